From an optimization exercise on the open Yosys and OpenROAD flow, aimed at small area, a short achievable clock period and few clock cycles per item; shortcuts taken in it are not production practice.
RTL that was checked went through simulation tests only; none was proved equivalent to the original.
The runs stand in the order in which they began. Some may have run side by side, so a run need not build on the results above it, and the first need not be the original design.
Some runs may be left out. An edit can pass the tests and still lose a function that they never use.
For runs 3 to 16, 18 to 21, 29, 34 and 35, only the layout was checked, not whether the RTL still works.
Power is estimated from default activity; no workload was simulated. No driver is modelled on the clock port, so clocking that relies on it looks cheaper here than on a real chip.

==> design/flow/design.v <==
module intra4x4_pred_engine #(
    parameter int PIX_W    = 8,
    parameter int BLK_COLS = 64,
    parameter int BLK_ROWS = 64,
    parameter int ADDR_W   = 14
) (
    input  logic                     clk,
    input  logic                     rst_n,
    input  logic                     start,
    input  logic [1:0]               mode_cfg,
    output logic                     fetch_req,
    output logic [ADDR_W-1:0]        fetch_addr,
    input  logic                     fetch_valid,
    input  logic [4*PIX_W-1:0]       fetch_data,
    output logic                     res_valid,
    input  logic                     res_ready,
    output logic [16*(PIX_W+1)-1:0]  res_data,
    output logic [1:0]               res_mode,
    output logic [PIX_W+3:0]         res_sad,
    output logic                     busy,
    output logic                     frame_done
);
    localparam int RES_W = PIX_W + 1;
    localparam int SAD_W = PIX_W + 4;
    localparam int COL_W = (BLK_COLS > 1) ? $clog2(BLK_COLS) : 1;
    localparam int ROW_W = (BLK_ROWS > 1) ? $clog2(BLK_ROWS) : 1;
    typedef enum logic [2:0] {
        S_IDLE  = 3'd0,
        S_FETCH = 3'd1,
        S_CALC  = 3'd2,
        S_OUT   = 3'd3
    } state_t;
    state_t             state, state_d;
    logic [ROW_W-1:0]   blk_row;
    logic [COL_W-1:0]   blk_col;
    logic [1:0]         beat;
    logic [1:0]         mode_q;
    logic [PIX_W-1:0]   cur_pix    [16];
    logic [PIX_W-1:0]   top_cache  [BLK_COLS][4];
    logic [PIX_W-1:0]   left_cache [4];
    logic [PIX_W-1:0]   top_row    [4];
    logic               last_blk, hs, beat_done;
    logic               top_av, left_av;
    logic [SAD_W-1:0]   sum_t, sum_l, dc_tmp;
    logic [PIX_W-1:0]   dc_pred;
    logic [RES_W-1:0]   res_dc [16];
    logic [RES_W-1:0]   res_h  [16];
    logic [RES_W-1:0]   res_v  [16];
    logic [SAD_W-1:0]   sad_dc, sad_h, sad_v, sad_sel;
    logic [1:0]         sel;
    logic [16*RES_W-1:0] res_sel;
    function automatic logic [PIX_W-1:0] abs_res(input logic [RES_W-1:0] v);
        logic [RES_W-1:0] m;
        m = v[RES_W-1] ? ('0 - v) : v;
        abs_res = m[PIX_W-1:0];
    endfunction
    assign last_blk  = (blk_row == ROW_W'(BLK_ROWS - 1)) && (blk_col == COL_W'(BLK_COLS - 1));
    assign hs        = (state == S_OUT) && res_ready;
    assign beat_done = (state == S_FETCH) && fetch_valid;
    assign fetch_req  = (state == S_FETCH);
    assign fetch_addr = (state == S_FETCH)
                      ? ADDR_W'({blk_row, beat}) * ADDR_W'(BLK_COLS) + ADDR_W'(blk_col)
                      : '0;
    assign res_valid  = (state == S_OUT);
    assign busy       = (state != S_IDLE);
    always_comb begin
        state_d = state;
        case (state)
            S_IDLE:  if (start) state_d = S_FETCH;
            S_FETCH: if (fetch_valid && beat == 2'd3) state_d = S_CALC;
            S_CALC:  state_d = S_OUT;
            S_OUT:   if (res_ready) state_d = last_blk ? S_IDLE : S_FETCH;
            default: state_d = S_IDLE;
        endcase
    end
    always_ff @(posedge clk or negedge rst_n) begin
        if (!rst_n) begin
            state      <= S_IDLE;
            blk_row    <= '0;
            blk_col    <= '0;
            beat       <= '0;
            mode_q     <= '0;
            res_data   <= '0;
            res_mode   <= '0;
            res_sad    <= '0;
            frame_done <= 1'b0;
        end else begin
            state      <= state_d;
            frame_done <= hs && last_blk;
            if (state == S_IDLE && start) begin
                blk_row <= '0;
                blk_col <= '0;
                beat    <= '0;
                mode_q  <= mode_cfg;
            end
            if (beat_done) beat <= beat + 2'd1;
            if (state == S_CALC) begin
                res_data <= res_sel;
                res_mode <= sel;
                res_sad  <= sad_sel;
            end
            if (hs && !last_blk) begin
                mode_q <= mode_cfg;
                if (blk_col == COL_W'(BLK_COLS - 1)) begin
                    blk_col <= '0;
                    blk_row <= blk_row + ROW_W'(1);
                end else begin
                    blk_col <= blk_col + COL_W'(1);
                end
            end
        end
    end
    always_ff @(posedge clk) begin
        if (beat_done) begin
            for (int c = 0; c < 4; c++)
                cur_pix[{beat, 2'(c)}] <= fetch_data[c*PIX_W +: PIX_W];
        end
        if (hs) begin
            for (int i = 0; i < 4; i++) begin
                top_cache[blk_col][i] <= cur_pix[12 + i];
                left_cache[i]         <= cur_pix[4*i + 3];
            end
        end
    end
    always_comb begin
        top_av = (blk_row != '0);
        left_av = (blk_col != '0);
        sum_t = '0;
        sum_l = '0;
        for (int i = 0; i < 4; i++) begin
            top_row[i] = top_cache[blk_col][i];
            sum_t = sum_t + SAD_W'(top_row[i]);
            sum_l = sum_l + SAD_W'(left_cache[i]);
        end
        if (top_av && left_av)  dc_tmp = (sum_t + sum_l + SAD_W'(4)) >> 3;
        else if (top_av)        dc_tmp = (sum_t + SAD_W'(2)) >> 2;
        else if (left_av)       dc_tmp = (sum_l + SAD_W'(2)) >> 2;
        else                    dc_tmp = SAD_W'(1) << (PIX_W - 1);
        dc_pred = dc_tmp[PIX_W-1:0];
        sad_dc = '0;
        sad_h  = '0;
        sad_v  = '0;
        for (int k = 0; k < 16; k++) begin
            res_dc[k] = {1'b0, cur_pix[k]} - {1'b0, dc_pred};
            res_h[k]  = {1'b0, cur_pix[k]} - {1'b0, left_cache[k/4]};
            res_v[k]  = {1'b0, cur_pix[k]} - {1'b0, top_row[k%4]};
            sad_dc = sad_dc + SAD_W'(abs_res(res_dc[k]));
            sad_h  = sad_h  + SAD_W'(abs_res(res_h[k]));
            sad_v  = sad_v  + SAD_W'(abs_res(res_v[k]));
        end
        sel = 2'b00;
        sad_sel = sad_dc;
        case (mode_q)
            2'b01: if (left_av) sel = 2'b01;
            2'b10: if (top_av)  sel = 2'b10;
            2'b11: begin
                if (top_av && sad_v < sad_sel) begin
                    sel = 2'b10;
                    sad_sel = sad_v;
                end
                if (left_av && sad_h < sad_sel) begin
                    sel = 2'b01;
                    sad_sel = sad_h;
                end
            end
            default: sel = 2'b00;
        endcase
        case (sel)
            2'b01:   sad_sel = sad_h;
            2'b10:   sad_sel = sad_v;
            default: sad_sel = sad_dc;
        endcase
        res_sel = '0;
        for (int k = 0; k < 16; k++) begin
            case (sel)
                2'b01:   res_sel[k*RES_W +: RES_W] = res_h[k];
                2'b10:   res_sel[k*RES_W +: RES_W] = res_v[k];
                default: res_sel[k*RES_W +: RES_W] = res_dc[k];
            endcase
        end
    end
endmodule
==> design/flow/run.sh <==
#!/bin/bash
# synth_recipe.tcl (not shown) runs the flow's synth.tcl, then flattens the netlist and writes it again
# the make line also repeats each setting of config.mk as NAME=value (left out here)
make -C /OpenROAD-flow-scripts/flow DESIGN_CONFIG=/design/flow/config.mk WORK_HOME=/design/flow/orfs CLKGATE_MAP_FILE= SYNTH_SCRIPT=/design/flow/synth_recipe.tcl finish
==> design/flow/config.mk <==
export PLATFORM = sky130hd
export DESIGN_NAME = intra4x4_pred_engine
export DESIGN_NICKNAME = intra4x4_pred_engine
export VERILOG_FILES = /design/flow/design.v
export SDC_FILE = /design/flow/constraint.sdc
export NUM_CORES = 4
export LEC_CHECK = 0
export CAP_MARGIN = 20
export CORE_MARGIN = 2
export CORE_UTILIZATION = 40
export SLEW_MARGIN = 20
==> design/flow/constraint.sdc <==
create_clock -name core_clock -period 20.0 [get_ports {clk}]
set_input_delay 4.0000 -clock core_clock [delete_from_list [all_inputs] [get_ports {clk}]]
set_output_delay 4.0000 -clock core_clock [all_outputs]
set_load 0.01 [all_outputs]
==> flow_metrics.env, run 1 <==
export IMPL_status="no timing/DRC/antenna violations"
export IMPL_syn_num_nets=9063
export IMPL_seq_area_frac_synth_pct=57.0
export IMPL_nFillCells=26900
export IMPL_syn_avg_cell_area_sq_um=15.4
export IMPL_drive_gt1_share_pct=18.6
export IMPL_cp_required_ns=20.81
export IMPL_synthAdderAreaFrac_pct=12.4
export IMPL_core_sq_um=309000
export IMPL_finalCriticalPeriod_ns=19.42
export IMPL_synth_flop_cell="edfxtp_1"
export IMPL_area_growth_pct=15.4
export IMPL_crit_buf_inv=14
export IMPL_clk_pin_slew_worst_paths_ns=0.06
export IMPL_crit_fanout=46
export IMPL_netlist_area_sq_um=124000
export IMPL_synth_simple_area_share_pct=3.89
export IMPL_synthArstFlopShare_pct=7.42
export IMPL_multiInputGateArea_sq_um=50600
export IMPL_cp_arrival_ns=20.22
export IMPL_num_io_pins=215
export IMPL_routed_wl_um=465000
export IMPL_die_w_um=561
export IMPL_finish_instance_area_sq_um=143000
export IMPL_setup_tns_ns=0
export IMPL_insertion_delay_ns=0.90
export IMPL_drcViolationCount=0
export IMPL_place_inst=12500
export IMPL_synth_distinct_cells=92
export IMPL_num_rows=204
export IMPL_grt_pass1_vias=76600
export IMPL_synth_compound_area_share_pct=7.66
export IMPL_clock_path_buffers=4
export IMPL_r2r_cells=67
export IMPL_clock_sinks=2385
export IMPL_ys_ff_latch=2385
export IMPL_cts_tree="built"
export IMPL_drt_iter0_markers=10300
export IMPL_synthXorXnorAreaFrac_pct=4.64
export IMPL_rsz0062_at_grt="no"
export IMPL_drtAntennaViolNets=0
export IMPL_synthMuxAreaShare_pct=11.6
export IMPL_min_period_over_period_pct=97.1
export IMPL_fin_cells=13100
export IMPL_die_h_um=561
export IMPL_route_detailed_wl_per_inst_um=35.7
export IMPL_cp_end_kind="flop"
export IMPL_ys_warn_count=6
export IMPL_cp_depth=67
export IMPL_cts_buffers=264
export IMPL_layout_nets=9688
export IMPL_relSlewSlack_pct=18.0
export IMPL_max_stage_delay_ns=0.85
export IMPL_gp_congestion=1.04
export IMPL_crit_top_cell="fa_1"
export IMPL_grtUsageTotal_pct=29.1
export IMPL_skew_ns=0.0773
export IMPL_cts_max_level=5
export IMPL_start_kind="flop"
export IMPL_routed_via_density=6.01
export IMPL_start_util_pct=40.2
export IMPL_worst_slew_pin_slew_ns=1.23
export IMPL_clock_fmax_ghz=0.0515
export IMPL_crit_family="adder cells"
export IMPL_synth_edff_count=2208
export IMPL_placed_cell_area_sq_um=135000
export IMPL_antenna_found_initial=52
export IMPL_syn_inst=8066
export IMPL_dp_hpwl_um=333000
export IMPL_synth_comb_area_leader="adder cells"
export IMPL_hold_path_class="reg2reg"
export IMPL_min_path_cells=0
export IMPL_drtPass1Iterations=6
export IMPL_drv_cap=0
export IMPL_grt_max_degree=111
export IMPL_cts_root_buf="clkbuf_16"
export IMPL_crit_type="reg2reg"
export IMPL_grt_pass1_wl_um=632000
export IMPL_regArea_sq_um=70800
export IMPL_hold_viol_final=0
export IMPL_dieArea_sq_um=315000
export IMPL_vias=78500
export IMPL_setup_violations_final=0
export IMPL_slowest_stage="o221ai_1"
export IMPL_grt_remaining_overflow=0
export IMPL_maxSlewViolCount=0
export IMPL_io_buffers=214
flip-flops by register name, indices dropped and copies added, names as in the netlist:
| register | flops |
|---|---|
| top_cache | 2048 |
| res_data | 144 |
| cur_pix | 128 |
| left_cache | 32 |
| res_sad | 12 |
| blk_col | 6 |
| blk_row | 6 |
| beat | 2 |
| mode_q | 2 |
| res_mode | 2 |
| state | 2 |
| frame_done | 1 |
cell usage in the layout, fill, tap and decap left out, types with 33 or more instances in the layout:
master           count
o21ai_0            146
a22oi_1             92
diode_2             33
o31ai_1             49
nor2b_1             50
o211ai_1            40
mux4_2             567
nor2_1             263
clkinv_2            42
clkinv_1            54
a21o_1             211
xnor2_1            403
clkbuf_1            53
ha_1               559
edfxtp_1          2208
a221o_1             50
inv_1              641
buf_4              372
mux2i_1             53
buf_12              52
fa_1               396
a21oi_1            365
nor2_4              65
clkbuf_16          272
nand2_1            260
mux2_2              94
dfrtp_1            171
nor3_1              63
clkdlybuf4s50_1    213
and2_1              46
nand3_1             95
xor2_1             239
o21bai_1           114
nand2b_1            43
a221oi_1            81
what timing repair did:
action | 4_1_cts | 5_1_grt
setup endpoints to repair | 0 | 156
gates resized for setup | 0 | 15
hold buffers | 0 | 0
setup buffers | 0 | 4
metal layers:
metal / vias to the layer above / wire, um / GRT usage, % / share of wire (%)
met3: 1138 / 41100 / 5.40 / 8.8
met2: 4447 / 211000 / 45.1 / 45
li1: 32200 / - / - / -
met5: - / 103 / 0 / 0.022
met1: 40700 / 176000 / 37.4 / 38
met4: 16 / 37500 / 19.5 / 8.1
cells in the mapped netlist (11+ instances only):
cell | number | area share [%]
a211oi_1 | 25 | 0.15
a21o_1 | 211 | 1.3
a21oi_1 | 367 | 1.5
a221o_1 | 50 | 0.40
a221oi_1 | 85 | 0.60
a22o_1 | 23 | 0.16
a22oi_1 | 94 | 0.57
a31oi_1 | 14 | 0.071
a41oi_1 | 11 | 0.078
and2_1 | 46 | 0.23
buf_1 | 65 | 0.20
buf_2 | 28 | 0.11
clkbuf_1 | 182 | 0.55
dfrtp_1 | 177 | 3.6
edfxtp_1 | 2208 | 53
fa_1 | 396 | 6.4
ha_1 | 562 | 5.7
inv_1 | 641 | 1.9
maj3_1 | 23 | 0.19
maj3_2 | 18 | 0.16
mux2_2 | 94 | 0.85
mux2i_1 | 54 | 0.44
mux4_2 | 567 | 10
nand2_1 | 264 | 0.80
nand2b_1 | 43 | 0.22
nand3_1 | 95 | 0.38
nand3b_1 | 30 | 0.18
nand4_1 | 29 | 0.15
nor2_1 | 329 | 0.99
nor2b_1 | 50 | 0.25
nor3_1 | 66 | 0.27
nor4_1 | 11 | 0.055
o2111ai_1 | 11 | 0.078
o211ai_1 | 40 | 0.24
o21ai_0 | 150 | 0.60
o21bai_1 | 114 | 0.69
o221ai_1 | 28 | 0.20
o31ai_1 | 49 | 0.30
or3_1 | 17 | 0.086
xnor2_1 | 403 | 2.8
xor2_1 | 241 | 1.7
stage by stage:
| stage | utilization (%) | worst slack (ns) | hold WS [ns] |
|---|---|---|---|
| floorplan | - | 0.217 | 0.426 |
| global placement | 43.7 | 0.588 | 0.442 |
| detailed placement | 43.7 | 0.588 | 0.452 |
| CTS | 46.3 | 0.492 | 0.459 |
| global route | 46.4 | 0.00477 | 0.478 |
| finish | 46.4 | 0.581 | 0.461 |
final cells by class:
cell class,instances,share of cell area [%]
sequential,2385,49.4
multi-input combinational,4753,35.3
timing repair buffer,642,4.21
tap,4120,3.60
clock buffer,331,4.95
inverter,645,1.69
clock inverter,141,0.805
antenna,33,0.0576
cells by family after synthesis:
family,Yosys count
flip-flops,2385
AO/OA/AOI/OAI,1366
AND/OR/NAND/NOR,1022
adder cells (fa/ha/maj),999
buffers and inverters,928
multiplexers,715
XOR/XNOR,651
worst paths after layout:
path,from,end,slack (ns)
setup reg to reg,blk_col[1],res_data[82],0.58
setup / recovery,blk_col[1],res_data[82],0.58
hold / removal,cur_pix[2][24],left_cache[2][0],0.46
max in group asynchronous,rst_n,beat[1],15.63
hold reg to reg,cur_pix[2][24],left_cache[2][0],0.46
min in group asynchronous,rst_n,res_data[121],3.09
Testbench counts, summed over its fixed seeds: cycles 393,232, blocks 65,536.
Power of run 1 is not shown: default switching activity piles up to over one toggle a cycle in this logic, so the estimate is an artifact.
==> inputs of run 2 (changes only) <==
==> design/flow/design.v (replaced) <==
module intra4x4_pred_engine #(
    parameter int PIX_W    = 8,
    parameter int BLK_COLS = 64,
    parameter int BLK_ROWS = 64,
    parameter int ADDR_W   = 14
) (
    input  logic                     clk,
    input  logic                     rst_n,
    input  logic                     start,
    input  logic [1:0]               mode_cfg,
    output logic                     fetch_req,
    output logic [ADDR_W-1:0]        fetch_addr,
    input  logic                     fetch_valid,
    input  logic [4*PIX_W-1:0]       fetch_data,
    output logic                     res_valid,
    input  logic                     res_ready,
    output logic [16*(PIX_W+1)-1:0]  res_data,
    output logic [1:0]               res_mode,
    output logic [PIX_W+3:0]         res_sad,
    output logic                     busy,
    output logic                     frame_done
);
    localparam int RES_W = PIX_W + 1;
    localparam int SAD_W = PIX_W + 4;
    localparam int RS_W  = PIX_W + 2;
    localparam int ROW_W = 4 * PIX_W;
    localparam int COL_W = $clog2(BLK_COLS);
    localparam int BR_W  = $clog2(BLK_ROWS);
    localparam int CNT_W = BR_W + COL_W + 2;           
    localparam int NROWS = BLK_ROWS * BLK_COLS * 4;    
    localparam int RING  = BLK_COLS * 4;               
    localparam int LAG_W = $clog2(RING);
    localparam int WTAP  = 6;                          
    logic               running;
    logic [1:0]         mode_q;
    logic [CNT_W-1:0]   fcnt;           
    logic               fdone;          
    logic [CNT_W:0]     ecnt;           
    logic [LAG_W-1:0]   lag;            
    logic               lastres;        
    logic [ROW_W-1:0]   fifo [4];
    logic [1:0]         wptr, rptr;
    logic [2:0]         fcount;
    logic               xfer, ev, ev_res, hs;
    logic [ROW_W-1:0]   head;
    logic [1:0]         er;             
    logic [2:0]         fcount_n;
    assign xfer   = fetch_req && fetch_valid;
    assign hs     = res_valid && res_ready;
    assign er     = ecnt[1:0];
    assign head   = fifo[rptr];
    assign ev_res = (er == 2'd0) && (ecnt != '0);
    assign ev     = running && (lag == '0)
                 && (ecnt[CNT_W] ? (ecnt[CNT_W-1:0] == '0) : (fcount != 3'd0))
                 && !(ev_res && res_valid);
    assign fcount_n = fcount + 3'(xfer) - 3'(ev && !ecnt[CNT_W]);
    assign fetch_addr = {fcnt[CNT_W-1 -: BR_W], fcnt[1:0], fcnt[2 +: COL_W]};
    assign busy       = running;
    always_ff @(posedge clk or negedge rst_n) begin
        if (!rst_n) begin
            running    <= 1'b0;
            mode_q     <= '0;
            fcnt       <= '0;
            fdone      <= 1'b0;
            ecnt       <= '0;
            lag        <= '0;
            lastres    <= 1'b0;
            wptr       <= '0;
            rptr       <= '0;
            fcount     <= '0;
            fetch_req  <= 1'b0;
            res_valid  <= 1'b0;
            frame_done <= 1'b0;
        end else begin
            frame_done <= hs && lastres;
            if (!running) begin
                if (start) begin
                    running   <= 1'b1;
                    mode_q    <= mode_cfg;
                    fcnt      <= '0;
                    fdone     <= 1'b0;
                    ecnt      <= '0;
                    lag       <= '0;
                    lastres   <= 1'b0;
                    wptr      <= '0;
                    rptr      <= '0;
                    fcount    <= '0;
                    fetch_req <= 1'b1;
                end
            end else begin
                if (xfer) begin
                    fcnt <= fcnt + CNT_W'(1);
                    wptr <= wptr + 2'd1;
                    if (fcnt == CNT_W'(NROWS - 1)) fdone <= 1'b1;
                end
                fcount <= fcount_n;
                if (ev) begin
                    ecnt <= ecnt + (CNT_W+1)'(1);
                    if (!ecnt[CNT_W]) rptr <= rptr + 2'd1;
                end
                lag <= (ev || ecnt == '0) ? '0 : lag + LAG_W'(1);
                if (fetch_req && !fetch_valid)
                    fetch_req <= 1'b1;
                else
                    fetch_req <= !(fdone || (xfer && fcnt == CNT_W'(NROWS - 1)))
                              && (fcount_n != 3'd4);
                if (ev && ev_res) begin
                    res_valid <= 1'b1;
                    if (ecnt[CNT_W]) lastres <= 1'b1;
                end else if (hs) begin
                    res_valid <= 1'b0;
                    if (lastres) running <= 1'b0;
                end
            end
        end
    end
    always_ff @(posedge clk) begin
        if (xfer) fifo[wptr] <= fetch_data;
    end
    logic [ROW_W-1:0]   chain_c0, chain_c1, chain_c2, chain_c3;
    logic [PIX_W-1:0]   lcol4, lcol5, lcol6, lcol7;
    logic [PIX_W-1:0]   dcr, dcr2;
    logic [SAD_W-1:0]   acc_dc, acc_h, acc_v;
    logic [PIX_W-1:0]   ring [RING];
    logic               ring_we;
    assign ring_we = ev && ev_res;
    always_ff @(posedge clk) begin
        for (int k = 0; k < RING; k++) begin
            if (k >= WTAP && k < WTAP + 4 && ring_we)
                ring[k] <= chain_c0[(k - WTAP)*PIX_W +: PIX_W];
            else
                ring[k] <= ring[(k + RING - 1) % RING];
        end
    end
    always_ff @(posedge clk) begin
        if (ev) begin
            chain_c0 <= head;
            chain_c1 <= chain_c0;
            chain_c2 <= chain_c1;
            chain_c3 <= chain_c2;
            lcol4    <= chain_c3[ROW_W-1 -: PIX_W];
            lcol5    <= lcol4;
            lcol6    <= lcol5;
            lcol7    <= lcol6;
        end
    end
    logic [PIX_W-1:0]   t_sad [4];
    logic [PIX_W-1:0]   lpix;
    logic [RS_W-1:0]    rs_dc, rs_h, rs_v;
    function automatic logic [PIX_W-1:0] absdiff(input logic [PIX_W-1:0] a,
                                                 input logic [PIX_W-1:0] b);
        absdiff = (a >= b) ? (a - b) : (b - a);
    endfunction
    always_comb begin
        for (int c = 0; c < 4; c++) begin
            case (er)
                2'd0:    t_sad[c] = ring[c + 1];
                2'd1:    t_sad[c] = ring[c + 2];
                2'd2:    t_sad[c] = ring[c + 3];
                default: t_sad[c] = ring[c + 4];
            endcase
        end
        lpix  = chain_c3[ROW_W-1 -: PIX_W];
        rs_dc = '0;
        rs_h  = '0;
        rs_v  = '0;
        for (int c = 0; c < 4; c++) begin
            rs_dc = rs_dc + RS_W'(absdiff(head[c*PIX_W +: PIX_W], dcr));
            rs_h  = rs_h  + RS_W'(absdiff(head[c*PIX_W +: PIX_W], lpix));
            rs_v  = rs_v  + RS_W'(absdiff(head[c*PIX_W +: PIX_W], t_sad[c]));
        end
    end
    always_ff @(posedge clk) begin
        if (ev) begin
            acc_dc <= ((er == 2'd0) ? '0 : acc_dc) + SAD_W'(rs_dc);
            acc_h  <= ((er == 2'd0) ? '0 : acc_h)  + SAD_W'(rs_h);
            acc_v  <= ((er == 2'd0) ? '0 : acc_v)  + SAD_W'(rs_v);
        end
    end
    logic [COL_W-1:0]   e_bc;
    logic [BR_W-1:0]    e_br;
    logic               n_tav, n_lav;
    logic [SAD_W-1:0]   sum_t, sum_l, dc_tmp;
    assign e_bc = ecnt[2 +: COL_W];
    assign e_br = ecnt[2 + COL_W +: BR_W];
    always_comb begin
        n_lav = (e_bc != COL_W'(BLK_COLS - 1));
        n_tav = (e_br != '0) || (e_bc == COL_W'(BLK_COLS - 1));
        sum_t = SAD_W'(ring[0]) + SAD_W'(ring[1]) + SAD_W'(ring[2]) + SAD_W'(ring[3]);
        sum_l = SAD_W'(head[ROW_W-1 -: PIX_W]) + SAD_W'(chain_c0[ROW_W-1 -: PIX_W])
              + SAD_W'(chain_c1[ROW_W-1 -: PIX_W]) + SAD_W'(chain_c2[ROW_W-1 -: PIX_W]);
        if (n_tav && n_lav)  dc_tmp = (sum_t + sum_l + SAD_W'(4)) >> 3;
        else if (n_tav)      dc_tmp = (sum_t + SAD_W'(2)) >> 2;
        else if (n_lav)      dc_tmp = (sum_l + SAD_W'(2)) >> 2;
        else                 dc_tmp = SAD_W'(1) << (PIX_W - 1);
    end
    always_ff @(posedge clk) begin
        if (!running) begin
            dcr  <= 8'd128;                                  
        end else if (ev && er == 2'd3) begin
            dcr  <= dc_tmp[PIX_W-1:0];
            dcr2 <= dcr;
        end
    end
    logic               p_tav, p_lav;
    logic [1:0]         sel;
    logic [SAD_W-1:0]   sad_sel;
    logic [PIX_W-1:0]   prow [4][4];
    logic [PIX_W-1:0]   lft  [4];
    logic [PIX_W-1:0]   pred;
    logic [16*RES_W-1:0] res_sel;
    always_comb begin
        p_lav = (e_bc != COL_W'(1));
        p_tav = (e_bc == '0) ? (e_br != BR_W'(1)) : (e_br != '0);
        sel = 2'b00;
        sad_sel = acc_dc;
        case (mode_q)
            2'b01: if (p_lav) sel = 2'b01;
            2'b10: if (p_tav) sel = 2'b10;
            2'b11: begin
                if (p_tav && acc_v < sad_sel) begin
                    sel = 2'b10;
                    sad_sel = acc_v;
                end
                if (p_lav && acc_h < sad_sel) begin
                    sel = 2'b01;
                    sad_sel = acc_h;
                end
            end
            default: sel = 2'b00;
        endcase
        case (sel)
            2'b01:   sad_sel = acc_h;
            2'b10:   sad_sel = acc_v;
            default: sad_sel = acc_dc;
        endcase
        for (int c = 0; c < 4; c++) begin
            prow[0][c] = chain_c3[c*PIX_W +: PIX_W];
            prow[1][c] = chain_c2[c*PIX_W +: PIX_W];
            prow[2][c] = chain_c1[c*PIX_W +: PIX_W];
            prow[3][c] = chain_c0[c*PIX_W +: PIX_W];
        end
        lft[0] = lcol7;
        lft[1] = lcol6;
        lft[2] = lcol5;
        lft[3] = lcol4;
        res_sel = '0;
        for (int r = 0; r < 4; r++) begin
            for (int c = 0; c < 4; c++) begin
                case (sel)
                    2'b01:   pred = lft[r];
                    2'b10:   pred = ring[WTAP - 1 + c];
                    default: pred = dcr2;
                endcase
                res_sel[(4*r + c)*RES_W +: RES_W] = {1'b0, prow[r][c]} - {1'b0, pred};
            end
        end
    end
    always_ff @(posedge clk) begin
        if (ev && ev_res) begin
            res_data <= res_sel;
            res_mode <= sel;
            res_sad  <= sad_sel;
        end
    end
endmodule
==> flow_metrics.env, run 2 <==
export IMPL_num_rows=163
export IMPL_setup_violations_final=0
export IMPL_timing_rr_start="ecnt[1]"
export IMPL_drive_gt1_share_pct=9.05
export IMPL_antenna_found_initial=21
export IMPL_cp_required_ns=20.57
export IMPL_cts_tree="built"
export IMPL_ys_ff_latch=2598
export IMPL_synth_edff_count=490
export IMPL_grt_remaining_overflow=0
export IMPL_final_common_cell="dfxtp_1"
export IMPL_regMostFlops="ring"
export IMPL_worstHoldStart="ring[139][4]"
export IMPL_crit_family="compound AO/OA/AOI/OAI gates"
export IMPL_crit_type="reg2reg"
export IMPL_gp_congestion=0.934
export IMPL_maxSlewViolCount=0
export IMPL_synthTopCellsByArea="dfxtp_1 (52%), edfxtp_1 (19%), ha_1 (6.7%), fa_1 (3.6%), dfrtp_1 (1.6%)"
export IMPL_slowest_stage="buf_4"
export IMPL_finalWorstSetupSlack_ns=11.24
export IMPL_crit_top_cell="fa_1"
export IMPL_r2r_end="acc_v[11]"
export IMPL_cts_root_buf="clkbuf_16"
export IMPL_skew_ns=0.0829
export IMPL_insertion_delay_ns=0.91
export IMPL_syn_num_nets=6091
export IMPL_reg_top3="ring x2048, res_data x144, fifo x128"
export IMPL_worst_slew_pin_slew_ns=1.06
export IMPL_clock_fmax_ghz=0.114
export IMPL_cts_buffers=275
export IMPL_clk_pin_slew_worst_paths_ns=0.06
export IMPL_ys_warn_count=257
export IMPL_synthArstFlopShare_pct=2.00
export IMPL_synth_flop_cell="dfxtp_1"
export IMPL_min_period_over_period_pct=43.8
export IMPL_final_cell_mix="dfxtp_1 (2056), edfxtp_1 (490), ha_1 (425), inv_1 (327), clkbuf_16 (285)"
export IMPL_yosysTopAreaCellShare_pct=51.8
export IMPL_dp_hpwl_um=128000
export IMPL_clock_path_buffers=4
export IMPL_drtPass1Iterations=6
export IMPL_netlist_area_sq_um=79500
export IMPL_vias=41100
export IMPL_relSlewSlack_pct=29.6
export IMPL_crit_fanout=50
export IMPL_drt_iter0_markers=2733
export IMPL_routed_wl_um=180000
export IMPL_grt_pass1_vias=41700
export IMPL_drv_cap=0
export IMPL_layout_nets=6527
export IMPL_seq_area_frac_synth_pct=71.9
export IMPL_r2r_cells=31
export IMPL_min_path_cells=0
export IMPL_clock_sinks=2598
export IMPL_num_io_pins=215
export IMPL_fin_cells=8756
export IMPL_start_util_pct=40.3
export IMPL_drcViolationCount=0
export IMPL_core_sq_um=197000
export IMPL_final_util_pct=47.6
export IMPL_cp_end_kind="flop"
export IMPL_syn_inst=5483
export IMPL_crit_start="ecnt[1]"
export IMPL_rsz0062_at_grt="no"
export IMPL_crit_buf_inv=4
export IMPL_dieArea_sq_um=202000
export IMPL_area_growth_pct=18.2
export IMPL_route_detailed_wl_per_inst_um=20.5
export IMPL_grt_max_degree=111
export IMPL_max_stage_delay_ns=0.57
export IMPL_nFillCells=17300
export IMPL_hold_path_class="reg2reg"
export IMPL_status="no timing/DRC/antenna violations"
export IMPL_io_buffers=214
export IMPL_r2r_slack_ns=11.24
export IMPL_die_w_um=450
export IMPL_place_inst=8282
export IMPL_synth_most_common_cell="dfxtp_1"
export IMPL_grtUsageTotal_pct=17.7
export IMPL_setup_tns_ns=0
export IMPL_cts_max_level=5
export IMPL_cts_resized=0
export IMPL_start_kind="flop"
export IMPL_hold_viol_final=0
export IMPL_min_to="ring[140][4]"
export IMPL_place_ws_ns=11.28
export IMPL_drtAntennaViolNets=0
export IMPL_grt_pass1_wl_um=267000
export IMPL_largest_reg_flops=2048
export IMPL_die_h_um=450
export IMPL_syn_avg_cell_area_sq_um=14.5
export IMPL_finalCriticalPeriod_ns=8.76
export IMPL_cts_hold_buf=0
export IMPL_yosys_top_cells_count="dfxtp_1 (2056), edfxtp_1 (490), ha_1 (427)"
export IMPL_routed_via_density=4.69
export IMPL_yosys_area_top_type="dfxtp_1"
export IMPL_cp_arrival_ns=9.33
export IMPL_post_cts_buffers=0
export IMPL_synth_distinct_cells=89
==> run 2: metal layers <==
metal  part of all wire [%]  vias to the layer above  global-route usage [%]  routed length, um
met3                    5.6                      359                    3.86              10000
met2                     46                     1132                    28.0              82000
li1                       -                    19600                       -                  -
met1                     44                    20000                    23.1              78900
met5                 0.0050                        -                       0                  9
met4                    4.8                        2                    8.45               8660
==> run 2: worst max path at each step <==
stage / cells past startpoint / slack (ns) / end
finish: 31 / 11.24 / acc_v[11]
global route: 31 / 10.62 / acc_v[11]
CTS: 29 / 11.23 / acc_h[11]
detailed placement: 29 / 11.28 / acc_h[11]
global placement: 29 / 11.34 / acc_h[11]
floorplan: 31 / 12.13 / acc_h[11]
==> run 2: kinds of logic (layout without fill, tap and decap cells) <==
family / after synthesis / count (layout) / share of synthesized area [%]
fa+ha+maj: 569 / 569 / 10.3
xor+xnor: 231 / 231 / 2.55
compound gates: 868 / 868 / 7.02
flops: 2598 / 2598 / 71.9
simple gates: 670 / 670 / 3.99
mux: 133 / 133 / 2.25
buf+inv: 414 / 1044 / 1.97
other cells: 0 / 3 / 0
==> run 2: area by class of cell <==
class	count	area (sq um)	share of cell area, %
diodes	3	7.51	0.00799
clock buffers	380	7900	8.41
clock inverters	91	1200	1.27
inverters	332	1260	1.34
multi-input cells	2471	20800	22.1
flip-flops and latches	2598	57200	60.9
well taps	2640	3300	3.52
repair buffers	241	2340	2.49
==> run 2: per-stage QoR <==
stage | instance area (sq um) | hold WS, ns
floorplan | 79500 | 0.310
global placement | 84800 | 0.310
detailed placement | 84800 | 0.312
finish | 93900 | 0.266
global route | 93900 | 0.268
CTS | 93900 | 0.259
Testbench counts for the RTL of run 2, summed over its fixed seeds: cycles 262,208, blocks 65,536.
Power of run 2 is left out for the same reason.
==> inputs of run 3 (changes only) <==
--- a/design/flow/design.v
+++ b/design/flow/design.v
@@ -30,7 +30,7 @@
     localparam int NROWS = BLK_ROWS * BLK_COLS * 4;    
     localparam int RING  = BLK_COLS * 4;               
     localparam int LAG_W = $clog2(RING);
-    localparam int WTAP  = 6;                          
+    localparam int WTAP  = 7;                          
     logic               running;
     logic [1:0]         mode_q;
     logic [CNT_W-1:0]   fcnt;           
@@ -49,9 +49,9 @@
     assign hs     = res_valid && res_ready;
     assign er     = ecnt[1:0];
     assign head   = fifo[rptr];
-    assign ev_res = (er == 2'd0) && (ecnt != '0);
+    assign ev_res = (er == 2'd1) && (ecnt[CNT_W:2] != '0);
     assign ev     = running && (lag == '0)
-                 && (ecnt[CNT_W] ? (ecnt[CNT_W-1:0] == '0) : (fcount != 3'd0))
+                 && (ecnt[CNT_W] ? (ecnt[CNT_W-1:1] == '0) : (fcount != 3'd0))
                  && !(ev_res && res_valid);
     assign fcount_n = fcount + 3'(xfer) - 3'(ev && !ecnt[CNT_W]);
     assign fetch_addr = {fcnt[CNT_W-1 -: BR_W], fcnt[1:0], fcnt[2 +: COL_W]};
@@ -117,8 +117,9 @@
     always_ff @(posedge clk) begin
         if (xfer) fifo[wptr] <= fetch_data;
     end
-    logic [ROW_W-1:0]   chain_c0, chain_c1, chain_c2, chain_c3;
-    logic [PIX_W-1:0]   lcol4, lcol5, lcol6, lcol7;
+    logic [ROW_W-1:0]   chain_c0, chain_c1, chain_c2, chain_c3, chain_c4;
+    logic [PIX_W-1:0]   lcol5, lcol6, lcol7, lcol8;
+    logic [RS_W-1:0]    rsq_dc, rsq_h, rsq_v;
     logic [PIX_W-1:0]   dcr, dcr2;
     logic [SAD_W-1:0]   acc_dc, acc_h, acc_v;
     logic [PIX_W-1:0]   ring [RING];
@@ -127,7 +128,7 @@
     always_ff @(posedge clk) begin
         for (int k = 0; k < RING; k++) begin
             if (k >= WTAP && k < WTAP + 4 && ring_we)
-                ring[k] <= chain_c0[(k - WTAP)*PIX_W +: PIX_W];
+                ring[k] <= chain_c1[(k - WTAP)*PIX_W +: PIX_W];
             else
                 ring[k] <= ring[(k + RING - 1) % RING];
         end
@@ -138,18 +139,32 @@
             chain_c1 <= chain_c0;
             chain_c2 <= chain_c1;
             chain_c3 <= chain_c2;
-            lcol4    <= chain_c3[ROW_W-1 -: PIX_W];
-            lcol5    <= lcol4;
+            chain_c4 <= chain_c3;
+            lcol5    <= chain_c4[ROW_W-1 -: PIX_W];
             lcol6    <= lcol5;
             lcol7    <= lcol6;
+            lcol8    <= lcol7;
         end
     end
     logic [PIX_W-1:0]   t_sad [4];
     logic [PIX_W-1:0]   lpix;
     logic [RS_W-1:0]    rs_dc, rs_h, rs_v;
-    function automatic logic [PIX_W-1:0] absdiff(input logic [PIX_W-1:0] a,
-                                                 input logic [PIX_W-1:0] b);
-        absdiff = (a >= b) ? (a - b) : (b - a);
+    function automatic logic [PIX_W:0] sdiff(input logic [PIX_W-1:0] a,
+                                             input logic [PIX_W-1:0] b);
+        sdiff = {1'b0, a} - {1'b0, b};
+    endfunction
+    function automatic logic [RS_W-1:0] rowsum(input logic [ROW_W-1:0] p,
+                                               input logic [ROW_W-1:0] q);
+        logic [PIX_W:0]   d [4];
+        logic [RS_W-1:0]  x, s;
+        x = '0;
+        s = '0;
+        for (int c = 0; c < 4; c++) begin
+            d[c] = sdiff(p[c*PIX_W +: PIX_W], q[c*PIX_W +: PIX_W]);
+            x = x + RS_W'(d[c][PIX_W-1:0] ^ {PIX_W{d[c][PIX_W]}});
+            s = s + RS_W'(d[c][PIX_W]);
+        end
+        rowsum = x + s;
     endfunction
     always_comb begin
         for (int c = 0; c < 4; c++) begin
@@ -161,20 +176,18 @@
             endcase
         end
         lpix  = chain_c3[ROW_W-1 -: PIX_W];
-        rs_dc = '0;
-        rs_h  = '0;
-        rs_v  = '0;
-        for (int c = 0; c < 4; c++) begin
-            rs_dc = rs_dc + RS_W'(absdiff(head[c*PIX_W +: PIX_W], dcr));
-            rs_h  = rs_h  + RS_W'(absdiff(head[c*PIX_W +: PIX_W], lpix));
-            rs_v  = rs_v  + RS_W'(absdiff(head[c*PIX_W +: PIX_W], t_sad[c]));
-        end
+        rs_dc = rowsum(head, {4{dcr}});
+        rs_h  = rowsum(head, {4{lpix}});
+        rs_v  = rowsum(head, {t_sad[3], t_sad[2], t_sad[1], t_sad[0]});
     end
     always_ff @(posedge clk) begin
         if (ev) begin
-            acc_dc <= ((er == 2'd0) ? '0 : acc_dc) + SAD_W'(rs_dc);
-            acc_h  <= ((er == 2'd0) ? '0 : acc_h)  + SAD_W'(rs_h);
-            acc_v  <= ((er == 2'd0) ? '0 : acc_v)  + SAD_W'(rs_v);
+            rsq_dc <= rs_dc;
+            rsq_h  <= rs_h;
+            rsq_v  <= rs_v;
+            acc_dc <= ((er == 2'd1) ? '0 : acc_dc) + SAD_W'(rsq_dc);
+            acc_h  <= ((er == 2'd1) ? '0 : acc_h)  + SAD_W'(rsq_h);
+            acc_v  <= ((er == 2'd1) ? '0 : acc_v)  + SAD_W'(rsq_v);
         end
     end
     logic [COL_W-1:0]   e_bc;
@@ -235,15 +248,15 @@
             default: sad_sel = acc_dc;
         endcase
         for (int c = 0; c < 4; c++) begin
-            prow[0][c] = chain_c3[c*PIX_W +: PIX_W];
-            prow[1][c] = chain_c2[c*PIX_W +: PIX_W];
-            prow[2][c] = chain_c1[c*PIX_W +: PIX_W];
-            prow[3][c] = chain_c0[c*PIX_W +: PIX_W];
-        end
-        lft[0] = lcol7;
-        lft[1] = lcol6;
-        lft[2] = lcol5;
-        lft[3] = lcol4;
+            prow[0][c] = chain_c4[c*PIX_W +: PIX_W];
+            prow[1][c] = chain_c3[c*PIX_W +: PIX_W];
+            prow[2][c] = chain_c2[c*PIX_W +: PIX_W];
+            prow[3][c] = chain_c1[c*PIX_W +: PIX_W];
+        end
+        lft[0] = lcol8;
+        lft[1] = lcol7;
+        lft[2] = lcol6;
+        lft[3] = lcol5;
         res_sel = '0;
         for (int r = 0; r < 4; r++) begin
             for (int c = 0; c < 4; c++) begin
==> flow_metrics.env, run 3 <==
export IMPL_status="no timing/DRC/antenna violations"
export IMPL_worst_slew_pin_slew_ns=1.05
export IMPL_fin_cells=8678
export IMPL_final_common_cell="dfxtp_1"
export IMPL_cts_buffers=282
export IMPL_insertion_delay_ns=0.92
export IMPL_cp_end_kind="flop"
export IMPL_hold_path_class="reg2reg"
export IMPL_layout_nets=6372
export IMPL_drcViolationCount=0
export IMPL_yosys_top_cells_count="dfxtp_1 (2056), edfxtp_1 (552), ha_1 (379)"
export IMPL_grt_pass1_vias=40700
export IMPL_routed_via_density=4.62
export IMPL_gp_congestion=0.895
export IMPL_dieArea_sq_um=203000
export IMPL_yosys_area_top_type="dfxtp_1"
export IMPL_maxSlewViolCount=0
export IMPL_yosysTopAreaCellShare_pct=51.7
export IMPL_clock_sinks=2660
export IMPL_clk_pin_slew_worst_paths_ns=0.06
export IMPL_crit_type="reg2reg"
export IMPL_cts_root_buf="clkbuf_16"
export IMPL_synthArstFlopShare_pct=1.95
export IMPL_cts_tree="built"
export IMPL_seq_area_frac_synth_pct=74.1
export IMPL_regMostFlops="ring"
export IMPL_drive_gt1_share_pct=9.06
export IMPL_num_rows=163
export IMPL_placed_cell_area_sq_um=85000
export IMPL_grt_max_degree=175
export IMPL_clock_fmax_ghz=0.129
export IMPL_final_cell_mix="dfxtp_1 (2056), edfxtp_1 (552), ha_1 (376), clkbuf_16 (296), o21ai_0 (295)"
export IMPL_drtPass1Iterations=9
export IMPL_vias=40100
export IMPL_area_growth_pct=18.3
export IMPL_finalCriticalPeriod_ns=7.76
export IMPL_grt_remaining_overflow=0
export IMPL_hold_viol_final=0
export IMPL_start_kind="flop"
export IMPL_antenna_found_initial=13
export IMPL_start_util_pct=40.3
export IMPL_synth_flop_cell="dfxtp_1"
export IMPL_ys_ff_latch=2660
export IMPL_drv_cap=0
export IMPL_setup_tns_ns=0
export IMPL_cp_required_ns=20.63
export IMPL_synth_edff_count=552
export IMPL_num_io_pins=215
export IMPL_cts_resized=0
export IMPL_core_sq_um=198000
export IMPL_drt_iter0_markers=2628
export IMPL_syn_inst=5388
export IMPL_syn_num_nets=5924
export IMPL_crit_fanout=34
export IMPL_skew_ns=0.0837
export IMPL_largest_reg_flops=2048
export IMPL_grtUsageTotal_pct=15.9
export IMPL_dp_hpwl_um=110000
export IMPL_route_detailed_wl_per_inst_um=18.5
export IMPL_io_buffers=214
export IMPL_post_cts_buffers=0
export IMPL_place_inst=8192
export IMPL_crit_buf_inv=6
export IMPL_grt_pass1_wl_um=245000
export IMPL_routed_wl_um=160000
export IMPL_crit_family="adder cells"
export IMPL_synth_most_common_cell="dfxtp_1"
export IMPL_reg_top3="ring x2048, res_data x144, fifo x128"
export IMPL_finish_instance_area_sq_um=94300
export IMPL_slowest_stage="mux4_2"
export IMPL_die_w_um=450
export IMPL_die_h_um=450
export IMPL_cp_arrival_ns=8.39
export IMPL_drtAntennaViolNets=0
export IMPL_relSlewSlack_pct=29.9
export IMPL_synthTopCellsByArea="dfxtp_1 (52%), edfxtp_1 (21%), ha_1 (6.0%), fa_1 (3.0%), xnor2_1 (2.2%)"
export IMPL_netlist_area_sq_um=79700
export IMPL_rsz0062_at_grt="no"
export IMPL_syn_avg_cell_area_sq_um=14.8
export IMPL_clock_path_buffers=4
export IMPL_setup_violations_final=0
export IMPL_min_period_over_period_pct=38.8
export IMPL_max_stage_delay_ns=0.65
export IMPL_cts_max_level=5
export IMPL_ys_warn_count=260
export IMPL_synth_distinct_cells=68
export IMPL_cts_hold_buf=0
## run 3: cell types whose count changed after synthesis, moves of 27 or more
cell,before,now
nor2_1,135,183
inv_1,327,294
edfxtp_1,490,552
nand2_1,280,202
a21oi_1,239,200
o21ai_0,217,295
xnor2_1,131,197
ha_1,427,379
a21o_1,129,80
mux2i_1,57,15
a22oi_1,32,5
## run 3: layout make-up
class	count	area [sq um]
antenna	2	5.00
inverter	295	1110
fill	17000	103000
tap	2640	3300
clock inverter	98	1090
timing repair buffer	238	2330
clock buffer	386	8170
multi-input combinational	2359	19200
sequential	2660	59000
## run 3: metal layers
layer	global-route usage (%)	share of wire, %	wire length (um)	vias up
li1	-	-	-	19300
met1	22.8	48	77200	19500
met2	23.6	43	69400	994
met3	3.90	6.0	9550	289
met4	4.77	2.4	3810	12
met5	0	0.049	78	-
## run 3: path summary, 6_finish.rpt
check | slack (ns) | depth (start not counted) | startpoint | to
hold / removal | 0.27 | 0 | ring[204][2] | ring[205][2]
setup reg to reg | 12.24 | 30 | rptr[0] | rsq_dc[8]
max in group asynchronous | 16.27 | 2 | rst_n | mode_q[0]
hold reg to reg | 0.27 | 0 | ring[204][2] | ring[205][2]
min in group asynchronous | 3.19 | 2 | rst_n | fcnt[6]
setup / recovery | 12.24 | 30 | rptr[0] | rsq_dc[8]
## run 3: cell families (layout without fill, tap and decap cells)
logic type,count (synthesis),in the layout,synth area share [%]
muxes,81,81,1.57
AOI/OAI and AO/OA,805,805,6.22
xor gates and xnor gates,308,308,3.39
other,0,2,0
and+or+nand+nor,668,668,4.04
DFF,2660,2660,74.1
buffers and inverters,369,1017,1.77
adders and majority gates,497,497,8.92
## run 3: metrics by stage
stage	setup WS, ns	hold WS [ns]	util, %
2_1_floorplan	12.50	0.310	-
4_1_cts	12.13	0.279	47.7
3_3_place_gp	12.22	0.310	43.0
6_report	12.24	0.273	47.7
5_1_grt	11.61	0.294	47.7
3_5_place_dp	12.19	0.312	43.0
Power of run 3 is left out for the same reason.
==> inputs of run 4 (changes only) <==
--- a/design/flow/config.mk
+++ b/design/flow/config.mk
@@ -5,6 +5,7 @@
 export SDC_FILE = /design/flow/constraint.sdc
 export NUM_CORES = 4
 export LEC_CHECK = 0
+export ABC_CLOCK_PERIOD_IN_PS = 5000
 export CAP_MARGIN = 20
 export CORE_MARGIN = 2
 export CORE_UTILIZATION = 40
==> flow_metrics.env, run 4 <==
export IMPL_final_common_cell="dfxtp_1"
export IMPL_cts_root_buf="clkbuf_16"
export IMPL_min_period_over_period_pct=38.8
export IMPL_clk_pin_slew_worst_paths_ns=0.06
export IMPL_yosys_top_cells_count="dfxtp_1 (2056), edfxtp_1 (552), ha_1 (379)"
export IMPL_final_cell_mix="dfxtp_1 (2056), edfxtp_1 (552), ha_1 (376), clkbuf_16 (296), o21ai_0 (295)"
export IMPL_crit_type="reg2reg"
export IMPL_max_stage_delay_ns=0.65
export IMPL_core_sq_um=198000
export IMPL_setup_violations_final=0
export IMPL_final_util_pct=47.7
export IMPL_grt_pass1_wl_um=245000
export IMPL_cp_required_ns=20.63
export IMPL_cp_arrival_ns=8.39
export IMPL_synthArstFlopShare_pct=1.95
export IMPL_die_w_um=450
export IMPL_hold_path_class="reg2reg"
export IMPL_num_io_pins=215
export IMPL_grt_pass1_vias=40700
export IMPL_yosys_area_top_type="dfxtp_1"
export IMPL_synth_most_common_cell="dfxtp_1"
export IMPL_cts_hold_buf=0
export IMPL_relSlewSlack_pct=29.9
export IMPL_cts_resized=0
export IMPL_drv_cap=0
export IMPL_crit_start="rptr[0]"
export IMPL_gp_congestion=0.895
export IMPL_crit_buf_inv=6
export IMPL_drtPass1Iterations=9
export IMPL_skew_ns=0.0837
export IMPL_crit_family="adder cells"
export IMPL_io_buffers=214
export IMPL_start_util_pct=40.3
export IMPL_antenna_found_initial=13
export IMPL_netlist_area_sq_um=79700
export IMPL_worst_slew_pin_slew_ns=1.05
export IMPL_drive_gt1_share_pct=9.06
export IMPL_synth_flop_cell="dfxtp_1"
export IMPL_rsz0062_at_grt="no"
export IMPL_timing_rr_start="rptr[0]"
export IMPL_clock_fmax_ghz=0.129
export IMPL_dp_hpwl_um=110000
export IMPL_yosysTopAreaCellShare_pct=51.7
export IMPL_finalCriticalPeriod_ns=7.76
export IMPL_seq_area_frac_synth_pct=74.1
export IMPL_start_kind="flop"
export IMPL_synth_edff_count=552
export IMPL_grtUsageTotal_pct=15.9
export IMPL_cts_max_level=5
export IMPL_post_cts_buffers=0
export IMPL_slowest_stage="mux4_2"
export IMPL_hold_viol_final=0
export IMPL_vias=40100
export IMPL_cp_end_kind="flop"
export IMPL_reg_top3="ring x2048, res_data x144, fifo x128"
export IMPL_cts_tree="built"
export IMPL_num_rows=163
export IMPL_ys_warn_count=260
export IMPL_setup_tns_ns=0
export IMPL_synth_distinct_cells=68
export IMPL_drtAntennaViolNets=0
export IMPL_syn_num_nets=5924
export IMPL_ys_ff_latch=2660
export IMPL_route_detailed_wl_per_inst_um=18.5
export IMPL_largest_reg_flops=2048
export IMPL_regMostFlops="ring"
export IMPL_status="no timing/DRC/antenna violations"
export IMPL_routed_wl_um=160000
export IMPL_dieArea_sq_um=203000
export IMPL_grt_remaining_overflow=0
export IMPL_worstHoldStart="ring[204][2]"
export IMPL_routed_via_density=4.62
export IMPL_crit_fanout=34
export IMPL_whs_ns=0.273
export IMPL_clock_path_buffers=4
export IMPL_syn_inst=5388
export IMPL_layout_nets=6372
export IMPL_cts_buffers=282
export IMPL_insertion_delay_ns=0.92
export IMPL_syn_avg_cell_area_sq_um=14.8
export IMPL_drcViolationCount=0
export IMPL_synthTopCellsByArea="dfxtp_1 (52%), edfxtp_1 (21%), ha_1 (6.0%), fa_1 (3.0%), xnor2_1 (2.2%)"
export IMPL_die_h_um=450
export IMPL_clock_sinks=2660
export IMPL_maxSlewViolCount=0
export IMPL_grt_max_degree=175
export IMPL_drt_iter0_markers=2628
export IMPL_area_growth_pct=18.3
==> run 4: cell counts in the layout (fill, tap and decap cells not counted) <==
No cell type changed its count.
==> run 4: final timing paths <==
path                                end  slack, ns  depth (start not counted)
max reg2reg                   rsq_dc[8]      12.24                         30
min                        ring[205][2]       0.27                          0
min in group asynchronous       fcnt[6]       3.19                          2
min reg2reg                ring[205][2]       0.27                          0
max in group asynchronous     mode_q[0]      16.27                          2
max                           rsq_dc[8]      12.24                         30
==> run 4: kinds of logic (layout without fill, tap and decap cells) <==
group,Yosys count,count (layout),share of synthesized area [%]
adders and majority gates,497,497,8.92
AOI/OAI and AO/OA,805,805,6.22
and+or+nand+nor,668,668,4.04
muxes,81,81,1.57
other,0,2,0
xor gates and xnor gates,308,308,3.39
DFF,2660,2660,74.1
buffers and inverters,369,1017,1.77
==> run 4: through the flow <==
stage / cell area (sq um) / worst slack (ns) / std cells
2_1_floorplan: 79700 / 12.50 / 5388
3_3_place_gp: 85000 / 12.22 / 8192
3_5_place_dp: 85000 / 12.19 / 8192
4_1_cts: 94300 / 12.13 / 8676
5_1_grt: 94300 / 11.61 / 8677
6_report: 94300 / 12.24 / 8678
==> run 4: cell type report <==
type                            count  area [sq um]
Inverter                          295          1110
Sequential cell                  2660         59000
Timing Repair Buffer              238          2330
Clock buffer                      386          8170
Multi-Input combinational cell   2359         19200
Clock inverter                     98          1090
Antenna cell                        2          5.00
Tap cell                         2640          3300
Fill cell                       17000        103000
==> run 4: per-layer routing <==
layer / global-route usage, % / vias to the layer above / routed length [um]
met5: 0 / - / 78
met4: 4.77 / 12 / 3810
met3: 3.90 / 289 / 9550
met2: 23.6 / 994 / 69400
met1: 22.8 / 19500 / 77200
li1: - / 19300 / -
==> run 4: worst reg2reg max path, delay by kind of cell (launching register included) <==
family	cells	cell delay, ns
flip-flops	1	0.34
AO/OA/AOI/OAI	10	2.08
XOR/XNOR	2	0.33
adder cells (fa/ha/maj)	7	2.74
multiplexers	1	0.68
AND/OR/NAND/NOR	4	0.35
buffers and inverters	6	0.96
Power of run 4 is left out for the same reason.
==> inputs of run 5 (changes only) <==
==> design/flow/design.v (replaced) <==
module intra4x4_pred_engine #(
    parameter int PIX_W    = 8,
    parameter int BLK_COLS = 64,
    parameter int BLK_ROWS = 64,
    parameter int ADDR_W   = 14
) (
    input  logic                     clk,
    input  logic                     rst_n,
    input  logic                     start,
    input  logic [1:0]               mode_cfg,
    output logic                     fetch_req,
    output logic [ADDR_W-1:0]        fetch_addr,
    input  logic                     fetch_valid,
    input  logic [4*PIX_W-1:0]       fetch_data,
    output logic                     res_valid,
    input  logic                     res_ready,
    output logic [16*(PIX_W+1)-1:0]  res_data,
    output logic [1:0]               res_mode,
    output logic [PIX_W+3:0]         res_sad,
    output logic                     busy,
    output logic                     frame_done
);
    localparam int RES_W = PIX_W + 1;
    localparam int SAD_W = PIX_W + 4;
    localparam int ROW_W = 4 * PIX_W;
    localparam int COL_W = $clog2(BLK_COLS);
    localparam int BR_W  = $clog2(BLK_ROWS);
    localparam int CNT_W = BR_W + COL_W + 2;           
    localparam int NROWS = BLK_ROWS * BLK_COLS * 4;    
    localparam int RING  = BLK_COLS * 4;               
    localparam int LAG_W = $clog2(RING);
    localparam int WTAP  = 8;                          
    logic               running;
    logic [1:0]         mode_q;
    logic [CNT_W-1:0]   fcnt;           
    logic               fdone;          
    logic [CNT_W:0]     ecnt;           
    logic [LAG_W-1:0]   lag;            
    logic               lagz;           
    logic               lastres;        
    logic [ROW_W-1:0]   fifo [4];
    logic [1:0]         wptr, rptr, rptr_n;
    logic [2:0]         fcount, fcount_n;
    logic               fnz;            
    logic               xfer, ev, pop, hs;
    logic [1:0]         er;             
    logic               e_flush;        
    logic               e_flush_ok;     
    logic               e_res;          
    logic               e_sel;          
    assign xfer       = fetch_req && fetch_valid;
    assign hs         = res_valid && res_ready;
    assign er         = ecnt[1:0];
    assign e_flush    = ecnt[CNT_W];
    assign e_flush_ok = (ecnt[CNT_W-1:2] == '0) && (er != 2'd3);
    assign e_res      = (er == 2'd2) && (ecnt[CNT_W:2] != '0);
    assign e_sel      = (er == 2'd1) && (ecnt[CNT_W:2] != '0);
    assign ev         = running && lagz && (e_flush ? e_flush_ok : fnz)
                     && !(e_res && res_valid);
    assign pop        = ev && !e_flush;
    assign rptr_n     = rptr + 2'(pop);
    assign fcount_n   = fcount + 3'(xfer) - 3'(pop);
    assign fetch_addr = {fcnt[CNT_W-1 -: BR_W], fcnt[1:0], fcnt[2 +: COL_W]};
    assign busy       = running;
    always_ff @(posedge clk or negedge rst_n) begin
        if (!rst_n) begin
            running    <= 1'b0;
            mode_q     <= '0;
            fcnt       <= '0;
            fdone      <= 1'b0;
            ecnt       <= '0;
            lag        <= '0;
            lagz       <= 1'b1;
            lastres    <= 1'b0;
            wptr       <= '0;
            rptr       <= '0;
            fcount     <= '0;
            fnz        <= 1'b0;
            fetch_req  <= 1'b0;
            res_valid  <= 1'b0;
            frame_done <= 1'b0;
        end else begin
            frame_done <= hs && lastres;
            if (!running) begin
                if (start) begin
                    running   <= 1'b1;
                    mode_q    <= mode_cfg;
                    fcnt      <= '0;
                    fdone     <= 1'b0;
                    ecnt      <= '0;
                    lag       <= '0;
                    lagz      <= 1'b1;
                    lastres   <= 1'b0;
                    wptr      <= '0;
                    rptr      <= '0;
                    fcount    <= '0;
                    fnz       <= 1'b0;
                    fetch_req <= 1'b1;
                end
            end else begin
                if (xfer) begin
                    fcnt <= fcnt + CNT_W'(1);
                    wptr <= wptr + 2'd1;
                    if (fcnt == CNT_W'(NROWS - 1)) fdone <= 1'b1;
                end
                fcount <= fcount_n;
                fnz    <= (fcount_n != 3'd0);
                rptr   <= rptr_n;
                if (ev) ecnt <= ecnt + (CNT_W+1)'(1);
                if (ev || ecnt == '0) begin
                    lag  <= '0;
                    lagz <= 1'b1;
                end else begin
                    lag  <= lag + LAG_W'(1);
                    lagz <= (lag == LAG_W'(RING - 1));
                end
                if (fetch_req && !fetch_valid)
                    fetch_req <= 1'b1;
                else
                    fetch_req <= !(fdone || (xfer && fcnt == CNT_W'(NROWS - 1)))
                              && (fcount_n != 3'd4);
                if (ev && e_res) begin
                    res_valid <= 1'b1;
                    if (e_flush) lastres <= 1'b1;
                end else if (hs) begin
                    res_valid <= 1'b0;
                    if (lastres) running <= 1'b0;
                end
            end
        end
    end
    logic [ROW_W-1:0]   x_row;
    always_ff @(posedge clk) begin
        if (xfer) fifo[wptr] <= fetch_data;
        x_row <= (fcount == 3'(pop)) ? fetch_data : fifo[rptr_n];
    end
    logic [ROW_W-1:0]   chain [6];      
    logic [PIX_W-1:0]   lcol  [4];      
    logic [PIX_W-1:0]   dcr, dcr2;
    logic [PIX_W+1:0]   psum;
    logic [SAD_W-1:0]   acc [3];        
    logic [PIX_W:0]     pa  [3];
    logic [PIX_W:0]     pb  [3];
    logic               sa  [3];
    logic               sb  [3];
    logic [1:0]         sel_q;
    logic [SAD_W-1:0]   sad_q;
    logic [PIX_W-1:0]   ring [RING];
    logic               ring_we;
    logic [PIX_W-1:0]   t_q [4];        
    logic [PIX_W+1:0]   sum_t_q;        
    logic [1:0]         er_n;
    assign ring_we = ev && e_res;
    assign er_n    = er + 2'(ev);
    always_ff @(posedge clk) begin
        for (int k = 0; k < RING; k++) begin
            if (k >= WTAP && k < WTAP + 4 && ring_we)
                ring[k] <= chain[2][(k - WTAP)*PIX_W +: PIX_W];
            else
                ring[k] <= ring[(k + RING - 1) % RING];
        end
        for (int c = 0; c < 4; c++) begin
            case (er_n)
                2'd0:    t_q[c] <= ring[c];
                2'd1:    t_q[c] <= ring[c + 1];
                2'd2:    t_q[c] <= ring[c + 2];
                default: t_q[c] <= ring[c + 3];
            endcase
        end
        sum_t_q <= (PIX_W+2)'(ring[RING - 1]) + (PIX_W+2)'(ring[0])
                 + (PIX_W+2)'(ring[1]) + (PIX_W+2)'(ring[2]);
    end
    always_ff @(posedge clk) begin
        if (ev) begin
            chain[0] <= x_row;
            for (int k = 1; k < 6; k++) chain[k] <= chain[k - 1];
            lcol[0] <= chain[5][ROW_W-1 -: PIX_W];
            for (int k = 1; k < 4; k++) lcol[k] <= lcol[k - 1];
        end
    end
    function automatic logic [PIX_W:0] sdiff(input logic [PIX_W-1:0] a,
                                             input logic [PIX_W-1:0] b);
        sdiff = {1'b0, a} - {1'b0, b};
    endfunction
    function automatic logic [PIX_W-1:0] mag(input logic [PIX_W:0] d);
        mag = d[PIX_W-1:0] ^ {PIX_W{d[PIX_W]}};
    endfunction
    logic [PIX_W-1:0]   pred_sad [3][4];
    logic [PIX_W:0]     dd [3][4];
    always_comb begin
        for (int c = 0; c < 4; c++) begin
            pred_sad[0][c] = dcr;
            pred_sad[1][c] = chain[3][ROW_W-1 -: PIX_W];    
            pred_sad[2][c] = t_q[c];
            for (int m = 0; m < 3; m++)
                dd[m][c] = sdiff(x_row[c*PIX_W +: PIX_W], pred_sad[m][c]);
        end
    end
    always_ff @(posedge clk) begin
        if (ev) begin
            for (int m = 0; m < 3; m++) begin
                pa[m] <= (PIX_W+1)'(mag(dd[m][0])) + (PIX_W+1)'(mag(dd[m][1]))
                       + (PIX_W+1)'(dd[m][0][PIX_W]);
                pb[m] <= (PIX_W+1)'(mag(dd[m][2])) + (PIX_W+1)'(mag(dd[m][3]))
                       + (PIX_W+1)'(dd[m][2][PIX_W]);
                sa[m] <= dd[m][1][PIX_W];
                sb[m] <= dd[m][3][PIX_W];
                acc[m] <= ((er == 2'd1) ? SAD_W'(0) : acc[m])
                        + SAD_W'(pa[m]) + SAD_W'(pb[m])
                        + SAD_W'(sa[m]) + SAD_W'(sb[m]);
            end
        end
    end
    logic [COL_W-1:0]   e_bc;
    logic [BR_W-1:0]    e_br;
    logic               n_tav, n_lav;
    logic [SAD_W-1:0]   dc_sum, dc_tmp;
    assign e_bc = ecnt[2 +: COL_W];
    assign e_br = ecnt[2 + COL_W +: BR_W];
    always_comb begin
        n_lav  = (e_bc != COL_W'(BLK_COLS - 1));
        n_tav  = (e_br != '0) || (e_bc == COL_W'(BLK_COLS - 1));
        dc_sum = SAD_W'(psum) + SAD_W'(x_row[ROW_W-1 -: PIX_W]);
        if (n_tav && n_lav)  dc_tmp = (SAD_W'(sum_t_q) + dc_sum + SAD_W'(4)) >> 3;
        else if (n_tav)      dc_tmp = (SAD_W'(sum_t_q) + SAD_W'(2)) >> 2;
        else if (n_lav)      dc_tmp = (dc_sum + SAD_W'(2)) >> 2;
        else                 dc_tmp = SAD_W'(1) << (PIX_W - 1);
    end
    always_ff @(posedge clk) begin
        if (!running) begin
            dcr  <= 8'd128;                                  
        end else if (ev && er == 2'd3) begin
            dcr  <= dc_tmp[PIX_W-1:0];
            dcr2 <= dcr;
        end
        if (ev && er == 2'd2)
            psum <= (PIX_W+2)'(x_row[ROW_W-1 -: PIX_W])
                  + (PIX_W+2)'(chain[0][ROW_W-1 -: PIX_W])
                  + (PIX_W+2)'(chain[1][ROW_W-1 -: PIX_W]);
    end
    logic               p_tav, p_lav;
    logic [1:0]         sel;
    logic [SAD_W-1:0]   sad_sel;
    always_comb begin
        p_lav = (e_bc != COL_W'(1));
        p_tav = (e_bc == '0) ? (e_br != BR_W'(1)) : (e_br != '0);
        sel = 2'b00;
        sad_sel = acc[0];
        case (mode_q)
            2'b01: if (p_lav) sel = 2'b01;
            2'b10: if (p_tav) sel = 2'b10;
            2'b11: begin
                if (p_tav && acc[2] < sad_sel) begin
                    sel = 2'b10;
                    sad_sel = acc[2];
                end
                if (p_lav && acc[1] < sad_sel) begin
                    sel = 2'b01;
                    sad_sel = acc[1];
                end
            end
            default: sel = 2'b00;
        endcase
        case (sel)
            2'b01:   sad_sel = acc[1];
            2'b10:   sad_sel = acc[2];
            default: sad_sel = acc[0];
        endcase
    end
    always_ff @(posedge clk) begin
        if (ev && e_sel) begin
            sel_q <= sel;
            sad_q <= sad_sel;
        end
    end
    logic [PIX_W-1:0]   pred;
    logic [16*RES_W-1:0] res_sel;
    always_comb begin
        res_sel = '0;
        for (int r = 0; r < 4; r++) begin
            for (int c = 0; c < 4; c++) begin
                case (sel_q)
                    2'b01:   pred = lcol[3 - r];
                    2'b10:   pred = ring[WTAP - 1 + c];
                    default: pred = dcr2;
                endcase
                res_sel[(4*r + c)*RES_W +: RES_W] =
                    {1'b0, chain[5 - r][c*PIX_W +: PIX_W]} - {1'b0, pred};
            end
        end
    end
    always_ff @(posedge clk) begin
        if (ev && e_res) begin
            res_data <= res_sel;
            res_mode <= sel_q;
            res_sad  <= sad_q;
        end
    end
endmodule
--- a/design/flow/config.mk
+++ b/design/flow/config.mk
@@ -5,7 +5,6 @@
 export SDC_FILE = /design/flow/constraint.sdc
 export NUM_CORES = 4
 export LEC_CHECK = 0
-export ABC_CLOCK_PERIOD_IN_PS = 5000
 export CAP_MARGIN = 20
 export CORE_MARGIN = 2
 export CORE_UTILIZATION = 40
==> flow_metrics.env, run 5 <==
export IMPL_regMostFlops="ring"
export IMPL_synth_distinct_cells=74
export IMPL_cp_required_ns=16.00
export IMPL_min_to="ring[129][4]"
export IMPL_syn_inst=5626
export IMPL_min_period_over_period_pct=30.9
export IMPL_cts_root_buf="clkbuf_16"
export IMPL_grt_pass1_wl_um=259000
export IMPL_clock_sinks=2822
export IMPL_status="no timing/DRC/antenna violations"
export IMPL_die_h_um=465
export IMPL_yosysTopAreaCellShare_pct=50.1
export IMPL_cts_max_level=5
export IMPL_grtUsageTotal_pct=15.7
export IMPL_maxSlewViolCount=0
export IMPL_io_buffers=214
export IMPL_grt_max_degree=159
export IMPL_num_rows=169
export IMPL_routed_via_density=4.65
export IMPL_r2r_slack_ns=14.19
export IMPL_start_kind="flop"
export IMPL_start_util_pct=40.2
export IMPL_clock_fmax_ghz=0.162
export IMPL_reg_top3="ring x2048, chain x192, res_data x144"
export IMPL_final_common_cell="dfxtp_1"
export IMPL_routed_wl_um=170000
export IMPL_largest_reg_flops=2048
export IMPL_post_cts_buffers=0
export IMPL_antenna_found_initial=18
export IMPL_final_cell_mix="dfxtp_1 (2130), edfxtp_1 (638), ha_1 (374), clkbuf_16 (305), inv_1 (257)"
export IMPL_die_w_um=465
export IMPL_slowest_stage="clkdlybuf4s50_1"
export IMPL_ys_warn_count=264
export IMPL_dp_hpwl_um=115000
export IMPL_drcViolationCount=0
export IMPL_cp_arrival_ns=2.18
export IMPL_diodes=0
export IMPL_path_cells="buf_4 > clkdlybuf4s50_1"
export IMPL_layout_nets=6594
export IMPL_seq_area_frac_synth_pct=74.3
export IMPL_cts_resized=0
export IMPL_hold_path_class="reg2reg"
export IMPL_cts_tree="built"
export IMPL_yosys_top_cells_count="dfxtp_1 (2130), edfxtp_1 (638), ha_1 (376)"
export IMPL_insertion_delay_ns=0.91
export IMPL_num_io_pins=215
export IMPL_gp_congestion=0.824
export IMPL_crit_fanout=31
export IMPL_synth_edff_count=638
export IMPL_worstHoldStart="ring[128][4]"
export IMPL_cp_end_kind="output pin"
export IMPL_grt_pass1_vias=42500
export IMPL_crit_type="reg2out"
export IMPL_clk_pin_slew_worst_paths_ns=0.06
export IMPL_r2r_cells=18
export IMPL_vias=42400
export IMPL_finalCriticalPeriod_ns=6.18
export IMPL_crit_buf_inv=2
export IMPL_drt_iter0_markers=2933
export IMPL_timing_rr_start="ecnt[4]"
export IMPL_crit_family="buffers and inverters"
export IMPL_finalWorstSetupSlack_ns=13.82
export IMPL_grt_remaining_overflow=0
export IMPL_drtAntennaViolNets=0
export IMPL_max_stage_delay_ns=0.68
export IMPL_cts_buffers=292
export IMPL_syn_num_nets=6135
export IMPL_dieArea_sq_um=216000
export IMPL_drv_cap=0
export IMPL_syn_avg_cell_area_sq_um=15.1
export IMPL_min_path_cells=0
export IMPL_worst_slew_pin_slew_ns=1.10
export IMPL_ys_ff_latch=2822
export IMPL_cts_hold_buf=0
export IMPL_skew_ns=0.0890
export IMPL_setup_violations_final=0
export IMPL_drtPass1Iterations=6
export IMPL_place_ws_ns=13.69
export IMPL_core_sq_um=212000
export IMPL_area_growth_pct=17.9
export IMPL_synth_most_common_cell="dfxtp_1"
export IMPL_drive_gt1_share_pct=9.59
export IMPL_route_detailed_wl_per_inst_um=18.7
export IMPL_rsz0062_at_grt="no"
export IMPL_whs_ns=0.259
export IMPL_setup_tns_ns=0
export IMPL_netlist_area_sq_um=85100
export IMPL_r2r_end="sad_q[8]"
export IMPL_synth_flop_cell="dfxtp_1"
export IMPL_yosys_area_top_type="dfxtp_1"
export IMPL_relSlewSlack_pct=26.7
export IMPL_clock_path_buffers=4
export IMPL_synthArstFlopShare_pct=1.91
export IMPL_synthTopCellsByArea="dfxtp_1 (50%), edfxtp_1 (23%), ha_1 (5.5%), fa_1 (2.2%), xnor2_1 (2.1%)"
export IMPL_hold_viol_final=0
export IMPL_nFillCells=18000
[run 5: through the flow]
| step | instance area [sq um] | util, % | std cells |
|---|---|---|---|
| after CTS | 100000 | 47.4 | 9120 |
| after detailed placement | 90600 | 42.8 | 8610 |
| after global routing | 100000 | 47.4 | 9122 |
| after global placement | 90600 | 42.8 | 8610 |
| after floorplan | 85100 | - | 5626 |
| final | 100000 | 47.4 | 9122 |
[run 5: cell families after synthesis]
logic type      share of synthesized area, %
flops                                   74.3
simple gates                            4.35
mux                                     2.73
buf+inv                                 1.50
xor+xnor                                3.38
compound gates                          6.05
fa+ha+maj                               7.74
[run 5: worst max-delay path by stage]
| stage | startpoint | end | slack (ns) | depth (start not counted) |
|---|---|---|---|---|
| after floorplan | ecnt[10] | ring[8][0] | 14.22 | 10 |
| after global placement | fetch_valid | fetch_req | 13.65 | 10 |
| after detailed placement | fetch_valid | fetch_req | 13.69 | 10 |
| after CTS | running | busy | 13.72 | 2 |
| after global routing | ecnt[4] | sad_q[11] | 13.68 | 19 |
| final | running | busy | 13.82 | 2 |
[run 5: layout make-up]
| cell class | count | area, sq um | area share [%] |
|---|---|---|---|
| flip-flops and latches | 2822 | 63200 | 63.0 |
| clock inverters | 102 | 1130 | 1.13 |
| repair buffers | 235 | 2340 | 2.34 |
| multi-input cells | 2477 | 20700 | 20.6 |
| well taps | 2821 | 3530 | 3.52 |
| inverters | 257 | 965 | 0.962 |
| clock buffers | 408 | 8520 | 8.49 |
[run 5: routing by layer]
metal	vias to the layer above	part of all wire, %	GRT usage (%)
met5	-	0.0076	0
met4	2	3.0	5.44
met3	334	5.3	3.12
met2	999	44	24.0
met1	20600	47	22.4
li1	20400	-	-
[run 5: worst register-to-register path, stage by stage, from the launching register on]
cell and delay, ns:
dfrtp_1 0.44, or4_4 0.59, nor4_1 0.17, or4_1 0.32, nand2_1 0.15, a21oi_2 0.79, a21oi_1 0.21, ha_1 0.34
a21o_1 0.16, a21o_1 0.17, a21o_1 0.16, a21o_1 0.17, a211o_1 0.31, a21oi_1 0.12, o21ai_1 0.10, a211oi_1 0.35
ha_1 0.56, a221oi_1 0.35, a21oi_1 0.08
Power of run 5 is not shown: the default activity estimate is doubtful for this run.
==> inputs of run 6 (changes only) <==
--- a/design/flow/config.mk
+++ b/design/flow/config.mk
@@ -8,4 +8,5 @@
 export CAP_MARGIN = 20
 export CORE_MARGIN = 2
 export CORE_UTILIZATION = 40
+export CTS_BUF_LIST = sky130_fd_sc_hd__clkbuf_4
 export SLEW_MARGIN = 20
==> flow_metrics.env, run 6 <==
export IMPL_r2r_slack_ns=14.24
export IMPL_cp_arrival_ns=2.61
export IMPL_routed_wl_um=174000
export IMPL_grt_remaining_overflow=0
export IMPL_maxSlewViolCount=0
export IMPL_crit_type="reg2out"
export IMPL_regMostFlops="ring"
export IMPL_route_detailed_wl_per_inst_um=17.7
export IMPL_core_sq_um=212000
export IMPL_cts_root_buf="clkbuf_4"
export IMPL_gp_congestion=0.824
export IMPL_final_common_cell="dfxtp_1"
export IMPL_cp_required_ns=16.00
export IMPL_drive_gt1_share_pct=17.7
export IMPL_crit_fanout=31
export IMPL_grt_pass1_wl_um=268000
export IMPL_yosys_area_top_type="dfxtp_1"
export IMPL_area_growth_pct=17.1
export IMPL_dp_hpwl_um=115000
export IMPL_hold_viol_final=0
export IMPL_largest_reg_flops=2048
export IMPL_nFillCells=18600
export IMPL_finish_instance_area_sq_um=99600
export IMPL_max_stage_delay_ns=0.67
export IMPL_vias=44600
export IMPL_synth_edff_count=638
export IMPL_routed_via_density=4.53
export IMPL_status="no timing/DRC/antenna violations"
export IMPL_min_period_over_period_pct=33.1
export IMPL_worst_slew_pin_slew_ns=1.16
export IMPL_synth_distinct_cells=74
export IMPL_seq_area_frac_synth_pct=74.3
export IMPL_clock_fmax_ghz=0.151
export IMPL_synthArstFlopShare_pct=1.91
export IMPL_cp_end_kind="output pin"
export IMPL_syn_avg_cell_area_sq_um=15.1
export IMPL_synth_most_common_cell="dfxtp_1"
export IMPL_syn_inst=5626
export IMPL_clk_pin_slew_worst_paths_ns=0.07
export IMPL_num_io_pins=215
export IMPL_final_util_pct=47.1
export IMPL_num_rows=169
export IMPL_io_buffers=214
export IMPL_reg_top3="ring x2048, chain x192, res_data x144"
export IMPL_clock_sinks=2822
export IMPL_path_cells="buf_4 > clkdlybuf4s50_1"
export IMPL_yosys_top_cells_count="dfxtp_1 (2130), edfxtp_1 (638), ha_1 (376)"
export IMPL_grtUsageTotal_pct=16.2
export IMPL_antenna_found_initial=22
export IMPL_synth_flop_cell="dfxtp_1"
export IMPL_yosysTopAreaCellShare_pct=50.1
export IMPL_netlist_area_sq_um=85100
export IMPL_die_w_um=465
export IMPL_finalCriticalPeriod_ns=6.61
export IMPL_final_cell_mix="dfxtp_1 (2130), clkbuf_4 (1036), edfxtp_1 (638), ha_1 (374), inv_1 (257)"
export IMPL_slowest_stage="clkdlybuf4s50_1"
export IMPL_layout_nets=6993
export IMPL_clock_path_buffers=4
export IMPL_placed_cell_area_sq_um=90600
export IMPL_dieArea_sq_um=216000
export IMPL_drcViolationCount=0
export IMPL_drt_iter0_markers=2757
export IMPL_synthTopCellsByArea="dfxtp_1 (50%), edfxtp_1 (23%), ha_1 (5.5%), fa_1 (2.2%), xnor2_1 (2.1%)"
export IMPL_grt_pass1_vias=46200
export IMPL_cts_tree="built"
export IMPL_drv_cap=0
export IMPL_cts_buffers=691
export IMPL_setup_tns_ns=0
export IMPL_hold_path_class="reg2reg"
export IMPL_ys_warn_count=264
export IMPL_start_util_pct=40.2
export IMPL_syn_num_nets=6135
export IMPL_setup_violations_final=0
export IMPL_cts_hold_buf=0
export IMPL_insertion_delay_ns=1.38
export IMPL_relSlewSlack_pct=22.0
export IMPL_post_cts_buffers=0
export IMPL_grt_max_degree=159
export IMPL_drtPass1Iterations=8
export IMPL_start_kind="flop"
export IMPL_cts_resized=0
export IMPL_die_h_um=465
export IMPL_skew_ns=0.143
export IMPL_cts_max_level=6
export IMPL_drtAntennaViolNets=0
export IMPL_ys_ff_latch=2822
export IMPL_rsz0062_at_grt="no"
[run 6: cell counts after synthesis]
No cell type changed its count.
[run 6: cells by family (layout without fill, tap and decap cells)]
| logic type | after synthesis | after routing | share of synthesized area (%) |
|---|---|---|---|
| compound gates | 812 | 812 | 6.05 |
| xor+xnor | 328 | 328 | 3.38 |
| fa+ha+maj | 470 | 470 | 7.74 |
| buf+inv | 327 | 1713 | 1.50 |
| flops | 2822 | 2822 | 74.3 |
| mux | 144 | 144 | 2.73 |
| other cells | 0 | 13 | 0 |
| simple gates | 723 | 723 | 4.35 |
[run 6: per-stage QoR]
stage | hold slack, ns | std cells | worst slack, ns
floorplan | 0.310 | 5626 | 14.22
global placement | 0.310 | 8610 | 13.65
detailed placement | 0.312 | 8610 | 13.69
CTS | 0.227 | 9831 | 13.16
global route | 0.216 | 9842 | 13.14
finish | 0.241 | 9846 | 13.39
[run 6: worst paths after layout]
check / startpoint / end / cells after the start
max: running / busy / 2
min: ring[43][5] / ring[44][5] / 0
max reg2reg: ecnt[4] / sad_q[2] / 18
min reg2reg: ring[43][5] / ring[44][5] / 0
max in group asynchronous: rst_n / frame_done / 2
min in group asynchronous: rst_n / fcnt[10] / 2
[run 6: worst max-delay path: cells and delay by family, from the launching register on]
kind	cells	cell delay, ns
buffers and inverters	2	0.98
DFF	1	0.32
[run 6: cell type report]
| type | count | area (sq um) | share of cell area, % |
|---|---|---|---|
| flip-flops and latches | 2822 | 63200 | 63.4 |
| multi-input cells | 2477 | 20700 | 20.7 |
| clock buffers | 1036 | 7780 | 7.81 |
| well taps | 2821 | 3530 | 3.54 |
| repair buffers | 235 | 2350 | 2.36 |
| clock inverters | 185 | 1160 | 1.16 |
| inverters | 257 | 965 | 0.968 |
| diodes | 13 | 32.5 | 0.0327 |
[run 6: per-layer routing]
| layer | track usage, % | vias to the layer above | part of all wire [%] |
|---|---|---|---|
| li1 | - | 21700 | - |
| met1 | 22.1 | 21500 | 47 |
| met2 | 24.3 | 1135 | 45 |
| met3 | 4.42 | 311 | 6.1 |
| met4 | 6.62 | 4 | 2.8 |
| met5 | 0 | - | 0.015 |
Power of run 6 is not shown: the default activity estimate is doubtful for this run.
==> inputs of run 7 (changes only) <==
--- a/design/flow/config.mk
+++ b/design/flow/config.mk
@@ -8,5 +8,6 @@
 export CAP_MARGIN = 20
 export CORE_MARGIN = 2
 export CORE_UTILIZATION = 40
-export CTS_BUF_LIST = sky130_fd_sc_hd__clkbuf_4
+export CTS_BUF_LIST = sky130_fd_sc_hd__clkbuf_8
+export CTS_CLUSTER_SIZE = 30
 export SLEW_MARGIN = 20
==> flow_metrics.env, run 7 <==
export IMPL_status="no timing/DRC/antenna violations"
export IMPL_yosysTopAreaCellShare_pct=50.1
export IMPL_crit_type="reg2out"
export IMPL_drive_gt1_share_pct=11.7
export IMPL_post_cts_buffers=0
export IMPL_hold_viol_final=0
export IMPL_syn_num_nets=6135
export IMPL_antenna_found_initial=19
export IMPL_nFillCells=18300
export IMPL_grtUsageTotal_pct=15.9
export IMPL_grt_remaining_overflow=0
export IMPL_grt_pass1_wl_um=263000
export IMPL_cp_arrival_ns=2.30
export IMPL_hold_path_class="reg2reg"
export IMPL_routed_via_density=4.59
export IMPL_die_w_um=465
export IMPL_area_growth_pct=17.1
export IMPL_synth_most_common_cell="dfxtp_1"
export IMPL_drtAntennaViolNets=0
export IMPL_clock_path_buffers=4
export IMPL_syn_avg_cell_area_sq_um=15.1
export IMPL_vias=43100
export IMPL_start_kind="flop"
export IMPL_final_util_pct=47.1
export IMPL_grt_pass1_vias=43800
export IMPL_drt_iter0_markers=2813
export IMPL_path_cells="buf_4 > clkdlybuf4s50_1"
export IMPL_relSlewSlack_pct=23.9
export IMPL_io_buffers=214
export IMPL_slowest_stage="clkdlybuf4s50_1"
export IMPL_worst_slew_pin_slew_ns=1.14
export IMPL_route_detailed_wl_per_inst_um=18.4
export IMPL_crit_fanout=31
export IMPL_synth_edff_count=638
export IMPL_setup_violations_final=0
export IMPL_dieArea_sq_um=216000
export IMPL_setup_tns_ns=0
export IMPL_whs_ns=0.253
export IMPL_cp_end_kind="output pin"
export IMPL_finalCriticalPeriod_ns=6.30
export IMPL_clock_fmax_ghz=0.159
export IMPL_num_io_pins=215
export IMPL_cts_resized=0
export IMPL_cts_root_buf="clkbuf_8"
export IMPL_reg_top3="ring x2048, chain x192, res_data x144"
export IMPL_final_cell_mix="dfxtp_1 (2130), edfxtp_1 (638), clkbuf_8 (528), inv_1 (400), ha_1 (374)"
export IMPL_rsz0062_at_grt="no"
export IMPL_yosys_area_top_type="dfxtp_1"
export IMPL_syn_inst=5626
export IMPL_core_sq_um=212000
export IMPL_largest_reg_flops=2048
export IMPL_clk_pin_slew_worst_paths_ns=0.07
export IMPL_cts_max_level=5
export IMPL_synthArstFlopShare_pct=1.91
export IMPL_dp_hpwl_um=115000
export IMPL_skew_ns=0.101
export IMPL_synth_distinct_cells=74
export IMPL_drv_cap=0
export IMPL_regMostFlops="ring"
export IMPL_start_util_pct=40.2
export IMPL_die_h_um=465
export IMPL_ys_warn_count=264
export IMPL_min_period_over_period_pct=31.5
export IMPL_cts_hold_buf=0
export IMPL_netlist_area_sq_um=85100
export IMPL_drtPass1Iterations=11
export IMPL_synthTopCellsByArea="dfxtp_1 (50%), edfxtp_1 (23%), ha_1 (5.5%), fa_1 (2.2%), xnor2_1 (2.1%)"
export IMPL_grt_max_degree=159
export IMPL_routed_wl_um=172000
export IMPL_ys_ff_latch=2822
export IMPL_insertion_delay_ns=1.07
export IMPL_layout_nets=6736
export IMPL_drcViolationCount=0
export IMPL_cts_buffers=434
export IMPL_seq_area_frac_synth_pct=74.3
export IMPL_gp_congestion=0.824
export IMPL_max_stage_delay_ns=0.68
export IMPL_cp_required_ns=16.00
export IMPL_synth_flop_cell="dfxtp_1"
export IMPL_yosys_top_cells_count="dfxtp_1 (2130), edfxtp_1 (638), ha_1 (376)"
export IMPL_final_common_cell="dfxtp_1"
export IMPL_cts_tree="built"
export IMPL_num_rows=169
export IMPL_clock_sinks=2822
export IMPL_maxSlewViolCount=0
-- run 7: cell count changes in the layout (fill, tap and decap cells not counted), sizes merged --
cell,delta
bufinv,+7
diode,-11
inv,+135
clkinvlp,+4
clkinv,-81
clkbuf,-508
-- run 7: kinds of logic (layout without fill, tap and decap cells) --
| family | count (synthesis) | in the layout | share of synthesized area [%] |
|---|---|---|---|
| adders and majority gates | 470 | 470 | 7.74 |
| buffers and inverters | 327 | 1270 | 1.50 |
| xor gates and xnor gates | 328 | 328 | 3.38 |
| muxes | 144 | 144 | 2.73 |
| AOI/OAI and AO/OA | 812 | 812 | 6.05 |
| other | 0 | 2 | 0 |
| and+or+nand+nor | 723 | 723 | 4.35 |
| DFF | 2822 | 2822 | 74.3 |
-- run 7: final timing paths --
path	startpoint	endpoint	slack, ns	cells after the start
min in group asynchronous	rst_n	fcnt[10]	3.12	2
max reg2reg	ecnt[4]	sad_q[8]	14.23	18
max	running	busy	13.70	2
min reg2reg	ring[130][4]	ring[131][4]	0.25	0
min	ring[130][4]	ring[131][4]	0.25	0
max in group asynchronous	rst_n	res_valid	16.33	2
-- run 7: cell type report --
type	instances	area (sq um)	area share, %
sequential	2822	63200	63.4
multi-input combinational	2477	20700	20.8
clock buffer	528	7270	7.30
tap	2821	3530	3.54
timing repair buffer	235	2340	2.35
clock inverter	250	1660	1.66
inverter	257	965	0.969
antenna	2	5.00	0.00503
-- run 7: per-stage QoR --
step	area [sq um]	std cells	worst slack (ns)
finish	99600	9392	13.70
global route	99600	9392	13.52
CTS	99500	9388	13.53
detailed placement	90600	8610	13.69
global placement	90600	8610	13.65
floorplan	85100	5626	14.22
-- run 7: per-layer routing --
layer / track usage (%) / routed length (um)
met1: 22.3 / 81200
met2: 23.9 / 75800
met3: 3.62 / 10000
met4: 6.04 / 5380
met5: 0 / 13
-- run 7: worst max-delay path: cells and delay by family, from the launching register on --
kind	cells	cell delay, ns
flops	1	0.32
buf+inv	2	0.99
Power of run 7 is not shown: the default activity estimate is doubtful for this run.
==> inputs of run 8 (changes only) <==
--- a/design/flow/design.v
+++ b/design/flow/design.v
@@ -30,7 +30,10 @@
     localparam int RING  = BLK_COLS * 4;               
     localparam int LAG_W = $clog2(RING);
     localparam int WTAP  = 8;                          
-    logic               running;
+    logic               running;        
+    logic               idle;           
+    logic               nreq;           
+    logic               nvalid;         
     logic [1:0]         mode_q;
     logic [CNT_W-1:0]   fcnt;           
     logic               fdone;          
@@ -48,15 +51,14 @@
     logic               e_flush_ok;     
     logic               e_res;          
     logic               e_sel;          
-    assign xfer       = fetch_req && fetch_valid;
-    assign hs         = res_valid && res_ready;
+    assign xfer       = !nreq && fetch_valid;
+    assign hs         = !nvalid && res_ready;
     assign er         = ecnt[1:0];
     assign e_flush    = ecnt[CNT_W];
     assign e_flush_ok = (ecnt[CNT_W-1:2] == '0) && (er != 2'd3);
     assign e_res      = (er == 2'd2) && (ecnt[CNT_W:2] != '0);
     assign e_sel      = (er == 2'd1) && (ecnt[CNT_W:2] != '0);
-    assign ev         = running && lagz && (e_flush ? e_flush_ok : fnz)
-                     && !(e_res && res_valid);
+    assign ev         = lagz && (e_flush ? e_flush_ok : fnz) && !(e_res && !nvalid);
     assign pop        = ev && !e_flush;
     assign rptr_n     = rptr + 2'(pop);
     assign fcount_n   = fcount + 3'(xfer) - 3'(pop);
@@ -65,6 +67,9 @@
     always_ff @(posedge clk or negedge rst_n) begin
         if (!rst_n) begin
             running    <= 1'b0;
+            idle       <= 1'b1;
+            nreq       <= 1'b1;
+            nvalid     <= 1'b1;
             mode_q     <= '0;
             fcnt       <= '0;
             fdone      <= 1'b0;
@@ -81,9 +86,11 @@
             frame_done <= 1'b0;
         end else begin
             frame_done <= hs && lastres;
-            if (!running) begin
+            if (idle) begin
                 if (start) begin
                     running   <= 1'b1;
+                    idle      <= 1'b0;
+                    nreq      <= 1'b0;
                     mode_q    <= mode_cfg;
                     fcnt      <= '0;
                     fdone     <= 1'b0;
@@ -106,7 +113,7 @@
                 fcount <= fcount_n;
                 fnz    <= (fcount_n != 3'd0);
                 rptr   <= rptr_n;
-                if (ev) ecnt <= ecnt + (CNT_W+1)'(1);
+                if (ev) ecnt <= ecnt_n;
                 if (ev || ecnt == '0) begin
                     lag  <= '0;
                     lagz <= 1'b1;
@@ -114,17 +121,26 @@
                     lag  <= lag + LAG_W'(1);
                     lagz <= (lag == LAG_W'(RING - 1));
                 end
-                if (fetch_req && !fetch_valid)
+                if (!nreq && !fetch_valid) begin
                     fetch_req <= 1'b1;
-                else
+                    nreq      <= 1'b0;
+                end else begin
                     fetch_req <= !(fdone || (xfer && fcnt == CNT_W'(NROWS - 1)))
                               && (fcount_n != 3'd4);
+                    nreq      <= fdone || (xfer && fcnt == CNT_W'(NROWS - 1))
+                              || (fcount_n == 3'd4);
+                end
                 if (ev && e_res) begin
                     res_valid <= 1'b1;
+                    nvalid    <= 1'b0;
                     if (e_flush) lastres <= 1'b1;
                 end else if (hs) begin
                     res_valid <= 1'b0;
-                    if (lastres) running <= 1'b0;
+                    nvalid    <= 1'b1;
+                    if (lastres) begin
+                        running <= 1'b0;
+                        idle    <= 1'b1;
+                    end
                 end
             end
         end
@@ -213,13 +229,27 @@
     end
     logic [COL_W-1:0]   e_bc;
     logic [BR_W-1:0]    e_br;
-    logic               n_tav, n_lav;
+    logic               n_tav, n_lav;   
+    logic               p_tav, p_lav;   
+    logic [CNT_W:0]     ecnt_n;
     logic [SAD_W-1:0]   dc_sum, dc_tmp;
-    assign e_bc = ecnt[2 +: COL_W];
-    assign e_br = ecnt[2 + COL_W +: BR_W];
+    assign ecnt_n = ecnt + (CNT_W+1)'(1);
+    assign e_bc   = ecnt_n[2 +: COL_W];
+    assign e_br   = ecnt_n[2 + COL_W +: BR_W];
+    always_ff @(posedge clk) begin
+        if (idle) begin
+            n_lav <= 1'b1;
+            n_tav <= 1'b0;
+            p_lav <= 1'b1;
+            p_tav <= 1'b1;
+        end else if (ev) begin
+            n_lav <= (e_bc != COL_W'(BLK_COLS - 1));
+            n_tav <= (e_br != '0) || (e_bc == COL_W'(BLK_COLS - 1));
+            p_lav <= (e_bc != COL_W'(1));
+            p_tav <= (e_bc == '0) ? (e_br != BR_W'(1)) : (e_br != '0);
+        end
+    end
     always_comb begin
-        n_lav  = (e_bc != COL_W'(BLK_COLS - 1));
-        n_tav  = (e_br != '0) || (e_bc == COL_W'(BLK_COLS - 1));
         dc_sum = SAD_W'(psum) + SAD_W'(x_row[ROW_W-1 -: PIX_W]);
         if (n_tav && n_lav)  dc_tmp = (SAD_W'(sum_t_q) + dc_sum + SAD_W'(4)) >> 3;
         else if (n_tav)      dc_tmp = (SAD_W'(sum_t_q) + SAD_W'(2)) >> 2;
@@ -227,7 +257,7 @@
         else                 dc_tmp = SAD_W'(1) << (PIX_W - 1);
     end
     always_ff @(posedge clk) begin
-        if (!running) begin
+        if (idle) begin
             dcr  <= 8'd128;                                  
         end else if (ev && er == 2'd3) begin
             dcr  <= dc_tmp[PIX_W-1:0];
@@ -238,27 +268,20 @@
                   + (PIX_W+2)'(chain[0][ROW_W-1 -: PIX_W])
                   + (PIX_W+2)'(chain[1][ROW_W-1 -: PIX_W]);
     end
-    logic               p_tav, p_lav;
     logic [1:0]         sel;
     logic [SAD_W-1:0]   sad_sel;
+    logic               v_lt_dc, h_lt_dc, h_lt_v, pick_v, pick_h;
     always_comb begin
-        p_lav = (e_bc != COL_W'(1));
-        p_tav = (e_bc == '0) ? (e_br != BR_W'(1)) : (e_br != '0);
+        v_lt_dc = acc[2] < acc[0];
+        h_lt_dc = acc[1] < acc[0];
+        h_lt_v  = acc[1] < acc[2];
+        pick_v  = p_tav && v_lt_dc;
+        pick_h  = p_lav && (pick_v ? h_lt_v : h_lt_dc);
         sel = 2'b00;
-        sad_sel = acc[0];
         case (mode_q)
             2'b01: if (p_lav) sel = 2'b01;
             2'b10: if (p_tav) sel = 2'b10;
-            2'b11: begin
-                if (p_tav && acc[2] < sad_sel) begin
-                    sel = 2'b10;
-                    sad_sel = acc[2];
-                end
-                if (p_lav && acc[1] < sad_sel) begin
-                    sel = 2'b01;
-                    sad_sel = acc[1];
-                end
-            end
+            2'b11: sel = pick_h ? 2'b01 : (pick_v ? 2'b10 : 2'b00);
             default: sel = 2'b00;
         endcase
         case (sel)
--- a/design/flow/config.mk
+++ b/design/flow/config.mk
@@ -8,6 +8,4 @@
 export CAP_MARGIN = 20
 export CORE_MARGIN = 2
 export CORE_UTILIZATION = 40
-export CTS_BUF_LIST = sky130_fd_sc_hd__clkbuf_8
-export CTS_CLUSTER_SIZE = 30
 export SLEW_MARGIN = 20
==> flow_metrics.env, run 8 <==
export IMPL_met2WireLength_um=68800
export IMPL_netlist_area_sq_um=85600
export IMPL_ys_ff_latch=2829
export IMPL_clk_pin_slew_worst_paths_ns=0.06
export IMPL_min_path_cells=0
export IMPL_cts_root_buf="clkbuf_16"
export IMPL_clock_path_buffers=4
export IMPL_drtAntennaViolNets=0
export IMPL_crit_buf_inv=1
export IMPL_cts_buffers=295
export IMPL_dp_hpwl_um=112000
export IMPL_cp_end_kind="flop"
export IMPL_area_growth_pct=17.7
export IMPL_synth_edff_count=638
export IMPL_nFillCells=18200
export IMPL_routed_via_density=4.61
export IMPL_maxSlewViolCount=0
export IMPL_p_clk_share_pct=37.9
export IMPL_relSlewSlack_pct=28.3
export IMPL_synthArstFlopShare_pct=2.01
export IMPL_io_buffers=214
export IMPL_layout_nets=6544
export IMPL_grt_pass1_vias=42200
export IMPL_crit_family="simple AND/OR/NAND/NOR gates"
export IMPL_r2r_cells=15
export IMPL_reg_top3="ring x2048, chain x192, res_data x144"
export IMPL_cts_hold_buf=0
export IMPL_hold_path_class="reg2reg"
export IMPL_die_w_um=467
export IMPL_top_layer="met5"
export IMPL_place_inst=8550
export IMPL_pwr_share_comb_pct=17.9
export IMPL_die_h_um=467
export IMPL_syn_num_nets=6099
export IMPL_cts_tree="built"
export IMPL_p_per_area_nw_per_um2=140
export IMPL_timing_rr_start="x_row[25]"
export IMPL_min_period_over_period_pct=29.6
export IMPL_cp_required_ns=20.72
export IMPL_crit_top_cell="nor2_1"
export IMPL_ir_worst_vdd_mv=0.126
export IMPL_drcViolationCount=0
export IMPL_clock_sinks=2829
export IMPL_crit_type="in2reg"
export IMPL_slowest_stage="and2_1"
export IMPL_hold_viol_final=0
export IMPL_synth_distinct_cells=78
export IMPL_gp_congestion=0.827
export IMPL_synth_flop_cell="dfxtp_1"
export IMPL_core_sq_um=212000
export IMPL_start_kind="primary input"
export IMPL_dieArea_sq_um=218000
export IMPL_synthTopCellsByArea="dfxtp_1 (50%), edfxtp_1 (22%), ha_1 (5.6%), xnor2_1 (2.6%), mux4_2 (2.5%)"
export IMPL_netSwitchingFraction_pct=26.0
export IMPL_grtUsageTotal_pct=15.1
export IMPL_cts_resized=0
export IMPL_drt_iter0_markers=2763
export IMPL_insertion_delay_ns=0.90
export IMPL_drv_cap=0
export IMPL_yosysTopAreaCellShare_pct=49.9
export IMPL_final_cell_mix="dfxtp_1 (2134), edfxtp_1 (638), ha_1 (384), clkbuf_16 (314), a21oi_1 (261)"
export IMPL_post_cts_buffers=0
export IMPL_setup_violations_final=0
export IMPL_ys_warn_count=264
export IMPL_finish_instance_area_sq_um=101000
export IMPL_internal_power_w=0.0104
export IMPL_syn_avg_cell_area_sq_um=15.3
export IMPL_max_stage_delay_ns=0.74
export IMPL_skew_ns=0.0766
export IMPL_rsz0062_at_grt="no"
export IMPL_setup_tns_ns=0
export IMPL_worst_slew_pin_slew_ns=1.08
export IMPL_num_io_pins=215
export IMPL_min_to="ring[224][5]"
export IMPL_grt_pass1_wl_um=251000
export IMPL_vias=41800
export IMPL_dr_wl_met3_um=9020
export IMPL_fin_cells=9067
export IMPL_grt_remaining_overflow=0
export IMPL_final_common_cell="dfxtp_1"
export IMPL_largest_reg_flops=2048
export IMPL_power_w=0.0141
export IMPL_start_util_pct=40.3
export IMPL_p_sw_w=0.00366
export IMPL_cp_arrival_ns=6.64
export IMPL_syn_inst=5581
export IMPL_path_cells="clkdlybuf4s50_1 > and2_1 > nor2_1 > nor4_1 > nand3_1 > xor2_1 > nor2_1"
export IMPL_route_detailed_wl_per_inst_um=18.1
export IMPL_worstHoldStart="ring[223][5]"
export IMPL_crit_fanout=18
export IMPL_drtPass1Iterations=5
export IMPL_r2r_slack_ns=14.91
export IMPL_clock_fmax_ghz=0.169
export IMPL_num_rows=169
export IMPL_placed_cell_area_sq_um=91100
export IMPL_synth_most_common_cell="dfxtp_1"
export IMPL_wl_met1_um=79000
export IMPL_cts_max_level=5
export IMPL_r2r_end="dcr[6]"
export IMPL_yosys_area_top_type="dfxtp_1"
export IMPL_status="no timing/DRC/antenna violations"
export IMPL_yosys_top_cells_count="dfxtp_1 (2134), edfxtp_1 (638), ha_1 (385)"
export IMPL_place_ws_ns=13.20
export IMPL_routed_wl_um=164000
export IMPL_regMostFlops="ring"
export IMPL_drive_gt1_share_pct=10.5
export IMPL_power_share_sequential_pct=44.2
export IMPL_antenna_found_initial=8
export IMPL_p_leak_nw=40.2
export IMPL_finalWorstSetupSlack_ns=14.08
export IMPL_finalCriticalPeriod_ns=5.92
export IMPL_seq_area_frac_synth_pct=74.0
export IMPL_grt_max_degree=81
==> run 8: power groups by stage <==
| stage | registers (W) | logic (W) | clock network [W] |
|---|---|---|---|
| after global routing | 0.00624 | 0.00284 | 0.00574 |
| after CTS | 0.00623 | 0.00258 | 0.00551 |
| final | 0.00623 | 0.00253 | 0.00534 |
| after floorplan | 0.00628 | 0.00195 | 0 |
| after detailed placement | 0.00636 | 0.00256 | 0 |
| after global placement | 0.00635 | 0.00252 | 0 |
==> run 8: worst max path at each step <==
stage | slack [ns] | cells past startpoint | to | start
2_1_floorplan | 6.80 | 10 | t_q[0][1] | ecnt[9]
5_1_grt | 13.91 | 8 | fcnt[11] | fetch_valid
6_report | 14.08 | 7 | fcnt[11] | start
3_5_place_dp | 13.20 | 11 | fetch_req | fetch_valid
3_3_place_gp | 13.18 | 7 | fcnt[11] | start
4_1_cts | 14.00 | 1 | fetch_addr[9] | fcnt[9]
==> run 8: cell type report <==
cell class                 count  area (sq um)  share of cell area [%]
antenna                        4          10.0                 0.00994
clock buffer                 403          8550                    8.49
clock inverter               110          1080                    1.07
inverter                     240           908                   0.902
multi-input combinational   2420         21000                    20.9
sequential                  2829         63300                    62.8
tap                         2821          3530                    3.50
timing repair buffer         240          2330                    2.31
==> run 8: worst register-to-register path, stage by stage, from the launching register on <==
cell and delay (ns):
dfxtp_1 0.89, ha_1 0.40, a21o_1 0.16, a21o_1 0.20, xor2_1 0.47, ha_1 0.35
ha_1 0.33, nor3_1 0.19, a211oi_1 0.13, and4_1 0.23, a2111oi_0 0.75, o21bai_1 0.19
xor2_1 0.18, nand3_1 0.09, o311a_1 0.16, a211oi_1 0.25
==> run 8: logic make-up after synthesis <==
group | share of synthesized area, %
XOR/XNOR | 3.88
AND/OR/NAND/NOR | 3.03
multiplexers | 3.51
adder cells (fa/ha/maj) | 7.83
buffers and inverters | 1.50
AO/OA/AOI/OAI | 6.28
flip-flops | 74.0
==> run 8: per-stage QoR <==
step	hold WS, ns	util, %
2_1_floorplan	0.310	-
3_3_place_gp	0.310	42.9
3_5_place_dp	0.312	42.9
4_1_cts	0.286	47.4
5_1_grt	0.304	47.5
6_report	0.292	47.5
==> run 8: metal layers <==
layer / vias to the layer above / track usage [%]
met3: 349 / 3.21
met2: 911 / 21.7
met4: 6 / 6.93
li1: 20300 / -
met1: 20200 / 21.9
met5: - / 0
==> inputs of run 9 (changes only) <==
==> design/flow/flow/run.sh (new file) <==
#!/bin/bash
# Standard ORFS layout with a larger setup repair margin.
bash standard.sh SETUP_SLACK_MARGIN=14.6 finish > standard.log 2>&1
==> design/flow/standard.sh (new file) <==
#!/bin/bash
# synth_recipe.tcl (not shown) runs the flow's synth.tcl, then flattens the netlist and writes it again
# the make line also repeats each setting of config.mk as NAME=value (left out here)
make -C /OpenROAD-flow-scripts/flow DESIGN_CONFIG=/design/flow/config.mk WORK_HOME=/design/flow/orfs CLKGATE_MAP_FILE= SYNTH_SCRIPT=/design/flow/synth_recipe.tcl "${@:-finish}"
removed: design/flow/run.sh
==> flow_metrics.env, run 9 <==
export IMPL_maxSlewViolCount=0
export IMPL_grt_pass1_vias=42200
export IMPL_cts_tree="built"
export IMPL_ys_ff_latch=2829
export IMPL_grt_max_degree=174
export IMPL_yosysTopAreaCellShare_pct=49.9
export IMPL_num_io_pins=215
export IMPL_synthArstFlopShare_pct=2.01
export IMPL_cts_max_level=5
export IMPL_path_cells="buf_2"
export IMPL_dp_hpwl_um=112000
export IMPL_num_rows=169
export IMPL_hold_path_class="reg2reg"
export IMPL_grt_remaining_overflow=0
export IMPL_clk_pin_slew_worst_paths_ns=0.06
export IMPL_route_detailed_wl_per_inst_um=18.2
export IMPL_start_util_pct=40.3
export IMPL_finalCriticalPeriod_ns=5.47
export IMPL_final_util_pct=47.1
export IMPL_insertion_delay_ns=0.90
export IMPL_worst_slew_pin_slew_ns=1.09
export IMPL_die_h_um=467
export IMPL_rsz0062_at_grt="yes"
export IMPL_clock_path_buffers=4
export IMPL_grt_pass1_wl_um=254000
export IMPL_cp_end_kind="output pin"
export IMPL_hold_viol_final=0
export IMPL_synthTopCellsByArea="dfxtp_1 (50%), edfxtp_1 (22%), ha_1 (5.6%), xnor2_1 (2.6%), mux4_2 (2.5%)"
export IMPL_core_sq_um=212000
export IMPL_synth_most_common_cell="dfxtp_1"
export IMPL_crit_type="reg2out"
export IMPL_ys_warn_count=264
export IMPL_cts_root_buf="clkbuf_16"
export IMPL_p_leak_nw=40.3
export IMPL_drtPass1Iterations=5
export IMPL_vias=41900
export IMPL_final_cell_mix="dfxtp_1 (2133), edfxtp_1 (638), ha_1 (383), clkbuf_16 (309), a21oi_1 (261)"
export IMPL_fin_cells=9077
export IMPL_setup_tns_ns=0
export IMPL_finalWorstSetupSlack_ns=14.53
export IMPL_max_stage_delay_ns=0.40
export IMPL_largest_reg_flops=2048
export IMPL_drt_iter0_markers=2614
export IMPL_clock_sinks=2829
export IMPL_clock_fmax_ghz=0.183
export IMPL_crit_buf_inv=1
export IMPL_syn_num_nets=6099
export IMPL_dieArea_sq_um=218000
export IMPL_syn_inst=5581
export IMPL_cp_arrival_ns=1.47
export IMPL_cp_required_ns=16.00
export IMPL_relSlewSlack_pct=27.1
export IMPL_final_common_cell="dfxtp_1"
export IMPL_grtUsageTotal_pct=15.2
export IMPL_yosys_top_cells_count="dfxtp_1 (2134), edfxtp_1 (638), ha_1 (385)"
export IMPL_reg_top3="ring x2048, chain x192, res_data x144"
export IMPL_io_buffers=214
export IMPL_drv_cap=0
export IMPL_drtAntennaViolNets=0
export IMPL_slowest_stage="edfxtp_1"
export IMPL_skew_ns=0.0697
export IMPL_ir_worst_vdd_mv=0.104
export IMPL_die_w_um=467
export IMPL_p_per_area_nw_per_um2=140
export IMPL_regMostFlops="ring"
export IMPL_yosys_area_top_type="dfxtp_1"
export IMPL_synth_distinct_cells=78
export IMPL_routed_via_density=4.62
export IMPL_start_kind="flop"
export IMPL_gp_congestion=0.824
export IMPL_setup_violations_final=0
export IMPL_netlist_area_sq_um=85600
export IMPL_syn_avg_cell_area_sq_um=15.3
export IMPL_antenna_found_initial=10
export IMPL_place_ws_ns=13.29
export IMPL_drive_gt1_share_pct=13.6
export IMPL_status="no timing/DRC/antenna violations"
export IMPL_synth_flop_cell="dfxtp_1"
export IMPL_cts_buffers=293
export IMPL_place_inst=8547
export IMPL_crit_fanout=1
export IMPL_seq_area_frac_synth_pct=74.0
export IMPL_area_growth_pct=16.7
export IMPL_min_period_over_period_pct=27.3
export IMPL_routed_wl_um=165000
export IMPL_crit_family="flip-flops"
export IMPL_synth_edff_count=638
export IMPL_layout_nets=6563
export IMPL_drcViolationCount=0
## run 9: cell counts after synthesis
Identical to the previous run, type by type.
## run 9: report_power, final
part | total, W | internal, W | switching (W)
Sequential | 0.00623 | 0.00609 | 0.000137
Clock | 0.00524 | 0.00314 | 0.00210
Combinational | 0.00256 | 0.00115 | 0.00142
## run 9: final cells by class
class                   instances  area (sq um)
diodes                          2          5.00
repair buffers                261          1700
clock inverters                98           896
flip-flops and latches       2829         63300
fillers                     18400        112000
multi-input cells            2420         21100
clock buffers                 406          8490
well taps                    2821          3530
inverters                     240           908
## run 9: stage by stage
step | hold slack [ns] | area (sq um) | power, W
floorplan | 0.310 | 85600 | 0.00822
detailed placement | 0.312 | 91100 | 0.00893
CTS | 0.269 | 99700 | 0.0142
finish | 0.274 | 99900 | 0.0140
global route | 0.280 | 99900 | 0.0147
global placement | 0.310 | 91100 | 0.00888
## run 9: layer usage
metal,routed length [um],track usage [%]
met1,81400,22.3
met2,70900,22.4
met3,7600,2.90
met4,5180,5.30
met5,27,0
## run 9: worst paths after layout
check / from / endpoint / slack [ns] / depth (start not counted)
hold reg to reg: ring[215][3] / ring[216][3] / 0.27 / 0
max in group asynchronous: rst_n / rptr[0] / 16.17 / 2
min in group asynchronous: rst_n / fcnt[8] / 3.27 / 2
setup / recovery: res_sad[9] / res_sad[9] / 14.53 / 1
setup reg to reg: x_row[0] / pa[2][7] / 14.96 / 16
hold / removal: ring[215][3] / ring[216][3] / 0.27 / 0
## run 9: timing repair
action                     CTS  global route
setup buffers               11            11
setup endpoints to repair  190           186
hold buffers                 0             0
gates resized for setup    712             8
pin swaps                    0             5
## run 9: logic make-up after synthesis
logic type | share of synthesized area, %
flops | 74.0
mux | 3.51
simple gates | 3.03
fa+ha+maj | 7.83
xor+xnor | 3.88
buf+inv | 1.50
compound gates | 6.28
==> inputs of run 10 (changes only) <==
==> design/flow/flow/run.sh (replaced) <==
#!/bin/bash
# Standard ORFS layout with a larger setup repair margin and no CTS dummy loads.
bash standard.sh SETUP_SLACK_MARGIN=14.6 "CTS_ARGS=-sink_clustering_enable -repair_clock_nets -dont_use_dummy_load" finish > standard.log 2>&1
==> flow_metrics.env, run 10 <==
export IMPL_gp_congestion=0.824
export IMPL_r2r_slack_ns=14.97
export IMPL_final_util_pct=46.1
export IMPL_num_rows=169
export IMPL_status="no timing/DRC/antenna violations"
export IMPL_clock_path_buffers=4
export IMPL_final_common_cell="dfxtp_1"
export IMPL_synthMuxAreaShare_pct=3.51
export IMPL_slowest_stage="edfxtp_1"
export IMPL_worst_slew_pin_slew_ns=1.15
export IMPL_synth_flop_cell="dfxtp_1"
export IMPL_synth_comb_area_leader="adder cells"
export IMPL_dieArea_sq_um=218000
export IMPL_synth_most_common_cell="dfxtp_1"
export IMPL_ys_ff_latch=2829
export IMPL_yosys_area_top_type="dfxtp_1"
export IMPL_finalWorstSetupSlack_ns=14.54
export IMPL_cts_max_level=5
export IMPL_synth_compound_area_share_pct=6.28
export IMPL_max_stage_delay_ns=0.41
export IMPL_synth_simple_area_share_pct=3.03
export IMPL_start_util_pct=40.3
export IMPL_relSlewSlack_pct=23.5
export IMPL_drive_gt1_share_pct=11.7
export IMPL_crit_fanout=1
export IMPL_crit_type="reg2out"
export IMPL_drtAntennaViolNets=0
export IMPL_cp_arrival_ns=1.46
export IMPL_cp_end_kind="output pin"
export IMPL_drt_iter0_markers=2757
export IMPL_r2r_cells=16
export IMPL_clock_fmax_ghz=0.183
export IMPL_cts_tree="built"
export IMPL_drtPass1Iterations=6
export IMPL_whs_ns=0.276
export IMPL_num_io_pins=215
export IMPL_synth_distinct_cells=78
export IMPL_syn_avg_cell_area_sq_um=15.3
export IMPL_power_w=0.0133
export IMPL_final_cell_mix="dfxtp_1 (2133), edfxtp_1 (638), ha_1 (383), clkbuf_16 (293), a21oi_1 (261)"
export IMPL_die_h_um=467
export IMPL_cts_root_buf="clkbuf_16"
export IMPL_clk_pin_slew_worst_paths_ns=0.06
export IMPL_min_path_cells=0
export IMPL_antenna_found_initial=11
export IMPL_p_leak_nw=39.2
export IMPL_path_cells="buf_2"
export IMPL_start_kind="flop"
export IMPL_cp_required_ns=16.00
export IMPL_grt_remaining_overflow=0
export IMPL_grt_pass1_wl_um=252000
export IMPL_route_detailed_wl_per_inst_um=18.5
export IMPL_rsz0062_at_grt="yes"
export IMPL_die_w_um=467
export IMPL_crit_family="flip-flops"
export IMPL_synthArstFlopShare_pct=2.01
export IMPL_regMostFlops="ring"
export IMPL_synthXorXnorAreaFrac_pct=3.88
export IMPL_cts_hold_buf=0
export IMPL_min_period_over_period_pct=27.3
export IMPL_clock_sinks=2829
export IMPL_skew_ns=0.0715
export IMPL_drv_cap=0
export IMPL_cts_buffers=293
export IMPL_layout_nets=6563
export IMPL_min_to="ring[143][6]"
export IMPL_hold_path_class="reg2reg"
export IMPL_reg_top3="ring x2048, chain x192, res_data x144"
export IMPL_yosys_top_cells_count="dfxtp_1 (2134), edfxtp_1 (638), ha_1 (385)"
export IMPL_vias=41600
export IMPL_core_sq_um=212000
export IMPL_worstHoldStart="ring[142][6]"
export IMPL_synthTopCellsByArea="dfxtp_1 (50%), edfxtp_1 (22%), ha_1 (5.6%), xnor2_1 (2.6%), mux4_2 (2.5%)"
export IMPL_timing_rr_start="x_row[0]"
export IMPL_routed_wl_um=164000
export IMPL_drcViolationCount=0
export IMPL_crit_buf_inv=1
export IMPL_grt_max_degree=174
export IMPL_grtUsageTotal_pct=15.1
export IMPL_place_ws_ns=13.29
export IMPL_syn_num_nets=6099
export IMPL_dp_hpwl_um=112000
export IMPL_area_growth_pct=14.3
export IMPL_syn_inst=5581
export IMPL_routed_via_density=4.69
export IMPL_yosysTopAreaCellShare_pct=49.9
export IMPL_finalCriticalPeriod_ns=5.46
export IMPL_synth_edff_count=638
export IMPL_largest_reg_flops=2048
export IMPL_setup_violations_final=0
export IMPL_setup_tns_ns=0
export IMPL_grt_pass1_vias=41900
export IMPL_p_per_area_nw_per_um2=136
export IMPL_seq_area_frac_synth_pct=74.0
export IMPL_ir_worst_vdd_mv=0.104
export IMPL_r2r_end="pa[2][7]"
export IMPL_synthAdderAreaFrac_pct=7.83
export IMPL_hold_viol_final=0
export IMPL_ys_warn_count=264
export IMPL_insertion_delay_ns=0.91
export IMPL_io_buffers=214
export IMPL_maxSlewViolCount=0
export IMPL_netlist_area_sq_um=85600
## run 10: through the flow
step / std cells / instance area, sq um
4_1_cts: 8851 / 97700
6_report: 8869 / 97900
2_1_floorplan: 5581 / 85600
3_5_place_dp: 8547 / 91100
3_3_place_gp: 8547 / 91100
5_1_grt: 8866 / 97900
## run 10: logic make-up (layout without fill, tap and decap cells)
logic type	count (synthesis)	after routing
XOR/XNOR	379	379
AND/OR/NAND/NOR	535	535
adder cells (fa/ha/maj)	479	479
flip-flops	2829	2829
other	0	5
AO/OA/AOI/OAI	851	851
buffers and inverters	332	794
multiplexers	176	176
## run 10: worst max path at each step
stage,from,to,slack [ns],cells after the start
3_3_place_gp,fetch_valid,fetch_req,13.24,11
5_1_grt,res_sad[1],res_sad[1],14.46,1
2_1_floorplan,fetch_valid,fetch_req,14.25,11
6_report,res_data[103],res_data[103],14.54,1
3_5_place_dp,fetch_valid,fetch_req,13.29,11
4_1_cts,res_data[106],res_data[106],14.45,1
## run 10: timing repair
action | in CTS | in global routing
setup buffers | 11 | 11
pin swaps | 0 | 5
setup endpoints to repair | 200 | 189
resized for setup | 712 | 9
## run 10: area by class of cell
| type | instances | area (sq um) |
|---|---|---|
| Multi-Input combinational cell | 2420 | 21100 |
| Clock buffer | 293 | 7330 |
| Fill cell | 18500 | 114000 |
| Inverter | 240 | 908 |
| Sequential cell | 2829 | 63300 |
| Antenna cell | 5 | 12.5 |
| Tap cell | 2821 | 3530 |
| Timing Repair Buffer | 261 | 1700 |
## run 10: metal layers
layer	GRT usage [%]	vias to the layer above	part of all wire, %
li1	-	20100	-
met1	22.0	20300	49
met2	22.3	881	43
met3	3.17	330	5.1
met4	5.42	4	3.3
met5	0	-	0.016
## run 10: power by group
part / switching (W) / total (W) / leakage, nW / internal, W
combinational: 0.00142 / 0.00257 / 12.1 / 0.00115
sequential: 0.000137 / 0.00623 / 23.6 / 0.00610
clock: 0.00191 / 0.00447 / 3.61 / 0.00257
total: 0.00347 / 0.0133 / 39.2 / 0.00981
==> inputs of run 11 (changes only) <==
--- a/design/flow/design.v
+++ b/design/flow/design.v
@@ -36,6 +36,8 @@
     logic               nvalid;         
     logic [1:0]         mode_q;
     logic [CNT_W-1:0]   fcnt;           
+    logic [CNT_W-1:0]   fcnt_inc;       
+    logic               flast;          
     logic               fdone;          
     logic [CNT_W:0]     ecnt;           
     logic [LAG_W-1:0]   lag;            
@@ -61,7 +63,13 @@
     assign ev         = lagz && (e_flush ? e_flush_ok : fnz) && !(e_res && !nvalid);
     assign pop        = ev && !e_flush;
     assign rptr_n     = rptr + 2'(pop);
-    assign fcount_n   = fcount + 3'(xfer) - 3'(pop);
+    logic [2:0]         fc_x, fc_nx;    
+    logic               fr_x, fr_nx;    
+    assign fc_x       = fcount + 3'd1 - 3'(pop);
+    assign fc_nx      = fcount - 3'(pop);
+    assign fcount_n   = xfer ? fc_x : fc_nx;
+    assign fr_x       = !(fdone || flast) && (fc_x != 3'd4);
+    assign fr_nx      = !fdone && (fc_nx != 3'd4);
     assign fetch_addr = {fcnt[CNT_W-1 -: BR_W], fcnt[1:0], fcnt[2 +: COL_W]};
     assign busy       = running;
     always_ff @(posedge clk or negedge rst_n) begin
@@ -72,6 +80,8 @@
             nvalid     <= 1'b1;
             mode_q     <= '0;
             fcnt       <= '0;
+            fcnt_inc   <= CNT_W'(1);
+            flast      <= 1'b0;
             fdone      <= 1'b0;
             ecnt       <= '0;
             lag        <= '0;
@@ -93,6 +103,8 @@
                     nreq      <= 1'b0;
                     mode_q    <= mode_cfg;
                     fcnt      <= '0;
+                    fcnt_inc  <= CNT_W'(1);
+                    flast     <= 1'b0;
                     fdone     <= 1'b0;
                     ecnt      <= '0;
                     lag       <= '0;
@@ -106,12 +118,14 @@
                 end
             end else begin
                 if (xfer) begin
-                    fcnt <= fcnt + CNT_W'(1);
-                    wptr <= wptr + 2'd1;
-                    if (fcnt == CNT_W'(NROWS - 1)) fdone <= 1'b1;
+                    fcnt     <= fcnt_inc;
+                    fcnt_inc <= fcnt_inc + CNT_W'(1);
+                    flast    <= (fcnt_inc == CNT_W'(NROWS - 1));
+                    wptr     <= wptr + 2'd1;
+                    if (flast) fdone <= 1'b1;
                 end
                 fcount <= fcount_n;
-                fnz    <= (fcount_n != 3'd0);
+                fnz    <= xfer ? (fc_x != 3'd0) : (fc_nx != 3'd0);
                 rptr   <= rptr_n;
                 if (ev) ecnt <= ecnt_n;
                 if (ev || ecnt == '0) begin
@@ -121,14 +135,12 @@
                     lag  <= lag + LAG_W'(1);
                     lagz <= (lag == LAG_W'(RING - 1));
                 end
-                if (!nreq && !fetch_valid) begin
-                    fetch_req <= 1'b1;
-                    nreq      <= 1'b0;
+                if (nreq) begin
+                    fetch_req <= fr_nx;
+                    nreq      <= !fr_nx;
                 end else begin
-                    fetch_req <= !(fdone || (xfer && fcnt == CNT_W'(NROWS - 1)))
-                              && (fcount_n != 3'd4);
-                    nreq      <= fdone || (xfer && fcnt == CNT_W'(NROWS - 1))
-                              || (fcount_n == 3'd4);
+                    fetch_req <= fetch_valid ? fr_x : 1'b1;
+                    nreq      <= fetch_valid ? !fr_x : 1'b0;
                 end
                 if (ev && e_res) begin
                     res_valid <= 1'b1;
==> design/flow/flow/run.sh (replaced) <==
#!/bin/bash
# Standard ORFS layout with a larger setup repair margin and no CTS dummy loads.
bash standard.sh SETUP_SLACK_MARGIN=15.2 "CTS_ARGS=-sink_clustering_enable -repair_clock_nets -dont_use_dummy_load" finish > standard.log 2>&1
==> flow_metrics.env, run 11 <==
export IMPL_status="no timing/DRC/antenna violations"
export IMPL_start_kind="flop"
export IMPL_finalCriticalPeriod_ns=5.49
export IMPL_insertion_delay_ns=0.93
export IMPL_power_share_sequential_pct=47.9
export IMPL_grt_pass1_vias=41800
export IMPL_yosys_area_top_type="dfxtp_1"
export IMPL_maxSlewViolCount=0
export IMPL_syn_num_nets=6139
export IMPL_antenna_found_initial=20
export IMPL_path_cells="buf_2"
export IMPL_crit_fanout=1
export IMPL_clock_fmax_ghz=0.182
export IMPL_hold_path_class="reg2reg"
export IMPL_netlist_area_sq_um=85300
export IMPL_max_stage_delay_ns=0.41
export IMPL_finalWorstSetupSlack_ns=14.51
export IMPL_drtPass1Iterations=19
export IMPL_final_cell_mix="dfxtp_1 (2132), edfxtp_1 (638), ha_1 (385), clkbuf_16 (295), xnor2_1 (245)"
export IMPL_layout_nets=6644
export IMPL_internal_power_w=0.00966
export IMPL_pwr_share_comb_pct=17.4
export IMPL_worst_slew_pin_slew_ns=1.14
export IMPL_setup_tns_ns=0
export IMPL_clock_path_buffers=4
export IMPL_p_per_area_nw_per_um2=132
export IMPL_clk_pin_slew_worst_paths_ns=0.06
export IMPL_cts_root_buf="clkbuf_16"
export IMPL_io_buffers=214
export IMPL_crit_type="reg2out"
export IMPL_p_leak_nw=38.3
export IMPL_synthTopCellsByArea="dfxtp_1 (50%), edfxtp_1 (22%), ha_1 (5.7%), xnor2_1 (2.5%), fa_1 (2.2%)"
export IMPL_syn_avg_cell_area_sq_um=15.2
export IMPL_place_ws_ns=13.61
export IMPL_routed_wl_um=170000
export IMPL_min_period_over_period_pct=27.5
export IMPL_slowest_stage="edfxtp_1"
export IMPL_skew_ns=0.0913
export IMPL_grt_remaining_overflow=0
export IMPL_routed_via_density=4.68
export IMPL_cp_required_ns=16.00
export IMPL_route_detailed_wl_per_inst_um=18.9
export IMPL_start_util_pct=40.2
export IMPL_drcViolationCount=0
export IMPL_grt_max_degree=168
export IMPL_clock_sinks=2844
export IMPL_crit_family="flip-flops"
export IMPL_num_rows=169
export IMPL_synthArstFlopShare_pct=2.53
export IMPL_drive_gt1_share_pct=11.9
export IMPL_netSwitchingFraction_pct=25.5
export IMPL_ys_ff_latch=2844
export IMPL_crit_buf_inv=1
export IMPL_dieArea_sq_um=217000
export IMPL_relSlewSlack_pct=24.1
export IMPL_reg_top3="ring x2048, chain x192, res_data x144"
export IMPL_r2r_slack_ns=15.32
export IMPL_num_io_pins=215
export IMPL_yosys_top_cells_count="dfxtp_1 (2134), edfxtp_1 (638), ha_1 (389)"
export IMPL_synth_most_common_cell="dfxtp_1"
export IMPL_cts_buffers=295
export IMPL_final_common_cell="dfxtp_1"
export IMPL_die_w_um=466
export IMPL_nFillCells=18300
export IMPL_synth_flop_cell="dfxtp_1"
export IMPL_rsz0062_at_grt="yes"
export IMPL_drv_cap=0
export IMPL_vias=41900
export IMPL_synth_distinct_cells=75
export IMPL_dp_hpwl_um=114000
export IMPL_drt_iter0_markers=2874
export IMPL_synth_edff_count=638
export IMPL_grtUsageTotal_pct=15.5
export IMPL_core_sq_um=212000
export IMPL_seq_area_frac_synth_pct=74.7
export IMPL_cp_end_kind="output pin"
export IMPL_regMostFlops="ring"
export IMPL_setup_violations_final=0
export IMPL_ir_worst_vdd_mv=0.120
export IMPL_ys_warn_count=264
export IMPL_syn_inst=5618
export IMPL_grt_pass1_wl_um=255000
export IMPL_drtAntennaViolNets=0
export IMPL_p_sw_w=0.00331
export IMPL_area_growth_pct=15.1
export IMPL_cts_max_level=5
export IMPL_hold_viol_final=0
export IMPL_p_clk_share_pct=34.7
export IMPL_largest_reg_flops=2048
export IMPL_cp_arrival_ns=1.49
export IMPL_yosysTopAreaCellShare_pct=50.1
export IMPL_die_h_um=466
export IMPL_gp_congestion=0.844
export IMPL_cts_tree="built"
==> run 11: timing repair <==
item,in CTS,in global routing
setup buffers,6,41
gates resized for setup,721,19
hold buffers,0,0
pin swaps,6,7
setup endpoints to repair,344,217
cloned,6,1
==> run 11: power groups by stage <==
stage | sequential [W] | clock (W) | combinational (W)
after global routing | 0.00621 | 0.00488 | 0.00249
after global placement | 0.00633 | 0 | 0.00218
after CTS | 0.00621 | 0.00466 | 0.00223
final | 0.00621 | 0.00451 | 0.00226
after floorplan | 0.00625 | 0 | 0.00163
after detailed placement | 0.00633 | 0 | 0.00221
==> run 11: stage by stage <==
| stage | util (%) | cells | instance area [sq um] | total power (W) | hold slack (ns) |
|---|---|---|---|---|---|
| final | 46.3 | 8951 | 98100 | 0.0130 | 0.262 |
| after floorplan | - | 5618 | 85500 | 0.00788 | 0.310 |
| after global routing | 46.3 | 8943 | 98100 | 0.0136 | 0.265 |
| after CTS | 46.0 | 8899 | 97700 | 0.0131 | 0.258 |
| after global placement | 42.9 | 8591 | 91000 | 0.00851 | 0.310 |
| after detailed placement | 42.9 | 8592 | 91000 | 0.00854 | 0.312 |
==> run 11: cell families after synthesis <==
| group | after synthesis | synth area share [%] |
|---|---|---|
| flops | 2844 | 74.7 |
| compound gates | 843 | 6.30 |
| simple gates | 638 | 3.52 |
| fa+ha+maj | 482 | 7.89 |
| xor+xnor | 372 | 3.82 |
| buf+inv | 324 | 1.43 |
| mux | 115 | 2.35 |
==> run 11: path summary, 6_finish.rpt <==
check                      cells after the start            to         start
setup / recovery                               1  res_data[64]  res_data[64]
hold / removal                                 0  ring[192][1]  ring[191][1]
setup reg to reg                              16      pb[2][7]     x_row[24]
hold reg to reg                                0  ring[192][1]  ring[191][1]
max in group asynchronous                      2       ecnt[0]         rst_n
min in group asynchronous                      2       fcnt[9]         rst_n
==> run 11: worst register-to-register path, cell delays in order, from the launching register on <==
cell and delay [ns]:
dfxtp_1 0.37, clkinvlp_4 0.26, ha_1 0.22, inv_1 0.07, fa_1 0.41, a21oi_2 0.19, o2111ai_1 0.26, a21o_1 0.27
a21oi_4 0.27, buf_4 0.17, xor2_1 0.25, ha_1 0.30, and3_1 0.17, a311o_1 0.34, a41o_1 0.26, o41a_1 0.33
xor2_1 0.33
==> run 11: cell type report <==
class | instances | area [sq um] | share of cell area (%)
multi-input cells | 2457 | 20700 | 21.1
inverters | 244 | 935 | 0.953
diodes | 9 | 22.5 | 0.0230
flip-flops and latches | 2844 | 63700 | 64.9
clock buffers | 295 | 7380 | 7.52
repair buffers | 281 | 1860 | 1.89
well taps | 2821 | 3530 | 3.60
==> run 11: layer usage <==
| layer | global-route usage [%] | wire [um] | vias up |
|---|---|---|---|
| met1 | 22.1 | 80700 | 20400 |
| met2 | 23.3 | 73700 | 966 |
| met5 | 0 | 75 | - |
| met3 | 2.94 | 8760 | 333 |
| met4 | 6.23 | 6340 | 12 |
| li1 | - | - | 20200 |
==> inputs of run 12 (changes only) <==
==> design/flow/flow/run.sh (replaced) <==
#!/bin/bash
# Standard ORFS layout with a larger setup repair margin, no CTS dummy loads, larger sink clusters.
bash standard.sh SETUP_SLACK_MARGIN=14.6 "CTS_ARGS=-sink_clustering_enable -repair_clock_nets -dont_use_dummy_load -sink_clustering_size 30 -sink_clustering_max_diameter 100" finish > standard.log 2>&1
==> flow_metrics.env, run 12 <==
export IMPL_dp_hpwl_um=115000
export IMPL_hold_path_class="reg2reg"
export IMPL_ys_ff_latch=2844
export IMPL_endpoint="res_data[140]"
export IMPL_regMostFlops="ring"
export IMPL_setup_violations_final=0
export IMPL_grt_max_degree=156
export IMPL_fin_cells=8716
export IMPL_drt_iter0_markers=2916
export IMPL_num_io_pins=215
export IMPL_reg_top3="ring x2048, chain x192, res_data x144"
export IMPL_finish_instance_area_sq_um=92900
export IMPL_gp_congestion=0.854
export IMPL_r2r_cells=18
export IMPL_synth_flop_cell="dfxtp_1"
export IMPL_synthArstFlopShare_pct=2.53
export IMPL_hold_viol_final=0
export IMPL_rsz0062_at_grt="yes"
export IMPL_dieArea_sq_um=217000
export IMPL_synthTopCellsByArea="dfxtp_1 (50%), edfxtp_1 (22%), ha_1 (5.7%), xnor2_1 (2.5%), fa_1 (2.2%)"
export IMPL_cp_arrival_ns=1.38
export IMPL_clock_path_buffers=3
export IMPL_layout_nets=6413
export IMPL_route_detailed_wl_per_inst_um=19.0
export IMPL_whs_ns=0.271
export IMPL_p_leak_nw=35.8
export IMPL_p_per_area_nw_per_um2=118
export IMPL_place_ws_ns=13.49
export IMPL_nFillCells=18800
export IMPL_drive_gt1_share_pct=8.10
export IMPL_synth_most_common_cell="dfxtp_1"
export IMPL_relSlewSlack_pct=27.1
export IMPL_max_stage_delay_ns=0.41
export IMPL_seq_area_frac_synth_pct=74.7
export IMPL_grtUsageTotal_pct=15.1
export IMPL_grt_pass1_vias=40300
export IMPL_insertion_delay_ns=0.82
export IMPL_netlist_area_sq_um=85300
export IMPL_grt_pass1_wl_um=250000
export IMPL_ir_worst_vdd_mv=0.0771
export IMPL_syn_avg_cell_area_sq_um=15.2
export IMPL_maxSlewViolCount=0
export IMPL_crit_family="flip-flops"
export IMPL_routed_wl_um=165000
export IMPL_final_common_cell="dfxtp_1"
export IMPL_num_rows=169
export IMPL_routed_via_density=4.63
export IMPL_syn_num_nets=6139
export IMPL_yosys_area_top_type="dfxtp_1"
export IMPL_path_cells="buf_2"
export IMPL_r2r_end="pb[1][8]"
export IMPL_largest_reg_flops=2048
export IMPL_status="no timing/DRC/antenna violations"
export IMPL_min_period_over_period_pct=26.9
export IMPL_cts_max_level=3
export IMPL_yosysTopAreaCellShare_pct=50.1
export IMPL_clock_sinks=2844
export IMPL_finalCriticalPeriod_ns=5.38
export IMPL_skew_ns=0.133
export IMPL_final_cell_mix="dfxtp_1 (2134), edfxtp_1 (638), ha_1 (385), xnor2_1 (245), inv_1 (241)"
export IMPL_crit_buf_inv=1
export IMPL_regArea_sq_um=63700
export IMPL_antenna_found_initial=19
export IMPL_drv_cap=0
export IMPL_cp_depth=1
export IMPL_drtAntennaViolNets=0
export IMPL_multiInputGateArea_sq_um=20500
export IMPL_drcViolationCount=0
export IMPL_finalWorstSetupSlack_ns=14.62
export IMPL_setup_tns_ns=0
export IMPL_cts_root_buf="clkbuf_16"
export IMPL_core_sq_um=212000
export IMPL_start_util_pct=40.2
export IMPL_placed_cell_area_sq_um=91000
export IMPL_vias=40400
export IMPL_clk_pin_slew_worst_paths_ns=0.10
export IMPL_cts_buffers=108
export IMPL_clock_fmax_ghz=0.186
export IMPL_io_buffers=214
export IMPL_die_h_um=466
export IMPL_start_kind="flop"
export IMPL_place_inst=8601
export IMPL_worst_slew_pin_slew_ns=1.09
export IMPL_yosys_top_cells_count="dfxtp_1 (2134), edfxtp_1 (638), ha_1 (389)"
export IMPL_synth_distinct_cells=75
export IMPL_cp_required_ns=16.00
export IMPL_cts_tree="built"
export IMPL_crit_type="reg2out"
export IMPL_r2r_slack_ns=15.01
export IMPL_area_growth_pct=8.93
export IMPL_grt_remaining_overflow=0
export IMPL_die_w_um=466
export IMPL_slowest_stage="edfxtp_1"
export IMPL_timing_rr_start="x_row[24]"
export IMPL_crit_fanout=1
export IMPL_cp_end_kind="output pin"
export IMPL_syn_inst=5618
export IMPL_synth_edff_count=638
export IMPL_crit_start="res_data[140]"
export IMPL_ys_warn_count=264
export IMPL_drtPass1Iterations=22
-- run 12: cell counts after synthesis --
Identical to the previous run, type by type.
-- run 12: how the worst min path moves through the flow --
stage,cells after the start,from,end
3_3_place_gp,0,ring[216][1],ring[217][1]
6_report,0,ring[206][0],ring[207][0]
4_1_cts,0,ring[206][0],ring[207][0]
2_1_floorplan,0,ring[99][0],ring[100][0]
5_1_grt,0,ring[196][0],ring[197][0]
3_5_place_dp,0,ring[111][0],ring[112][0]
-- run 12: layout make-up --
type                    instances  area share [%]
flip-flops and latches       2844            68.6
multi-input cells            2450            22.1
well taps                    2821            3.80
clock buffers                 108            2.91
repair buffers                244            1.65
inverters                     244           0.998
diodes                          5          0.0135
-- run 12: kinds of logic (layout without fill, tap and decap cells) --
| logic type | after synthesis | count (layout) | synth area share [%] |
|---|---|---|---|
| other | 0 | 5 | 0 |
| flip-flops | 2844 | 2844 | 74.7 |
| AND/OR/NAND/NOR | 638 | 638 | 3.52 |
| buffers and inverters | 324 | 596 | 1.43 |
| XOR/XNOR | 372 | 372 | 3.82 |
| AO/OA/AOI/OAI | 843 | 843 | 6.30 |
| multiplexers | 115 | 115 | 2.35 |
| adder cells (fa/ha/maj) | 482 | 482 | 7.89 |
-- run 12: repair_timing --
action                                  CTS  global route
hold buffers                              0             0
pin swaps                                 0             0
endpoints found under the setup margin  184           196
gates resized for setup                 705             8
hold endpoints to repair                  0             0
setup buffers                             2             0
-- run 12: per-stage QoR --
stage                     utilization (%)  power (W)
final                                43.8     0.0109
after global routing                 43.8     0.0115
after detailed placement             42.9    0.00854
after global placement               42.9    0.00851
after floorplan                         -    0.00787
after CTS                            43.8     0.0111
-- run 12: power by group --
part | switching [W] | total, W | internal, W
Combinational | 0.00125 | 0.00221 | 0.000957
Sequential | 0.000102 | 0.00617 | 0.00607
Clock | 0.00159 | 0.00256 | 0.000970
Total | 0.00295 | 0.0109 | 0.00800
-- run 12: routing by layer --
metal / vias up / global-route usage [%] / wire length (um)
li1: 19700 / - / -
met1: 19800 / 22.3 / 81200
met2: 663 / 22.8 / 71600
met3: 220 / 2.21 / 7140
met4: 12 / 5.13 / 5380
met5: - / 0 / 76
==> inputs of run 13 (changes only) <==
--- a/design/flow/design.v
+++ b/design/flow/design.v
@@ -52,14 +52,12 @@
     logic               e_flush;        
     logic               e_flush_ok;     
     logic               e_res;          
-    logic               e_sel;          
     assign xfer       = !nreq && fetch_valid;
     assign hs         = !nvalid && res_ready;
     assign er         = ecnt[1:0];
     assign e_flush    = ecnt[CNT_W];
     assign e_flush_ok = (ecnt[CNT_W-1:2] == '0) && (er != 2'd3);
     assign e_res      = (er == 2'd2) && (ecnt[CNT_W:2] != '0);
-    assign e_sel      = (er == 2'd1) && (ecnt[CNT_W:2] != '0);
     assign ev         = lagz && (e_flush ? e_flush_ok : fnz) && !(e_res && !nvalid);
     assign pop        = ev && !e_flush;
     assign rptr_n     = rptr + 2'(pop);
@@ -224,16 +222,28 @@
                 dd[m][c] = sdiff(x_row[c*PIX_W +: PIX_W], pred_sad[m][c]);
         end
     end
+    logic               p_v, p_row0, p_row3, p_tav, p_lav;
+    logic               a_v, a_tav, a_lav;
     always_ff @(posedge clk) begin
-        if (ev) begin
+        p_v    <= pop;
+        p_row0 <= (er == 2'd0);
+        p_row3 <= (er == 2'd3);
+        p_tav  <= (ecnt[2 + COL_W +: BR_W] != '0);
+        p_lav  <= (ecnt[2 +: COL_W] != '0);
+        for (int m = 0; m < 3; m++) begin
+            pa[m] <= (PIX_W+1)'(mag(dd[m][0])) + (PIX_W+1)'(mag(dd[m][1]))
+                   + (PIX_W+1)'(dd[m][0][PIX_W]);
+            pb[m] <= (PIX_W+1)'(mag(dd[m][2])) + (PIX_W+1)'(mag(dd[m][3]))
+                   + (PIX_W+1)'(dd[m][2][PIX_W]);
+            sa[m] <= dd[m][1][PIX_W];
+            sb[m] <= dd[m][3][PIX_W];
+        end
+        a_v   <= p_v && p_row3;
+        a_tav <= p_tav;
+        a_lav <= p_lav;
+        if (p_v) begin
             for (int m = 0; m < 3; m++) begin
-                pa[m] <= (PIX_W+1)'(mag(dd[m][0])) + (PIX_W+1)'(mag(dd[m][1]))
-                       + (PIX_W+1)'(dd[m][0][PIX_W]);
-                pb[m] <= (PIX_W+1)'(mag(dd[m][2])) + (PIX_W+1)'(mag(dd[m][3]))
-                       + (PIX_W+1)'(dd[m][2][PIX_W]);
-                sa[m] <= dd[m][1][PIX_W];
-                sb[m] <= dd[m][3][PIX_W];
-                acc[m] <= ((er == 2'd1) ? SAD_W'(0) : acc[m])
+                acc[m] <= (p_row0 ? SAD_W'(0) : acc[m])
                         + SAD_W'(pa[m]) + SAD_W'(pb[m])
                         + SAD_W'(sa[m]) + SAD_W'(sb[m]);
             end
@@ -242,7 +252,6 @@
     logic [COL_W-1:0]   e_bc;
     logic [BR_W-1:0]    e_br;
     logic               n_tav, n_lav;   
-    logic               p_tav, p_lav;   
     logic [CNT_W:0]     ecnt_n;
     logic [SAD_W-1:0]   dc_sum, dc_tmp;
     assign ecnt_n = ecnt + (CNT_W+1)'(1);
@@ -252,13 +261,9 @@
         if (idle) begin
             n_lav <= 1'b1;
             n_tav <= 1'b0;
-            p_lav <= 1'b1;
-            p_tav <= 1'b1;
         end else if (ev) begin
             n_lav <= (e_bc != COL_W'(BLK_COLS - 1));
             n_tav <= (e_br != '0) || (e_bc == COL_W'(BLK_COLS - 1));
-            p_lav <= (e_bc != COL_W'(1));
-            p_tav <= (e_bc == '0) ? (e_br != BR_W'(1)) : (e_br != '0);
         end
     end
     always_comb begin
@@ -287,12 +292,12 @@
         v_lt_dc = acc[2] < acc[0];
         h_lt_dc = acc[1] < acc[0];
         h_lt_v  = acc[1] < acc[2];
-        pick_v  = p_tav && v_lt_dc;
-        pick_h  = p_lav && (pick_v ? h_lt_v : h_lt_dc);
+        pick_v  = a_tav && v_lt_dc;
+        pick_h  = a_lav && (pick_v ? h_lt_v : h_lt_dc);
         sel = 2'b00;
         case (mode_q)
-            2'b01: if (p_lav) sel = 2'b01;
-            2'b10: if (p_tav) sel = 2'b10;
+            2'b01: if (a_lav) sel = 2'b01;
+            2'b10: if (a_tav) sel = 2'b10;
             2'b11: sel = pick_h ? 2'b01 : (pick_v ? 2'b10 : 2'b00);
             default: sel = 2'b00;
         endcase
@@ -303,7 +308,7 @@
         endcase
     end
     always_ff @(posedge clk) begin
-        if (ev && e_sel) begin
+        if (a_v) begin
             sel_q <= sel;
             sad_q <= sad_sel;
         end
==> design/flow/flow/run.sh (replaced) <==
#!/bin/bash
# Standard ORFS layout with a larger setup repair margin, no CTS dummy loads, larger sink clusters.
bash standard.sh SETUP_SLACK_MARGIN=14.6 "CTS_ARGS=-sink_clustering_enable -repair_clock_nets -dont_use_dummy_load -sink_clustering_size 30 -sink_clustering_max_diameter 60" finish > standard.log 2>&1
==> flow_metrics.env, run 13 <==
export IMPL_seq_area_frac_synth_pct=74.8
export IMPL_timing_rr_start="x_row[24]"
export IMPL_die_h_um=464
export IMPL_crit_fanout=32
export IMPL_clock_fmax_ghz=0.185
export IMPL_regArea_sq_um=63200
export IMPL_min_period_over_period_pct=27.0
export IMPL_r2r_cells=19
export IMPL_synthArstFlopShare_pct=2.53
export IMPL_rsz0062_at_grt="yes"
export IMPL_cts_tree="built"
export IMPL_fin_cells=8682
export IMPL_io_buffers=214
export IMPL_drcViolationCount=0
export IMPL_status="no timing/DRC/antenna violations"
export IMPL_gp_congestion=0.837
export IMPL_clock_path_buffers=3
export IMPL_die_w_um=464
export IMPL_yosys_top_cells_count="dfxtp_1 (2200), edfxtp_1 (578), ha_1 (388)"
export IMPL_area_growth_pct=10.5
export IMPL_syn_avg_cell_area_sq_um=15.3
export IMPL_crit_start="fetch_valid"
export IMPL_num_rows=168
export IMPL_multiInputGateArea_sq_um=20200
export IMPL_yosysTopAreaCellShare_pct=52.1
export IMPL_synth_flop_cell="dfxtp_1"
export IMPL_drtPass1Iterations=5
export IMPL_ys_ff_latch=2850
export IMPL_grt_pass1_wl_um=245000
export IMPL_cts_max_level=4
export IMPL_min_path_cells=0
export IMPL_r2r_slack_ns=15.05
export IMPL_syn_inst=5537
export IMPL_synthTopCellsByArea="dfxtp_1 (52%), edfxtp_1 (21%), ha_1 (5.7%), xnor2_1 (2.5%), fa_1 (2.2%)"
export IMPL_synth_edff_count=578
export IMPL_cts_root_buf="clkbuf_16"
export IMPL_drive_gt1_share_pct=8.85
export IMPL_worst_slew_pin_slew_ns=1.14
export IMPL_cp_arrival_ns=5.79
export IMPL_largest_reg_flops=2048
export IMPL_antenna_found_initial=22
export IMPL_setup_tns_ns=0
export IMPL_relSlewSlack_pct=24.3
export IMPL_routed_via_density=4.62
export IMPL_route_detailed_wl_per_inst_um=18.6
export IMPL_crit_type="in2reg"
export IMPL_synth_distinct_cells=76
export IMPL_drt_iter0_markers=2905
export IMPL_grt_max_degree=165
export IMPL_reg_top3="ring x2048, chain x192, res_data x144"
export IMPL_endpoint="fifo[3][9]"
export IMPL_maxSlewViolCount=0
export IMPL_start_kind="primary input"
export IMPL_clock_sinks=2850
export IMPL_yosys_area_top_type="dfxtp_1"
export IMPL_regMostFlops="ring"
export IMPL_synth_most_common_cell="dfxtp_1"
export IMPL_r2r_end="pb[0][8]"
export IMPL_worstHoldStart="ring[210][4]"
export IMPL_netlist_area_sq_um=84500
export IMPL_final_cell_mix="dfxtp_1 (2200), edfxtp_1 (578), ha_1 (387), inv_1 (246), a21oi_1 (245)"
export IMPL_nFillCells=18700
export IMPL_num_io_pins=215
export IMPL_cp_end_kind="flop"
export IMPL_layout_nets=6395
export IMPL_clk_pin_slew_worst_paths_ns=0.11
export IMPL_syn_num_nets=6057
export IMPL_vias=40100
export IMPL_insertion_delay_ns=0.83
export IMPL_finalCriticalPeriod_ns=5.41
export IMPL_hold_path_class="reg2reg"
export IMPL_start_util_pct=40.3
export IMPL_dieArea_sq_um=215000
export IMPL_place_inst=8510
export IMPL_grtUsageTotal_pct=15.0
export IMPL_setup_violations_final=0
export IMPL_final_util_pct=44.5
export IMPL_grt_pass1_vias=40100
export IMPL_dp_hpwl_um=112000
export IMPL_cp_required_ns=20.38
export IMPL_drv_cap=0
export IMPL_hold_viol_final=0
export IMPL_skew_ns=0.140
export IMPL_routed_wl_um=162000
export IMPL_final_common_cell="dfxtp_1"
export IMPL_grt_remaining_overflow=0
export IMPL_ys_warn_count=264
export IMPL_cts_buffers=159
export IMPL_drtAntennaViolNets=0
export IMPL_core_sq_um=210000
run 13: metal layers:
metal	share of wire, %	up-vias	GRT usage (%)
met3	5.6	282	3.14
met5	0.062	-	0
met4	3.3	14	5.11
li1	-	19500	-
met2	42	816	21.8
met1	49	19400	22.1
run 13: cell families (layout without fill, tap and decap cells):
kind of cell               count (synthesis)  after routing  share of synthesized area [%]
xor gates and xnor gates                 371            371                           3.84
DFF                                     2850           2850                           74.8
muxes                                    140            140                           2.71
adders and majority gates                481            481                           7.95
buffers and inverters                    324            660                           1.44
and+or+nand+nor                          532            532                           3.03
other                                      0              4                              0
AOI/OAI and AO/OA                        839            839                           6.26
run 13: worst max-delay path, cell delays in order:
cell and delay, ns:
clkdlybuf4s50_1 0.51, nor2b_1 0.41, and2_2 0.84
run 13: final cells by class:
class	instances	share of cell area (%)
Antenna cell	4	0.0107
Clock buffer	159	4.26
Inverter	249	1.02
Multi-Input combinational cell	2363	21.6
Sequential cell	2850	67.7
Tap cell	2805	3.76
Timing Repair Buffer	252	1.71
run 13: what timing repair did:
| item | 4_1_cts | 5_1_grt |
|---|---|---|
| endpoints found under the setup margin | 186 | 319 |
| hold buffers | 0 | 0 |
| pin swaps | 0 | 0 |
| setup buffers | 7 | 2 |
| resized for setup | 718 | 10 |
run 13: how the worst min path moves through the flow:
stage	slack (ns)	endpoint
6_report	0.26	ring[211][4]
5_1_grt	0.26	ring[211][4]
4_1_cts	0.26	ring[211][4]
3_5_place_dp	0.31	ring[117][1]
3_3_place_gp	0.31	ring[214][7]
2_1_floorplan	0.31	a_lav
run 13: metrics by stage:
stage / instance area (sq um) / hold slack [ns] / setup slack (ns)
finish: 93400 / 0.258 / 14.59
global route: 93400 / 0.261 / 14.48
CTS: 93400 / 0.259 / 14.51
detailed placement: 90200 / 0.312 / 13.36
global placement: 90200 / 0.311 / 13.43
floorplan: 84500 / 0.310 / 14.62
Power of run 13 is not shown: the default activity estimate is doubtful for this run.
==> inputs of run 14 (changes only) <==
==> design/flow/flow/run.sh (replaced) <==
#!/bin/bash
# Standard ORFS layout with a larger setup repair margin, no CTS dummy loads, larger sink clusters.
bash standard.sh SETUP_SLACK_MARGIN=14.6 "CTS_ARGS=-sink_clustering_enable -repair_clock_nets -dont_use_dummy_load -sink_clustering_size 25 -sink_clustering_max_diameter 80" finish > standard.log 2>&1
==> flow_metrics.env, run 14 <==
export IMPL_cts_buffers=147
export IMPL_start_kind="flop"
export IMPL_setup_tns_ns=0
export IMPL_skew_ns=0.131
export IMPL_drcViolationCount=0
export IMPL_worstHoldStart="ring[247][5]"
export IMPL_cts_max_level=4
export IMPL_cts_hold_buf=0
export IMPL_synth_flop_cell="dfxtp_1"
export IMPL_clock_path_buffers=3
export IMPL_synth_most_common_cell="dfxtp_1"
export IMPL_synth_compound_area_share_pct=6.26
export IMPL_final_cell_mix="dfxtp_1 (2200), edfxtp_1 (578), ha_1 (387), inv_1 (246), a21oi_1 (245)"
export IMPL_drive_gt1_share_pct=8.65
export IMPL_final_common_cell="dfxtp_1"
export IMPL_num_rows=168
export IMPL_num_io_pins=215
export IMPL_grt_remaining_overflow=0
export IMPL_cp_required_ns=16.00
export IMPL_clock_sinks=2850
export IMPL_yosysTopAreaCellShare_pct=52.1
export IMPL_grt_pass1_wl_um=245000
export IMPL_dieArea_sq_um=215000
export IMPL_max_stage_delay_ns=0.48
export IMPL_clk_pin_slew_worst_paths_ns=0.10
export IMPL_syn_avg_cell_area_sq_um=15.3
export IMPL_cts_tree="built"
export IMPL_io_buffers=214
export IMPL_cp_end_kind="output pin"
export IMPL_setup_violations_final=0
export IMPL_dp_hpwl_um=112000
export IMPL_slowest_stage="edfxtp_1"
export IMPL_drtPass1Iterations=5
export IMPL_routed_wl_um=162000
export IMPL_worst_slew_pin_slew_ns=1.12
export IMPL_synth_comb_area_leader="adder cells"
export IMPL_seq_area_frac_synth_pct=74.8
export IMPL_regMostFlops="ring"
export IMPL_crit_type="reg2out"
export IMPL_path_cells="buf_2"
export IMPL_synthXorXnorAreaFrac_pct=3.84
export IMPL_cp_depth=1
export IMPL_drtAntennaViolNets=0
export IMPL_clock_fmax_ghz=0.184
export IMPL_syn_inst=5537
export IMPL_largest_reg_flops=2048
export IMPL_cts_root_buf="clkbuf_16"
export IMPL_netlist_area_sq_um=84500
export IMPL_crit_family="flip-flops"
export IMPL_relSlewSlack_pct=25.3
export IMPL_grt_pass1_vias=40000
export IMPL_hold_viol_final=0
export IMPL_drt_iter0_markers=2700
export IMPL_synth_simple_area_share_pct=3.03
export IMPL_routed_via_density=4.64
export IMPL_min_path_cells=0
export IMPL_gp_congestion=0.837
export IMPL_synthArstFlopShare_pct=2.53
export IMPL_r2r_end="pb[0][8]"
export IMPL_min_to="ring[248][5]"
export IMPL_die_h_um=464
export IMPL_rsz0062_at_grt="yes"
export IMPL_yosys_top_cells_count="dfxtp_1 (2200), edfxtp_1 (578), ha_1 (388)"
export IMPL_finalCriticalPeriod_ns=5.44
export IMPL_syn_num_nets=6057
export IMPL_maxSlewViolCount=0
export IMPL_area_growth_pct=10.2
export IMPL_start_util_pct=40.3
export IMPL_drv_cap=0
export IMPL_ys_warn_count=264
export IMPL_synthTopCellsByArea="dfxtp_1 (52%), edfxtp_1 (21%), ha_1 (5.7%), xnor2_1 (2.5%), fa_1 (2.2%)"
export IMPL_vias=40200
export IMPL_ys_ff_latch=2850
export IMPL_grt_max_degree=165
export IMPL_yosys_area_top_type="dfxtp_1"
export IMPL_cp_arrival_ns=1.44
export IMPL_synth_distinct_cells=76
export IMPL_grtUsageTotal_pct=15.0
export IMPL_synthMuxAreaShare_pct=2.71
export IMPL_synthAdderAreaFrac_pct=7.95
export IMPL_reg_top3="ring x2048, chain x192, res_data x144"
export IMPL_core_sq_um=210000
export IMPL_r2r_slack_ns=15.08
export IMPL_layout_nets=6382
export IMPL_hold_path_class="reg2reg"
export IMPL_die_w_um=464
export IMPL_status="no timing/DRC/antenna violations"
export IMPL_antenna_found_initial=22
export IMPL_nFillCells=18700
export IMPL_crit_fanout=1
export IMPL_insertion_delay_ns=0.82
export IMPL_route_detailed_wl_per_inst_um=18.6
export IMPL_timing_rr_start="x_row[24]"
export IMPL_synth_edff_count=578
export IMPL_min_period_over_period_pct=27.2
export IMPL_r2r_cells=19
export IMPL_crit_buf_inv=1
run 14: logic make-up (layout without fill, tap and decap cells):
group,count (synthesis),after routing
AOI/OAI and AO/OA,839,839
xor gates and xnor gates,371,371
adders and majority gates,481,481
buffers and inverters,324,647
DFF,2850,2850
muxes,140,140
other,0,4
and+or+nand+nor,532,532
run 14: worst max-delay path by stage:
stage,from,endpoint
finish,res_sad[0],res_sad[0]
detailed placement,start,fcnt_inc[13]
floorplan,ecnt[2],res_data[0]
global route,fetch_valid,fifo[3][9]
global placement,start,fcnt_inc[13]
CTS,res_sad[0],res_sad[0]
run 14: routing by layer:
| layer | wire length (um) | track usage (%) | vias up |
|---|---|---|---|
| li1 | - | - | 19500 |
| met1 | 79600 | 22.1 | 19600 |
| met2 | 68200 | 21.9 | 817 |
| met3 | 8580 | 2.92 | 269 |
| met4 | 5240 | 5.15 | 12 |
| met5 | 80 | 0 | - |
run 14: through the flow:
step	instance area [sq um]	std cells	utilization (%)	worst slack [ns]	hold WS [ns]
5_1_grt	93100	8667	44.4	14.47	0.247
2_1_floorplan	84500	5537	-	14.62	0.310
3_5_place_dp	90200	8510	43.0	13.36	0.312
4_1_cts	93100	8665	44.4	14.46	0.239
3_3_place_gp	90200	8510	43.0	13.43	0.311
6_report	93100	8669	44.4	14.56	0.249
run 14: layout make-up:
class | instances | area, sq um | area share [%]
tap | 2805 | 3510 | 3.77
timing repair buffer | 251 | 1590 | 1.71
inverter | 249 | 955 | 1.03
clock buffer | 147 | 3680 | 3.95
sequential | 2850 | 63200 | 67.9
multi-input combinational | 2363 | 20200 | 21.7
antenna | 4 | 10.0 | 0.0107
run 14: timing repair:
item,CTS,global route
gates resized for setup,718,10
endpoints found under the hold margin,0,0
setup buffers,8,0
setup endpoints to repair,186,314
Power of run 14 is not shown: the default activity estimate is doubtful for this run.
==> inputs of run 15 (changes only) <==
--- a/design/flow/design.v
+++ b/design/flow/design.v
@@ -157,7 +157,7 @@
     end
     logic [ROW_W-1:0]   x_row;
     always_ff @(posedge clk) begin
-        if (xfer) fifo[wptr] <= fetch_data;
+        if (!nreq) fifo[wptr] <= fetch_data;
         x_row <= (fcount == 3'(pop)) ? fetch_data : fifo[rptr_n];
     end
     logic [ROW_W-1:0]   chain [6];      
==> design/flow/flow/run.sh (replaced) <==
#!/bin/bash
# Standard ORFS layout with a larger setup repair margin, no CTS dummy loads, larger sink clusters.
bash standard.sh SETUP_SLACK_MARGIN=14.6 "CTS_ARGS=-sink_clustering_enable -repair_clock_nets -dont_use_dummy_load -sink_clustering_size 30 -sink_clustering_max_diameter 100" finish > standard.log 2>&1
==> flow_metrics.env, run 15 <==
export IMPL_drt_iter0_markers=2981
export IMPL_largest_reg_flops=2048
export IMPL_finalCriticalPeriod_ns=5.38
export IMPL_syn_avg_cell_area_sq_um=14.9
export IMPL_regMostFlops="ring"
export IMPL_status="no timing/DRC/antenna violations"
export IMPL_crit_fanout=1
export IMPL_drtAntennaViolNets=0
export IMPL_core_sq_um=212000
export IMPL_ys_warn_count=264
export IMPL_clock_sinks=2850
export IMPL_vias=40900
export IMPL_grt_remaining_overflow=0
export IMPL_routed_via_density=4.65
export IMPL_skew_ns=0.146
export IMPL_synth_most_common_cell="dfxtp_1"
export IMPL_final_cell_mix="dfxtp_1 (2199), edfxtp_1 (578), ha_1 (387), inv_1 (281), o21ai_0 (269)"
export IMPL_crit_buf_inv=1
export IMPL_crit_type="reg2out"
export IMPL_num_io_pins=215
export IMPL_drcViolationCount=0
export IMPL_clock_path_buffers=3
export IMPL_cts_tree="built"
export IMPL_layout_nets=6497
export IMPL_gp_congestion=0.839
export IMPL_hold_path_class="reg2reg"
export IMPL_num_rows=169
export IMPL_die_w_um=465
export IMPL_cp_arrival_ns=1.38
export IMPL_ir_worst_vdd_mv=0.119
export IMPL_setup_violations_final=0
export IMPL_clk_pin_slew_worst_paths_ns=0.10
export IMPL_synthArstFlopShare_pct=2.53
export IMPL_reg_top3="ring x2048, chain x192, res_data x144"
export IMPL_p_leak_nw=36.1
export IMPL_drive_gt1_share_pct=8.17
export IMPL_max_stage_delay_ns=0.41
export IMPL_min_period_over_period_pct=26.9
export IMPL_io_buffers=214
export IMPL_final_util_pct=43.8
export IMPL_start_util_pct=40.2
export IMPL_rsz0062_at_grt="yes"
export IMPL_final_common_cell="dfxtp_1"
export IMPL_hold_viol_final=0
export IMPL_slowest_stage="edfxtp_1"
export IMPL_die_h_um=465
export IMPL_maxSlewViolCount=0
export IMPL_seq_area_frac_synth_pct=74.2
export IMPL_cts_root_buf="clkbuf_16"
export IMPL_synthTopCellsByArea="dfxtp_1 (52%), edfxtp_1 (20%), ha_1 (5.7%), xnor2_1 (2.4%), fa_1 (2.2%)"
export IMPL_whs_ns=0.250
export IMPL_syn_num_nets=6215
export IMPL_cts_max_level=3
export IMPL_fin_cells=8803
export IMPL_drv_cap=0
export IMPL_setup_tns_ns=0
export IMPL_yosysTopAreaCellShare_pct=51.7
export IMPL_cts_buffers=113
export IMPL_synth_distinct_cells=78
export IMPL_worst_slew_pin_slew_ns=1.04
export IMPL_cp_end_kind="output pin"
export IMPL_start_kind="flop"
export IMPL_routed_wl_um=167000
export IMPL_syn_inst=5695
export IMPL_synth_flop_cell="dfxtp_1"
export IMPL_yosys_area_top_type="dfxtp_1"
export IMPL_relSlewSlack_pct=30.4
export IMPL_antenna_found_initial=20
export IMPL_dieArea_sq_um=217000
export IMPL_clock_fmax_ghz=0.186
export IMPL_netlist_area_sq_um=85100
export IMPL_p_per_area_nw_per_um2=135
export IMPL_grt_pass1_vias=40400
export IMPL_dp_hpwl_um=117000
export IMPL_cp_required_ns=16.00
export IMPL_grtUsageTotal_pct=15.3
export IMPL_yosys_top_cells_count="dfxtp_1 (2200), edfxtp_1 (578), ha_1 (388)"
export IMPL_route_detailed_wl_per_inst_um=18.9
export IMPL_ys_ff_latch=2850
export IMPL_drtPass1Iterations=5
export IMPL_insertion_delay_ns=0.82
export IMPL_grt_pass1_wl_um=252000
export IMPL_place_inst=8681
export IMPL_path_cells="buf_2"
export IMPL_synth_edff_count=578
export IMPL_area_growth_pct=8.99
export IMPL_crit_family="flip-flops"
export IMPL_grt_max_degree=73
## run 15: cell types whose count changed after synthesis, sizes merged, moves of 21 or more
| cell | change |
|---|---|
| o21ai | +56 |
| a21o | -61 |
| o21bai | -21 |
| a21boi | +26 |
| a21oi | -44 |
| inv | +33 |
| nand2 | +61 |
| nor2 | +29 |
## run 15: timing repair
item                                    in CTS  in global routing
pin swaps                                    0                  0
hold buffers                                 0                  0
gates resized for setup                    711                  6
cloned                                       0                  1
setup buffers                                1                  0
endpoints found under the setup margin     251                150
## run 15: area by class of cell
| class | count | area [sq um] |
|---|---|---|
| diodes | 7 | 17.5 |
| well taps | 2821 | 3530 |
| inverters | 282 | 1060 |
| multi-input cells | 2485 | 20600 |
| fillers | 18900 | 119000 |
| repair buffers | 245 | 1530 |
| flip-flops and latches | 2850 | 63200 |
| clock buffers | 113 | 2830 |
## run 15: layer usage
layer | GRT usage, % | wire [um]
met5 | 0 | 115
met4 | 4.78 | 4790
met3 | 2.27 | 7390
met2 | 23.0 | 72000
met1 | 22.7 | 82200
## run 15: kinds of logic after synthesis
| group | count (synthesis) | synth area share, % |
|---|---|---|
| AOI/OAI and AO/OA | 840 | 6.14 |
| xor gates and xnor gates | 344 | 3.54 |
| adders and majority gates | 481 | 7.89 |
| buffers and inverters | 361 | 1.64 |
| DFF | 2850 | 74.2 |
| muxes | 134 | 2.66 |
| and+or+nand+nor | 685 | 3.89 |
## run 15: through the flow
stage / power, W / setup slack (ns) / instance area, sq um
4_1_cts: 0.0127 / 14.49 / 92700
5_1_grt: 0.0133 / 14.50 / 92800
6_report: 0.0126 / 14.62 / 92800
3_5_place_dp: 0.0101 / 13.32 / 90800
2_1_floorplan: 0.00908 / 14.64 / 85100
3_3_place_gp: 0.0100 / 13.31 / 90800
## run 15: path summary, 6_finish.rpt
check | startpoint | to | slack (ns) | cells after the start
min reg2reg | ring[73][4] | ring[74][4] | 0.25 | 0
max in group asynchronous | rst_n | ecnt[6] | 15.92 | 1
max | res_data[138] | res_data[138] | 14.62 | 1
min in group asynchronous | rst_n | fcnt[12] | 3.36 | 1
min | ring[73][4] | ring[74][4] | 0.25 | 0
max reg2reg | x_row[16] | pb[2][7] | 15.12 | 16
## run 15: power breakdown
| group | internal [W] | switching, W | leakage (nW) |
|---|---|---|---|
| Combinational | 0.00157 | 0.00200 | 10.9 |
| Clock | 0.00101 | 0.00161 | 1.39 |
| Sequential | 0.00618 | 0.000206 | 23.9 |
==> inputs of run 16 (changes only) <==
==> design/flow/flow/run.sh (replaced) <==
#!/bin/bash
# Standard ORFS layout with a larger setup repair margin, no CTS dummy loads, larger sink clusters.
bash standard.sh SETUP_SLACK_MARGIN=14.6 "CTS_ARGS=-sink_clustering_enable -repair_clock_nets -dont_use_dummy_load -sink_clustering_size 30 -sink_clustering_max_diameter 80" finish > standard.log 2>&1
==> flow_metrics.env, run 16 <==
export IMPL_num_rows=169
export IMPL_max_stage_delay_ns=0.43
export IMPL_drtAntennaViolNets=0
export IMPL_final_common_cell="dfxtp_1"
export IMPL_internal_power_w=0.00897
export IMPL_cts_tree="built"
export IMPL_synth_distinct_cells=78
export IMPL_placed_cell_area_sq_um=90800
export IMPL_insertion_delay_ns=0.85
export IMPL_grtUsageTotal_pct=15.4
export IMPL_synthMuxAreaShare_pct=2.66
export IMPL_hold_path_class="reg2reg"
export IMPL_netlist_area_sq_um=85100
export IMPL_dr_wl_met3_um=7390
export IMPL_cp_required_ns=16.00
export IMPL_start_kind="flop"
export IMPL_whs_ns=0.273
export IMPL_min_path_cells=0
export IMPL_ir_worst_vdd_mv=0.122
export IMPL_cp_end_kind="output pin"
export IMPL_met2WireLength_um=71700
export IMPL_synth_simple_area_share_pct=3.89
export IMPL_yosys_area_top_type="dfxtp_1"
export IMPL_routed_wl_um=167000
export IMPL_p_sw_w=0.00385
export IMPL_grt_pass1_wl_um=253000
export IMPL_synth_flop_cell="dfxtp_1"
export IMPL_hold_viol_final=0
export IMPL_r2r_end="res_data[49]"
export IMPL_setup_tns_ns=0
export IMPL_cp_arrival_ns=1.42
export IMPL_gp_congestion=0.839
export IMPL_synthTopCellsByArea="dfxtp_1 (52%), edfxtp_1 (20%), ha_1 (5.7%), xnor2_1 (2.4%), fa_1 (2.2%)"
export IMPL_relSlewSlack_pct=30.2
export IMPL_timing_rr_start="ecnt[12]"
export IMPL_io_buffers=214
export IMPL_r2r_cells=9
export IMPL_synthXorXnorAreaFrac_pct=3.54
export IMPL_area_growth_pct=9.70
export IMPL_synth_edff_count=578
export IMPL_power_share_sequential_pct=49.8
export IMPL_yosysTopAreaCellShare_pct=51.7
export IMPL_clock_sinks=2850
export IMPL_worst_slew_pin_slew_ns=1.05
export IMPL_drcViolationCount=0
export IMPL_r2r_slack_ns=15.11
export IMPL_cts_buffers=136
export IMPL_skew_ns=0.151
export IMPL_largest_reg_flops=2048
export IMPL_routed_via_density=4.65
export IMPL_die_w_um=465
export IMPL_layout_nets=6521
export IMPL_num_io_pins=215
export IMPL_synth_comb_area_leader="adder cells"
export IMPL_finish_instance_area_sq_um=93400
export IMPL_ys_ff_latch=2850
export IMPL_cts_hold_buf=0
export IMPL_yosys_top_cells_count="dfxtp_1 (2200), edfxtp_1 (578), ha_1 (388)"
export IMPL_rsz0062_at_grt="yes"
export IMPL_slowest_stage="edfxtp_1"
export IMPL_final_cell_mix="dfxtp_1 (2199), edfxtp_1 (578), ha_1 (387), inv_1 (281), o21ai_0 (269)"
export IMPL_crit_fanout=1
export IMPL_crit_buf_inv=1
export IMPL_pwr_share_comb_pct=27.9
export IMPL_synthAdderAreaFrac_pct=7.89
export IMPL_cts_max_level=4
export IMPL_grt_max_degree=73
export IMPL_grt_pass1_vias=40600
export IMPL_fin_cells=8823
export IMPL_synth_compound_area_share_pct=6.14
export IMPL_dieArea_sq_um=217000
export IMPL_vias=41000
export IMPL_place_inst=8681
export IMPL_drv_cap=0
export IMPL_netSwitchingFraction_pct=30.1
export IMPL_synthArstFlopShare_pct=2.53
export IMPL_p_clk_share_pct=22.3
export IMPL_route_detailed_wl_per_inst_um=18.9
export IMPL_p_leak_nw=36.4
export IMPL_setup_violations_final=0
export IMPL_drtPass1Iterations=5
export IMPL_worstHoldStart="ring[100][0]"
export IMPL_clock_fmax_ghz=0.185
export IMPL_clk_pin_slew_worst_paths_ns=0.10
export IMPL_syn_num_nets=6215
export IMPL_cts_root_buf="clkbuf_16"
export IMPL_dp_hpwl_um=117000
export IMPL_antenna_found_initial=22
export IMPL_finalCriticalPeriod_ns=5.42
export IMPL_path_cells="buf_2"
export IMPL_maxSlewViolCount=0
export IMPL_wl_met1_um=82200
export IMPL_min_period_over_period_pct=27.1
export IMPL_top_layer="met5"
export IMPL_status="no timing/DRC/antenna violations"
export IMPL_ys_warn_count=264
export IMPL_grt_remaining_overflow=0
export IMPL_drt_iter0_markers=3073
export IMPL_min_to="ring[101][0]"
export IMPL_regMostFlops="ring"
export IMPL_drive_gt1_share_pct=8.55
export IMPL_crit_family="flip-flops"
export IMPL_syn_avg_cell_area_sq_um=14.9
export IMPL_synth_most_common_cell="dfxtp_1"
export IMPL_start_util_pct=40.2
export IMPL_core_sq_um=212000
export IMPL_clock_path_buffers=3
export IMPL_reg_top3="ring x2048, chain x192, res_data x144"
export IMPL_crit_type="reg2out"
export IMPL_p_per_area_nw_per_um2=137
export IMPL_seq_area_frac_synth_pct=74.2
export IMPL_syn_inst=5695
export IMPL_die_h_um=465
==> run 16: cell counts after synthesis <==
No cell type changed its count.
==> run 16: final cells by class <==
cell class,count,area [sq um]
inverter,282,1060
clock buffer,136,3400
tap,2821,3530
sequential,2850,63200
multi-input combinational,2484,20600
timing repair buffer,247,1570
fill,18900,118000
antenna,3,7.51
==> run 16: kinds of logic after synthesis <==
kind of cell,count (synthesis)
DFF,2850
buffers and inverters,361
xor gates and xnor gates,344
and+or+nand+nor,685
AOI/OAI and AO/OA,840
muxes,134
adders and majority gates,481
==> run 16: worst max path at each step <==
stage,from,end,slack [ns],cells after the start
CTS,res_data[15],res_data[15],14.46,1
global route,res_data[16],res_data[16],14.48,1
finish,res_data[15],res_data[15],14.58,1
detailed placement,start,fcnt_inc[13],13.32,5
global placement,start,fcnt_inc[13],13.31,5
floorplan,start,fcnt_inc[13],14.64,5
==> run 16: metal layers <==
metal / global-route usage (%) / vias up
li1: - / 20000
met1: 22.7 / 20100
met2: 22.9 / 744
met3: 2.58 / 232
met4: 5.26 / 20
met5: 0 / -
==> run 16: power by group through the flow <==
stage / Combinational, W / Clock [W] / Sequential (W)
after detailed placement: 0.00360 / 0 / 0.00652
after CTS: 0.00362 / 0.00299 / 0.00639
after global placement: 0.00352 / 0 / 0.00652
final: 0.00357 / 0.00286 / 0.00639
after global routing: 0.00399 / 0.00318 / 0.00641
after floorplan: 0.00268 / 0 / 0.00640
==> run 16: per-stage QoR <==
step | total power, W | worst slack [ns] | util (%)
2_1_floorplan | 0.00908 | 14.64 | -
3_3_place_gp | 0.0100 | 13.31 | 42.8
3_5_place_dp | 0.0101 | 13.32 | 42.8
4_1_cts | 0.0130 | 14.46 | 44.0
5_1_grt | 0.0136 | 14.48 | 44.1
6_report | 0.0128 | 14.58 | 44.1
==> run 16: what timing repair did <==
| action | 4_1_cts | 5_1_grt |
|---|---|---|
| setup buffers | 1 | 2 |
| pin swaps | 0 | 0 |
| gates resized for setup | 716 | 7 |
| endpoints found under the setup margin | 252 | 223 |
==> inputs of run 17 (changes only) <==
--- a/design/flow/design.v
+++ b/design/flow/design.v
@@ -58,7 +58,7 @@
     assign e_flush    = ecnt[CNT_W];
     assign e_flush_ok = (ecnt[CNT_W-1:2] == '0) && (er != 2'd3);
     assign e_res      = (er == 2'd2) && (ecnt[CNT_W:2] != '0);
-    assign ev         = lagz && (e_flush ? e_flush_ok : fnz) && !(e_res && !nvalid);
+    assign ev         = !idle && lagz && (e_flush ? e_flush_ok : fnz) && !(e_res && !nvalid);
     assign pop        = ev && !e_flush;
     assign rptr_n     = rptr + 2'(pop);
     logic [2:0]         fc_x, fc_nx;    
@@ -76,19 +76,6 @@
             idle       <= 1'b1;
             nreq       <= 1'b1;
             nvalid     <= 1'b1;
-            mode_q     <= '0;
-            fcnt       <= '0;
-            fcnt_inc   <= CNT_W'(1);
-            flast      <= 1'b0;
-            fdone      <= 1'b0;
-            ecnt       <= '0;
-            lag        <= '0;
-            lagz       <= 1'b1;
-            lastres    <= 1'b0;
-            wptr       <= '0;
-            rptr       <= '0;
-            fcount     <= '0;
-            fnz        <= 1'b0;
             fetch_req  <= 1'b0;
             res_valid  <= 1'b0;
             frame_done <= 1'b0;
@@ -99,40 +86,9 @@
                     running   <= 1'b1;
                     idle      <= 1'b0;
                     nreq      <= 1'b0;
-                    mode_q    <= mode_cfg;
-                    fcnt      <= '0;
-                    fcnt_inc  <= CNT_W'(1);
-                    flast     <= 1'b0;
-                    fdone     <= 1'b0;
-                    ecnt      <= '0;
-                    lag       <= '0;
-                    lagz      <= 1'b1;
-                    lastres   <= 1'b0;
-                    wptr      <= '0;
-                    rptr      <= '0;
-                    fcount    <= '0;
-                    fnz       <= 1'b0;
                     fetch_req <= 1'b1;
                 end
             end else begin
-                if (xfer) begin
-                    fcnt     <= fcnt_inc;
-                    fcnt_inc <= fcnt_inc + CNT_W'(1);
-                    flast    <= (fcnt_inc == CNT_W'(NROWS - 1));
-                    wptr     <= wptr + 2'd1;
-                    if (flast) fdone <= 1'b1;
-                end
-                fcount <= fcount_n;
-                fnz    <= xfer ? (fc_x != 3'd0) : (fc_nx != 3'd0);
-                rptr   <= rptr_n;
-                if (ev) ecnt <= ecnt_n;
-                if (ev || ecnt == '0) begin
-                    lag  <= '0;
-                    lagz <= 1'b1;
-                end else begin
-                    lag  <= lag + LAG_W'(1);
-                    lagz <= (lag == LAG_W'(RING - 1));
-                end
                 if (nreq) begin
                     fetch_req <= fr_nx;
                     nreq      <= !fr_nx;
@@ -143,7 +99,6 @@
                 if (ev && e_res) begin
                     res_valid <= 1'b1;
                     nvalid    <= 1'b0;
-                    if (e_flush) lastres <= 1'b1;
                 end else if (hs) begin
                     res_valid <= 1'b0;
                     nvalid    <= 1'b1;
@@ -155,6 +110,43 @@
             end
         end
     end
+    always_ff @(posedge clk) begin
+        if (idle) begin
+            mode_q    <= mode_cfg;
+            fcnt      <= '0;
+            fcnt_inc  <= CNT_W'(1);
+            flast     <= 1'b0;
+            fdone     <= 1'b0;
+            ecnt      <= '0;
+            lag       <= '0;
+            lagz      <= 1'b1;
+            lastres   <= 1'b0;
+            wptr      <= '0;
+            rptr      <= '0;
+            fcount    <= '0;
+            fnz       <= 1'b0;
+        end else begin
+            if (xfer) begin
+                fcnt     <= fcnt_inc;
+                fcnt_inc <= fcnt_inc + CNT_W'(1);
+                flast    <= (fcnt_inc == CNT_W'(NROWS - 1));
+                wptr     <= wptr + 2'd1;
+                if (flast) fdone <= 1'b1;
+            end
+            fcount <= fcount_n;
+            fnz    <= xfer ? (fc_x != 3'd0) : (fc_nx != 3'd0);
+            rptr   <= rptr_n;
+            if (ev) ecnt <= ecnt_n;
+            if (ev || ecnt == '0) begin
+                lag  <= '0;
+                lagz <= 1'b1;
+            end else begin
+                lag  <= lag + LAG_W'(1);
+                lagz <= (lag == LAG_W'(RING - 1));
+            end
+            if (ev && e_res && e_flush) lastres <= 1'b1;
+        end
+    end
     logic [ROW_W-1:0]   x_row;
     always_ff @(posedge clk) begin
         if (!nreq) fifo[wptr] <= fetch_data;
@@ -315,6 +307,16 @@
     end
     logic [PIX_W-1:0]   pred;
     logic [16*RES_W-1:0] res_sel;
+    function automatic logic [PIX_W:0] rsub(input logic [PIX_W-1:0] a,
+                                            input logic [PIX_W-1:0] b);
+        logic cy;
+        cy = 1'b1;
+        for (int i = 0; i < PIX_W; i++) begin
+            rsub[i] = a[i] ^ ~b[i] ^ cy;
+            cy      = (a[i] & ~b[i]) | (cy & (a[i] ^ ~b[i]));
+        end
+        rsub[PIX_W] = ~cy;
+    endfunction
     always_comb begin
         res_sel = '0;
         for (int r = 0; r < 4; r++) begin
@@ -325,7 +327,7 @@
                     default: pred = dcr2;
                 endcase
                 res_sel[(4*r + c)*RES_W +: RES_W] =
-                    {1'b0, chain[5 - r][c*PIX_W +: PIX_W]} - {1'b0, pred};
+                    rsub(chain[5 - r][c*PIX_W +: PIX_W], pred);
             end
         end
     end
==> flow_metrics.env, run 17 <==
export IMPL_routed_wl_um=150000
export IMPL_synth_edff_count=580
export IMPL_cts_tree="built"
export IMPL_grt_pass1_wl_um=228000
export IMPL_drv_cap=0
export IMPL_synth_compound_area_share_pct=4.76
export IMPL_regMostFlops="ring"
export IMPL_synthTopCellsByArea="dfxtp_1 (55%), edfxtp_1 (21%), fa_1 (4.6%), ha_1 (4.2%), xnor2_1 (2.0%)"
export IMPL_num_rows=167
export IMPL_clk_pin_slew_worst_paths_ns=0.11
export IMPL_r2r_end="pb[2][7]"
export IMPL_synth_comb_area_leader="adder cells"
export IMPL_clock_fmax_ghz=0.182
export IMPL_syn_num_nets=5835
export IMPL_die_w_um=460
export IMPL_synth_most_common_cell="dfxtp_1"
export IMPL_ys_warn_count=264
export IMPL_synth_flop_cell="dfxtp_1"
export IMPL_cp_depth=1
export IMPL_dp_hpwl_um=103000
export IMPL_r2r_cells=16
export IMPL_setup_tns_ns=0
export IMPL_hold_viol_final=0
export IMPL_rsz0062_at_grt="yes"
export IMPL_drtPass1Iterations=5
export IMPL_synthXorXnorAreaFrac_pct=2.91
export IMPL_core_sq_um=207000
export IMPL_crit_fanout=1
export IMPL_min_period_over_period_pct=27.5
export IMPL_route_detailed_wl_per_inst_um=18.0
export IMPL_largest_reg_flops=2048
export IMPL_finalCriticalPeriod_ns=5.50
export IMPL_yosysTopAreaCellShare_pct=54.6
export IMPL_r2r_slack_ns=14.95
export IMPL_num_io_pins=215
export IMPL_path_cells="buf_2"
export IMPL_synthMuxAreaShare_pct=2.79
export IMPL_synthArstFlopShare_pct=0.246
export IMPL_timing_rr_start="x_row[16]"
export IMPL_syn_avg_cell_area_sq_um=15.6
export IMPL_gp_congestion=0.832
export IMPL_crit_buf_inv=1
export IMPL_insertion_delay_ns=0.82
export IMPL_routed_via_density=4.53
export IMPL_setup_violations_final=0
export IMPL_slowest_stage="edfxtp_1"
export IMPL_cts_root_buf="clkbuf_16"
export IMPL_nFillCells=18300
export IMPL_clock_path_buffers=3
export IMPL_cp_arrival_ns=1.50
export IMPL_fin_cells=8323
export IMPL_grt_pass1_vias=37700
export IMPL_area_growth_pct=9.44
export IMPL_cp_required_ns=16.00
export IMPL_skew_ns=0.134
export IMPL_relSlewSlack_pct=28.9
export IMPL_cts_buffers=121
export IMPL_max_stage_delay_ns=0.53
export IMPL_crit_start="res_mode[0]"
export IMPL_drive_gt1_share_pct=9.19
export IMPL_placed_cell_area_sq_um=88500
export IMPL_min_path_cells=0
export IMPL_vias=37700
export IMPL_die_h_um=460
export IMPL_cp_end_kind="output pin"
export IMPL_crit_family="flip-flops"
export IMPL_layout_nets=6121
export IMPL_grt_max_degree=146
export IMPL_endpoint="res_mode[0]"
export IMPL_seq_area_frac_synth_pct=75.7
export IMPL_synthAdderAreaFrac_pct=8.71
export IMPL_grt_remaining_overflow=0
export IMPL_syn_inst=5331
export IMPL_dieArea_sq_um=211000
export IMPL_yosys_area_top_type="dfxtp_1"
export IMPL_place_inst=8197
export IMPL_finish_instance_area_sq_um=90900
export IMPL_crit_type="reg2out"
export IMPL_final_cell_mix="dfxtp_1 (2249), edfxtp_1 (580), inv_1 (358), ha_1 (274), a21oi_1 (223)"
export IMPL_antenna_found_initial=18
export IMPL_drcViolationCount=0
export IMPL_drt_iter0_markers=2332
export IMPL_start_kind="flop"
export IMPL_synth_distinct_cells=79
export IMPL_worst_slew_pin_slew_ns=1.07
export IMPL_final_common_cell="dfxtp_1"
export IMPL_synth_simple_area_share_pct=3.08
export IMPL_ys_ff_latch=2850
export IMPL_hold_path_class="reg2reg"
export IMPL_maxSlewViolCount=0
export IMPL_io_buffers=214
export IMPL_reg_top3="ring x2048, chain x192, res_data x144"
export IMPL_yosys_top_cells_count="dfxtp_1 (2263), edfxtp_1 (580), inv_1 (358)"
export IMPL_status="no timing/DRC/antenna violations"
export IMPL_netlist_area_sq_um=83000
export IMPL_start_util_pct=40.2
export IMPL_drtAntennaViolNets=0
export IMPL_grtUsageTotal_pct=14.1
export IMPL_clock_sinks=2850
export IMPL_cts_max_level=3
run 17: cell count changes after synthesis, sizes merged, moves of 22 or more:
| cell | delta |
|---|---|
| a21boi | -24 |
| a21oi | +24 |
| and2 | -22 |
| dfrtp | -63 |
| dfxtp | +63 |
| fa | +96 |
| ha | -112 |
| inv | +77 |
| nand2 | -69 |
| o21ai | -127 |
| o21bai | -29 |
| xnor2 | -37 |
| xor2 | -31 |
run 17: repair_timing:
item / in CTS / in global routing
hold buffers: 0 / 0
setup buffers: 1 / 0
resized for setup: 735 / 27
endpoints found under the setup margin: 176 / 126
run 17: kinds of logic (layout without fill, tap and decap cells):
logic type                 Yosys count  count (layout)
and+or+nand+nor                    539             539
muxes                              143             143
DFF                               2850            2850
xor gates and xnor gates           276             276
AOI/OAI and AO/OA                  622             622
buffers and inverters              436             720
other                                0               4
adders and majority gates          465             465
run 17: worst min path at each step:
| stage | to | startpoint |
|---|---|---|
| 2_1_floorplan | a_lav | p_lav |
| 6_report | ring[201][4] | ring[200][4] |
| 3_3_place_gp | ring[49][5] | ring[48][5] |
| 5_1_grt | ring[201][4] | ring[200][4] |
| 3_5_place_dp | ring[115][6] | ring[114][6] |
| 4_1_cts | ring[201][4] | ring[200][4] |
run 17: worst reg2reg max path, cell delays in order (launching register included):
cell,delay (ns)
dfxtp_1,0.70
inv_1,0.34
ha_1,0.29
inv_1,0.08
fa_1,0.23
a21oi_1,0.13
nand4b_1,0.22
and3_1,0.19
a21oi_1,0.81
xnor2_1,0.27
ha_1,0.37
nand2_1,0.07
nor2_1,0.04
a311o_1,0.38
a41o_1,0.29
o41ai_2,0.24
xnor2_1,0.22
run 17: metrics by stage:
step | hold slack [ns] | util [%] | setup WS, ns
after global placement | 0.310 | 42.8 | 13.87
final | 0.273 | 44.0 | 14.50
after detailed placement | 0.312 | 42.8 | 13.87
after CTS | 0.263 | 43.9 | 14.38
after floorplan | 0.310 | - | 14.84
after global routing | 0.263 | 44.0 | 14.42
run 17: layer usage:
| metal | part of all wire [%] | GRT usage (%) | vias up |
|---|---|---|---|
| met5 | 0.021 | 0 | - |
| met4 | 3.7 | 5.02 | 4 |
| met3 | 4.9 | 2.70 | 234 |
| met2 | 42 | 20.6 | 687 |
| met1 | 50 | 20.8 | 18400 |
| li1 | - | - | 18300 |
run 17: area by class of cell:
type	instances	area, sq um	share of cell area [%]
Timing Repair Buffer	239	1650	1.82
Inverter	360	1360	1.50
Multi-Input combinational cell	2045	18500	20.4
Clock buffer	121	3030	3.33
Sequential cell	2850	62900	69.2
Tap cell	2704	3380	3.72
Antenna cell	4	10.0	0.0110
Testbench counts for the RTL of run 17, summed over its fixed seeds: cycles 262,240, blocks 65,536.
Power of run 17 is left out: the tool's default activity adds up to more than one toggle a clock period on the data nets, which glitch-free logic cannot reach.
==> inputs of run 18 (changes only) <==
--- a/design/flow/design.v
+++ b/design/flow/design.v
@@ -157,10 +157,8 @@
     logic [PIX_W-1:0]   dcr, dcr2;
     logic [PIX_W+1:0]   psum;
     logic [SAD_W-1:0]   acc [3];        
-    logic [PIX_W:0]     pa  [3];
-    logic [PIX_W:0]     pb  [3];
-    logic               sa  [3];
-    logic               sb  [3];
+    logic [PIX_W-1:0]   mg  [3][4];     
+    logic               sg  [3][4];     
     logic [1:0]         sel_q;
     logic [SAD_W-1:0]   sad_q;
     logic [PIX_W-1:0]   ring [RING];
@@ -196,9 +194,15 @@
             for (int k = 1; k < 4; k++) lcol[k] <= lcol[k - 1];
         end
     end
-    function automatic logic [PIX_W:0] sdiff(input logic [PIX_W-1:0] a,
-                                             input logic [PIX_W-1:0] b);
-        sdiff = {1'b0, a} - {1'b0, b};
+    function automatic logic [PIX_W:0] rsub(input logic [PIX_W-1:0] a,
+                                            input logic [PIX_W-1:0] b);
+        logic cy;
+        cy = 1'b1;
+        for (int i = 0; i < PIX_W; i++) begin
+            rsub[i] = a[i] ^ ~b[i] ^ cy;
+            cy      = (a[i] & ~b[i]) | (cy & (a[i] ^ ~b[i]));
+        end
+        rsub[PIX_W] = ~cy;
     endfunction
     function automatic logic [PIX_W-1:0] mag(input logic [PIX_W:0] d);
         mag = d[PIX_W-1:0] ^ {PIX_W{d[PIX_W]}};
@@ -211,7 +215,7 @@
             pred_sad[1][c] = chain[3][ROW_W-1 -: PIX_W];    
             pred_sad[2][c] = t_q[c];
             for (int m = 0; m < 3; m++)
-                dd[m][c] = sdiff(x_row[c*PIX_W +: PIX_W], pred_sad[m][c]);
+                dd[m][c] = rsub(x_row[c*PIX_W +: PIX_W], pred_sad[m][c]);
         end
     end
     logic               p_v, p_row0, p_row3, p_tav, p_lav;
@@ -223,12 +227,10 @@
         p_tav  <= (ecnt[2 + COL_W +: BR_W] != '0);
         p_lav  <= (ecnt[2 +: COL_W] != '0);
         for (int m = 0; m < 3; m++) begin
-            pa[m] <= (PIX_W+1)'(mag(dd[m][0])) + (PIX_W+1)'(mag(dd[m][1]))
-                   + (PIX_W+1)'(dd[m][0][PIX_W]);
-            pb[m] <= (PIX_W+1)'(mag(dd[m][2])) + (PIX_W+1)'(mag(dd[m][3]))
-                   + (PIX_W+1)'(dd[m][2][PIX_W]);
-            sa[m] <= dd[m][1][PIX_W];
-            sb[m] <= dd[m][3][PIX_W];
+            for (int c = 0; c < 4; c++) begin
+                mg[m][c] <= mag(dd[m][c]);
+                sg[m][c] <= dd[m][c][PIX_W];
+            end
         end
         a_v   <= p_v && p_row3;
         a_tav <= p_tav;
@@ -236,8 +238,10 @@
         if (p_v) begin
             for (int m = 0; m < 3; m++) begin
                 acc[m] <= (p_row0 ? SAD_W'(0) : acc[m])
-                        + SAD_W'(pa[m]) + SAD_W'(pb[m])
-                        + SAD_W'(sa[m]) + SAD_W'(sb[m]);
+                        + SAD_W'(mg[m][0]) + SAD_W'(mg[m][1])
+                        + SAD_W'(mg[m][2]) + SAD_W'(mg[m][3])
+                        + SAD_W'(sg[m][0]) + SAD_W'(sg[m][1])
+                        + SAD_W'(sg[m][2]) + SAD_W'(sg[m][3]);
             end
         end
     end
@@ -307,16 +311,6 @@
     end
     logic [PIX_W-1:0]   pred;
     logic [16*RES_W-1:0] res_sel;
-    function automatic logic [PIX_W:0] rsub(input logic [PIX_W-1:0] a,
-                                            input logic [PIX_W-1:0] b);
-        logic cy;
-        cy = 1'b1;
-        for (int i = 0; i < PIX_W; i++) begin
-            rsub[i] = a[i] ^ ~b[i] ^ cy;
-            cy      = (a[i] & ~b[i]) | (cy & (a[i] ^ ~b[i]));
-        end
-        rsub[PIX_W] = ~cy;
-    endfunction
     always_comb begin
         res_sel = '0;
         for (int r = 0; r < 4; r++) begin
==> flow_metrics.env, run 18 <==
export IMPL_timing_rr_start="sel_q[0]"
export IMPL_clk_pin_slew_worst_paths_ns=0.10
export IMPL_layout_nets=5811
export IMPL_synth_edff_count=580
export IMPL_synth_flop_cell="dfxtp_1"
export IMPL_syn_avg_cell_area_sq_um=16.4
export IMPL_grt_remaining_overflow=0
export IMPL_status="no timing/DRC/antenna violations"
export IMPL_seq_area_frac_synth_pct=77.8
export IMPL_relSlewSlack_pct=28.4
export IMPL_skew_ns=0.0790
export IMPL_crit_family="flip-flops"
export IMPL_setup_tns_ns=0
export IMPL_routed_wl_um=139000
export IMPL_syn_inst=5019
export IMPL_clock_fmax_ghz=0.186
export IMPL_crit_buf_inv=1
export IMPL_regMostFlops="ring"
export IMPL_reg_top3="ring x2048, chain x192, res_data x144"
export IMPL_final_common_cell="dfxtp_1"
export IMPL_min_path_cells=0
export IMPL_whs_ns=0.246
export IMPL_num_rows=166
export IMPL_synthTopCellsByArea="dfxtp_1 (56%), edfxtp_1 (21%), fa_1 (7.3%), ha_1 (2.5%), inv_1 (2.1%)"
export IMPL_io_buffers=214
export IMPL_slowest_stage="edfxtp_1"
export IMPL_netlist_area_sq_um=82100
export IMPL_vias=34900
export IMPL_start_kind="flop"
export IMPL_die_h_um=457
export IMPL_rsz0062_at_grt="yes"
export IMPL_crit_type="reg2out"
export IMPL_largest_reg_flops=2048
export IMPL_yosysTopAreaCellShare_pct=56.3
export IMPL_yosys_top_cells_count="dfxtp_1 (2311), edfxtp_1 (580), inv_1 (469)"
export IMPL_r2r_end="res_data[61]"
export IMPL_cp_required_ns=16.00
export IMPL_drv_cap=0
export IMPL_hold_path_class="reg2reg"
export IMPL_ys_warn_count=262
export IMPL_yosys_area_top_type="dfxtp_1"
export IMPL_area_growth_pct=9.77
export IMPL_min_to="ring[225][1]"
export IMPL_maxSlewViolCount=0
export IMPL_cts_root_buf="clkbuf_16"
export IMPL_max_stage_delay_ns=0.43
export IMPL_drt_iter0_markers=2356
export IMPL_dieArea_sq_um=209000
export IMPL_min_period_over_period_pct=26.9
export IMPL_synthArstFlopShare_pct=0.242
export IMPL_setup_violations_final=0
export IMPL_start_util_pct=40.2
export IMPL_ys_ff_latch=2898
export IMPL_synth_distinct_cells=67
export IMPL_grt_pass1_wl_um=214000
export IMPL_worst_slew_pin_slew_ns=1.07
export IMPL_insertion_delay_ns=0.79
export IMPL_place_ws_ns=13.73
export IMPL_cp_arrival_ns=1.38
export IMPL_grtUsageTotal_pct=13.4
export IMPL_cts_max_level=4
export IMPL_final_util_pct=44.1
export IMPL_finalCriticalPeriod_ns=5.38
export IMPL_path_cells="buf_2"
export IMPL_r2r_cells=16
export IMPL_clock_path_buffers=3
export IMPL_core_sq_um=204000
export IMPL_synth_most_common_cell="dfxtp_1"
export IMPL_cts_tree="built"
export IMPL_worstHoldStart="ring[224][1]"
export IMPL_route_detailed_wl_per_inst_um=17.4
export IMPL_drive_gt1_share_pct=9.61
export IMPL_hold_viol_final=0
export IMPL_num_io_pins=215
export IMPL_antenna_found_initial=17
export IMPL_cts_buffers=134
export IMPL_drcViolationCount=0
export IMPL_clock_sinks=2898
export IMPL_drtAntennaViolNets=0
export IMPL_final_cell_mix="dfxtp_1 (2297), edfxtp_1 (580), inv_1 (469), fa_1 (300)"
export IMPL_grt_max_degree=90
export IMPL_cp_end_kind="output pin"
export IMPL_routed_via_density=4.36
export IMPL_finalWorstSetupSlack_ns=14.62
export IMPL_crit_fanout=1
export IMPL_drtPass1Iterations=5
export IMPL_gp_congestion=0.814
export IMPL_dp_hpwl_um=95900
export IMPL_grt_pass1_vias=35600
export IMPL_r2r_slack_ns=14.87
export IMPL_die_w_um=457
export IMPL_syn_num_nets=5520
run 18: worst reg2reg max path: stages (launching register included):
cell      delay (ns)
edfxtp_1        0.39
inv_1           0.06
ha_1            0.27
buf_4           0.43
nor2b_2         0.77
a21oi_1         0.12
ha_1            0.24
fa_1            0.42
fa_1            0.41
inv_1           0.11
fa_1            0.23
fa_1            0.19
inv_1           0.07
fa_1            0.37
inv_1           0.10
fa_1            0.29
fa_1            0.45
run 18: layout make-up:
class / count / area [sq um]
diodes: 12 / 30.0
clock buffers: 134 / 3350
fillers: 18000 / 114000
inverters: 470 / 1770
multi-input cells: 1565 / 16200
flip-flops and latches: 2898 / 63900
well taps: 2688 / 3360
repair buffers: 241 / 1530
run 18: per-stage QoR:
stage,instances,instance area [sq um]
2_1_floorplan,5019,82100
4_1_cts,7995,90100
3_5_place_dp,7856,87500
5_1_grt,7997,90100
6_report,8008,90100
3_3_place_gp,7856,87500
run 18: kinds of logic (layout without fill, tap and decap cells):
family                   count (synthesis)  after routing  share of synthesized area (%)
other                                    0             12                              0
adder cells (fa/ha/maj)                462            462                           9.78
AND/OR/NAND/NOR                        375            375                           2.22
buffers and inverters                  556            845                           2.59
XOR/XNOR                               187            187                           1.99
multiplexers                           131            131                           2.67
flip-flops                            2898           2898                           77.8
AO/OA/AOI/OAI                          410            410                           2.96
run 18: worst max-delay path by stage:
stage,from,depth (start not counted),end
after floorplan,fetch_valid,7,fcnt_inc[12]
after global placement,fetch_valid,5,fcnt_inc[13]
after detailed placement,fetch_valid,5,fcnt_inc[13]
after CTS,frame_done,1,frame_done
after global routing,res_data[105],1,res_data[105]
final,res_data[114],1,res_data[114]
run 18: metal layers:
metal / track usage [%] / share of wire [%] / vias to the layer above
met3: 2.74 / 4.9 / 237
met5: 0 / 0.052 / -
li1: - / - / 16800
met1: 18.8 / 47 / 17300
met4: 4.49 / 3.2 / 12
met2: 20.7 / 45 / 613
run 18: what timing repair did:
item,in CTS,in global routing
setup endpoints to repair,177,81
hold buffers,0,0
setup buffers,5,1
resized for setup,741,3
Power of run 18 is not shown: the default activity estimate is doubtful for this run.
==> inputs of run 19 (changes only) <==
--- a/design/flow/design.v
+++ b/design/flow/design.v
@@ -36,17 +36,18 @@
     logic               nvalid;         
     logic [1:0]         mode_q;
     logic [CNT_W-1:0]   fcnt;           
-    logic [CNT_W-1:0]   fcnt_inc;       
     logic               flast;          
     logic               fdone;          
     logic [CNT_W:0]     ecnt;           
     logic [LAG_W-1:0]   lag;            
     logic               lagz;           
     logic               lastres;        
-    logic [ROW_W-1:0]   fifo [4];
-    logic [1:0]         wptr, rptr, rptr_n;
-    logic [2:0]         fcount, fcount_n;
+    logic [ROW_W-1:0]   fifo [3];
+    logic [1:0]         wptr, rptr;
+    logic [2:0]         fcount, fcount_n;   
     logic               fnz;            
+    logic               to_x;           
+    logic               from_f;         
     logic               xfer, ev, pop, hs;
     logic [1:0]         er;             
     logic               e_flush;        
@@ -60,7 +61,8 @@
     assign e_res      = (er == 2'd2) && (ecnt[CNT_W:2] != '0);
     assign ev         = !idle && lagz && (e_flush ? e_flush_ok : fnz) && !(e_res && !nvalid);
     assign pop        = ev && !e_flush;
-    assign rptr_n     = rptr + 2'(pop);
+    assign to_x       = (fcount == 3'd0) || (pop && fcount == 3'd1);
+    assign from_f     = pop && (fcount >= 3'd2);
     logic [2:0]         fc_x, fc_nx;    
     logic               fr_x, fr_nx;    
     assign fc_x       = fcount + 3'd1 - 3'(pop);
@@ -114,7 +116,6 @@
         if (idle) begin
             mode_q    <= mode_cfg;
             fcnt      <= '0;
-            fcnt_inc  <= CNT_W'(1);
             flast     <= 1'b0;
             fdone     <= 1'b0;
             ecnt      <= '0;
@@ -127,15 +128,14 @@
             fnz       <= 1'b0;
         end else begin
             if (xfer) begin
-                fcnt     <= fcnt_inc;
-                fcnt_inc <= fcnt_inc + CNT_W'(1);
-                flast    <= (fcnt_inc == CNT_W'(NROWS - 1));
-                wptr     <= wptr + 2'd1;
+                fcnt     <= fcnt + CNT_W'(1);
+                flast    <= (fcnt == CNT_W'(NROWS - 2));
+                if (!to_x) wptr <= (wptr == 2'd2) ? 2'd0 : wptr + 2'd1;
                 if (flast) fdone <= 1'b1;
             end
             fcount <= fcount_n;
             fnz    <= xfer ? (fc_x != 3'd0) : (fc_nx != 3'd0);
-            rptr   <= rptr_n;
+            if (from_f) rptr <= (rptr == 2'd2) ? 2'd0 : rptr + 2'd1;
             if (ev) ecnt <= ecnt_n;
             if (ev || ecnt == '0) begin
                 lag  <= '0;
@@ -150,7 +150,8 @@
     logic [ROW_W-1:0]   x_row;
     always_ff @(posedge clk) begin
         if (!nreq) fifo[wptr] <= fetch_data;
-        x_row <= (fcount == 3'(pop)) ? fetch_data : fifo[rptr_n];
+        if (pop || fcount == 3'd0)
+            x_row <= from_f ? fifo[rptr] : fetch_data;
     end
     logic [ROW_W-1:0]   chain [6];      
     logic [PIX_W-1:0]   lcol  [4];      
--- a/design/flow/config.mk
+++ b/design/flow/config.mk
@@ -7,5 +7,5 @@
 export LEC_CHECK = 0
 export CAP_MARGIN = 20
 export CORE_MARGIN = 2
-export CORE_UTILIZATION = 40
+export CORE_UTILIZATION = 60
 export SLEW_MARGIN = 20
==> flow_metrics.env, run 19 <==
export IMPL_core_sq_um=134000
export IMPL_syn_num_nets=5567
export IMPL_insertion_delay_ns=0.76
export IMPL_antenna_found_initial=6
export IMPL_cp_required_ns=16.00
export IMPL_hold_path_class="reg2reg"
export IMPL_crit_type="reg2out"
export IMPL_status="no timing/DRC/antenna violations"
export IMPL_hold_viol_final=0
export IMPL_grt_remaining_overflow=0
export IMPL_drive_gt1_share_pct=6.84
export IMPL_cts_max_level=3
export IMPL_seq_area_frac_synth_pct=77.7
export IMPL_cp_end_kind="output pin"
export IMPL_largest_reg_flops=2048
export IMPL_grt_max_degree=81
export IMPL_slowest_stage="edfxtp_1"
export IMPL_vias=34500
export IMPL_worstHoldStart="ring[252][3]"
export IMPL_maxSlewViolCount=0
export IMPL_start_util_pct=60.5
export IMPL_drt_iter0_markers=2401
export IMPL_skew_ns=0.101
export IMPL_routed_via_density=4.86
export IMPL_wl_met1_um=64900
export IMPL_crit_fanout=1
export IMPL_syn_inst=5070
export IMPL_cts_hold_buf=0
export IMPL_cp_arrival_ns=1.35
export IMPL_clock_fmax_ghz=0.187
export IMPL_path_cells="clkdlybuf4s15_2"
export IMPL_place_inst=6987
export IMPL_met2WireLength_um=59600
export IMPL_worst_slew_pin_slew_ns=0.983
export IMPL_rsz0062_at_grt="no"
export IMPL_yosysTopAreaCellShare_pct=56.0
export IMPL_synthTopCellsByArea="dfxtp_1 (56%), edfxtp_1 (22%), fa_1 (7.4%), ha_1 (2.4%), inv_1 (2.4%)"
export IMPL_route_detailed_wl_per_inst_um=18.6
export IMPL_cts_tree="built"
export IMPL_clock_sinks=2854
export IMPL_drcViolationCount=0
export IMPL_crit_start="res_data[82]"
export IMPL_max_stage_delay_ns=0.41
export IMPL_io_buffers=214
export IMPL_area_growth_pct=8.19
export IMPL_ys_ff_latch=2854
export IMPL_gp_congestion=0.841
export IMPL_grt_pass1_wl_um=205000
export IMPL_synth_flop_cell="dfxtp_1"
export IMPL_drtPass1Iterations=5
export IMPL_synth_distinct_cells=67
export IMPL_drv_cap=0
export IMPL_dp_hpwl_um=90900
export IMPL_num_rows=134
export IMPL_finalCriticalPeriod_ns=5.35
export IMPL_crit_family="flip-flops"
export IMPL_clock_path_buffers=3
export IMPL_nFillCells=9569
export IMPL_regArea_sq_um=63000
export IMPL_clk_pin_slew_worst_paths_ns=0.11
export IMPL_synth_most_common_cell="dfxtp_1"
export IMPL_grtUsageTotal_pct=19.6
export IMPL_num_io_pins=215
export IMPL_routed_wl_um=132000
export IMPL_final_cell_mix="dfxtp_1 (2253), edfxtp_1 (580), inv_1 (511), fa_1 (300), a21oi_1 (193)"
export IMPL_regMostFlops="ring"
export IMPL_top_layer="met5"
export IMPL_yosys_top_cells_count="dfxtp_1 (2267), edfxtp_1 (580), inv_1 (512)"
export IMPL_die_w_um=371
export IMPL_reg_top3="ring x2048, chain x192, res_data x144"
export IMPL_timing_rr_start="sel_q[1]"
export IMPL_cts_buffers=114
export IMPL_ys_warn_count=262
export IMPL_start_kind="flop"
export IMPL_multiInputGateArea_sq_um=15800
export IMPL_synthArstFlopShare_pct=0.245
export IMPL_die_h_um=371
export IMPL_yosys_area_top_type="dfxtp_1"
export IMPL_drtAntennaViolNets=0
export IMPL_final_common_cell="dfxtp_1"
export IMPL_syn_avg_cell_area_sq_um=16.0
export IMPL_cts_root_buf="clkbuf_16"
export IMPL_setup_violations_final=0
export IMPL_netlist_area_sq_um=81000
export IMPL_relSlewSlack_pct=34.5
export IMPL_dieArea_sq_um=138000
export IMPL_grt_pass1_vias=34700
export IMPL_fin_cells=7103
export IMPL_crit_buf_inv=1
export IMPL_min_period_over_period_pct=26.7
export IMPL_setup_tns_ns=0
export IMPL_layout_nets=5833
export IMPL_dr_wl_met3_um=5170
export IMPL_synth_edff_count=580
[run 19: cell count changes in the layout (fill, tap and decap cells not counted), sizes merged, moves of 42 or more]
cell	change
buf	-95
clkdlybuf4s15	+73
dfxtp	-44
inv	+42
[run 19: per-stage QoR]
stage          area (sq um)  hold WS [ns]  utilization [%]  setup slack (ns)
5_1_grt               87600         0.266             65.5             14.60
2_1_floorplan         81000         0.310                -             14.72
3_5_place_dp          85200         0.312             63.7             13.62
4_1_cts               87700         0.267             65.6             14.48
6_report              87600         0.272             65.5             14.65
3_3_place_gp          85200         0.310             63.7             13.64
[run 19: logic make-up (layout without fill, tap and decap cells)]
family / count (synthesis) / count (layout) / share of synthesized area [%]
adder cells (fa/ha/maj): 458 / 458 / 9.85
multiplexers: 100 / 100 / 1.78
buffers and inverters: 599 / 863 / 2.82
AO/OA/AOI/OAI: 470 / 470 / 3.36
XOR/XNOR: 191 / 191 / 2.07
other: 0 / 1 / 0
AND/OR/NAND/NOR: 398 / 398 / 2.37
flip-flops: 2854 / 2854 / 77.7
[run 19: path summary, 6_finish.rpt]
path	to	slack, ns	cells past startpoint
worst max-delay path	res_data[82]	14.65	1
worst min register to register	ring[253][3]	0.27	0
worst min-delay path	ring[253][3]	0.27	0
min in group asynchronous	res_valid	3.57	1
max in group asynchronous	nreq	16.00	1
worst max register to register	res_data[7]	14.92	15
[run 19: final cells by class]
type,instances,share of cell area [%]
diodes,1,0.00286
clock buffers,114,3.26
inverters,512,2.20
multi-input cells,1617,18.0
flip-flops and latches,2854,71.9
well taps,1768,2.52
repair buffers,237,2.12
[run 19: metal layers]
metal / GRT usage (%) / vias up
li1: - / 16800
met1: 29.6 / 16900
met2: 30.5 / 604
met3: 2.47 / 164
met4: 4.67 / 6
met5: 0 / -
[run 19: worst register-to-register path: cells and delay by family, from the launching register on]
family | cells | cell delay [ns]
AOI/OAI and AO/OA | 1 | 0.12
DFF | 1 | 0.45
adders and majority gates | 9 | 2.82
buffers and inverters | 4 | 0.73
and+or+nand+nor | 1 | 0.78
[run 19: what timing repair did]
item                                    4_1_cts  5_1_grt
endpoints found under the setup margin      180       25
hold endpoints to repair                      0        0
pin swaps                                     0        0
setup buffers                                 1        0
resized for setup                           554       25
Power of run 19 is not shown: the default activity estimate is doubtful for this run.
==> inputs of run 20 (changes only) <==
--- a/design/flow/config.mk
+++ b/design/flow/config.mk
@@ -7,5 +7,5 @@
 export LEC_CHECK = 0
 export CAP_MARGIN = 20
 export CORE_MARGIN = 2
-export CORE_UTILIZATION = 60
+export CORE_UTILIZATION = 40
 export SLEW_MARGIN = 20
==> flow_metrics.env, run 20 <==
export IMPL_drcViolationCount=0
export IMPL_synth_flop_cell="dfxtp_1"
export IMPL_syn_avg_cell_area_sq_um=16.0
export IMPL_vias=34800
export IMPL_cts_buffers=130
export IMPL_synth_comb_area_leader="adder cells"
export IMPL_synth_edff_count=580
export IMPL_seq_area_frac_synth_pct=77.7
export IMPL_grt_max_degree=92
export IMPL_num_rows=165
export IMPL_start_kind="flop"
export IMPL_synth_most_common_cell="dfxtp_1"
export IMPL_core_sq_um=202000
export IMPL_ys_ff_latch=2854
export IMPL_finalCriticalPeriod_ns=5.41
export IMPL_cts_hold_buf=0
export IMPL_yosys_area_top_type="dfxtp_1"
export IMPL_slowest_stage="edfxtp_1"
export IMPL_insertion_delay_ns=0.79
export IMPL_synthAdderAreaFrac_pct=9.85
export IMPL_clock_sinks=2854
export IMPL_yosysTopAreaCellShare_pct=56.0
export IMPL_path_cells="buf_2"
export IMPL_clock_path_buffers=3
export IMPL_num_io_pins=215
export IMPL_worst_slew_pin_slew_ns=1.12
export IMPL_crit_fanout=1
export IMPL_syn_num_nets=5567
export IMPL_synth_compound_area_share_pct=3.36
export IMPL_hold_path_class="reg2reg"
export IMPL_grt_pass1_vias=35600
export IMPL_cp_end_kind="output pin"
export IMPL_reg_top3="ring x2048, chain x192, res_data x144"
export IMPL_crit_family="flip-flops"
export IMPL_crit_buf_inv=1
export IMPL_setup_violations_final=0
export IMPL_drtAntennaViolNets=0
export IMPL_synth_distinct_cells=67
export IMPL_min_period_over_period_pct=27.0
export IMPL_skew_ns=0.0837
export IMPL_clk_pin_slew_worst_paths_ns=0.11
export IMPL_finalWorstSetupSlack_ns=14.59
export IMPL_maxSlewViolCount=0
export IMPL_synthTopCellsByArea="dfxtp_1 (56%), edfxtp_1 (22%), fa_1 (7.4%), ha_1 (2.4%), inv_1 (2.4%)"
export IMPL_layout_nets=5860
export IMPL_synthMuxAreaShare_pct=1.78
export IMPL_cts_max_level=4
export IMPL_relSlewSlack_pct=25.0
export IMPL_r2r_slack_ns=15.09
export IMPL_die_h_um=454
export IMPL_cts_tree="built"
export IMPL_place_inst=7888
export IMPL_drtPass1Iterations=5
export IMPL_rsz0062_at_grt="yes"
export IMPL_route_detailed_wl_per_inst_um=16.5
export IMPL_hold_viol_final=0
export IMPL_drv_cap=0
export IMPL_grtUsageTotal_pct=13.1
export IMPL_routed_wl_um=132000
export IMPL_setup_tns_ns=0
export IMPL_max_stage_delay_ns=0.45
export IMPL_netlist_area_sq_um=81000
export IMPL_cp_required_ns=16.00
export IMPL_routed_via_density=4.33
export IMPL_die_w_um=454
export IMPL_drive_gt1_share_pct=8.30
export IMPL_start_util_pct=40.2
export IMPL_crit_type="reg2out"
export IMPL_synth_simple_area_share_pct=2.37
export IMPL_dp_hpwl_um=89400
export IMPL_largest_reg_flops=2048
export IMPL_synthArstFlopShare_pct=0.245
export IMPL_area_growth_pct=9.78
export IMPL_nFillCells=17700
export IMPL_ys_warn_count=262
export IMPL_syn_inst=5070
export IMPL_dieArea_sq_um=206000
export IMPL_gp_congestion=0.818
export IMPL_fin_cells=8036
export IMPL_synthXorXnorAreaFrac_pct=2.07
export IMPL_drt_iter0_markers=2031
export IMPL_grt_pass1_wl_um=207000
export IMPL_cts_root_buf="clkbuf_16"
export IMPL_clock_fmax_ghz=0.185
export IMPL_yosys_top_cells_count="dfxtp_1 (2267), edfxtp_1 (580), inv_1 (512)"
export IMPL_final_cell_mix="dfxtp_1 (2251), edfxtp_1 (580), inv_1 (511), fa_1 (300), a21oi_1 (193)"
export IMPL_cp_arrival_ns=1.41
export IMPL_io_buffers=214
export IMPL_regMostFlops="ring"
export IMPL_final_common_cell="dfxtp_1"
export IMPL_place_ws_ns=13.57
export IMPL_whs_ns=0.232
export IMPL_grt_remaining_overflow=0
export IMPL_antenna_found_initial=6
export IMPL_status="no timing/DRC/antenna violations"
-- run 20: cell counts after synthesis --
Identical to the previous run, type by type.
-- run 20: final timing paths --
check,to,cells past startpoint,from
min in group asynchronous,frame_done,1,rst_n
worst min-delay path,ring[52][1],0,ring[51][1]
worst max register to register,res_data[43],16,sel_q[0]
max in group asynchronous,idle,1,rst_n
worst max-delay path,res_data[114],1,res_data[114]
worst min register to register,ring[52][1],0,ring[51][1]
-- run 20: cells by family after synthesis --
kind of cell,count (synthesis)
flip-flops,2854
buffers and inverters,599
AO/OA/AOI/OAI,470
adder cells (fa/ha/maj),458
AND/OR/NAND/NOR,398
XOR/XNOR,191
multiplexers,100
-- run 20: metrics by stage --
step	utilization [%]	instance area, sq um
floorplan	-	81000
global placement	42.8	86300
detailed placement	42.8	86300
CTS	44.1	88900
global route	44.1	88900
finish	44.1	88900
-- run 20: repair_timing --
action / CTS / global route
endpoints found under the setup margin: 179 / 61
cloned: 0 / 0
setup buffers: 14 / 0
gates resized for setup: 728 / 8
-- run 20: cell type report --
cell class | count | area (sq um) | share of cell area, %
timing repair buffer | 248 | 1590 | 1.79
sequential | 2854 | 63000 | 70.9
antenna | 3 | 7.51 | 0.00844
clock buffer | 130 | 3250 | 3.66
inverter | 512 | 1930 | 2.17
multi-input combinational | 1617 | 15800 | 17.7
tap | 2672 | 3340 | 3.76
-- run 20: per-layer routing --
layer | routed length (um) | up-vias | global-route usage [%]
li1 | - | 16900 | -
met1 | 62300 | 17100 | 18.0
met2 | 60400 | 553 | 20.7
met3 | 5360 | 200 | 2.20
met4 | 4410 | 0 | 4.87
met5 | 0 | - | 0
-- run 20: worst reg2reg max path, cell delays in order, from the launching register on --
cell and delay [ns]:
edfxtp_1 0.39, inv_1 0.06, ha_2 0.30, buf_4 0.42
nor2b_2 0.72, a21oi_1 0.11, ha_1 0.23, fa_1 0.45
fa_1 0.41, inv_1 0.08, fa_1 0.20, fa_1 0.19
inv_1 0.06, fa_1 0.40, inv_1 0.08, fa_1 0.19
fa_1 0.41
Power of run 20 is not shown: the default activity estimate is doubtful for this run.
==> inputs of run 21 (changes only) <==
--- a/design/flow/design.v
+++ b/design/flow/design.v
@@ -29,7 +29,7 @@
     localparam int NROWS = BLK_ROWS * BLK_COLS * 4;    
     localparam int RING  = BLK_COLS * 4;               
     localparam int LAG_W = $clog2(RING);
-    localparam int WTAP  = 8;                          
+    localparam int WTAP  = 7;                          
     logic               running;        
     logic               idle;           
     logic               nreq;           
@@ -57,8 +57,8 @@
     assign hs         = !nvalid && res_ready;
     assign er         = ecnt[1:0];
     assign e_flush    = ecnt[CNT_W];
-    assign e_flush_ok = (ecnt[CNT_W-1:2] == '0) && (er != 2'd3);
-    assign e_res      = (er == 2'd2) && (ecnt[CNT_W:2] != '0);
+    assign e_flush_ok = (ecnt[CNT_W-1:2] == '0) && !er[1];
+    assign e_res      = (er == 2'd1) && (ecnt[CNT_W:2] != '0);
     assign ev         = !idle && lagz && (e_flush ? e_flush_ok : fnz) && !(e_res && !nvalid);
     assign pop        = ev && !e_flush;
     assign to_x       = (fcount == 3'd0) || (pop && fcount == 3'd1);
@@ -153,7 +153,7 @@
         if (pop || fcount == 3'd0)
             x_row <= from_f ? fifo[rptr] : fetch_data;
     end
-    logic [ROW_W-1:0]   chain [6];      
+    logic [ROW_W-1:0]   chain [5];      
     logic [PIX_W-1:0]   lcol  [4];      
     logic [PIX_W-1:0]   dcr, dcr2;
     logic [PIX_W+1:0]   psum;
@@ -164,25 +164,18 @@
     logic [SAD_W-1:0]   sad_q;
     logic [PIX_W-1:0]   ring [RING];
     logic               ring_we;
-    logic [PIX_W-1:0]   t_q [4];        
+    logic [PIX_W-1:0]   top_q [4];      
     logic [PIX_W+1:0]   sum_t_q;        
-    logic [1:0]         er_n;
     assign ring_we = ev && e_res;
-    assign er_n    = er + 2'(ev);
     always_ff @(posedge clk) begin
         for (int k = 0; k < RING; k++) begin
             if (k >= WTAP && k < WTAP + 4 && ring_we)
-                ring[k] <= chain[2][(k - WTAP)*PIX_W +: PIX_W];
+                ring[k] <= chain[1][(k - WTAP)*PIX_W +: PIX_W];
             else
                 ring[k] <= ring[(k + RING - 1) % RING];
         end
-        for (int c = 0; c < 4; c++) begin
-            case (er_n)
-                2'd0:    t_q[c] <= ring[c];
-                2'd1:    t_q[c] <= ring[c + 1];
-                2'd2:    t_q[c] <= ring[c + 2];
-                default: t_q[c] <= ring[c + 3];
-            endcase
+        if (ev && er == 2'd3) begin
+            for (int c = 0; c < 4; c++) top_q[c] <= ring[c];
         end
         sum_t_q <= (PIX_W+2)'(ring[RING - 1]) + (PIX_W+2)'(ring[0])
                  + (PIX_W+2)'(ring[1]) + (PIX_W+2)'(ring[2]);
@@ -190,8 +183,8 @@
     always_ff @(posedge clk) begin
         if (ev) begin
             chain[0] <= x_row;
-            for (int k = 1; k < 6; k++) chain[k] <= chain[k - 1];
-            lcol[0] <= chain[5][ROW_W-1 -: PIX_W];
+            for (int k = 1; k < 5; k++) chain[k] <= chain[k - 1];
+            lcol[0] <= chain[4][ROW_W-1 -: PIX_W];
             for (int k = 1; k < 4; k++) lcol[k] <= lcol[k - 1];
         end
     end
@@ -214,13 +207,22 @@
         for (int c = 0; c < 4; c++) begin
             pred_sad[0][c] = dcr;
             pred_sad[1][c] = chain[3][ROW_W-1 -: PIX_W];    
-            pred_sad[2][c] = t_q[c];
+            pred_sad[2][c] = top_q[c];
             for (int m = 0; m < 3; m++)
                 dd[m][c] = rsub(x_row[c*PIX_W +: PIX_W], pred_sad[m][c]);
         end
     end
     logic               p_v, p_row0, p_row3, p_tav, p_lav;
-    logic               a_v, a_tav, a_lav;
+    logic [SAD_W-1:0]   acc_n [3];
+    always_comb begin
+        for (int m = 0; m < 3; m++) begin
+            acc_n[m] = (p_row0 ? SAD_W'(0) : acc[m])
+                     + SAD_W'(mg[m][0]) + SAD_W'(mg[m][1])
+                     + SAD_W'(mg[m][2]) + SAD_W'(mg[m][3])
+                     + SAD_W'(sg[m][0]) + SAD_W'(sg[m][1])
+                     + SAD_W'(sg[m][2]) + SAD_W'(sg[m][3]);
+        end
+    end
     always_ff @(posedge clk) begin
         p_v    <= pop;
         p_row0 <= (er == 2'd0);
@@ -233,17 +235,8 @@
                 sg[m][c] <= dd[m][c][PIX_W];
             end
         end
-        a_v   <= p_v && p_row3;
-        a_tav <= p_tav;
-        a_lav <= p_lav;
         if (p_v) begin
-            for (int m = 0; m < 3; m++) begin
-                acc[m] <= (p_row0 ? SAD_W'(0) : acc[m])
-                        + SAD_W'(mg[m][0]) + SAD_W'(mg[m][1])
-                        + SAD_W'(mg[m][2]) + SAD_W'(mg[m][3])
-                        + SAD_W'(sg[m][0]) + SAD_W'(sg[m][1])
-                        + SAD_W'(sg[m][2]) + SAD_W'(sg[m][3]);
-            end
+            for (int m = 0; m < 3; m++) acc[m] <= acc_n[m];
         end
     end
     logic [COL_W-1:0]   e_bc;
@@ -286,26 +279,26 @@
     logic [SAD_W-1:0]   sad_sel;
     logic               v_lt_dc, h_lt_dc, h_lt_v, pick_v, pick_h;
     always_comb begin
-        v_lt_dc = acc[2] < acc[0];
-        h_lt_dc = acc[1] < acc[0];
-        h_lt_v  = acc[1] < acc[2];
-        pick_v  = a_tav && v_lt_dc;
-        pick_h  = a_lav && (pick_v ? h_lt_v : h_lt_dc);
+        v_lt_dc = acc_n[2] < acc_n[0];
+        h_lt_dc = acc_n[1] < acc_n[0];
+        h_lt_v  = acc_n[1] < acc_n[2];
+        pick_v  = p_tav && v_lt_dc;
+        pick_h  = p_lav && (pick_v ? h_lt_v : h_lt_dc);
         sel = 2'b00;
         case (mode_q)
-            2'b01: if (a_lav) sel = 2'b01;
-            2'b10: if (a_tav) sel = 2'b10;
+            2'b01: if (p_lav) sel = 2'b01;
+            2'b10: if (p_tav) sel = 2'b10;
             2'b11: sel = pick_h ? 2'b01 : (pick_v ? 2'b10 : 2'b00);
             default: sel = 2'b00;
         endcase
         case (sel)
-            2'b01:   sad_sel = acc[1];
-            2'b10:   sad_sel = acc[2];
-            default: sad_sel = acc[0];
+            2'b01:   sad_sel = acc_n[1];
+            2'b10:   sad_sel = acc_n[2];
+            default: sad_sel = acc_n[0];
         endcase
     end
     always_ff @(posedge clk) begin
-        if (a_v) begin
+        if (p_v && p_row3) begin
             sel_q <= sel;
             sad_q <= sad_sel;
         end
@@ -322,7 +315,7 @@
                     default: pred = dcr2;
                 endcase
                 res_sel[(4*r + c)*RES_W +: RES_W] =
-                    rsub(chain[5 - r][c*PIX_W +: PIX_W], pred);
+                    rsub(chain[4 - r][c*PIX_W +: PIX_W], pred);
             end
         end
     end
--- a/design/flow/config.mk
+++ b/design/flow/config.mk
@@ -7,5 +7,5 @@
 export LEC_CHECK = 0
 export CAP_MARGIN = 20
 export CORE_MARGIN = 2
-export CORE_UTILIZATION = 40
+export CORE_UTILIZATION = 60
 export SLEW_MARGIN = 20
==> flow_metrics.env, run 21 <==
export IMPL_status="no timing/DRC/antenna violations"
export IMPL_grt_pass1_wl_um=199000
export IMPL_r2r_end="sad_q[4]"
export IMPL_cts_tree="built"
export IMPL_layout_nets=5653
export IMPL_crit_buf_inv=3
export IMPL_synth_distinct_cells=87
export IMPL_netlist_area_sq_um=79300
export IMPL_nFillCells=9316
export IMPL_drt_iter0_markers=2500
export IMPL_final_cell_mix="dfxtp_1 (2214), edfxtp_1 (580), inv_1 (366), fa_1 (296), o21ai_0 (187)"
export IMPL_crit_top_cell="fa_1"
export IMPL_worstHoldStart="ring[180][2]"
export IMPL_routed_wl_um=129000
export IMPL_cts_root_buf="clkbuf_16"
export IMPL_slowest_stage="fa_1"
export IMPL_syn_avg_cell_area_sq_um=16.3
export IMPL_clock_sinks=2819
export IMPL_rsz0062_at_grt="yes"
export IMPL_area_growth_pct=8.89
export IMPL_finalCriticalPeriod_ns=6.15
export IMPL_synthTopCellsByArea="dfxtp_1 (56%), edfxtp_1 (22%), fa_1 (7.6%), ha_1 (2.4%), inv_1 (1.8%)"
export IMPL_start_kind="flop"
export IMPL_io_buffers=214
export IMPL_yosys_area_top_type="dfxtp_1"
export IMPL_vias=33800
export IMPL_largest_reg_flops=2048
export IMPL_drtPass1Iterations=5
export IMPL_final_common_cell="dfxtp_1"
export IMPL_die_h_um=368
export IMPL_yosysTopAreaCellShare_pct=56.3
export IMPL_grt_remaining_overflow=0
export IMPL_r2r_slack_ns=13.86
export IMPL_setup_tns_ns=0
export IMPL_min_to="ring[181][2]"
export IMPL_start_util_pct=60.4
export IMPL_timing_rr_start="mg[8][0]"
export IMPL_ys_warn_count=263
export IMPL_hold_viol_final=0
export IMPL_die_w_um=368
export IMPL_placed_cell_area_sq_um=83500
export IMPL_regArea_sq_um=62300
export IMPL_worst_slew_pin_slew_ns=1.06
export IMPL_max_stage_delay_ns=0.52
export IMPL_grt_max_degree=165
export IMPL_synth_most_common_cell="dfxtp_1"
export IMPL_clock_fmax_ghz=0.163
export IMPL_num_rows=133
export IMPL_relSlewSlack_pct=29.2
export IMPL_grtUsageTotal_pct=19.3
export IMPL_setup_violations_final=0
export IMPL_crit_family="adder cells"
export IMPL_hold_path_class="reg2reg"
export IMPL_multiInputGateArea_sq_um=15700
export IMPL_syn_inst=4873
export IMPL_syn_num_nets=5361
export IMPL_drcViolationCount=0
export IMPL_min_period_over_period_pct=30.7
export IMPL_yosys_top_cells_count="dfxtp_1 (2232), edfxtp_1 (580), inv_1 (372)"
export IMPL_cts_buffers=110
export IMPL_dp_hpwl_um=88600
export IMPL_gp_congestion=0.850
export IMPL_synth_edff_count=580
export IMPL_reg_top3="ring x2048, chain x160, res_data x144"
export IMPL_cp_arrival_ns=6.59
export IMPL_r2r_cells=25
export IMPL_crit_type="reg2reg"
export IMPL_routed_via_density=4.88
export IMPL_insertion_delay_ns=0.78
export IMPL_maxSlewViolCount=0
export IMPL_skew_ns=0.0840
export IMPL_ys_ff_latch=2819
export IMPL_crit_fanout=7
export IMPL_clk_pin_slew_worst_paths_ns=0.11
export IMPL_finish_instance_area_sq_um=86400
export IMPL_antenna_found_initial=27
export IMPL_min_path_cells=0
export IMPL_route_detailed_wl_per_inst_um=18.6
export IMPL_regMostFlops="ring"
export IMPL_synthArstFlopShare_pct=0.248
export IMPL_grt_pass1_vias=33500
export IMPL_clock_path_buffers=3
export IMPL_core_sq_um=131000
export IMPL_cp_end_kind="flop"
export IMPL_cts_max_level=3
export IMPL_num_io_pins=215
export IMPL_synth_flop_cell="dfxtp_1"
export IMPL_seq_area_frac_synth_pct=78.5
export IMPL_dieArea_sq_um=135000
export IMPL_drv_cap=0
export IMPL_drtAntennaViolNets=0
export IMPL_cp_required_ns=20.44
export IMPL_drive_gt1_share_pct=7.42
[run 21: worst max path at each step]
stage	depth (start not counted)	slack, ns	from	to
floorplan	25	13.94	mg[8][0]	sad_q[5]
global placement	24	13.43	mg[8][0]	sad_q[2]
detailed placement	24	13.31	mg[8][0]	sad_q[2]
CTS	25	13.86	mg[6][1]	sad_q[4]
global route	25	13.57	mg[8][0]	sad_q[4]
finish	25	13.86	mg[8][0]	sad_q[4]
[run 21: timing repair]
action	in CTS	in global routing
pin swaps	27	13
cloned	0	0
endpoints found under the setup margin	212	84
hold buffers	0	0
gates resized for setup	557	66
setup buffers	25	1
[run 21: cells by family after synthesis]
| logic type | share of synthesized area, % |
|---|---|
| AO/OA/AOI/OAI | 3.66 |
| XOR/XNOR | 2.05 |
| adder cells (fa/ha/maj) | 9.96 |
| buffers and inverters | 2.15 |
| flip-flops | 78.5 |
| multiplexers | 0.926 |
| AND/OR/NAND/NOR | 2.72 |
[run 21: final cells by class]
class,instances,area share (%)
diodes,1,0.00290
flip-flops and latches,2819,72.2
well taps,1755,2.54
clock buffers,110,3.19
inverters,375,1.64
repair buffers,255,2.28
multi-input cells,1604,18.2
[run 21: through the flow]
stage | hold slack [ns] | util, % | cells | worst slack, ns
floorplan | 0.310 | - | 4873 | 13.94
global placement | 0.310 | 63.6 | 6782 | 13.43
detailed placement | 0.312 | 63.6 | 6782 | 13.31
CTS | 0.265 | 65.9 | 6917 | 13.86
global route | 0.263 | 65.8 | 6918 | 13.57
finish | 0.276 | 65.8 | 6919 | 13.86
[run 21: routing by layer]
metal	vias to the layer above	global-route usage, %	part of all wire (%)
met3	205	3.99	4.9
met1	16500	28.7	48
li1	16400	-	-
met5	-	0	0.16
met2	578	29.3	44
met4	38	4.99	2.7
Power of run 21 is not shown: default switching activity piles up to over one toggle a cycle in this logic, so the estimate is an artifact.
==> inputs of run 22 (changes only) <==
--- a/design/flow/design.v
+++ b/design/flow/design.v
@@ -29,7 +29,7 @@
     localparam int NROWS = BLK_ROWS * BLK_COLS * 4;    
     localparam int RING  = BLK_COLS * 4;               
     localparam int LAG_W = $clog2(RING);
-    localparam int WTAP  = 7;                          
+    localparam int WTAP  = 9;                          
     logic               running;        
     logic               idle;           
     logic               nreq;           
@@ -42,8 +42,8 @@
     logic [LAG_W-1:0]   lag;            
     logic               lagz;           
     logic               lastres;        
-    logic [ROW_W-1:0]   fifo [3];
-    logic [1:0]         wptr, rptr;
+    logic [ROW_W-1:0]   fifo [2];
+    logic               wptr, rptr;
     logic [2:0]         fcount, fcount_n;   
     logic               fnz;            
     logic               to_x;           
@@ -52,14 +52,16 @@
     logic [1:0]         er;             
     logic               e_flush;        
     logic               e_flush_ok;     
+    logic               e_res1;         
     logic               e_res;          
     assign xfer       = !nreq && fetch_valid;
     assign hs         = !nvalid && res_ready;
     assign er         = ecnt[1:0];
     assign e_flush    = ecnt[CNT_W];
-    assign e_flush_ok = (ecnt[CNT_W-1:2] == '0) && !er[1];
-    assign e_res      = (er == 2'd1) && (ecnt[CNT_W:2] != '0);
-    assign ev         = !idle && lagz && (e_flush ? e_flush_ok : fnz) && !(e_res && !nvalid);
+    assign e_flush_ok = (ecnt[CNT_W-1:2] == '0);
+    assign e_res1     = (er == 2'd2) && (ecnt[CNT_W:2] != '0);
+    assign e_res      = (er == 2'd3) && (ecnt[CNT_W:2] != '0);
+    assign ev         = !idle && lagz && (e_flush ? e_flush_ok : fnz) && !(e_res1 && !nvalid);
     assign pop        = ev && !e_flush;
     assign to_x       = (fcount == 3'd0) || (pop && fcount == 3'd1);
     assign from_f     = pop && (fcount >= 3'd2);
@@ -68,8 +70,8 @@
     assign fc_x       = fcount + 3'd1 - 3'(pop);
     assign fc_nx      = fcount - 3'(pop);
     assign fcount_n   = xfer ? fc_x : fc_nx;
-    assign fr_x       = !(fdone || flast) && (fc_x != 3'd4);
-    assign fr_nx      = !fdone && (fc_nx != 3'd4);
+    assign fr_x       = !(fdone || flast) && (fc_x != 3'd3);
+    assign fr_nx      = !fdone && (fc_nx != 3'd3);
     assign fetch_addr = {fcnt[CNT_W-1 -: BR_W], fcnt[1:0], fcnt[2 +: COL_W]};
     assign busy       = running;
     always_ff @(posedge clk or negedge rst_n) begin
@@ -130,12 +132,12 @@
             if (xfer) begin
                 fcnt     <= fcnt + CNT_W'(1);
                 flast    <= (fcnt == CNT_W'(NROWS - 2));
-                if (!to_x) wptr <= (wptr == 2'd2) ? 2'd0 : wptr + 2'd1;
+                if (!to_x) wptr <= !wptr;
                 if (flast) fdone <= 1'b1;
             end
             fcount <= fcount_n;
             fnz    <= xfer ? (fc_x != 3'd0) : (fc_nx != 3'd0);
-            if (from_f) rptr <= (rptr == 2'd2) ? 2'd0 : rptr + 2'd1;
+            if (from_f) rptr <= !rptr;
             if (ev) ecnt <= ecnt_n;
             if (ev || ecnt == '0) begin
                 lag  <= '0;
@@ -153,7 +155,7 @@
         if (pop || fcount == 3'd0)
             x_row <= from_f ? fifo[rptr] : fetch_data;
     end
-    logic [ROW_W-1:0]   chain [5];      
+    logic [ROW_W-1:0]   chain [6];      
     logic [PIX_W-1:0]   lcol  [4];      
     logic [PIX_W-1:0]   dcr, dcr2;
     logic [PIX_W+1:0]   psum;
@@ -170,7 +172,7 @@
     always_ff @(posedge clk) begin
         for (int k = 0; k < RING; k++) begin
             if (k >= WTAP && k < WTAP + 4 && ring_we)
-                ring[k] <= chain[1][(k - WTAP)*PIX_W +: PIX_W];
+                ring[k] <= chain[3][(k - WTAP)*PIX_W +: PIX_W];
             else
                 ring[k] <= ring[(k + RING - 1) % RING];
         end
@@ -183,8 +185,8 @@
     always_ff @(posedge clk) begin
         if (ev) begin
             chain[0] <= x_row;
-            for (int k = 1; k < 5; k++) chain[k] <= chain[k - 1];
-            lcol[0] <= chain[4][ROW_W-1 -: PIX_W];
+            for (int k = 1; k < 6; k++) chain[k] <= chain[k - 1];
+            lcol[0] <= chain[5][ROW_W-1 -: PIX_W];
             for (int k = 1; k < 4; k++) lcol[k] <= lcol[k - 1];
         end
     end
@@ -213,6 +215,7 @@
         end
     end
     logic               p_v, p_row0, p_row3, p_tav, p_lav;
+    logic               a_v, a_tav, a_lav;
     logic [SAD_W-1:0]   acc_n [3];
     always_comb begin
         for (int m = 0; m < 3; m++) begin
@@ -235,6 +238,9 @@
                 sg[m][c] <= dd[m][c][PIX_W];
             end
         end
+        a_v   <= p_v && p_row3;
+        a_tav <= p_tav;
+        a_lav <= p_lav;
         if (p_v) begin
             for (int m = 0; m < 3; m++) acc[m] <= acc_n[m];
         end
@@ -279,51 +285,64 @@
     logic [SAD_W-1:0]   sad_sel;
     logic               v_lt_dc, h_lt_dc, h_lt_v, pick_v, pick_h;
     always_comb begin
-        v_lt_dc = acc_n[2] < acc_n[0];
-        h_lt_dc = acc_n[1] < acc_n[0];
-        h_lt_v  = acc_n[1] < acc_n[2];
-        pick_v  = p_tav && v_lt_dc;
-        pick_h  = p_lav && (pick_v ? h_lt_v : h_lt_dc);
+        v_lt_dc = acc[2] < acc[0];
+        h_lt_dc = acc[1] < acc[0];
+        h_lt_v  = acc[1] < acc[2];
+        pick_v  = a_tav && v_lt_dc;
+        pick_h  = a_lav && (pick_v ? h_lt_v : h_lt_dc);
         sel = 2'b00;
         case (mode_q)
-            2'b01: if (p_lav) sel = 2'b01;
-            2'b10: if (p_tav) sel = 2'b10;
+            2'b01: if (a_lav) sel = 2'b01;
+            2'b10: if (a_tav) sel = 2'b10;
             2'b11: sel = pick_h ? 2'b01 : (pick_v ? 2'b10 : 2'b00);
             default: sel = 2'b00;
         endcase
         case (sel)
-            2'b01:   sad_sel = acc_n[1];
-            2'b10:   sad_sel = acc_n[2];
-            default: sad_sel = acc_n[0];
+            2'b01:   sad_sel = acc[1];
+            2'b10:   sad_sel = acc[2];
+            default: sad_sel = acc[0];
         endcase
     end
     always_ff @(posedge clk) begin
-        if (p_v && p_row3) begin
+        if (a_v) begin
             sel_q <= sel;
             sad_q <= sad_sel;
         end
     end
-    logic [PIX_W-1:0]   pred;
-    logic [16*RES_W-1:0] res_sel;
+    logic [PIX_W-1:0]   tv [4];         
+    logic [PIX_W-1:0]   pa_pred [4], pb_pred [4];
+    logic [4*RES_W-1:0] res_a, res_b;
     always_comb begin
-        res_sel = '0;
-        for (int r = 0; r < 4; r++) begin
-            for (int c = 0; c < 4; c++) begin
-                case (sel_q)
-                    2'b01:   pred = lcol[3 - r];
-                    2'b10:   pred = ring[WTAP - 1 + c];
-                    default: pred = dcr2;
-                endcase
-                res_sel[(4*r + c)*RES_W +: RES_W] =
-                    rsub(chain[4 - r][c*PIX_W +: PIX_W], pred);
-            end
+        for (int c = 0; c < 4; c++) begin
+            tv[c] = e_res1 ? ring[c + 7] : ring[c + 8];
+            case (sel_q)
+                2'b01: begin
+                    pa_pred[c] = lcol[3];
+                    pb_pred[c] = lcol[1];
+                end
+                2'b10: begin
+                    pa_pred[c] = tv[c];
+                    pb_pred[c] = tv[c];
+                end
+                default: begin
+                    pa_pred[c] = dcr2;
+                    pb_pred[c] = dcr2;
+                end
+            endcase
+            res_a[c*RES_W +: RES_W] = rsub(chain[5][c*PIX_W +: PIX_W], pa_pred[c]);
+            res_b[c*RES_W +: RES_W] = rsub(chain[3][c*PIX_W +: PIX_W], pb_pred[c]);
         end
     end
     always_ff @(posedge clk) begin
-        if (ev && e_res) begin
-            res_data <= res_sel;
+        if (ev && e_res1) begin
+            res_data[0*4*RES_W +: 4*RES_W] <= res_a;
+            res_data[2*4*RES_W +: 4*RES_W] <= res_b;
             res_mode <= sel_q;
             res_sad  <= sad_q;
         end
+        if (ev && e_res) begin
+            res_data[1*4*RES_W +: 4*RES_W] <= res_a;
+            res_data[3*4*RES_W +: 4*RES_W] <= res_b;
+        end
     end
 endmodule
--- a/design/flow/config.mk
+++ b/design/flow/config.mk
@@ -7,5 +7,5 @@
 export LEC_CHECK = 0
 export CAP_MARGIN = 20
 export CORE_MARGIN = 2
-export CORE_UTILIZATION = 60
+export CORE_UTILIZATION = 40
 export SLEW_MARGIN = 20
==> flow_metrics.env, run 22 <==
export IMPL_crit_buf_inv=1
export IMPL_antenna_found_initial=3
export IMPL_cp_end_kind="output pin"
export IMPL_setup_violations_final=0
export IMPL_route_detailed_wl_per_inst_um=17.2
export IMPL_synthTopCellsByArea="dfxtp_1 (58%), edfxtp_1 (23%), fa_1 (6.4%), ha_1 (2.4%), xor2_1 (1.5%)"
export IMPL_num_rows=160
export IMPL_worst_slew_pin_slew_ns=1.10
export IMPL_hold_path_class="reg2reg"
export IMPL_drtPass1Iterations=5
export IMPL_drtAntennaViolNets=0
export IMPL_max_stage_delay_ns=0.46
export IMPL_vias=31600
export IMPL_gp_congestion=0.835
export IMPL_cts_root_buf="clkbuf_16"
export IMPL_skew_ns=0.0857
export IMPL_rsz0062_at_grt="yes"
export IMPL_insertion_delay_ns=0.79
export IMPL_syn_num_nets=5000
export IMPL_cts_max_level=4
export IMPL_netlist_area_sq_um=76900
export IMPL_seq_area_frac_synth_pct=81.0
export IMPL_grt_remaining_overflow=0
export IMPL_drcViolationCount=0
export IMPL_ys_ff_latch=2819
export IMPL_setup_tns_ns=0
export IMPL_dieArea_sq_um=196000
export IMPL_hold_viol_final=0
export IMPL_syn_avg_cell_area_sq_um=16.8
export IMPL_synth_distinct_cells=68
export IMPL_nFillCells=16700
export IMPL_syn_inst=4568
export IMPL_synthArstFlopShare_pct=0.248
export IMPL_reg_top3="ring x2048, chain x192, res_data x144"
export IMPL_crit_type="reg2out"
export IMPL_cp_required_ns=16.00
export IMPL_grt_pass1_wl_um=196000
export IMPL_cp_arrival_ns=1.39
export IMPL_routed_via_density=4.28
export IMPL_yosysTopAreaCellShare_pct=58.1
export IMPL_regMostFlops="ring"
export IMPL_largest_reg_flops=2048
export IMPL_maxSlewViolCount=0
export IMPL_routed_wl_um=127000
export IMPL_dp_hpwl_um=84800
export IMPL_clk_pin_slew_worst_paths_ns=0.10
export IMPL_path_cells="buf_2"
export IMPL_slowest_stage="edfxtp_1"
export IMPL_drt_iter0_markers=2054
export IMPL_drv_cap=0
export IMPL_crit_fanout=1
export IMPL_clock_path_buffers=3
export IMPL_relSlewSlack_pct=26.7
export IMPL_num_io_pins=215
export IMPL_synth_flop_cell="dfxtp_1"
export IMPL_start_util_pct=40.4
export IMPL_layout_nets=5305
export IMPL_clock_sinks=2819
export IMPL_yosys_area_top_type="dfxtp_1"
export IMPL_cts_tree="built"
export IMPL_grtUsageTotal_pct=13.1
export IMPL_io_buffers=214
export IMPL_die_w_um=443
export IMPL_clock_fmax_ghz=0.185
export IMPL_final_cell_mix="dfxtp_1 (2216), edfxtp_1 (580), inv_1 (247), fa_1 (244), nand2_1 (180)"
export IMPL_cts_buffers=133
export IMPL_finalCriticalPeriod_ns=5.39
export IMPL_ys_warn_count=266
export IMPL_final_common_cell="dfxtp_1"
export IMPL_synth_most_common_cell="dfxtp_1"
export IMPL_crit_family="flip-flops"
export IMPL_min_period_over_period_pct=27.0
export IMPL_status="no timing/DRC/antenna violations"
export IMPL_start_kind="flop"
export IMPL_grt_max_degree=156
export IMPL_cts_hold_buf=0
export IMPL_core_sq_um=191000
export IMPL_yosys_top_cells_count="dfxtp_1 (2232), edfxtp_1 (580), inv_1 (247)"
export IMPL_drive_gt1_share_pct=8.60
export IMPL_die_h_um=443
export IMPL_area_growth_pct=10.1
export IMPL_synth_edff_count=580
export IMPL_grt_pass1_vias=32400
run 22: cell types whose count changed in the layout (fill, tap and decap cells not counted), moves of 23 or more:
cell / delta
nand2_1: +88
fa_1: -52
mux2_4: +25
clkbuf_16: +23
mux2_1: -26
o21ai_0: -94
and2_1: -30
buf_2: +105
clkbuf_2: -38
inv_1: -119
clkdlybuf4s15_1: -56
run 22: layout make-up:
cell class,count,area (sq um),area share [%]
antenna,3,7.51,0.00886
clock buffer,133,3330,3.93
inverter,248,943,1.11
multi-input combinational,1430,13400,15.9
sequential,2819,62300,73.6
tap,2511,3140,3.71
timing repair buffer,241,1510,1.78
run 22: per-layer routing:
metal | global-route usage, % | routed length (um) | up-vias
met5 | 0 | 15 | -
met4 | 4.97 | 4100 | 2
met3 | 2.53 | 5200 | 194
met2 | 20.8 | 58300 | 505
met1 | 17.8 | 59400 | 15500
li1 | - | - | 15400
run 22: cell families (layout without fill, tap and decap cells):
group / count (synthesis) / after routing / share of synthesized area [%]
AO/OA/AOI/OAI: 331 / 331 / 2.61
XOR/XNOR: 204 / 204 / 2.32
adder cells (fa/ha/maj): 394 / 394 / 8.79
buffers and inverters: 319 / 622 / 1.66
flip-flops: 2819 / 2819 / 81.0
multiplexers: 66 / 66 / 1.03
other: 0 / 3 / 0
AND/OR/NAND/NOR: 435 / 435 / 2.62
run 22: timing repair:
| item | 4_1_cts | 5_1_grt |
|---|---|---|
| setup buffers | 12 | 1 |
| endpoints found under the setup margin | 180 | 62 |
| resized for setup | 728 | 6 |
run 22: path summary, 6_finish.rpt:
check / startpoint / endpoint / slack (ns) / cells after the start
max: res_mode[0] / res_mode[0] / 14.61 / 1
min: ring[217][2] / ring[218][2] / 0.27 / 0
max reg2reg: ecnt[9] / res_data[79] / 14.96 / 20
min reg2reg: ring[217][2] / ring[218][2] / 0.27 / 0
max in group asynchronous: rst_n / res_valid / 15.94 / 1
min in group asynchronous: rst_n / fetch_req / 3.62 / 1
run 22: stage by stage:
step | area, sq um | util [%] | cells | hold slack [ns] | setup WS (ns)
final | 84700 | 44.4 | 7385 | 0.272 | 14.61
after global placement | 82000 | 43.0 | 7235 | 0.310 | 13.62
after floorplan | 76900 | - | 4568 | 0.310 | 14.66
after CTS | 84600 | 44.4 | 7380 | 0.268 | 14.45
after detailed placement | 82000 | 43.0 | 7235 | 0.312 | 13.52
after global routing | 84700 | 44.4 | 7383 | 0.270 | 14.52
Testbench counts for the RTL of run 22, summed over its fixed seeds: cycles 262,256, blocks 65,536.
Power of run 22 is not shown: the default activity estimate is doubtful for this run.
==> inputs of run 23 (changes only) <==
--- a/design/flow/config.mk
+++ b/design/flow/config.mk
@@ -7,5 +7,5 @@
 export LEC_CHECK = 0
 export CAP_MARGIN = 20
 export CORE_MARGIN = 2
-export CORE_UTILIZATION = 40
+export CORE_UTILIZATION = 60
 export SLEW_MARGIN = 20
==> flow_metrics.env, run 23 <==
export IMPL_vias=30900
export IMPL_insertion_delay_ns=0.73
export IMPL_cp_required_ns=16.00
export IMPL_netlist_area_sq_um=76900
export IMPL_dp_hpwl_um=80200
export IMPL_drv_cap=0
export IMPL_synth_edff_count=580
export IMPL_drcViolationCount=0
export IMPL_drtAntennaViolNets=0
export IMPL_start_kind="flop"
export IMPL_crit_type="reg2out"
export IMPL_finalCriticalPeriod_ns=5.39
export IMPL_setup_tns_ns=0
export IMPL_dieArea_sq_um=131000
export IMPL_route_detailed_wl_per_inst_um=18.1
export IMPL_drive_gt1_share_pct=7.44
export IMPL_ys_ff_latch=2819
export IMPL_path_cells="dlygate4sd2_1"
export IMPL_crit_buf_inv=1
export IMPL_yosysTopAreaCellShare_pct=58.1
export IMPL_crit_family="flip-flops"
export IMPL_num_rows=131
export IMPL_clock_path_buffers=3
export IMPL_die_h_um=362
export IMPL_clock_sinks=2819
export IMPL_synth_most_common_cell="dfxtp_1"
export IMPL_reg_top3="ring x2048, chain x192, res_data x144"
export IMPL_setup_violations_final=0
export IMPL_syn_inst=4568
export IMPL_largest_reg_flops=2048
export IMPL_drtPass1Iterations=5
export IMPL_status="no timing/DRC/antenna violations"
export IMPL_io_buffers=214
export IMPL_cts_max_level=3
export IMPL_layout_nets=5275
export IMPL_final_cell_mix="dfxtp_1 (2217), edfxtp_1 (580), inv_1 (247), fa_1 (244), nand2_1 (180)"
export IMPL_syn_avg_cell_area_sq_um=16.8
export IMPL_relSlewSlack_pct=27.8
export IMPL_hold_viol_final=0
export IMPL_grt_pass1_vias=31100
export IMPL_final_common_cell="dfxtp_1"
export IMPL_die_w_um=362
export IMPL_syn_num_nets=5000
export IMPL_synth_distinct_cells=68
export IMPL_hold_path_class="reg2reg"
export IMPL_grt_pass1_wl_um=183000
export IMPL_gp_congestion=0.810
export IMPL_start_util_pct=60.4
export IMPL_core_sq_um=127000
export IMPL_grt_remaining_overflow=0
export IMPL_yosys_top_cells_count="dfxtp_1 (2232), edfxtp_1 (580), inv_1 (247)"
export IMPL_seq_area_frac_synth_pct=81.0
export IMPL_min_period_over_period_pct=26.9
export IMPL_whs_ns=0.291
export IMPL_routed_via_density=4.75
export IMPL_worst_slew_pin_slew_ns=1.08
export IMPL_clock_fmax_ghz=0.186
export IMPL_maxSlewViolCount=0
export IMPL_slowest_stage="dfxtp_4"
export IMPL_clk_pin_slew_worst_paths_ns=0.11
export IMPL_routed_wl_um=118000
export IMPL_synth_flop_cell="dfxtp_1"
export IMPL_grtUsageTotal_pct=18.3
export IMPL_yosys_area_top_type="dfxtp_1"
export IMPL_synthTopCellsByArea="dfxtp_1 (58%), edfxtp_1 (23%), fa_1 (6.4%), ha_1 (2.4%), xor2_1 (1.5%)"
export IMPL_num_io_pins=215
export IMPL_cp_arrival_ns=1.39
export IMPL_r2r_slack_ns=14.94
export IMPL_cts_root_buf="clkbuf_16"
export IMPL_ys_warn_count=266
export IMPL_max_stage_delay_ns=0.39
export IMPL_place_inst=6391
export IMPL_cts_hold_buf=0
export IMPL_drt_iter0_markers=2099
export IMPL_cp_end_kind="output pin"
export IMPL_cts_buffers=109
export IMPL_cts_tree="built"
export IMPL_antenna_found_initial=10
export IMPL_grt_max_degree=102
export IMPL_rsz0062_at_grt="yes"
export IMPL_area_growth_pct=8.11
export IMPL_skew_ns=0.0717
export IMPL_synthArstFlopShare_pct=0.248
export IMPL_regMostFlops="ring"
export IMPL_crit_fanout=6
export IMPL_fin_cells=6504
==> run 23: final timing paths <==
kind	start	endpoint	cells past startpoint
setup / recovery	fcnt[3]	fetch_addr[1]	1
hold / removal	ring[18][5]	ring[19][5]	0
setup reg to reg	ecnt[3]	res_data[106]	20
hold reg to reg	ring[18][5]	ring[19][5]	0
max in group asynchronous	rst_n	nreq	1
min in group asynchronous	rst_n	running	1
==> run 23: cell type report <==
type	instances	area, sq um
Timing Repair Buffer	235	1670
Antenna cell	1	2.50
Inverter	248	943
Sequential cell	2819	62300
Tap cell	1662	2080
Clock buffer	109	2730
Fill cell	9085	44200
Multi-Input combinational cell	1430	13400
==> run 23: repair_timing <==
| item | in CTS | in global routing |
|---|---|---|
| setup buffers | 3 | 0 |
| resized for setup | 629 | 17 |
| pin swaps | 0 | 0 |
| setup endpoints to repair | 184 | 24 |
| hold endpoints to repair | 0 | 0 |
==> run 23: stage by stage <==
step                util (%)  worst slack, ns  area, sq um
floorplan                  -            14.66        76900
global placement        63.6            14.34        81000
detailed placement      63.6            14.30        81000
CTS                     65.4            14.52        83200
global route            65.3            14.56        83200
finish                  65.3            14.61        83200
==> run 23: cells by family after synthesis <==
group / count (synthesis) / share of synthesized area (%)
fa+ha+maj: 394 / 8.79
compound gates: 331 / 2.61
buf+inv: 319 / 1.66
simple gates: 435 / 2.62
flops: 2819 / 81.0
mux: 66 / 1.03
xor+xnor: 204 / 2.32
==> run 23: metal layers <==
| layer | share of wire (%) | vias to the layer above | global-route usage [%] |
|---|---|---|---|
| li1 | - | 15300 | - |
| met1 | 50 | 14900 | 28.0 |
| met2 | 44 | 449 | 27.7 |
| met3 | 4.0 | 165 | 2.82 |
| met4 | 2.0 | 16 | 4.56 |
| met5 | 0.097 | - | 0 |
Power of run 23 is not shown: the default activity estimate is doubtful for this run.
==> inputs of run 24 (changes only) <==
==> design/flow/flow/run.sh (replaced) <==
#!/bin/bash
# Standard ORFS layout with a larger setup repair margin, no CTS dummy loads, larger sink clusters.
bash standard.sh SETUP_SLACK_MARGIN=14.6 "CTS_ARGS=-sink_clustering_enable -repair_clock_nets -dont_use_dummy_load -sink_clustering_size 20 -sink_clustering_max_diameter 60 -buf_list sky130_fd_sc_hd__clkbuf_8 -root_buf sky130_fd_sc_hd__clkbuf_16" finish > standard.log 2>&1
==> flow_metrics.env, run 24 <==
export IMPL_dieArea_sq_um=131000
export IMPL_regArea_sq_um=62300
export IMPL_nFillCells=9139
export IMPL_area_growth_pct=7.61
export IMPL_drtPass1Iterations=7
export IMPL_worst_slew_pin_slew_ns=1.06
export IMPL_synth_distinct_cells=68
export IMPL_maxSlewViolCount=0
export IMPL_largest_reg_flops=2048
export IMPL_die_h_um=362
export IMPL_drt_iter0_markers=1996
export IMPL_syn_inst=4568
export IMPL_min_period_over_period_pct=26.6
export IMPL_setup_violations_final=0
export IMPL_grt_max_degree=102
export IMPL_final_cell_mix="dfxtp_1 (2217), edfxtp_1 (580), inv_1 (247), fa_1 (244), nand2_1 (180)"
export IMPL_dp_hpwl_um=80200
export IMPL_gp_congestion=0.810
export IMPL_ys_ff_latch=2819
export IMPL_ys_warn_count=266
export IMPL_grtUsageMet1_pct=28.1
export IMPL_antenna_found_initial=12
export IMPL_yosysTopAreaCellShare_pct=58.1
export IMPL_die_w_um=362
export IMPL_grt_remaining_overflow=0
export IMPL_route_detailed_wl_per_inst_um=18.0
export IMPL_num_rows=131
export IMPL_setup_tns_ns=0
export IMPL_crit_fanout=1
export IMPL_grtUsageMet2_pct=27.4
export IMPL_routed_via_density=4.75
export IMPL_cts_max_level=4
export IMPL_clock_sinks=2819
export IMPL_routed_wl_um=119000
export IMPL_syn_avg_cell_area_sq_um=16.8
export IMPL_io_buffers=214
export IMPL_synth_edff_count=580
export IMPL_met3_usage_pct=3.57
export IMPL_vias=31300
export IMPL_cts_root_buf="clkbuf_16"
export IMPL_crit_buf_inv=1
export IMPL_finalCriticalPeriod_ns=5.32
export IMPL_clk_pin_slew_worst_paths_ns=0.11
export IMPL_rsz0062_at_grt="no"
export IMPL_gr_max_usage_layer="met1"
export IMPL_layout_nets=5348
export IMPL_fin_cells=6580
export IMPL_clock_path_buffers=3
export IMPL_multiInputGateArea_sq_um=13400
export IMPL_max_stage_delay_ns=0.37
export IMPL_drive_gt1_share_pct=9.26
export IMPL_synth_most_common_cell="dfxtp_1"
export IMPL_hold_path_class="reg2reg"
export IMPL_cts_hold_buf=0
export IMPL_relSlewSlack_pct=29.5
export IMPL_drv_cap=0
export IMPL_grtUsageTotal_pct=18.5
export IMPL_num_io_pins=215
export IMPL_cts_tree="built"
export IMPL_syn_num_nets=5000
export IMPL_synthTopCellsByArea="dfxtp_1 (58%), edfxtp_1 (23%), fa_1 (6.4%), ha_1 (2.4%), xor2_1 (1.5%)"
export IMPL_slowest_stage="edfxtp_1"
export IMPL_crit_type="reg2out"
export IMPL_synth_flop_cell="dfxtp_1"
export IMPL_final_common_cell="dfxtp_1"
export IMPL_yosys_top_cells_count="dfxtp_1 (2232), edfxtp_1 (580), inv_1 (247)"
export IMPL_crit_family="flip-flops"
export IMPL_skew_ns=0.142
export IMPL_status="no timing/DRC/antenna violations"
export IMPL_path_cells="clkdlybuf4s15_2"
export IMPL_cp_end_kind="output pin"
export IMPL_place_inst=6391
export IMPL_hold_viol_final=0
export IMPL_cp_arrival_ns=1.32
export IMPL_drtAntennaViolNets=0
export IMPL_reg_top3="ring x2048, chain x192, res_data x144"
export IMPL_clock_fmax_ghz=0.188
export IMPL_start_util_pct=60.4
export IMPL_regMostFlops="ring"
export IMPL_core_sq_um=127000
export IMPL_grt_pass1_wl_um=184000
export IMPL_grt_pass1_vias=31600
export IMPL_synthArstFlopShare_pct=0.248
export IMPL_netlist_area_sq_um=76900
export IMPL_insertion_delay_ns=0.78
export IMPL_start_kind="flop"
export IMPL_seq_area_frac_synth_pct=81.0
export IMPL_yosys_area_top_type="dfxtp_1"
export IMPL_drcViolationCount=0
export IMPL_cp_required_ns=16.00
export IMPL_cts_buffers=174
run 24: cell type report:
class | instances | area share (%)
repair buffers | 243 | 1.94
multi-input cells | 1430 | 16.2
diodes | 4 | 0.0121
well taps | 1662 | 2.51
clock buffers | 174 | 2.91
inverters | 248 | 1.14
flip-flops and latches | 2819 | 75.3
run 24: worst paths after layout:
kind	from	slack [ns]	endpoint	cells after the start
max	res_data[95]	14.68	res_data[95]	1
min	ring[243][7]	0.24	ring[244][7]	0
max reg2reg	ecnt[2]	14.92	res_data[106]	20
min reg2reg	ring[243][7]	0.24	ring[244][7]	0
max in group asynchronous	rst_n	16.16	nreq	1
min in group asynchronous	rst_n	3.52	frame_done	1
run 24: cells by family (layout without fill, tap and decap cells):
group                      Yosys count  after routing  share of synthesized area, %
AOI/OAI and AO/OA                  331            331                          2.61
xor gates and xnor gates           204            204                          2.32
DFF                               2819           2819                          81.0
and+or+nand+nor                    435            435                          2.62
other                                0              4                             0
buffers and inverters              319            665                          1.66
adders and majority gates          394            394                          8.79
muxes                               66             66                          1.03
run 24: metal layers:
layer	routed length [um]	up-vias	part of all wire, %
met5	113	-	0.095
met4	2530	16	2.1
met3	5160	188	4.3
met2	51100	489	43
met1	59700	15100	50
li1	-	15500	-
run 24: repair_timing:
| item | in CTS | in global routing |
|---|---|---|
| cloned | 0 | 0 |
| gates resized for setup | 688 | 12 |
| setup buffers | 10 | 1 |
| endpoints found under the setup margin | 186 | 24 |
run 24: through the flow:
stage / hold WS [ns] / setup slack [ns] / util (%) / instance area [sq um]
finish: 0.238 / 14.68 / 65.0 / 82800
global placement: 0.310 / 14.34 / 63.6 / 81000
CTS: 0.216 / 14.54 / 65.0 / 82800
global route: 0.220 / 14.60 / 65.0 / 82800
detailed placement: 0.312 / 14.30 / 63.6 / 81000
floorplan: 0.310 / 14.66 / - / 76900
Power of run 24 is not shown: the default activity estimate is doubtful for this run.
==> inputs of run 25 (changes only) <==
==> design/flow/flow/run.sh (replaced) <==
#!/bin/bash
# Standard ORFS layout with a larger setup repair margin, no CTS dummy loads, clkbuf_8 sink clusters.
bash standard.sh SETUP_SLACK_MARGIN=14.6 "CTS_ARGS=-sink_clustering_enable -repair_clock_nets -dont_use_dummy_load -sink_clustering_size 16 -sink_clustering_max_diameter 50 -buf_list sky130_fd_sc_hd__clkbuf_8 -root_buf sky130_fd_sc_hd__clkbuf_16" finish > standard.log 2>&1
==> flow_metrics.env, run 25 <==
export IMPL_cp_arrival_ns=1.32
export IMPL_reg_top3="ring x2048, chain x192, res_data x144"
export IMPL_clk_pin_slew_worst_paths_ns=0.09
export IMPL_cts_max_level=4
export IMPL_clock_sinks=2819
export IMPL_num_io_pins=215
export IMPL_max_stage_delay_ns=0.36
export IMPL_drt_iter0_markers=1789
export IMPL_dp_hpwl_um=80200
export IMPL_wl_met1_um=59700
export IMPL_antenna_found_initial=10
export IMPL_io_buffers=214
export IMPL_yosys_top_cells_count="dfxtp_1 (2232), edfxtp_1 (580), inv_1 (247)"
export IMPL_synth_most_common_cell="dfxtp_1"
export IMPL_cp_end_kind="output pin"
export IMPL_min_period_over_period_pct=26.6
export IMPL_gp_congestion=0.810
export IMPL_syn_inst=4568
export IMPL_finish_instance_area_sq_um=83300
export IMPL_top_layer="met5"
export IMPL_hold_path_class="reg2reg"
export IMPL_drtPass1Iterations=5
export IMPL_routed_via_density=4.76
export IMPL_crit_buf_inv=1
export IMPL_drv_cap=0
export IMPL_vias=31500
export IMPL_met2WireLength_um=51800
export IMPL_yosys_area_top_type="dfxtp_1"
export IMPL_drtAntennaViolNets=0
export IMPL_synthArstFlopShare_pct=0.248
export IMPL_drcViolationCount=0
export IMPL_area_growth_pct=8.26
export IMPL_cts_hold_buf=0
export IMPL_setup_violations_final=0
export IMPL_routed_wl_um=120000
export IMPL_grtUsageTotal_pct=18.6
export IMPL_start_kind="flop"
export IMPL_finalCriticalPeriod_ns=5.32
export IMPL_cts_root_buf="clkbuf_16"
export IMPL_insertion_delay_ns=0.78
export IMPL_cts_tree="built"
export IMPL_synthTopCellsByArea="dfxtp_1 (58%), edfxtp_1 (23%), fa_1 (6.4%), ha_1 (2.4%), xor2_1 (1.5%)"
export IMPL_regMostFlops="ring"
export IMPL_grt_pass1_vias=32000
export IMPL_num_rows=131
export IMPL_whs_ns=0.258
export IMPL_start_util_pct=60.4
export IMPL_syn_num_nets=5000
export IMPL_synth_distinct_cells=68
export IMPL_layout_nets=5389
export IMPL_drive_gt1_share_pct=10.1
export IMPL_largest_reg_flops=2048
export IMPL_status="no timing/DRC/antenna violations"
export IMPL_final_common_cell="dfxtp_1"
export IMPL_synth_edff_count=580
export IMPL_worst_slew_pin_slew_ns=1.06
export IMPL_core_sq_um=127000
export IMPL_grt_max_degree=102
export IMPL_ys_warn_count=266
export IMPL_final_cell_mix="dfxtp_1 (2217), edfxtp_1 (580), inv_1 (247), fa_1 (244), clkbuf_8 (214)"
export IMPL_seq_area_frac_synth_pct=81.0
export IMPL_diodes=0
export IMPL_dr_wl_met3_um=5320
export IMPL_ys_ff_latch=2819
export IMPL_route_detailed_wl_per_inst_um=18.1
export IMPL_path_cells="clkdlybuf4s15_2"
export IMPL_clock_path_buffers=3
export IMPL_rsz0062_at_grt="no"
export IMPL_setup_tns_ns=0
export IMPL_crit_fanout=1
export IMPL_skew_ns=0.106
export IMPL_cts_buffers=215
export IMPL_yosysTopAreaCellShare_pct=58.1
export IMPL_placed_cell_area_sq_um=81000
export IMPL_clock_fmax_ghz=0.188
export IMPL_hold_viol_final=0
export IMPL_syn_avg_cell_area_sq_um=16.8
export IMPL_crit_family="flip-flops"
export IMPL_maxSlewViolCount=0
export IMPL_netlist_area_sq_um=76900
export IMPL_die_w_um=362
export IMPL_dieArea_sq_um=131000
export IMPL_cp_required_ns=16.00
export IMPL_grt_remaining_overflow=0
export IMPL_grt_pass1_wl_um=186000
export IMPL_crit_type="reg2out"
export IMPL_relSlewSlack_pct=29.3
export IMPL_die_h_um=362
export IMPL_slowest_stage="edfxtp_1"
export IMPL_synth_flop_cell="dfxtp_1"
run 25: changes by cell type in the layout (fill, tap and decap cells not counted):
cell,before,now
clkbuf_8,173,214
buf_2,153,165
clkdlybuf4s15_1,4,0
clkdlybuf4s15_2,16,10
diode_2,4,0
clkbuf_2,3,1
run 25: timing repair:
| item | CTS | global route |
|---|---|---|
| endpoints found under the hold margin | 0 | 0 |
| resized for setup | 706 | 10 |
| setup endpoints to repair | 184 | 16 |
| setup buffers | 10 | 1 |
run 25: through the flow:
stage	std cells	worst slack, ns	utilization, %
2_1_floorplan	4568	14.66	-
3_3_place_gp	6391	14.34	63.6
3_5_place_dp	6391	14.30	63.6
4_1_cts	6616	14.53	65.4
5_1_grt	6617	14.60	65.4
6_report	6617	14.68	65.4
run 25: logic make-up (layout without fill, tap and decap cells):
kind of cell / Yosys count / count (layout) / synth area share [%]
mux: 66 / 66 / 1.03
compound gates: 331 / 331 / 2.61
xor+xnor: 204 / 204 / 2.32
buf+inv: 319 / 706 / 1.66
flops: 2819 / 2819 / 81.0
fa+ha+maj: 394 / 394 / 8.79
simple gates: 435 / 435 / 2.62
run 25: worst paths after layout:
path / startpoint / to / slack, ns / depth (start not counted)
setup / recovery: res_data[123] / res_data[123] / 14.68 / 1
hold / removal: ring[121][0] / ring[122][0] / 0.26 / 0
setup reg to reg: ecnt[2] / res_data[142] / 14.89 / 20
hold reg to reg: ring[121][0] / ring[122][0] / 0.26 / 0
max in group asynchronous: rst_n / nreq / 16.16 / 1
min in group asynchronous: rst_n / running / 3.51 / 1
run 25: cell type report:
| cell class | count | area (sq um) |
|---|---|---|
| inverter | 248 | 943 |
| tap | 1662 | 2080 |
| multi-input combinational | 1430 | 13400 |
| fill | 9092 | 44100 |
| timing repair buffer | 243 | 1550 |
| sequential | 2819 | 62300 |
| clock buffer | 215 | 2970 |
run 25: layer usage:
layer / up-vias / track usage [%]
met2: 539 / 27.8
met1: 15100 / 28.1
li1: 15600 / -
met5: - / 0
met4: 16 / 4.95
met3: 213 / 3.76
Power of run 25 is not shown: the default activity estimate is doubtful for this run.
==> inputs of run 26 (changes only) <==
==> design/flow/flow/run.sh (replaced) <==
#!/bin/bash
# Standard ORFS layout with a larger setup repair margin, no CTS dummy loads, clkbuf_8 sink clusters.
bash standard.sh SETUP_SLACK_MARGIN=14.6 "CTS_ARGS=-sink_clustering_enable -repair_clock_nets -dont_use_dummy_load -sink_clustering_size 20 -sink_clustering_max_diameter 45 -buf_list sky130_fd_sc_hd__clkbuf_8 -root_buf sky130_fd_sc_hd__clkbuf_16" finish > standard.log 2>&1
==> flow_metrics.env, run 26 <==
export IMPL_netlist_area_sq_um=76900
export IMPL_worst_slew_pin_slew_ns=1.06
export IMPL_vias=31300
export IMPL_cts_tree="built"
export IMPL_setup_violations_final=0
export IMPL_crit_family="flip-flops"
export IMPL_timing_rr_start="ecnt[2]"
export IMPL_synthTopCellsByArea="dfxtp_1 (58%), edfxtp_1 (23%), fa_1 (6.4%), ha_1 (2.4%), xor2_1 (1.5%)"
export IMPL_worstHoldStart="ring[250][2]"
export IMPL_insertion_delay_ns=0.76
export IMPL_cp_end_kind="output pin"
export IMPL_cts_root_buf="clkbuf_16"
export IMPL_grt_max_degree=102
export IMPL_skew_ns=0.0943
export IMPL_yosys_area_top_type="dfxtp_1"
export IMPL_cp_arrival_ns=1.34
export IMPL_synthArstFlopShare_pct=0.248
export IMPL_gp_congestion=0.810
export IMPL_final_common_cell="dfxtp_1"
export IMPL_routed_wl_um=119000
export IMPL_cts_buffers=200
export IMPL_nFillCells=9135
export IMPL_die_w_um=362
export IMPL_cp_required_ns=16.00
export IMPL_cts_max_level=4
export IMPL_clock_fmax_ghz=0.187
export IMPL_finish_instance_area_sq_um=83100
export IMPL_seq_area_frac_synth_pct=81.0
export IMPL_setup_tns_ns=0
export IMPL_finalCriticalPeriod_ns=5.34
export IMPL_grt_pass1_wl_um=185000
export IMPL_start_util_pct=60.4
export IMPL_r2r_cells=20
export IMPL_start_kind="flop"
export IMPL_finalWorstSetupSlack_ns=14.66
export IMPL_relSlewSlack_pct=29.3
export IMPL_final_cell_mix="dfxtp_1 (2217), edfxtp_1 (580), inv_1 (247), fa_1 (244), clkbuf_8 (199)"
export IMPL_synth_distinct_cells=68
export IMPL_crit_buf_inv=1
export IMPL_synth_edff_count=580
export IMPL_core_sq_um=127000
export IMPL_synth_most_common_cell="dfxtp_1"
export IMPL_reg_top3="ring x2048, chain x192, res_data x144"
export IMPL_routed_via_density=4.74
export IMPL_antenna_found_initial=10
export IMPL_min_to="ring[251][2]"
export IMPL_min_period_over_period_pct=26.7
export IMPL_die_h_um=362
export IMPL_clock_sinks=2819
export IMPL_max_stage_delay_ns=0.41
export IMPL_layout_nets=5369
export IMPL_yosys_top_cells_count="dfxtp_1 (2232), edfxtp_1 (580), inv_1 (247)"
export IMPL_path_cells="buf_2"
export IMPL_whs_ns=0.269
export IMPL_io_buffers=214
export IMPL_clock_path_buffers=3
export IMPL_drtPass1Iterations=5
export IMPL_r2r_slack_ns=14.90
export IMPL_num_io_pins=215
export IMPL_rsz0062_at_grt="yes"
export IMPL_route_detailed_wl_per_inst_um=18.0
export IMPL_largest_reg_flops=2048
export IMPL_drv_cap=0
export IMPL_r2r_end="res_data[142]"
export IMPL_grtUsageTotal_pct=18.6
export IMPL_dieArea_sq_um=131000
export IMPL_drtAntennaViolNets=0
export IMPL_slowest_stage="edfxtp_1"
export IMPL_hold_path_class="reg2reg"
export IMPL_placed_cell_area_sq_um=81000
export IMPL_cts_hold_buf=0
export IMPL_regMostFlops="ring"
export IMPL_syn_inst=4568
export IMPL_area_growth_pct=7.98
export IMPL_crit_fanout=1
export IMPL_clk_pin_slew_worst_paths_ns=0.11
export IMPL_syn_avg_cell_area_sq_um=16.8
export IMPL_hold_viol_final=0
export IMPL_min_path_cells=0
export IMPL_grt_pass1_vias=31800
export IMPL_grt_remaining_overflow=0
export IMPL_syn_num_nets=5000
export IMPL_place_ws_ns=14.30
export IMPL_yosysTopAreaCellShare_pct=58.1
export IMPL_ys_warn_count=266
export IMPL_dp_hpwl_um=80200
export IMPL_drive_gt1_share_pct=9.71
export IMPL_ys_ff_latch=2819
export IMPL_crit_type="reg2out"
export IMPL_num_rows=131
export IMPL_synth_flop_cell="dfxtp_1"
export IMPL_status="no timing/DRC/antenna violations"
export IMPL_drt_iter0_markers=1855
export IMPL_maxSlewViolCount=0
export IMPL_drcViolationCount=0
[run 26: changes by cell type in the layout (fill, tap and decap cells not counted), sizes merged]
| cell | delta |
|---|---|
| clkdlybuf4s15 | +3 |
| buf | -12 |
| clkbuf | -11 |
| diode | +1 |
[run 26: worst max-delay path by stage]
stage | slack [ns] | start | end | cells after the start
after floorplan | 14.66 | ecnt[3] | res_data[0] | 9
after global placement | 14.34 | fetch_valid | fcnt[9] | 7
after detailed placement | 14.30 | fetch_valid | fcnt[11] | 7
after CTS | 14.51 | fcnt[3] | fetch_addr[1] | 1
after global routing | 14.56 | res_data[71] | res_data[71] | 1
final | 14.66 | res_data[71] | res_data[71] | 1
[run 26: repair_timing]
item,4_1_cts,5_1_grt
endpoints found under the setup margin,184,40
gates resized for setup,694,16
cloned,0,0
setup buffers,6,0
[run 26: stage by stage]
step / util (%) / instances
finish: 65.2 / 6598
floorplan: - / 4568
detailed placement: 63.6 / 6391
global placement: 63.6 / 6391
CTS: 65.3 / 6597
global route: 65.2 / 6597
[run 26: metal layers]
metal / GRT usage, % / share of wire, % / wire length (um)
met1: 28.1 / 50 / 59600
met5: 0 / 0.097 / 115
met3: 3.80 / 4.6 / 5430
met4: 4.89 / 2.0 / 2410
met2: 27.6 / 43 / 51400
[run 26: cell type report]
| type | instances | area, sq um | area share, % |
|---|---|---|---|
| clock buffers | 200 | 2760 | 3.33 |
| repair buffers | 238 | 1530 | 1.84 |
| flip-flops and latches | 2819 | 62300 | 75.0 |
| inverters | 248 | 943 | 1.14 |
| diodes | 1 | 2.50 | 0.00301 |
| well taps | 1662 | 2080 | 2.50 |
| multi-input cells | 1430 | 13400 | 16.2 |
[run 26: kinds of logic after synthesis]
kind of cell	share of synthesized area [%]
xor+xnor	2.32
fa+ha+maj	8.79
mux	1.03
simple gates	2.62
flops	81.0
buf+inv	1.66
compound gates	2.61
Power of run 26 is not shown: the default activity estimate is doubtful for this run.
==> inputs of run 27 (changes only) <==
==> design/flow/flow/run.sh (replaced) <==
#!/bin/bash
# Standard ORFS layout with a larger setup repair margin, no CTS dummy loads, clkbuf_8 sink clusters.
bash standard.sh SETUP_SLACK_MARGIN=14.8 "CTS_ARGS=-sink_clustering_enable -repair_clock_nets -dont_use_dummy_load -sink_clustering_size 16 -sink_clustering_max_diameter 50 -buf_list sky130_fd_sc_hd__clkbuf_8 -root_buf sky130_fd_sc_hd__clkbuf_16" finish > standard.log 2>&1
==> flow_metrics.env, run 27 <==
export IMPL_slowest_stage="dfrtp_1"
export IMPL_ys_ff_latch=2819
export IMPL_cts_hold_buf=0
export IMPL_crit_fanout=2
export IMPL_crit_type="reg2out"
export IMPL_cp_arrival_ns=1.30
export IMPL_route_detailed_wl_per_inst_um=17.9
export IMPL_drv_cap=0
export IMPL_dp_hpwl_um=79500
export IMPL_insertion_delay_ns=0.77
export IMPL_finalCriticalPeriod_ns=5.30
export IMPL_synth_most_common_cell="dfxtp_1"
export IMPL_core_sq_um=127000
export IMPL_crit_buf_inv=1
export IMPL_start_kind="flop"
export IMPL_vias=31600
export IMPL_dieArea_sq_um=131000
export IMPL_nFillCells=9047
export IMPL_min_path_cells=0
export IMPL_num_rows=131
export IMPL_die_h_um=362
export IMPL_yosysTopAreaCellShare_pct=58.1
export IMPL_netlist_area_sq_um=76900
export IMPL_reg_top3="ring x2048, chain x192, res_data x144"
export IMPL_routed_wl_um=119000
export IMPL_met2WireLength_um=50900
export IMPL_yosys_area_top_type="dfxtp_1"
export IMPL_syn_avg_cell_area_sq_um=16.8
export IMPL_syn_inst=4568
export IMPL_grt_max_degree=155
export IMPL_top_layer="met5"
export IMPL_hold_path_class="reg2reg"
export IMPL_maxSlewViolCount=0
export IMPL_final_common_cell="dfxtp_1"
export IMPL_synth_edff_count=580
export IMPL_antenna_found_initial=13
export IMPL_cts_max_level=4
export IMPL_cp_required_ns=16.00
export IMPL_seq_area_frac_synth_pct=81.0
export IMPL_r2r_slack_ns=15.07
export IMPL_area_growth_pct=8.43
export IMPL_routed_via_density=4.78
export IMPL_drive_gt1_share_pct=10.3
export IMPL_num_io_pins=215
export IMPL_layout_nets=5397
export IMPL_gp_congestion=0.811
export IMPL_clock_path_buffers=3
export IMPL_clock_sinks=2819
export IMPL_setup_violations_final=0
export IMPL_synth_flop_cell="dfxtp_1"
export IMPL_r2r_cells=20
export IMPL_worst_slew_pin_slew_ns=1.07
export IMPL_clock_fmax_ghz=0.189
export IMPL_die_w_um=362
export IMPL_drt_iter0_markers=1993
export IMPL_ys_warn_count=266
export IMPL_path_cells="buf_6"
export IMPL_grt_pass1_wl_um=184000
export IMPL_cts_tree="built"
export IMPL_grt_remaining_overflow=0
export IMPL_max_stage_delay_ns=0.41
export IMPL_wl_met1_um=58500
export IMPL_regMostFlops="ring"
export IMPL_synth_distinct_cells=68
export IMPL_status="no timing/DRC/antenna violations"
export IMPL_yosys_top_cells_count="dfxtp_1 (2232), edfxtp_1 (580), inv_1 (247)"
export IMPL_cp_depth=1
export IMPL_dr_wl_met3_um=5920
export IMPL_setup_tns_ns=0
export IMPL_relSlewSlack_pct=28.4
export IMPL_cts_buffers=214
export IMPL_drcViolationCount=0
export IMPL_grt_pass1_vias=32200
export IMPL_synthTopCellsByArea="dfxtp_1 (58%), edfxtp_1 (23%), fa_1 (6.4%), ha_1 (2.4%), xor2_1 (1.5%)"
export IMPL_clk_pin_slew_worst_paths_ns=0.09
export IMPL_largest_reg_flops=2048
export IMPL_final_cell_mix="dfxtp_1 (2217), edfxtp_1 (580), inv_1 (247), fa_1 (244), clkbuf_8 (213)"
export IMPL_hold_viol_final=0
export IMPL_skew_ns=0.105
export IMPL_start_util_pct=60.4
export IMPL_io_buffers=214
export IMPL_cts_root_buf="clkbuf_16"
export IMPL_drtPass1Iterations=5
export IMPL_synthArstFlopShare_pct=0.248
export IMPL_min_period_over_period_pct=26.5
export IMPL_rsz0062_at_grt="yes"
export IMPL_crit_family="flip-flops"
export IMPL_grtUsageTotal_pct=18.5
export IMPL_drtAntennaViolNets=0
export IMPL_cp_end_kind="output pin"
export IMPL_syn_num_nets=5000
-- run 27: final cells by class --
cell class	instances	area, sq um	area share [%]
Antenna cell	1	2.50	0.00300
Clock buffer	214	2960	3.54
Inverter	248	943	1.13
Multi-Input combinational cell	1430	13400	16.1
Sequential cell	2819	62300	74.7
Tap cell	1662	2080	2.49
Timing Repair Buffer	252	1670	2.00
-- run 27: through the flow --
stage               worst slack (ns)  instances  instance area, sq um  utilization (%)  hold WS [ns]
floorplan                      14.81       4568                 76900                -         0.310
global placement               13.63       6388                 81000             63.6         0.310
detailed placement             13.59       6389                 81000             63.6         0.312
CTS                            14.61       6616                 83300             65.4         0.268
global route                   14.59       6625                 83400             65.5         0.287
finish                         14.70       6626                 83400             65.5         0.284
-- run 27: worst paths after layout --
path / startpoint / endpoint
min in group asynchronous: rst_n / res_valid
max in group asynchronous: rst_n / nreq
worst max-delay path: res_valid / res_valid
worst max register to register: ecnt[2] / res_data[25]
worst min-delay path: ring[180][7] / ring[181][7]
worst min register to register: ring[180][7] / ring[181][7]
-- run 27: metal layers --
| layer | vias to the layer above | track usage (%) |
|---|---|---|
| met5 | - | 0 |
| met4 | 16 | 6.03 |
| met3 | 205 | 4.28 |
| met2 | 581 | 27.1 |
| met1 | 15300 | 27.4 |
| li1 | 15600 | - |
-- run 27: repair_timing --
item | in CTS | in global routing
endpoints found under the setup margin | 203 | 200
resized for setup | 744 | 7
setup buffers | 13 | 9
endpoints found under the hold margin | 0 | 0
pin swaps | 0 | 1
-- run 27: cell families after synthesis --
group	share of synthesized area, %
XOR/XNOR	2.32
buffers and inverters	1.66
AO/OA/AOI/OAI	2.61
AND/OR/NAND/NOR	2.62
flip-flops	81.0
multiplexers	1.03
adder cells (fa/ha/maj)	8.79
-- run 27: worst reg2reg max path, stage by stage (launching register included) --
cell     delay (ns)
dfxtp_1        0.41
nor4_4         0.34
nand4_2        0.25
nor2_4         0.19
nor2b_2        0.05
buf_4          0.24
nand2_1        0.19
nand2_1        0.05
nand2_1        0.08
a21oi_1        0.08
ha_1           0.21
fa_1           0.41
fa_1           0.38
inv_1          0.07
fa_1           0.24
fa_1           0.22
inv_1          0.05
fa_1           0.39
inv_1          0.14
fa_1           0.23
fa_1           0.43
Power of run 27 is not shown: the default activity estimate is doubtful for this run.
==> inputs of run 28 (changes only) <==
==> design/flow/flow/run.sh (replaced) <==
#!/bin/bash
# Standard ORFS layout with a larger setup repair margin, no CTS dummy loads, clkbuf_8 sink clusters.
bash standard.sh SETUP_SLACK_MARGIN=14.6 "CTS_ARGS=-sink_clustering_enable -repair_clock_nets -dont_use_dummy_load -sink_clustering_size 16 -sink_clustering_max_diameter 50 -buf_list sky130_fd_sc_hd__clkbuf_8 -root_buf sky130_fd_sc_hd__clkbuf_16" finish > standard.log 2>&1
--- a/design/flow/config.mk
+++ b/design/flow/config.mk
@@ -7,5 +7,5 @@
 export LEC_CHECK = 0
 export CAP_MARGIN = 20
 export CORE_MARGIN = 2
-export CORE_UTILIZATION = 60
+export CORE_UTILIZATION = 70
 export SLEW_MARGIN = 20
==> flow_metrics.env, run 28 <==
export IMPL_min_to="ring[17][4]"
export IMPL_gp_congestion=0.822
export IMPL_reg_top3="ring x2048, chain x192, res_data x144"
export IMPL_yosysTopAreaCellShare_pct=58.1
export IMPL_setup_violations_final=0
export IMPL_routed_via_density=5.00
export IMPL_num_rows=121
export IMPL_status="no timing/DRC/antenna violations"
export IMPL_finish_instance_area_sq_um=83100
export IMPL_routed_wl_um=121000
export IMPL_worst_slew_pin_slew_ns=1.00
export IMPL_clk_pin_slew_worst_paths_ns=0.09
export IMPL_final_util_pct=76.3
export IMPL_netlist_area_sq_um=76900
export IMPL_r2r_end="res_data[142]"
export IMPL_drv_cap=0
export IMPL_clock_fmax_ghz=0.183
export IMPL_dp_hpwl_um=81200
export IMPL_finalWorstSetupSlack_ns=14.53
export IMPL_yosys_area_top_type="dfxtp_1"
export IMPL_crit_family="flip-flops"
export IMPL_syn_inst=4568
export IMPL_io_buffers=214
export IMPL_drtPass1Iterations=5
export IMPL_slowest_stage="dfxtp_2"
export IMPL_cts_root_buf="clkbuf_16"
export IMPL_syn_avg_cell_area_sq_um=16.8
export IMPL_start_kind="flop"
export IMPL_skew_ns=0.0852
export IMPL_grt_remaining_overflow=0
export IMPL_regMostFlops="ring"
export IMPL_r2r_slack_ns=14.91
export IMPL_maxSlewViolCount=0
export IMPL_seq_area_frac_synth_pct=81.0
export IMPL_path_cells="dlygate4sd2_1"
export IMPL_synth_edff_count=580
export IMPL_num_io_pins=215
export IMPL_cts_hold_buf=0
export IMPL_worstHoldStart="ring[16][4]"
export IMPL_ys_ff_latch=2819
export IMPL_clock_sinks=2819
export IMPL_synth_most_common_cell="dfxtp_1"
export IMPL_place_ws_ns=13.52
export IMPL_max_stage_delay_ns=0.39
export IMPL_final_cell_mix="dfxtp_1 (2217), edfxtp_1 (580), inv_1 (247), fa_1 (244), clkbuf_8 (208)"
export IMPL_cts_tree="built"
export IMPL_yosys_top_cells_count="dfxtp_1 (2232), edfxtp_1 (580), inv_1 (247)"
export IMPL_r2r_cells=20
export IMPL_grt_pass1_wl_um=188000
export IMPL_drive_gt1_share_pct=9.74
export IMPL_syn_num_nets=5000
export IMPL_synth_flop_cell="dfxtp_1"
export IMPL_cp_arrival_ns=1.47
export IMPL_rsz0062_at_grt="yes"
export IMPL_die_w_um=335
export IMPL_placed_cell_area_sq_um=80700
export IMPL_largest_reg_flops=2048
export IMPL_crit_type="reg2out"
export IMPL_antenna_found_initial=17
export IMPL_cp_end_kind="output pin"
export IMPL_area_growth_pct=8.02
export IMPL_synthTopCellsByArea="dfxtp_1 (58%), edfxtp_1 (23%), fa_1 (6.4%), ha_1 (2.4%), xor2_1 (1.5%)"
export IMPL_cp_required_ns=16.00
export IMPL_crit_fanout=4
export IMPL_start_util_pct=70.7
export IMPL_cts_buffers=209
export IMPL_hold_viol_final=0
export IMPL_die_h_um=335
export IMPL_setup_tns_ns=0
export IMPL_hold_path_class="reg2reg"
export IMPL_drtAntennaViolNets=0
export IMPL_core_sq_um=109000
export IMPL_relSlewSlack_pct=33.3
export IMPL_route_detailed_wl_per_inst_um=19.0
export IMPL_finalCriticalPeriod_ns=5.47
export IMPL_min_path_cells=0
export IMPL_layout_nets=5381
export IMPL_min_period_over_period_pct=27.4
export IMPL_dieArea_sq_um=113000
export IMPL_nFillCells=6342
export IMPL_synth_distinct_cells=68
export IMPL_grt_pass1_vias=33200
export IMPL_cts_max_level=4
export IMPL_final_common_cell="dfxtp_1"
export IMPL_drt_iter0_markers=2019
export IMPL_clock_path_buffers=3
export IMPL_grt_max_degree=172
export IMPL_ys_warn_count=266
export IMPL_vias=31800
export IMPL_drcViolationCount=0
export IMPL_insertion_delay_ns=0.77
export IMPL_grtUsageTotal_pct=22.2
export IMPL_crit_buf_inv=1
export IMPL_timing_rr_start="ecnt[2]"
export IMPL_synthArstFlopShare_pct=0.248
run 28: worst max-delay path by stage:
stage                      startpoint  cells past startpoint  slack, ns            end
after global routing          fcnt[8]                      1      14.47  fetch_addr[8]
after global placement    fetch_valid                      7      13.62        fcnt[9]
final                         fcnt[8]                      1      14.53  fetch_addr[8]
after CTS                     fcnt[8]                      1      14.43  fetch_addr[8]
after floorplan               ecnt[3]                      9      14.66    res_data[0]
after detailed placement  fetch_valid                      7      13.52       fcnt[11]
run 28: timing repair:
item / in CTS / in global routing
pin swaps: 0 / 0
setup endpoints to repair: 180 / 30
endpoints found under the hold margin: 0 / 0
gates resized for setup: 655 / 10
setup buffers: 12 / 0
run 28: per-stage QoR:
stage	hold WS, ns	instances
after floorplan	0.310	4568
after global placement	0.310	6140
after detailed placement	0.312	6140
after CTS	0.264	6361
after global routing	0.268	6362
final	0.268	6365
run 28: routing by layer:
metal  vias to the layer above  wire (um)  GRT usage [%]
li1                      15500          -              -
met1                     15400      56000           31.7
met2                       670      55200           34.3
met3                       225       6330           4.68
met4                        16       3410           7.58
met5                         -        112              0
run 28: cell type report:
type	instances	area [sq um]	share of cell area (%)
flip-flops and latches	2819	62300	75.0
multi-input cells	1430	13400	16.2
clock buffers	209	2890	3.48
well taps	1414	1770	2.13
repair buffers	241	1750	2.11
inverters	248	943	1.14
diodes	4	10.0	0.0120
run 28: worst reg2reg max path, stage by stage (launching register included):
cell and delay [ns]:
dfxtp_1 0.40, nor4_4 0.33, nand4_2 0.21, nor2_2 0.38
nor2b_2 0.08, buf_4 0.26, nand2_1 0.19, nand2_1 0.05
nand2_1 0.08, a21oi_1 0.08, ha_1 0.23, fa_1 0.41
fa_1 0.38, inv_1 0.10, fa_1 0.21, fa_1 0.19
inv_1 0.06, fa_1 0.38, inv_1 0.15, fa_1 0.20
fa_1 0.45
run 28: cell families (layout without fill, tap and decap cells):
group	Yosys count	count (layout)	synth area share, %
AO/OA/AOI/OAI	331	331	2.61
XOR/XNOR	204	204	2.32
adder cells (fa/ha/maj)	394	394	8.79
buffers and inverters	319	698	1.66
flip-flops	2819	2819	81.0
multiplexers	66	66	1.03
other	0	4	0
AND/OR/NAND/NOR	435	435	2.62
Power of run 28 is not shown: the default activity estimate is doubtful for this run.
==> inputs of run 29 (changes only) <==
--- a/design/flow/design.v
+++ b/design/flow/design.v
@@ -29,7 +29,7 @@
     localparam int NROWS = BLK_ROWS * BLK_COLS * 4;    
     localparam int RING  = BLK_COLS * 4;               
     localparam int LAG_W = $clog2(RING);
-    localparam int WTAP  = 9;                          
+    localparam int WTAP  = 8;                          
     logic               running;        
     logic               idle;           
     logic               nreq;           
@@ -58,9 +58,9 @@
     assign hs         = !nvalid && res_ready;
     assign er         = ecnt[1:0];
     assign e_flush    = ecnt[CNT_W];
-    assign e_flush_ok = (ecnt[CNT_W-1:2] == '0);
-    assign e_res1     = (er == 2'd2) && (ecnt[CNT_W:2] != '0);
-    assign e_res      = (er == 2'd3) && (ecnt[CNT_W:2] != '0);
+    assign e_flush_ok = (ecnt[CNT_W-1:2] == '0) && (er != 2'd3);
+    assign e_res1     = (er == 2'd1) && (ecnt[CNT_W:2] != '0);
+    assign e_res      = (er == 2'd2) && (ecnt[CNT_W:2] != '0);
     assign ev         = !idle && lagz && (e_flush ? e_flush_ok : fnz) && !(e_res1 && !nvalid);
     assign pop        = ev && !e_flush;
     assign to_x       = (fcount == 3'd0) || (pop && fcount == 3'd1);
@@ -155,13 +155,13 @@
         if (pop || fcount == 3'd0)
             x_row <= from_f ? fifo[rptr] : fetch_data;
     end
-    logic [ROW_W-1:0]   chain [6];      
+    logic [ROW_W-1:0]   chain [5];      
     logic [PIX_W-1:0]   lcol  [4];      
     logic [PIX_W-1:0]   dcr, dcr2;
     logic [PIX_W+1:0]   psum;
     logic [SAD_W-1:0]   acc [3];        
-    logic [PIX_W-1:0]   mg  [3][4];     
-    logic               sg  [3][4];     
+    logic [PIX_W:0]     pr  [3][2];     
+    logic               sg  [3][2];     
     logic [1:0]         sel_q;
     logic [SAD_W-1:0]   sad_q;
     logic [PIX_W-1:0]   ring [RING];
@@ -172,7 +172,7 @@
     always_ff @(posedge clk) begin
         for (int k = 0; k < RING; k++) begin
             if (k >= WTAP && k < WTAP + 4 && ring_we)
-                ring[k] <= chain[3][(k - WTAP)*PIX_W +: PIX_W];
+                ring[k] <= chain[2][(k - WTAP)*PIX_W +: PIX_W];
             else
                 ring[k] <= ring[(k + RING - 1) % RING];
         end
@@ -185,8 +185,8 @@
     always_ff @(posedge clk) begin
         if (ev) begin
             chain[0] <= x_row;
-            for (int k = 1; k < 6; k++) chain[k] <= chain[k - 1];
-            lcol[0] <= chain[5][ROW_W-1 -: PIX_W];
+            for (int k = 1; k < 5; k++) chain[k] <= chain[k - 1];
+            lcol[0] <= chain[4][ROW_W-1 -: PIX_W];
             for (int k = 1; k < 4; k++) lcol[k] <= lcol[k - 1];
         end
     end
@@ -215,15 +215,12 @@
         end
     end
     logic               p_v, p_row0, p_row3, p_tav, p_lav;
-    logic               a_v, a_tav, a_lav;
     logic [SAD_W-1:0]   acc_n [3];
     always_comb begin
         for (int m = 0; m < 3; m++) begin
             acc_n[m] = (p_row0 ? SAD_W'(0) : acc[m])
-                     + SAD_W'(mg[m][0]) + SAD_W'(mg[m][1])
-                     + SAD_W'(mg[m][2]) + SAD_W'(mg[m][3])
-                     + SAD_W'(sg[m][0]) + SAD_W'(sg[m][1])
-                     + SAD_W'(sg[m][2]) + SAD_W'(sg[m][3]);
+                     + SAD_W'(pr[m][0]) + SAD_W'(pr[m][1])
+                     + SAD_W'(sg[m][0]) + SAD_W'(sg[m][1]);
         end
     end
     always_ff @(posedge clk) begin
@@ -233,14 +230,12 @@
         p_tav  <= (ecnt[2 + COL_W +: BR_W] != '0);
         p_lav  <= (ecnt[2 +: COL_W] != '0);
         for (int m = 0; m < 3; m++) begin
-            for (int c = 0; c < 4; c++) begin
-                mg[m][c] <= mag(dd[m][c]);
-                sg[m][c] <= dd[m][c][PIX_W];
+            for (int h = 0; h < 2; h++) begin
+                pr[m][h] <= (PIX_W+1)'(mag(dd[m][2*h])) + (PIX_W+1)'(mag(dd[m][2*h+1]))
+                          + (PIX_W+1)'(dd[m][2*h][PIX_W]);
+                sg[m][h] <= dd[m][2*h+1][PIX_W];
             end
         end
-        a_v   <= p_v && p_row3;
-        a_tav <= p_tav;
-        a_lav <= p_lav;
         if (p_v) begin
             for (int m = 0; m < 3; m++) acc[m] <= acc_n[m];
         end
@@ -285,26 +280,26 @@
     logic [SAD_W-1:0]   sad_sel;
     logic               v_lt_dc, h_lt_dc, h_lt_v, pick_v, pick_h;
     always_comb begin
-        v_lt_dc = acc[2] < acc[0];
-        h_lt_dc = acc[1] < acc[0];
-        h_lt_v  = acc[1] < acc[2];
-        pick_v  = a_tav && v_lt_dc;
-        pick_h  = a_lav && (pick_v ? h_lt_v : h_lt_dc);
+        v_lt_dc = acc_n[2] < acc_n[0];
+        h_lt_dc = acc_n[1] < acc_n[0];
+        h_lt_v  = acc_n[1] < acc_n[2];
+        pick_v  = p_tav && v_lt_dc;
+        pick_h  = p_lav && (pick_v ? h_lt_v : h_lt_dc);
         sel = 2'b00;
         case (mode_q)
-            2'b01: if (a_lav) sel = 2'b01;
-            2'b10: if (a_tav) sel = 2'b10;
+            2'b01: if (p_lav) sel = 2'b01;
+            2'b10: if (p_tav) sel = 2'b10;
             2'b11: sel = pick_h ? 2'b01 : (pick_v ? 2'b10 : 2'b00);
             default: sel = 2'b00;
         endcase
         case (sel)
-            2'b01:   sad_sel = acc[1];
-            2'b10:   sad_sel = acc[2];
-            default: sad_sel = acc[0];
+            2'b01:   sad_sel = acc_n[1];
+            2'b10:   sad_sel = acc_n[2];
+            default: sad_sel = acc_n[0];
         endcase
     end
     always_ff @(posedge clk) begin
-        if (a_v) begin
+        if (p_v && p_row3) begin
             sel_q <= sel;
             sad_q <= sad_sel;
         end
@@ -314,7 +309,7 @@
     logic [4*RES_W-1:0] res_a, res_b;
     always_comb begin
         for (int c = 0; c < 4; c++) begin
-            tv[c] = e_res1 ? ring[c + 7] : ring[c + 8];
+            tv[c] = e_res1 ? ring[c + 6] : ring[c + 7];
             case (sel_q)
                 2'b01: begin
                     pa_pred[c] = lcol[3];
@@ -329,8 +324,8 @@
                     pb_pred[c] = dcr2;
                 end
             endcase
-            res_a[c*RES_W +: RES_W] = rsub(chain[5][c*PIX_W +: PIX_W], pa_pred[c]);
-            res_b[c*RES_W +: RES_W] = rsub(chain[3][c*PIX_W +: PIX_W], pb_pred[c]);
+            res_a[c*RES_W +: RES_W] = rsub(chain[4][c*PIX_W +: PIX_W], pa_pred[c]);
+            res_b[c*RES_W +: RES_W] = rsub(chain[2][c*PIX_W +: PIX_W], pb_pred[c]);
         end
     end
     always_ff @(posedge clk) begin
--- a/design/flow/config.mk
+++ b/design/flow/config.mk
@@ -7,5 +7,5 @@
 export LEC_CHECK = 0
 export CAP_MARGIN = 20
 export CORE_MARGIN = 2
-export CORE_UTILIZATION = 70
+export CORE_UTILIZATION = 60
 export SLEW_MARGIN = 20
==> flow_metrics.env, run 29 <==
export IMPL_cp_required_ns=20.57
export IMPL_reg_top3="ring x2048, chain x160, res_data x144"
export IMPL_r2r_slack_ns=14.57
export IMPL_r2r_end="sad_q[11]"
export IMPL_cts_max_level=4
export IMPL_core_sq_um=125000
export IMPL_cts_hold_buf=0
export IMPL_gp_congestion=0.828
export IMPL_ys_ff_latch=2736
export IMPL_area_growth_pct=10.6
export IMPL_grt_remaining_overflow=0
export IMPL_hold_path_class="reg2reg"
export IMPL_status="no timing/DRC/antenna violations"
export IMPL_largest_reg_flops=2048
export IMPL_fin_cells=6809
export IMPL_cts_tree="built"
export IMPL_antenna_found_initial=1
export IMPL_start_kind="flop"
export IMPL_cp_arrival_ns=6.00
export IMPL_drt_iter0_markers=2161
export IMPL_dieArea_sq_um=129000
export IMPL_synth_edff_count=548
export IMPL_seq_area_frac_synth_pct=79.6
export IMPL_cts_root_buf="clkbuf_16"
export IMPL_vias=33100
export IMPL_hold_viol_final=0
export IMPL_drtPass1Iterations=6
export IMPL_drv_cap=0
export IMPL_skew_ns=0.0949
export IMPL_yosys_area_top_type="dfxtp_1"
export IMPL_worstHoldStart="ring[17][1]"
export IMPL_worst_slew_pin_slew_ns=1.07
export IMPL_insertion_delay_ns=0.77
export IMPL_synthArstFlopShare_pct=0.256
export IMPL_drtAntennaViolNets=0
export IMPL_clk_pin_slew_worst_paths_ns=0.09
export IMPL_rsz0062_at_grt="yes"
export IMPL_die_w_um=359
export IMPL_final_cell_mix="dfxtp_1 (2157), edfxtp_1 (548), inv_1 (244), clkbuf_8 (207), buf_2 (171)"
export IMPL_dp_hpwl_um=81200
export IMPL_num_rows=130
export IMPL_clock_fmax_ghz=0.184
export IMPL_place_inst=6487
export IMPL_synth_most_common_cell="dfxtp_1"
export IMPL_maxSlewViolCount=0
export IMPL_whs_ns=0.264
export IMPL_timing_rr_start="p_row0"
export IMPL_syn_inst=4678
export IMPL_layout_nets=5578
export IMPL_crit_fanout=7
export IMPL_synth_flop_cell="dfxtp_1"
export IMPL_die_h_um=359
export IMPL_setup_violations_final=0
export IMPL_clock_sinks=2736
export IMPL_netlist_area_sq_um=75800
export IMPL_multiInputGateArea_sq_um=15100
export IMPL_synthTopCellsByArea="dfxtp_1 (58%), edfxtp_1 (22%), fa_1 (5.4%), ha_1 (2.9%), xnor2_1 (1.6%)"
export IMPL_grt_pass1_vias=32900
export IMPL_routed_wl_um=125000
export IMPL_crit_type="reg2reg"
export IMPL_regArea_sq_um=60300
export IMPL_setup_tns_ns=0
export IMPL_yosysTopAreaCellShare_pct=57.6
export IMPL_grt_pass1_wl_um=191000
export IMPL_regMostFlops="ring"
export IMPL_grt_max_degree=95
export IMPL_ys_warn_count=266
export IMPL_final_util_pct=66.8
export IMPL_r2r_cells=22
export IMPL_start_util_pct=60.4
export IMPL_relSlewSlack_pct=28.7
export IMPL_min_path_cells=0
export IMPL_route_detailed_wl_per_inst_um=18.3
export IMPL_io_buffers=214
export IMPL_grtUsageTotal_pct=19.4
export IMPL_min_to="ring[18][1]"
export IMPL_syn_avg_cell_area_sq_um=16.2
export IMPL_nFillCells=8920
export IMPL_synth_distinct_cells=86
export IMPL_routed_via_density=4.87
export IMPL_yosys_top_cells_count="dfxtp_1 (2181), edfxtp_1 (548), inv_1 (249)"
export IMPL_finalCriticalPeriod_ns=5.43
export IMPL_min_period_over_period_pct=27.2
export IMPL_drcViolationCount=0
export IMPL_syn_num_nets=5097
export IMPL_final_common_cell="dfxtp_1"
export IMPL_clock_path_buffers=3
export IMPL_cp_end_kind="flop"
export IMPL_drive_gt1_share_pct=14.7
export IMPL_num_io_pins=215
export IMPL_cts_buffers=208
## run 29: changes by cell type after synthesis, sizes merged, moves of 17 or more
cell,delta
ha,+26
xnor2,+73
xor2,-62
nand2,-27
fa,-39
o21a,+20
edfxtp,-32
nor2,+22
a21boi,+17
o21ai,+35
dfxtp,-51
nand2b,+20
## run 29: timing repair
action                                  CTS  global route
gates resized for setup                 791           157
endpoints found under the hold margin     0             0
gates cloned                              1             4
setup buffers                            31            76
endpoints found under the setup margin  250            82
pin swaps                                20            71
## run 29: kinds of logic (layout without fill, tap and decap cells)
group	after synthesis	after routing	share of synthesized area (%)
AO/OA/AOI/OAI	469	469	4.00
XOR/XNOR	215	215	2.49
adder cells (fa/ha/maj)	380	380	8.31
buffers and inverters	322	801	1.62
flip-flops	2736	2736	79.6
multiplexers	69	69	0.969
other	0	2	0
AND/OR/NAND/NOR	487	487	3.05
## run 29: area by class of cell
cell class / count / area share, %
flip-flops and latches: 2736 / 72.0
multi-input cells: 1620 / 18.0
clock buffers: 208 / 3.43
repair buffers: 341 / 2.94
well taps: 1650 / 2.46
inverters: 252 / 1.15
diodes: 2 / 0.00597
## run 29: how the worst max path moves through the flow
stage	start	to	cells past startpoint
after floorplan	p_row0	sad_q[11]	25
after global placement	p_row0	sad_q[11]	23
after detailed placement	p_row0	sad_q[11]	23
after CTS	res_mode[1]	res_mode[1]	1
after global routing	p_row0	sad_q[11]	22
final	p_row0	sad_q[11]	22
## run 29: worst max-delay path, cell delays in order (launching register included)
cell	delay, ns
dfxtp_4	0.39
buf_12	0.14
clkbuf_16	0.15
nor2b_1	0.13
fa_1	0.43
ha_1	0.37
a21o_1	0.23
a31oi_2	0.23
a211oi_1	0.08
o21ai_0	0.16
a21boi_0	0.10
o21ai_0	0.18
mux2_2	0.39
inv_1	0.14
ha_4	0.17
a221o_2	0.11
a31oi_1	0.05
o41a_1	0.49
buf_4	0.16
a211o_1	0.33
ha_4	0.26
or4b_4	0.52
o311ai_2	0.09
## run 29: through the flow
stage          setup slack (ns)  cell area (sq um)
6_report                  14.57              83800
5_1_grt                   14.36              83800
4_1_cts                   14.53              82500
3_5_place_dp              13.59              79900
3_3_place_gp              13.75              79900
2_1_floorplan             14.60              75800
## run 29: per-layer routing
layer,GRT usage (%),part of all wire [%],up-vias,wire (um)
met5,0,0,-,0
met4,6.08,2.4,0,3020
met3,3.54,4.1,207,5090
met2,29.1,44,602,55500
met1,28.9,49,16000,61300
li1,-,-,16300,-
Power of run 29 is left out: the tool's default activity adds up to more than one toggle a clock period on the data nets, which glitch-free logic cannot reach.
==> inputs of run 30 (changes only) <==
--- a/design/flow/design.v
+++ b/design/flow/design.v
@@ -29,7 +29,7 @@
     localparam int NROWS = BLK_ROWS * BLK_COLS * 4;    
     localparam int RING  = BLK_COLS * 4;               
     localparam int LAG_W = $clog2(RING);
-    localparam int WTAP  = 8;                          
+    localparam int WTAP  = 9;                          
     logic               running;        
     logic               idle;           
     logic               nreq;           
@@ -58,9 +58,9 @@
     assign hs         = !nvalid && res_ready;
     assign er         = ecnt[1:0];
     assign e_flush    = ecnt[CNT_W];
-    assign e_flush_ok = (ecnt[CNT_W-1:2] == '0) && (er != 2'd3);
-    assign e_res1     = (er == 2'd1) && (ecnt[CNT_W:2] != '0);
-    assign e_res      = (er == 2'd2) && (ecnt[CNT_W:2] != '0);
+    assign e_flush_ok = (ecnt[CNT_W-1:2] == '0);
+    assign e_res1     = (er == 2'd2) && (ecnt[CNT_W:2] != '0);
+    assign e_res      = (er == 2'd3) && (ecnt[CNT_W:2] != '0);
     assign ev         = !idle && lagz && (e_flush ? e_flush_ok : fnz) && !(e_res1 && !nvalid);
     assign pop        = ev && !e_flush;
     assign to_x       = (fcount == 3'd0) || (pop && fcount == 3'd1);
@@ -155,7 +155,7 @@
         if (pop || fcount == 3'd0)
             x_row <= from_f ? fifo[rptr] : fetch_data;
     end
-    logic [ROW_W-1:0]   chain [5];      
+    logic [ROW_W-1:0]   chain [6];      
     logic [PIX_W-1:0]   lcol  [4];      
     logic [PIX_W-1:0]   dcr, dcr2;
     logic [PIX_W+1:0]   psum;
@@ -172,7 +172,7 @@
     always_ff @(posedge clk) begin
         for (int k = 0; k < RING; k++) begin
             if (k >= WTAP && k < WTAP + 4 && ring_we)
-                ring[k] <= chain[2][(k - WTAP)*PIX_W +: PIX_W];
+                ring[k] <= chain[3][(k - WTAP)*PIX_W +: PIX_W];
             else
                 ring[k] <= ring[(k + RING - 1) % RING];
         end
@@ -185,8 +185,8 @@
     always_ff @(posedge clk) begin
         if (ev) begin
             chain[0] <= x_row;
-            for (int k = 1; k < 5; k++) chain[k] <= chain[k - 1];
-            lcol[0] <= chain[4][ROW_W-1 -: PIX_W];
+            for (int k = 1; k < 6; k++) chain[k] <= chain[k - 1];
+            lcol[0] <= chain[5][ROW_W-1 -: PIX_W];
             for (int k = 1; k < 4; k++) lcol[k] <= lcol[k - 1];
         end
     end
@@ -215,6 +215,7 @@
         end
     end
     logic               p_v, p_row0, p_row3, p_tav, p_lav;
+    logic               a_v, a_tav, a_lav;
     logic [SAD_W-1:0]   acc_n [3];
     always_comb begin
         for (int m = 0; m < 3; m++) begin
@@ -236,6 +237,9 @@
                 sg[m][h] <= dd[m][2*h+1][PIX_W];
             end
         end
+        a_v   <= p_v && p_row3;
+        a_tav <= p_tav;
+        a_lav <= p_lav;
         if (p_v) begin
             for (int m = 0; m < 3; m++) acc[m] <= acc_n[m];
         end
@@ -280,26 +284,26 @@
     logic [SAD_W-1:0]   sad_sel;
     logic               v_lt_dc, h_lt_dc, h_lt_v, pick_v, pick_h;
     always_comb begin
-        v_lt_dc = acc_n[2] < acc_n[0];
-        h_lt_dc = acc_n[1] < acc_n[0];
-        h_lt_v  = acc_n[1] < acc_n[2];
-        pick_v  = p_tav && v_lt_dc;
-        pick_h  = p_lav && (pick_v ? h_lt_v : h_lt_dc);
+        v_lt_dc = acc[2] < acc[0];
+        h_lt_dc = acc[1] < acc[0];
+        h_lt_v  = acc[1] < acc[2];
+        pick_v  = a_tav && v_lt_dc;
+        pick_h  = a_lav && (pick_v ? h_lt_v : h_lt_dc);
         sel = 2'b00;
         case (mode_q)
-            2'b01: if (p_lav) sel = 2'b01;
-            2'b10: if (p_tav) sel = 2'b10;
+            2'b01: if (a_lav) sel = 2'b01;
+            2'b10: if (a_tav) sel = 2'b10;
             2'b11: sel = pick_h ? 2'b01 : (pick_v ? 2'b10 : 2'b00);
             default: sel = 2'b00;
         endcase
         case (sel)
-            2'b01:   sad_sel = acc_n[1];
-            2'b10:   sad_sel = acc_n[2];
-            default: sad_sel = acc_n[0];
+            2'b01:   sad_sel = acc[1];
+            2'b10:   sad_sel = acc[2];
+            default: sad_sel = acc[0];
         endcase
     end
     always_ff @(posedge clk) begin
-        if (p_v && p_row3) begin
+        if (a_v) begin
             sel_q <= sel;
             sad_q <= sad_sel;
         end
@@ -309,7 +313,7 @@
     logic [4*RES_W-1:0] res_a, res_b;
     always_comb begin
         for (int c = 0; c < 4; c++) begin
-            tv[c] = e_res1 ? ring[c + 6] : ring[c + 7];
+            tv[c] = e_res1 ? ring[c + 7] : ring[c + 8];
             case (sel_q)
                 2'b01: begin
                     pa_pred[c] = lcol[3];
@@ -324,8 +328,8 @@
                     pb_pred[c] = dcr2;
                 end
             endcase
-            res_a[c*RES_W +: RES_W] = rsub(chain[4][c*PIX_W +: PIX_W], pa_pred[c]);
-            res_b[c*RES_W +: RES_W] = rsub(chain[2][c*PIX_W +: PIX_W], pb_pred[c]);
+            res_a[c*RES_W +: RES_W] = rsub(chain[5][c*PIX_W +: PIX_W], pa_pred[c]);
+            res_b[c*RES_W +: RES_W] = rsub(chain[3][c*PIX_W +: PIX_W], pb_pred[c]);
         end
     end
     always_ff @(posedge clk) begin
==> design/flow/flow/run.sh (replaced) <==
#!/bin/bash
# Standard ORFS layout with a larger setup repair margin, no CTS dummy loads, clkbuf_8 sink
# clusters, and buf_2 port buffers.
bash standard.sh SETUP_SLACK_MARGIN=14.6 "BUFFER_PORTS_ARGS=-buffer_cell sky130_fd_sc_hd__buf_2" "CTS_ARGS=-sink_clustering_enable -repair_clock_nets -dont_use_dummy_load -sink_clustering_size 16 -sink_clustering_max_diameter 50 -buf_list sky130_fd_sc_hd__clkbuf_8 -root_buf sky130_fd_sc_hd__clkbuf_16" finish > standard.log 2>&1
==> flow_metrics.env, run 30 <==
export IMPL_ys_ff_latch=2771
export IMPL_path_cells="buf_6"
export IMPL_vias=32900
export IMPL_setup_violations_final=0
export IMPL_syn_inst=4665
export IMPL_drcViolationCount=0
export IMPL_syn_avg_cell_area_sq_um=16.4
export IMPL_num_io_pins=215
export IMPL_layout_nets=5517
export IMPL_crit_type="reg2out"
export IMPL_grt_remaining_overflow=0
export IMPL_yosysTopAreaCellShare_pct=57.2
export IMPL_core_sq_um=126000
export IMPL_cts_buffers=211
export IMPL_nFillCells=8986
export IMPL_finalCriticalPeriod_ns=5.35
export IMPL_cts_hold_buf=0
export IMPL_hold_viol_final=0
export IMPL_die_h_um=361
export IMPL_synth_most_common_cell="dfxtp_1"
export IMPL_grtUsageTotal_pct=19.4
export IMPL_synth_distinct_cells=65
export IMPL_maxSlewViolCount=0
export IMPL_synthArstFlopShare_pct=0.253
export IMPL_synthTopCellsByArea="dfxtp_1 (57%), edfxtp_1 (23%), fa_1 (5.4%), ha_1 (2.9%), xnor2_1 (1.5%)"
export IMPL_routed_wl_um=124000
export IMPL_dp_hpwl_um=82300
export IMPL_cp_end_kind="output pin"
export IMPL_grt_pass1_vias=32600
export IMPL_cts_max_level=4
export IMPL_clock_fmax_ghz=0.187
export IMPL_die_w_um=361
export IMPL_dieArea_sq_um=130000
export IMPL_largest_reg_flops=2048
export IMPL_cp_arrival_ns=1.35
export IMPL_cp_required_ns=16.00
export IMPL_crit_buf_inv=1
export IMPL_slowest_stage="edfxtp_1"
export IMPL_min_path_cells=0
export IMPL_gp_congestion=0.855
export IMPL_drv_cap=0
export IMPL_insertion_delay_ns=0.78
export IMPL_max_stage_delay_ns=0.43
export IMPL_drt_iter0_markers=2278
export IMPL_clock_sinks=2771
export IMPL_drtPass1Iterations=5
export IMPL_io_buffers=214
export IMPL_place_inst=6476
export IMPL_num_rows=130
export IMPL_hold_path_class="reg2reg"
export IMPL_yosys_top_cells_count="dfxtp_1 (2184), edfxtp_1 (580), inv_1 (269)"
export IMPL_syn_num_nets=5088
export IMPL_cts_tree="built"
export IMPL_antenna_found_initial=9
export IMPL_final_common_cell="dfxtp_1"
export IMPL_setup_tns_ns=0
export IMPL_ys_warn_count=266
export IMPL_fin_cells=6743
export IMPL_regMostFlops="ring"
export IMPL_min_period_over_period_pct=26.7
export IMPL_crit_fanout=1
export IMPL_cts_root_buf="clkbuf_16"
export IMPL_area_growth_pct=8.53
export IMPL_clock_path_buffers=3
export IMPL_drtAntennaViolNets=0
export IMPL_netlist_area_sq_um=76400
export IMPL_route_detailed_wl_per_inst_um=18.4
export IMPL_r2r_cells=21
export IMPL_seq_area_frac_synth_pct=80.3
export IMPL_routed_via_density=4.88
export IMPL_start_util_pct=60.6
export IMPL_drive_gt1_share_pct=11.1
export IMPL_status="no timing/DRC/antenna violations"
export IMPL_yosys_area_top_type="dfxtp_1"
export IMPL_start_kind="flop"
export IMPL_synth_flop_cell="dfxtp_1"
export IMPL_cp_depth=1
export IMPL_reg_top3="ring x2048, chain x192, res_data x144"
export IMPL_rsz0062_at_grt="yes"
export IMPL_final_util_pct=65.8
export IMPL_synth_edff_count=580
export IMPL_final_cell_mix="dfxtp_1 (2168), edfxtp_1 (580), inv_1 (267), clkbuf_8 (210), buf_2 (204)"
export IMPL_grt_max_degree=170
export IMPL_worst_slew_pin_slew_ns=1.06
export IMPL_crit_family="flip-flops"
export IMPL_grt_pass1_wl_um=191000
export IMPL_clk_pin_slew_worst_paths_ns=0.09
export IMPL_relSlewSlack_pct=29.4
export IMPL_skew_ns=0.116
run 30: cell types whose count changed after synthesis, sizes merged, moves of 16 or more:
| cell | change |
|---|---|
| a21o | +18 |
| a21boi | -16 |
| xor2 | +26 |
| nand2 | +38 |
| edfxtp | +32 |
| inv | +20 |
| nor2 | -25 |
| nand2b | -18 |
run 30: layout make-up:
cell class | count | area, sq um | area share [%]
antenna | 1 | 2.50 | 0.00302
clock buffer | 211 | 2920 | 3.52
inverter | 272 | 1020 | 1.23
multi-input combinational | 1555 | 13900 | 16.8
sequential | 2771 | 61400 | 74.0
tap | 1650 | 2060 | 2.49
timing repair buffer | 283 | 1660 | 2.00
run 30: final timing paths:
path,start,endpoint,slack [ns]
setup reg to reg,x_row[24],pr[1][7],14.78
max in group asynchronous,rst_n,nvalid,16.70
min in group asynchronous,rst_n,running,3.06
setup / recovery,res_data[50],res_data[50],14.65
hold / removal,ring[39][6],ring[40][6],0.27
hold reg to reg,ring[39][6],ring[40][6],0.27
run 30: worst reg2reg max path: stages, from the launching register on:
cell,delay [ns]
edfxtp_1,0.42
inv_2,0.13
ha_1,0.15
inv_1,0.05
fa_1,0.37
fa_1,0.39
fa_1,0.39
fa_1,0.39
fa_1,0.36
inv_1,0.07
fa_1,0.15
inv_1,0.06
fa_2,0.43
buf_4,0.17
xnor2_1,0.24
ha_1,0.28
a21o_1,0.15
a21oi_1,0.23
o21ai_0,0.19
a21o_1,0.21
a21oi_1,0.17
xnor2_1,0.14
run 30: logic make-up (layout without fill, tap and decap cells):
logic type               count (synthesis)  after routing  share of synthesized area (%)
flip-flops                            2771           2771                           80.3
AND/OR/NAND/NOR                        441            441                           2.63
AO/OA/AOI/OAI                          423            423                           3.37
buffers and inverters                  339            766                           1.71
multiplexers                            72             72                          0.999
other                                    0              1                              0
adder cells (fa/ha/maj)                385            385                           8.32
XOR/XNOR                               234            234                           2.70
run 30: stage by stage:
stage	cell area, sq um	setup WS, ns	hold slack (ns)
2_1_floorplan	76400	14.81	0.310
3_3_place_gp	79400	13.98	0.310
3_5_place_dp	79400	13.94	0.312
4_1_cts	82500	14.53	0.248
5_1_grt	82900	14.51	0.272
6_report	82900	14.65	0.268
run 30: per-layer routing:
metal	wire length [um]	up-vias	track usage, %	part of all wire (%)
met5	41	-	0	0.033
met1	61300	15900	29.4	49
met2	52200	732	27.8	42
met3	6860	253	4.23	5.5
li1	-	16000	-	-
met4	3990	6	6.99	3.2
run 30: repair_timing:
item | in CTS | in global routing
hold endpoints to repair | 0 | 0
resized for setup | 37 | 23
setup buffers | 8 | 47
pin swaps | 0 | 8
endpoints found under the setup margin | 57 | 46
Testbench counts for the RTL of run 30, summed over its fixed seeds: cycles 262,256, blocks 65,536.
Power of run 30 is not shown: the default activity estimate is doubtful for this run.
==> inputs of run 31 (changes only) <==
==> design/flow/flow/run.sh (replaced) <==
#!/bin/bash
# Standard ORFS layout with a larger setup repair margin, no CTS dummy loads, clkbuf_8 sink clusters.
bash standard.sh SETUP_SLACK_MARGIN=14.6 "CTS_ARGS=-sink_clustering_enable -repair_clock_nets -dont_use_dummy_load -sink_clustering_size 16 -sink_clustering_max_diameter 50 -buf_list sky130_fd_sc_hd__clkbuf_8 -root_buf sky130_fd_sc_hd__clkbuf_16" finish > standard.log 2>&1
==> flow_metrics.env, run 31 <==
export IMPL_status="no timing/DRC/antenna violations"
export IMPL_hold_path_class="reg2reg"
export IMPL_clk_pin_slew_worst_paths_ns=0.10
export IMPL_crit_start="res_sad[1]"
export IMPL_num_io_pins=215
export IMPL_antenna_found_initial=8
export IMPL_vias=32700
export IMPL_synth_distinct_cells=65
export IMPL_start_kind="flop"
export IMPL_final_cell_mix="dfxtp_1 (2168), edfxtp_1 (580), inv_1 (266), clkbuf_8 (206), fa_1 (192)"
export IMPL_synthMuxAreaShare_pct=0.999
export IMPL_cp_end_kind="output pin"
export IMPL_drive_gt1_share_pct=10.2
export IMPL_cts_tree="built"
export IMPL_seq_area_frac_synth_pct=80.3
export IMPL_dp_hpwl_um=81300
export IMPL_die_h_um=361
export IMPL_synth_flop_cell="dfxtp_1"
export IMPL_worst_slew_pin_slew_ns=1.10
export IMPL_gp_congestion=0.829
export IMPL_max_stage_delay_ns=0.40
export IMPL_routed_via_density=4.86
export IMPL_path_cells="buf_2"
export IMPL_synth_most_common_cell="dfxtp_1"
export IMPL_syn_avg_cell_area_sq_um=16.4
export IMPL_clock_sinks=2771
export IMPL_synth_edff_count=580
export IMPL_num_rows=130
export IMPL_r2r_slack_ns=14.79
export IMPL_cp_required_ns=16.00
export IMPL_slowest_stage="edfxtp_1"
export IMPL_r2r_end="pr[0][8]"
export IMPL_crit_buf_inv=1
export IMPL_cts_buffers=207
export IMPL_endpoint="res_sad[1]"
export IMPL_clock_path_buffers=3
export IMPL_yosys_top_cells_count="dfxtp_1 (2184), edfxtp_1 (580), inv_1 (269)"
export IMPL_rsz0062_at_grt="yes"
export IMPL_start_util_pct=60.6
export IMPL_setup_tns_ns=0
export IMPL_final_common_cell="dfxtp_1"
export IMPL_hold_viol_final=0
export IMPL_synthXorXnorAreaFrac_pct=2.70
export IMPL_die_w_um=361
export IMPL_core_sq_um=126000
export IMPL_drtPass1Iterations=5
export IMPL_crit_family="flip-flops"
export IMPL_insertion_delay_ns=0.77
export IMPL_cp_depth=1
export IMPL_drv_cap=0
export IMPL_synth_compound_area_share_pct=3.37
export IMPL_yosys_area_top_type="dfxtp_1"
export IMPL_drt_iter0_markers=2180
export IMPL_synth_simple_area_share_pct=2.63
export IMPL_largest_reg_flops=2048
export IMPL_syn_inst=4665
export IMPL_grt_max_degree=156
export IMPL_synthArstFlopShare_pct=0.253
export IMPL_reg_top3="ring x2048, chain x192, res_data x144"
export IMPL_finalCriticalPeriod_ns=5.31
export IMPL_drtAntennaViolNets=0
export IMPL_synthTopCellsByArea="dfxtp_1 (57%), edfxtp_1 (23%), fa_1 (5.4%), ha_1 (2.9%), xnor2_1 (1.5%)"
export IMPL_ys_ff_latch=2771
export IMPL_cts_hold_buf=0
export IMPL_route_detailed_wl_per_inst_um=18.2
export IMPL_syn_num_nets=5088
export IMPL_crit_fanout=1
export IMPL_dieArea_sq_um=130000
export IMPL_r2r_cells=22
export IMPL_grt_remaining_overflow=0
export IMPL_synth_comb_area_leader="adder cells"
export IMPL_area_growth_pct=8.65
export IMPL_cp_arrival_ns=1.31
export IMPL_layout_nets=5500
export IMPL_relSlewSlack_pct=26.4
export IMPL_grt_pass1_vias=32500
export IMPL_regMostFlops="ring"
export IMPL_routed_wl_um=123000
export IMPL_drcViolationCount=0
export IMPL_maxSlewViolCount=0
export IMPL_ys_warn_count=266
export IMPL_setup_violations_final=0
export IMPL_cts_max_level=4
export IMPL_netlist_area_sq_um=76400
export IMPL_grt_pass1_wl_um=189000
export IMPL_cts_root_buf="clkbuf_16"
export IMPL_synthAdderAreaFrac_pct=8.32
export IMPL_yosysTopAreaCellShare_pct=57.2
export IMPL_min_period_over_period_pct=26.6
export IMPL_crit_type="reg2out"
export IMPL_timing_rr_start="x_row[8]"
export IMPL_io_buffers=214
export IMPL_clock_fmax_ghz=0.188
export IMPL_grtUsageTotal_pct=19.2
export IMPL_skew_ns=0.114
## run 31: cell counts after synthesis
No cell type changed its count.
## run 31: area by class of cell
cell class	count	area (sq um)
sequential	2771	61400
fill	9031	43100
multi-input combinational	1555	13900
clock buffer	207	2860
tap	1650	2060
timing repair buffer	270	1760
inverter	272	1020
antenna	2	5.00
## run 31: what timing repair did
item / 4_1_cts / 5_1_grt
resized for setup: 726 / 37
hold endpoints to repair: 0 / 0
endpoints found under the setup margin: 189 / 43
setup buffers: 10 / 29
pin swaps: 1 / 10
## run 31: cell families after synthesis
family | count (synthesis)
xor+xnor | 234
compound gates | 423
buf+inv | 339
mux | 72
fa+ha+maj | 385
simple gates | 441
flops | 2771
## run 31: how the worst min path moves through the flow
| stage | to | slack, ns | depth (start not counted) | start |
|---|---|---|---|---|
| floorplan | a_lav | 0.31 | 0 | p_lav |
| global placement | ring[177][0] | 0.31 | 0 | ring[176][0] |
| detailed placement | ring[128][4] | 0.31 | 0 | ring[127][4] |
| CTS | ring[166][3] | 0.23 | 0 | ring[165][3] |
| global route | ring[21][3] | 0.24 | 0 | ring[20][3] |
| finish | ring[166][3] | 0.23 | 0 | ring[165][3] |
## run 31: routing by layer
layer	track usage (%)	vias to the layer above	wire length, um
li1	-	16000	-
met5	0	-	27
met4	6.10	4	3220
met2	27.4	632	51800
met3	3.62	204	5830
met1	29.7	15900	61900
## run 31: stage by stage
| step | util, % | setup slack, ns | cells | hold WS, ns | area [sq um] |
|---|---|---|---|---|---|
| floorplan | - | 14.81 | 4665 | 0.310 | 76400 |
| global route | 65.8 | 14.52 | 6725 | 0.236 | 83000 |
| global placement | 63.9 | 13.58 | 6478 | 0.310 | 80500 |
| finish | 65.8 | 14.69 | 6727 | 0.230 | 83000 |
| CTS | 65.6 | 14.44 | 6696 | 0.229 | 82600 |
| detailed placement | 63.9 | 13.56 | 6479 | 0.312 | 80500 |
Power of run 31 is not shown: the default activity estimate is doubtful for this run.
==> inputs of run 32 (changes only) <==
==> design/flow/flow/run.sh (replaced) <==
#!/bin/bash
# Standard ORFS layout with a larger setup repair margin, no CTS dummy loads, clkbuf_8 / clkbuf_16 tree.
bash standard.sh SETUP_SLACK_MARGIN=14.6 "CTS_ARGS=-sink_clustering_enable -repair_clock_nets -dont_use_dummy_load -sink_clustering_size 16 -sink_clustering_max_diameter 50 -buf_list {sky130_fd_sc_hd__clkbuf_8 sky130_fd_sc_hd__clkbuf_16} -root_buf sky130_fd_sc_hd__clkbuf_16" finish > standard.log 2>&1
==> flow_metrics.env, run 32 <==
export IMPL_gp_congestion=0.829
export IMPL_maxSlewViolCount=0
export IMPL_start_kind="flop"
export IMPL_grt_pass1_wl_um=192000
export IMPL_grt_remaining_overflow=0
export IMPL_synth_edff_count=580
export IMPL_path_cells="buf_2"
export IMPL_synth_most_common_cell="dfxtp_1"
export IMPL_final_util_pct=67.6
export IMPL_regMostFlops="ring"
export IMPL_largest_reg_flops=2048
export IMPL_area_growth_pct=11.6
export IMPL_drtPass1Iterations=5
export IMPL_fin_cells=6721
export IMPL_drcViolationCount=0
export IMPL_relSlewSlack_pct=27.4
export IMPL_cts_buffers=207
export IMPL_routed_via_density=4.89
export IMPL_layout_nets=5496
export IMPL_synth_flop_cell="dfxtp_1"
export IMPL_slowest_stage="edfxtp_1"
export IMPL_min_path_cells=0
export IMPL_r2r_slack_ns=14.80
export IMPL_drtAntennaViolNets=0
export IMPL_io_buffers=214
export IMPL_core_sq_um=126000
export IMPL_synth_distinct_cells=65
export IMPL_cp_depth=1
export IMPL_yosys_area_top_type="dfxtp_1"
export IMPL_yosysTopAreaCellShare_pct=57.2
export IMPL_syn_avg_cell_area_sq_um=16.4
export IMPL_cp_end_kind="output pin"
export IMPL_netlist_area_sq_um=76400
export IMPL_cts_hold_buf=0
export IMPL_drt_iter0_markers=2246
export IMPL_grt_max_degree=156
export IMPL_cts_tree="built"
export IMPL_rsz0062_at_grt="yes"
export IMPL_ys_warn_count=266
export IMPL_die_h_um=361
export IMPL_skew_ns=0.0859
export IMPL_route_detailed_wl_per_inst_um=18.5
export IMPL_cp_required_ns=16.00
export IMPL_insertion_delay_ns=0.79
export IMPL_syn_inst=4665
export IMPL_antenna_found_initial=8
export IMPL_syn_num_nets=5088
export IMPL_max_stage_delay_ns=0.39
export IMPL_final_common_cell="dfxtp_1"
export IMPL_dieArea_sq_um=130000
export IMPL_worst_slew_pin_slew_ns=1.09
export IMPL_num_rows=130
export IMPL_hold_viol_final=0
export IMPL_status="no timing/DRC/antenna violations"
export IMPL_reg_top3="ring x2048, chain x192, res_data x144"
export IMPL_seq_area_frac_synth_pct=80.3
export IMPL_dp_hpwl_um=81300
export IMPL_finalCriticalPeriod_ns=5.33
export IMPL_die_w_um=361
export IMPL_cts_root_buf="clkbuf_16"
export IMPL_hold_path_class="reg2reg"
export IMPL_finish_instance_area_sq_um=85300
export IMPL_clock_fmax_ghz=0.188
export IMPL_crit_fanout=1
export IMPL_r2r_cells=22
export IMPL_start_util_pct=60.6
export IMPL_drive_gt1_share_pct=10.1
export IMPL_synthArstFlopShare_pct=0.253
export IMPL_num_io_pins=215
export IMPL_clk_pin_slew_worst_paths_ns=0.07
export IMPL_diodes=0
export IMPL_setup_tns_ns=0
export IMPL_grtUsageTotal_pct=19.4
export IMPL_place_inst=6479
export IMPL_setup_violations_final=0
export IMPL_clock_path_buffers=3
export IMPL_cts_max_level=4
export IMPL_cp_arrival_ns=1.33
export IMPL_routed_wl_um=124000
export IMPL_crit_type="reg2out"
export IMPL_yosys_top_cells_count="dfxtp_1 (2184), edfxtp_1 (580), inv_1 (269)"
export IMPL_min_period_over_period_pct=26.7
export IMPL_crit_buf_inv=1
export IMPL_final_cell_mix="dfxtp_1 (2168), edfxtp_1 (580), inv_1 (266), clkbuf_16 (207), fa_1 (192)"
export IMPL_ys_ff_latch=2771
export IMPL_placed_cell_area_sq_um=80500
export IMPL_crit_family="flip-flops"
export IMPL_drv_cap=0
export IMPL_synthTopCellsByArea="dfxtp_1 (57%), edfxtp_1 (23%), fa_1 (5.4%), ha_1 (2.9%), xnor2_1 (1.5%)"
export IMPL_clock_sinks=2771
export IMPL_vias=32900
export IMPL_grt_pass1_vias=32900
run 32: cell counts after synthesis:
No cell type changed its count.
run 32: worst paths after layout:
check / end / startpoint
min: ring[166][3] / ring[165][3]
min reg2reg: ring[166][3] / ring[165][3]
max reg2reg: pr[1][8] / x_row[24]
min in group asynchronous: running / rst_n
max: res_sad[1] / res_sad[1]
max in group asynchronous: nreq / rst_n
run 32: cell families (layout without fill, tap and decap cells):
| kind of cell | count (synthesis) | after routing | share of synthesized area (%) |
|---|---|---|---|
| AND/OR/NAND/NOR | 441 | 441 | 2.63 |
| flip-flops | 2771 | 2771 | 80.3 |
| AO/OA/AOI/OAI | 423 | 423 | 3.37 |
| buffers and inverters | 339 | 745 | 1.71 |
| adder cells (fa/ha/maj) | 385 | 385 | 8.32 |
| XOR/XNOR | 234 | 234 | 2.70 |
| multiplexers | 72 | 72 | 0.999 |
run 32: repair_timing:
item                                    in CTS  in global routing
setup buffers                                7                 28
pin swaps                                    1                  9
endpoints found under the setup margin     188                 81
resized for setup                          729                 36
hold endpoints to repair                     0                  0
run 32: area by class of cell:
type	instances	area [sq um]
fillers	8775	40800
repair buffers	266	1730
flip-flops and latches	2771	61300
inverters	272	1020
multi-input cells	1555	13900
clock buffers	207	5180
well taps	1650	2060
run 32: layer usage:
metal  global-route usage, %  part of all wire (%)
met5                       0                 0.022
met4                    5.91                   2.5
met3                    3.58                   4.9
met2                    28.3                    43
met1                    29.7                    49
run 32: metrics by stage:
| step | hold WS (ns) | setup slack, ns |
|---|---|---|
| after floorplan | 0.310 | 14.81 |
| after global placement | 0.310 | 13.58 |
| after detailed placement | 0.312 | 13.56 |
| after CTS | 0.250 | 14.44 |
| after global routing | 0.254 | 14.50 |
| final | 0.253 | 14.67 |
Power of run 32 is not shown: the default activity estimate is doubtful for this run.
==> inputs of run 33 (changes only) <==
==> design/flow/flow/run.sh (replaced) <==
#!/bin/bash
# Standard ORFS layout with a larger setup repair margin, no CTS dummy loads, clkbuf_8 sink clusters.
bash standard.sh SETUP_SLACK_MARGIN=14.6 "CTS_ARGS=-sink_clustering_enable -repair_clock_nets -dont_use_dummy_load -sink_clustering_size 12 -sink_clustering_max_diameter 40 -buf_list sky130_fd_sc_hd__clkbuf_8 -root_buf sky130_fd_sc_hd__clkbuf_16" finish > standard.log 2>&1
==> flow_metrics.env, run 33 <==
export IMPL_nFillCells=8891
export IMPL_drive_gt1_share_pct=12.1
export IMPL_max_stage_delay_ns=0.40
export IMPL_crit_type="reg2out"
export IMPL_cp_required_ns=16.00
export IMPL_ys_ff_latch=2771
export IMPL_grt_pass1_vias=33700
export IMPL_vias=33300
export IMPL_core_sq_um=126000
export IMPL_slowest_stage="edfxtp_1"
export IMPL_yosys_area_top_type="dfxtp_1"
export IMPL_crit_buf_inv=1
export IMPL_grt_pass1_wl_um=193000
export IMPL_synth_most_common_cell="dfxtp_1"
export IMPL_cp_end_kind="output pin"
export IMPL_drtAntennaViolNets=0
export IMPL_route_detailed_wl_per_inst_um=18.3
export IMPL_synth_flop_cell="dfxtp_1"
export IMPL_drv_cap=0
export IMPL_place_ws_ns=13.56
export IMPL_cts_buffers=308
export IMPL_layout_nets=5608
export IMPL_final_cell_mix="dfxtp_1 (2167), edfxtp_1 (580), clkbuf_8 (275), inv_1 (264)"
export IMPL_yosysTopAreaCellShare_pct=57.2
export IMPL_ys_warn_count=266
export IMPL_gp_congestion=0.829
export IMPL_drt_iter0_markers=2080
export IMPL_synth_edff_count=580
export IMPL_yosys_top_cells_count="dfxtp_1 (2184), edfxtp_1 (580), inv_1 (269)"
export IMPL_cts_max_level=5
export IMPL_syn_inst=4665
export IMPL_setup_tns_ns=0
export IMPL_syn_num_nets=5088
export IMPL_dp_hpwl_um=81300
export IMPL_netlist_area_sq_um=76400
export IMPL_cts_root_buf="clkbuf_16"
export IMPL_cp_arrival_ns=1.33
export IMPL_multiInputGateArea_sq_um=13900
export IMPL_maxSlewViolCount=0
export IMPL_synthTopCellsByArea="dfxtp_1 (57%), edfxtp_1 (23%), fa_1 (5.4%), ha_1 (2.9%), xnor2_1 (1.5%)"
export IMPL_skew_ns=0.0762
export IMPL_dieArea_sq_um=130000
export IMPL_grt_remaining_overflow=0
export IMPL_grt_max_degree=156
export IMPL_crit_start="res_data[104]"
export IMPL_drcViolationCount=0
export IMPL_timing_rr_start="x_row[8]"
export IMPL_start_util_pct=60.6
export IMPL_clock_path_buffers=4
export IMPL_routed_wl_um=125000
export IMPL_final_util_pct=67.3
export IMPL_num_rows=130
export IMPL_seq_area_frac_synth_pct=80.3
export IMPL_hold_path_class="reg2reg"
export IMPL_min_period_over_period_pct=26.6
export IMPL_cts_hold_buf=0
export IMPL_clock_fmax_ghz=0.188
export IMPL_rsz0062_at_grt="yes"
export IMPL_antenna_found_initial=7
export IMPL_crit_family="flip-flops"
export IMPL_crit_fanout=1
export IMPL_clock_sinks=2771
export IMPL_status="no timing/DRC/antenna violations"
export IMPL_reg_top3="ring x2048, chain x192, res_data x144"
export IMPL_num_io_pins=215
export IMPL_die_h_um=361
export IMPL_syn_avg_cell_area_sq_um=16.4
export IMPL_drtPass1Iterations=7
export IMPL_regMostFlops="ring"
export IMPL_path_cells="buf_2"
export IMPL_setup_violations_final=0
export IMPL_clk_pin_slew_worst_paths_ns=0.07
export IMPL_routed_via_density=4.88
export IMPL_synthArstFlopShare_pct=0.253
export IMPL_insertion_delay_ns=0.80
export IMPL_grtUsageTotal_pct=19.5
export IMPL_largest_reg_flops=2048
export IMPL_die_w_um=361
export IMPL_worst_slew_pin_slew_ns=1.10
export IMPL_cts_tree="built"
export IMPL_relSlewSlack_pct=26.8
export IMPL_area_growth_pct=11.0
export IMPL_final_common_cell="dfxtp_1"
export IMPL_regArea_sq_um=61400
export IMPL_synth_distinct_cells=65
export IMPL_worstHoldStart="ring[165][3]"
export IMPL_hold_viol_final=0
export IMPL_finalCriticalPeriod_ns=5.33
export IMPL_io_buffers=214
export IMPL_finalWorstSetupSlack_ns=14.67
export IMPL_start_kind="flop"
==> run 33: cell counts after synthesis <==
No cell type changed its count.
==> run 33: cell families after synthesis <==
family,share of synthesized area (%)
buffers and inverters,1.71
flip-flops,80.3
AND/OR/NAND/NOR,2.63
AO/OA/AOI/OAI,3.37
XOR/XNOR,2.70
multiplexers,0.999
adder cells (fa/ha/maj),8.32
==> run 33: timing repair <==
item                       in CTS  in global routing
resized for setup             736                 36
setup buffers                  10                 36
pin swaps                       1                 11
gates cloned                    0                  0
setup endpoints to repair     189                 77
==> run 33: final timing paths <==
path,endpoint,slack (ns),depth (start not counted)
setup / recovery,res_data[104],14.67,1
hold / removal,ring[166][3],0.29,0
setup reg to reg,pr[0][8],14.76,22
hold reg to reg,ring[166][3],0.29,0
max in group asynchronous,nvalid,16.20,1
min in group asynchronous,frame_done,3.49,1
==> run 33: final cells by class <==
class	count	share of cell area, %
antenna	1	0.00295
multi-input combinational	1555	16.4
timing repair buffer	277	2.14
inverter	272	1.21
clock buffer	308	5.44
sequential	2771	72.3
tap	1650	2.43
==> run 33: routing by layer <==
metal / GRT usage [%] / vias to the layer above / share of wire (%)
li1: - / 16200 / -
met1: 29.5 / 16000 / 49
met2: 27.5 / 735 / 42
met3: 4.13 / 312 / 5.5
met4: 8.15 / 4 / 3.6
met5: 0 / - / 0.019
==> run 33: metrics by stage <==
step	hold slack (ns)	instance area, sq um	std cells
6_report	0.288	84800	6834
5_1_grt	0.287	84800	6833
4_1_cts	0.283	84400	6797
3_5_place_dp	0.312	80500	6479
3_3_place_gp	0.310	80500	6478
2_1_floorplan	0.310	76400	4665
Power of run 33 is not shown: the default activity estimate is doubtful for this run.
==> inputs of run 34 (changes only) <==
--- a/design/flow/design.v
+++ b/design/flow/design.v
@@ -158,7 +158,6 @@
     logic [ROW_W-1:0]   chain [6];      
     logic [PIX_W-1:0]   lcol  [4];      
     logic [PIX_W-1:0]   dcr, dcr2;
-    logic [PIX_W+1:0]   psum;
     logic [SAD_W-1:0]   acc [3];        
     logic [PIX_W:0]     pr  [3][2];     
     logic               sg  [3][2];     
@@ -167,7 +166,6 @@
     logic [PIX_W-1:0]   ring [RING];
     logic               ring_we;
     logic [PIX_W-1:0]   top_q [4];      
-    logic [PIX_W+1:0]   sum_t_q;        
     assign ring_we = ev && e_res;
     always_ff @(posedge clk) begin
         for (int k = 0; k < RING; k++) begin
@@ -179,8 +177,6 @@
         if (ev && er == 2'd3) begin
             for (int c = 0; c < 4; c++) top_q[c] <= ring[c];
         end
-        sum_t_q <= (PIX_W+2)'(ring[RING - 1]) + (PIX_W+2)'(ring[0])
-                 + (PIX_W+2)'(ring[1]) + (PIX_W+2)'(ring[2]);
     end
     always_ff @(posedge clk) begin
         if (ev) begin
@@ -248,7 +244,7 @@
     logic [BR_W-1:0]    e_br;
     logic               n_tav, n_lav;   
     logic [CNT_W:0]     ecnt_n;
-    logic [SAD_W-1:0]   dc_sum, dc_tmp;
+    logic [SAD_W-1:0]   sum_t, sum_l, dc_tmp;
     assign ecnt_n = ecnt + (CNT_W+1)'(1);
     assign e_bc   = ecnt_n[2 +: COL_W];
     assign e_br   = ecnt_n[2 + COL_W +: BR_W];
@@ -262,10 +258,12 @@
         end
     end
     always_comb begin
-        dc_sum = SAD_W'(psum) + SAD_W'(x_row[ROW_W-1 -: PIX_W]);
-        if (n_tav && n_lav)  dc_tmp = (SAD_W'(sum_t_q) + dc_sum + SAD_W'(4)) >> 3;
-        else if (n_tav)      dc_tmp = (SAD_W'(sum_t_q) + SAD_W'(2)) >> 2;
-        else if (n_lav)      dc_tmp = (dc_sum + SAD_W'(2)) >> 2;
+        sum_t = SAD_W'(ring[0]) + SAD_W'(ring[1]) + SAD_W'(ring[2]) + SAD_W'(ring[3]);
+        sum_l = SAD_W'(x_row[ROW_W-1 -: PIX_W]) + SAD_W'(chain[0][ROW_W-1 -: PIX_W])
+              + SAD_W'(chain[1][ROW_W-1 -: PIX_W]) + SAD_W'(chain[2][ROW_W-1 -: PIX_W]);
+        if (n_tav && n_lav)  dc_tmp = (sum_t + sum_l + SAD_W'(4)) >> 3;
+        else if (n_tav)      dc_tmp = (sum_t + SAD_W'(2)) >> 2;
+        else if (n_lav)      dc_tmp = (sum_l + SAD_W'(2)) >> 2;
         else                 dc_tmp = SAD_W'(1) << (PIX_W - 1);
     end
     always_ff @(posedge clk) begin
@@ -275,10 +273,6 @@
             dcr  <= dc_tmp[PIX_W-1:0];
             dcr2 <= dcr;
         end
-        if (ev && er == 2'd2)
-            psum <= (PIX_W+2)'(x_row[ROW_W-1 -: PIX_W])
-                  + (PIX_W+2)'(chain[0][ROW_W-1 -: PIX_W])
-                  + (PIX_W+2)'(chain[1][ROW_W-1 -: PIX_W]);
     end
     logic [1:0]         sel;
     logic [SAD_W-1:0]   sad_sel;
==> design/flow/flow/run.sh (replaced) <==
#!/bin/bash
# Standard ORFS layout with a larger setup repair margin, no CTS dummy loads, clkbuf_8 sink clusters.
bash standard.sh SETUP_SLACK_MARGIN=14.6 "CTS_ARGS=-sink_clustering_enable -repair_clock_nets -dont_use_dummy_load -sink_clustering_size 16 -sink_clustering_max_diameter 50 -buf_list sky130_fd_sc_hd__clkbuf_8 -root_buf sky130_fd_sc_hd__clkbuf_16" finish > standard.log 2>&1
==> flow_metrics.env, run 34 <==
export IMPL_status="no timing/DRC/antenna violations"
export IMPL_insertion_delay_ns=0.79
export IMPL_r2r_cells=21
export IMPL_clock_sinks=2751
export IMPL_hold_viol_final=0
export IMPL_syn_num_nets=5111
export IMPL_syn_inst=4689
export IMPL_ys_ff_latch=2751
export IMPL_min_to="ring[158][2]"
export IMPL_io_buffers=214
export IMPL_drtPass1Iterations=5
export IMPL_grtUsageTotal_pct=18.8
export IMPL_grtUsageMet2_pct=27.0
export IMPL_worst_slew_pin_slew_ns=1.05
export IMPL_r2r_slack_ns=14.85
export IMPL_final_common_cell="dfxtp_1"
export IMPL_yosys_top_cells_count="dfxtp_1 (2174), edfxtp_1 (570), inv_1 (327)"
export IMPL_grtUsageMet1_pct=28.9
export IMPL_finalCriticalPeriod_ns=5.36
export IMPL_timing_rr_start="x_row[16]"
export IMPL_cts_tree="built"
export IMPL_syn_avg_cell_area_sq_um=16.2
export IMPL_largest_reg_flops=2048
export IMPL_synth_compound_area_share_pct=3.16
export IMPL_routed_via_density=4.80
export IMPL_die_w_um=360
export IMPL_min_path_cells=0
export IMPL_synthAdderAreaFrac_pct=8.37
export IMPL_num_io_pins=215
export IMPL_area_growth_pct=8.80
export IMPL_cts_buffers=210
export IMPL_crit_buf_inv=1
export IMPL_cp_end_kind="output pin"
export IMPL_cts_root_buf="clkbuf_16"
export IMPL_setup_violations_final=0
export IMPL_nFillCells=8957
export IMPL_grt_pass1_wl_um=186000
export IMPL_synthXorXnorAreaFrac_pct=2.65
export IMPL_antenna_found_initial=5
export IMPL_grt_pass1_vias=32500
export IMPL_start_util_pct=60.6
export IMPL_hold_path_class="reg2reg"
export IMPL_synthArstFlopShare_pct=0.254
export IMPL_met3_usage_pct=4.04
export IMPL_drcViolationCount=0
export IMPL_yosysTopAreaCellShare_pct=57.1
export IMPL_slowest_stage="dfrtp_1"
export IMPL_clk_pin_slew_worst_paths_ns=0.10
export IMPL_drive_gt1_share_pct=10.7
export IMPL_die_h_um=360
export IMPL_ys_warn_count=266
export IMPL_gr_max_usage_layer="met1"
export IMPL_path_cells="buf_2"
export IMPL_start_kind="flop"
export IMPL_min_period_over_period_pct=26.8
export IMPL_synth_edff_count=570
export IMPL_synth_most_common_cell="dfxtp_1"
export IMPL_core_sq_um=126000
export IMPL_setup_tns_ns=0
export IMPL_num_rows=130
export IMPL_max_stage_delay_ns=0.44
export IMPL_crit_family="flip-flops"
export IMPL_grt_max_degree=92
export IMPL_gp_congestion=0.818
export IMPL_maxSlewViolCount=0
export IMPL_dp_hpwl_um=79400
export IMPL_synth_flop_cell="dfxtp_1"
export IMPL_seq_area_frac_synth_pct=79.8
export IMPL_crit_type="reg2out"
export IMPL_routed_wl_um=120000
export IMPL_drv_cap=0
export IMPL_drt_iter0_markers=2119
export IMPL_final_cell_mix="dfxtp_1 (2159), edfxtp_1 (570), inv_1 (323), clkbuf_8 (209), fa_1 (199)"
export IMPL_r2r_end="pr[3][8]"
export IMPL_synthMuxAreaShare_pct=1.09
export IMPL_regMostFlops="ring"
export IMPL_synth_simple_area_share_pct=2.81
export IMPL_cp_depth=1
export IMPL_layout_nets=5545
export IMPL_drtAntennaViolNets=0
export IMPL_yosys_area_top_type="dfxtp_1"
export IMPL_synth_comb_area_leader="adder cells"
export IMPL_dieArea_sq_um=130000
export IMPL_grt_remaining_overflow=0
export IMPL_relSlewSlack_pct=29.8
export IMPL_cp_arrival_ns=1.36
export IMPL_clock_path_buffers=3
export IMPL_vias=32500
export IMPL_synth_distinct_cells=78
export IMPL_cts_max_level=4
export IMPL_skew_ns=0.105
export IMPL_rsz0062_at_grt="yes"
export IMPL_crit_fanout=2
export IMPL_reg_top3="ring x2048, chain x192, res_data x144"
export IMPL_worstHoldStart="ring[157][2]"
export IMPL_synthTopCellsByArea="dfxtp_1 (57%), edfxtp_1 (22%), fa_1 (5.5%), ha_1 (2.8%), inv_1 (1.6%)"
export IMPL_netlist_area_sq_um=76200
export IMPL_route_detailed_wl_per_inst_um=17.7
export IMPL_cp_required_ns=16.00
export IMPL_clock_fmax_ghz=0.187
-- run 34: cell count changes after synthesis, moves of 7 or more --
cell / previous run / this run
inv_1: 269 / 327
nor2_1: 103 / 115
o21bai_1: 22 / 14
o21ai_1: 1 / 31
mux2_4: 0 / 20
mux2_1: 25 / 7
o21ai_0: 118 / 85
ha_1: 179 / 172
clkbuf_1: 47 / 38
dfxtp_1: 2184 / 2174
nand3_1: 30 / 21
a21o_1: 57 / 47
edfxtp_1: 580 / 570
-- run 34: how the worst max path moves through the flow --
stage,from,to,slack (ns)
final,res_valid,res_valid,14.64
after CTS,fcnt[2],fetch_addr[0],14.47
after global routing,res_data[143],res_data[143],14.54
after detailed placement,fetch_valid,fcnt[11],14.13
after floorplan,fetch_valid,fcnt[9],14.81
after global placement,fetch_valid,fcnt[9],14.10
-- run 34: cells by family after synthesis --
family,after synthesis
DFF,2751
and+or+nand+nor,460
AOI/OAI and AO/OA,396
buffers and inverters,399
muxes,71
xor gates and xnor gates,229
adders and majority gates,383
-- run 34: layout make-up --
type	instances	area (sq um)	area share, %
Timing Repair Buffer	291	1930	2.33
Clock buffer	210	2900	3.50
Inverter	330	1250	1.51
Tap cell	1650	2060	2.49
Sequential cell	2751	60800	73.4
Multi-Input combinational cell	1539	13900	16.8
Antenna cell	1	2.50	0.00302
-- run 34: layer usage --
metal  vias up  routed length [um]
met5         -                  12
met4         2                2900
met3       217                5870
met2       622               50500
met1     15600               60700
li1      16000                   -
-- run 34: through the flow --
stage	instances	hold slack, ns	utilization [%]	setup WS, ns	cell area [sq um]
after floorplan	4689	0.310	-	14.81	76200
after global placement	6501	0.310	63.8	14.10	80200
after detailed placement	6501	0.312	63.8	14.13	80200
after CTS	6725	0.231	65.6	14.47	82500
after global routing	6771	0.258	65.9	14.54	82900
final	6772	0.253	65.9	14.64	82900
-- run 34: repair_timing --
| item | 4_1_cts | 5_1_grt |
|---|---|---|
| endpoints found under the setup margin | 179 | 85 |
| pin swaps | 0 | 8 |
| hold buffers | 0 | 0 |
| resized for setup | 696 | 45 |
| setup buffers | 14 | 46 |
| hold endpoints to repair | 0 | 0 |
Power of run 34 is not shown: the default activity estimate is doubtful for this run.
==> inputs of run 35 (changes only) <==
--- a/design/flow/design.v
+++ b/design/flow/design.v
@@ -277,10 +277,17 @@
     logic [1:0]         sel;
     logic [SAD_W-1:0]   sad_sel;
     logic               v_lt_dc, h_lt_dc, h_lt_v, pick_v, pick_h;
+    function automatic logic rlt(input logic [SAD_W-1:0] a, input logic [SAD_W-1:0] b);
+        logic bw;
+        bw = 1'b0;
+        for (int i = 0; i < SAD_W; i++)
+            bw = (~a[i] & b[i]) | (~(a[i] ^ b[i]) & bw);
+        rlt = bw;
+    endfunction
     always_comb begin
-        v_lt_dc = acc[2] < acc[0];
-        h_lt_dc = acc[1] < acc[0];
-        h_lt_v  = acc[1] < acc[2];
+        v_lt_dc = rlt(acc[2], acc[0]);
+        h_lt_dc = rlt(acc[1], acc[0]);
+        h_lt_v  = rlt(acc[1], acc[2]);
         pick_v  = a_tav && v_lt_dc;
         pick_h  = a_lav && (pick_v ? h_lt_v : h_lt_dc);
         sel = 2'b00;
==> flow_metrics.env, run 35 <==
export IMPL_antenna_found_initial=2
export IMPL_route_detailed_wl_per_inst_um=18.0
export IMPL_r2r_end="res_data[7]"
export IMPL_drv_cap=0
export IMPL_skew_ns=0.133
export IMPL_drt_iter0_markers=2046
export IMPL_grt_remaining_overflow=0
export IMPL_area_growth_pct=9.21
export IMPL_min_path_cells=0
export IMPL_clk_pin_slew_worst_paths_ns=0.10
export IMPL_reg_top3="ring x2048, chain x192, res_data x144"
export IMPL_path_cells="buf_2"
export IMPL_rsz0062_at_grt="yes"
export IMPL_finalCriticalPeriod_ns=5.38
export IMPL_clock_sinks=2751
export IMPL_status="no timing/DRC/antenna violations"
export IMPL_cts_hold_buf=0
export IMPL_grtUsageTotal_pct=18.9
export IMPL_netlist_area_sq_um=75400
export IMPL_nFillCells=8938
export IMPL_clock_fmax_ghz=0.186
export IMPL_synthTopCellsByArea="dfxtp_1 (58%), edfxtp_1 (23%), fa_1 (5.6%), ha_1 (2.9%), xnor2_1 (1.6%)"
export IMPL_insertion_delay_ns=0.79
export IMPL_min_period_over_period_pct=26.9
export IMPL_drive_gt1_share_pct=11.4
export IMPL_hold_path_class="reg2reg"
export IMPL_relSlewSlack_pct=35.3
export IMPL_largest_reg_flops=2048
export IMPL_seq_area_frac_synth_pct=80.6
export IMPL_die_w_um=359
export IMPL_hold_viol_final=0
export IMPL_synth_edff_count=570
export IMPL_start_util_pct=60.2
export IMPL_cts_buffers=209
export IMPL_synth_distinct_cells=63
export IMPL_r2r_cells=17
export IMPL_cp_end_kind="output pin"
export IMPL_ys_warn_count=266
export IMPL_clock_path_buffers=3
export IMPL_min_to="ring[167][0]"
export IMPL_setup_violations_final=0
export IMPL_routed_via_density=4.85
export IMPL_ys_ff_latch=2751
export IMPL_drtAntennaViolNets=0
export IMPL_start_kind="flop"
export IMPL_routed_wl_um=119000
export IMPL_timing_rr_start="ecnt[2]"
export IMPL_syn_inst=4533
export IMPL_final_common_cell="dfxtp_1"
export IMPL_cp_arrival_ns=1.38
export IMPL_drcViolationCount=0
export IMPL_worstHoldStart="ring[166][0]"
export IMPL_cts_max_level=4
export IMPL_crit_buf_inv=1
export IMPL_crit_family="flip-flops"
export IMPL_synth_most_common_cell="dfxtp_1"
export IMPL_yosys_area_top_type="dfxtp_1"
export IMPL_syn_avg_cell_area_sq_um=16.6
export IMPL_r2r_slack_ns=14.73
export IMPL_cts_tree="built"
export IMPL_synth_flop_cell="dfxtp_1"
export IMPL_crit_type="reg2out"
export IMPL_maxSlewViolCount=0
export IMPL_yosysTopAreaCellShare_pct=57.7
export IMPL_cts_root_buf="clkbuf_16"
export IMPL_synthArstFlopShare_pct=0.254
export IMPL_max_stage_delay_ns=0.43
export IMPL_syn_num_nets=4956
export IMPL_core_sq_um=125000
export IMPL_regMostFlops="ring"
export IMPL_die_h_um=359
export IMPL_num_io_pins=215
export IMPL_dp_hpwl_um=78600
export IMPL_vias=32100
export IMPL_worst_slew_pin_slew_ns=0.971
export IMPL_drtPass1Iterations=5
export IMPL_final_cell_mix="dfxtp_1 (2154), edfxtp_1 (570), clkbuf_8 (208), fa_1 (193), nand2_1 (185)"
export IMPL_io_buffers=214
export IMPL_setup_tns_ns=0
export IMPL_slowest_stage="edfxtp_1"
export IMPL_crit_fanout=1
export IMPL_layout_nets=5388
export IMPL_num_rows=130
export IMPL_grt_pass1_vias=31800
export IMPL_gp_congestion=0.803
export IMPL_grt_max_degree=165
export IMPL_grt_pass1_wl_um=182000
export IMPL_yosys_top_cells_count="dfxtp_1 (2174), edfxtp_1 (570), fa_1 (211)"
export IMPL_cp_required_ns=16.00
export IMPL_dieArea_sq_um=129000
==> run 35: cell types whose count changed after synthesis, moves of 15 or more <==
cell	delta
o21ai_1	-29
a21boi_0	+16
o21ai_0	+64
xor2_1	-15
a21oi_1	-39
mux2_4	-20
inv_1	-148
mux2_1	+18
==> run 35: what timing repair did <==
action                     4_1_cts  5_1_grt
setup buffers                   20       34
gates resized for setup        742       77
pin swaps                        4       12
setup endpoints to repair      204       86
==> run 35: cells by family after synthesis <==
family	Yosys count	synth area share, %
DFF	2751	80.6
and+or+nand+nor	438	2.64
AOI/OAI and AO/OA	427	3.48
adders and majority gates	385	8.48
buffers and inverters	244	1.26
xor gates and xnor gates	220	2.55
muxes	68	0.957
==> run 35: per-layer routing <==
layer	vias up	wire [um]	global-route usage, %
met5	-	0	0
met4	0	2770	5.85
met3	194	5640	3.68
li1	15700	-	-
met1	15500	61000	29.5
met2	638	49700	26.7
==> run 35: stage by stage <==
step	cells	util, %	hold slack, ns	area (sq um)	setup slack, ns
after floorplan	4533	-	0.310	75400	14.81
after global placement	6350	63.5	0.310	79600	14.13
after detailed placement	6350	63.5	0.312	79600	14.14
after CTS	6579	65.3	0.236	81800	14.51
after global routing	6613	65.8	0.247	82400	14.51
final	6616	65.8	0.259	82400	14.62
==> run 35: final cells by class <==
cell class | count | area, sq um | share of cell area (%)
antenna | 3 | 7.51 | 0.00911
clock buffer | 209 | 2890 | 3.51
inverter | 181 | 692 | 0.840
multi-input combinational | 1538 | 14000 | 17.0
sequential | 2751 | 60900 | 73.9
tap | 1650 | 2060 | 2.51
timing repair buffer | 284 | 1890 | 2.29
==> run 35: how the worst max path moves through the flow <==
stage	start	to	slack, ns	depth (start not counted)
3_5_place_dp	fetch_valid	fcnt[11]	14.14	8
5_1_grt	x_row[24]	pr[5][8]	14.51	22
2_1_floorplan	fetch_valid	fcnt[9]	14.81	6
4_1_cts	res_mode[1]	res_mode[1]	14.51	1
6_report	res_data[106]	res_data[106]	14.62	1
3_3_place_gp	fetch_valid	fcnt[9]	14.13	8
Power of run 35 is left out: the tool's default activity adds up to more than one toggle a clock period on the data nets, which glitch-free logic cannot reach.

separate check: timing with driven ports:
The flow's constraints put no driver on any port. The routed layouts listed below were extracted and timed again, unchanged, in two steps. Step 1, drivers: a clkbuf_16 drives clk and a buf_2 each remaining input, both assumed. Step 2 moves the port delays by t, midway between the first and last clock arrival at a register: inputs arrive t later, outputs are due t later. That takes back most of the time a late clock gives input paths. Slacks: no drivers / after step 1 / after step 2; pairs: no drivers / after step 1.
run	shift t [ns]	setup slack, ns	worst setup path after step 2	pins driven straight from the clock port
run 1	0.962	0.581 / 0.581 / 0.581	register to register	1
run 2	0.960	11.241 / 11.241 / 11.241	register to register	1
run 3	0.961	12.237 / 12.237 / 12.237	register to register	1
run 4	0.961	12.237 / 12.237 / 12.237	register to register	1
run 5	0.961	13.821 / 13.732 / 13.629	input to register	1
run 6	1.387	13.387 / 13.304 / 13.632	input to register	1
run 7	1.107	13.698 / 13.612 / 13.603	input to register	1
run 8	0.964	14.084 / 13.998 / 13.183	input to register	1
run 9	0.965	14.534 / 14.444 / 13.902	input to register	1
run 10	0.958	14.536 / 14.449 / 13.914	input to register	1
run 11	0.968	14.507 / 14.419 / 14.336	input to register	1
run 12	0.845	14.620 / 14.531 / 13.854	input to register	1
run 13	0.847	14.591 / 14.515 / 13.766	input to register	1
run 14	0.840	14.555 / 14.471 / 13.756	input to register	1
run 15	0.842	14.616 / 14.519 / 13.887	input to register	1
run 16	0.869	14.585 / 14.494 / 13.897	input to register	1
run 17	0.819	14.500 / 14.414 / 14.092	input to register	1
run 18	0.825	14.621 / 14.545 / 13.988	input to register	1
run 19	0.779	14.654 / 14.583 / 13.991	input to register	1
run 20	0.826	14.593 / 14.523 / 13.991	input to register	1
run 21	0.801	13.855 / 13.855 / 13.855	register to register	1
run 22	0.835	14.607 / 14.529 / 13.982	input to register	1
run 23	0.770	14.613 / 14.540 / 14.274	input to register	1
run 24	0.784	14.679 / 14.605 / 14.265	input to register	1
run 25	0.800	14.681 / 14.604 / 14.247	input to register	1
run 26	0.798	14.659 / 14.581 / 14.288	input to register	1
run 27	0.798	14.705 / 14.628 / 14.216	input to register	1
run 28	0.809	14.528 / 14.454 / 14.023	input to register	1
run 29	0.800	14.569 / 14.517 / 13.954	input to register	1
run 30	0.805	14.651 / 14.569 / 14.323	input to register	1
run 31	0.792	14.687 / 14.611 / 14.034	input to register	1
run 32	0.832	14.667 / 14.591 / 14.049	input to register	1
run 33	0.838	14.670 / 14.594 / 14.053	input to register	1
run 34	0.805	14.644 / 14.566 / 14.112	input to register	1
run 35	0.812	14.622 / 14.546 / 14.216	input to register	1
After both steps every run listed still meets setup and hold. For run 8, which loses most, drivers alone change the setup slack by -0.086 ns; drivers and shift together by -0.901 ns.
